Background: an optimization exercise with open tools, aiming at small area. Do not read the settings as production practice. RTL that was checked went through simulation tests only; none was proved equivalent to the original. Order is by start time. A run may have started before the one above it ended, and the first run may already hold edits. The series may have gaps, and a smaller design here may also do less where the tests do not look. The RTL of runs 4, 5, 8 to 13 and 17 to 24 was laid out without a check of its function.

<file path="design/flow/design.v">
`default_nettype none
package tunnel_pkg;
    localparam int NUM_ROWS = 120;
    localparam int NUM_COLS = 160;
    localparam logic [1:0] WALL_GAP   = 2'b00;
    localparam logic [1:0] WALL_LEFT  = 2'b01;
    localparam logic [1:0] WALL_RIGHT = 2'b10;
    localparam logic [1:0] WALL_EDGE  = 2'b11;
    typedef enum logic [1:0] {
        ST_INIT = 2'd0,
        ST_IDLE = 2'd1,
        ST_GEN  = 2'd2
    } state_e;
    function automatic logic [1:0] wall_code(input logic [7:0] ccol,
                                             input logic [7:0] left,
                                             input logic [7:0] right);
        logic [1:0] code;
        code = WALL_GAP;
        if ((ccol == left) || (ccol == right)) begin
            code = WALL_EDGE;
        end else if (ccol < left) begin
            code = WALL_LEFT;
        end else if (ccol > right) begin
            code = WALL_RIGHT;
        end
        wall_code = code;
    endfunction
endpackage
`default_nettype wire
`default_nettype none
module tunnel_row_ram #(
    parameter int DEPTH  = 128,
    parameter int ADDR_W = 7,
    parameter int DATA_W = 16
) (
    input  logic              clk_i,
    input  logic              we_i,
    input  logic [ADDR_W-1:0] waddr_i,
    input  logic [DATA_W-1:0] wdata_i,
    input  logic [ADDR_W-1:0] raddr_i,
    output logic [DATA_W-1:0] rdata_o
);
    logic [DATA_W-1:0] mem_q [DEPTH];
    logic [DATA_W-1:0] rdata_q;
    always_ff @(posedge clk_i) begin
        if (we_i) begin
            mem_q[waddr_i] <= wdata_i;
        end
        rdata_q <= mem_q[raddr_i];
    end
    assign rdata_o = rdata_q;
endmodule
`default_nettype wire
`default_nettype none
import tunnel_pkg::*;
module tunnel_wall_gen #(
    parameter int ROWS         = tunnel_pkg::NUM_ROWS,
    parameter int COLS         = tunnel_pkg::NUM_COLS,
    parameter int INIT_WIDTH   = 64,
    parameter int MIN_GAP      = 24,
    parameter int SHRINK_EVERY = 16,
    parameter int PROBE_ROW    = 110
) (
    input  logic       clock,
    input  logic       rst,
    input  logic [9:0] Pixel_row,
    input  logic [9:0] Pixel_column,
    input  logic       run,
    input  logic [1:0] speed,
    input  logic [7:0] randomized_value,
    output logic [1:0] wall,
    output logic [7:0] probe_left,
    output logic [7:0] probe_right,
    output logic       ready
);
    localparam logic [7:0] INIT_L     = 8'(COLS / 2 - INIT_WIDTH / 2);
    localparam logic [7:0] INIT_R     = 8'(COLS / 2 + INIT_WIDTH / 2 - 1);
    localparam logic [8:0] R_MAX      = 9'(COLS - 2);
    localparam logic [7:0] EDGE_SUM   = 8'(COLS - 1);
    localparam logic [7:0] W_INIT     = 8'(INIT_WIDTH);
    localparam logic [7:0] W_MIN      = 8'(MIN_GAP);
    localparam int         SC_W       = (SHRINK_EVERY > 1) ? $clog2(SHRINK_EVERY) : 1;
    localparam logic [SC_W-1:0] SC_LAST = SC_W'(SHRINK_EVERY - 1);
    localparam logic [9:0] LAST_ROW   = 10'(ROWS * 4 - 1);
    localparam logic [9:0] LAST_COL   = 10'(COLS * 4 - 1);
    localparam logic [7:0] PROBE_CROW = 8'(PROBE_ROW);
    tunnel_pkg::state_e state_q;
    logic [6:0]      head_q;
    logic [6:0]      init_cnt_q;
    logic [2:0]      frame_cnt_q;
    logic [SC_W-1:0] scroll_cnt_q;
    logic [7:0]      width_q;
    logic [7:0]      top_l_q;
    logic [7:0]      top_r_q;
    logic            ready_q;
    logic [7:0]      ccol_q;
    logic            probe_hit_q;
    logic [1:0]      wall_q;
    logic [7:0]      probe_l_q;
    logic [7:0]      probe_r_q;
    logic [7:0]      w_crow;
    logic [7:0]      w_ccol;
    logic            w_frame_end;
    logic [2:0]      w_frame_lim;
    logic [6:0]      w_rd_addr;
    logic [15:0]     w_rd_data;
    logic [7:0]      w_rd_l;
    logic [7:0]      w_rd_r;
    logic [8:0]      w_l_sum;
    logic [8:0]      w_r_sum;
    logic [7:0]      new_l_d;
    logic [7:0]      new_r_d;
    logic            w_we;
    logic [6:0]      w_waddr;
    logic [15:0]     w_wdata;
    logic            w_unused;
    assign w_crow      = Pixel_row[9:2];
    assign w_ccol      = Pixel_column[9:2];
    assign w_frame_end = (Pixel_row == LAST_ROW) && (Pixel_column == LAST_COL);
    assign w_frame_lim = 3'd7 >> speed;
    assign w_rd_addr   = head_q + w_crow[6:0];
    assign w_rd_l      = w_rd_data[15:8];
    assign w_rd_r      = w_rd_data[7:0];
    assign w_unused    = ^{w_crow[7], randomized_value[7:2]};
    always_comb begin
        w_l_sum = {1'b0, top_l_q};
        case (randomized_value[1:0])
            2'b00:   w_l_sum = {1'b0, top_l_q} - 9'd1;
            2'b11:   w_l_sum = {1'b0, top_l_q} + 9'd1;
            default: w_l_sum = {1'b0, top_l_q};
        endcase
        new_l_d = w_l_sum[7:0];
        if (w_l_sum == 9'd0) begin
            new_l_d = 8'd1;
        end
        w_r_sum = {1'b0, new_l_d} + {1'b0, width_q} - 9'd1;
        new_r_d = w_r_sum[7:0];
        if (w_r_sum > R_MAX) begin
            new_r_d = R_MAX[7:0];
            new_l_d = EDGE_SUM - width_q;
        end
    end
    always_comb begin
        w_we    = 1'b0;
        w_waddr = init_cnt_q;
        w_wdata = {INIT_L, INIT_R};
        case (state_q)
            ST_INIT: begin
                w_we = 1'b1;
            end
            ST_GEN: begin
                w_we    = 1'b1;
                w_waddr = head_q - 7'd1;
                w_wdata = {new_l_d, new_r_d};
            end
            default: begin
                w_we = 1'b0;
            end
        endcase
    end
    tunnel_row_ram #(
        .DEPTH  (128),
        .ADDR_W (7),
        .DATA_W (16)
    ) u_row_ram (
        .clk_i   (clock),
        .we_i    (w_we),
        .waddr_i (w_waddr),
        .wdata_i (w_wdata),
        .raddr_i (w_rd_addr),
        .rdata_o (w_rd_data)
    );
    always_ff @(posedge clock) begin
        if (rst) begin
            state_q      <= ST_INIT;
            head_q       <= 7'd0;
            init_cnt_q   <= 7'd0;
            frame_cnt_q  <= 3'd0;
            scroll_cnt_q <= '0;
            width_q      <= W_INIT;
            top_l_q      <= INIT_L;
            top_r_q      <= INIT_R;
            ready_q      <= 1'b0;
        end else begin
            case (state_q)
                ST_INIT: begin
                    init_cnt_q <= init_cnt_q + 7'd1;
                    if (init_cnt_q == 7'd127) begin
                        state_q <= ST_IDLE;
                        ready_q <= 1'b1;
                    end
                end
                ST_IDLE: begin
                    if (w_frame_end && run) begin
                        if (frame_cnt_q >= w_frame_lim) begin
                            frame_cnt_q <= 3'd0;
                            state_q     <= ST_GEN;
                        end else begin
                            frame_cnt_q <= frame_cnt_q + 3'd1;
                        end
                    end
                end
                ST_GEN: begin
                    head_q  <= head_q - 7'd1;
                    top_l_q <= new_l_d;
                    top_r_q <= new_r_d;
                    state_q <= ST_IDLE;
                    if (scroll_cnt_q == SC_LAST) begin
                        scroll_cnt_q <= '0;
                        width_q      <= (width_q >= W_MIN + 8'd2) ? width_q - 8'd2 : W_MIN;
                    end else begin
                        scroll_cnt_q <= scroll_cnt_q + 1'b1;
                    end
                end
                default: begin
                    state_q <= ST_INIT;
                end
            endcase
        end
    end
    always_ff @(posedge clock) begin
        if (rst) begin
            ccol_q      <= 8'd0;
            probe_hit_q <= 1'b0;
            wall_q      <= WALL_GAP;
            probe_l_q   <= INIT_L;
            probe_r_q   <= INIT_R;
        end else begin
            ccol_q      <= w_ccol;
            probe_hit_q <= (w_crow == PROBE_CROW) && (w_ccol == 8'd0);
            wall_q      <= ready_q ? tunnel_pkg::wall_code(ccol_q, w_rd_l, w_rd_r) : WALL_GAP;
            if (ready_q && probe_hit_q) begin
                probe_l_q <= w_rd_l;
                probe_r_q <= w_rd_r;
            end
        end
    end
    assign wall        = wall_q;
    assign probe_left  = probe_l_q;
    assign probe_right = probe_r_q;
    assign ready       = ready_q;
endmodule
`default_nettype wire
</file>
<file path="design/flow/run.sh">
#!/bin/bash
# synth_recipe.tcl (not shown) runs the flow's synth.tcl, then flattens the netlist and writes it again
# the make line also repeats each setting of config.mk as NAME=value (left out here)
make -C /OpenROAD-flow-scripts/flow DESIGN_CONFIG=/design/flow/config.mk WORK_HOME=/design/flow/orfs CLKGATE_MAP_FILE= SYNTH_SCRIPT=/design/flow/synth_recipe.tcl finish
</file>
<file path="design/flow/config.mk">
export PLATFORM = sky130hd
export DESIGN_NAME = tunnel_wall_gen
export DESIGN_NICKNAME = tunnel_wall_gen
export VERILOG_FILES = /design/flow/design.v
export SDC_FILE = /design/flow/constraint.sdc
export NUM_CORES = 4
export LEC_CHECK = 0
export CAP_MARGIN = 20
export CORE_MARGIN = 2
export CORE_UTILIZATION = 40
export SLEW_MARGIN = 20
</file>
<file path="design/flow/constraint.sdc">
create_clock -name core_clock -period 8.0 [get_ports {clock}]
set_input_delay 1.6000 -clock core_clock [delete_from_list [all_inputs] [get_ports {clock}]]
set_output_delay 1.6000 -clock core_clock [all_outputs]
set_load 0.01 [all_outputs]
</file>
==> flow_metrics.env, run 1 <==
export IMPL_io_pins=52
export IMPL_critical_path_class="in2reg"
export IMPL_cts_hold_buf=0
export IMPL_first_iter_violations=4031
export IMPL_rr_startpoint="top_l_q[0]"
export IMPL_worst_path_buf_inv=4
export IMPL_rrSetupSlack_ns=2.45
export IMPL_fin_crit_sh_pct=82.96
export IMPL_place_congestion=0.8142
export IMPL_stdcell_count=7069
export IMPL_yosys_top_cells_area="edfxtp_1, mux4_2, dfxtp_1"
export IMPL_status="timing/DRC/antenna clean"
export IMPL_synth_seq_area_share_pct=75.78
export IMPL_synth_avg_cell_area_sq_um=21.87
export IMPL_initial_core_util_pct=40.24
export IMPL_gr_total_overflow=0
export IMPL_cp_required_ns=8.41
export IMPL_synth_async_reset_ratio_pct=0
export IMPL_numPortBuffers=45
export IMPL_yosys_warnings=2
export IMPL_drc_errors=0
export IMPL_die_area_sq_mm=0.2120
export IMPL_syn_to_final_growth_pct=14.72
export IMPL_crit_chain="clkdlybuf4s50_1, ha_1, inv_1, ha_1, nand2b_1, a2111oi_0, nor3_1, nand4_1, nor3_1, o211ai_1, nand2_1, ha_1, fa_1, a211oi_1, o21ai_0, o21ai_0, xor2_1, o21ai_1, buf_4, nor2_1, nand2_4, buf_12"
export IMPL_layout_setup_ws_ns=1.364
export IMPL_chipWidth_microns=460.4
export IMPL_cap_violations=0
export IMPL_cts_resized=0
export IMPL_yosys_area_top_type="edfxtp_1"
export IMPL_finalSetupViolCount=0
export IMPL_slew_viol_final=0
export IMPL_cts_tree="done"
export IMPL_finalNetCount=4188
export IMPL_min_to="probe_r_q[1]"
export IMPL_cts_made_buffers=214
export IMPL_wl_per_cell_microns=28.63
export IMPL_synth_seq_cells=2130
export IMPL_tightest_slew_ns=1.139
export IMPL_cp_arrival_ns=7.05
export IMPL_finalCriticalPeriod_ns=6.636
export IMPL_synth_edf_count=2048
export IMPL_crit_path_start_kind="input port"
export IMPL_r2r_end="u_row_ram.mem_q[116][3]"
export IMPL_drive_above_1_share_pct=28.10
export IMPL_synthCells=3809
export IMPL_hpwlAfterDp_microns=116000
export IMPL_crit_path_max_incr_delay_ns=0.48
export IMPL_hold_violations=0
export IMPL_critPathCaptureType="flip-flop"
export IMPL_routed_wl_microns=202400
export IMPL_clkSinkCount=2130
export IMPL_first_pass_iters=7
export IMPL_vias=39670
export IMPL_die_h_microns=460.4
export IMPL_first_global_vias=39990
export IMPL_grt_util_all_layers_pct=19.14
export IMPL_syn_area_sq_mm=0.08332
export IMPL_cts_setup_buffers=0
export IMPL_pre_cts_ws_ns=0.5857
export IMPL_yosysUniqueCellTypes=64
export IMPL_ctsHtreeMaxLevel=4
export IMPL_vias_per_cell=5.611
export IMPL_critPathSlowestCell="fa_1"
export IMPL_fmax_mhz=150.7
export IMPL_antenna_found_initial=6
export IMPL_grt_start_max_net_pins=129
export IMPL_dp_cells=6670
export IMPL_core_sq_mm=0.2071
export IMPL_final_area_sq_mm=0.09559
export IMPL_hold_slack_ns=0.4600
export IMPL_rr_worst_depth=20
export IMPL_finalClockSkew_ns=0.05601
export IMPL_hold_class="reg2reg"
export IMPL_syn_num_nets=3899
export IMPL_hold_path_startpoint="probe_r_q[1]"
export IMPL_clock_latency_ns=0.86
export IMPL_ant_nets=0
export IMPL_synthFlopType="edfxtp_1"
export IMPL_rsz0062_at_grt="no"
export IMPL_synth_top_area_share_pct=73.81
export IMPL_cts_reportedPaths_clkPinSlew_ns=0.06
export IMPL_rows=167
export IMPL_cp_top_family="adder cells"
export IMPL_placedInstanceArea_sq_mm=0.08870
export IMPL_crit_fanout=129
export IMPL_path_common_cell="ha_1"
export IMPL_slew_headroom_pct=23.41
export IMPL_root_buffer="clkbuf_16"
export IMPL_clk_path_buf_depth=3
export IMPL_hold_depth=1
export IMPL_grt_pass1_wl_microns=290700
## cell usage in the layout, fill, tap and decap left out, types with 37 or more instances in the layout
cell,instances
ha_1,53
o211ai_1,38
dfxtp_1,82
buf_4,179
clkbuf_1,49
nor2_1,185
mux2i_1,37
o22ai_1,48
nand2_1,109
inv_1,54
mux2_2,37
clkinv_1,51
clkinv_2,37
buf_12,43
edfxtp_1,2048
clkdlybuf4s50_1,44
mux4_2,608
clkbuf_16,214
## kinds of logic after synthesis
group	synth area share (%)
mux	17.38
compound gates	1.755
flops	75.78
xor+xnor	0.4595
buf+inv	1.391
fa+ha+maj	0.8830
simple gates	2.352
## synthesized netlist by cell type (all sizes together), types with 17 or more instances
cell type     n
clkbuf       85
nand2       115
a21oi        37
o21ai        27
edfxtp     2048
a311oi       17
mux2         37
or2          17
buf         109
dfxtp        82
mux2i        37
nor2        192
ha           54
mux4        608
xor2         19
o211ai       38
o22ai        48
inv          55
nor3         20
xnor2        23
## sequential cells by signal, indices dropped and copies added, names as in the netlist
signal and count:
top_l_q 8, u_row_ram.mem_q 2048, frame_cnt_q 3, head_q 7, ccol_q 8, wall_q 2, u_row_ram.rdata_q 16, width_q 7
init_cnt_q 7, probe_r_q 8, ready_q 1, probe_l_q 8, state_q 2, probe_hit_q 1, scroll_cnt_q 4
## worst max-delay path by stage
stage / slack (ns) / end / cells past startpoint / start
after floorplan: -0.38 / u_row_ram.mem_q[0][8] / 21 / randomized_value[0]
after global placement: 0.43 / u_row_ram.mem_q[82][11] / 23 / randomized_value[0]
after detailed placement: 0.59 / u_row_ram.mem_q[59][8] / 22 / randomized_value[0]
after CTS: 1.46 / u_row_ram.mem_q[60][11] / 23 / randomized_value[1]
after global routing: 0.93 / u_row_ram.mem_q[31][8] / 22 / randomized_value[0]
final: 1.36 / u_row_ram.mem_q[116][3] / 22 / randomized_value[1]
## through the flow
step | setup TNS [ns] | util [%]
after CTS | 0 | 46.16
final | 0 | 46.16
after floorplan | -48.91 | -
after global routing | 0 | 46.16
after global placement | 0 | 42.83
after detailed placement | 0 | 42.83
## final cells by class
type                       count  area (sq um)
fill                       16990        111500
sequential                  2130         63140
multi-input combinational   1430         19210
clock buffer                 263          5539
tap                         2788          3488
timing repair buffer         267          2650
clock inverter               132          1341
inverter                      55         206.4
antenna                        4         10.01
## per-layer routing
metal,wire [microns],vias to the layer above,global-route usage (%)
met5,0,-,0
met1,85210,21500,26.70
met4,5701,0,5.759
met2,97590,1297,30.54
li1,-,16580,-
met3,13920,282,3.750
Power of run 1 is not shown: the default activity estimate is doubtful for this run.
==> run 2, diff against run 1 <==
==> design/flow/design.v (replaced) <==
`default_nettype none
package tunnel_pkg;
    localparam int NUM_ROWS = 120;
    localparam int NUM_COLS = 160;
    localparam logic [1:0] WALL_GAP   = 2'b00;
    localparam logic [1:0] WALL_LEFT  = 2'b01;
    localparam logic [1:0] WALL_RIGHT = 2'b10;
    localparam logic [1:0] WALL_EDGE  = 2'b11;
    typedef enum logic [1:0] {
        ST_INIT = 2'd0,
        ST_IDLE = 2'd1,
        ST_GEN  = 2'd2
    } state_e;
    function automatic logic [1:0] wall_code(input logic [7:0] ccol,
                                             input logic [7:0] left,
                                             input logic [7:0] right);
        logic [1:0] code;
        code = WALL_GAP;
        if ((ccol == left) || (ccol == right)) begin
            code = WALL_EDGE;
        end else if (ccol < left) begin
            code = WALL_LEFT;
        end else if (ccol > right) begin
            code = WALL_RIGHT;
        end
        wall_code = code;
    endfunction
endpackage
`default_nettype wire
`default_nettype none
module tunnel_row_ram (
    input  logic        clk_i,
    input  logic        we_i,
    input  logic [6:0]  waddr_i,     
    input  logic        wup_i,
    input  logic        wdn_i,
    input  logic [7:0]  wanchor_i,   
    input  logic [2:0]  rgrp_i,
    output logic [7:0]  ranchor_o,
    output logic [15:1] rup_o,
    output logic [15:1] rdn_o
);
    logic [7:0]  anchor_q [8];
    logic [15:1] up_q     [8];
    logic [15:1] dn_q     [8];
    always_ff @(posedge clk_i) begin
        for (int g = 0; g < 8; g++) begin
            for (int i = 1; i < 16; i++) begin
                if (we_i && waddr_i == 7'(g * 16 + i)) begin
                    up_q[g][i] <= wup_i;
                    dn_q[g][i] <= wdn_i;
                end
            end
            if (we_i && waddr_i == 7'(g * 16 + 15)) begin
                anchor_q[g] <= wanchor_i;
            end
        end
    end
    assign ranchor_o = anchor_q[rgrp_i];
    assign rup_o     = up_q[rgrp_i];
    assign rdn_o     = dn_q[rgrp_i];
endmodule
`default_nettype wire
`default_nettype none
import tunnel_pkg::*;
module tunnel_wall_gen (
    input  logic       clock,
    input  logic       rst,
    input  logic [9:0] Pixel_row,
    input  logic [9:0] Pixel_column,
    input  logic       run,
    input  logic [1:0] speed,
    input  logic [7:0] randomized_value,
    output logic [1:0] wall,
    output logic [7:0] probe_left,
    output logic [7:0] probe_right,
    output logic       ready
);
    localparam logic [7:0] INIT_L = 8'd48;
    localparam logic [7:0] INIT_R = 8'd111;
    logic       ready_q;     
    logic       gen_q;       
    logic [6:0] ptr_q;       
    logic [4:0] shr_q;       
    logic [2:0] frame_cnt_q;
    logic [7:0] top_l_q;     
    logic [1:0] code_q;
    logic       probe_hit_q;
    logic [7:0] rd_l_q;
    logic [7:0] rd_r_q;
    logic [1:0] wall_q;
    logic [7:0] probe_l_q;
    logic [7:0] probe_r_q;
    logic [4:0] w_shr_min;
    logic [7:0] w_width;
    assign w_shr_min = (shr_q > 5'd20) ? 5'd20 : shr_q;
    assign w_width   = 8'd64 - {2'b0, w_shr_min, 1'b0};
    logic w_up, w_dn;
    logic [7:0] w_new_l;
    assign w_up    = (randomized_value[1:0] == 2'b11) && ((top_l_q + w_width) != 8'd159);
    assign w_dn    = (randomized_value[1:0] == 2'b00) && (top_l_q != 8'd1);
    assign w_new_l = top_l_q + {{7{w_dn}}, w_up | w_dn};
    logic [6:0]  w_k;
    logic [7:0]  w_ccol;
    logic [7:0]  w_diff;      
    logic [2:0]  w_grp;
    logic [3:0]  w_j;
    logic [7:0]  w_anchor;
    logic [15:1] w_up_bits;
    logic [15:1] w_dn_bits;
    assign w_k    = Pixel_row[8:2];
    assign w_ccol = Pixel_column[9:2];
    assign w_diff = {4'b0, ptr_q[3:0]} - 8'd1 - {1'b0, w_k};
    assign w_grp  = ptr_q[6:4] + w_diff[6:4];
    assign w_j    = w_diff[3:0];
    tunnel_row_ram u_row_ram (
        .clk_i     (clock),
        .we_i      (gen_q),
        .waddr_i   (ptr_q),
        .wup_i     (w_up),
        .wdn_i     (w_dn),
        .wanchor_i (w_new_l),
        .rgrp_i    (w_grp),
        .ranchor_o (w_anchor),
        .rup_o     (w_up_bits),
        .rdn_o     (w_dn_bits)
    );
    logic        w_open;
    logic [5:0]  w_row_grp;
    logic        w_valid;
    logic [15:1] w_mask;
    logic [3:0]  w_nup, w_ndn;
    logic [7:0]  w_base;
    logic [4:0]  w_row_shr;
    logic [7:0]  w_rd_l;
    logic [7:0]  w_rd_r;
    assign w_open    = ~w_diff[7];
    assign w_row_grp = {1'b0, shr_q} + {{2{w_diff[7]}}, w_diff[7:4]};
    assign w_valid   = ready_q && !w_row_grp[5];
    always_comb begin
        for (int i = 1; i < 16; i++) begin
            w_mask[i] = (4'(i) > w_j) && (!w_open || 4'(i) < ptr_q[3:0]);
        end
        w_nup = '0;
        w_ndn = '0;
        for (int i = 1; i < 16; i++) begin
            w_nup = w_nup + {3'b0, w_mask[i] & w_up_bits[i]};
            w_ndn = w_ndn + {3'b0, w_mask[i] & w_dn_bits[i]};
        end
    end
    assign w_base    = w_open ? top_l_q : w_anchor;
    assign w_row_shr = (w_row_grp[4:0] > 5'd20) ? 5'd20 : w_row_grp[4:0];
    assign w_rd_l    = w_valid ? (w_base - {4'b0, w_nup} + {4'b0, w_ndn}) : INIT_L;
    assign w_rd_r    = w_valid ? (w_rd_l + 8'd63 - {2'b0, w_row_shr, 1'b0}) : INIT_R;
    logic w_frame_end;
    assign w_frame_end = (Pixel_row == 10'd479) && (Pixel_column == 10'd639);
    always_ff @(posedge clock) begin
        if (rst) begin
            ready_q     <= 1'b0;
            gen_q       <= 1'b0;
            ptr_q       <= 7'd0;
            shr_q       <= 5'd0;
            frame_cnt_q <= 3'd0;
            top_l_q     <= INIT_L;
        end else if (!ready_q) begin
            ptr_q <= ptr_q + 7'd1;
            if (ptr_q == 7'd127) begin
                ready_q <= 1'b1;
            end
        end else if (gen_q) begin
            gen_q   <= 1'b0;
            ptr_q   <= ptr_q + 7'd1;
            top_l_q <= w_new_l;
            if (ptr_q[3:0] == 4'd15 && shr_q != 5'd31) begin
                shr_q <= shr_q + 5'd1;
            end
        end else if (w_frame_end && run) begin
            if (frame_cnt_q >= (3'd7 >> speed)) begin
                frame_cnt_q <= 3'd0;
                gen_q       <= 1'b1;
            end else begin
                frame_cnt_q <= frame_cnt_q + 3'd1;
            end
        end
    end
    always_ff @(posedge clock) begin
        code_q      <= tunnel_pkg::wall_code(w_ccol, w_rd_l, w_rd_r);
        probe_hit_q <= (Pixel_row[9:2] == 8'd110) && (w_ccol == 8'd0);
        rd_l_q      <= w_rd_l;
        rd_r_q      <= w_rd_r;
    end
    always_ff @(posedge clock) begin
        if (rst) begin
            wall_q    <= WALL_GAP;
            probe_l_q <= INIT_L;
            probe_r_q <= INIT_R;
        end else begin
            wall_q <= ready_q ? code_q : WALL_GAP;
            if (ready_q && probe_hit_q) begin
                probe_l_q <= rd_l_q;
                probe_r_q <= rd_r_q;
            end
        end
    end
    assign wall        = wall_q;
    assign probe_left  = probe_l_q;
    assign probe_right = probe_r_q;
    assign ready       = ready_q;
endmodule
`default_nettype wire
==> run 2 against run 1 <==
Effect of this change:
- the layout now fails its checks (setup timing)
- critical path depth rose by 25
- worst setup slack lost 4.4 ns
- via count fell by 68%
- wire length shrank 76%
- cell count down 67%
- clock-buffer cell count down 214
- critical endpoint is now code_q[1]
- largest cell class unchanged
==> flow_metrics.env, run 2 <==
export IMPL_root_buffer="clkbuf_16"
export IMPL_initial_core_util_pct=40.52
export IMPL_synthAdderAreaFrac_pct=9.260
export IMPL_die_area_sq_mm=0.04650
export IMPL_cts_reportedPaths_clkPinSlew_ns=0.06
export IMPL_mostFrequentLayoutCells="edfxtp_1, nor2_1, buf_4"
export IMPL_so_faults="setup timing"
export IMPL_layout_setup_ws_ns=-3.060
export IMPL_synth_seq_cells=366
export IMPL_hold_class="reg2reg"
export IMPL_synthFlopType="edfxtp_1"
export IMPL_rr_startpoint="ptr_q[0]"
export IMPL_finalSetupTns_ns=-29.17
export IMPL_hold_violations=0
export IMPL_synthCells=1513
export IMPL_chipWidth_microns=215.6
export IMPL_synthTopCellsByCount="edfxtp_1, nor2_1, nand2_1, ha_1, a21oi_1"
export IMPL_grt_util_all_layers_pct=20.60
export IMPL_rows=77
export IMPL_syn_num_nets=1660
export IMPL_cap_violations=0
export IMPL_yosys_top_cells_area="edfxtp_1, dfxtp_1, ha_1"
export IMPL_first_iter_violations=998
export IMPL_critPathSlowestCell="fa_1"
export IMPL_syn_area_sq_mm=0.01792
export IMPL_rsz0062_at_grt="yes"
export IMPL_place_congestion=0.8989
export IMPL_yosys_warnings=5
export IMPL_synth_simple_gate_area_share_pct=12.73
export IMPL_cts_made_buffers=40
export IMPL_hold_depth=2
export IMPL_r2r_end="code_q[1]"
export IMPL_ctsHtreeMaxLevel=2
export IMPL_clk_path_buf_depth=3
export IMPL_critical_path_class="in2reg"
export IMPL_vias=12800
export IMPL_fmax_mhz=90.42
export IMPL_crit_path_max_incr_delay_ns=0.57
export IMPL_cp_arrival_ns=11.52
export IMPL_clock_latency_ns=0.58
export IMPL_drive_above_1_share_pct=21.98
export IMPL_wl_per_cell_microns=20.41
export IMPL_cts_hold_buf=0
export IMPL_muxShareOfSynthArea_pct=4.735
export IMPL_synth_xor_area_share_pct=2.332
export IMPL_ant_nets=0
export IMPL_yosys_area_top_type="edfxtp_1"
export IMPL_synth_async_reset_ratio_pct=0
export IMPL_crit_fanout=6
export IMPL_pre_cts_ws_ns=-4.319
export IMPL_drc_errors=0
export IMPL_critPathCaptureType="flip-flop"
export IMPL_synth_avg_cell_area_sq_um=11.84
export IMPL_syn_to_final_growth_pct=24.59
export IMPL_gr_total_overflow=0
export IMPL_min_to="probe_l_q[3]"
export IMPL_fin_crit_sh_pct=138.3
export IMPL_synth_edf_count=304
export IMPL_routed_wl_microns=48120
export IMPL_reg_top3="u_row_ram.dn_q (120), u_row_ram.up_q (120), u_row_ram.anchor_q (64)"
export IMPL_grt_start_max_net_pins=108
export IMPL_finalSetupViolCount=18
export IMPL_synth_compound_area_share_pct=9.602
export IMPL_rrSetupSlack_ns=-2.71
export IMPL_finalNetCount=1880
export IMPL_crit_path_start_kind="input port"
export IMPL_io_pins=52
export IMPL_synth_seq_area_share_pct=57.88
export IMPL_tightest_slew_ns=1.098
export IMPL_first_pass_iters=5
export IMPL_synth_top_area_share_pct=50.95
export IMPL_yosysUniqueCellTypes=67
export IMPL_startpoint="Pixel_row[2]"
export IMPL_finalCriticalPeriod_ns=11.06
export IMPL_status="complete, but fails checks"
export IMPL_synth_comb_area_leader="simple AND/OR/NAND/NOR gates"
export IMPL_grt_pass1_wl_microns=73920
export IMPL_clkSinkCount=366
export IMPL_cts_tree="done"
export IMPL_hold_slack_ns=0.4328
export IMPL_first_global_vias=12650
export IMPL_slew_headroom_pct=26.63
export IMPL_rr_worst_depth=48
export IMPL_antenna_found_initial=1
export IMPL_finalClockSkew_ns=0.01614
export IMPL_final_common_cell="edfxtp_1"
export IMPL_core_sq_mm=0.04422
export IMPL_vias_per_cell=5.430
export IMPL_hpwlAfterDp_microns=32770
export IMPL_die_h_microns=215.6
export IMPL_numPortBuffers=45
export IMPL_placedInstanceArea_sq_mm=0.02038
export IMPL_post_synth_top_count_cell="edfxtp_1"
export IMPL_final_area_sq_mm=0.02232
export IMPL_hold_path_startpoint="rd_l_q[3]"
export IMPL_slew_viol_final=0
export IMPL_cp_required_ns=8.46
-- run 2: repair_timing --
item	in CTS	in global routing
gates cloned	3	0
gates resized for setup	57	21
setup endpoints to repair	18	18
setup buffers	16	12
hold endpoints to repair	0	0
pin swaps	44	25
-- run 2: worst max-delay path by stage --
| stage | endpoint | slack (ns) | cells past startpoint |
|---|---|---|---|
| 2_1_floorplan | code_q[1] | -3.25 | 46 |
| 3_3_place_gp | code_q[1] | -4.20 | 46 |
| 3_5_place_dp | code_q[1] | -4.32 | 46 |
| 4_1_cts | code_q[1] | -3.04 | 48 |
| 5_1_grt | code_q[1] | -3.44 | 49 |
| 6_report | code_q[1] | -3.06 | 47 |
-- run 2: logic make-up (layout without fill, tap and decap cells) --
logic type,after synthesis,in the layout
and+or+nand+nor,508,508
adders and majority gates,114,114
AOI/OAI and AO/OA,268,268
muxes,59,59
other,0,1
xor gates and xnor gates,46,46
buffers and inverters,152,404
DFF,366,366
-- run 2: routing by layer --
metal / GRT usage (%) / wire length (microns) / up-vias
li1: - / - / 5953
met1: 27.42 / 20650 / 6362
met2: 34.21 / 23160 / 403
met3: 3.510 / 2814 / 86
met4: 6.920 / 1488 / 0
met5: 0 / 0 / -
-- run 2: critical path: cells and delay by family --
kind                       cells  cell delay, ns
buffers and inverters         10            0.81
xor gates and xnor gates       4            0.76
AOI/OAI and AO/OA             14            2.01
adders and majority gates     16            5.72
and+or+nand+nor                3            0.56
-- run 2: cell type report --
cell class | instances | area, sq um
Antenna cell | 1 | 2.502
Tap cell | 592 | 740.7
Fill cell | 3812 | 21900
Multi-Input combinational cell | 995 | 7318
Sequential cell | 366 | 10370
Timing Repair Buffer | 257 | 2258
Clock buffer | 49 | 1099
Inverter | 73 | 276.5
Clock inverter | 25 | 259.0
-- run 2: per-stage QoR --
stage	cells	util, %
final	2358	50.48
after global placement	2254	46.09
after floorplan	1513	-
after CTS	2346	50.10
after detailed placement	2254	46.10
after global routing	2357	50.48
Power of run 2 is not shown: the default activity estimate is doubtful for this run.
==> run 3, diff against run 2 <==
--- a/design/flow/design.v
+++ b/design/flow/design.v
@@ -78,16 +78,36 @@
 );
     localparam logic [7:0] INIT_L = 8'd48;
     localparam logic [7:0] INIT_R = 8'd111;
+    function automatic logic [1:0] fa(input logic a, input logic b, input logic c);
+        fa = {(a & b) | (a & c) | (b & c), a ^ b ^ c};
+    endfunction
+    function automatic logic [3:0] pop15(input logic [15:1] x);
+        logic [1:0] a0, a1, a2, a3, a4, b0, b1, c0, c1, c2, d0;
+        a0 = fa(x[1], x[2], x[3]);
+        a1 = fa(x[4], x[5], x[6]);
+        a2 = fa(x[7], x[8], x[9]);
+        a3 = fa(x[10], x[11], x[12]);
+        a4 = fa(x[13], x[14], x[15]);
+        b0 = fa(a0[0], a1[0], a2[0]);
+        b1 = fa(a3[0], a4[0], b0[0]);
+        c0 = fa(a0[1], a1[1], a2[1]);
+        c1 = fa(a3[1], a4[1], b0[1]);
+        c2 = fa(b1[1], c0[0], c1[0]);
+        d0 = fa(c0[1], c1[1], c2[1]);
+        pop15 = {d0[1], d0[0], c2[0], b1[0]};
+    endfunction
     logic       ready_q;     
     logic       gen_q;       
     logic [6:0] ptr_q;       
     logic [4:0] shr_q;       
     logic [2:0] frame_cnt_q;
     logic [7:0] top_l_q;     
-    logic [1:0] code_q;
+    logic [7:0] base_q;
+    logic [3:0] nup_q;
+    logic [3:0] ndn_q;
+    logic [4:0] row_shr_q;
+    logic [7:0] ccol_q;
     logic       probe_hit_q;
-    logic [7:0] rd_l_q;
-    logic [7:0] rd_r_q;
     logic [1:0] wall_q;
     logic [7:0] probe_l_q;
     logic [7:0] probe_r_q;
@@ -132,8 +152,6 @@
     logic [3:0]  w_nup, w_ndn;
     logic [7:0]  w_base;
     logic [4:0]  w_row_shr;
-    logic [7:0]  w_rd_l;
-    logic [7:0]  w_rd_r;
     assign w_open    = ~w_diff[7];
     assign w_row_grp = {1'b0, shr_q} + {{2{w_diff[7]}}, w_diff[7:4]};
     assign w_valid   = ready_q && !w_row_grp[5];
@@ -141,17 +159,36 @@
         for (int i = 1; i < 16; i++) begin
             w_mask[i] = (4'(i) > w_j) && (!w_open || 4'(i) < ptr_q[3:0]);
         end
-        w_nup = '0;
-        w_ndn = '0;
-        for (int i = 1; i < 16; i++) begin
-            w_nup = w_nup + {3'b0, w_mask[i] & w_up_bits[i]};
-            w_ndn = w_ndn + {3'b0, w_mask[i] & w_dn_bits[i]};
-        end
-    end
+    end
+    assign w_nup     = pop15(w_mask & w_up_bits);
+    assign w_ndn     = pop15(w_mask & w_dn_bits);
     assign w_base    = w_open ? top_l_q : w_anchor;
     assign w_row_shr = (w_row_grp[4:0] > 5'd20) ? 5'd20 : w_row_grp[4:0];
-    assign w_rd_l    = w_valid ? (w_base - {4'b0, w_nup} + {4'b0, w_ndn}) : INIT_L;
-    assign w_rd_r    = w_valid ? (w_rd_l + 8'd63 - {2'b0, w_row_shr, 1'b0}) : INIT_R;
+    always_ff @(posedge clock) begin
+        base_q      <= w_valid ? w_base : INIT_L;
+        nup_q       <= w_valid ? w_nup : 4'd0;
+        ndn_q       <= w_valid ? w_ndn : 4'd0;
+        row_shr_q   <= w_valid ? w_row_shr : 5'd0;
+        ccol_q      <= w_ccol;
+        probe_hit_q <= (Pixel_row[9:2] == 8'd110) && (w_ccol == 8'd0);
+    end
+    logic [7:0] w_rd_l;
+    logic [7:0] w_rd_r;
+    assign w_rd_l = base_q - {4'b0, nup_q} + {4'b0, ndn_q};
+    assign w_rd_r = w_rd_l + 8'd63 - {2'b0, row_shr_q, 1'b0};
+    always_ff @(posedge clock) begin
+        if (rst) begin
+            wall_q    <= WALL_GAP;
+            probe_l_q <= INIT_L;
+            probe_r_q <= INIT_R;
+        end else begin
+            wall_q <= ready_q ? tunnel_pkg::wall_code(ccol_q, w_rd_l, w_rd_r) : WALL_GAP;
+            if (ready_q && probe_hit_q) begin
+                probe_l_q <= w_rd_l;
+                probe_r_q <= w_rd_r;
+            end
+        end
+    end
     logic w_frame_end;
     assign w_frame_end = (Pixel_row == 10'd479) && (Pixel_column == 10'd639);
     always_ff @(posedge clock) begin
@@ -183,25 +220,6 @@
             end
         end
     end
-    always_ff @(posedge clock) begin
-        code_q      <= tunnel_pkg::wall_code(w_ccol, w_rd_l, w_rd_r);
-        probe_hit_q <= (Pixel_row[9:2] == 8'd110) && (w_ccol == 8'd0);
-        rd_l_q      <= w_rd_l;
-        rd_r_q      <= w_rd_r;
-    end
-    always_ff @(posedge clock) begin
-        if (rst) begin
-            wall_q    <= WALL_GAP;
-            probe_l_q <= INIT_L;
-            probe_r_q <= INIT_R;
-        end else begin
-            wall_q <= ready_q ? code_q : WALL_GAP;
-            if (ready_q && probe_hit_q) begin
-                probe_l_q <= rd_l_q;
-                probe_r_q <= rd_r_q;
-            end
-        end
-    end
     assign wall        = wall_q;
     assign probe_left  = probe_l_q;
     assign probe_right = probe_r_q;
==> run 3 against run 2 <==
Effect of this change:
- now clean on timing, DRC and antenna
- global-route usage is 1.0 points lower
- cell area is 4.1% lower
- area after synthesis is 2.9% higher
- highest routed layer unchanged
==> flow_metrics.env, run 3 <==
export IMPL_io_pins=52
export IMPL_reg_top3="u_row_ram.dn_q (120), u_row_ram.up_q (120), u_row_ram.anchor_q (64)"
export IMPL_clkSinkCount=377
export IMPL_finalNetCount=1787
export IMPL_fill_cells=4076
export IMPL_routed_wl_microns=46660
export IMPL_grt_pass1_wl_microns=71530
export IMPL_syn_area_sq_mm=0.01844
export IMPL_yosys_warnings=5
export IMPL_yosysUniqueCellTypes=76
export IMPL_synth_seq_area_share_pct=57.42
export IMPL_stdcell_count=2276
export IMPL_fmax_mhz=129.3
export IMPL_gr_total_overflow=0
export IMPL_crit_fanout=21
export IMPL_synth_edf_count=304
export IMPL_post_synth_top_count_cell="edfxtp_1"
export IMPL_numPortBuffers=45
export IMPL_vias_per_cell=5.502
export IMPL_grt_start_max_net_pins=98
export IMPL_rows=78
export IMPL_mostFrequentLayoutCells="edfxtp_1, nor2_1, nand2_1"
export IMPL_cp_required_ns=8.43
export IMPL_rsz0062_at_grt="no"
export IMPL_cts_reportedPaths_clkPinSlew_ns=0.06
export IMPL_cts_tree="done"
export IMPL_hold_class="reg2reg"
export IMPL_drive_above_1_share_pct=12.17
export IMPL_synth_seq_cells=377
export IMPL_final_common_cell="edfxtp_1"
export IMPL_die_area_sq_mm=0.04784
export IMPL_synth_avg_cell_area_sq_um=11.84
export IMPL_drc_errors=0
export IMPL_ant_nets=0
export IMPL_chipWidth_microns=218.7
export IMPL_wl_per_cell_microns=20.50
export IMPL_synthFlopType="edfxtp_1"
export IMPL_grt_util_all_layers_pct=19.58
export IMPL_clk_path_buf_depth=3
export IMPL_fin_crit_sh_pct=96.67
export IMPL_clock_latency_ns=0.55
export IMPL_critPathCaptureType="flip-flop"
export IMPL_synthCells=1558
export IMPL_critPathSlowestCell="fa_1"
export IMPL_synth_async_reset_ratio_pct=0
export IMPL_hold_violations=0
export IMPL_vias=12520
export IMPL_cts_resized=0
export IMPL_synth_top_area_share_pct=49.49
export IMPL_antenna_cells=0
export IMPL_antenna_found_initial=0
export IMPL_yosys_top_cells_area="edfxtp_1, dfxtp_1, ha_1"
export IMPL_cts_made_buffers=39
export IMPL_slew_viol_final=0
export IMPL_multi_input_area_sq_mm=0.007278
export IMPL_cts_setup_buffers=0
export IMPL_die_h_microns=218.7
export IMPL_tightest_slew_ns=1.069
export IMPL_crit_path_max_incr_delay_ns=0.55
export IMPL_hpwlAfterDp_microns=30850
export IMPL_synthTopCellsByCount="edfxtp_1, nor2_1, nand2_1, inv_1, ha_1"
export IMPL_first_global_vias=12430
export IMPL_initial_core_util_pct=40.56
export IMPL_crit_path_start_kind="input port"
export IMPL_slew_headroom_pct=28.44
export IMPL_ctsHtreeMaxLevel=2
export IMPL_crit_chain="clkdlybuf4s50_1, ha_1, fa_1, nand2b_1, a21oi_2, xor2_2, ha_4, inv_1, fa_4, xor2_2, o21ai_4, and2_2, buf_6, buf_12, mux2i_1, a32oi_1, o2111ai_1, fa_1, fa_1, inv_1, fa_1, fa_1, fa_1, and2_1"
export IMPL_finalClockSkew_ns=0.01741
export IMPL_first_iter_violations=1192
export IMPL_status="timing/DRC/antenna clean"
export IMPL_syn_num_nets=1699
export IMPL_first_pass_iters=5
export IMPL_path_common_cell="fa_1"
export IMPL_yosys_area_top_type="edfxtp_1"
export IMPL_root_buffer="clkbuf_16"
export IMPL_syn_to_final_growth_pct=16.04
export IMPL_cts_hold_buf=0
export IMPL_finalSetupViolCount=0
export IMPL_cp_arrival_ns=8.16
export IMPL_place_congestion=0.8414
export IMPL_finalCriticalPeriod_ns=7.733
export IMPL_regArea_sq_mm=0.01059
export IMPL_dp_cells=2204
export IMPL_critical_path_class="in2reg"
export IMPL_core_sq_mm=0.04548
export IMPL_cap_violations=0
run 3: final timing paths:
kind              slack, ns           end  cells past startpoint         start
setup / recovery       0.27      ndn_q[2]                     24  Pixel_row[2]
hold / removal         0.46  probe_l_q[3]                      2  probe_l_q[3]
setup reg to reg       0.60      ndn_q[2]                     25      ptr_q[1]
hold reg to reg        0.46  probe_l_q[3]                      2  probe_l_q[3]
run 3: through the flow:
step / hold slack [ns] / worst slack (ns) / area, sq um / utilization (%) / setup TNS [ns]
after floorplan: 0.4616 / 0.3360 / 18450 / - / 0
after global placement: 0.4463 / -0.3634 / 20030 / 44.05 / -1.269
after detailed placement: 0.4485 / -0.4503 / 20040 / 44.06 / -1.636
after CTS: 0.4567 / 0.1092 / 21350 / 46.94 / 0
after global routing: 0.4874 / 0.05825 / 21400 / 47.06 / 0
final: 0.4572 / 0.2667 / 21400 / 47.06 / 0
run 3: per-layer routing:
| metal | vias to the layer above | GRT usage [%] | part of all wire, % |
|---|---|---|---|
| li1 | 5832 | - | - |
| met1 | 6208 | 25.58 | 43 |
| met2 | 403 | 33.34 | 48 |
| met3 | 79 | 3.243 | 6.0 |
| met4 | 0 | 6.036 | 2.7 |
| met5 | - | 0 | 0 |
run 3: final cells by class:
| type | count | area share (%) |
|---|---|---|
| clock inverter | 19 | 0.9296 |
| clock buffer | 52 | 5.174 |
| timing repair buffer | 128 | 5.402 |
| inverter | 84 | 1.497 |
| tap | 600 | 3.508 |
| multi-input combinational | 1016 | 34.01 |
| sequential | 377 | 49.48 |
run 3: cells by family after synthesis:
kind of cell,after synthesis,synth area share [%]
compound gates,247,9.294
xor+xnor,41,2.069
fa+ha+maj,108,8.629
buf+inv,165,3.656
flops,377,57.42
mux,74,5.888
simple gates,546,13.05
run 3: critical path, delay by kind of cell:
kind / cells / cell delay, ns
AND/OR/NAND/NOR: 3 / 0.63
XOR/XNOR: 2 / 0.53
buffers and inverters: 5 / 0.89
adder cells (fa/ha/maj): 9 / 3.60
multiplexers: 1 / 0.14
AO/OA/AOI/OAI: 4 / 0.74
Power of run 3 is not shown: the default activity estimate is doubtful for this run.
==> run 4, diff against run 3 <==
--- a/design/flow/design.v
+++ b/design/flow/design.v
@@ -98,44 +98,94 @@
     endfunction
     logic       ready_q;     
     logic       gen_q;       
+    logic [2:0] frame_cnt_q;
+    logic       upd_q;       
+    logic [1:0] rv_q;        
     logic [6:0] ptr_q;       
     logic [4:0] shr_q;       
-    logic [2:0] frame_cnt_q;
     logic [7:0] top_l_q;     
-    logic [7:0] base_q;
-    logic [3:0] nup_q;
-    logic [3:0] ndn_q;
-    logic [4:0] row_shr_q;
+    logic [6:0] k_q;
     logic [7:0] ccol_q;
     logic       probe_hit_q;
     logic [1:0] wall_q;
     logic [7:0] probe_l_q;
     logic [7:0] probe_r_q;
+    logic w_frame_end;
+    assign w_frame_end = (Pixel_row == 10'd479) && (Pixel_column == 10'd639);
+    always_ff @(posedge clock) begin
+        if (rst) begin
+            ready_q     <= 1'b0;
+            gen_q       <= 1'b0;
+            frame_cnt_q <= 3'd0;
+        end else if (!ready_q) begin
+            if (ptr_q == 7'd127) begin
+                ready_q <= 1'b1;
+            end
+        end else if (gen_q) begin
+            gen_q <= 1'b0;
+        end else if (w_frame_end && run) begin
+            if (frame_cnt_q >= (3'd7 >> speed)) begin
+                frame_cnt_q <= 3'd0;
+                gen_q       <= 1'b1;
+            end else begin
+                frame_cnt_q <= frame_cnt_q + 3'd1;
+            end
+        end
+    end
     logic [4:0] w_shr_min;
     logic [7:0] w_width;
     assign w_shr_min = (shr_q > 5'd20) ? 5'd20 : shr_q;
     assign w_width   = 8'd64 - {2'b0, w_shr_min, 1'b0};
     logic w_up, w_dn;
     logic [7:0] w_new_l;
-    assign w_up    = (randomized_value[1:0] == 2'b11) && ((top_l_q + w_width) != 8'd159);
-    assign w_dn    = (randomized_value[1:0] == 2'b00) && (top_l_q != 8'd1);
+    assign w_up    = (rv_q == 2'b11) && ((top_l_q + w_width) != 8'd159);
+    assign w_dn    = (rv_q == 2'b00) && (top_l_q != 8'd1);
     assign w_new_l = top_l_q + {{7{w_dn}}, w_up | w_dn};
-    logic [6:0]  w_k;
-    logic [7:0]  w_ccol;
-    logic [7:0]  w_diff;      
+    always_ff @(posedge clock) begin
+        rv_q <= randomized_value[1:0];
+    end
+    always_ff @(posedge clock) begin
+        if (rst) begin
+            upd_q   <= 1'b0;
+            ptr_q   <= 7'd0;
+            shr_q   <= 5'd0;
+            top_l_q <= INIT_L;
+        end else begin
+            upd_q <= gen_q;
+            if (!ready_q || upd_q) begin
+                ptr_q <= ptr_q + 7'd1;
+            end
+            if (upd_q) begin
+                top_l_q <= w_new_l;
+                if (ptr_q[3:0] == 4'd15 && shr_q != 5'd31) begin
+                    shr_q <= shr_q + 5'd1;
+                end
+            end
+        end
+    end
+    always_ff @(posedge clock) begin
+        k_q         <= Pixel_row[8:2];
+        ccol_q      <= Pixel_column[9:2];
+        probe_hit_q <= (Pixel_row[9:2] == 8'd110) && (Pixel_column[9:2] == 8'd0);
+    end
+    logic [3:0]  w_m;         
+    logic        w_open;      
+    logic        w_borrow;
+    logic [3:0]  w_dist;      
     logic [2:0]  w_grp;
-    logic [3:0]  w_j;
+    logic [3:0]  w_j;         
     logic [7:0]  w_anchor;
-    logic [15:1] w_up_bits;
+        logic [15:1] w_up_bits;
     logic [15:1] w_dn_bits;
-    assign w_k    = Pixel_row[8:2];
-    assign w_ccol = Pixel_column[9:2];
-    assign w_diff = {4'b0, ptr_q[3:0]} - 8'd1 - {1'b0, w_k};
-    assign w_grp  = ptr_q[6:4] + w_diff[6:4];
-    assign w_j    = w_diff[3:0];
+    assign w_m      = ptr_q[3:0];
+    assign w_borrow = k_q[3:0] >= w_m;
+    assign w_open   = (k_q[6:4] == 3'd0) && !w_borrow;
+    assign w_dist   = {1'b0, k_q[6:4]} + {3'b0, w_borrow};
+    assign w_grp    = ptr_q[6:4] - w_dist[2:0];
+    assign w_j      = w_m - 4'd1 - k_q[3:0];
     tunnel_row_ram u_row_ram (
         .clk_i     (clock),
-        .we_i      (gen_q),
+        .we_i      (upd_q),
         .waddr_i   (ptr_q),
         .wup_i     (w_up),
         .wdn_i     (w_dn),
@@ -145,37 +195,27 @@
         .rup_o     (w_up_bits),
         .rdn_o     (w_dn_bits)
     );
-    logic        w_open;
+    logic [15:1] w_mask;
+    logic [3:0]  w_nup, w_ndn;
+    always_comb begin
+        for (int i = 1; i < 16; i++) begin
+            w_mask[i] = (4'(i) > w_j) && (!w_open || 4'(i) < w_m);
+        end
+    end
+    assign w_nup = pop15(w_mask & w_up_bits);
+    assign w_ndn = pop15(w_mask & w_dn_bits);
     logic [5:0]  w_row_grp;
     logic        w_valid;
-    logic [15:1] w_mask;
-    logic [3:0]  w_nup, w_ndn;
+    logic [4:0]  w_row_shr;
     logic [7:0]  w_base;
-    logic [4:0]  w_row_shr;
-    assign w_open    = ~w_diff[7];
-    assign w_row_grp = {1'b0, shr_q} + {{2{w_diff[7]}}, w_diff[7:4]};
+    logic [7:0]  w_rd_l;
+    logic [7:0]  w_rd_r;
+    assign w_row_grp = {1'b0, shr_q} - {2'b0, w_dist};
     assign w_valid   = ready_q && !w_row_grp[5];
-    always_comb begin
-        for (int i = 1; i < 16; i++) begin
-            w_mask[i] = (4'(i) > w_j) && (!w_open || 4'(i) < ptr_q[3:0]);
-        end
-    end
-    assign w_nup     = pop15(w_mask & w_up_bits);
-    assign w_ndn     = pop15(w_mask & w_dn_bits);
+    assign w_row_shr = (w_row_grp[4:0] > 5'd20) ? 5'd20 : w_row_grp[4:0];
     assign w_base    = w_open ? top_l_q : w_anchor;
-    assign w_row_shr = (w_row_grp[4:0] > 5'd20) ? 5'd20 : w_row_grp[4:0];
-    always_ff @(posedge clock) begin
-        base_q      <= w_valid ? w_base : INIT_L;
-        nup_q       <= w_valid ? w_nup : 4'd0;
-        ndn_q       <= w_valid ? w_ndn : 4'd0;
-        row_shr_q   <= w_valid ? w_row_shr : 5'd0;
-        ccol_q      <= w_ccol;
-        probe_hit_q <= (Pixel_row[9:2] == 8'd110) && (w_ccol == 8'd0);
-    end
-    logic [7:0] w_rd_l;
-    logic [7:0] w_rd_r;
-    assign w_rd_l = base_q - {4'b0, nup_q} + {4'b0, ndn_q};
-    assign w_rd_r = w_rd_l + 8'd63 - {2'b0, row_shr_q, 1'b0};
+    assign w_rd_l    = w_valid ? w_base - {4'b0, w_nup} + {4'b0, w_ndn} : INIT_L;
+    assign w_rd_r    = w_valid ? w_rd_l + 8'd63 - {2'b0, w_row_shr, 1'b0} : INIT_R;
     always_ff @(posedge clock) begin
         if (rst) begin
             wall_q    <= WALL_GAP;
@@ -189,37 +229,6 @@
             end
         end
     end
-    logic w_frame_end;
-    assign w_frame_end = (Pixel_row == 10'd479) && (Pixel_column == 10'd639);
-    always_ff @(posedge clock) begin
-        if (rst) begin
-            ready_q     <= 1'b0;
-            gen_q       <= 1'b0;
-            ptr_q       <= 7'd0;
-            shr_q       <= 5'd0;
-            frame_cnt_q <= 3'd0;
-            top_l_q     <= INIT_L;
-        end else if (!ready_q) begin
-            ptr_q <= ptr_q + 7'd1;
-            if (ptr_q == 7'd127) begin
-                ready_q <= 1'b1;
-            end
-        end else if (gen_q) begin
-            gen_q   <= 1'b0;
-            ptr_q   <= ptr_q + 7'd1;
-            top_l_q <= w_new_l;
-            if (ptr_q[3:0] == 4'd15 && shr_q != 5'd31) begin
-                shr_q <= shr_q + 5'd1;
-            end
-        end else if (w_frame_end && run) begin
-            if (frame_cnt_q >= (3'd7 >> speed)) begin
-                frame_cnt_q <= 3'd0;
-                gen_q       <= 1'b1;
-            end else begin
-                frame_cnt_q <= frame_cnt_q + 3'd1;
-            end
-        end
-    end
     assign wall        = wall_q;
     assign probe_left  = probe_l_q;
     assign probe_right = probe_r_q;
==> run 4 against run 3 <==
Effect of this change:
- the layout now fails its checks (setup timing)
- clock-buffer cell count up 5
- die area down 3.9%
- first-iteration DRC count down 19%
- critical path depth up 18
- clock skew up 0.0061 ns
- sequential share of layout area down 1.7 points
- via count down 3.1%
==> flow_metrics.env, run 4 <==
export IMPL_post_synth_top_count_cell="edfxtp_1"
export IMPL_synthTopCellsByCount="edfxtp_1, nor2_1, nand2_1, ha_1, inv_1"
export IMPL_path_common_cell="ha_4"
export IMPL_vias_per_cell=5.318
export IMPL_slew_headroom_pct=26.61
export IMPL_clkSinkCount=366
export IMPL_grt_use_met1_pct=26.32
export IMPL_grt_util_all_layers_pct=19.75
export IMPL_syn_area_sq_mm=0.01770
export IMPL_drive_above_1_share_pct=20.06
export IMPL_synth_edf_count=304
export IMPL_synth_top_area_share_pct=51.57
export IMPL_synth_async_reset_ratio_pct=0
export IMPL_critical_path_class="reg2reg"
export IMPL_chipWidth_microns=214.4
export IMPL_numPortBuffers=45
export IMPL_synth_seq_cells=366
export IMPL_routed_wl_microns=45050
export IMPL_gr_total_overflow=0
export IMPL_yosys_warnings=5
export IMPL_place_congestion=0.9414
export IMPL_first_pass_iters=5
export IMPL_yosys_area_top_type="edfxtp_1"
export IMPL_io_pins=52
export IMPL_critPathSlowestCell="fa_1"
export IMPL_status="complete, but fails checks"
export IMPL_rows=77
export IMPL_final_common_cell="edfxtp_1"
export IMPL_min_to="probe_l_q[0]"
export IMPL_hold_depth=2
export IMPL_first_global_vias=12490
export IMPL_critPathCaptureType="flip-flop"
export IMPL_finalSetupViolCount=12
export IMPL_core_sq_mm=0.04393
export IMPL_clock_latency_ns=0.57
export IMPL_grtUsageMet2_pct=32.50
export IMPL_die_area_sq_mm=0.04596
export IMPL_wl_per_cell_microns=19.74
export IMPL_fin_crit_sh_pct=120.3
export IMPL_synth_avg_cell_area_sq_um=11.87
export IMPL_mostFrequentLayoutCells="edfxtp_1, nor2_1, buf_4"
export IMPL_synth_seq_area_share_pct=58.58
export IMPL_cts_tree="done"
export IMPL_rsz0062_at_grt="yes"
export IMPL_vias=12140
export IMPL_reg_top3="u_row_ram.dn_q (120), u_row_ram.up_q (120), u_row_ram.anchor_q (64)"
export IMPL_root_buffer="clkbuf_16"
export IMPL_grt_start_max_net_pins=107
export IMPL_grt_use_met3_pct=4.567
export IMPL_initial_core_util_pct=40.30
export IMPL_syn_num_nets=1632
export IMPL_hold_path_startpoint="probe_l_q[0]"
export IMPL_r2r_end="wall_q[1]"
export IMPL_crit_path_start_kind="flip-flop"
export IMPL_first_iter_violations=961
export IMPL_rr_startpoint="ptr_q[0]"
export IMPL_cts_reportedPaths_clkPinSlew_ns=0.05
export IMPL_so_faults="setup timing"
export IMPL_slew_viol_final=0
export IMPL_final_area_sq_mm=0.02170
export IMPL_antenna_cells=0
export IMPL_fmax_mhz=103.9
export IMPL_finalNetCount=1799
export IMPL_hold_violations=0
export IMPL_fill_cells=3935
export IMPL_grt_pass1_wl_microns=70520
export IMPL_synthCells=1491
export IMPL_hold_class="reg2reg"
export IMPL_die_h_microns=214.4
export IMPL_synthFlopType="edfxtp_1"
export IMPL_top_usage_layer="met2"
export IMPL_crit_fanout=7
export IMPL_placedInstanceArea_sq_mm=0.01986
export IMPL_cp_required_ns=8.44
export IMPL_finalClockSkew_ns=0.02355
export IMPL_finalCriticalPeriod_ns=9.624
export IMPL_yosys_top_cells_area="edfxtp_1, dfxtp_1, ha_1"
export IMPL_cp_arrival_ns=10.07
export IMPL_cp_top_family="adder cells"
export IMPL_antenna_found_initial=0
export IMPL_layout_setup_ws_ns=-1.624
export IMPL_ctsHtreeMaxLevel=2
export IMPL_drc_errors=0
export IMPL_crit_path_max_incr_delay_ns=0.53
export IMPL_clk_path_buf_depth=3
export IMPL_cap_violations=0
export IMPL_rr_worst_depth=42
export IMPL_rrSetupSlack_ns=-1.62
export IMPL_syn_to_final_growth_pct=22.57
export IMPL_worst_path_buf_inv=3
export IMPL_ant_nets=0
export IMPL_yosysUniqueCellTypes=64
export IMPL_cts_made_buffers=40
export IMPL_tightest_slew_ns=1.098
export IMPL_hpwlAfterDp_microns=30420
==> run 4: cell types whose count changed in the layout (fill, tap and decap cells not counted), moves of 11 or more <==
cell     before  now
mux4_2       27   16
and2_1       26   14
a21oi_1      66   50
inv_1        82   60
o22ai_1       6   20
inv_2         1   12
dfxtp_1      73   59
ha_4          1   13
nand2_1     160  127
ha_1         75   63
buf_4        75  141
o21ai_0      36   53
==> run 4: how the worst max path moves through the flow <==
| stage | from | endpoint | cells past startpoint |
|---|---|---|---|
| 3_3_place_gp | k_q[0] | wall_q[1] | 39 |
| 5_1_grt | k_q[0] | wall_q[0] | 44 |
| 2_1_floorplan | ptr_q[0] | wall_q[1] | 39 |
| 4_1_cts | ptr_q[0] | wall_q[1] | 42 |
| 3_5_place_dp | k_q[0] | wall_q[1] | 40 |
| 6_report | ptr_q[0] | wall_q[1] | 42 |
==> run 4: worst min-delay path, cell delays in order (launching register included) <==
cell,delay (ns)
dfxtp_1,0.30
nand2_1,0.05
a21oi_1,0.05
==> run 4: area by class of cell <==
cell class | instances | area (sq um) | area share [%]
Clock buffer | 57 | 1155 | 5.322
Clock inverter | 17 | 190.2 | 0.8764
Inverter | 74 | 279.0 | 1.286
Multi-Input combinational cell | 975 | 7218 | 33.26
Sequential cell | 366 | 10380 | 47.83
Tap cell | 592 | 740.7 | 3.413
Timing Repair Buffer | 201 | 1738 | 8.009
==> run 4: logic make-up after synthesis <==
logic type      after synthesis  synth area share (%)
compound gates              258                 9.471
xor+xnor                     38                 2.198
fa+ha+maj                   108                 8.990
buf+inv                     150                 3.258
flops                       366                 58.58
mux                          64                 4.792
simple gates                507                 12.71
==> run 4: timing repair <==
action | in CTS | in global routing
hold buffers | 0 | 0
resized for setup | 41 | 31
setup buffers | 20 | 8
pin swaps | 52 | 20
endpoints found under the setup margin | 13 | 14
==> run 4: layer usage <==
| metal | wire [microns] | vias up | share of wire, % |
|---|---|---|---|
| li1 | - | 5745 | - |
| met1 | 19830 | 6045 | 44 |
| met2 | 21530 | 280 | 48 |
| met3 | 2698 | 66 | 6.0 |
| met4 | 995 | 0 | 2.2 |
| met5 | 0 | - | 0 |
==> run 4: through the flow <==
stage	setup WS, ns	hold WS, ns	setup TNS, ns	cells	util (%)
finish	-1.624	0.4549	-10.06	2282	49.39
global route	-2.014	0.4823	-14.62	2282	49.39
CTS	-1.581	0.4620	-9.596	2276	49.04
detailed placement	-1.738	0.4535	-11.54	2183	45.20
global placement	-1.655	0.4441	-10.82	2183	45.20
floorplan	-1.089	0.4520	-4.006	1491	-
Power of run 4 is not shown: the default activity estimate is doubtful for this run.
==> run 5, diff against run 4 <==
--- a/design/flow/design.v
+++ b/design/flow/design.v
@@ -31,34 +31,48 @@
 module tunnel_row_ram (
     input  logic        clk_i,
     input  logic        we_i,
-    input  logic [6:0]  waddr_i,     
+    input  logic [2:0]  wgrp_i,
+    input  logic [3:0]  wrow_i,
     input  logic        wup_i,
     input  logic        wdn_i,
     input  logic [7:0]  wanchor_i,   
+    output logic        wdone_o,
     input  logic [2:0]  rgrp_i,
     output logic [7:0]  ranchor_o,
     output logic [15:1] rup_o,
     output logic [15:1] rdn_o
 );
+    logic [2:0]  rot_q;
     logic [7:0]  anchor_q [8];
     logic [15:1] up_q     [8];
     logic [15:1] dn_q     [8];
+    logic [2:0]  w_wpos;
+    logic [2:0]  w_rpos;
+    assign w_wpos  = wgrp_i + rot_q;
+    assign w_rpos  = rgrp_i + rot_q;
+    assign wdone_o = we_i && !w_wpos[0];
     always_ff @(posedge clk_i) begin
-        for (int g = 0; g < 8; g++) begin
-            for (int i = 1; i < 16; i++) begin
-                if (we_i && waddr_i == 7'(g * 16 + i)) begin
-                    up_q[g][i] <= wup_i;
-                    dn_q[g][i] <= wdn_i;
+        rot_q <= rot_q + 3'd1;
+        for (int p = 0; p < 8; p++) begin
+            anchor_q[(p + 1) % 8] <= anchor_q[p];
+            up_q[(p + 1) % 8]     <= up_q[p];
+            dn_q[(p + 1) % 8]     <= dn_q[p];
+            if (p % 2 == 0 && wdone_o && w_wpos == 3'(p)) begin
+                for (int i = 1; i < 16; i++) begin
+                    if (wrow_i == 4'(i)) begin
+                        up_q[(p + 1) % 8][i] <= wup_i;
+                        dn_q[(p + 1) % 8][i] <= wdn_i;
+                    end
                 end
-            end
-            if (we_i && waddr_i == 7'(g * 16 + 15)) begin
-                anchor_q[g] <= wanchor_i;
-            end
-        end
-    end
-    assign ranchor_o = anchor_q[rgrp_i];
-    assign rup_o     = up_q[rgrp_i];
-    assign rdn_o     = dn_q[rgrp_i];
+                if (wrow_i == 4'd15) begin
+                    anchor_q[(p + 1) % 8] <= wanchor_i;
+                end
+            end
+        end
+    end
+    assign ranchor_o = anchor_q[w_rpos];
+    assign rup_o     = up_q[w_rpos];
+    assign rdn_o     = dn_q[w_rpos];
 endmodule
 `default_nettype wire
 `default_nettype none
@@ -104,6 +118,8 @@
     logic [6:0] ptr_q;       
     logic [4:0] shr_q;       
     logic [7:0] top_l_q;     
+    logic [1:0] top_st_q;    
+    logic       wpend_q;     
     logic [6:0] k_q;
     logic [7:0] ccol_q;
     logic       probe_hit_q;
@@ -144,14 +160,17 @@
     always_ff @(posedge clock) begin
         rv_q <= randomized_value[1:0];
     end
+    logic w_wdone;
     always_ff @(posedge clock) begin
         if (rst) begin
             upd_q   <= 1'b0;
+            wpend_q <= 1'b0;
             ptr_q   <= 7'd0;
             shr_q   <= 5'd0;
             top_l_q <= INIT_L;
         end else begin
-            upd_q <= gen_q;
+            upd_q   <= gen_q;
+            wpend_q <= upd_q || (wpend_q && !w_wdone);
             if (!ready_q || upd_q) begin
                 ptr_q <= ptr_q + 7'd1;
             end
@@ -164,46 +183,59 @@
         end
     end
     always_ff @(posedge clock) begin
+        if (upd_q) begin
+            top_st_q <= {w_up, w_dn};
+        end
+    end
+    always_ff @(posedge clock) begin
         k_q         <= Pixel_row[8:2];
         ccol_q      <= Pixel_column[9:2];
         probe_hit_q <= (Pixel_row[9:2] == 8'd110) && (Pixel_column[9:2] == 8'd0);
     end
     logic [3:0]  w_m;         
+    logic [3:0]  w_mo;        
     logic        w_open;      
     logic        w_borrow;
     logic [3:0]  w_dist;      
     logic [2:0]  w_grp;
     logic [3:0]  w_j;         
+    logic [6:0]  w_hp;        
     logic [7:0]  w_anchor;
-        logic [15:1] w_up_bits;
+    logic [15:1] w_up_bits;
     logic [15:1] w_dn_bits;
     assign w_m      = ptr_q[3:0];
+    assign w_mo     = w_m - 4'd1;
+    assign w_hp     = ptr_q - 7'd1;
     assign w_borrow = k_q[3:0] >= w_m;
-    assign w_open   = (k_q[6:4] == 3'd0) && !w_borrow;
+    assign w_open   = (k_q[6:4] == 3'd0) && (!w_borrow || w_m == 4'd0);
     assign w_dist   = {1'b0, k_q[6:4]} + {3'b0, w_borrow};
     assign w_grp    = ptr_q[6:4] - w_dist[2:0];
-    assign w_j      = w_m - 4'd1 - k_q[3:0];
+    assign w_j      = w_mo - k_q[3:0];
     tunnel_row_ram u_row_ram (
         .clk_i     (clock),
-        .we_i      (upd_q),
-        .waddr_i   (ptr_q),
-        .wup_i     (w_up),
-        .wdn_i     (w_dn),
-        .wanchor_i (w_new_l),
+        .we_i      (wpend_q),
+        .wgrp_i    (w_hp[6:4]),
+        .wrow_i    (w_hp[3:0]),
+        .wup_i     (top_st_q[1]),
+        .wdn_i     (top_st_q[0]),
+        .wanchor_i (top_l_q),
+        .wdone_o   (w_wdone),
         .rgrp_i    (w_grp),
         .ranchor_o (w_anchor),
         .rup_o     (w_up_bits),
         .rdn_o     (w_dn_bits)
     );
     logic [15:1] w_mask;
-    logic [3:0]  w_nup, w_ndn;
+    logic        w_top_in;
+    logic [4:0]  w_nup, w_ndn;
     always_comb begin
         for (int i = 1; i < 16; i++) begin
-            w_mask[i] = (4'(i) > w_j) && (!w_open || 4'(i) < w_m);
-        end
-    end
-    assign w_nup = pop15(w_mask & w_up_bits);
-    assign w_ndn = pop15(w_mask & w_dn_bits);
+            w_mask[i] = (4'(i) > w_j) && (!w_open || 4'(i) < w_mo);
+        end
+    end
+    assign w_top_in = w_open && (w_j < w_mo);
+    assign w_nup = {1'b0, pop15(w_mask & w_up_bits)} + {4'b0, w_top_in & top_st_q[1]};
+    assign w_ndn = {1'b0, pop15(w_mask & w_dn_bits)} + {4'b0, w_top_in & top_st_q[0]};
     logic [5:0]  w_row_grp;
     logic        w_valid;
     logic [4:0]  w_row_shr;
@@ -214,7 +246,7 @@
     assign w_valid   = ready_q && !w_row_grp[5];
     assign w_row_shr = (w_row_grp[4:0] > 5'd20) ? 5'd20 : w_row_grp[4:0];
     assign w_base    = w_open ? top_l_q : w_anchor;
-    assign w_rd_l    = w_valid ? w_base - {4'b0, w_nup} + {4'b0, w_ndn} : INIT_L;
+    assign w_rd_l    = w_valid ? w_base - {3'b0, w_nup} + {3'b0, w_ndn} : INIT_L;
     assign w_rd_r    = w_valid ? w_rd_l + 8'd63 - {2'b0, w_row_shr, 1'b0} : INIT_R;
     always_ff @(posedge clock) begin
         if (rst) begin
==> run 5 against run 4 <==
Effect of this change:
- still fails the layout checks on setup timing
- synthesized cell count rose by 6.0%
- cell area fell by 4.7%
- non-clock buffer count rose by 45
- core utilization rose by 2.5 points
- cell count rose by 3.2%
- register-to-register slack got worse by 0.68 ns
- largest cell class is now multi-input gates
- wire length rose by 0.26%
- clock-buffer cell count fell by 3
- maximum frequency fell by 6.6%
- first-iteration DRC count fell by 24%
- sequential share of layout area fell by 12 points
==> flow_metrics.env, run 5 <==
export IMPL_grt_util_all_layers_pct=21.80
export IMPL_core_sq_mm=0.03982
export IMPL_yosysUniqueCellTypes=62
export IMPL_so_faults="setup timing"
export IMPL_clk_path_buf_depth=3
export IMPL_cap_violations=0
export IMPL_yosys_warnings=5
export IMPL_initial_core_util_pct=40.67
export IMPL_first_pass_iters=5
export IMPL_yosys_area_top_type="dfxtp_1"
export IMPL_hpwlAfterDp_microns=31080
export IMPL_syn_area_sq_mm=0.01620
export IMPL_first_iter_violations=726
export IMPL_cts_reportedPaths_clkPinSlew_ns=0.06
export IMPL_drive_above_1_share_pct=29.52
export IMPL_place_congestion=0.8567
export IMPL_cts_hold_buf=0
export IMPL_synthCells=1580
export IMPL_synthFlopType="dfxtp_1"
export IMPL_wl_per_cell_microns=19.18
export IMPL_gr_total_overflow=0
export IMPL_hold_class="reg2reg"
export IMPL_fin_crit_sh_pct=128.8
export IMPL_critPathSlowestCell="fa_2"
export IMPL_tightest_slew_ns=1.106
export IMPL_rsz0062_at_grt="yes"
export IMPL_io_pins=52
export IMPL_hold_violations=0
export IMPL_routed_wl_microns=45170
export IMPL_cts_tree="done"
export IMPL_drc_errors=0
export IMPL_synth_top_area_share_pct=45.74
export IMPL_cts_made_buffers=41
export IMPL_syn_to_final_growth_pct=27.72
export IMPL_synth_avg_cell_area_sq_um=10.25
export IMPL_critical_path_class="reg2reg"
export IMPL_cp_arrival_ns=10.74
export IMPL_crit_fanout=8
export IMPL_cp_required_ns=8.43
export IMPL_rows=73
export IMPL_status="complete, but fails checks"
export IMPL_grt_start_max_net_pins=62
export IMPL_fill_cells=3592
export IMPL_worst_path_buf_inv=9
export IMPL_die_h_microns=205.2
export IMPL_fmax_mhz=97.05
export IMPL_finalSetupViolCount=16
export IMPL_slew_headroom_pct=26.08
export IMPL_synth_seq_cells=372
export IMPL_reg_top3="u_row_ram.dn_q (120), u_row_ram.up_q (120), u_row_ram.anchor_q (64)"
export IMPL_synth_async_reset_ratio_pct=0
export IMPL_chipWidth_microns=205.2
export IMPL_yosys_top_cells_area="dfxtp_1, mux2_2, ha_1"
export IMPL_crit_path_max_incr_delay_ns=0.60
export IMPL_clkSinkCount=372
export IMPL_antenna_found_initial=1
export IMPL_final_common_cell="dfxtp_1"
export IMPL_grt_pass1_wl_microns=70930
export IMPL_finalCriticalPeriod_ns=10.30
export IMPL_ant_nets=0
export IMPL_vias_per_cell=5.298
export IMPL_post_synth_top_count_cell="dfxtp_1"
export IMPL_mostFrequentLayoutCells="dfxtp_1, buf_4, nor2_1"
export IMPL_syn_num_nets=1738
export IMPL_slew_viol_final=0
export IMPL_vias=12480
export IMPL_synth_edf_count=2
export IMPL_synthTopCellsByCount="dfxtp_1, nor2_1, mux2_2, a21oi_1, nand2_1"
export IMPL_root_buffer="clkbuf_16"
export IMPL_final_core_util_pct=51.94
export IMPL_layout_setup_ws_ns=-2.304
export IMPL_first_global_vias=12790
export IMPL_crit_path_start_kind="flip-flop"
export IMPL_clock_latency_ns=0.56
export IMPL_finalClockSkew_ns=0.02200
export IMPL_die_area_sq_mm=0.04212
export IMPL_critPathCaptureType="flip-flop"
export IMPL_cp_top_family="adder cells"
export IMPL_ctsHtreeMaxLevel=2
export IMPL_numPortBuffers=45
export IMPL_synth_seq_area_share_pct=46.11
export IMPL_rrSetupSlack_ns=-2.30
export IMPL_finalNetCount=1956
run 5: cell count changes after synthesis, moves of 15 or more:
cell      change
mux2_2      +150
a21oi_1      +71
o22ai_1      -17
nand2_1      -15
nor2_1       -55
edfxtp_1    -302
dfxtp_1     +308
a221oi_1     +35
nor3_1       -15
o21ai_0      -24
run 5: final cells by class:
cell class	count	area, sq um	share of cell area (%)
diodes	1	2.502	0.01210
clock buffers	54	1166	5.638
clock inverters	20	219.0	1.059
inverters	78	295.3	1.428
multi-input cells	1059	8737	42.24
flip-flops and latches	372	7473	36.13
well taps	525	656.9	3.176
repair buffers	246	2135	10.32
run 5: kinds of logic (layout without fill, tap and decap cells):
logic type                 count (synthesis)  after routing  synth area share, %
buffers and inverters                    151            398                3.507
AOI/OAI and AO/OA                        305            305                12.01
muxes                                    208            208                14.37
DFF                                      372            372                46.11
other                                      0              1                    0
and+or+nand+nor                          375            376                10.03
xor gates and xnor gates                  44             45                2.611
adders and majority gates                125            125                11.37
run 5: per-stage QoR:
step           area, sq um  hold WS, ns  std cells  setup slack (ns)  TNS, ns
2_1_floorplan        16470       0.3257       1580            -1.926   -11.86
3_3_place_gp         18630       0.3324       2249            -2.390   -20.60
3_5_place_dp         18630       0.3331       2249            -2.407   -21.57
4_1_cts              20420       0.3451       2345            -2.324   -19.81
5_1_grt              20680       0.3506       2354            -2.730   -25.40
6_report             20680       0.3415       2355            -2.304   -19.31
run 5: timing repair:
| action | in CTS | in global routing |
|---|---|---|
| gates cloned | 4 | 0 |
| endpoints found under the setup margin | 18 | 18 |
| pin swaps | 11 | 24 |
| setup buffers | 18 | 11 |
| gates resized for setup | 34 | 36 |
| endpoints found under the hold margin | 0 | 0 |
run 5: worst paths after layout:
kind / startpoint / to / depth (start not counted)
setup / recovery: ptr_q[0] / wall_q[1] / 45
hold / removal: u_row_ram.dn_q[3][11] / u_row_ram.dn_q[4][11] / 0
setup reg to reg: ptr_q[0] / wall_q[1] / 45
hold reg to reg: u_row_ram.dn_q[3][11] / u_row_ram.dn_q[4][11] / 0
run 5: per-layer routing:
metal | track usage (%) | vias up | part of all wire, %
met3 | 3.516 | 80 | 5.5
met4 | 7.066 | 0 | 2.6
met2 | 36.97 | 345 | 47
met1 | 28.33 | 6076 | 44
li1 | - | 5976 | -
met5 | 0 | - | 0
Power of run 5 is not shown: the default activity estimate is doubtful for this run.
==> run 6, diff against run 5 <==
==> design/flow/design.v (replaced) <==
`default_nettype none
package tunnel_pkg;
    localparam int NUM_ROWS = 120;
    localparam int NUM_COLS = 160;
    localparam logic [1:0] WALL_GAP   = 2'b00;
    localparam logic [1:0] WALL_LEFT  = 2'b01;
    localparam logic [1:0] WALL_RIGHT = 2'b10;
    localparam logic [1:0] WALL_EDGE  = 2'b11;
    typedef enum logic [1:0] {
        ST_INIT = 2'd0,
        ST_IDLE = 2'd1,
        ST_GEN  = 2'd2
    } state_e;
    function automatic logic [1:0] wall_code(input logic [7:0] ccol,
                                             input logic [7:0] left,
                                             input logic [7:0] right);
        logic [1:0] code;
        code = WALL_GAP;
        if ((ccol == left) || (ccol == right)) begin
            code = WALL_EDGE;
        end else if (ccol < left) begin
            code = WALL_LEFT;
        end else if (ccol > right) begin
            code = WALL_RIGHT;
        end
        wall_code = code;
    endfunction
endpackage
`default_nettype wire
`default_nettype none
module tunnel_row_ram (
    input  logic        clk_i,
    input  logic        we_i,
    input  logic [2:0]  wpos_i,      
    input  logic [3:0]  wrow_i,
    input  logic        wup_i,
    input  logic        wdn_i,
    input  logic [7:0]  wanchor_i,   
    input  logic [2:0]  rpos_i,
    output logic [7:0]  ranchor_o,
    output logic [15:1] rup_o,
    output logic [15:1] rdn_o
);
    logic [7:0]  anchor_q [8];
    logic [15:1] up_q     [8];
    logic [15:1] dn_q     [8];
    always_ff @(posedge clk_i) begin
        for (int p = 0; p < 8; p++) begin
            anchor_q[(p + 1) % 8] <= anchor_q[p];
            up_q[(p + 1) % 8]     <= up_q[p];
            dn_q[(p + 1) % 8]     <= dn_q[p];
            if (p % 2 == 0 && we_i && wpos_i == 3'(p)) begin
                for (int i = 1; i < 16; i++) begin
                    if (wrow_i == 4'(i)) begin
                        up_q[(p + 1) % 8][i] <= wup_i;
                        dn_q[(p + 1) % 8][i] <= wdn_i;
                    end
                end
                if (wrow_i == 4'd15) begin
                    anchor_q[(p + 1) % 8] <= wanchor_i;
                end
            end
        end
    end
    assign ranchor_o = anchor_q[rpos_i];
    assign rup_o     = up_q[rpos_i];
    assign rdn_o     = dn_q[rpos_i];
endmodule
`default_nettype wire
`default_nettype none
import tunnel_pkg::*;
module tunnel_wall_gen (
    input  logic       clock,
    input  logic       rst,
    input  logic [9:0] Pixel_row,
    input  logic [9:0] Pixel_column,
    input  logic       run,
    input  logic [1:0] speed,
    input  logic [7:0] randomized_value,
    output logic [1:0] wall,
    output logic [7:0] probe_left,
    output logic [7:0] probe_right,
    output logic       ready
);
    localparam logic [7:0] INIT_L = 8'd48;
    function automatic logic [1:0] fa(input logic a, input logic b, input logic c);
        fa = {(a & b) | (a & c) | (b & c), a ^ b ^ c};
    endfunction
    function automatic logic [3:0] pop15(input logic [15:1] x);
        logic [1:0] a0, a1, a2, a3, a4, b0, b1, c0, c1, c2, d0;
        a0 = fa(x[1], x[2], x[3]);
        a1 = fa(x[4], x[5], x[6]);
        a2 = fa(x[7], x[8], x[9]);
        a3 = fa(x[10], x[11], x[12]);
        a4 = fa(x[13], x[14], x[15]);
        b0 = fa(a0[0], a1[0], a2[0]);
        b1 = fa(a3[0], a4[0], b0[0]);
        c0 = fa(a0[1], a1[1], a2[1]);
        c1 = fa(a3[1], a4[1], b0[1]);
        c2 = fa(b1[1], c0[0], c1[0]);
        d0 = fa(c0[1], c1[1], c2[1]);
        pop15 = {d0[1], d0[0], c2[0], b1[0]};
    endfunction
    logic       ready_q;     
    logic       gen_q;       
    logic [2:0] frame_cnt_q;
    logic [6:0] ptr_q;       
    logic [4:0] shr_q;       
    logic [7:0] top_l_q;     
    logic [1:0] top_st_q;    
    logic       wpend_q;     
    logic [2:0] rot_q;       
    logic [2:0] pos_q;       
    logic [8:0] dcol_q;      
    logic [4:0] nup_q;
    logic [4:0] ndn_q;
    logic [4:0] wh_q;        
    logic       probe_hit_q;
    logic [1:0] wall_q;
    logic [7:0] probe_l_q;
    logic [4:0] probe_wh_q;
    logic [4:0] w_shr_min;
    logic       w_up, w_dn;
    logic [7:0] w_new_l;
    assign w_shr_min = (shr_q > 5'd20) ? 5'd20 : shr_q;
    assign w_up    = (randomized_value[1:0] == 2'b11) &&
                     !(top_l_q[0] && top_l_q[7:1] == 7'd47 + {2'b0, w_shr_min});
    assign w_dn    = (randomized_value[1:0] == 2'b00) && (top_l_q != 8'd1);
    assign w_new_l = top_l_q + {{7{w_dn}}, w_up | w_dn};
    logic w_frame_end;
    logic w_step;
    logic w_wdone;
    logic [6:0] w_ptr_d;
    assign w_frame_end = (Pixel_row == 10'd479) && (Pixel_column == 10'd639);
    assign w_step      = !ready_q || gen_q;
    assign w_ptr_d     = rst ? 7'd0 : w_step ? ptr_q + 7'd1 : ptr_q;
    always_ff @(posedge clock) begin
        if (rst) begin
            ready_q     <= 1'b0;
            gen_q       <= 1'b0;
            frame_cnt_q <= 3'd0;
            shr_q       <= 5'd0;
            top_l_q     <= INIT_L;
            wpend_q     <= 1'b0;
        end else begin
            wpend_q <= gen_q || (wpend_q && !w_wdone);
            if (!ready_q) begin
                if (ptr_q == 7'd127) begin
                    ready_q <= 1'b1;
                end
            end else if (gen_q) begin
                gen_q   <= 1'b0;
                top_l_q <= w_new_l;
                if (ptr_q[3:0] == 4'd15 && shr_q != 5'd31) begin
                    shr_q <= shr_q + 5'd1;
                end
            end else if (w_frame_end && run) begin
                if (frame_cnt_q >= (3'd7 >> speed)) begin
                    frame_cnt_q <= 3'd0;
                    gen_q       <= 1'b1;
                end else begin
                    frame_cnt_q <= frame_cnt_q + 3'd1;
                end
            end
        end
    end
    always_ff @(posedge clock) begin
        ptr_q <= w_ptr_d;
        rot_q <= rot_q + 3'd1;
        pos_q <= w_ptr_d[6:4] + rot_q + 3'd1;
        if (gen_q) begin
            top_st_q <= {w_up, w_dn};
        end
    end
    logic [6:0]  w_k;
    logic [7:0]  w_ccol;
    logic [3:0]  w_m;         
    logic [3:0]  w_mo;
    logic        w_open;      
    logic        w_borrow;
    logic [3:0]  w_dist;      
    logic [3:0]  w_j;         
    logic [2:0]  w_wpos;
    logic [7:0]  w_anchor;
    logic [15:1] w_up_bits;
    logic [15:1] w_dn_bits;
    assign w_k      = Pixel_row[8:2];
    assign w_ccol   = Pixel_column[9:2];
    assign w_m      = ptr_q[3:0];
    assign w_mo     = w_m - 4'd1;
    assign w_borrow = w_k[3:0] >= w_m;
    assign w_open   = (w_k[6:4] == 3'd0) && (!w_borrow || w_m == 4'd0);
    assign w_dist   = {1'b0, w_k[6:4]} + {3'b0, w_borrow};
    assign w_j      = w_mo - w_k[3:0];
    assign w_wpos   = pos_q - {2'b0, w_m == 4'd0};
    assign w_wdone  = wpend_q && !w_wpos[0];
    tunnel_row_ram u_row_ram (
        .clk_i     (clock),
        .we_i      (w_wdone),
        .wpos_i    (w_wpos),
        .wrow_i    (w_mo),
        .wup_i     (top_st_q[1]),
        .wdn_i     (top_st_q[0]),
        .wanchor_i (top_l_q),
        .rpos_i    (pos_q - w_dist[2:0]),
        .ranchor_o (w_anchor),
        .rup_o     (w_up_bits),
        .rdn_o     (w_dn_bits)
    );
    logic [15:1] w_mask;
    logic        w_top_in;
    logic [4:0]  w_nup, w_ndn;
    always_comb begin
        for (int i = 1; i < 16; i++) begin
            w_mask[i] = (4'(i) > w_j) && (!w_open || 4'(i) < w_mo);
        end
    end
    assign w_top_in = w_open && (w_j < w_mo);
    assign w_nup = {1'b0, pop15(w_mask & w_up_bits)} + {4'b0, w_top_in & top_st_q[1]};
    assign w_ndn = {1'b0, pop15(w_mask & w_dn_bits)} + {4'b0, w_top_in & top_st_q[0]};
    logic [5:0]  w_row_grp;
    logic        w_valid;
    logic [4:0]  w_row_shr;
    logic [7:0]  w_base;
    assign w_row_grp = {1'b0, shr_q} - {2'b0, w_dist};
    assign w_valid   = ready_q && !w_row_grp[5];
    assign w_row_shr = (w_row_grp[4:0] > 5'd20) ? 5'd20 : w_row_grp[4:0];
    assign w_base    = !w_valid ? INIT_L : w_open ? top_l_q : w_anchor;
    always_ff @(posedge clock) begin
        dcol_q      <= {1'b0, w_ccol} - {1'b0, w_base};
        nup_q       <= w_valid ? w_nup : 5'd0;
        ndn_q       <= w_valid ? w_ndn : 5'd0;
        wh_q        <= w_valid ? ~w_row_shr : 5'd31;
        probe_hit_q <= (Pixel_row[9:2] == 8'd110) && (w_ccol == 8'd0);
    end
    logic [8:0] w_dcol;
    logic [5:0] w_wm1;
    logic [1:0] w_code;
    assign w_dcol = dcol_q + {4'b0, nup_q} - {4'b0, ndn_q};
    assign w_wm1  = {wh_q, 1'b1};
    always_comb begin
        if (w_dcol == 9'd0 || w_dcol == {3'b0, w_wm1}) begin
            w_code = WALL_EDGE;
        end else if (w_dcol[8]) begin
            w_code = WALL_LEFT;
        end else if (w_dcol > {3'b0, w_wm1}) begin
            w_code = WALL_RIGHT;
        end else begin
            w_code = WALL_GAP;
        end
    end
    always_ff @(posedge clock) begin
        if (rst) begin
            wall_q     <= WALL_GAP;
            probe_l_q  <= INIT_L;
            probe_wh_q <= 5'd31;
        end else begin
            wall_q <= ready_q ? w_code : WALL_GAP;
            if (ready_q && probe_hit_q) begin
                probe_l_q  <= 8'd0 - w_dcol[7:0];
                probe_wh_q <= wh_q;
            end
        end
    end
    assign wall        = wall_q;
    assign probe_left  = probe_l_q;
    assign probe_right = probe_l_q + {2'b0, probe_wh_q, 1'b1};
    assign ready       = ready_q;
endmodule
`default_nettype wire
==> run 6 against run 5 <==
Effect of this change:
- now clean on timing, DRC and antenna
- highest routed layer unchanged
- flip-flop and latch count grew 6
- wire length is 1.7% lower
- sequential share of layout area increased by 1.5 points
- synthesized cell count up 16%
- critical endpoint is now ndn_q[4]
- hold slack improved by 0.0044 ns
- area after synthesis increased by 4.6%
==> flow_metrics.env, run 6 <==
export IMPL_status="timing/DRC/antenna clean"
export IMPL_layout_setup_ws_ns=0.3064
export IMPL_pre_cts_ws_ns=-0.5852
export IMPL_critical_path_class="in2reg"
export IMPL_grt_pass1_wl_microns=70500
export IMPL_synth_seq_cells=378
export IMPL_mostFrequentLayoutCells="dfxtp_1, nand2_1, o21ai_0"
export IMPL_slew_headroom_pct=31.66
export IMPL_vias=13100
export IMPL_rows=75
export IMPL_finalNetCount=2067
export IMPL_cts_made_buffers=41
export IMPL_slew_viol_final=0
export IMPL_syn_area_sq_mm=0.01693
export IMPL_initial_core_util_pct=40.46
export IMPL_ctsHtreeMaxLevel=2
export IMPL_rr_worst_depth=23
export IMPL_synth_async_reset_ratio_pct=0
export IMPL_synthFlopType="dfxtp_1"
export IMPL_top_layer="met4"
export IMPL_cp_required_ns=8.41
export IMPL_hold_depth=0
export IMPL_first_global_vias=12850
export IMPL_antenna_found_initial=0
export IMPL_wl_met2_microns=20000
export IMPL_hold_violations=0
export IMPL_reg_top3="u_row_ram.dn_q (120), u_row_ram.up_q (120), u_row_ram.anchor_q (64)"
export IMPL_die_h_microns=209.7
export IMPL_crit_fanout=21
export IMPL_root_buffer="clkbuf_16"
export IMPL_io_pins=52
export IMPL_first_pass_iters=6
export IMPL_grt_start_max_net_pins=43
export IMPL_fin_crit_sh_pct=96.17
export IMPL_grt_util_all_layers_pct=20.17
export IMPL_hold_class="reg2reg"
export IMPL_cap_violations=0
export IMPL_clkSinkCount=378
export IMPL_cts_tree="done"
export IMPL_drive_above_1_share_pct=14.82
export IMPL_post_synth_top_count_cell="dfxtp_1"
export IMPL_synthTopCellsByCount="dfxtp_1, nand2_1, o21ai_0, nor2_1, inv_1"
export IMPL_finalSetupViolCount=0
export IMPL_core_sq_mm=0.04185
export IMPL_wl_met3_microns=2683
export IMPL_rsz0062_at_grt="no"
export IMPL_numPortBuffers=45
export IMPL_place_congestion=0.8723
export IMPL_vias_per_cell=5.248
export IMPL_cts_hold_buf=0
export IMPL_finalCriticalPeriod_ns=7.694
export IMPL_first_iter_violations=943
export IMPL_regArea_sq_mm=0.007587
export IMPL_multi_input_area_sq_mm=0.008725
export IMPL_yosys_area_top_type="dfxtp_1"
export IMPL_synth_top_area_share_pct=44.45
export IMPL_routed_wl_microns=44410
export IMPL_drc_errors=0
export IMPL_fill_cells=3941
export IMPL_finalClockSkew_ns=0.01342
export IMPL_ant_nets=0
export IMPL_wl_per_cell_microns=17.79
export IMPL_clock_latency_ns=0.55
export IMPL_synth_edf_count=2
export IMPL_syn_to_final_growth_pct=19.18
export IMPL_critPathCaptureType="flip-flop"
export IMPL_synthCells=1830
export IMPL_syn_num_nets=1971
export IMPL_yosysUniqueCellTypes=74
export IMPL_die_area_sq_mm=0.04399
export IMPL_cts_reportedPaths_clkPinSlew_ns=0.06
export IMPL_hpwlAfterDp_microns=31490
export IMPL_yosys_top_cells_area="dfxtp_1, ha_1, nand2_1"
export IMPL_synth_avg_cell_area_sq_um=9.253
export IMPL_fmax_mhz=130.0
export IMPL_tightest_slew_ns=1.024
export IMPL_gr_total_overflow=0
export IMPL_cp_arrival_ns=8.10
export IMPL_chipWidth_microns=209.7
export IMPL_final_common_cell="dfxtp_1"
export IMPL_crit_path_start_kind="input port"
export IMPL_yosys_warnings=5
export IMPL_synth_seq_area_share_pct=44.81
export IMPL_clk_path_buf_depth=3
export IMPL_final_core_util_pct=48.22
export IMPL_m1WireLength_microns=20870
export IMPL_antenna_cells=0
==> run 6: final timing paths <==
kind / from / end / slack [ns]
worst min-delay path: u_row_ram.dn_q[1][15] / u_row_ram.dn_q[2][15] / 0.35
worst max-delay path: Pixel_row[2] / ndn_q[4] / 0.31
worst max register to register: ptr_q[0] / nup_q[3] / 1.08
worst min register to register: u_row_ram.dn_q[1][15] / u_row_ram.dn_q[2][15] / 0.35
==> run 6: cell families after synthesis <==
kind of cell / share of synthesized area (%)
mux: 8.668
compound gates: 14.06
xor+xnor: 3.288
buf+inv: 4.581
simple gates: 15.19
flops: 44.81
fa+ha+maj: 9.399
==> run 6: area by class of cell <==
class | instances | area share (%)
multi-input combinational | 1257 | 43.24
sequential | 378 | 37.60
timing repair buffer | 148 | 6.659
clock buffer | 55 | 5.909
tap | 539 | 3.342
inverter | 100 | 1.885
clock inverter | 19 | 1.370
==> run 6: metrics by stage <==
stage               setup TNS [ns]  cells  hold slack (ns)  cell area [sq um]
global route                     0   2496           0.3523              20180
global placement            -3.351   2420           0.3266              18570
CTS                              0   2494           0.3444              20040
finish                           0   2496           0.3459              20180
detailed placement          -3.696   2420           0.3320              18570
floorplan                        0   1830           0.3231              16930
==> run 6: timing repair <==
item | in CTS | in global routing
cloned | 0 | 0
endpoints found under the setup margin | 2 | 7
endpoints found under the hold margin | 0 | 0
pin swaps | 0 | 8
setup buffers | 0 | 2
gates resized for setup | 1 | 21
==> run 6: worst max-delay path, cell delays in order <==
cell and delay, ns:
clkdlybuf4s50_1 0.49, inv_1 0.05, ha_1 0.30, nand2b_1 0.15
a21o_1 0.18, a21oi_2 0.16, o21bai_2 0.10, ha_2 0.21
ha_4 0.16, xor3_1 0.41, and3_2 0.28, or2_4 0.32
buf_12 0.17, buf_12 0.16, and3_1 0.18, o21ai_1 0.13
o2111ai_1 0.12, nor3b_1 0.16, buf_4 0.15, fa_1 0.47
fa_2 0.53, inv_1 0.05, fa_1 0.36, inv_1 0.09
fa_1 0.16, inv_1 0.05, fa_1 0.50, nor4b_1 0.41
==> run 6: metal layers <==
| metal | global-route usage (%) | up-vias |
|---|---|---|
| met4 | 5.038 | 0 |
| met1 | 27.98 | 6222 |
| li1 | - | 6492 |
| met5 | 0 | - |
| met2 | 32.50 | 319 |
| met3 | 3.711 | 66 |
Power of run 6 is not shown: the default activity estimate is doubtful for this run.
==> run 7, diff against run 6 <==
--- a/design/flow/config.mk
+++ b/design/flow/config.mk
@@ -5,6 +5,7 @@
 export SDC_FILE = /design/flow/constraint.sdc
 export NUM_CORES = 4
 export LEC_CHECK = 0
+export ABC_AREA = 1
 export CAP_MARGIN = 20
 export CORE_MARGIN = 2
 export CORE_UTILIZATION = 40
==> run 7 against run 6 <==
Effect of this change:
- die area rose by 2.1%
- via count rose by 16%
- clock-buffer cell count rose by 4
- core utilization fell by 1.8 points
- maximum frequency rose by 3.1%
- clock skew rose by 0.0031 ns
- worst setup slack improved by 0.23 ns
- register-to-register slack improved by 0.40 ns
- sequential share of layout area rose by 0.50 points
- area after synthesis rose by 2.1%
- wire length rose by 13%
==> flow_metrics.env, run 7 <==
export IMPL_status="timing/DRC/antenna clean"
export IMPL_reg_top3="u_row_ram.dn_q (120), u_row_ram.up_q (120), u_row_ram.anchor_q (64)"
export IMPL_cap_violations=0
export IMPL_critPathSlowestCell="fa_1"
export IMPL_routed_wl_microns=50230
export IMPL_synth_edf_count=2
export IMPL_fmax_mhz=134.0
export IMPL_initial_core_util_pct=40.32
export IMPL_gr_total_overflow=0
export IMPL_antenna_cells=0
export IMPL_crit_path_max_incr_delay_ns=0.56
export IMPL_cp_required_ns=8.43
export IMPL_critPathCaptureType="flip-flop"
export IMPL_synthCells=2248
export IMPL_yosys_area_top_type="dfxtp_1"
export IMPL_antenna_found_initial=0
export IMPL_clock_latency_ns=0.55
export IMPL_clkSinkCount=378
export IMPL_numPortBuffers=45
export IMPL_multi_input_area_sq_mm=0.008162
export IMPL_grt_pass1_wl_microns=79200
export IMPL_hold_depth=0
export IMPL_stdcell_count=2911
export IMPL_finalCriticalPeriod_ns=7.464
export IMPL_synthTopCellsByCount="dfxtp_1, nand2_1, inv_1, nand3_1, o21ai_0"
export IMPL_dp_cells=2840
export IMPL_synth_top_area_share_pct=43.53
export IMPL_crit_cells=27
export IMPL_place_congestion=0.9384
export IMPL_rr_worst_depth=27
export IMPL_placedInstanceArea_sq_mm=0.01855
export IMPL_grt_start_max_net_pins=68
export IMPL_rsz0062_at_grt="no"
export IMPL_cts_tree="done"
export IMPL_critical_path_class="in2reg"
export IMPL_rrSetupSlack_ns=1.48
export IMPL_root_buffer="clkbuf_16"
export IMPL_first_pass_iters=6
export IMPL_final_area_sq_mm=0.01991
export IMPL_core_sq_mm=0.04289
export IMPL_ctsHtreeMaxLevel=2
export IMPL_die_h_microns=211.9
export IMPL_slew_viol_final=0
export IMPL_regArea_sq_mm=0.007587
export IMPL_hold_class="reg2reg"
export IMPL_fin_crit_sh_pct=93.30
export IMPL_synth_seq_cells=378
export IMPL_finalSetupViolCount=0
export IMPL_crit_fanout=21
export IMPL_cts_setup_buffers=0
export IMPL_syn_num_nets=2389
export IMPL_cp_top_family="adder cells"
export IMPL_synth_avg_cell_area_sq_um=7.693
export IMPL_syn_area_sq_mm=0.01729
export IMPL_mostFrequentLayoutCells="dfxtp_1, nand2_1, inv_1"
export IMPL_cp_arrival_ns=7.90
export IMPL_cts_hold_buf=0
export IMPL_vias=15240
export IMPL_wl_per_cell_microns=17.25
export IMPL_tightest_slew_ns=0.9724
export IMPL_fill_cells=4159
export IMPL_yosys_warnings=5
export IMPL_yosys_top_cells_area="dfxtp_1, nand2_1, nand3_1"
export IMPL_io_pins=52
export IMPL_yosysUniqueCellTypes=45
export IMPL_synthFlopType="dfxtp_1"
export IMPL_die_area_sq_mm=0.04491
export IMPL_crit_path_start_kind="input port"
export IMPL_hpwlAfterDp_microns=35170
export IMPL_synth_async_reset_ratio_pct=0
export IMPL_grt_util_all_layers_pct=22.50
export IMPL_slew_headroom_pct=34.97
export IMPL_synth_seq_area_share_pct=43.88
export IMPL_syn_to_final_growth_pct=15.16
export IMPL_final_common_cell="dfxtp_1"
export IMPL_post_synth_top_count_cell="dfxtp_1"
export IMPL_drive_above_1_share_pct=6.793
export IMPL_first_global_vias=14730
export IMPL_worst_path_buf_inv=7
export IMPL_hold_violations=0
export IMPL_finalClockSkew_ns=0.01655
export IMPL_rows=76
export IMPL_drc_errors=0
export IMPL_ant_nets=0
export IMPL_cts_reportedPaths_clkPinSlew_ns=0.06
export IMPL_cts_made_buffers=41
export IMPL_clk_path_buf_depth=3
export IMPL_finalNetCount=2439
export IMPL_cts_resized=0
export IMPL_vias_per_cell=5.236
export IMPL_chipWidth_microns=211.9
export IMPL_first_iter_violations=1153
[run 7: cell types whose count changed in the layout (fill, tap and decap cells not counted), moves of 65 or more]
cell	before	now
nand3_1	62	263
inv_1	98	287
nand2_1	241	363
nor2_1	124	201
mux2_2	70	0
o21ai_0	153	218
[run 7: layout make-up]
cell class                      instances  area share (%)
Timing Repair Buffer                   96           4.624
Multi-Input combinational cell       1476           40.98
Clock inverter                         12          0.7100
Clock buffer                           59           6.157
Inverter                              305           5.749
Tap cell                              585           3.676
Sequential cell                       378           38.10
[run 7: metrics by stage]
stage	hold WS, ns	util (%)	setup TNS, ns	setup slack, ns
floorplan	0.3308	-	0	0.9539
global placement	0.3324	43.25	-0.006501	-0.006501
detailed placement	0.3361	43.25	-0.03947	-0.03947
CTS	0.3465	46.43	0	0.5234
global route	0.3525	46.43	0	0.2123
finish	0.3480	46.43	0	0.5358
[run 7: layer usage]
layer | wire, microns | track usage [%] | share of wire [%]
met1 | 21920 | 29.34 | 44
met5 | 0 | 0 | 0
met3 | 3400 | 3.991 | 6.8
met2 | 23230 | 37.13 | 46
met4 | 1677 | 8.524 | 3.3
[run 7: final timing paths]
check                        from                   end
max                  Pixel_row[5]              nup_q[3]
min          u_row_ram.dn_q[7][6]  u_row_ram.dn_q[0][6]
max reg2reg              ptr_q[3]              nup_q[3]
min reg2reg  u_row_ram.dn_q[7][6]  u_row_ram.dn_q[0][6]
[run 7: logic make-up (layout without fill, tap and decap cells)]
group / after synthesis / in the layout / share of synthesized area (%)
AND/OR/NAND/NOR: 907 / 907 / 22.75
flip-flops: 378 / 378 / 43.88
AO/OA/AOI/OAI: 423 / 423 / 13.17
adder cells (fa/ha/maj): 108 / 108 / 9.203
XOR/XNOR: 38 / 38 / 1.925
buffers and inverters: 394 / 472 / 9.080
Power of run 7 is not shown: the default activity estimate is doubtful for this run.
==> run 8, diff against run 7 <==
--- a/design/flow/design.v
+++ b/design/flow/design.v
@@ -33,8 +33,10 @@
     input  logic        we_i,
     input  logic [2:0]  wpos_i,      
     input  logic [3:0]  wrow_i,
-    input  logic        wup_i,
-    input  logic        wdn_i,
+    input  logic        we0_i,       
+    input  logic        we1_i,       
+    input  logic [1:0]  wst0_i,      
+    input  logic [1:0]  wst1_i,
     input  logic [7:0]  wanchor_i,   
     input  logic [2:0]  rpos_i,
     output logic [7:0]  ranchor_o,
@@ -44,19 +46,22 @@
     logic [7:0]  anchor_q [8];
     logic [15:1] up_q     [8];
     logic [15:1] dn_q     [8];
+    logic [1:0]  w_st_even, w_st_odd;
+    assign w_st_even = wrow_i[0] ? wst1_i : wst0_i;
+    assign w_st_odd  = wrow_i[0] ? wst0_i : wst1_i;
     always_ff @(posedge clk_i) begin
         for (int p = 0; p < 8; p++) begin
             anchor_q[(p + 1) % 8] <= anchor_q[p];
             up_q[(p + 1) % 8]     <= up_q[p];
             dn_q[(p + 1) % 8]     <= dn_q[p];
-            if (p % 2 == 0 && we_i && wpos_i == 3'(p)) begin
+            if (p % 4 == 0 && we_i && wpos_i == 3'(p)) begin
                 for (int i = 1; i < 16; i++) begin
-                    if (wrow_i == 4'(i)) begin
-                        up_q[(p + 1) % 8][i] <= wup_i;
-                        dn_q[(p + 1) % 8][i] <= wdn_i;
+                    if ((we0_i && wrow_i == 4'(i)) || (we1_i && wrow_i == 4'(i + 1))) begin
+                        up_q[(p + 1) % 8][i] <= (i % 2 == 1) ? w_st_odd[1] : w_st_even[1];
+                        dn_q[(p + 1) % 8][i] <= (i % 2 == 1) ? w_st_odd[0] : w_st_even[0];
                     end
                 end
-                if (wrow_i == 4'd15) begin
+                if ((we0_i && wrow_i == 4'd15) || (we1_i && wrow_i == 4'd0)) begin
                     anchor_q[(p + 1) % 8] <= wanchor_i;
                 end
             end
@@ -108,12 +113,16 @@
     logic [4:0] shr_q;       
     logic [7:0] top_l_q;     
     logic [1:0] top_st_q;    
-    logic       wpend_q;     
+    logic [1:0] prev_st_q;   
+    logic       pend0_q;     
+    logic       pend1_q;     
     logic [2:0] rot_q;       
     logic [2:0] pos_q;       
     logic [8:0] dcol_q;      
-    logic [4:0] nup_q;
-    logic [4:0] ndn_q;
+    logic [3:0] nup_q;       
+    logic [3:0] ndn_q;
+    logic [3:0] reg_st_q;    
+    logic       valid_q;
     logic [4:0] wh_q;        
     logic       probe_hit_q;
     logic [1:0] wall_q;
@@ -141,9 +150,16 @@
             frame_cnt_q <= 3'd0;
             shr_q       <= 5'd0;
             top_l_q     <= INIT_L;
-            wpend_q     <= 1'b0;
+            pend0_q     <= 1'b0;
+            pend1_q     <= 1'b0;
         end else begin
-            wpend_q <= gen_q || (wpend_q && !w_wdone);
+            if (gen_q) begin
+                pend0_q <= ptr_q[3:0] != 4'd0;
+                pend1_q <= pend0_q && !w_wdone;
+            end else begin
+                pend0_q <= pend0_q && !w_wdone;
+                pend1_q <= pend1_q && !w_wdone;
+            end
             if (!ready_q) begin
                 if (ptr_q == 7'd127) begin
                     ready_q <= 1'b1;
@@ -169,55 +185,64 @@
         rot_q <= rot_q + 3'd1;
         pos_q <= w_ptr_d[6:4] + rot_q + 3'd1;
         if (gen_q) begin
-            top_st_q <= {w_up, w_dn};
+            top_st_q  <= {w_up, w_dn};
+            prev_st_q <= top_st_q;
         end
     end
     logic [6:0]  w_k;
     logic [7:0]  w_ccol;
     logic [3:0]  w_m;         
     logic [3:0]  w_mo;
-    logic        w_open;      
+    logic        w_wborrow;
+    logic [2:0]  w_wpos;
+    logic [7:0]  w_wanchor;
+    assign w_m       = ptr_q[3:0];
+    assign w_mo      = w_m - 4'd1;
+    assign w_wborrow = pend1_q ? (w_m <= 4'd1) : (w_m == 4'd0);
+    assign w_wpos    = pos_q - {2'b0, w_wborrow};
+    assign w_wdone   = (pend0_q || pend1_q) && (w_wpos[1:0] == 2'd0);
+    assign w_wanchor = (w_mo == 4'd0) ?
+                       top_l_q + {{7{top_st_q[1]}}, top_st_q[1] | top_st_q[0]} : top_l_q;
+    logic        w_open;
     logic        w_borrow;
     logic [3:0]  w_dist;      
     logic [3:0]  w_j;         
-    logic [2:0]  w_wpos;
     logic [7:0]  w_anchor;
     logic [15:1] w_up_bits;
     logic [15:1] w_dn_bits;
     assign w_k      = Pixel_row[8:2];
     assign w_ccol   = Pixel_column[9:2];
-    assign w_m      = ptr_q[3:0];
-    assign w_mo     = w_m - 4'd1;
     assign w_borrow = w_k[3:0] >= w_m;
-    assign w_open   = (w_k[6:4] == 3'd0) && (!w_borrow || w_m == 4'd0);
+    assign w_open   = (w_k[6:4] == 3'd0 && (w_k[3:0] <= w_mo || w_mo == 4'd0)) ||
+                      (w_mo == 4'd0 && w_k == 7'd16);
     assign w_dist   = {1'b0, w_k[6:4]} + {3'b0, w_borrow};
     assign w_j      = w_mo - w_k[3:0];
-    assign w_wpos   = pos_q - {2'b0, w_m == 4'd0};
-    assign w_wdone  = wpend_q && !w_wpos[0];
     tunnel_row_ram u_row_ram (
         .clk_i     (clock),
         .we_i      (w_wdone),
         .wpos_i    (w_wpos),
         .wrow_i    (w_mo),
-        .wup_i     (top_st_q[1]),
-        .wdn_i     (top_st_q[0]),
-        .wanchor_i (top_l_q),
+        .we0_i     (pend0_q),
+        .we1_i     (pend1_q),
+        .wst0_i    (top_st_q),
+        .wst1_i    (prev_st_q),
+        .wanchor_i (w_wanchor),
         .rpos_i    (pos_q - w_dist[2:0]),
         .ranchor_o (w_anchor),
         .rup_o     (w_up_bits),
         .rdn_o     (w_dn_bits)
     );
     logic [15:1] w_mask;
-    logic        w_top_in;
-    logic [4:0]  w_nup, w_ndn;
+    logic [3:0]  w_ub;
+    logic        w_top_in, w_prev_in;
+    assign w_ub = w_mo - 4'd1;
     always_comb begin
         for (int i = 1; i < 16; i++) begin
-            w_mask[i] = (4'(i) > w_j) && (!w_open || 4'(i) < w_mo);
-        end
-    end
-    assign w_top_in = w_open && (w_j < w_mo);
-    assign w_nup = {1'b0, pop15(w_mask & w_up_bits)} + {4'b0, w_top_in & top_st_q[1]};
-    assign w_ndn = {1'b0, pop15(w_mask & w_dn_bits)} + {4'b0, w_top_in & top_st_q[0]};
+            w_mask[i] = (4'(i) > w_j) && (!w_open || (w_k != 7'd0 && 4'(i) < w_ub));
+        end
+    end
+    assign w_top_in  = w_open && (w_k != 7'd0);
+    assign w_prev_in = w_open && (w_k[6:1] != 6'd0);
     logic [5:0]  w_row_grp;
     logic        w_valid;
     logic [4:0]  w_row_shr;
@@ -228,15 +253,21 @@
     assign w_base    = !w_valid ? INIT_L : w_open ? top_l_q : w_anchor;
     always_ff @(posedge clock) begin
         dcol_q      <= {1'b0, w_ccol} - {1'b0, w_base};
-        nup_q       <= w_valid ? w_nup : 5'd0;
-        ndn_q       <= w_valid ? w_ndn : 5'd0;
+        nup_q       <= pop15(w_mask & w_up_bits);
+        ndn_q       <= pop15(w_mask & w_dn_bits);
+        reg_st_q    <= {w_top_in & top_st_q[1], w_top_in & top_st_q[0],
+                        w_prev_in & prev_st_q[1], w_prev_in & prev_st_q[0]};
+        valid_q     <= w_valid;
         wh_q        <= w_valid ? ~w_row_shr : 5'd31;
         probe_hit_q <= (Pixel_row[9:2] == 8'd110) && (w_ccol == 8'd0);
     end
     logic [8:0] w_dcol;
     logic [5:0] w_wm1;
     logic [1:0] w_code;
-    assign w_dcol = dcol_q + {4'b0, nup_q} - {4'b0, ndn_q};
+    logic [8:0] w_sum;       
+    assign w_sum  = {5'b0, nup_q} + {8'b0, reg_st_q[3]} + {8'b0, reg_st_q[1]} -
+                    {5'b0, ndn_q} - {8'b0, reg_st_q[2]} - {8'b0, reg_st_q[0]};
+    assign w_dcol = valid_q ? dcol_q + w_sum : dcol_q;
     assign w_wm1  = {wh_q, 1'b1};
     always_comb begin
         if (w_dcol == 9'd0 || w_dcol == {3'b0, w_wm1}) begin
--- a/design/flow/config.mk
+++ b/design/flow/config.mk
@@ -5,7 +5,6 @@
 export SDC_FILE = /design/flow/constraint.sdc
 export NUM_CORES = 4
 export LEC_CHECK = 0
-export ABC_AREA = 1
 export CAP_MARGIN = 20
 export CORE_MARGIN = 2
 export CORE_UTILIZATION = 40
==> run 8 against run 7 <==
Effect of this change:
- area after synthesis decreased by 1.7%
- cell area down 0.77%
- first-iteration DRC count is 39% lower
- wire length down 16%
- worst setup slack got worse by 0.24 ns
- critical path type unchanged
- synthesized cell count down 25%
- via count decreased by 19%
- die area decreased by 1.7%
- maximum frequency down 3.2%
==> flow_metrics.env, run 8 <==
export IMPL_cp_arrival_ns=8.12
export IMPL_wl_per_cell_microns=18.22
export IMPL_synthFlopType="dfxtp_1"
export IMPL_place_congestion=0.8960
export IMPL_ant_nets=0
export IMPL_yosys_warnings=5
export IMPL_grt_start_max_net_pins=57
export IMPL_synth_avg_cell_area_sq_um=10.07
export IMPL_drive_above_1_share_pct=13.99
export IMPL_critical_path_class="in2reg"
export IMPL_crit_fanout=11
export IMPL_hpwlAfterDp_microns=30670
export IMPL_vias=12340
export IMPL_synth_async_reset_ratio_pct=0
export IMPL_ctsHtreeMaxLevel=2
export IMPL_gr_total_overflow=0
export IMPL_cts_made_buffers=40
export IMPL_numPortBuffers=45
export IMPL_final_core_util_pct=47.11
export IMPL_slew_headroom_pct=26.53
export IMPL_synth_seq_area_share_pct=45.48
export IMPL_routed_wl_microns=42390
export IMPL_status="timing/DRC/antenna clean"
export IMPL_cap_violations=0
export IMPL_clock_latency_ns=0.54
export IMPL_antenna_cells=0
export IMPL_cts_tree="done"
export IMPL_grt_pass1_wl_microns=67180
export IMPL_finalClockSkew_ns=0.01429
export IMPL_rr_startpoint="ptr_q[1]"
export IMPL_syn_num_nets=1847
export IMPL_dp_cells=2251
export IMPL_reg_top3="u_row_ram.dn_q (120), u_row_ram.up_q (120), u_row_ram.anchor_q (64)"
export IMPL_core_sq_mm=0.04195
export IMPL_crit_path_start_kind="input port"
export IMPL_yosys_area_top_type="dfxtp_1"
export IMPL_cp_required_ns=8.41
export IMPL_slew_viol_final=0
export IMPL_min_to="u_row_ram.dn_q[7][10]"
export IMPL_vias_per_cell=5.306
export IMPL_yosysUniqueCellTypes=83
export IMPL_antenna_found_initial=1
export IMPL_io_pins=52
export IMPL_clkSinkCount=384
export IMPL_critPathCaptureType="flip-flop"
export IMPL_chipWidth_microns=210.1
export IMPL_first_iter_violations=706
export IMPL_syn_area_sq_mm=0.01699
export IMPL_root_buffer="clkbuf_16"
export IMPL_synth_edf_count=4
export IMPL_die_area_sq_mm=0.04415
export IMPL_hold_class="reg2reg"
export IMPL_rsz0062_at_grt="no"
export IMPL_fin_crit_sh_pct=96.35
export IMPL_final_common_cell="dfxtp_1"
export IMPL_tightest_slew_ns=1.102
export IMPL_synth_top_area_share_pct=44.77
export IMPL_syn_to_final_growth_pct=16.29
export IMPL_stdcell_count=2326
export IMPL_grt_util_all_layers_pct=19.22
export IMPL_cts_reportedPaths_clkPinSlew_ns=0.06
export IMPL_post_synth_top_count_cell="dfxtp_1"
export IMPL_cts_hold_buf=0
export IMPL_finalSetupViolCount=0
export IMPL_hold_depth=0
export IMPL_finalNetCount=1915
export IMPL_finalCriticalPeriod_ns=7.708
export IMPL_rrSetupSlack_ns=1.34
export IMPL_clk_path_buf_depth=3
export IMPL_yosys_top_cells_area="dfxtp_1, ha_1, mux2_2"
export IMPL_synthCells=1687
export IMPL_first_global_vias=12300
export IMPL_die_h_microns=210.1
export IMPL_rr_worst_depth=24
export IMPL_first_pass_iters=5
export IMPL_hold_violations=0
export IMPL_synthTopCellsByCount="dfxtp_1, nand2_1, nor2_1, inv_1, ha_1"
export IMPL_fmax_mhz=129.7
export IMPL_synth_seq_cells=384
export IMPL_hold_path_startpoint="u_row_ram.dn_q[6][10]"
export IMPL_r2r_end="ndn_q[2]"
export IMPL_drc_errors=0
export IMPL_initial_core_util_pct=40.51
export IMPL_mostFrequentLayoutCells="dfxtp_1, nand2_1, nor2_1"
export IMPL_rows=75
run 8: per-layer routing:
metal  wire length, microns  part of all wire [%]  track usage (%)  up-vias
li1                       -                     -                -     6023
met5                      0                     0                0        -
met3                   1765                   4.2            2.622       62
met2                  19150                    45            31.29      239
met4                    931                   2.2            5.527        0
met1                  20540                    48            26.70     6018
run 8: logic make-up after synthesis:
| group | Yosys count | share of synthesized area [%] |
|---|---|---|
| muxes | 133 | 10.16 |
| AOI/OAI and AO/OA | 326 | 12.31 |
| and+or+nand+nor | 470 | 12.81 |
| DFF | 384 | 45.48 |
| adders and majority gates | 128 | 10.96 |
| xor gates and xnor gates | 61 | 3.608 |
| buffers and inverters | 185 | 4.676 |
run 8: cell type report:
class                      instances  area (sq um)
tap                              539         674.4
sequential                       384          7727
clock buffer                      65          1267
fill                            3892         22190
inverter                         107         401.6
timing repair buffer             104          1006
clock inverter                     9         160.2
multi-input combinational       1118          8523
run 8: stage by stage:
stage	area, sq um	setup TNS, ns	setup slack [ns]	hold slack, ns
6_report	19760	0	0.2922	0.3422
5_1_grt	19760	0	0.005722	0.3521
4_1_cts	19740	0	0.2915	0.3441
3_5_place_dp	18310	-0.7068	-0.2567	0.3299
3_3_place_gp	18310	-0.3935	-0.1716	0.3281
2_1_floorplan	16990	0	0.6926	0.3235
run 8: repair_timing:
action | in CTS | in global routing
endpoints found under the setup margin | 0 | 1
setup buffers | 0 | 1
gates resized for setup | 0 | 1
run 8: worst max-delay path, cell delays in order:
cell and delay, ns:
clkdlybuf4s50_1 0.55, inv_1 0.09, ha_1 0.31, inv_1 0.08
a21boi_0 0.08, o21a_1 0.16, o21ai_0 0.15, nand2b_1 0.08
ha_1 0.19, ha_1 0.33, fa_2 0.40, xnor2_2 0.14
buf_4 0.17, xnor2_4 0.25, buf_4 0.18, buf_12 0.14
mux4_2 0.49, nand2_1 0.08, a21oi_1 0.09, fa_1 0.60
inv_1 0.07, fa_1 0.50, inv_1 0.05, fa_1 0.38
fa_1 0.46, fa_1 0.46
run 8: worst max path at each step:
stage,startpoint,end,slack (ns),cells past startpoint
after global placement,Pixel_row[2],ndn_q[2],-0.17,26
final,Pixel_row[2],ndn_q[2],0.29,26
after floorplan,Pixel_row[2],ndn_q[2],0.69,24
after detailed placement,Pixel_row[2],ndn_q[2],-0.26,26
after global routing,Pixel_row[2],dcol_q[8],0.006,31
after CTS,Pixel_row[2],ndn_q[2],0.29,26
Power of run 8 is not shown: the default activity estimate is doubtful for this run.
==> run 9, diff against run 8 <==
--- a/design/flow/config.mk
+++ b/design/flow/config.mk
@@ -5,6 +5,7 @@
 export SDC_FILE = /design/flow/constraint.sdc
 export NUM_CORES = 4
 export LEC_CHECK = 0
+export ABC_AREA = 1
 export CAP_MARGIN = 20
 export CORE_MARGIN = 2
 export CORE_UTILIZATION = 40
==> run 9 against run 8 <==
Effect of this change:
- non-clock buffer count grew 10
- flip-flop and latch count is the same
- clock-buffer cell count shrank 8
- cell count grew 20%
- clock skew shrank 0.0023 ns
- worst setup slack gained 0.20 ns
- die area grew 0.30%
- core utilization is essentially flat
- global-route usage grew 1.2 points
- critical path depth grew 3
- area after synthesis grew 0.31%
==> flow_metrics.env, run 9 <==
export IMPL_status="timing/DRC/antenna clean"
export IMPL_routed_wl_microns=44970
export IMPL_hold_class="reg2reg"
export IMPL_vias=13980
export IMPL_cts_setup_buffers=0
export IMPL_cap_violations=0
export IMPL_grt_start_max_net_pins=40
export IMPL_yosys_area_top_type="dfxtp_1"
export IMPL_critPathSlowestCell="fa_1"
export IMPL_rr_worst_depth=28
export IMPL_syn_area_sq_mm=0.01705
export IMPL_core_sq_mm=0.04204
export IMPL_dp_cells=2727
export IMPL_vias_per_cell=4.994
export IMPL_place_congestion=0.8439
export IMPL_clk_path_buf_depth=3
export IMPL_final_common_cell="nand2_1"
export IMPL_cts_reportedPaths_clkPinSlew_ns=0.06
export IMPL_synthTopCellsByCount="nand2_1, dfxtp_1, inv_1, nor2_1, o21ai_0"
export IMPL_post_synth_top_count_cell="nand2_1"
export IMPL_die_area_sq_mm=0.04428
export IMPL_crit_path_start_kind="input port"
export IMPL_yosysUniqueCellTypes=54
export IMPL_io_pins=52
export IMPL_synthCells=2127
export IMPL_worst_path_buf_inv=8
export IMPL_synth_seq_area_share_pct=45.34
export IMPL_finalNetCount=2391
export IMPL_hold_depth=0
export IMPL_startpoint="Pixel_row[2]"
export IMPL_mostFrequentLayoutCells="nand2_1, dfxtp_1, inv_1"
export IMPL_synth_edf_count=4
export IMPL_crit_cells=29
export IMPL_rrSetupSlack_ns=1.53
export IMPL_tightest_slew_ns=0.8288
export IMPL_cp_required_ns=8.41
export IMPL_syn_to_final_growth_pct=16.10
export IMPL_hold_path_startpoint="u_row_ram.dn_q[1][6]"
export IMPL_gr_total_overflow=0
export IMPL_numPortBuffers=45
export IMPL_fmax_mhz=133.2
export IMPL_cts_hold_buf=0
export IMPL_finalSetupViolCount=0
export IMPL_cp_top_family="adder cells"
export IMPL_slew_viol_final=0
export IMPL_synth_top_area_share_pct=44.63
export IMPL_critPathCaptureType="flip-flop"
export IMPL_initial_core_util_pct=40.54
export IMPL_finalCriticalPeriod_ns=7.507
export IMPL_stdcell_count=2800
export IMPL_root_buffer="clkbuf_16"
export IMPL_clock_latency_ns=0.54
export IMPL_drc_errors=0
export IMPL_ctsHtreeMaxLevel=2
export IMPL_ant_nets=0
export IMPL_path_common_cell="fa_1"
export IMPL_crit_fanout=12
export IMPL_critical_path_class="in2reg"
export IMPL_min_to="u_row_ram.dn_q[2][6]"
export IMPL_hold_violations=0
export IMPL_cts_resized=0
export IMPL_crit_path_max_incr_delay_ns=0.55
export IMPL_clkSinkCount=384
export IMPL_first_global_vias=13370
export IMPL_synth_async_reset_ratio_pct=0
export IMPL_antenna_found_initial=1
export IMPL_syn_num_nets=2287
export IMPL_cts_tree="done"
export IMPL_rsz0062_at_grt="no"
export IMPL_slew_headroom_pct=44.57
export IMPL_hpwlAfterDp_microns=33040
export IMPL_reg_top3="u_row_ram.dn_q (120), u_row_ram.up_q (120), u_row_ram.anchor_q (64)"
export IMPL_rows=75
export IMPL_rr_startpoint="ptr_q[1]"
export IMPL_cp_arrival_ns=7.92
export IMPL_synthFlopType="dfxtp_1"
export IMPL_first_iter_violations=1013
export IMPL_grt_pass1_wl_microns=71130
export IMPL_finalClockSkew_ns=0.01203
export IMPL_r2r_end="ndn_q[2]"
export IMPL_die_h_microns=210.4
export IMPL_first_pass_iters=5
export IMPL_chipWidth_microns=210.4
export IMPL_wl_per_cell_microns=16.06
export IMPL_drive_above_1_share_pct=8.580
export IMPL_synth_avg_cell_area_sq_um=8.014
export IMPL_cts_made_buffers=40
export IMPL_yosys_warnings=5
export IMPL_fin_crit_sh_pct=93.83
export IMPL_grt_util_all_layers_pct=20.39
export IMPL_yosys_top_cells_area="dfxtp_1, nand2_1, ha_1"
export IMPL_synth_seq_cells=384
export IMPL_antenna_cells=0
==> run 9: cell type report <==
| type | count | area [sq um] |
|---|---|---|
| Clock inverter | 15 | 219.0 |
| Sequential cell | 384 | 7727 |
| Inverter | 255 | 969.7 |
| Tap cell | 539 | 674.4 |
| Multi-Input combinational cell | 1436 | 8015 |
| Fill cell | 4051 | 22250 |
| Timing Repair Buffer | 114 | 1018 |
| Clock buffer | 57 | 1165 |
==> run 9: how the worst max path moves through the flow <==
stage          slack, ns       end
2_1_floorplan       0.85  ndn_q[2]
3_3_place_gp       -0.03  ndn_q[2]
3_5_place_dp       -0.04  ndn_q[2]
4_1_cts             0.52  ndn_q[2]
5_1_grt             0.18  ndn_q[2]
6_report            0.49  ndn_q[2]
==> run 9: metal layers <==
layer / GRT usage (%) / vias up / share of wire [%]
met5: 0 / - / 0.029
li1: - / 7040 / -
met1: 27.02 / 6569 / 46
met4: 5.342 / 2 / 2.0
met2: 34.77 / 309 / 47
met3: 3.099 / 62 / 5.0
==> run 9: logic make-up after synthesis <==
| kind of cell | after synthesis | synth area share [%] |
|---|---|---|
| AOI/OAI and AO/OA | 312 | 10.02 |
| xor gates and xnor gates | 43 | 2.386 |
| adders and majority gates | 127 | 10.86 |
| buffers and inverters | 307 | 7.700 |
| DFF | 384 | 45.34 |
| and+or+nand+nor | 954 | 23.70 |
==> run 9: stage by stage <==
stage	utilization, %	TNS, ns	area, sq um	hold WS, ns	setup slack [ns]
after floorplan	-	0	17050	0.3259	0.8468
after global placement	43.74	-0.02803	18390	0.3286	-0.02673
after detailed placement	43.74	-0.05835	18390	0.3351	-0.03926
after CTS	47.03	0	19770	0.3425	0.5161
after global routing	47.07	0	19790	0.3493	0.1791
final	47.07	0	19790	0.3465	0.4935
Power of run 9 is not shown: the default activity estimate is doubtful for this run.
==> run 10, diff against run 9 <==
--- a/design/flow/design.v
+++ b/design/flow/design.v
@@ -236,11 +236,11 @@
     logic [3:0]  w_ub;
     logic        w_top_in, w_prev_in;
     assign w_ub = w_mo - 4'd1;
-    always_comb begin
-        for (int i = 1; i < 16; i++) begin
-            w_mask[i] = (4'(i) > w_j) && (!w_open || (w_k != 7'd0 && 4'(i) < w_ub));
-        end
-    end
+    logic [15:0] w_gt_j, w_lt_ub;
+    assign w_gt_j  = 16'hfffe << w_j;
+    assign w_lt_ub = ~(16'hffff << w_ub);
+    assign w_mask  = w_gt_j[15:1] & (w_lt_ub[15:1] | {15{!w_open}}) &
+                     ({15{w_k != 7'd0}} | {15{!w_open}});
     assign w_top_in  = w_open && (w_k != 7'd0);
     assign w_prev_in = w_open && (w_k[6:1] != 6'd0);
     logic [5:0]  w_row_grp;
@@ -264,10 +264,12 @@
     logic [8:0] w_dcol;
     logic [5:0] w_wm1;
     logic [1:0] w_code;
-    logic [8:0] w_sum;       
-    assign w_sum  = {5'b0, nup_q} + {8'b0, reg_st_q[3]} + {8'b0, reg_st_q[1]} -
-                    {5'b0, ndn_q} - {8'b0, reg_st_q[2]} - {8'b0, reg_st_q[0]};
-    assign w_dcol = valid_q ? dcol_q + w_sum : dcol_q;
+    logic [4:0] w_nup, w_ndn;
+    logic [5:0] w_sum;       
+    assign w_nup  = {1'b0, nup_q} + {4'b0, reg_st_q[3]} + {4'b0, reg_st_q[1]};
+    assign w_ndn  = {1'b0, ndn_q} + {4'b0, reg_st_q[2]} + {4'b0, reg_st_q[0]};
+    assign w_sum  = {1'b0, w_nup} - {1'b0, w_ndn};
+    assign w_dcol = valid_q ? dcol_q + {{3{w_sum[5]}}, w_sum} : dcol_q;
     assign w_wm1  = {wh_q, 1'b1};
     always_comb begin
         if (w_dcol == 9'd0 || w_dcol == {3'b0, w_wm1}) begin
--- a/design/flow/config.mk
+++ b/design/flow/config.mk
@@ -5,8 +5,8 @@
 export SDC_FILE = /design/flow/constraint.sdc
 export NUM_CORES = 4
 export LEC_CHECK = 0
-export ABC_AREA = 1
 export CAP_MARGIN = 20
 export CORE_MARGIN = 2
 export CORE_UTILIZATION = 40
+export CTS_BUF_LIST = sky130_fd_sc_hd__clkbuf_4
 export SLEW_MARGIN = 20
==> run 10 against run 9 <==
Effect of this change:
- worst setup slack better by 0.20 ns
- first-iteration DRC count is 19% lower
- synthesized cell count is 22% lower
- global-route usage is 1.3 points lower
- wire length is 7.2% lower
- clock-buffer cell count is 85 higher
- area after synthesis is 2.3% lower
- maximum frequency is 2.8% higher
- cell area is 2.9% lower
- die area is 2.3% lower
- hold slack worse by 0.034 ns
- via count is 9.9% lower
==> flow_metrics.env, run 10 <==
export IMPL_dp_cells=2228
export IMPL_chipWidth_microns=208.0
export IMPL_drc_errors=0
export IMPL_io_pins=52
export IMPL_final_area_sq_mm=0.01921
export IMPL_crit_fanout=17
export IMPL_cts_setup_buffers=0
export IMPL_synthFlopType="dfxtp_1"
export IMPL_cap_violations=0
export IMPL_placedInstanceArea_sq_mm=0.01799
export IMPL_synth_simple_gate_area_share_pct=13.05
export IMPL_tightest_slew_ns=1.087
export IMPL_final_common_cell="dfxtp_1"
export IMPL_cp_required_ns=8.68
export IMPL_syn_area_sq_mm=0.01665
export IMPL_slew_viol_final=0
export IMPL_wl_per_cell_microns=17.39
export IMPL_post_synth_top_count_cell="dfxtp_1"
export IMPL_clkSinkCount=384
export IMPL_vias_per_cell=5.251
export IMPL_die_area_sq_mm=0.04327
export IMPL_syn_to_final_growth_pct=15.41
export IMPL_critical_path_class="in2reg"
export IMPL_hold_depth=0
export IMPL_clock_latency_ns=0.81
export IMPL_synth_comb_area_leader="simple AND/OR/NAND/NOR gates"
export IMPL_synthCells=1669
export IMPL_yosys_top_cells_area="dfxtp_1, ha_1, mux2_2"
export IMPL_syn_num_nets=1824
export IMPL_cts_tree="done"
export IMPL_place_congestion=0.9162
export IMPL_cts_made_buffers=99
export IMPL_cts_hold_buf=0
export IMPL_synth_edf_count=4
export IMPL_layout_setup_ws_ns=0.6948
export IMPL_core_sq_mm=0.04092
export IMPL_yosys_warnings=5
export IMPL_synth_avg_cell_area_sq_um=9.975
export IMPL_finalCriticalPeriod_ns=7.305
export IMPL_rr_startpoint="ptr_q[0]"
export IMPL_grt_start_max_net_pins=45
export IMPL_first_pass_iters=7
export IMPL_slew_headroom_pct=27.54
export IMPL_startpoint="Pixel_row[2]"
export IMPL_synth_top_area_share_pct=45.69
export IMPL_synth_seq_area_share_pct=46.42
export IMPL_first_iter_violations=820
export IMPL_hold_path_startpoint="u_row_ram.anchor_q[6][3]"
export IMPL_synthTopCellsByCount="dfxtp_1, nand2_1, nor2_1, a21oi_1, ha_1"
export IMPL_cts_reportedPaths_clkPinSlew_ns=0.06
export IMPL_cp_arrival_ns=7.98
export IMPL_synth_xor_area_share_pct=3.262
export IMPL_critPathCaptureType="flip-flop"
export IMPL_finalSetupViolCount=0
export IMPL_hold_class="reg2reg"
export IMPL_stdcell_count=2399
export IMPL_rsz0062_at_grt="no"
export IMPL_yosys_area_top_type="dfxtp_1"
export IMPL_finalNetCount=1952
export IMPL_grt_pass1_wl_microns=66050
export IMPL_clk_path_buf_depth=3
export IMPL_cts_resized=0
export IMPL_reg_top3="u_row_ram.dn_q (120), u_row_ram.up_q (120), u_row_ram.anchor_q (64)"
export IMPL_drive_above_1_share_pct=17.68
export IMPL_crit_path_start_kind="input port"
export IMPL_ant_nets=0
export IMPL_fin_crit_sh_pct=91.32
export IMPL_fmax_mhz=136.9
export IMPL_rows=74
export IMPL_initial_core_util_pct=40.68
export IMPL_vias=12600
export IMPL_mostFrequentLayoutCells="dfxtp_1, clkbuf_4, nand2_1"
export IMPL_hold_violations=0
export IMPL_hpwlAfterDp_microns=29520
export IMPL_status="timing/DRC/antenna clean"
export IMPL_antenna_found_initial=1
export IMPL_ctsHtreeMaxLevel=3
export IMPL_pre_cts_ws_ns=-0.09098
export IMPL_rr_worst_depth=24
export IMPL_routed_wl_microns=41720
export IMPL_grt_util_all_layers_pct=19.13
export IMPL_synth_async_reset_ratio_pct=0
export IMPL_synthAdderAreaFrac_pct=10.75
export IMPL_root_buffer="clkbuf_4"
export IMPL_gr_total_overflow=0
export IMPL_muxShareOfSynthArea_pct=9.672
export IMPL_first_global_vias=12380
export IMPL_finalClockSkew_ns=0.05104
export IMPL_synth_compound_area_share_pct=12.62
export IMPL_yosysUniqueCellTypes=76
export IMPL_numPortBuffers=45
export IMPL_die_h_microns=208.0
export IMPL_synth_seq_cells=384
[run 10: final cells by class]
class | instances | area [sq um]
fillers | 3845 | 21710
diodes | 1 | 2.502
clock buffers | 142 | 1066
multi-input cells | 1110 | 8260
inverters | 90 | 337.8
repair buffers | 112 | 1003
clock inverters | 28 | 150.1
well taps | 532 | 665.6
flip-flops and latches | 384 | 7727
[run 10: worst max-delay path, stage by stage]
cell and delay, ns:
clkdlybuf4s50_1 0.51, inv_1 0.09, ha_1 0.31, inv_1 0.07, a21boi_0 0.08, o21a_1 0.17, o21ai_0 0.14, nand2b_1 0.08
ha_1 0.19, ha_1 0.34, fa_2 0.38, xnor2_1 0.15, buf_4 0.17, xor2_4 0.28, buf_4 0.31, nand2_1 0.08
a21oi_1 0.13, a31oi_1 0.06, o22ai_1 0.17, o221ai_1 0.20, fa_1 0.56, fa_1 0.55, inv_1 0.05, fa_1 0.39
fa_1 0.45, fa_1 0.43
[run 10: path summary, 6_finish.rpt]
path | to | slack, ns
worst min-delay path | u_row_ram.anchor_q[7][3] | 0.31
worst max register to register | ndn_q[2] | 1.33
worst min register to register | u_row_ram.anchor_q[7][3] | 0.31
worst max-delay path | ndn_q[2] | 0.69
[run 10: kinds of logic after synthesis]
| logic type | after synthesis |
|---|---|
| AO/OA/AOI/OAI | 327 |
| buffers and inverters | 175 |
| multiplexers | 131 |
| XOR/XNOR | 62 |
| flip-flops | 384 |
| adder cells (fa/ha/maj) | 122 |
| AND/OR/NAND/NOR | 468 |
[run 10: per-layer routing]
layer,share of wire [%],vias to the layer above,GRT usage [%]
met5,0,-,0
met4,1.8,0,6.774
met3,7.2,55,4.996
met2,45,361,29.65
met1,46,6015,25.78
li1,-,6165,-
[run 10: metrics by stage]
step	utilization, %	setup TNS (ns)	hold WS [ns]
global route	46.95	0	0.3077
finish	46.95	0	0.3125
detailed placement	43.97	-0.2287	0.3297
CTS	46.94	0	0.3026
floorplan	-	0	0.3236
global placement	43.97	-0.1285	0.3271
Power of run 10 is not shown: the default activity estimate is doubtful for this run.
==> run 11, diff against run 10 <==
--- a/design/flow/config.mk
+++ b/design/flow/config.mk
@@ -7,6 +7,5 @@
 export LEC_CHECK = 0
 export CAP_MARGIN = 20
 export CORE_MARGIN = 2
-export CORE_UTILIZATION = 40
-export CTS_BUF_LIST = sky130_fd_sc_hd__clkbuf_4
+export CORE_UTILIZATION = 60
 export SLEW_MARGIN = 20
==> run 11 against run 10 <==
Effect of this change:
- first-iteration DRC count down 4.1%
- still clean on timing, DRC and antenna
- area after synthesis unchanged
- via count decreased by 2.8%
- cell count down 11%
- global-route usage grew 8.9 points
- clock skew shrank 0.020 ns
- hold slack improved by 0.016 ns
- critical path depth is 1 higher
- maximum frequency shrank 4.6%
- wire length is 3.8% lower
- sequential share of layout area up 0.19 points
- worst setup slack got worse by 0.35 ns
- critical endpoint is now nup_q[2]
==> flow_metrics.env, run 11 <==
export IMPL_status="timing/DRC/antenna clean"
export IMPL_synth_top_area_share_pct=45.69
export IMPL_numPortBuffers=45
export IMPL_cts_tree="done"
export IMPL_wl_per_cell_microns=18.88
export IMPL_syn_to_final_growth_pct=14.87
export IMPL_io_pins=52
export IMPL_chipWidth_microns=170.6
export IMPL_cts_resized=0
export IMPL_crit_path_max_incr_delay_ns=0.55
export IMPL_synth_edf_count=4
export IMPL_multi_input_area_sq_mm=0.008260
export IMPL_die_area_sq_mm=0.02910
export IMPL_cts_reportedPaths_clkPinSlew_ns=0.06
export IMPL_fill_cells=2061
export IMPL_cts_made_buffers=39
export IMPL_root_buffer="clkbuf_16"
export IMPL_slew_viol_final=0
export IMPL_syn_area_sq_mm=0.01665
export IMPL_finalCriticalPeriod_ns=7.657
export IMPL_antenna_cells=0
export IMPL_critical_path_class="in2reg"
export IMPL_rr_worst_depth=15
export IMPL_clkSinkCount=384
export IMPL_crit_cells=27
export IMPL_vias=12250
export IMPL_yosysUniqueCellTypes=76
export IMPL_drive_above_1_share_pct=13.23
export IMPL_vias_per_cell=5.762
export IMPL_synthFlopType="dfxtp_1"
export IMPL_reg_top3="u_row_ram.dn_q (120), u_row_ram.up_q (120), u_row_ram.anchor_q (64)"
export IMPL_routed_wl_microns=40130
export IMPL_synth_seq_cells=384
export IMPL_cp_required_ns=8.38
export IMPL_crit_fanout=18
export IMPL_die_h_microns=170.6
export IMPL_yosys_top_cells_area="dfxtp_1, ha_1, mux2_2"
export IMPL_cts_hold_buf=0
export IMPL_gr_total_overflow=0
export IMPL_synth_avg_cell_area_sq_um=9.975
export IMPL_cap_violations=0
export IMPL_first_global_vias=12110
export IMPL_rows=60
export IMPL_synthTopCellsByCount="dfxtp_1, nand2_1, nor2_1, a21oi_1, ha_1"
export IMPL_ctsHtreeMaxLevel=2
export IMPL_syn_num_nets=1824
export IMPL_initial_core_util_pct=61.43
export IMPL_post_synth_top_count_cell="dfxtp_1"
export IMPL_slew_headroom_pct=40.08
export IMPL_first_iter_violations=786
export IMPL_fin_crit_sh_pct=95.71
export IMPL_startpoint="Pixel_row[2]"
export IMPL_hold_slack_ns=0.3286
export IMPL_finalSetupTns_ns=0
export IMPL_mostFrequentLayoutCells="dfxtp_1, nand2_1, nor2_1"
export IMPL_drc_errors=0
export IMPL_core_sq_mm=0.02710
export IMPL_cp_arrival_ns=8.04
export IMPL_cts_setup_buffers=0
export IMPL_layout_setup_ws_ns=0.3433
export IMPL_final_common_cell="dfxtp_1"
export IMPL_clock_latency_ns=0.53
export IMPL_antenna_found_initial=1
export IMPL_critPathSlowestCell="fa_1"
export IMPL_rr_startpoint="ptr_q[0]"
export IMPL_rsz0062_at_grt="no"
export IMPL_hold_violations=0
export IMPL_finalClockSkew_ns=0.03096
export IMPL_grt_util_all_layers_pct=28.03
export IMPL_first_pass_iters=8
export IMPL_synthCells=1669
export IMPL_hold_class="reg2reg"
export IMPL_path_common_cell="fa_1"
export IMPL_ant_nets=0
export IMPL_grt_pass1_wl_microns=63840
export IMPL_regArea_sq_mm=0.007727
export IMPL_rrSetupSlack_ns=1.11
export IMPL_synth_seq_area_share_pct=46.42
export IMPL_yosys_area_top_type="dfxtp_1"
export IMPL_pre_cts_ws_ns=-0.09123
export IMPL_grt_start_max_net_pins=45
export IMPL_fmax_mhz=130.6
export IMPL_clk_path_buf_depth=3
export IMPL_synth_async_reset_ratio_pct=0
export IMPL_crit_path_start_kind="input port"
export IMPL_r2r_end="nup_q[2]"
export IMPL_endpoint="nup_q[2]"
export IMPL_worst_path_buf_inv=7
export IMPL_yosys_warnings=5
export IMPL_tightest_slew_ns=0.8987
export IMPL_place_congestion=0.9028
export IMPL_hpwlAfterDp_microns=28410
export IMPL_cp_top_family="adder cells"
export IMPL_critPathCaptureType="flip-flop"
export IMPL_finalNetCount=1882
export IMPL_finalSetupViolCount=0
## run 11: changes by cell type in the layout (fill, tap and decap cells not counted)
cell / before / now
clkinv_2: 4 / 7
clkbuf_16: 0 / 40
buf_4: 63 / 48
clkbuf_8: 0 / 7
clkbuf_1: 0 / 5
clkinv_8: 0 / 1
buf_12: 4 / 9
diode_2: 1 / 0
inv_2: 3 / 2
bufinv_16: 1 / 5
clkbuf_4: 142 / 0
clkinv_1: 21 / 2
## run 11: cell families (layout without fill, tap and decap cells)
kind of cell               Yosys count  count (layout)  share of synthesized area [%]
xor gates and xnor gates            62              62                          3.262
adders and majority gates          122             122                          10.75
DFF                                384             384                          46.42
buffers and inverters              175             260                          4.239
and+or+nand+nor                    468             468                          13.05
AOI/OAI and AO/OA                  327             327                          12.62
muxes                              131             131                          9.672
## run 11: worst register-to-register path: stages (launching register included)
cell and delay (ns):
dfxtp_1 0.74, inv_1 0.30, ha_1 0.38, xor2_1 0.52, inv_2 0.15, a31o_1 0.26, xnor2_1 0.69, o31ai_1 0.17
a221oi_1 0.66, o221ai_1 0.44, fa_1 0.56, fa_1 0.50, inv_1 0.06, fa_1 0.40, fa_1 0.48, fa_1 0.43
## run 11: cell type report
class                      instances  area share (%)
sequential                       384           40.41
timing repair buffer             102           5.182
clock buffer                      52           5.836
clock inverter                    16           1.184
multi-input combinational       1110           43.19
inverter                          90           1.766
tap                              372           2.434
## run 11: worst min path at each step
stage	from	end	slack [ns]	cells after the start
after floorplan	u_row_ram.dn_q[6][15]	u_row_ram.dn_q[7][15]	0.32	0
after global placement	u_row_ram.dn_q[6][15]	u_row_ram.dn_q[7][15]	0.33	0
after detailed placement	u_row_ram.dn_q[6][15]	u_row_ram.dn_q[7][15]	0.33	0
after CTS	u_row_ram.dn_q[5][1]	u_row_ram.dn_q[6][1]	0.34	0
after global routing	u_row_ram.dn_q[1][15]	u_row_ram.dn_q[2][15]	0.35	0
final	u_row_ram.dn_q[5][1]	u_row_ram.dn_q[6][1]	0.33	0
## run 11: through the flow
| step | cells | utilization (%) | area (sq um) |
|---|---|---|---|
| after global placement | 2058 | 65.61 | 17780 |
| after detailed placement | 2058 | 65.61 | 17780 |
| after floorplan | 1669 | - | 16650 |
| after global routing | 2126 | 70.57 | 19120 |
| after CTS | 2126 | 70.57 | 19120 |
| final | 2126 | 70.57 | 19120 |
## run 11: routing by layer
metal  part of all wire [%]  global-route usage [%]
met1                     46                   37.72
met2                     47                   46.75
met3                    5.1                   4.650
met4                    2.0                   7.915
met5                      0                       0
Power of run 11 is not shown: the default activity estimate is doubtful for this run.
==> run 12, diff against run 11 <==
--- a/design/flow/design.v
+++ b/design/flow/design.v
@@ -116,7 +116,6 @@
     logic [1:0] prev_st_q;   
     logic       pend0_q;     
     logic       pend1_q;     
-    logic [2:0] rot_q;       
     logic [2:0] pos_q;       
     logic [8:0] dcol_q;      
     logic [3:0] nup_q;       
@@ -182,8 +181,7 @@
     end
     always_ff @(posedge clock) begin
         ptr_q <= w_ptr_d;
-        rot_q <= rot_q + 3'd1;
-        pos_q <= w_ptr_d[6:4] + rot_q + 3'd1;
+        pos_q <= pos_q + 3'd1 + {2'b0, w_step && ptr_q[3:0] == 4'd15};
         if (gen_q) begin
             top_st_q  <= {w_up, w_dn};
             prev_st_q <= top_st_q;
--- a/design/flow/config.mk
+++ b/design/flow/config.mk
@@ -7,5 +7,8 @@
 export LEC_CHECK = 0
 export CAP_MARGIN = 20
 export CORE_MARGIN = 2
-export CORE_UTILIZATION = 60
+export CORE_UTILIZATION = 40
+export CTS_BUF_LIST = sky130_fd_sc_hd__clkbuf_8
+export CTS_CLUSTER_DIAMETER = 60
+export CTS_CLUSTER_SIZE = 16
 export SLEW_MARGIN = 20
==> run 12 against run 11 <==
Effect of this change:
- wire length up 1.4%
- non-clock buffer count up 16
- first-iteration DRC count down 1.1%
- maximum frequency up 1.4%
- area after synthesis down 0.11%
- register-to-register slack better by 0.37 ns
- critical path depth down 3
- flip-flop and latch count down 3
- clock skew down 0.0036 ns
- via count down 2.5%
- clock-buffer cell count down 15
==> flow_metrics.env, run 12 <==
export IMPL_initial_core_util_pct=40.64
export IMPL_crit_fanout=2
export IMPL_cts_reportedPaths_clkPinSlew_ns=0.10
export IMPL_die_h_microns=207.9
export IMPL_synth_comb_area_leader="compound AO/OA/AOI/OAI gates"
export IMPL_grt_pass1_wl_microns=65340
export IMPL_hold_path_startpoint="u_row_ram.dn_q[5][4]"
export IMPL_numPortBuffers=45
export IMPL_first_global_vias=12030
export IMPL_cts_made_buffers=34
export IMPL_tightest_slew_ns=0.8933
export IMPL_clk_path_buf_depth=3
export IMPL_wl_per_cell_microns=18.24
export IMPL_startpoint="Pixel_row[2]"
export IMPL_grt_start_max_net_pins=43
export IMPL_hpwlAfterDp_microns=29920
export IMPL_synth_xor_area_share_pct=3.664
export IMPL_synth_seq_area_share_pct=46.11
export IMPL_vias_per_cell=5.357
export IMPL_rrSetupSlack_ns=1.48
export IMPL_cts_tree="done"
export IMPL_finalSetupTns_ns=0
export IMPL_final_common_cell="dfxtp_1"
export IMPL_core_sq_mm=0.04092
export IMPL_critPathCaptureType="flip-flop"
export IMPL_yosysUniqueCellTypes=80
export IMPL_synth_avg_cell_area_sq_um=10.35
export IMPL_synth_compound_area_share_pct=12.07
export IMPL_root_buffer="clkbuf_8"
export IMPL_post_synth_top_count_cell="dfxtp_1"
export IMPL_finalClockSkew_ns=0.02739
export IMPL_first_iter_violations=777
export IMPL_vias=11950
export IMPL_cp_required_ns=8.47
export IMPL_min_to="u_row_ram.dn_q[6][4]"
export IMPL_r2r_end="nup_q[2]"
export IMPL_synth_async_reset_ratio_pct=0
export IMPL_synthAdderAreaFrac_pct=10.55
export IMPL_clkSinkCount=381
export IMPL_regArea_sq_mm=0.007667
export IMPL_first_pass_iters=5
export IMPL_synth_simple_gate_area_share_pct=12.04
export IMPL_rows=74
export IMPL_crit_path_start_kind="input port"
export IMPL_rr_worst_depth=22
export IMPL_hold_depth=0
export IMPL_drive_above_1_share_pct=15.31
export IMPL_yosys_area_top_type="dfxtp_1"
export IMPL_slew_headroom_pct=38.91
export IMPL_antenna_found_initial=0
export IMPL_mostFrequentLayoutCells="dfxtp_1, nand2_1, nor2_1"
export IMPL_status="timing/DRC/antenna clean"
export IMPL_io_pins=52
export IMPL_syn_num_nets=1761
export IMPL_yosys_top_cells_area="dfxtp_1, ha_1, mux2_2"
export IMPL_yosys_warnings=5
export IMPL_rr_startpoint="ptr_q[1]"
export IMPL_synthFlopType="dfxtp_1"
export IMPL_fin_crit_sh_pct=94.41
export IMPL_critical_path_class="in2reg"
export IMPL_die_area_sq_mm=0.04322
export IMPL_syn_area_sq_mm=0.01663
export IMPL_antenna_cells=0
export IMPL_muxShareOfSynthArea_pct=11.56
export IMPL_slew_viol_final=0
export IMPL_ctsHtreeMaxLevel=2
export IMPL_routed_wl_microns=40680
export IMPL_ant_nets=0
export IMPL_hold_violations=0
export IMPL_dp_cells=2181
export IMPL_reg_top3="u_row_ram.dn_q (120), u_row_ram.up_q (120), u_row_ram.anchor_q (64)"
export IMPL_gr_total_overflow=0
export IMPL_drc_errors=0
export IMPL_synth_seq_cells=381
export IMPL_place_congestion=0.8648
export IMPL_finalNetCount=1839
export IMPL_clock_latency_ns=0.58
export IMPL_cp_arrival_ns=8.02
export IMPL_synth_edf_count=4
export IMPL_fmax_mhz=132.4
export IMPL_chipWidth_microns=207.9
export IMPL_multi_input_area_sq_mm=0.008347
export IMPL_hold_class="reg2reg"
export IMPL_grt_util_all_layers_pct=18.75
export IMPL_cap_violations=0
export IMPL_finalSetupViolCount=0
export IMPL_stdcell_count=2230
export IMPL_syn_to_final_growth_pct=12.32
export IMPL_synthCells=1607
export IMPL_finalCriticalPeriod_ns=7.553
export IMPL_fill_cells=3898
export IMPL_rsz0062_at_grt="no"
export IMPL_synthTopCellsByCount="dfxtp_1, nand2_1, nor2_1, ha_1, inv_1"
export IMPL_synth_top_area_share_pct=45.38
==> run 12: kinds of logic (layout without fill, tap and decap cells) <==
group                    after synthesis  after routing
flip-flops                           381            381
buffers and inverters                162            253
XOR/XNOR                              64             64
AO/OA/AOI/OAI                        307            307
multiplexers                         145            145
AND/OR/NAND/NOR                      427            427
adder cells (fa/ha/maj)              121            121
==> run 12: timing repair <==
action                                  CTS  global route
gates resized for setup                   0             1
setup buffers                             0             0
endpoints found under the setup margin    0             3
hold buffers                              0             0
==> run 12: critical path, cell delays in order <==
cell and delay, ns:
clkdlybuf4s50_1 0.55, inv_1 0.09, ha_1 0.31, nand2b_1 0.14, a21oi_1 0.14, nor2b_1 0.06
o21ai_0 0.14, nand2b_1 0.08, ha_1 0.20, ha_1 0.32, xnor2_1 0.17, ha_4 0.18
a21oi_2 0.31, xnor2_2 0.18, mux2_2 0.37, a21oi_1 0.13, a311o_1 0.21, or3b_2 0.49
fa_1 0.51, fa_1 0.49, inv_1 0.05, fa_1 0.39, fa_1 0.45, fa_1 0.46
==> run 12: per-stage QoR <==
step / hold WS [ns] / area [sq um] / setup WS (ns) / utilization [%]
2_1_floorplan: 0.3236 / 16630 / 0.3709 / -
3_3_place_gp: 0.3283 / 18030 / -0.3634 / 44.07
3_5_place_dp: 0.3316 / 18030 / -0.3853 / 44.07
4_1_cts: 0.3431 / 18680 / 0.2434 / 45.63
5_1_grt: 0.3443 / 18680 / 0.1740 / 45.64
6_report: 0.3381 / 18680 / 0.4473 / 45.64
==> run 12: area by class of cell <==
class | instances | area share, %
repair buffers | 118 | 5.546
multi-input cells | 1064 | 44.68
flip-flops and latches | 381 | 41.05
well taps | 532 | 3.564
inverters | 86 | 1.728
clock buffers | 37 | 2.726
clock inverters | 12 | 0.7033
==> run 12: worst max-delay path by stage <==
stage	endpoint	slack, ns
detailed placement	nup_q[2]	-0.39
global route	ndn_q[2]	0.17
finish	nup_q[2]	0.45
floorplan	ndn_q[2]	0.37
global placement	nup_q[2]	-0.36
CTS	nup_q[2]	0.24
==> run 12: metal layers <==
layer	vias to the layer above	global-route usage, %	share of wire [%]
met3	69	2.642	4.7
met1	5824	26.56	48
met2	252	29.68	45
met5	-	0	0
li1	5801	-	-
met4	0	5.698	2.5
Power of run 12 is not shown: the default activity estimate is doubtful for this run.
==> run 13, diff against run 12 <==
--- a/design/flow/config.mk
+++ b/design/flow/config.mk
@@ -8,7 +8,7 @@
 export CAP_MARGIN = 20
 export CORE_MARGIN = 2
 export CORE_UTILIZATION = 40
-export CTS_BUF_LIST = sky130_fd_sc_hd__clkbuf_8
-export CTS_CLUSTER_DIAMETER = 60
-export CTS_CLUSTER_SIZE = 16
+export CTS_BUF_LIST = sky130_fd_sc_hd__clkbuf_16
+export CTS_CLUSTER_DIAMETER = 80
+export CTS_CLUSTER_SIZE = 32
 export SLEW_MARGIN = 20
==> run 13 against run 12 <==
Effect of this change:
- area after synthesis did not move
- first-iteration DRC count fell by 18%
- global-route usage fell by 0.31 points
- clock skew fell by 0.0023 ns
==> flow_metrics.env, run 13 <==
export IMPL_status="timing/DRC/antenna clean"
export IMPL_post_synth_top_count_cell="dfxtp_1"
export IMPL_core_sq_mm=0.04092
export IMPL_slew_viol_final=0
export IMPL_wl_met2_microns=17810
export IMPL_cap_violations=0
export IMPL_clkSinkCount=381
export IMPL_grt_util_all_layers_pct=18.43
export IMPL_synth_seq_area_share_pct=46.11
export IMPL_clk_path_buf_depth=3
export IMPL_place_congestion=0.8648
export IMPL_yosys_warnings=5
export IMPL_cp_arrival_ns=8.00
export IMPL_cts_made_buffers=20
export IMPL_grt_pass1_wl_microns=64450
export IMPL_finalCriticalPeriod_ns=7.570
export IMPL_m1WireLength_microns=19630
export IMPL_chipWidth_microns=207.9
export IMPL_drive_above_1_share_pct=14.66
export IMPL_hpwlAfterDp_microns=29920
export IMPL_ant_nets=0
export IMPL_routed_wl_microns=40260
export IMPL_path_common_cell="fa_1"
export IMPL_critPathCaptureType="flip-flop"
export IMPL_crit_path_start_kind="input port"
export IMPL_critPathSlowestCell="fa_1"
export IMPL_yosys_top_cells_area="dfxtp_1, ha_1, mux2_2"
export IMPL_crit_path_max_incr_delay_ns=0.55
export IMPL_wl_met3_microns=1835
export IMPL_synth_seq_cells=381
export IMPL_fin_crit_sh_pct=94.62
export IMPL_final_area_sq_mm=0.01881
export IMPL_cts_reportedPaths_clkPinSlew_ns=0.11
export IMPL_synth_avg_cell_area_sq_um=10.35
export IMPL_numPortBuffers=45
export IMPL_io_pins=52
export IMPL_antenna_found_initial=0
export IMPL_first_global_vias=11880
export IMPL_crit_chain="clkdlybuf4s50_1, inv_1, ha_1, nand2b_1, a21oi_1, nor2b_1, o21ai_0, nand2b_1, ha_1, ha_1, xnor2_1, ha_4, a21oi_2, xor2_4, buf_4, nand2_1, buf_4, o211ai_1, fa_1, fa_1, inv_1, fa_1, fa_1, fa_1"
export IMPL_synthTopCellsByCount="dfxtp_1, nand2_1, nor2_1, ha_1, inv_1"
export IMPL_slew_headroom_pct=39.13
export IMPL_vias_per_cell=5.313
export IMPL_critical_path_class="in2reg"
export IMPL_ctsHtreeMaxLevel=1
export IMPL_hold_violations=0
export IMPL_root_buffer="clkbuf_16"
export IMPL_tightest_slew_ns=0.9130
export IMPL_placedInstanceArea_sq_mm=0.01803
export IMPL_cp_required_ns=8.44
export IMPL_grt_start_max_net_pins=43
export IMPL_yosysUniqueCellTypes=80
export IMPL_rsz0062_at_grt="no"
export IMPL_finalClockSkew_ns=0.02505
export IMPL_fmax_mhz=132.1
export IMPL_yosys_area_top_type="dfxtp_1"
export IMPL_clock_latency_ns=0.55
export IMPL_synthFlopType="dfxtp_1"
export IMPL_vias=11780
export IMPL_antenna_cells=0
export IMPL_syn_to_final_growth_pct=13.14
export IMPL_synth_async_reset_ratio_pct=0
export IMPL_top_layer="met4"
export IMPL_first_pass_iters=5
export IMPL_gr_total_overflow=0
export IMPL_synth_top_area_share_pct=45.38
export IMPL_syn_num_nets=1761
export IMPL_first_iter_violations=641
export IMPL_synth_edf_count=4
export IMPL_cts_hold_buf=0
export IMPL_initial_core_util_pct=40.64
export IMPL_die_area_sq_mm=0.04322
export IMPL_cts_tree="done"
export IMPL_mostFrequentLayoutCells="dfxtp_1, nand2_1, nor2_1"
export IMPL_reg_top3="u_row_ram.dn_q (120), u_row_ram.up_q (120), u_row_ram.anchor_q (64)"
export IMPL_crit_fanout=14
export IMPL_final_common_cell="dfxtp_1"
export IMPL_syn_area_sq_mm=0.01663
export IMPL_hold_class="reg2reg"
export IMPL_finalNetCount=1825
export IMPL_drc_errors=0
export IMPL_die_h_microns=207.9
export IMPL_finalSetupViolCount=0
export IMPL_wl_per_cell_microns=18.16
export IMPL_rows=74
export IMPL_synthCells=1607
[run 13: critical path: cells and delay by family]
kind | cells | cell delay, ns
compound gates | 4 | 0.93
simple gates | 4 | 0.55
xor+xnor | 2 | 0.40
fa+ha+maj | 9 | 3.35
buf+inv | 5 | 1.19
[run 13: layout make-up]
cell class	instances	area [sq um]
fill	3843	22110
multi-input combinational	1064	8347
sequential	381	7667
timing repair buffer	118	1036
tap	532	665.6
clock buffer	21	525.5
inverter	86	322.8
clock inverter	15	250.2
[run 13: final timing paths]
kind,cells after the start,slack [ns],start,end
max,24,0.43,Pixel_row[2],ndn_q[2]
min,0,0.34,u_row_ram.up_q[1][9],u_row_ram.up_q[2][9]
max reg2reg,22,1.50,ptr_q[1],ndn_q[2]
min reg2reg,0,0.34,u_row_ram.up_q[1][9],u_row_ram.up_q[2][9]
[run 13: cells by family (layout without fill, tap and decap cells)]
| kind of cell | count (synthesis) | in the layout | synth area share (%) |
|---|---|---|---|
| buffers and inverters | 162 | 240 | 4.010 |
| and+or+nand+nor | 427 | 427 | 12.04 |
| adders and majority gates | 121 | 121 | 10.55 |
| DFF | 381 | 381 | 46.11 |
| muxes | 145 | 145 | 11.56 |
| xor gates and xnor gates | 64 | 64 | 3.664 |
| AOI/OAI and AO/OA | 307 | 307 | 12.07 |
[run 13: per-stage QoR]
stage / TNS, ns / setup slack [ns] / hold WS, ns / std cells / util [%]
detailed placement: -1.268 / -0.3853 / 0.3316 / 2181 / 44.07
floorplan: 0 / 0.3709 / 0.3236 / 1607 / -
CTS: 0 / 0.2091 / 0.3424 / 2217 / 45.96
finish: 0 / 0.4304 / 0.3390 / 2217 / 45.97
global route: 0 / 0.1282 / 0.3430 / 2217 / 45.97
global placement: -1.271 / -0.3634 / 0.3283 / 2181 / 44.07
[run 13: repair_timing]
action | CTS | global route
setup buffers | 0 | 0
endpoints found under the setup margin | 0 | 4
resized for setup | 0 | 1
hold endpoints to repair | 0 | 0
[run 13: routing by layer]
layer / vias to the layer above / global-route usage [%]
met3: 61 / 2.566
met5: - / 0
met2: 226 / 29.11
met1: 5720 / 26.35
met4: 0 / 5.234
li1: 5772 / -
Power of run 13 is not shown: the default activity estimate is doubtful for this run.
==> run 14, diff against run 13 <==
--- a/design/flow/design.v
+++ b/design/flow/design.v
@@ -32,44 +32,33 @@
     input  logic        clk_i,
     input  logic        we_i,
     input  logic [2:0]  wpos_i,      
-    input  logic [3:0]  wrow_i,
-    input  logic        we0_i,       
-    input  logic        we1_i,       
-    input  logic [1:0]  wst0_i,      
-    input  logic [1:0]  wst1_i,
+    input  logic [2:0]  wtri_i,      
+    input  logic [4:0]  wcode_i,
     input  logic [7:0]  wanchor_i,   
     input  logic [2:0]  rpos_i,
     output logic [7:0]  ranchor_o,
-    output logic [15:1] rup_o,
-    output logic [15:1] rdn_o
+    output logic [24:0] rcode_o
 );
     logic [7:0]  anchor_q [8];
-    logic [15:1] up_q     [8];
-    logic [15:1] dn_q     [8];
-    logic [1:0]  w_st_even, w_st_odd;
-    assign w_st_even = wrow_i[0] ? wst1_i : wst0_i;
-    assign w_st_odd  = wrow_i[0] ? wst0_i : wst1_i;
+    logic [24:0] code_q   [8];
     always_ff @(posedge clk_i) begin
         for (int p = 0; p < 8; p++) begin
             anchor_q[(p + 1) % 8] <= anchor_q[p];
-            up_q[(p + 1) % 8]     <= up_q[p];
-            dn_q[(p + 1) % 8]     <= dn_q[p];
+            code_q[(p + 1) % 8]   <= code_q[p];
             if (p % 4 == 0 && we_i && wpos_i == 3'(p)) begin
-                for (int i = 1; i < 16; i++) begin
-                    if ((we0_i && wrow_i == 4'(i)) || (we1_i && wrow_i == 4'(i + 1))) begin
-                        up_q[(p + 1) % 8][i] <= (i % 2 == 1) ? w_st_odd[1] : w_st_even[1];
-                        dn_q[(p + 1) % 8][i] <= (i % 2 == 1) ? w_st_odd[0] : w_st_even[0];
+                for (int t = 0; t < 5; t++) begin
+                    if (wtri_i == 3'(t)) begin
+                        code_q[(p + 1) % 8][5*t +: 5] <= wcode_i;
                     end
                 end
-                if ((we0_i && wrow_i == 4'd15) || (we1_i && wrow_i == 4'd0)) begin
+                if (wtri_i == 3'd4) begin
                     anchor_q[(p + 1) % 8] <= wanchor_i;
                 end
             end
         end
     end
     assign ranchor_o = anchor_q[rpos_i];
-    assign rup_o     = up_q[rpos_i];
-    assign rdn_o     = dn_q[rpos_i];
+    assign rcode_o   = code_q[rpos_i];
 endmodule
 `default_nettype wire
 `default_nettype none
@@ -106,21 +95,40 @@
         d0 = fa(c0[1], c1[1], c2[1]);
         pop15 = {d0[1], d0[0], c2[0], b1[0]};
     endfunction
+    function automatic logic [4:0] st_enc(input logic [1:0] a, input logic [1:0] b,
+                                          input logic [1:0] c);
+        if (!c[0]) begin
+            st_enc = {c[1], a, b};
+        end else if (!a[0]) begin
+            st_enc = {a[1], 2'b11, b};
+        end else begin
+            st_enc = {1'b0, b, 2'b11};
+        end
+    endfunction
+    function automatic logic [5:0] st_dec(input logic [4:0] x);
+        logic hi, lo;
+        hi = x[3] & x[2];
+        lo = x[1] & x[0];
+        st_dec[5] = x[4] & !hi & !lo;
+        st_dec[4] = hi | lo;
+        st_dec[3:2] = lo ? x[3:2] : x[1:0];
+        st_dec[1:0] = hi ? {x[4], 1'b0} : lo ? 2'b01 : x[3:2];
+    endfunction
     logic       ready_q;     
     logic       gen_q;       
     logic [2:0] frame_cnt_q;
     logic [6:0] ptr_q;       
     logic [4:0] shr_q;       
     logic [7:0] top_l_q;     
-    logic [1:0] top_st_q;    
-    logic [1:0] prev_st_q;   
-    logic       pend0_q;     
-    logic       pend1_q;     
+    logic [1:0] hist_q [4];  
+    logic       cpend_q;     
+    logic       cage_q;      
     logic [2:0] pos_q;       
     logic [8:0] dcol_q;      
     logic [3:0] nup_q;       
     logic [3:0] ndn_q;
-    logic [3:0] reg_st_q;    
+    logic [2:0] rup_q;       
+    logic [2:0] rdn_q;
     logic       valid_q;
     logic [4:0] wh_q;        
     logic       probe_hit_q;
@@ -149,15 +157,16 @@
             frame_cnt_q <= 3'd0;
             shr_q       <= 5'd0;
             top_l_q     <= INIT_L;
-            pend0_q     <= 1'b0;
-            pend1_q     <= 1'b0;
+            cpend_q     <= 1'b0;
         end else begin
-            if (gen_q) begin
-                pend0_q <= ptr_q[3:0] != 4'd0;
-                pend1_q <= pend0_q && !w_wdone;
+            if (gen_q && w_tri_end) begin
+                cpend_q <= 1'b1;
+                cage_q  <= 1'b0;
             end else begin
-                pend0_q <= pend0_q && !w_wdone;
-                pend1_q <= pend1_q && !w_wdone;
+                cpend_q <= cpend_q && !w_wdone;
+                if (gen_q) begin
+                    cage_q <= 1'b1;
+                end
             end
             if (!ready_q) begin
                 if (ptr_q == 7'd127) begin
@@ -183,64 +192,89 @@
         ptr_q <= w_ptr_d;
         pos_q <= pos_q + 3'd1 + {2'b0, w_step && ptr_q[3:0] == 4'd15};
         if (gen_q) begin
-            top_st_q  <= {w_up, w_dn};
-            prev_st_q <= top_st_q;
+            hist_q[0] <= {w_up, w_dn};
+            hist_q[1] <= hist_q[0];
+            hist_q[2] <= hist_q[1];
+            hist_q[3] <= hist_q[2];
         end
     end
     logic [6:0]  w_k;
     logic [7:0]  w_ccol;
     logic [3:0]  w_m;         
     logic [3:0]  w_mo;
+    logic        w_tri_end;   
+    logic [3:0]  w_cs;        
+    logic [2:0]  w_ctri;
     logic        w_wborrow;
     logic [2:0]  w_wpos;
+    logic [1:0]  w_ca, w_cb, w_cc;
     logic [7:0]  w_wanchor;
     assign w_m       = ptr_q[3:0];
     assign w_mo      = w_m - 4'd1;
-    assign w_wborrow = pend1_q ? (w_m <= 4'd1) : (w_m == 4'd0);
+    assign w_tri_end = (w_m == 4'd3) || (w_m == 4'd6) || (w_m == 4'd9) ||
+                       (w_m == 4'd12) || (w_m == 4'd15);
+    assign w_cs      = cage_q ? w_mo - 4'd1 : w_mo;
+    assign w_ctri    = (w_cs == 4'd3) ? 3'd0 : (w_cs == 4'd6) ? 3'd1 :
+                       (w_cs == 4'd9) ? 3'd2 : (w_cs == 4'd12) ? 3'd3 : 3'd4;
+    assign w_wborrow = (w_m == 4'd0) || (cage_q && w_m == 4'd1);
     assign w_wpos    = pos_q - {2'b0, w_wborrow};
-    assign w_wdone   = (pend0_q || pend1_q) && (w_wpos[1:0] == 2'd0);
-    assign w_wanchor = (w_mo == 4'd0) ?
-                       top_l_q + {{7{top_st_q[1]}}, top_st_q[1] | top_st_q[0]} : top_l_q;
+    assign w_wdone   = cpend_q && (w_wpos[1:0] == 2'd0);
+    assign w_ca      = cage_q ? hist_q[3] : hist_q[2];
+    assign w_cb      = cage_q ? hist_q[2] : hist_q[1];
+    assign w_cc      = cage_q ? hist_q[1] : hist_q[0];
+    assign w_wanchor = cage_q ?
+                       top_l_q + {{7{hist_q[0][1]}}, hist_q[0][1] | hist_q[0][0]} : top_l_q;
+    logic        w_in_cur, w_in_prev;
     logic        w_open;
     logic        w_borrow;
     logic [3:0]  w_dist;      
     logic [3:0]  w_j;         
     logic [7:0]  w_anchor;
+    logic [24:0] w_codes;
     logic [15:1] w_up_bits;
     logic [15:1] w_dn_bits;
-    assign w_k      = Pixel_row[8:2];
-    assign w_ccol   = Pixel_column[9:2];
-    assign w_borrow = w_k[3:0] >= w_m;
-    assign w_open   = (w_k[6:4] == 3'd0 && (w_k[3:0] <= w_mo || w_mo == 4'd0)) ||
-                      (w_mo == 4'd0 && w_k == 7'd16);
-    assign w_dist   = {1'b0, w_k[6:4]} + {3'b0, w_borrow};
-    assign w_j      = w_mo - w_k[3:0];
+    assign w_k       = Pixel_row[8:2];
+    assign w_ccol    = Pixel_column[9:2];
+    assign w_borrow  = w_k[3:0] >= w_m;
+    assign w_in_cur  = w_k <= {3'b0, w_mo};
+    assign w_in_prev = (w_mo <= 4'd2) && !w_in_cur && (w_k <= {3'b0, w_mo} + 7'd16);
+    assign w_open    = w_in_cur || w_in_prev;
+    assign w_dist    = {1'b0, w_k[6:4]} + {3'b0, w_borrow};
+    assign w_j       = w_mo - w_k[3:0];
     tunnel_row_ram u_row_ram (
         .clk_i     (clock),
         .we_i      (w_wdone),
         .wpos_i    (w_wpos),
-        .wrow_i    (w_mo),
-        .we0_i     (pend0_q),
-        .we1_i     (pend1_q),
-        .wst0_i    (top_st_q),
-        .wst1_i    (prev_st_q),
+        .wtri_i    (w_ctri),
+        .wcode_i   (st_enc(w_ca, w_cb, w_cc)),
         .wanchor_i (w_wanchor),
         .rpos_i    (pos_q - w_dist[2:0]),
         .ranchor_o (w_anchor),
-        .rup_o     (w_up_bits),
-        .rdn_o     (w_dn_bits)
+        .rcode_o   (w_codes)
     );
+    always_comb begin
+        for (int t = 0; t < 5; t++) begin
+            logic [5:0] d;
+            d = st_dec(w_codes[5*t +: 5]);
+            w_up_bits[3*t+1] = d[1];
+            w_dn_bits[3*t+1] = d[0];
+            w_up_bits[3*t+2] = d[3];
+            w_dn_bits[3*t+2] = d[2];
+            w_up_bits[3*t+3] = d[5];
+            w_dn_bits[3*t+3] = d[4];
+        end
+    end
     logic [15:1] w_mask;
-    logic [3:0]  w_ub;
-    logic        w_top_in, w_prev_in;
-    assign w_ub = w_mo - 4'd1;
-    logic [15:0] w_gt_j, w_lt_ub;
+    logic [4:0]  w_ub;        
+    logic [3:0]  w_hin;       
+    assign w_ub = w_in_prev ? {1'b0, w_mo} + 5'd13 :
+                  (w_mo >= 4'd4) ? {1'b0, w_mo} - 5'd3 : 5'd0;
+    logic [15:0] w_gt_j;
+    logic [31:0] w_lt_ub;
     assign w_gt_j  = 16'hfffe << w_j;
-    assign w_lt_ub = ~(16'hffff << w_ub);
-    assign w_mask  = w_gt_j[15:1] & (w_lt_ub[15:1] | {15{!w_open}}) &
-                     ({15{w_k != 7'd0}} | {15{!w_open}});
-    assign w_top_in  = w_open && (w_k != 7'd0);
-    assign w_prev_in = w_open && (w_k[6:1] != 6'd0);
+    assign w_lt_ub = ~(32'hffffffff << w_ub);
+    assign w_mask  = w_gt_j[15:1] & (w_lt_ub[15:1] | {15{!w_open}});
+    assign w_hin = {4{w_open}} & {w_k > 7'd3, w_k > 7'd2, w_k > 7'd1, w_k > 7'd0};
     logic [5:0]  w_row_grp;
     logic        w_valid;
     logic [4:0]  w_row_shr;
@@ -253,8 +287,10 @@
         dcol_q      <= {1'b0, w_ccol} - {1'b0, w_base};
         nup_q       <= pop15(w_mask & w_up_bits);
         ndn_q       <= pop15(w_mask & w_dn_bits);
-        reg_st_q    <= {w_top_in & top_st_q[1], w_top_in & top_st_q[0],
-                        w_prev_in & prev_st_q[1], w_prev_in & prev_st_q[0]};
+        rup_q       <= 3'(w_hin[0] & hist_q[0][1]) + 3'(w_hin[1] & hist_q[1][1]) +
+                       3'(w_hin[2] & hist_q[2][1]) + 3'(w_hin[3] & hist_q[3][1]);
+        rdn_q       <= 3'(w_hin[0] & hist_q[0][0]) + 3'(w_hin[1] & hist_q[1][0]) +
+                       3'(w_hin[2] & hist_q[2][0]) + 3'(w_hin[3] & hist_q[3][0]);
         valid_q     <= w_valid;
         wh_q        <= w_valid ? ~w_row_shr : 5'd31;
         probe_hit_q <= (Pixel_row[9:2] == 8'd110) && (w_ccol == 8'd0);
@@ -264,8 +300,8 @@
     logic [1:0] w_code;
     logic [4:0] w_nup, w_ndn;
     logic [5:0] w_sum;       
-    assign w_nup  = {1'b0, nup_q} + {4'b0, reg_st_q[3]} + {4'b0, reg_st_q[1]};
-    assign w_ndn  = {1'b0, ndn_q} + {4'b0, reg_st_q[2]} + {4'b0, reg_st_q[0]};
+    assign w_nup  = {1'b0, nup_q} + {2'b0, rup_q};
+    assign w_ndn  = {1'b0, ndn_q} + {2'b0, rdn_q};
     assign w_sum  = {1'b0, w_nup} - {1'b0, w_ndn};
     assign w_dcol = valid_q ? dcol_q + {{3{w_sum[5]}}, w_sum} : dcol_q;
     assign w_wm1  = {wh_q, 1'b1};
--- a/design/flow/config.mk
+++ b/design/flow/config.mk
@@ -8,7 +8,7 @@
 export CAP_MARGIN = 20
 export CORE_MARGIN = 2
 export CORE_UTILIZATION = 40
-export CTS_BUF_LIST = sky130_fd_sc_hd__clkbuf_16
-export CTS_CLUSTER_DIAMETER = 80
-export CTS_CLUSTER_SIZE = 32
+export CTS_BUF_LIST = sky130_fd_sc_hd__clkbuf_8
+export CTS_CLUSTER_DIAMETER = 60
+export CTS_CLUSTER_SIZE = 16
 export SLEW_MARGIN = 20
==> run 14 against run 13 <==
Effect of this change:
- still clean
- hold slack improved by 0.0039 ns
- maximum frequency decreased by 0.80%
- worst setup slack got worse by 0.061 ns
- area after synthesis decreased by 2.9%
- non-clock buffer count increased by 22
- clock-buffer cell count increased by 7
- global-route usage about the same
- cell count decreased by 1.5%
- synthesized cell count decreased by 4.3%
- critical path depth increased by 4
- via count decreased by 1.8%
==> flow_metrics.env, run 14 <==
export IMPL_status="timing/DRC/antenna clean"
export IMPL_ant_nets=0
export IMPL_slew_viol_final=0
export IMPL_critPathCaptureType="flip-flop"
export IMPL_first_pass_iters=6
export IMPL_drc_errors=0
export IMPL_slew_headroom_pct=32.81
export IMPL_vias=11570
export IMPL_yosys_area_top_type="dfxtp_1"
export IMPL_rr_worst_depth=28
export IMPL_synthCells=1538
export IMPL_rrSetupSlack_ns=1.18
export IMPL_crit_path_start_kind="input port"
export IMPL_rsz0062_at_grt="no"
export IMPL_routed_wl_microns=38050
export IMPL_syn_area_sq_mm=0.01614
export IMPL_grt_start_max_net_pins=57
export IMPL_hold_class="reg2reg"
export IMPL_critical_path_class="in2reg"
export IMPL_die_h_microns=204.9
export IMPL_cap_violations=0
export IMPL_syn_to_final_growth_pct=13.60
export IMPL_synth_async_reset_ratio_pct=0
export IMPL_largest_reg_flops=200
export IMPL_final_area_sq_mm=0.01834
export IMPL_hold_violations=0
export IMPL_mostFrequentLayoutCells="dfxtp_1, nor2_1, nand2_1"
export IMPL_core_sq_mm=0.03982
export IMPL_cts_hold_buf=0
export IMPL_yosysUniqueCellTypes=91
export IMPL_cts_made_buffers=28
export IMPL_vias_per_cell=5.299
export IMPL_ctsHtreeMaxLevel=1
export IMPL_final_core_util_pct=46.04
export IMPL_synth_edf_count=9
export IMPL_yosys_warnings=5
export IMPL_antenna_found_initial=1
export IMPL_dp_cells=2139
export IMPL_cp_arrival_ns=8.14
export IMPL_finalNetCount=1802
export IMPL_placedInstanceArea_sq_mm=0.01775
export IMPL_cts_tree="done"
export IMPL_reg_top3="u_row_ram.code_q (200), u_row_ram.anchor_q (64), dcol_q (9)"
export IMPL_first_global_vias=11660
export IMPL_clock_latency_ns=0.63
export IMPL_stdcell_count=2183
export IMPL_finalSetupTns_ns=0
export IMPL_final_common_cell="dfxtp_1"
export IMPL_synthTopCellsByCount="dfxtp_1, nor2_1, nand2_1, ha_1, inv_1"
export IMPL_finalCriticalPeriod_ns=7.631
export IMPL_synthFlopType="dfxtp_1"
export IMPL_grt_util_all_layers_pct=18.38
export IMPL_fmax_mhz=131.0
export IMPL_largest_register="u_row_ram.code_q"
export IMPL_clk_path_buf_depth=3
export IMPL_hold_depth=0
export IMPL_fin_crit_sh_pct=95.39
export IMPL_numPortBuffers=45
export IMPL_post_synth_top_count_cell="dfxtp_1"
export IMPL_crit_fanout=13
export IMPL_tightest_slew_ns=0.9987
export IMPL_grt_pass1_wl_microns=61640
export IMPL_wl_per_cell_microns=17.43
export IMPL_clkSinkCount=347
export IMPL_gr_total_overflow=0
export IMPL_chipWidth_microns=204.9
export IMPL_synth_top_area_share_pct=41.92
export IMPL_synth_seq_area_share_pct=43.60
export IMPL_finalClockSkew_ns=0.02482
export IMPL_drive_above_1_share_pct=16.48
export IMPL_cts_reportedPaths_clkPinSlew_ns=0.10
export IMPL_place_congestion=0.8638
export IMPL_synth_avg_cell_area_sq_um=10.49
export IMPL_finalSetupViolCount=0
export IMPL_rows=73
export IMPL_root_buffer="clkbuf_8"
export IMPL_die_area_sq_mm=0.04197
export IMPL_first_iter_violations=568
export IMPL_io_pins=52
export IMPL_hpwlAfterDp_microns=28120
export IMPL_synth_seq_cells=347
export IMPL_initial_core_util_pct=40.53
export IMPL_cp_required_ns=8.50
export IMPL_syn_num_nets=1696
export IMPL_yosys_top_cells_area="dfxtp_1, ha_1, mux2_2"
[run 14: cell types whose count changed after synthesis, sizes merged, moves of 5 or more]
cell,change
nor2b,+8
edfxtp,+5
o21ai,-27
o211ai,-6
nand2,-49
o21a,+5
clkbuf,-9
a21o,+5
and2,+10
dfxtp,-39
a22oi,-6
o22a,+5
nor2,+12
a21oi,-6
[run 14: routing by layer]
metal | up-vias | track usage [%] | wire length (microns)
met5 | - | 0 | 0
met4 | 0 | 5.627 | 850
met3 | 61 | 2.243 | 1844
met2 | 260 | 29.58 | 17330
met1 | 5597 | 25.80 | 18020
li1 | 5650 | - | -
[run 14: critical path, cell delays in order]
cell and delay, ns:
clkdlybuf4s50_1 0.52, inv_1 0.09, ha_1 0.30, nand2_1 0.06, a21oi_1 0.13, nor2b_1 0.05, o21ai_0 0.15, nand2b_1 0.09
ha_1 0.22, ha_1 0.33, xnor2_1 0.16, buf_4 0.15, ha_4 0.14, inv_1 0.10, a21o_2 0.18, nand2_2 0.18
buf_4 0.26, nand3_1 0.09, a21oi_1 0.07, o32ai_2 0.45, o21ai_1 0.14, or3_1 0.34, fa_1 0.48, inv_1 0.05
fa_1 0.50, fa_1 0.41, fa_1 0.44, fa_1 0.44
[run 14: worst paths after layout]
kind,from,endpoint
worst max-delay path,Pixel_row[2],nup_q[2]
worst min-delay path,u_row_ram.code_q[6][23],u_row_ram.code_q[7][23]
worst max register to register,ptr_q[0],nup_q[2]
worst min register to register,u_row_ram.code_q[6][23],u_row_ram.code_q[7][23]
[run 14: cells by family after synthesis]
family	synth area share [%]
AND/OR/NAND/NOR	12.67
AO/OA/AOI/OAI	11.98
adder cells (fa/ha/maj)	11.36
flip-flops	43.60
multiplexers	12.59
XOR/XNOR	3.830
buffers and inverters	3.969
[run 14: area by class of cell]
type,count,area [sq um]
Clock buffer,28,385.4
Fill cell,3804,21490
Sequential cell,347,7037
Inverter,86,322.8
Timing Repair Buffer,140,1251
Multi-Input combinational cell,1041,8488
Tap cell,525,656.9
Clock inverter,15,191.4
Antenna cell,1,2.502
[run 14: through the flow]
stage	hold slack, ns	setup slack (ns)
after detailed placement	0.3317	-0.3367
after floorplan	0.3236	0.4113
after global routing	0.3536	0.03062
after global placement	0.3273	-0.2572
after CTS	0.3350	0.3354
final	0.3429	0.3692
[run 14: what timing repair did]
action / in CTS / in global routing
endpoints found under the hold margin: 0 / 0
endpoints found under the setup margin: 0 / 1
setup buffers: 0 / 0
gates resized for setup: 0 / 1
Power of run 14 is not shown: the default activity estimate is doubtful for this run.
==> run 15, diff against run 14 <==
--- a/design/flow/config.mk
+++ b/design/flow/config.mk
@@ -11,4 +11,5 @@
 export CTS_BUF_LIST = sky130_fd_sc_hd__clkbuf_8
 export CTS_CLUSTER_DIAMETER = 60
 export CTS_CLUSTER_SIZE = 16
+export GPL_TIMING_DRIVEN = 0
 export SLEW_MARGIN = 20
==> run 15 against run 14 <==
Effect of this change:
- still clean
- clock-buffer cell count increased by 1
- core utilization decreased by 1.1 points
- wire length increased by 9.7%
- non-clock buffer count decreased by 28
- register-to-register slack got worse by 0.62 ns
- worst setup slack got worse by 0.088 ns
- global-route usage increased by 1.8 points
- critical path type unchanged
- critical endpoint unchanged
- largest cell class unchanged
- highest routed layer unchanged
==> flow_metrics.env, run 15 <==
export IMPL_io_pins=52
export IMPL_ctsHtreeMaxLevel=1
export IMPL_die_h_microns=204.9
export IMPL_cp_top_family="adder cells"
export IMPL_path_common_cell="fa_1"
export IMPL_fill_cells=3806
export IMPL_cts_tree="done"
export IMPL_final_common_cell="dfxtp_1"
export IMPL_synthCells=1538
export IMPL_vias_per_cell=5.390
export IMPL_crit_chain="clkdlybuf4s15_2, inv_1, ha_2, nand2_1, a21oi_1, nor2b_1, o21ai_0, nand2b_1, ha_1, ha_1, clkbuf_2, buf_1, mux4_2, nand2_1, a21oi_2, nand3_1, and3_1, fa_1, fa_1, fa_1, fa_1, fa_1"
export IMPL_final_area_sq_mm=0.01790
export IMPL_fin_crit_sh_pct=96.49
export IMPL_numPortBuffers=44
export IMPL_syn_area_sq_mm=0.01614
export IMPL_multi_input_area_sq_mm=0.008558
export IMPL_finalClockSkew_ns=0.01938
export IMPL_gr_total_overflow=0
export IMPL_worst_path_buf_inv=4
export IMPL_first_global_vias=11740
export IMPL_cts_made_buffers=28
export IMPL_syn_num_nets=1696
export IMPL_hold_slack_ns=0.3445
export IMPL_placedInstanceArea_sq_mm=0.01724
export IMPL_regArea_sq_mm=0.007037
export IMPL_synth_avg_cell_area_sq_um=10.49
export IMPL_first_pass_iters=5
export IMPL_cp_arrival_ns=8.18
export IMPL_reg_top3="u_row_ram.code_q (200), u_row_ram.anchor_q (64), dcol_q (9)"
export IMPL_core_sq_mm=0.03982
export IMPL_first_iter_violations=726
export IMPL_finalSetupViolCount=0
export IMPL_ant_nets=0
export IMPL_cts_reportedPaths_clkPinSlew_ns=0.10
export IMPL_slew_viol_final=0
export IMPL_yosys_top_cells_area="dfxtp_1, ha_1, mux2_2"
export IMPL_slew_headroom_pct=11.52
export IMPL_synth_seq_area_share_pct=43.60
export IMPL_yosys_area_top_type="dfxtp_1"
export IMPL_cap_violations=0
export IMPL_fmax_mhz=129.5
export IMPL_rsz0062_at_grt="no"
export IMPL_grt_start_max_net_pins=18
export IMPL_clk_path_buf_depth=3
export IMPL_layout_setup_ws_ns=0.2808
export IMPL_clock_latency_ns=0.59
export IMPL_rrSetupSlack_ns=0.56
export IMPL_synthFlopType="dfxtp_1"
export IMPL_antenna_cells=0
export IMPL_chipWidth_microns=204.9
export IMPL_grt_pass1_wl_microns=66140
export IMPL_finalSetupTns_ns=0
export IMPL_syn_to_final_growth_pct=10.93
export IMPL_finalNetCount=1774
export IMPL_initial_core_util_pct=40.53
export IMPL_crit_path_start_kind="input port"
export IMPL_crit_fanout=10
export IMPL_wl_per_cell_microns=19.42
export IMPL_drc_errors=0
export IMPL_synth_top_area_share_pct=41.92
export IMPL_hpwlAfterDp_microns=31500
export IMPL_rows=73
export IMPL_grt_util_all_layers_pct=20.17
export IMPL_hold_violations=0
export IMPL_pre_cts_ws_ns=-2.340
export IMPL_status="timing/DRC/antenna clean"
export IMPL_drive_above_1_share_pct=13.78
export IMPL_yosysUniqueCellTypes=91
export IMPL_finalCriticalPeriod_ns=7.719
export IMPL_synth_seq_cells=347
export IMPL_routed_wl_microns=41740
export IMPL_largest_register="u_row_ram.code_q"
export IMPL_synthTopCellsByCount="dfxtp_1, nor2_1, nand2_1, ha_1, inv_1"
export IMPL_critical_path_class="in2reg"
export IMPL_antenna_found_initial=1
export IMPL_root_buffer="clkbuf_8"
export IMPL_tightest_slew_ns=1.294
export IMPL_yosys_warnings=5
export IMPL_largest_reg_flops=200
export IMPL_place_congestion=0.8561
export IMPL_crit_path_max_incr_delay_ns=0.63
export IMPL_critPathSlowestCell="buf_1"
export IMPL_mostFrequentLayoutCells="dfxtp_1, nor2_1, nand2_1"
export IMPL_cts_hold_buf=0
export IMPL_hold_class="reg2reg"
export IMPL_vias=11590
export IMPL_clkSinkCount=347
export IMPL_cp_required_ns=8.47
export IMPL_post_synth_top_count_cell="dfxtp_1"
export IMPL_synth_async_reset_ratio_pct=0
export IMPL_die_area_sq_mm=0.04197
export IMPL_synth_edf_count=9
export IMPL_critPathCaptureType="flip-flop"
==> run 15: cell counts after synthesis <==
No cell type changed its count.
==> run 15: layout make-up <==
type / count / share of cell area, %
clock buffer: 29 / 2.229
multi-input combinational: 1041 / 47.80
buffer: 64 / 2.173
sequential: 347 / 39.30
tap: 525 / 3.669
clock inverter: 10 / 0.4123
inverter: 86 / 1.803
timing repair buffer: 48 / 2.614
==> run 15: final timing paths <==
path                                from                      to  cells after the start
setup reg to reg                ptr_q[0]                nup_q[2]                     22
hold reg to reg   u_row_ram.code_q[3][1]  u_row_ram.code_q[4][1]                      0
hold / removal    u_row_ram.code_q[3][1]  u_row_ram.code_q[4][1]                      0
setup / recovery            Pixel_row[2]                nup_q[2]                     22
==> run 15: what timing repair did <==
| action | CTS | global route |
|---|---|---|
| resized for setup | 37 | 26 |
| setup endpoints to repair | 12 | 4 |
| pin swaps | 0 | 3 |
| setup buffers | 0 | 3 |
| hold endpoints to repair | 0 | 0 |
==> run 15: per-layer routing <==
metal	vias to the layer above	global-route usage, %	wire length [microns]
met3	56	2.179	2135
met2	273	32.24	18920
met1	5665	29.04	19830
li1	5595	-	-
met5	-	0	0
met4	0	5.164	865
==> run 15: logic make-up (layout without fill, tap and decap cells) <==
kind of cell               after synthesis  count (layout)  synth area share [%]
DFF                                    347             347                 43.60
muxes                                  149             149                 12.59
xor gates and xnor gates                67              67                 3.830
AOI/OAI and AO/OA                      283             283                 11.98
and+or+nand+nor                        417             417                 12.67
adders and majority gates              125             125                 11.36
buffers and inverters                  150             237                 3.969
==> run 15: through the flow <==
| stage | instances | utilization (%) |
|---|---|---|
| after floorplan | 1538 | - |
| after global placement | 2107 | 43.29 |
| after detailed placement | 2108 | 43.30 |
| after CTS | 2147 | 44.65 |
| after global routing | 2150 | 44.96 |
| final | 2150 | 44.96 |
Power of run 15 is not shown: the default activity estimate is doubtful for this run.
==> run 16, diff against run 15 <==
==> design/flow/flow/run.sh (new file) <==
#!/bin/bash
# The standard layout, with the port buffers made of the smallest buffer
# cell (sky130_fd_sc_hd__buf_1) instead of the delay buffer that
# buffer_ports picks by default. Everything else is standard.sh unchanged.
set -euo pipefail
export BUFFER_PORTS_ARGS="-buffer_cell sky130_fd_sc_hd__buf_1"
bash standard.sh > flow_standard.log 2>&1
==> design/flow/standard.sh (new file) <==
#!/bin/bash
# synth_recipe.tcl (not shown) runs the flow's synth.tcl, then flattens the netlist and writes it again
# the make line also repeats each setting of config.mk as NAME=value (left out here)
make -C /OpenROAD-flow-scripts/flow DESIGN_CONFIG=/design/flow/config.mk WORK_HOME=/design/flow/orfs CLKGATE_MAP_FILE= SYNTH_SCRIPT=/design/flow/synth_recipe.tcl "${@:-finish}"
removed: design/flow/run.sh
==> run 16 against run 15 <==
Effect of this change:
- still clean
- sequential share of layout area up 0.59 points
- synthesized cell count did not move
- flip-flop and latch count stayed put
- hold slack got worse by 0.026 ns
- non-clock buffer count shrank 2
==> flow_metrics.env, run 16 <==
export IMPL_status="timing/DRC/antenna clean"
export IMPL_chipWidth_microns=204.9
export IMPL_vias_per_cell=5.398
export IMPL_place_congestion=0.8756
export IMPL_first_iter_violations=833
export IMPL_wl_met3_microns=2467
export IMPL_fmax_mhz=128.6
export IMPL_stdcell_count=2152
export IMPL_grt_pass1_wl_microns=64140
export IMPL_synth_edf_count=9
export IMPL_cts_hold_buf=0
export IMPL_rr_startpoint="ptr_q[0]"
export IMPL_fin_crit_sh_pct=97.22
export IMPL_largest_register="u_row_ram.code_q"
export IMPL_hold_class="reg2reg"
export IMPL_slew_headroom_pct=35.34
export IMPL_synth_seq_area_share_pct=43.60
export IMPL_post_synth_top_count_cell="dfxtp_1"
export IMPL_finalClockSkew_ns=0.04177
export IMPL_cts_tree="done"
export IMPL_critical_path_class="in2reg"
export IMPL_first_global_vias=11340
export IMPL_clk_path_buf_depth=3
export IMPL_synth_seq_cells=347
export IMPL_startpoint="Pixel_row[2]"
export IMPL_cp_arrival_ns=8.29
export IMPL_synth_top_area_share_pct=41.92
export IMPL_die_area_sq_mm=0.04197
export IMPL_die_h_microns=204.9
export IMPL_ant_nets=0
export IMPL_crit_path_start_kind="input port"
export IMPL_wl_met2_microns=18610
export IMPL_syn_num_nets=1696
export IMPL_clkSinkCount=347
export IMPL_root_buffer="clkbuf_8"
export IMPL_reg_top3="u_row_ram.code_q (200), u_row_ram.anchor_q (64), dcol_q (9)"
export IMPL_drive_above_1_share_pct=13.77
export IMPL_hold_violations=0
export IMPL_cts_made_buffers=29
export IMPL_rows=73
export IMPL_finalNetCount=1773
export IMPL_m1WireLength_microns=19230
export IMPL_numPortBuffers=44
export IMPL_r2r_end="nup_q[2]"
export IMPL_synth_avg_cell_area_sq_um=10.49
export IMPL_hpwlAfterDp_microns=31080
export IMPL_first_pass_iters=5
export IMPL_top_layer="met4"
export IMPL_layout_setup_ws_ns=0.2222
export IMPL_io_pins=52
export IMPL_antenna_found_initial=1
export IMPL_grt_start_max_net_pins=17
export IMPL_finalCriticalPeriod_ns=7.778
export IMPL_vias=11620
export IMPL_final_common_cell="dfxtp_1"
export IMPL_crit_fanout=10
export IMPL_gr_total_overflow=0
export IMPL_mostFrequentLayoutCells="dfxtp_1, nor2_1, nand2_1"
export IMPL_drc_errors=0
export IMPL_antenna_cells=0
export IMPL_yosys_top_cells_area="dfxtp_1, ha_1, mux2_2"
export IMPL_routed_wl_microns=41370
export IMPL_cap_violations=0
export IMPL_rrSetupSlack_ns=0.41
export IMPL_pre_cts_ws_ns=-1.922
export IMPL_yosysUniqueCellTypes=91
export IMPL_endpoint="nup_q[2]"
export IMPL_synthTopCellsByCount="dfxtp_1, nor2_1, nand2_1, ha_1, inv_1"
export IMPL_largest_reg_flops=200
export IMPL_synthCells=1538
export IMPL_slew_viol_final=0
export IMPL_syn_to_final_growth_pct=9.295
export IMPL_syn_area_sq_mm=0.01614
export IMPL_wl_per_cell_microns=19.22
export IMPL_hold_slack_ns=0.3185
export IMPL_grt_util_all_layers_pct=19.81
export IMPL_cts_reportedPaths_clkPinSlew_ns=0.10
export IMPL_synthFlopType="dfxtp_1"
export IMPL_yosys_area_top_type="dfxtp_1"
export IMPL_yosys_warnings=5
export IMPL_synth_async_reset_ratio_pct=0
export IMPL_rr_worst_depth=24
export IMPL_dp_cells=2108
export IMPL_finalSetupViolCount=0
export IMPL_critPathCaptureType="flip-flop"
export IMPL_core_sq_mm=0.03982
export IMPL_tightest_slew_ns=0.9455
export IMPL_initial_core_util_pct=40.53
export IMPL_cp_required_ns=8.51
export IMPL_clock_latency_ns=0.64
export IMPL_ctsHtreeMaxLevel=1
[run 16: cell counts after synthesis]
No cell type changed its count.
[run 16: final cells by class]
| class | instances | area (sq um) |
|---|---|---|
| Tap cell | 525 | 656.9 |
| Multi-Input combinational cell | 1041 | 8512 |
| Inverter | 86 | 322.8 |
| Clock inverter | 13 | 156.4 |
| Sequential cell | 347 | 7037 |
| Fill cell | 3823 | 22180 |
| Clock buffer | 30 | 412.9 |
| Buffer | 64 | 364.1 |
| Timing Repair Buffer | 46 | 178.9 |
[run 16: repair_timing]
item	CTS	global route
resized for setup	24	19
setup buffers	0	1
pin swaps	0	1
hold endpoints to repair	0	0
endpoints found under the setup margin	11	5
[run 16: how the worst min path moves through the flow]
| stage | from | end | cells after the start | slack [ns] |
|---|---|---|---|---|
| 4_1_cts | u_row_ram.anchor_q[2][0] | u_row_ram.anchor_q[3][0] | 0 | 0.33 |
| 5_1_grt | u_row_ram.anchor_q[2][0] | u_row_ram.anchor_q[3][0] | 0 | 0.35 |
| 6_report | u_row_ram.anchor_q[2][0] | u_row_ram.anchor_q[3][0] | 0 | 0.32 |
| 2_1_floorplan | u_row_ram.anchor_q[3][2] | u_row_ram.anchor_q[4][2] | 0 | 0.32 |
| 3_3_place_gp | u_row_ram.code_q[6][17] | u_row_ram.code_q[7][17] | 0 | 0.33 |
| 3_5_place_dp | u_row_ram.code_q[5][19] | u_row_ram.code_q[6][19] | 0 | 0.33 |
[run 16: metrics by stage]
step | TNS [ns] | instance area [sq um] | utilization (%)
floorplan | 0 | 16140 | -
global placement | -15.55 | 16960 | 42.59
detailed placement | -16.04 | 16970 | 42.61
CTS | 0 | 17580 | 44.15
global route | -0.008315 | 17640 | 44.30
finish | 0 | 17640 | 44.30
[run 16: metal layers]
layer / global-route usage, % / vias up
li1: - / 5591
met4: 6.038 / 0
met2: 32.11 / 314
met1: 27.56 / 5651
met3: 2.514 / 61
met5: 0 / -
[run 16: cell families (layout without fill, tap and decap cells)]
logic type / Yosys count / in the layout / synth area share, %
AO/OA/AOI/OAI: 283 / 283 / 11.98
XOR/XNOR: 67 / 67 / 3.830
multiplexers: 149 / 149 / 12.59
flip-flops: 347 / 347 / 43.60
adder cells (fa/ha/maj): 125 / 125 / 11.36
buffers and inverters: 150 / 239 / 3.969
AND/OR/NAND/NOR: 417 / 417 / 12.67
[run 16: critical path, stage by stage]
cell and delay (ns):
clkbuf_2 0.20, inv_1 0.10, ha_1 0.42, nand2_1 0.09, a21oi_1 0.16, nor2b_1 0.06
o21ai_0 0.16, nand2b_1 0.09, ha_1 0.23, ha_1 0.40, xnor2_1 0.17, ha_1 0.33
buf_2 0.26, buf_4 0.27, clkbuf_4 0.32, mux4_2 0.35, mux2i_2 0.41, o2bb2ai_1 0.14
nor3_1 0.26, fa_1 0.48, fa_1 0.49, fa_1 0.41, fa_1 0.44, fa_1 0.42
Power of run 16 is not shown: the default activity estimate is doubtful for this run.
==> run 17, diff against run 16 <==
--- a/design/flow/design.v
+++ b/design/flow/design.v
@@ -35,7 +35,7 @@
     input  logic [2:0]  wtri_i,      
     input  logic [4:0]  wcode_i,
     input  logic [7:0]  wanchor_i,   
-    input  logic [2:0]  rpos_i,
+    input  logic [7:0]  rsel_i,      
     output logic [7:0]  ranchor_o,
     output logic [24:0] rcode_o
 );
@@ -57,8 +57,14 @@
             end
         end
     end
-    assign ranchor_o = anchor_q[rpos_i];
-    assign rcode_o   = code_q[rpos_i];
+    always_comb begin
+        ranchor_o = '0;
+        rcode_o   = '0;
+        for (int p = 0; p < 8; p++) begin
+            ranchor_o = ranchor_o | (anchor_q[p] & {8{rsel_i[p]}});
+            rcode_o   = rcode_o | (code_q[p] & {25{rsel_i[p]}});
+        end
+    end
 endmodule
 `default_nettype wire
 `default_nettype none
@@ -241,6 +247,14 @@
     assign w_open    = w_in_cur || w_in_prev;
     assign w_dist    = {1'b0, w_k[6:4]} + {3'b0, w_borrow};
     assign w_j       = w_mo - w_k[3:0];
+    logic [7:0]  w_rsel;
+    always_comb begin
+        for (int p = 0; p < 8; p++) begin
+            logic [2:0] c;
+            c = pos_q - 3'(p);
+            w_rsel[p] = w_borrow ? (w_k[6:4] == c - 3'd1) : (w_k[6:4] == c);
+        end
+    end
     tunnel_row_ram u_row_ram (
         .clk_i     (clock),
         .we_i      (w_wdone),
@@ -248,7 +262,7 @@
         .wtri_i    (w_ctri),
         .wcode_i   (st_enc(w_ca, w_cb, w_cc)),
         .wanchor_i (w_wanchor),
-        .rpos_i    (pos_q - w_dist[2:0]),
+        .rsel_i    (w_rsel),
         .ranchor_o (w_anchor),
         .rcode_o   (w_codes)
     );
==> run 17 against run 16 <==
Effect of this change:
- non-clock buffer count increased by 6
- still clean
- maximum frequency increased by 0.23%
- highest routed layer unchanged
- sequential share of layout area decreased by 0.17 points
- wire length increased by 7.9%
==> flow_metrics.env, run 17 <==
export IMPL_grt_pass1_wl_microns=69280
export IMPL_grt_start_max_net_pins=17
export IMPL_io_pins=52
export IMPL_chipWidth_microns=205.7
export IMPL_syn_area_sq_mm=0.01627
export IMPL_synthCells=1647
export IMPL_drc_errors=0
export IMPL_fill_cells=3874
export IMPL_crit_path_max_incr_delay_ns=0.60
export IMPL_synthTopCellsByCount="dfxtp_1, o21ai_0, mux2_2, a21oi_1, nor2_1"
export IMPL_path_common_cell="fa_1"
export IMPL_critPathCaptureType="flip-flop"
export IMPL_numPortBuffers=43
export IMPL_mostFrequentLayoutCells="dfxtp_1, o21ai_0, mux2_2"
export IMPL_crit_path_start_kind="input port"
export IMPL_ctsHtreeMaxLevel=1
export IMPL_hpwlAfterDp_microns=32550
export IMPL_crit_fanout=10
export IMPL_rows=73
export IMPL_cp_required_ns=8.52
export IMPL_first_pass_iters=5
export IMPL_synth_edf_count=9
export IMPL_vias=12580
export IMPL_yosys_warnings=5
export IMPL_initial_core_util_pct=40.75
export IMPL_status="timing/DRC/antenna clean"
export IMPL_antenna_found_initial=0
export IMPL_synth_avg_cell_area_sq_um=9.876
export IMPL_first_iter_violations=945
export IMPL_final_common_cell="dfxtp_1"
export IMPL_slew_viol_final=0
export IMPL_crit_chain="buf_1, inv_1, ha_1, nand2_1, a2111oi_4, nor3b_1, xnor2_2, buf_2, mux2_2, a211oi_2, nor3b_1, or4_1, fa_1, fa_1, inv_1, fa_1, fa_1, fa_1"
export IMPL_root_buffer="clkbuf_8"
export IMPL_cp_arrival_ns=8.27
export IMPL_hold_violations=0
export IMPL_cts_tree="done"
export IMPL_finalCriticalPeriod_ns=7.760
export IMPL_critPathSlowestCell="a2111oi_4"
export IMPL_die_area_sq_mm=0.04229
export IMPL_gr_total_overflow=0
export IMPL_critical_path_class="in2reg"
export IMPL_post_synth_top_count_cell="dfxtp_1"
export IMPL_tightest_slew_ns=1.147
export IMPL_syn_to_final_growth_pct=8.908
export IMPL_wl_per_cell_microns=19.72
export IMPL_finalNetCount=1882
export IMPL_cap_violations=0
export IMPL_hold_class="reg2reg"
export IMPL_yosys_area_top_type="dfxtp_1"
export IMPL_slew_headroom_pct=22.97
export IMPL_synth_async_reset_ratio_pct=0
export IMPL_ant_nets=0
export IMPL_pre_cts_ws_ns=-0.4949
export IMPL_reg_top3="u_row_ram.code_q (200), u_row_ram.anchor_q (64), dcol_q (9)"
export IMPL_largest_register="u_row_ram.code_q"
export IMPL_synth_seq_cells=347
export IMPL_regArea_sq_mm=0.007037
export IMPL_fmax_mhz=128.9
export IMPL_routed_wl_microns=44640
export IMPL_clock_latency_ns=0.66
export IMPL_syn_num_nets=1804
export IMPL_clk_path_buf_depth=3
export IMPL_yosysUniqueCellTypes=81
export IMPL_finalClockSkew_ns=0.05567
export IMPL_fin_crit_sh_pct=96.99
export IMPL_die_h_microns=205.7
export IMPL_first_global_vias=12600
export IMPL_yosys_top_cells_area="dfxtp_1, mux2_2, ha_1"
export IMPL_vias_per_cell=5.561
export IMPL_hold_slack_ns=0.3370
export IMPL_drive_above_1_share_pct=11.51
export IMPL_grt_util_all_layers_pct=21.04
export IMPL_synth_seq_area_share_pct=43.26
export IMPL_cts_made_buffers=31
export IMPL_layout_setup_ws_ns=0.2404
export IMPL_antenna_cells=0
export IMPL_finalSetupViolCount=0
export IMPL_clkSinkCount=347
export IMPL_rsz0062_at_grt="no"
export IMPL_core_sq_mm=0.03991
export IMPL_cts_reportedPaths_clkPinSlew_ns=0.10
export IMPL_synth_top_area_share_pct=41.60
export IMPL_multi_input_area_sq_mm=0.008643
export IMPL_largest_reg_flops=200
export IMPL_synthFlopType="dfxtp_1"
export IMPL_place_congestion=0.8413
==> run 17: layer usage <==
layer	track usage, %	vias up	routed length [microns]
met3	2.534	85	2430
met5	0	-	0
li1	-	6025	-
met4	6.038	0	1166
met2	36.09	362	21190
met1	27.77	6112	19850
==> run 17: path summary, 6_finish.rpt <==
path	slack (ns)	cells after the start	startpoint	to
min	0.34	0	u_row_ram.anchor_q[7][0]	u_row_ram.anchor_q[0][0]
max	0.24	18	Pixel_row[2]	nup_q[2]
max reg2reg	0.80	20	ptr_q[2]	nup_q[2]
min reg2reg	0.34	0	u_row_ram.anchor_q[7][0]	u_row_ram.anchor_q[0][0]
==> run 17: critical path, delay by kind of cell <==
family | cells | cell delay [ns]
buf+inv | 4 | 0.92
simple gates | 4 | 1.03
mux | 1 | 0.40
fa+ha+maj | 6 | 2.81
compound gates | 2 | 1.01
xor+xnor | 1 | 0.50
==> run 17: cell families (layout without fill, tap and decap cells) <==
family / after synthesis / count (layout) / synth area share [%]
AOI/OAI and AO/OA: 403 / 403 / 15.66
xor gates and xnor gates: 73 / 73 / 4.062
adders and majority gates: 125 / 125 / 11.35
buffers and inverters: 154 / 245 / 3.700
DFF: 347 / 347 / 43.26
muxes: 122 / 122 / 8.408
and+or+nand+nor: 423 / 423 / 13.55
==> run 17: what timing repair did <==
item,in CTS,in global routing
setup buffers,0,0
hold buffers,0,0
gates resized for setup,0,1
setup endpoints to repair,0,1
==> run 17: final cells by class <==
type,count,share of cell area (%)
Multi-Input combinational cell,1146,48.79
Sequential cell,347,39.72
Tap cell,525,3.708
Clock buffer,32,2.486
Inverter,83,1.759
Buffer,71,1.639
Timing Repair Buffer,45,0.9959
Clock inverter,14,0.8970
==> run 17: per-stage QoR <==
step / TNS, ns / cells / util (%) / cell area [sq um]
floorplan: 0 / 1647 / - / 16270
global placement: -1.060 / 2215 / 42.80 / 17080
detailed placement: -1.444 / 2217 / 42.87 / 17110
CTS: 0 / 2263 / 44.37 / 17710
global route: 0 / 2263 / 44.38 / 17710
finish: 0 / 2263 / 44.38 / 17710
Power of run 17 is not shown: the default activity estimate is doubtful for this run.
==> run 18, diff against run 17 <==
--- a/design/flow/design.v
+++ b/design/flow/design.v
@@ -86,20 +86,22 @@
     function automatic logic [1:0] fa(input logic a, input logic b, input logic c);
         fa = {(a & b) | (a & c) | (b & c), a ^ b ^ c};
     endfunction
-    function automatic logic [3:0] pop15(input logic [15:1] x);
-        logic [1:0] a0, a1, a2, a3, a4, b0, b1, c0, c1, c2, d0;
+    function automatic logic [5:0] pop15_part(input logic [15:1] x);
+        logic [1:0] a0, a1, a2, a3, a4, b0, c0, b1, c1;
         a0 = fa(x[1], x[2], x[3]);
         a1 = fa(x[4], x[5], x[6]);
         a2 = fa(x[7], x[8], x[9]);
         a3 = fa(x[10], x[11], x[12]);
         a4 = fa(x[13], x[14], x[15]);
         b0 = fa(a0[0], a1[0], a2[0]);
-        b1 = fa(a3[0], a4[0], b0[0]);
         c0 = fa(a0[1], a1[1], a2[1]);
-        c1 = fa(a3[1], a4[1], b0[1]);
-        c2 = fa(b1[1], c0[0], c1[0]);
-        d0 = fa(c0[1], c1[1], c2[1]);
-        pop15 = {d0[1], d0[0], c2[0], b1[0]};
+        b1 = fa(b0[0], a3[0], a4[0]);
+        c1 = fa(c0[0], a3[1], a4[1]);
+        pop15_part = {c0[1], c1[1], b0[1], c1[0], b1[1], b1[0]};
+    endfunction
+    function automatic logic [3:0] pop15_sum(input logic [5:0] p);
+        pop15_sum = {3'b0, p[0]} + {2'b0, 2'(p[1]) + 2'(p[2]) + 2'(p[3]), 1'b0} +
+                    {1'b0, 2'(p[4]) + 2'(p[5]), 2'b0};
     endfunction
     function automatic logic [4:0] st_enc(input logic [1:0] a, input logic [1:0] b,
                                           input logic [1:0] c);
@@ -131,8 +133,8 @@
     logic       cage_q;      
     logic [2:0] pos_q;       
     logic [8:0] dcol_q;      
-    logic [3:0] nup_q;       
-    logic [3:0] ndn_q;
+    logic [5:0] nup_q;       
+    logic [5:0] ndn_q;
     logic [2:0] rup_q;       
     logic [2:0] rdn_q;
     logic       valid_q;
@@ -299,8 +301,8 @@
     assign w_base    = !w_valid ? INIT_L : w_open ? top_l_q : w_anchor;
     always_ff @(posedge clock) begin
         dcol_q      <= {1'b0, w_ccol} - {1'b0, w_base};
-        nup_q       <= pop15(w_mask & w_up_bits);
-        ndn_q       <= pop15(w_mask & w_dn_bits);
+        nup_q       <= pop15_part(w_mask & w_up_bits);
+        ndn_q       <= pop15_part(w_mask & w_dn_bits);
         rup_q       <= 3'(w_hin[0] & hist_q[0][1]) + 3'(w_hin[1] & hist_q[1][1]) +
                        3'(w_hin[2] & hist_q[2][1]) + 3'(w_hin[3] & hist_q[3][1]);
         rdn_q       <= 3'(w_hin[0] & hist_q[0][0]) + 3'(w_hin[1] & hist_q[1][0]) +
@@ -314,8 +316,8 @@
     logic [1:0] w_code;
     logic [4:0] w_nup, w_ndn;
     logic [5:0] w_sum;       
-    assign w_nup  = {1'b0, nup_q} + {2'b0, rup_q};
-    assign w_ndn  = {1'b0, ndn_q} + {2'b0, rdn_q};
+    assign w_nup  = {1'b0, pop15_sum(nup_q)} + {2'b0, rup_q};
+    assign w_ndn  = {1'b0, pop15_sum(ndn_q)} + {2'b0, rdn_q};
     assign w_sum  = {1'b0, w_nup} - {1'b0, w_ndn};
     assign w_dcol = valid_q ? dcol_q + {{3{w_sum[5]}}, w_sum} : dcol_q;
     assign w_wm1  = {wh_q, 1'b1};
==> run 18 against run 17 <==
Effect of this change:
- cell area decreased by 0.17%
- first-iteration DRC count down 17%
- clock skew down 0.015 ns
- global-route usage decreased by 1.6 points
- area after synthesis is 0.82% lower
- core utilization increased by 0.13 points
- critical path depth is 1 lower
- highest routed layer unchanged
==> flow_metrics.env, run 18 <==
export IMPL_status="timing/DRC/antenna clean"
export IMPL_hold_class="reg2reg"
export IMPL_yosys_warnings=5
export IMPL_cts_setup_buffers=0
export IMPL_clock_latency_ns=0.60
export IMPL_syn_num_nets=1689
export IMPL_cts_made_buffers=34
export IMPL_placedInstanceArea_sq_mm=0.01699
export IMPL_dp_cells=2095
export IMPL_synth_edf_count=9
export IMPL_synth_top_area_share_pct=42.44
export IMPL_rsz0062_at_grt="no"
export IMPL_tightest_slew_ns=1.049
export IMPL_crit_chain="buf_1, inv_1, ha_1, a21boi_2, o22ai_4, inv_6, a211oi_1, nor2_1, clkbuf_1, o22ai_1, nor3b_2, nor3_1, or3_1, fa_1, inv_1, fa_1, fa_1"
export IMPL_clk_path_buf_depth=3
export IMPL_grt_start_max_net_pins=18
export IMPL_syn_area_sq_mm=0.01613
export IMPL_finalSetupTns_ns=0
export IMPL_yosysUniqueCellTypes=85
export IMPL_io_pins=52
export IMPL_critPathCaptureType="flip-flop"
export IMPL_finalSetupViolCount=0
export IMPL_cts_hold_buf=0
export IMPL_crit_path_start_kind="input port"
export IMPL_reg_top3="u_row_ram.code_q (200), u_row_ram.anchor_q (64), dcol_q (9)"
export IMPL_root_buffer="clkbuf_8"
export IMPL_place_congestion=0.8783
export IMPL_critical_path_class="in2reg"
export IMPL_hold_violations=0
export IMPL_synthCells=1522
export IMPL_numPortBuffers=45
export IMPL_rows=73
export IMPL_cts_tree="done"
export IMPL_cts_reportedPaths_clkPinSlew_ns=0.10
export IMPL_final_area_sq_mm=0.01768
export IMPL_first_global_vias=11290
export IMPL_fmax_mhz=153.9
export IMPL_stdcell_count=2150
export IMPL_die_h_microns=204.8
export IMPL_gr_total_overflow=0
export IMPL_synthTopCellsByCount="dfxtp_1, inv_1, ha_1, nor2_1, mux2_2"
export IMPL_yosys_area_top_type="dfxtp_1"
export IMPL_ant_nets=0
export IMPL_grt_util_all_layers_pct=19.47
export IMPL_finalCriticalPeriod_ns=6.497
export IMPL_synthFlopType="dfxtp_1"
export IMPL_syn_to_final_growth_pct=9.626
export IMPL_yosys_top_cells_area="dfxtp_1, ha_1, mux2_2"
export IMPL_vias=11550
export IMPL_critPathSlowestCell="clkbuf_1"
export IMPL_wl_per_cell_microns=18.92
export IMPL_synth_seq_cells=351
export IMPL_cp_required_ns=8.45
export IMPL_first_pass_iters=7
export IMPL_largest_reg_flops=200
export IMPL_finalClockSkew_ns=0.04107
export IMPL_mostFrequentLayoutCells="dfxtp_1, inv_1, ha_1"
export IMPL_crit_fanout=10
export IMPL_drc_errors=0
export IMPL_vias_per_cell=5.373
export IMPL_synth_async_reset_ratio_pct=0
export IMPL_finalNetCount=1773
export IMPL_cts_resized=0
export IMPL_path_common_cell="fa_1"
export IMPL_largest_register="u_row_ram.code_q"
export IMPL_synth_seq_area_share_pct=44.12
export IMPL_crit_path_max_incr_delay_ns=0.64
export IMPL_fin_crit_sh_pct=81.22
export IMPL_antenna_cells=0
export IMPL_initial_core_util_pct=40.60
export IMPL_ctsHtreeMaxLevel=2
export IMPL_chipWidth_microns=204.8
export IMPL_slew_viol_final=0
export IMPL_first_iter_violations=786
export IMPL_clkSinkCount=351
export IMPL_die_area_sq_mm=0.04195
export IMPL_final_common_cell="dfxtp_1"
export IMPL_synth_avg_cell_area_sq_um=10.60
export IMPL_slew_headroom_pct=29.59
export IMPL_post_synth_top_count_cell="dfxtp_1"
export IMPL_grt_pass1_wl_microns=63410
export IMPL_cap_violations=0
export IMPL_cp_arrival_ns=6.95
export IMPL_hpwlAfterDp_microns=30190
export IMPL_routed_wl_microns=40670
export IMPL_antenna_found_initial=0
export IMPL_drive_above_1_share_pct=11.20
export IMPL_core_sq_mm=0.03973
-- run 18: cell types whose count changed in the layout (fill, tap and decap cells not counted), moves of 26 or more --
cell	change
mux2_2	-27
o21ai_0	-130
a222oi_1	+26
nand4_1	-32
mux2i_1	+47
inv_1	+26
a21oi_1	-35
-- run 18: layout make-up --
cell class	instances	area, sq um
clock inverters	19	197.7
inverters	106	402.9
clock buffers	36	495.5
multi-input cells	1006	8303
plain buffers	59	320.3
fillers	3786	22050
repair buffers	48	191.4
flip-flops and latches	351	7117
well taps	525	656.9
-- run 18: final timing paths --
| kind | from | to | slack, ns | cells after the start |
|---|---|---|---|---|
| min reg2reg | u_row_ram.code_q[6][9] | u_row_ram.code_q[7][9] | 0.34 | 0 |
| min | u_row_ram.code_q[6][9] | u_row_ram.code_q[7][9] | 0.34 | 0 |
| max reg2reg | ptr_q[2] | nup_q[0] | 1.67 | 17 |
| max | Pixel_row[2] | ndn_q[0] | 1.50 | 17 |
-- run 18: logic make-up (layout without fill, tap and decap cells) --
group / after synthesis / in the layout / share of synthesized area [%]
flip-flops: 351 / 351 / 44.12
adder cells (fa/ha/maj): 134 / 134 / 12.16
multiplexers: 140 / 140 / 9.300
XOR/XNOR: 74 / 74 / 4.312
buffers and inverters: 165 / 268 / 4.483
AO/OA/AOI/OAI: 301 / 301 / 14.18
AND/OR/NAND/NOR: 357 / 357 / 11.45
-- run 18: layer usage --
| metal | GRT usage (%) | vias to the layer above | routed length (microns) |
|---|---|---|---|
| li1 | - | 5607 | - |
| met1 | 27.00 | 5646 | 19440 |
| met2 | 31.60 | 244 | 18480 |
| met3 | 2.927 | 56 | 1918 |
| met4 | 5.124 | 0 | 827 |
| met5 | 0 | - | 0 |
-- run 18: through the flow --
step                utilization [%]  setup WS [ns]  hold slack (ns)
global placement              42.68         0.9505           0.3289
detailed placement            42.76         0.9288           0.3336
global route                  44.51          1.255           0.3438
finish                        44.51          1.503           0.3352
CTS                           44.51          1.490           0.3386
floorplan                         -          2.217           0.3249
-- run 18: critical path: cells and delay by family --
kind | cells | cell delay [ns]
compound gates | 4 | 0.74
fa+ha+maj | 4 | 1.96
buf+inv | 5 | 1.37
simple gates | 4 | 1.26
Power of run 18 is not shown: the default activity estimate is doubtful for this run.
==> run 19, diff against run 18 <==
--- a/design/flow/config.mk
+++ b/design/flow/config.mk
@@ -5,6 +5,7 @@
 export SDC_FILE = /design/flow/constraint.sdc
 export NUM_CORES = 4
 export LEC_CHECK = 0
+export ABC_AREA = 1
 export CAP_MARGIN = 20
 export CORE_MARGIN = 2
 export CORE_UTILIZATION = 40
==> run 19 against run 18 <==
Effect of this change:
- still clean
- area after synthesis grew 5.6%
- critical path depth rose by 10
- global-route usage grew 3.3 points
- first-iteration DRC count grew 53%
- clock skew down 0.021 ns
- worst setup slack better by 0.62 ns
- via count increased by 26%
- wire length rose by 24%
- cell count rose by 29%
- clock-buffer cell count down 5
- cell area increased by 4.3%
- non-clock buffer count decreased by 3
- critical path type unchanged
==> flow_metrics.env, run 19 <==
export IMPL_yosys_top_cells_area="dfxtp_1, nand2_1, ha_1"
export IMPL_slew_headroom_pct=26.70
export IMPL_synth_top_area_share_pct=40.20
export IMPL_finalCriticalPeriod_ns=5.881
export IMPL_mostFrequentLayoutCells="nand2_1, dfxtp_1, inv_1"
export IMPL_largest_register="u_row_ram.code_q"
export IMPL_vias=14500
export IMPL_startpoint="Pixel_row[2]"
export IMPL_tightest_slew_ns=1.100
export IMPL_place_congestion=0.9199
export IMPL_largest_reg_flops=200
export IMPL_yosys_area_top_type="dfxtp_1"
export IMPL_antenna_cells=0
export IMPL_cap_violations=0
export IMPL_yosysUniqueCellTypes=52
export IMPL_hold_violations=0
export IMPL_die_area_sq_mm=0.04424
export IMPL_crit_path_start_kind="input port"
export IMPL_grt_start_max_net_pins=17
export IMPL_critical_path_class="in2reg"
export IMPL_first_iter_violations=1206
export IMPL_antenna_found_initial=0
export IMPL_synth_avg_cell_area_sq_um=7.969
export IMPL_stdcell_count=2765
export IMPL_gr_total_overflow=0
export IMPL_synth_edf_count=9
export IMPL_ctsHtreeMaxLevel=1
export IMPL_vias_per_cell=5.245
export IMPL_finalSetupViolCount=0
export IMPL_syn_to_final_growth_pct=8.280
export IMPL_synth_async_reset_ratio_pct=0
export IMPL_finalSetupTns_ns=0
export IMPL_rsz0062_at_grt="no"
export IMPL_post_synth_top_count_cell="nand2_1"
export IMPL_cp_arrival_ns=6.42
export IMPL_numPortBuffers=43
export IMPL_ant_nets=0
export IMPL_fill_cells=4225
export IMPL_finalClockSkew_ns=0.02054
export IMPL_initial_core_util_pct=40.60
export IMPL_drc_errors=0
export IMPL_synth_seq_cells=351
export IMPL_status="timing/DRC/antenna clean"
export IMPL_slew_viol_final=0
export IMPL_cts_tree="done"
export IMPL_cts_made_buffers=30
export IMPL_synthFlopType="dfxtp_1"
export IMPL_final_common_cell="nand2_1"
export IMPL_critPathCaptureType="flip-flop"
export IMPL_dp_cells=2720
export IMPL_cts_resized=0
export IMPL_fmax_mhz=170.0
export IMPL_first_global_vias=13910
export IMPL_die_h_microns=210.3
export IMPL_syn_num_nets=2304
export IMPL_drive_above_1_share_pct=7.951
export IMPL_grt_util_all_layers_pct=22.76
export IMPL_clock_latency_ns=0.64
export IMPL_synth_seq_area_share_pct=41.79
export IMPL_finalNetCount=2380
export IMPL_rr_startpoint="ndn_q[1]"
export IMPL_chipWidth_microns=210.3
export IMPL_first_pass_iters=5
export IMPL_hold_class="reg2reg"
export IMPL_reg_top3="u_row_ram.code_q (200), u_row_ram.anchor_q (64), dcol_q (9)"
export IMPL_clk_path_buf_depth=3
export IMPL_yosys_warnings=5
export IMPL_clkSinkCount=351
export IMPL_hold_path_startpoint="u_row_ram.code_q[6][12]"
export IMPL_cts_reportedPaths_clkPinSlew_ns=0.10
export IMPL_cp_required_ns=8.54
export IMPL_fin_crit_sh_pct=73.51
export IMPL_io_pins=52
export IMPL_cts_setup_buffers=0
export IMPL_grt_pass1_wl_microns=78000
export IMPL_root_buffer="clkbuf_8"
export IMPL_hpwlAfterDp_microns=38170
export IMPL_syn_area_sq_mm=0.01703
export IMPL_wl_per_cell_microns=18.18
export IMPL_routed_wl_microns=50270
export IMPL_synthTopCellsByCount="nand2_1, dfxtp_1, inv_1, nor2_1, o21ai_0"
export IMPL_crit_fanout=10
export IMPL_core_sq_mm=0.04195
export IMPL_rows=75
export IMPL_cts_hold_buf=0
export IMPL_synthCells=2137
-- run 19: changes by cell type after synthesis, sizes merged, moves of 33 or more --
cell	before	now
a21oi	61	113
nand3	24	129
inv	106	258
o21ai	29	155
mux2	79	0
nand4	7	80
a222oi	34	0
xnor2	46	13
nand2	72	534
mux2i	61	0
nor2	88	179
-- run 19: final cells by class --
| class | count | area (sq um) | area share, % |
|---|---|---|---|
| flip-flops and latches | 351 | 7117 | 38.59 |
| repair buffers | 44 | 168.9 | 0.9160 |
| clock inverters | 14 | 140.1 | 0.7599 |
| plain buffers | 60 | 380.4 | 2.063 |
| multi-input cells | 1466 | 8549 | 46.36 |
| inverters | 260 | 983.4 | 5.333 |
| well taps | 539 | 674.4 | 3.657 |
| clock buffers | 31 | 426.7 | 2.314 |
-- run 19: cells by family (layout without fill, tap and decap cells) --
logic type / after synthesis / count (layout) / synth area share (%)
simple gates: 963 / 963 / 25.74
flops: 351 / 351 / 41.79
compound gates: 320 / 320 / 10.21
buf+inv: 320 / 409 / 8.008
fa+ha+maj: 134 / 134 / 11.52
xor+xnor: 49 / 49 / 2.740
-- run 19: stage by stage --
| step | hold WS (ns) | instance area (sq um) | worst slack [ns] | util, % |
|---|---|---|---|---|
| after CTS | 0.3417 | 18440 | 2.174 | 43.96 |
| after floorplan | 0.3308 | 17030 | 2.706 | - |
| final | 0.3405 | 18440 | 2.119 | 43.96 |
| after global placement | 0.3327 | 17870 | 1.562 | 42.59 |
| after detailed placement | 0.3349 | 17870 | 1.497 | 42.61 |
| after global routing | 0.3419 | 18440 | 1.640 | 43.96 |
-- run 19: critical path: stages --
cell	delay, ns
buf_1	0.16
inv_1	0.11
ha_1	0.42
nand2_1	0.08
nand2_1	0.07
nand2_2	0.07
nand2_4	0.10
nand2_4	0.07
buf_6	0.17
fa_1	0.37
inv_1	0.10
ha_1	0.13
a211o_1	0.16
nand2_1	0.06
a31oi_1	0.60
inv_1	0.34
nor2_1	0.17
nand2_1	0.13
ha_1	0.36
a21oi_1	0.17
o21ai_0	0.15
a21o_1	0.19
a21oi_1	0.19
nor2_1	0.05
o21ai_0	0.16
nand2_1	0.08
xor2_1	0.14
-- run 19: layer usage --
layer  routed length [microns]  part of all wire, %  up-vias  global-route usage (%)
met5                         0                    0        -                       0
met1                     22680                   45     6844                   31.12
met4                      1150                  2.3        0                   6.530
li1                          -                    -     7099                       -
met3                      3211                  6.4       82                   2.518
met2                     23230                   46      478                   38.07
-- run 19: final timing paths --
kind                            slack, ns                 endpoint  cells after the start
worst max-delay path                 2.12                dcol_q[7]                     27
worst min-delay path                 0.34  u_row_ram.code_q[7][12]                      0
worst max register to register       2.50                wall_q[1]                     26
worst min register to register       0.34  u_row_ram.code_q[7][12]                      0
Power of run 19 is not shown: the default activity estimate is doubtful for this run.
==> run 20, diff against run 19 <==
--- a/design/flow/design.v
+++ b/design/flow/design.v
@@ -135,8 +135,6 @@
     logic [8:0] dcol_q;      
     logic [5:0] nup_q;       
     logic [5:0] ndn_q;
-    logic [2:0] rup_q;       
-    logic [2:0] rdn_q;
     logic       valid_q;
     logic [4:0] wh_q;        
     logic       probe_hit_q;
@@ -299,14 +297,20 @@
     assign w_valid   = ready_q && !w_row_grp[5];
     assign w_row_shr = (w_row_grp[4:0] > 5'd20) ? 5'd20 : w_row_grp[4:0];
     assign w_base    = !w_valid ? INIT_L : w_open ? top_l_q : w_anchor;
+    logic [2:0]  w_rup, w_rdn;
+    logic [7:0]  w_ccol_c;
+    logic [8:0]  w_ccol_st;
+    assign w_rup     = 3'(w_hin[0] & hist_q[0][1]) + 3'(w_hin[1] & hist_q[1][1]) +
+                       3'(w_hin[2] & hist_q[2][1]) + 3'(w_hin[3] & hist_q[3][1]);
+    assign w_rdn     = 3'(w_hin[0] & hist_q[0][0]) + 3'(w_hin[1] & hist_q[1][0]) +
+                       3'(w_hin[2] & hist_q[2][0]) + 3'(w_hin[3] & hist_q[3][0]);
+    assign w_ccol_c  = (w_ccol > 8'd160) ? 8'd160 : w_ccol;
+    assign w_ccol_st = w_valid ? {1'b0, w_ccol_c} + {6'b0, w_rup} - {6'b0, w_rdn} :
+                       {1'b0, w_ccol_c};
     always_ff @(posedge clock) begin
-        dcol_q      <= {1'b0, w_ccol} - {1'b0, w_base};
+        dcol_q      <= w_ccol_st - {1'b0, w_base};
         nup_q       <= pop15_part(w_mask & w_up_bits);
         ndn_q       <= pop15_part(w_mask & w_dn_bits);
-        rup_q       <= 3'(w_hin[0] & hist_q[0][1]) + 3'(w_hin[1] & hist_q[1][1]) +
-                       3'(w_hin[2] & hist_q[2][1]) + 3'(w_hin[3] & hist_q[3][1]);
-        rdn_q       <= 3'(w_hin[0] & hist_q[0][0]) + 3'(w_hin[1] & hist_q[1][0]) +
-                       3'(w_hin[2] & hist_q[2][0]) + 3'(w_hin[3] & hist_q[3][0]);
         valid_q     <= w_valid;
         wh_q        <= w_valid ? ~w_row_shr : 5'd31;
         probe_hit_q <= (Pixel_row[9:2] == 8'd110) && (w_ccol == 8'd0);
@@ -314,12 +318,9 @@
     logic [8:0] w_dcol;
     logic [5:0] w_wm1;
     logic [1:0] w_code;
-    logic [4:0] w_nup, w_ndn;
-    logic [5:0] w_sum;       
-    assign w_nup  = {1'b0, pop15_sum(nup_q)} + {2'b0, rup_q};
-    assign w_ndn  = {1'b0, pop15_sum(ndn_q)} + {2'b0, rdn_q};
-    assign w_sum  = {1'b0, w_nup} - {1'b0, w_ndn};
-    assign w_dcol = valid_q ? dcol_q + {{3{w_sum[5]}}, w_sum} : dcol_q;
+    logic [4:0] w_sum;       
+    assign w_sum  = {1'b0, pop15_sum(nup_q)} - {1'b0, pop15_sum(ndn_q)};
+    assign w_dcol = valid_q ? dcol_q + {{4{w_sum[4]}}, w_sum} : dcol_q;
     assign w_wm1  = {wh_q, 1'b1};
     always_comb begin
         if (w_dcol == 9'd0 || w_dcol == {3'b0, w_wm1}) begin
--- a/design/flow/config.mk
+++ b/design/flow/config.mk
@@ -5,7 +5,6 @@
 export SDC_FILE = /design/flow/constraint.sdc
 export NUM_CORES = 4
 export LEC_CHECK = 0
-export ABC_AREA = 1
 export CAP_MARGIN = 20
 export CORE_MARGIN = 2
 export CORE_UTILIZATION = 40
==> run 20 against run 19 <==
Effect of this change:
- worst setup slack got worse by 1.5 ns
- hold slack improved by 0.0098 ns
- synthesized cell count fell by 26%
- cell area fell by 4.2%
- core utilization rose by 0.31 points
- first-iteration DRC count fell by 1.2%
- maximum frequency fell by 21%
- global-route usage fell by 2.5 points
- die area fell by 4.6%
- wire length fell by 15%
- flip-flop and latch count fell by 6
- critical path type is now reg2reg
==> flow_metrics.env, run 20 <==
export IMPL_status="timing/DRC/antenna clean"
export IMPL_cts_made_buffers=30
export IMPL_post_synth_top_count_cell="dfxtp_1"
export IMPL_cts_tree="done"
export IMPL_synth_seq_cells=345
export IMPL_grt_pass1_wl_microns=66520
export IMPL_hold_path_startpoint="u_row_ram.code_q[5][6]"
export IMPL_fin_crit_sh_pct=92.76
export IMPL_yosysUniqueCellTypes=79
export IMPL_wl_met2_microns=19660
export IMPL_chipWidth_microns=205.4
export IMPL_finalCriticalPeriod_ns=7.421
export IMPL_clock_latency_ns=0.67
export IMPL_hpwlAfterDp_microns=31850
export IMPL_rr_worst_depth=30
export IMPL_hold_violations=0
export IMPL_wl_met3_microns=2670
export IMPL_hold_class="reg2reg"
export IMPL_worst_path_buf_inv=6
export IMPL_cts_setup_buffers=0
export IMPL_root_buffer="clkbuf_8"
export IMPL_routed_wl_microns=42600
export IMPL_crit_path_start_kind="flip-flop"
export IMPL_synth_seq_area_share_pct=43.13
export IMPL_vias_per_cell=5.495
export IMPL_yosys_top_cells_area="dfxtp_1, ha_1, mux2_2"
export IMPL_antenna_found_initial=0
export IMPL_numPortBuffers=44
export IMPL_cts_hold_buf=0
export IMPL_finalNetCount=1826
export IMPL_finalSetupViolCount=0
export IMPL_crit_fanout=10
export IMPL_reg_top3="u_row_ram.code_q (200), u_row_ram.anchor_q (64), dcol_q (9)"
export IMPL_yosys_warnings=5
export IMPL_cts_reportedPaths_clkPinSlew_ns=0.10
export IMPL_synth_edf_count=9
export IMPL_core_sq_mm=0.03991
export IMPL_rrSetupSlack_ns=0.58
export IMPL_m1WireLength_microns=19550
export IMPL_placedInstanceArea_sq_mm=0.01706
export IMPL_rsz0062_at_grt="no"
export IMPL_largest_register="u_row_ram.code_q"
export IMPL_top_layer="met4"
export IMPL_critical_path_class="reg2reg"
export IMPL_place_congestion=0.8458
export IMPL_synth_avg_cell_area_sq_um=10.20
export IMPL_syn_to_final_growth_pct=8.931
export IMPL_vias=12110
export IMPL_clk_path_buf_depth=3
export IMPL_synthFlopType="dfxtp_1"
export IMPL_synthCells=1590
export IMPL_cap_violations=0
export IMPL_critPathCaptureType="flip-flop"
export IMPL_hold_depth=0
export IMPL_tightest_slew_ns=0.9614
export IMPL_crit_path_max_incr_delay_ns=0.53
export IMPL_largest_reg_flops=200
export IMPL_syn_area_sq_mm=0.01622
export IMPL_grt_start_max_net_pins=17
export IMPL_slew_headroom_pct=35.91
export IMPL_mostFrequentLayoutCells="dfxtp_1, nand2_1, nor2_1"
export IMPL_rr_startpoint="ptr_q[0]"
export IMPL_synthTopCellsByCount="dfxtp_1, nand2_1, nor2_1, inv_1, ha_1"
export IMPL_grt_util_all_layers_pct=20.29
export IMPL_cp_required_ns=8.57
export IMPL_wl_per_cell_microns=19.33
export IMPL_r2r_end="dcol_q[8]"
export IMPL_clkSinkCount=345
export IMPL_min_to="u_row_ram.code_q[6][6]"
export IMPL_io_pins=52
export IMPL_finalSetupTns_ns=0
export IMPL_finalClockSkew_ns=0.04265
export IMPL_die_area_sq_mm=0.04219
export IMPL_critPathSlowestCell="ha_2"
export IMPL_drc_errors=0
export IMPL_synth_async_reset_ratio_pct=0
export IMPL_first_global_vias=11830
export IMPL_gr_total_overflow=0
export IMPL_die_h_microns=205.4
export IMPL_drive_above_1_share_pct=10.55
export IMPL_first_pass_iters=6
export IMPL_rows=73
export IMPL_ant_nets=0
export IMPL_slew_viol_final=0
export IMPL_initial_core_util_pct=40.64
export IMPL_fmax_mhz=134.8
export IMPL_final_area_sq_mm=0.01767
export IMPL_cp_top_family="adder cells"
export IMPL_first_iter_violations=1191
export IMPL_final_common_cell="dfxtp_1"
export IMPL_yosys_area_top_type="dfxtp_1"
export IMPL_synth_top_area_share_pct=41.46
export IMPL_ctsHtreeMaxLevel=1
export IMPL_syn_num_nets=1749
export IMPL_cp_arrival_ns=7.99
==> run 20: worst register-to-register path: cells and delay by family, from the launching register on <==
family	cells	cell delay, ns
AOI/OAI and AO/OA	9	1.74
DFF	1	0.47
and+or+nand+nor	6	0.66
xor gates and xnor gates	1	0.14
buffers and inverters	6	1.17
adders and majority gates	8	3.17
==> run 20: cell type report <==
cell class                 instances  area, sq um
antenna                            1        2.502
tap                              525        656.9
inverter                          92        345.3
buffer                            65        286.5
sequential                       345         6997
multi-input combinational       1087         8633
timing repair buffer              46        177.7
fill                            3791        22240
clock buffer                      31        426.7
clock inverter                    12        146.4
==> run 20: layer usage <==
layer	global-route usage (%)	up-vias
met3	2.867	53
met2	33.72	327
li1	-	5857
met5	0	-
met1	27.98	5873
met4	4.471	0
==> run 20: how the worst max path moves through the flow <==
| stage | startpoint | endpoint | cells past startpoint |
|---|---|---|---|
| final | ptr_q[0] | dcol_q[8] | 30 |
| after floorplan | Pixel_row[4] | dcol_q[8] | 26 |
| after global placement | Pixel_row[2] | dcol_q[8] | 28 |
| after global routing | ptr_q[0] | dcol_q[7] | 30 |
| after detailed placement | Pixel_row[2] | dcol_q[8] | 28 |
| after CTS | ptr_q[0] | dcol_q[8] | 30 |
==> run 20: stage by stage <==
| stage | hold slack, ns | std cells | worst slack (ns) | utilization [%] |
|---|---|---|---|---|
| after floorplan | 0.3249 | 1590 | 1.069 | - |
| after global placement | 0.3292 | 2159 | -0.2958 | 42.70 |
| after detailed placement | 0.3329 | 2160 | -0.3463 | 42.75 |
| after CTS | 0.3537 | 2203 | 0.03967 | 44.19 |
| after global routing | 0.3540 | 2203 | 0.02720 | 44.27 |
| final | 0.3502 | 2204 | 0.5793 | 44.27 |
==> run 20: timing repair <==
action	4_1_cts	5_1_grt
pin swaps	0	0
resized for setup	1	10
setup endpoints to repair	2	5
==> run 20: logic make-up after synthesis <==
group                      synth area share, %
DFF                                      43.13
muxes                                    9.347
xor gates and xnor gates                 4.388
AOI/OAI and AO/OA                        14.96
buffers and inverters                    3.903
and+or+nand+nor                          12.80
adders and majority gates                11.48
Power of run 20 is not shown: the default activity estimate is doubtful for this run.
==> run 21, diff against run 20 <==
==> design/flow/design.v: back to that of run 18 <==
--- a/design/flow/config.mk
+++ b/design/flow/config.mk
@@ -7,7 +7,7 @@
 export LEC_CHECK = 0
 export CAP_MARGIN = 20
 export CORE_MARGIN = 2
-export CORE_UTILIZATION = 40
+export CORE_UTILIZATION = 60
 export CTS_BUF_LIST = sky130_fd_sc_hd__clkbuf_8
 export CTS_CLUSTER_DIAMETER = 60
 export CTS_CLUSTER_SIZE = 16
==> run 21 against run 20 <==
Effect of this change:
- hold slack lost 0.014 ns
- core utilization grew 21 points
- synthesized cell count is 4.3% lower
- clock-buffer cell count shrank 2
- flip-flop and latch count increased by 6
- wire length is 6.1% lower
- non-clock buffer count fell by 5
- maximum frequency is 14% higher
- cell count down 11%
- critical path type is now in2reg
==> flow_metrics.env, run 21 <==
export IMPL_hold_class="reg2reg"
export IMPL_yosysUniqueCellTypes=85
export IMPL_finalSetupTns_ns=0
export IMPL_cts_tree="done"
export IMPL_min_to="u_row_ram.code_q[4][22]"
export IMPL_first_global_vias=11350
export IMPL_numPortBuffers=45
export IMPL_cts_hold_buf=0
export IMPL_stdcell_count=1952
export IMPL_finalNetCount=1767
export IMPL_synth_seq_cells=351
export IMPL_synth_seq_area_share_pct=44.12
export IMPL_grt_start_max_net_pins=18
export IMPL_critPathCaptureType="flip-flop"
export IMPL_rrSetupSlack_ns=1.62
export IMPL_vias_per_cell=5.883
export IMPL_hold_depth=0
export IMPL_hold_slack_ns=0.3366
export IMPL_r2r_end="nup_q[0]"
export IMPL_die_area_sq_mm=0.02821
export IMPL_cap_violations=0
export IMPL_rows=60
export IMPL_startpoint="Pixel_row[2]"
export IMPL_cp_arrival_ns=7.01
export IMPL_worst_path_buf_inv=4
export IMPL_antenna_cells=0
export IMPL_clk_path_buf_depth=3
export IMPL_antenna_found_initial=0
export IMPL_gr_total_overflow=0
export IMPL_first_iter_violations=878
export IMPL_final_common_cell="dfxtp_1"
export IMPL_first_pass_iters=8
export IMPL_synth_top_area_share_pct=42.44
export IMPL_crit_path_max_incr_delay_ns=0.75
export IMPL_crit_fanout=10
export IMPL_io_pins=52
export IMPL_synth_async_reset_ratio_pct=0
export IMPL_largest_reg_flops=200
export IMPL_rsz0062_at_grt="no"
export IMPL_hpwlAfterDp_microns=29680
export IMPL_cp_required_ns=8.51
export IMPL_clkSinkCount=351
export IMPL_critPathSlowestCell="xnor2_1"
export IMPL_syn_to_final_growth_pct=7.035
export IMPL_grt_util_all_layers_pct=28.28
export IMPL_drc_errors=0
export IMPL_syn_num_nets=1689
export IMPL_finalSetupViolCount=0
export IMPL_critical_path_class="in2reg"
export IMPL_post_synth_top_count_cell="dfxtp_1"
export IMPL_cts_reportedPaths_clkPinSlew_ns=0.09
export IMPL_synthAdderAreaFrac_pct=12.16
export IMPL_synthTopCellsByCount="dfxtp_1, inv_1, ha_1, nor2_1, mux2_2"
export IMPL_initial_core_util_pct=60.53
export IMPL_dp_cells=1910
export IMPL_cp_top_family="compound AO/OA/AOI/OAI gates"
export IMPL_root_buffer="clkbuf_8"
export IMPL_die_h_microns=168.0
export IMPL_mostFrequentLayoutCells="dfxtp_1, inv_1, ha_1"
export IMPL_ant_nets=0
export IMPL_cts_resized=0
export IMPL_reg_top3="u_row_ram.code_q (200), u_row_ram.anchor_q (64), dcol_q (9)"
export IMPL_synthFlopType="dfxtp_1"
export IMPL_pre_cts_ws_ns=0.9642
export IMPL_rr_worst_depth=17
export IMPL_largest_register="u_row_ram.code_q"
export IMPL_tightest_slew_ns=0.9788
export IMPL_routed_wl_microns=40020
export IMPL_synth_comb_area_leader="compound AO/OA/AOI/OAI gates"
export IMPL_rr_startpoint="ptr_q[2]"
export IMPL_syn_area_sq_mm=0.01613
export IMPL_synthCells=1522
export IMPL_core_sq_mm=0.02665
export IMPL_drive_above_1_share_pct=10.37
export IMPL_synth_simple_gate_area_share_pct=11.45
export IMPL_wl_per_cell_microns=20.50
export IMPL_cts_setup_buffers=0
export IMPL_slew_viol_final=0
export IMPL_ctsHtreeMaxLevel=1
export IMPL_hold_path_startpoint="u_row_ram.code_q[3][22]"
export IMPL_yosys_top_cells_area="dfxtp_1, ha_1, mux2_2"
export IMPL_chipWidth_microns=168.0
export IMPL_synth_avg_cell_area_sq_um=10.60
export IMPL_yosys_area_top_type="dfxtp_1"
export IMPL_finalCriticalPeriod_ns=6.496
export IMPL_yosys_warnings=5
export IMPL_hold_violations=0
export IMPL_crit_path_start_kind="input port"
export IMPL_slew_headroom_pct=33.92
export IMPL_cts_made_buffers=29
export IMPL_synth_xor_area_share_pct=4.312
export IMPL_layout_setup_ws_ns=1.504
export IMPL_place_congestion=0.9651
export IMPL_muxShareOfSynthArea_pct=9.300
export IMPL_status="timing/DRC/antenna clean"
export IMPL_synth_compound_area_share_pct=14.18
export IMPL_fmax_mhz=153.9
export IMPL_synth_edf_count=9
export IMPL_clock_latency_ns=0.61
export IMPL_finalClockSkew_ns=0.02795
export IMPL_grt_pass1_wl_microns=62060
export IMPL_fin_crit_sh_pct=81.20
export IMPL_crit_chain="buf_1, inv_1, ha_1, a21bo_2, a32oi_1, xnor2_1, buf_4, buf_2, mux2i_1, o221ai_1, o221ai_1, ha_1, nor2b_1, o21ai_0, a21boi_0, o21ai_0, nand2b_1, a21o_1, a21oi_1, xnor2_1"
export IMPL_vias=11480
## run 21: worst max path at each step
| stage | depth (start not counted) | end | slack, ns |
|---|---|---|---|
| after detailed placement | 20 | dcol_q[8] | 0.96 |
| after global placement | 17 | nup_q[0] | 1.04 |
| after global routing | 19 | dcol_q[6] | 1.31 |
| after floorplan | 15 | nup_q[0] | 2.22 |
| after CTS | 19 | dcol_q[6] | 1.61 |
| final | 20 | dcol_q[7] | 1.50 |
## run 21: metal layers
metal  track usage [%]  part of all wire (%)
met1             37.42                    45
met2             48.20                    47
met3             3.785                   5.3
met4             9.112                   3.1
met5                 0                     0
## run 21: stage by stage
stage / util (%) / cell area, sq um
floorplan: - / 16130
global placement: 62.77 / 16730
detailed placement: 62.92 / 16770
CTS: 64.79 / 17270
global route: 64.79 / 17270
finish: 64.79 / 17270
## run 21: cell families (layout without fill, tap and decap cells)
| logic type | after synthesis | after routing |
|---|---|---|
| buf+inv | 165 | 254 |
| fa+ha+maj | 134 | 134 |
| mux | 140 | 140 |
| simple gates | 357 | 357 |
| xor+xnor | 74 | 74 |
| flops | 351 | 351 |
| compound gates | 301 | 301 |
## run 21: area by class of cell
class	count	area, sq um
inverters	106	402.9
fillers	2227	9384
flip-flops and latches	351	7117
clock buffers	29	399.1
well taps	341	426.7
clock inverters	13	100.1
multi-input cells	1006	8315
plain buffers	59	320.3
repair buffers	47	185.2
Power of run 21 is not shown: the default activity estimate is doubtful for this run.
==> run 22, diff against run 21 <==
--- a/design/flow/config.mk
+++ b/design/flow/config.mk
@@ -7,9 +7,9 @@
 export LEC_CHECK = 0
 export CAP_MARGIN = 20
 export CORE_MARGIN = 2
-export CORE_UTILIZATION = 60
+export CORE_UTILIZATION = 50
 export CTS_BUF_LIST = sky130_fd_sc_hd__clkbuf_8
-export CTS_CLUSTER_DIAMETER = 60
-export CTS_CLUSTER_SIZE = 16
+export CTS_CLUSTER_DIAMETER = 50
+export CTS_CLUSTER_SIZE = 18
 export GPL_TIMING_DRIVEN = 0
 export SLEW_MARGIN = 20
==> run 22 against run 21 <==
Effect of this change:
- core utilization down 9.1 points
- critical path type unchanged
- hold slack got worse by 0.0045 ns
- still clean
- wire length rose by 1.1%
- area after synthesis did not move
- via count increased by 0.64%
==> flow_metrics.env, run 22 <==
export IMPL_place_congestion=0.8568
export IMPL_crit_path_start_kind="input port"
export IMPL_grt_util_all_layers_pct=24.31
export IMPL_antenna_found_initial=0
export IMPL_first_iter_violations=839
export IMPL_antenna_cells=0
export IMPL_gr_total_overflow=0
export IMPL_synth_async_reset_ratio_pct=0
export IMPL_synthCells=1522
export IMPL_hpwlAfterDp_microns=30100
export IMPL_yosys_area_top_type="dfxtp_1"
export IMPL_yosys_top_cells_area="dfxtp_1, ha_1, mux2_2"
export IMPL_clkSinkCount=351
export IMPL_grt_start_max_net_pins=19
export IMPL_synth_avg_cell_area_sq_um=10.60
export IMPL_post_synth_top_count_cell="dfxtp_1"
export IMPL_crit_fanout=10
export IMPL_hold_violations=0
export IMPL_mostFrequentLayoutCells="dfxtp_1, inv_1, ha_1"
export IMPL_rows=65
export IMPL_finalClockSkew_ns=0.04152
export IMPL_cp_required_ns=8.46
export IMPL_tightest_slew_ns=1.035
export IMPL_synth_top_area_share_pct=42.44
export IMPL_synth_edf_count=9
export IMPL_finalSetupTns_ns=0
export IMPL_final_common_cell="dfxtp_1"
export IMPL_largest_register="u_row_ram.code_q"
export IMPL_synthTopCellsByCount="dfxtp_1, inv_1, ha_1, nor2_1, mux2_2"
export IMPL_die_h_microns=183.6
export IMPL_initial_core_util_pct=50.99
export IMPL_cts_made_buffers=37
export IMPL_drive_above_1_share_pct=11.69
export IMPL_syn_to_final_growth_pct=9.199
export IMPL_syn_num_nets=1689
export IMPL_synthFlopType="dfxtp_1"
export IMPL_grt_pass1_wl_microns=63140
export IMPL_vias_per_cell=5.676
export IMPL_cts_hold_buf=0
export IMPL_placedInstanceArea_sq_mm=0.01683
export IMPL_clk_path_buf_depth=3
export IMPL_ant_nets=0
export IMPL_core_sq_mm=0.03164
export IMPL_root_buffer="clkbuf_8"
export IMPL_first_global_vias=11340
export IMPL_cts_reportedPaths_clkPinSlew_ns=0.11
export IMPL_slew_headroom_pct=30.75
export IMPL_cap_violations=0
export IMPL_first_pass_iters=5
export IMPL_critPathCaptureType="flip-flop"
export IMPL_vias=11560
export IMPL_hold_slack_ns=0.3321
export IMPL_wl_per_cell_microns=19.88
export IMPL_drc_errors=0
export IMPL_status="timing/DRC/antenna clean"
export IMPL_synth_seq_cells=351
export IMPL_ctsHtreeMaxLevel=2
export IMPL_chipWidth_microns=183.6
export IMPL_fill_cells=2797
export IMPL_io_pins=52
export IMPL_cts_tree="done"
export IMPL_yosys_warnings=5
export IMPL_finalCriticalPeriod_ns=6.513
export IMPL_cts_resized=0
export IMPL_routed_wl_microns=40470
export IMPL_finalSetupViolCount=0
export IMPL_fin_crit_sh_pct=81.41
export IMPL_hold_class="reg2reg"
export IMPL_syn_area_sq_mm=0.01613
export IMPL_numPortBuffers=45
export IMPL_largest_reg_flops=200
export IMPL_cts_setup_buffers=0
export IMPL_cp_arrival_ns=6.97
export IMPL_final_core_util_pct=55.68
export IMPL_yosysUniqueCellTypes=85
export IMPL_final_area_sq_mm=0.01762
export IMPL_slew_viol_final=0
export IMPL_clock_latency_ns=0.59
export IMPL_die_area_sq_mm=0.03372
export IMPL_fmax_mhz=153.5
export IMPL_rsz0062_at_grt="no"
export IMPL_reg_top3="u_row_ram.code_q (200), u_row_ram.anchor_q (64), dcol_q (9)"
export IMPL_critical_path_class="in2reg"
export IMPL_synth_seq_area_share_pct=44.12
export IMPL_finalNetCount=1775
## run 22: changes by cell type in the layout (fill, tap and decap cells not counted), moves of 2 or more
| cell | previous run | this run |
|---|---|---|
| clkinv_8 | 1 | 4 |
| buf_4 | 4 | 6 |
| clkinv_2 | 0 | 5 |
| clkinvlp_4 | 1 | 4 |
| clkbuf_8 | 29 | 39 |
| inv_12 | 0 | 4 |
| inv_1 | 110 | 108 |
## run 22: kinds of logic (layout without fill, tap and decap cells)
family,count (synthesis),count (layout),synth area share (%)
compound gates,301,301,14.18
xor+xnor,74,74,4.312
buf+inv,165,277,4.483
mux,140,140,9.300
fa+ha+maj,134,134,12.16
simple gates,357,357,11.45
flops,351,351,44.12
## run 22: critical path, stage by stage
cell	delay, ns
buf_1	0.32
inv_1	0.16
ha_1	0.46
a21boi_2	0.31
o22ai_4	0.19
inv_6	0.16
a211oi_1	0.08
nor2_1	0.48
clkbuf_1	0.60
o22ai_1	0.16
nor3b_2	0.34
nor3_1	0.11
or3_1	0.40
fa_1	0.52
inv_1	0.06
fa_1	0.50
fa_1	0.50
## run 22: path summary, 6_finish.rpt
kind / from / endpoint / slack [ns] / cells past startpoint
min: u_row_ram.code_q[2][13] / u_row_ram.code_q[3][13] / 0.33 / 0
max reg2reg: ptr_q[2] / nup_q[0] / 1.76 / 18
max: Pixel_row[2] / ndn_q[0] / 1.49 / 17
min reg2reg: u_row_ram.code_q[2][13] / u_row_ram.code_q[3][13] / 0.33 / 0
## run 22: area by class of cell
type / instances / area [sq um] / share of cell area (%)
buffer: 59 / 320.3 / 1.818
tap: 402 / 503.0 / 2.855
inverter: 106 / 402.9 / 2.287
timing repair buffer: 47 / 183.9 / 1.044
clock buffer: 39 / 536.8 / 3.047
sequential: 351 / 7117 / 40.40
clock inverter: 26 / 249.0 / 1.413
multi-input combinational: 1006 / 8303 / 47.13
## run 22: per-stage QoR
stage	std cells	setup WS (ns)
final	2036	1.487
after floorplan	1522	2.217
after CTS	2036	1.539
after global placement	1969	0.9842
after detailed placement	1971	0.9592
after global routing	2036	1.198
## run 22: per-layer routing
metal / track usage (%) / vias up / part of all wire [%]
met5: 0 / - / 0
met4: 5.920 / 0 / 1.7
met3: 2.952 / 54 / 4.6
met2: 39.09 / 277 / 44
met1: 34.83 / 5605 / 49
li1: - / 5621 / -
Power of run 22 is not shown: the default activity estimate is doubtful for this run.
==> run 23, diff against run 22 <==
--- a/design/flow/config.mk
+++ b/design/flow/config.mk
@@ -7,9 +7,9 @@
 export LEC_CHECK = 0
 export CAP_MARGIN = 20
 export CORE_MARGIN = 2
-export CORE_UTILIZATION = 50
+export CORE_UTILIZATION = 80
 export CTS_BUF_LIST = sky130_fd_sc_hd__clkbuf_8
-export CTS_CLUSTER_DIAMETER = 50
-export CTS_CLUSTER_SIZE = 18
+export CTS_CLUSTER_DIAMETER = 60
+export CTS_CLUSTER_SIZE = 16
 export GPL_TIMING_DRIVEN = 0
 export SLEW_MARGIN = 20
==> run 23 against run 22 <==
Effect of this change:
- wire length rose by 4.3%
- sequential share of layout area up 1.1 points
- cell count fell by 8.1%
==> flow_metrics.env, run 23 <==
export IMPL_hold_violations=0
export IMPL_synth_async_reset_ratio_pct=0
export IMPL_rr_worst_depth=18
export IMPL_hold_class="reg2reg"
export IMPL_critical_path_class="in2reg"
export IMPL_finalCriticalPeriod_ns=6.507
export IMPL_first_pass_iters=8
export IMPL_slew_viol_final=0
export IMPL_cts_setup_buffers=0
export IMPL_gr_total_overflow=0
export IMPL_yosys_top_cells_area="dfxtp_1, ha_1, mux2_2"
export IMPL_critPathCaptureType="flip-flop"
export IMPL_routed_wl_microns=42230
export IMPL_cts_reportedPaths_clkPinSlew_ns=0.11
export IMPL_cts_tree="done"
export IMPL_root_buffer="clkbuf_8"
export IMPL_drc_errors=0
export IMPL_finalNetCount=1766
export IMPL_syn_to_final_growth_pct=6.252
export IMPL_muxShareOfSynthArea_pct=9.300
export IMPL_crit_chain="buf_1, inv_1, ha_1, a21boi_2, o22ai_4, inv_6, a211oi_1, nor2_1, clkbuf_1, o22ai_1, nor3b_2, nor3_1, or3_1, fa_1, inv_1, fa_1, fa_1"
export IMPL_cp_required_ns=8.49
export IMPL_yosys_warnings=5
export IMPL_synthTopCellsByCount="dfxtp_1, inv_1, ha_1, nor2_1, mux2_2"
export IMPL_rrSetupSlack_ns=1.84
export IMPL_fin_crit_sh_pct=81.33
export IMPL_antenna_cells=0
export IMPL_finalSetupTns_ns=0
export IMPL_io_pins=52
export IMPL_cts_hold_buf=0
export IMPL_mostFrequentLayoutCells="dfxtp_1, inv_1, ha_1"
export IMPL_cts_made_buffers=27
export IMPL_syn_num_nets=1689
export IMPL_chipWidth_microns=146
export IMPL_status="timing/DRC/antenna clean"
export IMPL_grt_pass1_wl_microns=66740
export IMPL_path_common_cell="fa_1"
export IMPL_synth_top_area_share_pct=42.44
export IMPL_die_h_microns=146
export IMPL_rsz0062_at_grt="no"
export IMPL_crit_path_start_kind="input port"
export IMPL_yosysUniqueCellTypes=85
export IMPL_synth_seq_cells=351
export IMPL_final_area_sq_mm=0.01714
export IMPL_hold_depth=0
export IMPL_synth_seq_area_share_pct=44.12
export IMPL_finalSetupViolCount=0
export IMPL_tightest_slew_ns=1.033
export IMPL_synth_comb_area_leader="compound AO/OA/AOI/OAI gates"
export IMPL_rr_startpoint="ptr_q[2]"
export IMPL_hold_slack_ns=0.3233
export IMPL_antenna_found_initial=0
export IMPL_placedInstanceArea_sq_mm=0.01667
export IMPL_slew_headroom_pct=30.64
export IMPL_synth_avg_cell_area_sq_um=10.60
export IMPL_synth_edf_count=9
export IMPL_fmax_mhz=153.7
export IMPL_first_iter_violations=1511
export IMPL_hpwlAfterDp_microns=30280
export IMPL_core_sq_mm=0.01965
export IMPL_synthFlopType="dfxtp_1"
export IMPL_clock_latency_ns=0.61
export IMPL_critPathSlowestCell="clkbuf_1"
export IMPL_first_global_vias=12580
export IMPL_worst_path_buf_inv=5
export IMPL_largest_reg_flops=200
export IMPL_vias=12460
export IMPL_synthCells=1522
export IMPL_cts_resized=0
export IMPL_initial_core_util_pct=82.08
export IMPL_finalClockSkew_ns=0.03843
export IMPL_synth_simple_gate_area_share_pct=11.45
export IMPL_startpoint="Pixel_row[2]"
export IMPL_die_area_sq_mm=0.02132
export IMPL_numPortBuffers=45
export IMPL_yosys_area_top_type="dfxtp_1"
export IMPL_synthAdderAreaFrac_pct=12.16
export IMPL_crit_fanout=10
export IMPL_synth_compound_area_share_pct=14.18
export IMPL_post_synth_top_count_cell="dfxtp_1"
export IMPL_hold_path_startpoint="u_row_ram.code_q[5][6]"
export IMPL_min_to="u_row_ram.code_q[6][6]"
export IMPL_final_common_cell="dfxtp_1"
export IMPL_grt_start_max_net_pins=18
export IMPL_largest_register="u_row_ram.code_q"
export IMPL_cp_top_family="adder cells"
export IMPL_clkSinkCount=351
export IMPL_drive_above_1_share_pct=10.21
export IMPL_cap_violations=0
export IMPL_reg_top3="u_row_ram.code_q (200), u_row_ram.anchor_q (64), dcol_q (9)"
export IMPL_crit_path_max_incr_delay_ns=0.66
export IMPL_cp_arrival_ns=6.99
export IMPL_wl_per_cell_microns=22.56
export IMPL_vias_per_cell=6.654
export IMPL_clk_path_buf_depth=3
export IMPL_synth_xor_area_share_pct=4.312
export IMPL_rows=51
export IMPL_syn_area_sq_mm=0.01613
export IMPL_place_congestion=0.9276
export IMPL_grt_util_all_layers_pct=39.29
export IMPL_r2r_end="ndn_q[0]"
export IMPL_ant_nets=0
export IMPL_ctsHtreeMaxLevel=1
-- run 23: cell types whose count changed in the layout (fill, tap and decap cells not counted), sizes merged --
cell / change
buf: +1
inv: -6
clkinv: -8
bufinv: +1
clkbuf: -11
clkinvlp: -4
-- run 23: cell type report --
class | count | area (sq um)
multi-input cells | 1006 | 8303
flip-flops and latches | 351 | 7117
inverters | 106 | 402.9
clock inverters | 9 | 88.84
well taps | 265 | 331.6
plain buffers | 59 | 320.3
repair buffers | 48 | 191.4
clock buffers | 28 | 385.4
fillers | 998 | 2514
-- run 23: worst max path at each step --
stage | endpoint | slack (ns) | cells past startpoint
after CTS | ndn_q[0] | 1.67 | 17
after detailed placement | ndn_q[0] | 1.06 | 17
after floorplan | nup_q[0] | 2.22 | 15
after global routing | dcol_q[7] | 1.15 | 23
after global placement | ndn_q[0] | 1.12 | 17
final | ndn_q[0] | 1.49 | 17
-- run 23: worst reg2reg max path, cell delays in order, from the launching register on --
cell and delay, ns:
dfxtp_1 0.57, inv_1 0.27, ha_1 0.25, a21boi_0 0.13, xnor2_1 0.63, inv_1 0.31, ha_1 0.41, o21a_1 0.13
o31ai_1 0.11, a21oi_1 0.31, o21a_1 0.27, or2_2 0.16, clkbuf_1 0.32, o221ai_1 0.20, or3_1 0.40, fa_1 0.52
inv_1 0.05, fa_1 0.51, fa_1 0.51
-- run 23: metal layers --
metal / share of wire (%) / global-route usage (%) / vias to the layer above
met5: 0 / 0 / -
met4: 3.6 / 13.88 / 0
met3: 10 / 7.900 / 147
met2: 47 / 66.30 / 744
met1: 39 / 50.67 / 5989
li1: - / - / 5577
-- run 23: cell families (layout without fill, tap and decap cells) --
group | after synthesis | count (layout)
muxes | 140 | 140
adders and majority gates | 134 | 134
buffers and inverters | 165 | 250
AOI/OAI and AO/OA | 301 | 301
xor gates and xnor gates | 74 | 74
and+or+nand+nor | 357 | 357
DFF | 351 | 351
-- run 23: per-stage QoR --
step / setup slack, ns / cells / util, %
2_1_floorplan: 2.217 / 1522 / -
3_3_place_gp: 1.118 / 1832 / 84.63
3_5_place_dp: 1.064 / 1835 / 84.80
4_1_cts: 1.673 / 1872 / 87.21
5_1_grt: 1.145 / 1872 / 87.21
6_report: 1.493 / 1872 / 87.21
Power of run 23 is not shown: the default activity estimate is doubtful for this run.
==> run 24, diff against run 23 <==
--- a/design/flow/config.mk
+++ b/design/flow/config.mk
@@ -7,7 +7,7 @@
 export LEC_CHECK = 0
 export CAP_MARGIN = 20
 export CORE_MARGIN = 2
-export CORE_UTILIZATION = 80
+export CORE_UTILIZATION = 70
 export CTS_BUF_LIST = sky130_fd_sc_hd__clkbuf_8
 export CTS_CLUSTER_DIAMETER = 60
 export CTS_CLUSTER_SIZE = 16
==> run 24 against run 23 <==
Effect of this change:
- hold slack improved by 0.011 ns
- global-route usage fell by 6.8 points
- clock skew down 0.016 ns
- maximum frequency rose by 0.86%
- non-clock buffer count shrank 1
- cell count up 1.4%
- critical path type unchanged
==> flow_metrics.env, run 24 <==
export IMPL_top_usage_layer="met2"
export IMPL_grt_pass1_wl_microns=61310
export IMPL_hold_violations=0
export IMPL_largest_register="u_row_ram.code_q"
export IMPL_synthTopCellsByCount="dfxtp_1, inv_1, ha_1, nor2_1, mux2_2"
export IMPL_vias_per_cell=6.213
export IMPL_antenna_found_initial=0
export IMPL_place_congestion=0.9512
export IMPL_finalSetupViolCount=0
export IMPL_rows=55
export IMPL_yosys_top_cells_area="dfxtp_1, ha_1, mux2_2"
export IMPL_synth_avg_cell_area_sq_um=10.60
export IMPL_clk_path_buf_depth=3
export IMPL_cp_arrival_ns=6.96
export IMPL_synth_edf_count=9
export IMPL_io_pins=52
export IMPL_synth_top_area_share_pct=42.44
export IMPL_clkSinkCount=351
export IMPL_cts_tree="done"
export IMPL_synth_comb_area_leader="compound AO/OA/AOI/OAI gates"
export IMPL_synthAdderAreaFrac_pct=12.16
export IMPL_synth_seq_cells=351
export IMPL_synth_seq_area_share_pct=44.12
export IMPL_vias=11790
export IMPL_synth_simple_gate_area_share_pct=11.45
export IMPL_drive_above_1_share_pct=10.66
export IMPL_ctsHtreeMaxLevel=1
export IMPL_synth_async_reset_ratio_pct=0
export IMPL_yosys_warnings=5
export IMPL_die_area_sq_mm=0.02428
export IMPL_reg_top3="u_row_ram.code_q (200), u_row_ram.anchor_q (64), dcol_q (9)"
export IMPL_post_synth_top_count_cell="dfxtp_1"
export IMPL_hpwlAfterDp_microns=28980
export IMPL_finalClockSkew_ns=0.02235
export IMPL_drc_errors=0
export IMPL_antenna_cells=0
export IMPL_wl_per_cell_microns=20.50
export IMPL_tightest_slew_ns=1.026
export IMPL_finalCriticalPeriod_ns=6.451
export IMPL_crit_fanout=10
export IMPL_grt_util_all_layers_pct=32.46
export IMPL_grtUsageMet2_pct=52.23
export IMPL_first_global_vias=11630
export IMPL_crit_path_start_kind="input port"
export IMPL_initial_core_util_pct=71.25
export IMPL_finalNetCount=1768
export IMPL_fin_crit_sh_pct=80.64
export IMPL_muxShareOfSynthArea_pct=9.300
export IMPL_cts_setup_buffers=0
export IMPL_largest_reg_flops=200
export IMPL_syn_area_sq_mm=0.01613
export IMPL_cp_top_family="adder cells"
export IMPL_ant_nets=0
export IMPL_die_h_microns=155.8
export IMPL_path_common_cell="fa_1"
export IMPL_cp_required_ns=8.51
export IMPL_synthCells=1522
export IMPL_crit_chain="buf_1, inv_1, ha_1, a21bo_2, a32oi_1, xnor2_1, buf_4, buf_2, mux2i_1, o211a_1, o22ai_1, nor3_1, fa_1, fa_1, fa_1"
export IMPL_final_common_cell="dfxtp_1"
export IMPL_chipWidth_microns=155.8
export IMPL_syn_to_final_growth_pct=7.004
export IMPL_routed_wl_microns=38920
export IMPL_rsz0062_at_grt="no"
export IMPL_synthFlopType="dfxtp_1"
export IMPL_critPathSlowestCell="xnor2_1"
export IMPL_cts_hold_buf=0
export IMPL_finalSetupTns_ns=0
export IMPL_grt_use_met1_pct=44.59
export IMPL_root_buffer="clkbuf_8"
export IMPL_slew_headroom_pct=31.12
export IMPL_grt_start_max_net_pins=18
export IMPL_clock_latency_ns=0.63
export IMPL_syn_num_nets=1689
export IMPL_first_iter_violations=1173
export IMPL_fmax_mhz=155.0
export IMPL_yosys_area_top_type="dfxtp_1"
export IMPL_cts_made_buffers=30
export IMPL_synth_xor_area_share_pct=4.312
export IMPL_mostFrequentLayoutCells="dfxtp_1, inv_1, ha_1"
export IMPL_cts_reportedPaths_clkPinSlew_ns=0.09
export IMPL_gr_total_overflow=0
export IMPL_status="timing/DRC/antenna clean"
export IMPL_crit_path_max_incr_delay_ns=0.80
export IMPL_grt_use_met3_pct=5.972
export IMPL_worst_path_buf_inv=4
export IMPL_critical_path_class="in2reg"
export IMPL_yosysUniqueCellTypes=85
export IMPL_numPortBuffers=45
export IMPL_cap_violations=0
export IMPL_core_sq_mm=0.02264
export IMPL_critPathCaptureType="flip-flop"
export IMPL_slew_viol_final=0
export IMPL_cts_resized=0
export IMPL_synth_compound_area_share_pct=14.18
export IMPL_hold_class="reg2reg"
export IMPL_first_pass_iters=8
[run 24: area by class of cell]
| class | instances | area [sq um] |
|---|---|---|
| buffer | 59 | 320.3 |
| clock buffer | 31 | 426.7 |
| clock inverter | 13 | 153.9 |
| fill | 1610 | 5379 |
| inverter | 106 | 402.9 |
| multi-input combinational | 1006 | 8303 |
| sequential | 351 | 7117 |
| tap | 285 | 356.6 |
| timing repair buffer | 47 | 181.4 |
[run 24: logic make-up (layout without fill, tap and decap cells)]
family / Yosys count / after routing
multiplexers: 140 / 140
AND/OR/NAND/NOR: 357 / 357
buffers and inverters: 165 / 256
flip-flops: 351 / 351
AO/OA/AOI/OAI: 301 / 301
adder cells (fa/ha/maj): 134 / 134
XOR/XNOR: 74 / 74
[run 24: final timing paths]
| path | depth (start not counted) | end | slack, ns | from |
|---|---|---|---|---|
| setup reg to reg | 17 | nup_q[0] | 1.80 | ptr_q[2] |
| hold reg to reg | 0 | u_row_ram.anchor_q[4][3] | 0.33 | u_row_ram.anchor_q[3][3] |
| setup / recovery | 15 | nup_q[0] | 1.55 | Pixel_row[2] |
| hold / removal | 0 | u_row_ram.anchor_q[4][3] | 0.33 | u_row_ram.anchor_q[3][3] |
[run 24: per-stage QoR]
step | std cells | cell area (sq um) | util (%) | worst slack (ns) | hold WS [ns]
2_1_floorplan | 1522 | 16130 | - | 2.217 | 0.3249
3_3_place_gp | 1852 | 16660 | 73.57 | 1.131 | 0.3297
3_5_place_dp | 1854 | 16680 | 73.68 | 1.069 | 0.3347
4_1_cts | 1898 | 17260 | 76.24 | 1.697 | 0.3361
5_1_grt | 1898 | 17260 | 76.24 | 1.302 | 0.3223
6_report | 1898 | 17260 | 76.24 | 1.549 | 0.3338
[run 24: layer usage]
layer  wire (microns)  up-vias
li1                 -     5583
met2            17670      404
met4             1230        0
met3             2882       88
met5                0        -
met1            17140     5717
[run 24: worst reg2reg max path, stage by stage (launching register included)]
cell and delay (ns):
dfxtp_1 0.58, inv_1 0.26, ha_1 0.24, a21boi_0 0.13, xnor2_1 0.64, inv_1 0.30
ha_1 0.42, nand4_1 0.13, a2111oi_0 0.44, a21oi_1 0.14, o21ai_0 0.30, a21boi_0 0.24
o211ai_1 0.14, or4_1 0.47, fa_1 0.56, inv_1 0.05, fa_1 0.62, fa_1 0.43
Power of run 24 is not shown: the default activity estimate is doubtful for this run.
==> run 25, diff against run 24 <==
--- a/design/flow/design.v
+++ b/design/flow/design.v
@@ -166,6 +166,7 @@
             shr_q       <= 5'd0;
             top_l_q     <= INIT_L;
             cpend_q     <= 1'b0;
+            cage_q      <= 1'b0;
         end else begin
             if (gen_q && w_tri_end) begin
                 cpend_q <= 1'b1;
@@ -198,7 +199,11 @@
     end
     always_ff @(posedge clock) begin
         ptr_q <= w_ptr_d;
-        pos_q <= pos_q + 3'd1 + {2'b0, w_step && ptr_q[3:0] == 4'd15};
+        if (rst) begin
+            pos_q <= 3'd0;
+        end else begin
+            pos_q <= pos_q + 3'd1 + {2'b0, w_step && ptr_q[3:0] == 4'd15};
+        end
         if (gen_q) begin
             hist_q[0] <= {w_up, w_dn};
             hist_q[1] <= hist_q[0];
--- a/design/flow/config.mk
+++ b/design/flow/config.mk
@@ -7,7 +7,7 @@
 export LEC_CHECK = 0
 export CAP_MARGIN = 20
 export CORE_MARGIN = 2
-export CORE_UTILIZATION = 70
+export CORE_UTILIZATION = 60
 export CTS_BUF_LIST = sky130_fd_sc_hd__clkbuf_8
 export CTS_CLUSTER_DIAMETER = 60
 export CTS_CLUSTER_SIZE = 16
==> run 25 against run 24 <==
Effect of this change:
- cell count grew 4.3%
- maximum frequency is 4.4% lower
- wire length rose by 1.0%
- register-to-register slack worse by 0.55 ns
- global-route usage shrank 4.3 points
- via count shrank 0.53%
- clock-buffer cell count stayed put
- cell area is 0.55% lower
- largest cell class unchanged
==> flow_metrics.env, run 25 <==
export IMPL_status="timing/DRC/antenna clean"
export IMPL_die_area_sq_mm=0.02790
export IMPL_yosys_warnings=5
export IMPL_cp_arrival_ns=7.26
export IMPL_critical_path_class="reg2reg"
export IMPL_synth_seq_cells=351
export IMPL_synthFlopType="dfxtp_1"
export IMPL_grt_pass1_wl_microns=61940
export IMPL_synthTopCellsByCount="dfxtp_1, nand2_1, inv_1, ha_1, nor2_1"
export IMPL_final_common_cell="dfxtp_1"
export IMPL_synth_edf_count=8
export IMPL_cts_reportedPaths_clkPinSlew_ns=0.10
export IMPL_critPathCaptureType="flip-flop"
export IMPL_syn_area_sq_mm=0.01595
export IMPL_first_iter_violations=988
export IMPL_cts_tree="done"
export IMPL_syn_num_nets=1721
export IMPL_largest_reg_flops=200
export IMPL_gr_total_overflow=0
export IMPL_crit_fanout=10
export IMPL_fmax_mhz=148.2
export IMPL_wl_per_cell_microns=19.85
export IMPL_cp_required_ns=8.51
export IMPL_synthCells=1554
export IMPL_routed_wl_microns=39310
export IMPL_first_pass_iters=8
export IMPL_hpwlAfterDp_microns=28550
export IMPL_largest_register="u_row_ram.code_q"
export IMPL_cts_setup_buffers=0
export IMPL_finalSetupTns_ns=0
export IMPL_io_pins=52
export IMPL_ctsHtreeMaxLevel=1
export IMPL_fin_crit_sh_pct=84.32
export IMPL_vias=11730
export IMPL_yosys_area_top_type="dfxtp_1"
export IMPL_cap_violations=0
export IMPL_syn_to_final_growth_pct=7.650
export IMPL_synth_avg_cell_area_sq_um=10.26
export IMPL_mostFrequentLayoutCells="dfxtp_1, nand2_1, inv_1"
export IMPL_initial_core_util_pct=61.19
export IMPL_root_buffer="clkbuf_8"
export IMPL_antenna_found_initial=1
export IMPL_slew_headroom_pct=27.07
export IMPL_synth_seq_area_share_pct=44.57
export IMPL_finalCriticalPeriod_ns=6.746
export IMPL_dp_cells=1937
export IMPL_drc_errors=0
export IMPL_crit_path_start_kind="flip-flop"
export IMPL_slew_viol_final=0
export IMPL_grt_start_max_net_pins=18
export IMPL_clkSinkCount=351
export IMPL_fill_cells=2151
export IMPL_finalClockSkew_ns=0.05358
export IMPL_post_synth_top_count_cell="dfxtp_1"
export IMPL_rows=59
export IMPL_finalNetCount=1800
export IMPL_hold_violations=0
export IMPL_ant_nets=0
export IMPL_rsz0062_at_grt="no"
export IMPL_cts_hold_buf=0
export IMPL_finalSetupViolCount=0
export IMPL_vias_per_cell=5.924
export IMPL_first_global_vias=11320
export IMPL_core_sq_mm=0.02606
export IMPL_antenna_cells=0
export IMPL_yosysUniqueCellTypes=83
export IMPL_multi_input_area_sq_mm=0.008224
export IMPL_synth_top_area_share_pct=43.06
export IMPL_grt_util_all_layers_pct=28.12
export IMPL_yosys_top_cells_area="dfxtp_1, ha_1, fa_1"
export IMPL_reg_top3="u_row_ram.code_q (200), u_row_ram.anchor_q (64), dcol_q (9)"
export IMPL_chipWidth_microns=167.0
export IMPL_cts_made_buffers=29
export IMPL_tightest_slew_ns=1.090
export IMPL_synth_async_reset_ratio_pct=0
export IMPL_stdcell_count=1980
export IMPL_clock_latency_ns=0.63
export IMPL_drive_above_1_share_pct=8.146
export IMPL_place_congestion=0.9413
export IMPL_clk_path_buf_depth=3
export IMPL_die_h_microns=167.0
export IMPL_regArea_sq_mm=0.007107
export IMPL_hold_class="reg2reg"
export IMPL_cts_resized=0
export IMPL_numPortBuffers=45
[run 25: path summary, 6_finish.rpt]
path / start / to / slack, ns / cells past startpoint
max: ptr_q[2] / dcol_q[7] / 1.25 / 23
min: u_row_ram.anchor_q[3][7] / u_row_ram.anchor_q[4][7] / 0.34 / 0
max reg2reg: ptr_q[2] / dcol_q[7] / 1.25 / 23
min reg2reg: u_row_ram.anchor_q[3][7] / u_row_ram.anchor_q[4][7] / 0.34 / 0
[run 25: worst max-delay path: stages (launching register included)]
cell and delay, ns:
dfxtp_1 0.40, clkbuf_1 0.37, inv_1 0.29, ha_1 0.25
a21boi_0 0.13, xnor2_1 0.43, clkinv_1 0.35, ha_1 0.46
o21a_1 0.14, o31ai_1 0.10, o2bb2ai_1 0.17, clkbuf_1 0.24
a31oi_1 0.55, clkbuf_1 0.51, o221ai_1 0.26, o221ai_1 0.47
ha_1 0.36, o21ai_0 0.13, a21boi_0 0.16, o21ai_0 0.20
nand2b_1 0.12, a21o_1 0.19, a21oi_1 0.18, xnor2_1 0.14
[run 25: cell families after synthesis]
logic type,share of synthesized area [%]
simple gates,13.32
flops,44.57
compound gates,13.95
buf+inv,4.072
fa+ha+maj,12.30
mux,7.525
xor+xnor,4.261
[run 25: area by class of cell]
type                       instances  area share [%]
buffer                            52           1.552
clock buffer                      31           2.485
clock inverter                    12          0.8819
inverter                         102           2.230
multi-input combinational       1049           47.91
sequential                       351           41.40
tap                              335           2.442
timing repair buffer              48           1.101
[run 25: per-stage QoR]
step,instance area [sq um],utilization [%],setup slack (ns),hold slack [ns]
6_report,17170,65.88,1.254,0.3386
5_1_grt,17170,65.88,0.8624,0.3484
4_1_cts,17170,65.88,1.426,0.3354
3_5_place_dp,16590,63.66,0.8132,0.3345
3_3_place_gp,16530,63.45,0.4316,0.3318
2_1_floorplan,15950,-,1.901,0.3298
[run 25: per-layer routing]
metal | global-route usage [%] | wire [microns]
met5 | 0 | 0
met3 | 4.016 | 2388
met4 | 7.421 | 971
met1 | 40.15 | 18230
met2 | 44.98 | 17720
Power of run 25 is not shown: the default activity estimate is doubtful for this run.
==> run 26, diff against run 25 <==
--- a/design/flow/config.mk
+++ b/design/flow/config.mk
@@ -8,8 +8,8 @@
 export CAP_MARGIN = 20
 export CORE_MARGIN = 2
 export CORE_UTILIZATION = 60
-export CTS_BUF_LIST = sky130_fd_sc_hd__clkbuf_8
-export CTS_CLUSTER_DIAMETER = 60
-export CTS_CLUSTER_SIZE = 16
+export CTS_BUF_LIST = sky130_fd_sc_hd__clkbuf_4
+export CTS_CLUSTER_DIAMETER = 40
+export CTS_CLUSTER_SIZE = 10
 export GPL_TIMING_DRIVEN = 0
 export SLEW_MARGIN = 20
==> run 26 against run 25 <==
Effect of this change:
- core utilization shrank 0.096 points
- non-clock buffer count is the same
- critical path type unchanged
- clock-buffer cell count grew 20
- sequential share of layout area grew 0.061 points
- largest cell class unchanged
- first-iteration DRC count grew 1.3%
==> flow_metrics.env, run 26 <==
export IMPL_cts_hold_buf=0
export IMPL_clkSinkCount=351
export IMPL_clk_path_buf_depth=3
export IMPL_io_pins=52
export IMPL_gr_total_overflow=0
export IMPL_muxShareOfSynthArea_pct=7.525
export IMPL_die_area_sq_mm=0.02790
export IMPL_synth_comb_area_leader="compound AO/OA/AOI/OAI gates"
export IMPL_critPathSlowestCell="a31oi_1"
export IMPL_rr_worst_depth=23
export IMPL_place_congestion=0.9413
export IMPL_yosysUniqueCellTypes=83
export IMPL_status="timing/DRC/antenna clean"
export IMPL_synthAdderAreaFrac_pct=12.30
export IMPL_synthCells=1554
export IMPL_crit_cells=23
export IMPL_root_buffer="clkbuf_4"
export IMPL_cts_tree="done"
export IMPL_crit_fanout=10
export IMPL_grt_start_max_net_pins=17
export IMPL_die_h_microns=167.0
export IMPL_cp_arrival_ns=7.27
export IMPL_ctsHtreeMaxLevel=2
export IMPL_hold_path_startpoint="u_row_ram.code_q[3][17]"
export IMPL_numPortBuffers=45
export IMPL_crit_path_max_incr_delay_ns=0.55
export IMPL_yosys_area_top_type="dfxtp_1"
export IMPL_finalSetupTns_ns=0
export IMPL_synth_simple_gate_area_share_pct=13.32
export IMPL_hold_violations=0
export IMPL_fmax_mhz=149.3
export IMPL_grt_pass1_wl_microns=62400
export IMPL_critical_path_class="reg2reg"
export IMPL_cp_top_family="compound AO/OA/AOI/OAI gates"
export IMPL_synthTopCellsByCount="dfxtp_1, nand2_1, inv_1, ha_1, nor2_1"
export IMPL_mostFrequentLayoutCells="dfxtp_1, nand2_1, inv_1"
export IMPL_yosys_warnings=5
export IMPL_rrSetupSlack_ns=1.30
export IMPL_first_pass_iters=10
export IMPL_syn_to_final_growth_pct=7.493
export IMPL_fin_crit_sh_pct=83.73
export IMPL_finalClockSkew_ns=0.08714
export IMPL_synthFlopType="dfxtp_1"
export IMPL_first_iter_violations=1001
export IMPL_drive_above_1_share_pct=9.515
export IMPL_synth_edf_count=8
export IMPL_syn_num_nets=1721
export IMPL_post_synth_top_count_cell="dfxtp_1"
export IMPL_largest_reg_flops=200
export IMPL_final_common_cell="dfxtp_1"
export IMPL_vias_per_cell=5.882
export IMPL_cts_made_buffers=47
export IMPL_reg_top3="u_row_ram.code_q (200), u_row_ram.anchor_q (64), dcol_q (9)"
export IMPL_core_sq_mm=0.02606
export IMPL_wl_per_cell_microns=19.74
export IMPL_cts_resized=0
export IMPL_synth_xor_area_share_pct=4.260
export IMPL_drc_errors=0
export IMPL_finalSetupViolCount=0
export IMPL_chipWidth_microns=167.0
export IMPL_worst_path_buf_inv=5
export IMPL_critPathCaptureType="flip-flop"
export IMPL_clock_latency_ns=0.73
export IMPL_tightest_slew_ns=1.059
export IMPL_crit_path_start_kind="flip-flop"
export IMPL_cp_required_ns=8.57
export IMPL_r2r_end="dcol_q[7]"
export IMPL_finalNetCount=1818
export IMPL_synth_compound_area_share_pct=13.95
export IMPL_vias=11810
export IMPL_slew_headroom_pct=29.17
export IMPL_rows=59
export IMPL_hpwlAfterDp_microns=28550
export IMPL_synth_top_area_share_pct=43.06
export IMPL_rsz0062_at_grt="no"
export IMPL_rr_startpoint="ptr_q[2]"
export IMPL_synth_seq_cells=351
export IMPL_cts_reportedPaths_clkPinSlew_ns=0.10
export IMPL_initial_core_util_pct=61.19
export IMPL_ant_nets=0
export IMPL_cap_violations=0
export IMPL_first_global_vias=11460
export IMPL_grt_util_all_layers_pct=28.43
export IMPL_finalCriticalPeriod_ns=6.699
export IMPL_synth_seq_area_share_pct=44.57
export IMPL_startpoint="ptr_q[2]"
export IMPL_largest_register="u_row_ram.code_q"
export IMPL_synth_async_reset_ratio_pct=0
export IMPL_hold_class="reg2reg"
export IMPL_synth_avg_cell_area_sq_um=10.26
export IMPL_routed_wl_microns=39620
export IMPL_endpoint="dcol_q[7]"
export IMPL_crit_chain="clkbuf_1, inv_1, ha_1, a21boi_0, xnor2_1, clkinv_1, ha_1, o21a_1, o31ai_1, o2bb2ai_1, clkbuf_1, a31oi_1, clkbuf_1, o221ai_1, o221ai_1, ha_1, o21ai_0, a21boi_0, o21ai_0, nand2b_1, a21o_1, a21oi_1, xnor2_1"
export IMPL_slew_viol_final=0
export IMPL_cts_setup_buffers=0
export IMPL_yosys_top_cells_area="dfxtp_1, ha_1, fa_1"
export IMPL_antenna_found_initial=2
export IMPL_syn_area_sq_mm=0.01595
## run 26: cell families (layout without fill, tap and decap cells)
logic type | Yosys count | count (layout)
AOI/OAI and AO/OA | 306 | 306
other | 0 | 1
buffers and inverters | 154 | 271
xor gates and xnor gates | 72 | 72
muxes | 115 | 115
and+or+nand+nor | 422 | 422
DFF | 351 | 351
adders and majority gates | 134 | 134
## run 26: worst min path at each step
stage	end	slack [ns]	cells past startpoint
finish	u_row_ram.code_q[4][17]	0.30	0
global route	u_row_ram.code_q[4][17]	0.30	0
CTS	u_row_ram.code_q[4][17]	0.30	0
detailed placement	u_row_ram.code_q[6][21]	0.33	0
global placement	u_row_ram.code_q[7][10]	0.33	0
floorplan	u_row_ram.anchor_q[2][5]	0.33	0
## run 26: metal layers
| layer | track usage, % | wire length [microns] |
|---|---|---|
| met1 | 40.02 | 18250 |
| met2 | 44.95 | 17740 |
| met3 | 4.895 | 2598 |
| met4 | 8.733 | 1021 |
| met5 | 0 | 0 |
## run 26: stage by stage
step                worst slack (ns)  cell area (sq um)  cells  utilization, %  hold WS (ns)
floorplan                      1.901              15950   1554               -        0.3298
global route                  0.8488              17140   2007           65.78        0.2976
finish                         1.301              17140   2007           65.78        0.3005
detailed placement            0.8132              16590   1937           63.66        0.3345
CTS                            1.449              17140   2006           65.77        0.2976
global placement              0.4316              16530   1934           63.45        0.3318
## run 26: final cells by class
cell class	instances	area [sq um]
fill	2179	8917
multi-input combinational	1049	8224
inverter	102	382.9
clock inverter	18	167.7
clock buffer	51	382.9
timing repair buffer	48	188.9
tap	335	419.2
antenna	1	2.502
buffer	52	266.5
sequential	351	7107
Power of run 26 is not shown: the default activity estimate is doubtful for this run.
==> run 27, diff against run 26 <==
--- a/design/flow/config.mk
+++ b/design/flow/config.mk
@@ -8,8 +8,8 @@
 export CAP_MARGIN = 20
 export CORE_MARGIN = 2
 export CORE_UTILIZATION = 60
-export CTS_BUF_LIST = sky130_fd_sc_hd__clkbuf_4
-export CTS_CLUSTER_DIAMETER = 40
-export CTS_CLUSTER_SIZE = 10
+export CTS_BUF_LIST = sky130_fd_sc_hd__clkbuf_4 sky130_fd_sc_hd__clkbuf_8
+export CTS_CLUSTER_DIAMETER = 60
+export CTS_CLUSTER_SIZE = 16
 export GPL_TIMING_DRIVEN = 0
 export SLEW_MARGIN = 20
==> run 27 against run 26 <==
Effect of this change:
- cell area is 0.19% higher
- synthesized cell count stayed put
- hold slack better by 0.038 ns
- core utilization is 0.12 points higher
- worst setup slack worse by 0.013 ns
- flip-flop and latch count stayed put
- critical path depth stayed put
- sequential share of layout area is 0.079 points lower
- highest routed layer unchanged
- critical endpoint unchanged
==> flow_metrics.env, run 27 <==
export IMPL_crit_path_max_incr_delay_ns=0.55
export IMPL_routed_wl_microns=39380
export IMPL_yosys_top_cells_area="dfxtp_1, ha_1, fa_1"
export IMPL_core_sq_mm=0.02606
export IMPL_chipWidth_microns=167.0
export IMPL_crit_fanout=10
export IMPL_critPathSlowestCell="a31oi_1"
export IMPL_critPathCaptureType="flip-flop"
export IMPL_root_buffer="clkbuf_8"
export IMPL_wl_per_cell_microns=19.89
export IMPL_fmax_mhz=149.0
export IMPL_finalSetupTns_ns=0
export IMPL_clk_path_buf_depth=3
export IMPL_finalCriticalPeriod_ns=6.712
export IMPL_cp_required_ns=8.52
export IMPL_hold_path_startpoint="u_row_ram.anchor_q[3][7]"
export IMPL_startpoint="ptr_q[2]"
export IMPL_rsz0062_at_grt="no"
export IMPL_crit_path_start_kind="flip-flop"
export IMPL_cts_hold_buf=0
export IMPL_largest_reg_flops=200
export IMPL_crit_chain="clkbuf_1, inv_1, ha_1, a21boi_0, xnor2_1, clkinv_1, ha_1, o21a_1, o31ai_1, o2bb2ai_1, clkbuf_1, a31oi_1, clkbuf_1, o221ai_1, o221ai_1, ha_1, o21ai_0, a21boi_0, o21ai_0, nand2b_1, a21o_1, a21oi_1, xnor2_1"
export IMPL_cts_made_buffers=29
export IMPL_vias=11770
export IMPL_worst_path_buf_inv=5
export IMPL_synth_seq_area_share_pct=44.57
export IMPL_finalNetCount=1800
export IMPL_ctsHtreeMaxLevel=1
export IMPL_cp_arrival_ns=7.23
export IMPL_antenna_cells=0
export IMPL_syn_to_final_growth_pct=7.697
export IMPL_cts_setup_buffers=0
export IMPL_critical_path_class="reg2reg"
export IMPL_synthFlopType="dfxtp_1"
export IMPL_tightest_slew_ns=1.105
export IMPL_synth_top_area_share_pct=43.06
export IMPL_placedInstanceArea_sq_mm=0.01659
export IMPL_drc_errors=0
export IMPL_ant_nets=0
export IMPL_status="timing/DRC/antenna clean"
export IMPL_cap_violations=0
export IMPL_hpwlAfterDp_microns=28550
export IMPL_cts_reportedPaths_clkPinSlew_ns=0.10
export IMPL_io_pins=52
export IMPL_hold_violations=0
export IMPL_place_congestion=0.9413
export IMPL_rows=59
export IMPL_cp_top_family="compound AO/OA/AOI/OAI gates"
export IMPL_synth_edf_count=8
export IMPL_slew_headroom_pct=26.05
export IMPL_cts_tree="done"
export IMPL_mostFrequentLayoutCells="dfxtp_1, nand2_1, inv_1"
export IMPL_syn_area_sq_mm=0.01595
export IMPL_largest_register="u_row_ram.code_q"
export IMPL_finalSetupViolCount=0
export IMPL_antenna_found_initial=1
export IMPL_finalClockSkew_ns=0.05004
export IMPL_die_area_sq_mm=0.02790
export IMPL_post_synth_top_count_cell="dfxtp_1"
export IMPL_die_h_microns=167.0
export IMPL_grt_util_all_layers_pct=28.12
export IMPL_rrSetupSlack_ns=1.29
export IMPL_final_core_util_pct=65.90
export IMPL_synthTopCellsByCount="dfxtp_1, nand2_1, inv_1, ha_1, nor2_1"
export IMPL_grt_pass1_wl_microns=61930
export IMPL_gr_total_overflow=0
export IMPL_synthCells=1554
export IMPL_grt_start_max_net_pins=18
export IMPL_hold_class="reg2reg"
export IMPL_yosys_warnings=5
export IMPL_yosys_area_top_type="dfxtp_1"
export IMPL_rr_startpoint="ptr_q[2]"
export IMPL_syn_num_nets=1721
export IMPL_yosysUniqueCellTypes=83
export IMPL_synth_avg_cell_area_sq_um=10.26
export IMPL_drive_above_1_share_pct=8.267
export IMPL_final_common_cell="dfxtp_1"
export IMPL_slew_viol_final=0
export IMPL_reg_top3="u_row_ram.code_q (200), u_row_ram.anchor_q (64), dcol_q (9)"
export IMPL_initial_core_util_pct=61.19
export IMPL_final_area_sq_mm=0.01717
export IMPL_clkSinkCount=351
export IMPL_numPortBuffers=45
export IMPL_synth_seq_cells=351
export IMPL_hold_slack_ns=0.3387
export IMPL_first_iter_violations=1016
export IMPL_synth_async_reset_ratio_pct=0
export IMPL_cts_resized=0
export IMPL_first_global_vias=11320
export IMPL_vias_per_cell=5.946
export IMPL_first_pass_iters=10
export IMPL_clock_latency_ns=0.63
export IMPL_fin_crit_sh_pct=83.89
## run 27: cell type report
cell class                      count  area [sq um]
Tap cell                          335         419.2
Clock buffer                       33         441.7
Sequential cell                   351          7107
Multi-Input combinational cell   1049          8224
Fill cell                        2151          8885
Timing Repair Buffer               48         188.9
Buffer                             52         266.5
Inverter                          102         382.9
Clock inverter                     10         143.9
## run 27: path summary, 6_finish.rpt
check | endpoint | depth (start not counted)
worst max-delay path | dcol_q[7] | 23
worst min-delay path | u_row_ram.anchor_q[4][7] | 0
worst max register to register | dcol_q[7] | 23
worst min register to register | u_row_ram.anchor_q[4][7] | 0
## run 27: stage by stage
step,setup slack [ns],instances
after floorplan,1.901,1554
after global placement,0.4316,1934
after detailed placement,0.8132,1937
after CTS,1.426,1980
after global routing,0.8624,1980
final,1.288,1980
## run 27: kinds of logic after synthesis
| group | synth area share (%) |
|---|---|
| xor+xnor | 4.261 |
| fa+ha+maj | 12.30 |
| flops | 44.57 |
| simple gates | 13.32 |
| mux | 7.525 |
| compound gates | 13.95 |
| buf+inv | 4.072 |
## run 27: routing by layer
layer,global-route usage (%),vias to the layer above,part of all wire (%)
met5,0,-,0
li1,-,5652,-
met4,7.421,0,2.5
met3,4.016,73,6.2
met1,40.13,5691,46
met2,44.98,358,45
Power of run 27 is not shown: the default activity estimate is doubtful for this run.
==> run 28, diff against run 27 <==
==> design/flow/config.mk (replaced) <==
export PLATFORM = sky130hd
export DESIGN_NAME = tunnel_wall_gen
export DESIGN_NICKNAME = tunnel_wall_gen
export VERILOG_FILES = /design/flow/design.v
export SDC_FILE = /design/flow/constraint.sdc
export NUM_CORES = 4
export LEC_CHECK = 0
export CAP_MARGIN = 5
export CORE_MARGIN = 2
export CORE_UTILIZATION = 60
export CTS_BUF_LIST = sky130_fd_sc_hd__clkbuf_8
export CTS_CLUSTER_DIAMETER = 60
export CTS_CLUSTER_SIZE = 16
export GPL_TIMING_DRIVEN = 0
export SLEW_MARGIN = 5
==> run 28 against run 27 <==
Effect of this change:
- critical endpoint unchanged
- largest cell class unchanged
- still clean on timing, DRC and antenna
- via count is 1.7% lower
- core utilization hardly changed
- maximum frequency is 0.37% lower
- synthesized cell count stayed put
- sequential share of layout area hardly changed
- worst setup slack worse by 0.025 ns
- clock skew is 0.0051 ns lower
==> flow_metrics.env, run 28 <==
export IMPL_cts_reportedPaths_clkPinSlew_ns=0.10
export IMPL_crit_fanout=10
export IMPL_first_pass_iters=9
export IMPL_rr_startpoint="ptr_q[2]"
export IMPL_yosys_top_cells_area="dfxtp_1, ha_1, fa_1"
export IMPL_final_area_sq_mm=0.01717
export IMPL_core_sq_mm=0.02606
export IMPL_synthFlopType="dfxtp_1"
export IMPL_antenna_found_initial=0
export IMPL_yosysUniqueCellTypes=83
export IMPL_finalClockSkew_ns=0.04491
export IMPL_io_pins=52
export IMPL_hold_class="reg2reg"
export IMPL_post_synth_top_count_cell="dfxtp_1"
export IMPL_largest_register="u_row_ram.code_q"
export IMPL_root_buffer="clkbuf_8"
export IMPL_hold_violations=0
export IMPL_rr_worst_depth=23
export IMPL_fill_cells=2145
export IMPL_antenna_cells=0
export IMPL_cp_arrival_ns=7.24
export IMPL_vias_per_cell=5.842
export IMPL_first_iter_violations=1082
export IMPL_pre_cts_ws_ns=0.3140
export IMPL_mostFrequentLayoutCells="dfxtp_1, nand2_1, inv_1"
export IMPL_rrSetupSlack_ns=1.26
export IMPL_synth_async_reset_ratio_pct=0
export IMPL_syn_to_final_growth_pct=7.650
export IMPL_numPortBuffers=45
export IMPL_grt_util_all_layers_pct=27.98
export IMPL_cts_setup_buffers=0
export IMPL_cp_required_ns=8.50
export IMPL_drive_above_1_share_pct=8.141
export IMPL_fmax_mhz=148.5
export IMPL_synthTopCellsByCount="dfxtp_1, nand2_1, inv_1, ha_1, nor2_1"
export IMPL_synth_edf_count=8
export IMPL_clk_path_buf_depth=3
export IMPL_finalSetupTns_ns=0
export IMPL_cts_made_buffers=29
export IMPL_stdcell_count=1981
export IMPL_cts_hold_buf=0
export IMPL_hold_depth=0
export IMPL_reg_top3="u_row_ram.code_q (200), u_row_ram.anchor_q (64), dcol_q (9)"
export IMPL_synth_seq_area_share_pct=44.57
export IMPL_drc_errors=0
export IMPL_yosys_warnings=5
export IMPL_clock_latency_ns=0.62
export IMPL_dp_cells=1938
export IMPL_initial_core_util_pct=61.19
export IMPL_grt_start_max_net_pins=18
export IMPL_crit_chain="clkbuf_1, inv_1, ha_1, a21boi_0, xnor2_1, clkinv_1, ha_1, o21a_1, o31ai_1, o2bb2ai_1, clkbuf_1, a31oi_1, clkbuf_1, o221ai_1, o221ai_1, ha_1, o21ai_0, a21boi_0, o21ai_0, nand2b_1, a21o_1, a21oi_1, xnor2_1"
export IMPL_min_to="u_row_ram.code_q[4][6]"
export IMPL_fin_crit_sh_pct=84.20
export IMPL_layout_setup_ws_ns=1.264
export IMPL_synth_top_area_share_pct=43.06
export IMPL_status="timing/DRC/antenna clean"
export IMPL_syn_area_sq_mm=0.01595
export IMPL_ctsHtreeMaxLevel=1
export IMPL_finalCriticalPeriod_ns=6.736
export IMPL_die_area_sq_mm=0.02790
export IMPL_yosys_area_top_type="dfxtp_1"
export IMPL_largest_reg_flops=200
export IMPL_syn_num_nets=1721
export IMPL_placedInstanceArea_sq_mm=0.01659
export IMPL_grt_pass1_wl_microns=61780
export IMPL_clkSinkCount=351
export IMPL_routed_wl_microns=39290
export IMPL_critical_path_class="reg2reg"
export IMPL_hpwlAfterDp_microns=28530
export IMPL_cts_tree="done"
export IMPL_rows=59
export IMPL_slew_headroom_pct=25.75
export IMPL_first_global_vias=11290
export IMPL_crit_path_start_kind="flip-flop"
export IMPL_finalSetupViolCount=0
export IMPL_synth_avg_cell_area_sq_um=10.26
export IMPL_critPathCaptureType="flip-flop"
export IMPL_vias=11570
export IMPL_slew_viol_final=0
export IMPL_gr_total_overflow=0
export IMPL_r2r_end="dcol_q[7]"
export IMPL_place_congestion=0.9413
export IMPL_wl_per_cell_microns=19.83
export IMPL_ant_nets=0
export IMPL_crit_path_max_incr_delay_ns=0.60
export IMPL_tightest_slew_ns=1.110
export IMPL_chipWidth_microns=167.0
export IMPL_cap_violations=0
export IMPL_die_h_microns=167.0
export IMPL_hold_path_startpoint="u_row_ram.code_q[3][6]"
export IMPL_synthCells=1554
export IMPL_finalNetCount=1801
export IMPL_synth_seq_cells=351
export IMPL_cts_resized=0
export IMPL_rsz0062_at_grt="no"
export IMPL_critPathSlowestCell="a31oi_1"
export IMPL_final_common_cell="dfxtp_1"
## run 28: worst max-delay path, delay by kind of cell (launching register included)
kind	cells	cell delay [ns]
AO/OA/AOI/OAI	12	2.69
XOR/XNOR	2	0.58
adder cells (fa/ha/maj)	3	1.06
buffers and inverters	5	1.75
flip-flops	1	0.41
AND/OR/NAND/NOR	1	0.11
## run 28: stage by stage
stage	hold WS (ns)	utilization (%)
after detailed placement	0.3345	63.65
after global routing	0.3477	65.88
after global placement	0.3318	63.45
after CTS	0.3462	65.86
final	0.3263	65.88
after floorplan	0.3298	-
## run 28: kinds of logic after synthesis
family,count (synthesis),share of synthesized area (%)
adder cells (fa/ha/maj),134,12.30
XOR/XNOR,72,4.261
AO/OA/AOI/OAI,306,13.95
multiplexers,115,7.525
AND/OR/NAND/NOR,422,13.32
flip-flops,351,44.57
buffers and inverters,154,4.072
## run 28: worst max path at each step
| stage | start | end | slack [ns] | cells past startpoint |
|---|---|---|---|---|
| final | ptr_q[2] | dcol_q[7] | 1.26 | 23 |
| after global routing | Pixel_row[2] | dcol_q[7] | 0.88 | 22 |
| after CTS | Pixel_row[2] | dcol_q[7] | 0.93 | 22 |
| after detailed placement | Pixel_row[2] | dcol_q[7] | 0.31 | 22 |
| after global placement | Pixel_row[2] | dcol_q[8] | 0.43 | 24 |
| after floorplan | Pixel_row[5] | dcol_q[8] | 1.90 | 22 |
## run 28: cell type report
| class | count | area [sq um] | area share, % |
|---|---|---|---|
| buffer | 52 | 266.5 | 1.552 |
| clock inverter | 12 | 148.9 | 0.8673 |
| tap | 335 | 419.2 | 2.442 |
| timing repair buffer | 49 | 198.9 | 1.159 |
| multi-input combinational | 1049 | 8217 | 47.86 |
| clock buffer | 31 | 426.7 | 2.485 |
| inverter | 102 | 382.9 | 2.230 |
| sequential | 351 | 7107 | 41.40 |
## run 28: metal layers
metal  routed length (microns)  vias up  track usage (%)
met4                       896        0            6.372
met2                     17660      308            45.07
met1                     18370     5547            40.24
met5                         0        -                0
li1                          -     5657                -
met3                      2358       61            3.779
Power of run 28 is not shown: the default activity estimate is doubtful for this run.
==> run 29, diff against run 28 <==
--- a/design/flow/config.mk
+++ b/design/flow/config.mk
@@ -5,11 +5,11 @@
 export SDC_FILE = /design/flow/constraint.sdc
 export NUM_CORES = 4
 export LEC_CHECK = 0
-export CAP_MARGIN = 5
+export CAP_MARGIN = 0
 export CORE_MARGIN = 2
 export CORE_UTILIZATION = 60
 export CTS_BUF_LIST = sky130_fd_sc_hd__clkbuf_8
 export CTS_CLUSTER_DIAMETER = 60
 export CTS_CLUSTER_SIZE = 16
 export GPL_TIMING_DRIVEN = 0
-export SLEW_MARGIN = 5
+export SLEW_MARGIN = 0
==> run 29 against run 28 <==
Effect of this change:
- global-route usage is 0.062 points higher
- maximum frequency is 0.98% lower
- critical path depth stayed put
- sequential share of layout area is 0.088 points higher
- clock skew is 0.021 ns higher
- cell count hardly changed
- cell area is 0.21% lower
- worst setup slack worse by 0.067 ns
- die area stayed put
- first-iteration DRC count hardly changed
- critical endpoint unchanged
- largest cell class unchanged
==> flow_metrics.env, run 29 <==
export IMPL_layout_setup_ws_ns=1.197
export IMPL_drc_errors=0
export IMPL_crit_path_start_kind="flip-flop"
export IMPL_synth_seq_area_share_pct=44.57
export IMPL_worst_path_buf_inv=5
export IMPL_largest_reg_flops=200
export IMPL_tightest_slew_ns=1.105
export IMPL_hpwlAfterDp_microns=28480
export IMPL_vias_per_cell=5.881
export IMPL_crit_chain="clkbuf_1, inv_1, ha_1, a21boi_0, xnor2_1, clkinv_1, ha_1, o21a_1, o31ai_1, o2bb2ai_1, clkbuf_1, a31oi_1, clkbuf_1, o221ai_1, o221ai_1, ha_1, o21ai_0, a21boi_0, o21ai_0, nand2b_1, a21o_1, a21oi_1, xnor2_1"
export IMPL_critPathSlowestCell="a31oi_1"
export IMPL_synthCells=1554
export IMPL_synth_seq_cells=351
export IMPL_cp_required_ns=8.51
export IMPL_slew_viol_final=0
export IMPL_finalClockSkew_ns=0.06610
export IMPL_chipWidth_microns=167.0
export IMPL_fin_crit_sh_pct=85.04
export IMPL_crit_path_max_incr_delay_ns=0.55
export IMPL_syn_num_nets=1721
export IMPL_yosys_area_top_type="dfxtp_1"
export IMPL_critPathCaptureType="flip-flop"
export IMPL_hold_violations=0
export IMPL_wl_per_cell_microns=19.82
export IMPL_cap_violations=0
export IMPL_synth_edf_count=8
export IMPL_grt_util_all_layers_pct=28.05
export IMPL_synthFlopType="dfxtp_1"
export IMPL_mostFrequentLayoutCells="dfxtp_1, nand2_1, inv_1"
export IMPL_root_buffer="clkbuf_8"
export IMPL_critical_path_class="reg2reg"
export IMPL_clock_latency_ns=0.64
export IMPL_clkSinkCount=351
export IMPL_vias=11660
export IMPL_reg_top3="u_row_ram.code_q (200), u_row_ram.anchor_q (64), dcol_q (9)"
export IMPL_hold_class="reg2reg"
export IMPL_die_area_sq_mm=0.02790
export IMPL_cts_setup_buffers=0
export IMPL_hold_slack_ns=0.3199
export IMPL_largest_register="u_row_ram.code_q"
export IMPL_syn_area_sq_mm=0.01595
export IMPL_finalSetupTns_ns=0
export IMPL_first_global_vias=11290
export IMPL_rsz0062_at_grt="no"
export IMPL_grt_pass1_wl_microns=61890
export IMPL_ant_nets=0
export IMPL_ctsHtreeMaxLevel=1
export IMPL_placedInstanceArea_sq_mm=0.01658
export IMPL_grt_start_max_net_pins=18
export IMPL_io_pins=52
export IMPL_gr_total_overflow=0
export IMPL_cp_arrival_ns=7.31
export IMPL_antenna_found_initial=2
export IMPL_cts_tree="done"
export IMPL_cts_resized=0
export IMPL_yosys_warnings=5
export IMPL_fmax_mhz=147.0
export IMPL_final_common_cell="dfxtp_1"
export IMPL_clk_path_buf_depth=3
export IMPL_synthTopCellsByCount="dfxtp_1, nand2_1, inv_1, ha_1, nor2_1"
export IMPL_cp_top_family="compound AO/OA/AOI/OAI gates"
export IMPL_crit_fanout=10
export IMPL_pre_cts_ws_ns=0.4011
export IMPL_rows=59
export IMPL_finalCriticalPeriod_ns=6.803
export IMPL_cts_hold_buf=0
export IMPL_status="timing/DRC/antenna clean"
export IMPL_final_area_sq_mm=0.01713
export IMPL_synth_async_reset_ratio_pct=0
export IMPL_cts_made_buffers=29
export IMPL_first_iter_violations=1083
export IMPL_numPortBuffers=45
export IMPL_yosys_top_cells_area="dfxtp_1, ha_1, fa_1"
export IMPL_syn_to_final_growth_pct=7.423
export IMPL_first_pass_iters=7
export IMPL_finalNetCount=1801
export IMPL_synth_avg_cell_area_sq_um=10.26
export IMPL_routed_wl_microns=39290
export IMPL_finalSetupViolCount=0
export IMPL_drive_above_1_share_pct=8.024
export IMPL_die_h_microns=167.0
export IMPL_synth_top_area_share_pct=43.06
export IMPL_post_synth_top_count_cell="dfxtp_1"
export IMPL_initial_core_util_pct=61.19
export IMPL_slew_headroom_pct=26.04
export IMPL_cts_reportedPaths_clkPinSlew_ns=0.10
export IMPL_place_congestion=0.9413
export IMPL_core_sq_mm=0.02606
export IMPL_yosysUniqueCellTypes=83
## run 29: cell counts after synthesis
No cell type changed its count.
## run 29: cell type report
type,instances,area [sq um]
fill,2161,8929
multi-input combinational,1049,8212
sequential,351,7107
tap,335,419.2
clock buffer,30,412.9
inverter,102,382.9
buffer,52,266.5
timing repair buffer,49,200.2
clock inverter,12,125.1
antenna,2,5.005
## run 29: final timing paths
kind / slack [ns] / from / endpoint / cells after the start
max reg2reg: 1.20 / ptr_q[2] / dcol_q[7] / 23
max: 1.20 / ptr_q[2] / dcol_q[7] / 23
min reg2reg: 0.32 / u_row_ram.code_q[3][0] / u_row_ram.code_q[4][0] / 0
min: 0.32 / u_row_ram.code_q[3][0] / u_row_ram.code_q[4][0] / 0
## run 29: cells by family after synthesis
logic type                 share of synthesized area, %
buffers and inverters                             4.072
adders and majority gates                         12.30
xor gates and xnor gates                          4.261
DFF                                               44.57
muxes                                             7.525
and+or+nand+nor                                   13.32
AOI/OAI and AO/OA                                 13.95
## run 29: worst reg2reg max path: stages (launching register included)
cell and delay [ns]:
dfxtp_1 0.41, clkbuf_1 0.38, inv_1 0.29, ha_1 0.25
a21boi_0 0.13, xnor2_1 0.44, clkinv_1 0.36, ha_1 0.46
o21a_1 0.14, o31ai_1 0.09, o2bb2ai_1 0.17, clkbuf_1 0.25
a31oi_1 0.55, clkbuf_1 0.51, o221ai_1 0.26, o221ai_1 0.49
ha_1 0.37, o21ai_0 0.13, a21boi_0 0.15, o21ai_0 0.20
nand2b_1 0.12, a21o_1 0.19, a21oi_1 0.18, xnor2_1 0.14
## run 29: through the flow
| stage | instances | utilization, % |
|---|---|---|
| final | 1982 | 65.74 |
| after global routing | 1980 | 65.72 |
| after CTS | 1979 | 65.70 |
| after detailed placement | 1937 | 63.63 |
| after global placement | 1934 | 63.45 |
| after floorplan | 1554 | - |
## run 29: layer usage
layer	track usage (%)	part of all wire [%]	wire length (microns)
met1	40.31	47	18320
met2	44.30	44	17380
met3	4.373	6.4	2528
met4	7.421	2.7	1069
met5	0	0	0
Power of run 29 is not shown: the default activity estimate is doubtful for this run.
==> run 30, diff against run 29 <==
--- a/design/flow/design.v
+++ b/design/flow/design.v
@@ -86,8 +86,8 @@
     function automatic logic [1:0] fa(input logic a, input logic b, input logic c);
         fa = {(a & b) | (a & c) | (b & c), a ^ b ^ c};
     endfunction
-    function automatic logic [5:0] pop15_part(input logic [15:1] x);
-        logic [1:0] a0, a1, a2, a3, a4, b0, c0, b1, c1;
+    function automatic logic [3:0] pop15(input logic [15:1] x);
+        logic [1:0] a0, a1, a2, a3, a4, b0, c0, b1, c1, d0, e0;
         a0 = fa(x[1], x[2], x[3]);
         a1 = fa(x[4], x[5], x[6]);
         a2 = fa(x[7], x[8], x[9]);
@@ -97,11 +97,9 @@
         c0 = fa(a0[1], a1[1], a2[1]);
         b1 = fa(b0[0], a3[0], a4[0]);
         c1 = fa(c0[0], a3[1], a4[1]);
-        pop15_part = {c0[1], c1[1], b0[1], c1[0], b1[1], b1[0]};
-    endfunction
-    function automatic logic [3:0] pop15_sum(input logic [5:0] p);
-        pop15_sum = {3'b0, p[0]} + {2'b0, 2'(p[1]) + 2'(p[2]) + 2'(p[3]), 1'b0} +
-                    {1'b0, 2'(p[4]) + 2'(p[5]), 2'b0};
+        d0 = fa(b0[1], c1[0], b1[1]);
+        e0 = fa(c0[1], c1[1], d0[1]);
+        pop15 = {e0[1], e0[0], d0[0], b1[0]};
     endfunction
     function automatic logic [4:0] st_enc(input logic [1:0] a, input logic [1:0] b,
                                           input logic [1:0] c);
@@ -133,10 +131,8 @@
     logic       cage_q;      
     logic [2:0] pos_q;       
     logic [8:0] dcol_q;      
-    logic [5:0] nup_q;       
-    logic [5:0] ndn_q;
-    logic [2:0] rup_q;       
-    logic [2:0] rdn_q;
+    logic [3:0] nup_q;       
+    logic [3:0] ndn_q;
     logic       valid_q;
     logic [4:0] wh_q;        
     logic       probe_hit_q;
@@ -304,14 +300,20 @@
     assign w_valid   = ready_q && !w_row_grp[5];
     assign w_row_shr = (w_row_grp[4:0] > 5'd20) ? 5'd20 : w_row_grp[4:0];
     assign w_base    = !w_valid ? INIT_L : w_open ? top_l_q : w_anchor;
-    always_ff @(posedge clock) begin
-        dcol_q      <= {1'b0, w_ccol} - {1'b0, w_base};
-        nup_q       <= pop15_part(w_mask & w_up_bits);
-        ndn_q       <= pop15_part(w_mask & w_dn_bits);
-        rup_q       <= 3'(w_hin[0] & hist_q[0][1]) + 3'(w_hin[1] & hist_q[1][1]) +
+    logic [2:0]  w_rup, w_rdn;
+    logic [7:0]  w_ccol_c;
+    logic [8:0]  w_ccol_st;
+    assign w_rup     = 3'(w_hin[0] & hist_q[0][1]) + 3'(w_hin[1] & hist_q[1][1]) +
                        3'(w_hin[2] & hist_q[2][1]) + 3'(w_hin[3] & hist_q[3][1]);
-        rdn_q       <= 3'(w_hin[0] & hist_q[0][0]) + 3'(w_hin[1] & hist_q[1][0]) +
+    assign w_rdn     = 3'(w_hin[0] & hist_q[0][0]) + 3'(w_hin[1] & hist_q[1][0]) +
                        3'(w_hin[2] & hist_q[2][0]) + 3'(w_hin[3] & hist_q[3][0]);
+    assign w_ccol_c  = (w_ccol > 8'd160) ? 8'd160 : w_ccol;
+    assign w_ccol_st = w_valid ? {1'b0, w_ccol_c} + {6'b0, w_rup} - {6'b0, w_rdn} :
+                       {1'b0, w_ccol_c};
+    always_ff @(posedge clock) begin
+        dcol_q      <= w_ccol_st - {1'b0, w_base};
+        nup_q       <= pop15(w_mask & w_up_bits);
+        ndn_q       <= pop15(w_mask & w_dn_bits);
         valid_q     <= w_valid;
         wh_q        <= w_valid ? ~w_row_shr : 5'd31;
         probe_hit_q <= (Pixel_row[9:2] == 8'd110) && (w_ccol == 8'd0);
@@ -319,12 +321,9 @@
     logic [8:0] w_dcol;
     logic [5:0] w_wm1;
     logic [1:0] w_code;
-    logic [4:0] w_nup, w_ndn;
-    logic [5:0] w_sum;       
-    assign w_nup  = {1'b0, pop15_sum(nup_q)} + {2'b0, rup_q};
-    assign w_ndn  = {1'b0, pop15_sum(ndn_q)} + {2'b0, rdn_q};
-    assign w_sum  = {1'b0, w_nup} - {1'b0, w_ndn};
-    assign w_dcol = valid_q ? dcol_q + {{3{w_sum[5]}}, w_sum} : dcol_q;
+    logic [4:0] w_sum;       
+    assign w_sum  = {1'b0, nup_q} - {1'b0, ndn_q};
+    assign w_dcol = valid_q ? dcol_q + {{4{w_sum[4]}}, w_sum} : dcol_q;
     assign w_wm1  = {wh_q, 1'b1};
     always_comb begin
         if (w_dcol == 9'd0 || w_dcol == {3'b0, w_wm1}) begin
--- a/design/flow/config.mk
+++ b/design/flow/config.mk
@@ -5,11 +5,11 @@
 export SDC_FILE = /design/flow/constraint.sdc
 export NUM_CORES = 4
 export LEC_CHECK = 0
-export CAP_MARGIN = 0
+export CAP_MARGIN = 20
 export CORE_MARGIN = 2
 export CORE_UTILIZATION = 60
 export CTS_BUF_LIST = sky130_fd_sc_hd__clkbuf_8
 export CTS_CLUSTER_DIAMETER = 60
 export CTS_CLUSTER_SIZE = 16
 export GPL_TIMING_DRIVEN = 0
-export SLEW_MARGIN = 0
+export SLEW_MARGIN = 20
==> run 30 against run 29 <==
Effect of this change:
- synthesized cell count grew 3.3%
- flip-flop and latch count down 10
- via count rose by 1.8%
- clock-buffer cell count is the same
- global-route usage grew 0.20 points
- wire length fell by 0.42%
- non-clock buffer count rose by 2
- area after synthesis is 0.43% lower
- critical endpoint is now nup_q[2]
==> flow_metrics.env, run 30 <==
export IMPL_status="timing/DRC/antenna clean"
export IMPL_wl_per_cell_microns=19.30
export IMPL_regArea_sq_mm=0.006907
export IMPL_first_pass_iters=5
export IMPL_critical_path_class="in2reg"
export IMPL_final_area_sq_mm=0.01703
export IMPL_crit_path_start_kind="input port"
export IMPL_cts_made_buffers=28
export IMPL_antenna_cells=0
export IMPL_syn_to_final_growth_pct=7.274
export IMPL_post_synth_top_count_cell="dfxtp_1"
export IMPL_clk_path_buf_depth=3
export IMPL_synthCells=1606
export IMPL_first_iter_violations=928
export IMPL_finalNetCount=1846
export IMPL_yosys_top_cells_area="dfxtp_1, ha_1, fa_1"
export IMPL_initial_core_util_pct=61.10
export IMPL_synth_top_area_share_pct=41.99
export IMPL_syn_area_sq_mm=0.01588
export IMPL_cts_tree="done"
export IMPL_fmax_mhz=131.0
export IMPL_place_congestion=0.8964
export IMPL_antenna_found_initial=1
export IMPL_die_h_microns=166.7
export IMPL_chipWidth_microns=166.7
export IMPL_routed_wl_microns=39130
export IMPL_synth_seq_area_share_pct=43.50
export IMPL_tightest_slew_ns=1.078
export IMPL_multi_input_area_sq_mm=0.008379
export IMPL_root_buffer="clkbuf_8"
export IMPL_largest_reg_flops=200
export IMPL_mostFrequentLayoutCells="dfxtp_1, nand2_1, inv_1"
export IMPL_final_common_cell="dfxtp_1"
export IMPL_rsz0062_at_grt="yes"
export IMPL_cts_resized=0
export IMPL_pre_cts_ws_ns=-0.4096
export IMPL_critPathCaptureType="flip-flop"
export IMPL_clkSinkCount=341
export IMPL_finalCriticalPeriod_ns=7.636
export IMPL_die_area_sq_mm=0.02778
export IMPL_numPortBuffers=44
export IMPL_ctsHtreeMaxLevel=1
export IMPL_fill_cells=2246
export IMPL_grt_pass1_wl_microns=62670
export IMPL_synth_async_reset_ratio_pct=0
export IMPL_path_common_cell="fa_1"
export IMPL_vias_per_cell=5.855
export IMPL_finalClockSkew_ns=0.02579
export IMPL_placedInstanceArea_sq_mm=0.01647
export IMPL_first_global_vias=11780
export IMPL_clock_latency_ns=0.61
export IMPL_synth_edf_count=8
export IMPL_hpwlAfterDp_microns=28770
export IMPL_crit_fanout=10
export IMPL_crit_chain="buf_1, inv_1, ha_1, a21boi_1, o22a_1, buf_2, a21oi_1, clkbuf_1, o21ai_1, nor3_1, nor3b_1, nor4_1, fa_1, fa_1, inv_1, fa_1, fa_1, inv_1, fa_1"
export IMPL_cts_setup_buffers=0
export IMPL_core_sq_mm=0.02598
export IMPL_drive_above_1_share_pct=7.624
export IMPL_finalSetupViolCount=0
export IMPL_vias=11870
export IMPL_cap_violations=0
export IMPL_hold_class="reg2reg"
export IMPL_drc_errors=0
export IMPL_synth_avg_cell_area_sq_um=9.887
export IMPL_yosys_area_top_type="dfxtp_1"
export IMPL_reg_top3="u_row_ram.code_q (200), u_row_ram.anchor_q (64), dcol_q (9)"
export IMPL_grt_util_all_layers_pct=28.25
export IMPL_cp_arrival_ns=8.11
export IMPL_fin_crit_sh_pct=95.45
export IMPL_synthFlopType="dfxtp_1"
export IMPL_io_pins=52
export IMPL_cts_reportedPaths_clkPinSlew_ns=0.10
export IMPL_hold_violations=0
export IMPL_slew_headroom_pct=27.63
export IMPL_cts_hold_buf=0
export IMPL_cp_required_ns=8.48
export IMPL_crit_path_max_incr_delay_ns=0.63
export IMPL_yosysUniqueCellTypes=74
export IMPL_synthTopCellsByCount="dfxtp_1, nand2_1, inv_1, ha_1, nor2_1"
export IMPL_dp_cells=1986
export IMPL_gr_total_overflow=0
export IMPL_stdcell_count=2027
export IMPL_slew_viol_final=0
export IMPL_yosys_warnings=5
export IMPL_synth_seq_cells=341
export IMPL_largest_register="u_row_ram.code_q"
export IMPL_layout_setup_ws_ns=0.3639
export IMPL_syn_num_nets=1771
export IMPL_critPathSlowestCell="a21oi_1"
export IMPL_rows=59
export IMPL_grt_start_max_net_pins=18
export IMPL_ant_nets=0
==> run 30: changes by cell type in the layout (fill, tap and decap cells not counted), moves of 20 or more <==
cell	change
nor3_1	+30
mux2i_1	-22
a21oi_1	+24
o21ai_1	+21
a22o_1	+24
a222oi_1	-26
nand2_1	+29
and3_1	-22
o22a_1	-20
a22oi_1	+27
==> run 30: layout make-up <==
cell class                 instances  area share [%]
timing repair buffer              45           1.014
tap                              335           2.461
clock buffer                      30           2.424
multi-input combinational       1110           49.20
sequential                       341           40.55
inverter                          97           2.138
buffer                            58           1.440
clock inverter                    11          0.7787
==> run 30: worst max-delay path: cells and delay by family <==
family                     cells  cell delay [ns]
and+or+nand+nor                3             1.20
buffers and inverters          6             1.38
adders and majority gates      6             2.72
AOI/OAI and AO/OA              4             1.18
==> run 30: through the flow <==
stage | hold WS, ns | utilization (%) | setup TNS (ns)
6_report | 0.3405 | 65.55 | 0
4_1_cts | 0.3424 | 65.50 | 0
2_1_floorplan | 0.3230 | - | 0
3_5_place_dp | 0.3329 | 63.40 | -1.305
3_3_place_gp | 0.3293 | 63.35 | -0.8355
5_1_grt | 0.3505 | 65.55 | -0.1172
==> run 30: worst paths after layout <==
kind,start,cells past startpoint,end,slack (ns)
worst min-delay path,u_row_ram.code_q[6][24],0,u_row_ram.code_q[7][24],0.34
worst min register to register,u_row_ram.code_q[6][24],0,u_row_ram.code_q[7][24],0.34
worst max register to register,ptr_q[0],28,dcol_q[8],0.49
worst max-delay path,Pixel_row[2],19,nup_q[2],0.36
==> run 30: metal layers <==
metal,track usage (%),vias to the layer above,wire [microns]
met5,0,-,13
met4,7.121,2,949
met3,2.709,67,1901
met2,45.80,292,17570
met1,40.87,5734,18690
li1,-,5773,-
==> run 30: cell families after synthesis <==
group | share of synthesized area (%)
xor+xnor | 4.760
flops | 43.50
compound gates | 13.99
simple gates | 13.86
mux | 7.801
buf+inv | 3.830
fa+ha+maj | 12.26
Power of run 30 is not shown: the default activity estimate is doubtful for this run.

-- what the ideal ports hide --
In the flow no input, the clock included, has a driving cell. The finished layouts below were timed again as built, in two steps.
Step 1 (the two cells are an assumption about what drives the block):
set clk [get_ports {clock}]
set_driving_cell -lib_cell sky130_fd_sc_hd__clkbuf_16 $clk
set_driving_cell -lib_cell sky130_fd_sc_hd__buf_2 [delete_from_list [all_inputs] $clk]
Step 2 moves the port delays by t, midway between the first and last clock arrival at a register: inputs arrive t later, outputs are due t later. That takes back most of the time a late clock gives input paths.
Slacks: no drivers / after step 1 / after step 2; pairs: no drivers / after step 1.
run	shift t [ns]	slack for setup (ns)	worst setup path at the end
run 1	0.920	1.364 / 1.415 / 0.495	input to register
run 2	0.625	-3.060 / -3.055 / -3.679	input to register
run 3	0.593	0.267 / 0.292 / -0.302	input to register
run 4	0.616	-1.624 / -1.624 / -1.624	register to register
run 5	0.605	-2.304 / -2.304 / -2.304	register to register
run 6	0.591	0.306 / 0.327 / -0.264	input to register
run 7	0.598	0.536 / 0.556 / -0.042	input to register
run 8	0.585	0.292 / 0.320 / -0.265	input to register
run 9	0.587	0.493 / 0.523 / -0.064	input to register
run 10	0.829	0.695 / 0.713 / -0.116	input to register
run 11	0.568	0.343 / 0.364 / -0.203	input to register
run 12	0.622	0.447 / 0.468 / -0.154	input to register
run 13	0.593	0.430 / 0.455 / -0.138	input to register
run 14	0.661	0.369 / 0.385 / -0.275	input to register
run 15	0.637	0.281 / 0.295 / -0.342	input to register
run 16	0.673	0.222 / 0.249 / -0.424	input to register
run 17	0.686	0.240 / 0.271 / -0.416	input to register
run 18	0.629	1.503 / 1.529 / 0.901	input to register
run 19	0.683	2.119 / 2.111 / 1.428	input to register
run 20	0.692	0.579 / 0.579 / 0.017	input to register
run 21	0.643	1.504 / 1.523 / 0.880	input to register
run 22	0.623	1.487 / 1.512 / 0.889	input to register
run 23	0.637	1.493 / 1.513 / 0.876	input to register
run 24	0.671	1.549 / 1.575 / 0.904	input to register
run 25	0.651	1.254 / 1.254 / 0.680	input to register
run 26	0.736	1.301 / 1.301 / 0.703	input to register
run 27	0.651	1.288 / 1.288 / 0.690	input to register
run 28	0.641	1.264 / 1.264 / 0.674	input to register
run 29	0.648	1.197 / 1.197 / 0.694	input to register
run 30	0.645	0.364 / 0.386 / -0.260	input to register
Met with ideal ports but missed after step 2: setup timing in 14 of these runs. For run 1, which loses most, drivers alone change the setup slack by +0.051 ns; drivers and shift together by -0.869 ns.
